What follows belongs to an exercise in optimizing a design on an open flow for small area, a short achievable clock period and few clock cycles per item; a production flow would make more cautious choices.
RTL that was checked went through simulation tests only; none was proved equivalent to the original.
The runs stand in the order in which they began. Some may have run side by side, so a run need not build on the results above it, and the first need not be the original design.
The series may have gaps, and a smaller design here may also do less where the tests do not look.
For runs 2, 3, 6 to 8 and 11, only the layout was checked, not whether the RTL still works.
Power is estimated from default activity; no workload was simulated.

===== config.mk =====
export PLATFORM = sky130hd
export DESIGN_NAME = fc_layer_top
export DESIGN_NICKNAME = fc_layer_top
export VERILOG_FILES = /design/flow/design.v
export SDC_FILE = /design/flow/constraint.sdc
export NUM_CORES = 4
export LEC_CHECK = 0
export CAP_MARGIN = 20
export CORE_MARGIN = 2
export CORE_UTILIZATION = 40
export PLACE_DENSITY = 0.6
export SLEW_MARGIN = 20

===== constraint.sdc =====
create_clock -name core_clock -period 13.0 [get_ports {clk}]
set_input_delay 2.6000 -clock core_clock [delete_from_list [all_inputs] [get_ports {clk}]]
set_output_delay 2.6000 -clock core_clock [all_outputs]
set_load 0.01 [all_outputs]

===== design.v =====
`default_nettype none
package fc_data_pkg;
    localparam int LANES = 4;
    typedef logic signed [7:0] act_t;
    typedef logic signed [7:0] weight_t;
    typedef logic [LANES*8-1:0] weight_word_t;
    typedef logic signed [15:0] bias_t;
    typedef logic signed [23:0] acc_t;
endpackage
`default_nettype wire
`default_nettype none
package fc_ctrl_pkg;
    typedef logic [9:0] in_addr_t;
    typedef logic [11:0] w_addr_t;
    typedef logic [7:0] och_idx_t;
    typedef enum logic [1:0] {S_IDLE, S_ISSUE, S_WAIT_TILE, S_DRAIN} seq_state_t;
    typedef enum logic [1:0] {M_IDLE, M_LOAD, M_MAC} mac_state_t;
endpackage
`default_nettype wire
`default_nettype none
module fc_tile_sequencer #(
    parameter int ICH_B = 4,
    parameter int OCH_B = 2,
    parameter int OCH_T = 4
) (
    input  logic      clk,
    input  logic      areset,
    input  logic      i_run,
    input  logic      i_layer_written,
    output logic                  o_tile_start,
    output logic                  o_first_ich,
    output logic                  o_last_ich,
    output fc_ctrl_pkg::in_addr_t o_in_base,
    output fc_ctrl_pkg::w_addr_t  o_w_base,
    input  logic                  i_tile_done,
    output logic      o_idle,
    output logic      o_run,
    output logic      o_done,
    output logic      o_en_err
);
    localparam int ICH_W = (ICH_B > 1) ? $clog2(ICH_B) : 1;
    localparam int OCH_W = (OCH_B > 1) ? $clog2(OCH_B) : 1;
    fc_ctrl_pkg::seq_state_t state;
    logic [ICH_W-1:0]        r_ich;
    logic [OCH_W-1:0]        r_och;
    logic                    r_run;
    logic                    r_done;
    logic                    r_err;
    always_ff @(posedge clk) begin
        if (areset) begin
            state  <= fc_ctrl_pkg::S_IDLE;
            r_ich  <= '0;
            r_och  <= '0;
            r_run  <= 1'b0;
            r_done <= 1'b0;
            r_err  <= 1'b0;
        end else begin
            r_done <= (state == fc_ctrl_pkg::S_DRAIN) && i_layer_written;
            if (i_run && r_run) begin
                r_err <= 1'b1;
            end
            case (state)
                fc_ctrl_pkg::S_IDLE: begin
                    if (i_run) begin
                        r_run <= 1'b1;
                        r_ich <= '0;
                        r_och <= '0;
                        state <= fc_ctrl_pkg::S_ISSUE;
                    end
                end
                fc_ctrl_pkg::S_ISSUE: begin
                    state <= fc_ctrl_pkg::S_WAIT_TILE;
                end
                fc_ctrl_pkg::S_WAIT_TILE: begin
                    if (i_tile_done) begin
                        if (o_last_ich) begin
                            r_ich <= '0;
                            if (r_och == OCH_W'(OCH_B - 1)) begin
                                state <= fc_ctrl_pkg::S_DRAIN;
                            end else begin
                                r_och <= r_och + 1'b1;
                                state <= fc_ctrl_pkg::S_ISSUE;
                            end
                        end else begin
                            r_ich <= r_ich + 1'b1;
                            state <= fc_ctrl_pkg::S_ISSUE;
                        end
                    end
                end
                fc_ctrl_pkg::S_DRAIN: begin
                    if (i_layer_written) begin
                        r_run <= 1'b0;
                        state <= fc_ctrl_pkg::S_IDLE;
                    end
                end
                default: state <= fc_ctrl_pkg::S_IDLE;
            endcase
        end
    end
    assign o_tile_start = (state == fc_ctrl_pkg::S_ISSUE);
    assign o_first_ich  = (r_ich == '0);
    assign o_last_ich   = (r_ich == ICH_W'(ICH_B - 1));
    assign o_in_base = fc_ctrl_pkg::in_addr_t'(r_ich)
                        * fc_ctrl_pkg::in_addr_t'(fc_data_pkg::LANES);
    assign o_w_base  = fc_ctrl_pkg::w_addr_t'(r_och)
                        * fc_ctrl_pkg::w_addr_t'(OCH_T * ICH_B)
                        + fc_ctrl_pkg::w_addr_t'(r_ich);
    assign o_idle   = !r_run;
    assign o_run    = r_run;
    assign o_done   = r_done;
    assign o_en_err = r_err;
endmodule
`default_nettype wire
`default_nettype none
module fc_mac_engine #(
    parameter int ICH_B = 4,
    parameter int OCH_T = 4
) (
    input  logic                       clk,
    input  logic                       areset,
    input  logic                       i_tile_start,
    input  logic                       i_first_ich,
    input  logic                       i_last_ich,
    input  fc_ctrl_pkg::in_addr_t      i_in_base,
    input  fc_ctrl_pkg::w_addr_t       i_w_base,
    output logic                       o_tile_done,
    output fc_ctrl_pkg::in_addr_t      o_in_addr,
    output logic                       o_in_ce,
    input  fc_data_pkg::act_t          i_in_q,
    output fc_ctrl_pkg::w_addr_t       o_w_addr,
    output logic                       o_w_ce,
    input  fc_data_pkg::weight_word_t  i_w_q,
    output logic                       o_acc_valid,
    output fc_ctrl_pkg::och_idx_t      o_acc_idx,
    output fc_data_pkg::acc_t          o_acc_value
);
    localparam int LANES   = fc_data_pkg::LANES;
    localparam int W_BITS  = 8;
    localparam int CNT_MAX = (LANES > OCH_T) ? LANES : OCH_T;
    localparam int CNT_W   = (CNT_MAX > 1) ? $clog2(CNT_MAX) : 1;
    fc_ctrl_pkg::mac_state_t state;
    logic [CNT_W-1:0]        r_cnt;
    fc_ctrl_pkg::in_addr_t   r_in_addr;
    fc_ctrl_pkg::w_addr_t    r_w_addr;
    fc_ctrl_pkg::och_idx_t   r_och_base;
    logic                    r_first;
    logic                    r_last;
    logic                    r_in_ce_d;
    logic [CNT_W-1:0]        r_lane_d;
    logic signed [7:0]       act_buf [0:LANES-1];
    logic                    r_v1;
    logic                    r_first1;
    logic                    r_last1;
    logic [CNT_W-1:0]        r_ch1;
    logic                    r_v2;
    logic                    r_first2;
    logic                    r_last2;
    logic [CNT_W-1:0]        r_ch2;
    logic signed [2*W_BITS-1:0] prod [0:LANES-1];
    logic signed [23:0]      dot;
    logic signed [23:0]      r_dot;
    logic signed [23:0]      acc_next;
    logic signed [23:0]      acc_bank [0:OCH_T-1];
    logic                    r_tile_done;
    always_ff @(posedge clk) begin
        if (areset) begin
            state <= fc_ctrl_pkg::M_IDLE;
            r_cnt <= '0;
        end else begin
            case (state)
                fc_ctrl_pkg::M_IDLE: begin
                    if (i_tile_start) begin
                        r_cnt <= '0;
                        state <= fc_ctrl_pkg::M_LOAD;
                    end
                end
                fc_ctrl_pkg::M_LOAD: begin
                    if (r_cnt == CNT_W'(LANES - 1)) begin
                        r_cnt <= '0;
                        state <= fc_ctrl_pkg::M_MAC;
                    end else begin
                        r_cnt <= r_cnt + 1'b1;
                    end
                end
                fc_ctrl_pkg::M_MAC: begin
                    if (r_cnt == CNT_W'(OCH_T - 1)) begin
                        r_cnt <= '0;
                        state <= fc_ctrl_pkg::M_IDLE;
                    end else begin
                        r_cnt <= r_cnt + 1'b1;
                    end
                end
                default: state <= fc_ctrl_pkg::M_IDLE;
            endcase
        end
    end
    always_ff @(posedge clk) begin
        if ((state == fc_ctrl_pkg::M_IDLE) && i_tile_start) begin
            r_in_addr  <= i_in_base;
            r_w_addr   <= i_w_base;
            r_och_base <= fc_ctrl_pkg::och_idx_t'(i_w_base
                          / fc_ctrl_pkg::w_addr_t'(ICH_B));
            r_first    <= i_first_ich;
            r_last     <= i_last_ich;
        end else if (state == fc_ctrl_pkg::M_LOAD) begin
            r_in_addr <= r_in_addr + 1'b1;
        end else if (state == fc_ctrl_pkg::M_MAC) begin
            r_w_addr <= r_w_addr + fc_ctrl_pkg::w_addr_t'(ICH_B);
        end
    end
    assign o_in_ce   = (state == fc_ctrl_pkg::M_LOAD);
    assign o_in_addr = r_in_addr;
    assign o_w_ce    = (state == fc_ctrl_pkg::M_MAC);
    assign o_w_addr  = r_w_addr;
    always_comb begin
        dot = '0;
        for (int i = 0; i < LANES; i++) begin
            prod[i] = act_buf[i] * $signed(i_w_q[i*W_BITS +: W_BITS]);
            dot     = dot + 24'(prod[i]);
        end
    end
    assign acc_next = r_first2 ? r_dot : acc_bank[r_ch2] + r_dot;
    always_ff @(posedge clk) begin
        if (areset) begin
            r_in_ce_d   <= 1'b0;
            r_v1        <= 1'b0;
            r_v2        <= 1'b0;
            r_tile_done <= 1'b0;
        end else begin
            r_in_ce_d   <= o_in_ce;
            r_v1        <= o_w_ce;
            r_v2        <= r_v1;
            r_tile_done <= r_v2 && (r_ch2 == CNT_W'(OCH_T - 1));
        end
    end
    always_ff @(posedge clk) begin
        r_lane_d <= r_cnt;
        if (r_in_ce_d) begin
            act_buf[r_lane_d] <= i_in_q;
        end
        r_ch1    <= r_cnt;
        r_first1 <= r_first;
        r_last1  <= r_last;
        r_ch2    <= r_ch1;
        r_first2 <= r_first1;
        r_last2  <= r_last1;
        r_dot    <= dot;
        if (r_v2) begin
            acc_bank[r_ch2] <= acc_next;
        end
    end
    assign o_acc_valid    = r_v2 && r_last2;
    assign o_acc_idx      = r_och_base + fc_ctrl_pkg::och_idx_t'(r_ch2);
    assign o_acc_value    = acc_next;
    assign o_tile_done    = r_tile_done;
endmodule
`default_nettype wire
`default_nettype none
module fc_requant #(
    parameter int OCH_B       = 2,
    parameter int OCH_T       = 4,
    parameter int SCALE_SHIFT = 8,
    parameter int RELU        = 1
) (
    input  logic                  clk,
    input  logic                  areset,
    input  logic                  i_acc_valid,
    input  fc_ctrl_pkg::och_idx_t i_acc_idx,
    input  fc_data_pkg::acc_t     i_acc_value,
    output fc_ctrl_pkg::och_idx_t o_b_addr,
    output logic                  o_b_ce,
    input  fc_data_pkg::bias_t    i_b_q,
    output fc_ctrl_pkg::och_idx_t o_out_addr,
    output logic                  o_out_ce,
    output fc_data_pkg::act_t     o_out_d,
    output logic                  o_layer_written
);
    localparam int OCH = OCH_B * OCH_T;
    localparam int ACT_BITS = 8;
    localparam logic signed [23:0] SAT_HI = 24'sd127;
    localparam logic signed [23:0] SAT_LO = -24'sd128;
    logic                  r_v1;
    fc_ctrl_pkg::och_idx_t r_idx1;
    logic signed [23:0]    r_acc1;
    logic signed [23:0]    biased;
    logic signed [23:0]    shifted;
    fc_data_pkg::act_t     quant;
    assign o_b_ce   = i_acc_valid;
    assign o_b_addr = i_acc_idx;
    always_comb begin
        biased  = r_acc1 + 24'($signed(i_b_q));
        shifted = biased >>> SCALE_SHIFT;
        if ((RELU != 0) && (shifted < 0)) begin
            quant = '0;
        end else if (shifted > SAT_HI) begin
            quant = fc_data_pkg::act_t'(SAT_HI);
        end else if (shifted < SAT_LO) begin
            quant = fc_data_pkg::act_t'(SAT_LO);
        end else begin
            quant = fc_data_pkg::act_t'(shifted);
        end
    end
    always_ff @(posedge clk) begin
        if (areset) begin
            r_v1            <= 1'b0;
            o_out_ce        <= 1'b0;
            o_layer_written <= 1'b0;
        end else begin
            r_v1            <= i_acc_valid;
            o_out_ce        <= r_v1;
            o_layer_written <= r_v1 && (r_idx1 == fc_ctrl_pkg::och_idx_t'(OCH - 1));
        end
    end
    always_ff @(posedge clk) begin
        r_idx1     <= i_acc_idx;
        r_acc1     <= i_acc_value;
        o_out_addr <= r_idx1;
        o_out_d    <= quant;
    end
endmodule
`default_nettype wire
`default_nettype none
module fc_layer_top #(
    parameter int ICH_B       = 4,
    parameter int OCH_B       = 2,
    parameter int OCH_T       = 4,
    parameter int SCALE_SHIFT = 8,
    parameter int RELU        = 1
) (
    input  logic                      clk,
    input  logic                      areset,
    input  logic                      i_run,
    output logic                      o_idle,
    output logic                      o_run,
    output logic                      o_done,
    output logic                      o_en_err,
    output fc_ctrl_pkg::in_addr_t     o_in_addr,
    output logic                      o_in_ce,
    input  fc_data_pkg::act_t         i_in_q,
    output fc_ctrl_pkg::w_addr_t      o_w_addr,
    output logic                      o_w_ce,
    input  fc_data_pkg::weight_word_t i_w_q,
    output fc_ctrl_pkg::och_idx_t     o_b_addr,
    output logic                      o_b_ce,
    input  fc_data_pkg::bias_t        i_b_q,
    output fc_ctrl_pkg::och_idx_t     o_out_addr,
    output logic                      o_out_ce,
    output fc_data_pkg::act_t         o_out_d
);
    logic                  tile_start;
    logic                  tile_first_ich;
    logic                  tile_last_ich;
    fc_ctrl_pkg::in_addr_t tile_in_base;
    fc_ctrl_pkg::w_addr_t  tile_w_base;
    logic                  tile_done;
    logic                  acc_valid;
    fc_ctrl_pkg::och_idx_t acc_idx;
    fc_data_pkg::acc_t     acc_value;
    logic                  layer_written;
    fc_tile_sequencer #(.ICH_B(ICH_B), .OCH_B(OCH_B), .OCH_T(OCH_T)) u_seq (
        .clk(clk), .areset(areset), .i_run(i_run), .i_layer_written(layer_written),
        .o_tile_start(tile_start), .o_first_ich(tile_first_ich),
        .o_last_ich(tile_last_ich), .o_in_base(tile_in_base), .o_w_base(tile_w_base),
        .i_tile_done(tile_done), .o_idle(o_idle), .o_run(o_run), .o_done(o_done),
        .o_en_err(o_en_err)
    );
    fc_mac_engine #(.ICH_B(ICH_B), .OCH_T(OCH_T)) u_mac (
        .clk(clk), .areset(areset), .i_tile_start(tile_start), .i_first_ich(tile_first_ich),
        .i_last_ich(tile_last_ich), .i_in_base(tile_in_base), .i_w_base(tile_w_base),
        .o_tile_done(tile_done),
        .o_in_addr(o_in_addr), .o_in_ce(o_in_ce), .i_in_q(i_in_q),
        .o_w_addr(o_w_addr), .o_w_ce(o_w_ce), .i_w_q(i_w_q),
        .o_acc_valid(acc_valid), .o_acc_idx(acc_idx), .o_acc_value(acc_value)
    );
    fc_requant #(
        .OCH_B(OCH_B), .OCH_T(OCH_T), .SCALE_SHIFT(SCALE_SHIFT), .RELU(RELU)
    ) u_requant (
        .clk(clk), .areset(areset),
        .i_acc_valid(acc_valid), .i_acc_idx(acc_idx), .i_acc_value(acc_value),
        .o_b_addr(o_b_addr), .o_b_ce(o_b_ce), .i_b_q(i_b_q),
        .o_out_addr(o_out_addr), .o_out_ce(o_out_ce), .o_out_d(o_out_d),
        .o_layer_written(layer_written)
    );
endmodule
`default_nettype wire

===== run.sh =====
#!/bin/bash
# synth_recipe.tcl (not shown) runs the flow's synth.tcl, then flattens the netlist and writes it again
# the make line also repeats each setting of config.mk as NAME=value (left out here)
make -C /OpenROAD-flow-scripts/flow DESIGN_CONFIG=/design/flow/config.mk WORK_HOME=/design/flow/orfs CLKGATE_MAP_FILE= SYNTH_SCRIPT=/design/flow/synth_recipe.tcl finish

==> reports/results.tsv, run 1 <==
stage	metric	value	unit
clocking	htreeDepth	1	
clocking	post_cts_buffers	0	
clocking	cts_buffers	30	
clocking	cts_resized	0	
drt	drt_wl_total	46.8	mm
clocking	root_buffer	clkbuf_16	
drt	drtIter0Drc	700	
worst_setup_path	critical_path.n_buffers_inverters	9	
grt	grt_pass1_wl	79.6	mm
layout	layout_common_cells	inv_1, fa_1, ha_1	
yosys	synth_area_leaders	fa_1, edfxtp_1, ha_1	
yosys	async_flop_share	0	%
floorplan	ios	113	
sta	final_hold_viol_count	0	
worst_setup_path	cp-end-kind	register	
floorplan	die_area	56200	um^2
layout	area_delta_synth_final	14.5	%
sta	slew_headroom	41.6	%
clocking	cts_buffer_depth	3	
layout	layout-drive-gt1-share	6.26	%
sta	timing.setup.tns	0	ns
sta	period_share	95.1	%
drt	num_vias	14000	
placed_design	hpwl	37.6	mm
yosys	synth_top_area_cell	fa_1	
worst_setup_path	cpLargestDelayFamily	adder cells	
yosys	synth_top_cell_area_share	29.8	%
layout	nets	2659	
worst_setup_path	crit_type	in2reg	
worst_setup_path	slowest_stage	clkdlybuf4s50_1	
job	cap_violations	0	
placed_design	portBuffers	102	
floorplan	die_x	237	um
yosys	syn_area_per_cell	11.1	um^2
grt	grt_max_degree	50	
drt	vias_per_cell	4.95	
clocking	cts_tree	done	
sta	finalClockSkew	0.0319	ns
yosys	yosysSeqAreaShare	29.0	%
layout	fillers	4929	
yosys	synthCells	1958	
yosys	synth-edff-count	145	
placed_design	place.gp.congestion	0.847	
layout	mostFrequentLayoutCell	inv_1	
worst_setup_path	path_max_fanout	4	
worst_setup_path	crit_top_cell	fa_1	
yosys	synthFlopType	edfxtp_1	
worst_setup_path	startpoint_type	input port	
grt	gr-total-overflow	0	
yosys	yosys.cell_types.count	74	
sta	fmax	80.9	MHz
clocking	cts.clk_slew.worst_paths	0.06	ns
grt	grt_pass1_vias	15400	
run_status	outcome	timing/DRC/antenna clean	
sta	maxSlewViolCount	0	
clocking	clk_latency	0.60	ns
worst_hold_path	hold_class	reg2reg	
yosys	synth_area	21700	um^2
yosys	synth_warnings	4	
drt	dr.pass1.iters	5	
grt	grt_usage	17.7	%
sta	setup_viol	0	
clocking	cts.sinks	242	
sta	period_needed	12.36	ns
grt	antenna_found_initial	1	
worst_setup_path	arrival	12.88	ns
yosys	synth_seq_cells	242	
drt	wl_per_cell	16.6	um
drt	ant_nets	0	
floorplan	core	53700	um^2
worst_setup_path	cpPeakStageDelay	0.53	ns
floorplan	initial_core_util	40.4	%
clocking	hold_buffers	0	
floorplan	dieHeight	237	um
sta	rsz0062_at_grt	no	
floorplan	std_cell_rows	85	
drt	route.detailed.drc	0	
sta	tightest_slew	0.873	ns
worst_setup_path	required	13.52	ns
==> cells by family after synthesis <==
kind of cell | synth area share [%]
simple gates | 11.5
flops | 29.0
buf+inv | 7.41
xor+xnor | 3.35
compound gates | 6.08
mux | 2.82
fa+ha+maj | 39.9
other cells | 0.0173
==> synthesized netlist by cell type, types with 10 or more instances <==
master / count
a21o_1: 18
a21oi_1: 65
and2_1: 131
and3_1: 11
buf_4: 10
clkbuf_1: 19
dfxtp_1: 97
edfxtp_1: 145
fa_1: 323
ha_1: 175
inv_1: 386
mux4_2: 24
nand2_1: 153
nand2b_1: 29
nand3_1: 15
nor2_1: 65
nor2b_1: 17
nor3_1: 14
o21ai_0: 45
xnor2_1: 45
xor2_1: 38
==> flip-flops by register name, indices dropped and copies added, names as in the netlist, 2 cells and up <==
register	cells
u_mac.r_w_addr	12
u_mac.r_ch2	2
u_mac.state	2
u_requant.o_out_d	8
u_requant.r_acc1	24
u_mac.acc_bank	96
u_requant.r_idx1	3
u_mac.r_dot	24
u_mac.r_in_addr	10
u_seq.r_ich	2
u_mac.r_lane_d	2
u_requant.o_out_addr	3
u_seq.state	2
u_mac.act_buf	32
u_mac.r_cnt	2
==> final cells by class <==
type,count,area (um^2),share of cell area [%]
Sequential cell,242,6300,25.3
Multi-Input combinational cell,1309,13900,55.8
Timing Repair Buffer,132,1250,5.01
Tap cell,696,871,3.50
Antenna cell,1,2.50,0.0101
Clock inverter,20,344,1.38
Clock buffer,36,783,3.15
Inverter,387,1450,5.84
==> per-stage QoR <==
step                hold slack (ns)  cells  util (%)  instance area (um^2)  setup WS, ns
floorplan                     0.310   1968         -                 21800         0.963
global placement              0.312   2766      44.2                 23700        0.0753
detailed placement            0.316   2766      44.2                 23700        0.0542
CTS                           0.331   2822      46.3                 24900         0.628
global route                  0.349   2822      46.3                 24900        0.0665
finish                        0.328   2823      46.3                 24900         0.639
==> path summary, 6_finish.rpt <==
| check | start | end | slack (ns) | depth (start not counted) |
|---|---|---|---|---|
| min | u_mac.r_last1 | u_mac.r_last2 | 0.33 | 0 |
| max | i_w_q[5] | u_mac.r_dot[22] | 0.64 | 39 |
| min reg2reg | u_mac.r_last1 | u_mac.r_last2 | 0.33 | 0 |
| max reg2reg | u_mac.act_buf[0][2] | u_mac.r_dot[22] | 2.47 | 38 |
==> layer usage <==
| metal | wire, um | track usage [%] |
|---|---|---|
| met1 | 21500 | 24.3 |
| met2 | 22500 | 30.1 |
| met4 | 1000 | 3.89 |
| met5 | 0 | 0 |
| met3 | 1810 | 2.34 |
Testbench counts, summed over its fixed seeds: cycles 50,176, runs 512.
Power of run 1 is not shown: default switching activity piles up to over one toggle a cycle in this logic, so the estimate is an artifact.
==> run 2, diff against run 1 <==
==> design.v (replaced) <==
`default_nettype none
package fc_data_pkg;
    localparam int LANES = 4;
    typedef logic signed [7:0] act_t;
    typedef logic signed [7:0] weight_t;
    typedef logic [LANES*8-1:0] weight_word_t;
    typedef logic signed [15:0] bias_t;
    typedef logic signed [23:0] acc_t;
endpackage
`default_nettype wire
`default_nettype none
package fc_ctrl_pkg;
    typedef logic [9:0] in_addr_t;
    typedef logic [11:0] w_addr_t;
    typedef logic [7:0] och_idx_t;
    typedef enum logic [1:0] {S_IDLE, S_ISSUE, S_WAIT_TILE, S_DRAIN} seq_state_t;
    typedef enum logic [1:0] {M_IDLE, M_LOAD, M_MAC} mac_state_t;
endpackage
`default_nettype wire
`default_nettype none
module fc_layer_top #(
    parameter int ICH_B       = 4,
    parameter int OCH_B       = 2,
    parameter int OCH_T       = 4,
    parameter int SCALE_SHIFT = 8,
    parameter int RELU        = 1
) (
    input  logic                      clk,
    input  logic                      areset,
    input  logic                      i_run,
    output logic                      o_idle,
    output logic                      o_run,
    output logic                      o_done,
    output logic                      o_en_err,
    output fc_ctrl_pkg::in_addr_t     o_in_addr,
    output logic                      o_in_ce,
    input  fc_data_pkg::act_t         i_in_q,
    output fc_ctrl_pkg::w_addr_t      o_w_addr,
    output logic                      o_w_ce,
    input  fc_data_pkg::weight_word_t i_w_q,
    output fc_ctrl_pkg::och_idx_t     o_b_addr,
    output logic                      o_b_ce,
    input  fc_data_pkg::bias_t        i_b_q,
    output fc_ctrl_pkg::och_idx_t     o_out_addr,
    output logic                      o_out_ce,
    output fc_data_pkg::act_t         o_out_d
);
    localparam logic [5:0] LAST = 6'd38;     
    logic       r_run;
    logic       r_idle;
    logic       r_done;
    logic       r_err;
    logic [5:0] c;
    logic       start;
    logic       fin;
    assign start = !r_run && i_run;
    assign fin   = r_run && (c == LAST);
    always_ff @(posedge clk) begin
        if (areset) begin
            r_run  <= 1'b0;
            r_idle <= 1'b1;
            r_done <= 1'b0;
            r_err  <= 1'b0;
        end else begin
            r_err  <= r_err | (i_run & r_run);
            r_done <= fin;
            r_run  <= start | (r_run & !fin);
            r_idle <= !(start | (r_run & !fin));
        end
    end
    always_ff @(posedge clk) begin
        c <= r_run ? c + 6'd1 : 6'd0;
    end
    assign o_run    = r_run;
    assign o_idle   = r_idle;
    assign o_done   = r_done;
    assign o_en_err = r_err;
    logic [6:0] kw, ko;          
    logic       r_in_ce;
    logic       r_w_ce;
    logic [4:0] r_w_addr;
    logic       r_b_ce;
    logic [2:0] r_b_addr;
    logic       r_out_ce;
    logic [2:0] r_out_addr;
    assign kw = {1'b0, c} - 7'd2;
    assign ko = {1'b0, c} - 7'd6;
    always_ff @(posedge clk) begin
        if (areset) begin
            r_in_ce  <= 1'b0;
            r_w_ce   <= 1'b0;
            r_b_ce   <= 1'b0;
            r_out_ce <= 1'b0;
        end else begin
            r_in_ce  <= start | (r_run && (c < 6'd31));
            r_w_ce   <= r_run && (kw < 7'd32);
            r_b_ce   <= r_run && (kw < 7'd32) && (kw[3:2] == 2'd0);
            r_out_ce <= r_run && (ko < 7'd32) && (ko[3:2] == 2'd3);
        end
    end
    always_ff @(posedge clk) begin
        r_w_addr   <= {kw[4], kw[1:0], kw[3:2]};
        r_b_addr   <= {kw[4], kw[1:0]};
        r_out_addr <= {ko[4], ko[1:0]};
    end
    assign o_in_ce    = r_in_ce;
    assign o_in_addr  = {6'd0, c[3:0]};
    assign o_w_ce     = r_w_ce;
    assign o_w_addr   = {7'd0, r_w_addr};
    assign o_b_ce     = r_b_ce;
    assign o_b_addr   = {5'd0, r_b_addr};
    assign o_out_ce   = r_out_ce;
    assign o_out_addr = {5'd0, r_out_addr};
    logic [7:0] sr1, sr2, sr3;
    logic [7:0] act [0:3];
    logic [7:0] nc012;
    logic       ld_act;
    assign ld_act = (c[1:0] == 2'd0);
    always_ff @(posedge clk) begin
        sr3 <= i_in_q;
        sr2 <= sr3;
        sr1 <= sr2;
        if (ld_act) begin
            act[0] <= sr1;
            act[1] <= sr2;
            act[2] <= sr3;
            act[3] <= i_in_q;
            nc012  <= 8'({sr1[7], 1'b0, sr1[5], 1'b0, sr1[3], 1'b0, sr1[1]})
                    + 8'({sr2[7], 1'b0, sr2[5], 1'b0, sr2[3], 1'b0, sr2[1]})
                    + 8'({sr3[7], 1'b0, sr3[5], 1'b0, sr3[3], 1'b0, sr3[1]});
        end
    end
    logic b_one [0:3][0:3];
    logic b_two [0:3][0:3];
    logic b_neg [0:3][0:3];
    always_comb begin
        for (int l = 0; l < 4; l++) begin
            for (int i = 0; i < 4; i++) begin
                b_neg[l][i] = act[l][2 * i + 1];
                b_one[l][i] = act[l][2 * i] ^ ((i == 0) ? 1'b0 : act[l][(i == 0) ? 0 : 2 * i - 1]);
                b_two[l][i] = !b_one[l][i] && (act[l][2 * i + 1] ^ act[l][2 * i]);
            end
        end
    end
    logic [31:0] wq;
    always_ff @(posedge clk) begin
        wq <= i_w_q;
    end
    logic [19:0] a_old;
    logic pp1;
    logic pp2;
    logic pp3;
    logic pp4;
    logic pp5;
    logic pp6;
    logic pp7;
    logic pp8;
    logic pp9;
    logic pp10;
    logic pp11;
    logic pp12;
    logic pp13;
    logic pp14;
    logic pp15;
    logic pp16;
    logic pp17;
    logic pp18;
    logic pp19;
    logic pp20;
    logic pp21;
    logic pp22;
    logic pp23;
    logic pp24;
    logic pp25;
    logic pp26;
    logic pp27;
    logic pp28;
    logic pp29;
    logic pp30;
    logic pp31;
    logic pp32;
    logic pp33;
    logic pp34;
    logic pp35;
    logic pp36;
    logic pp37;
    logic pp38;
    logic pp39;
    logic pp40;
    logic pp41;
    logic pp42;
    logic pp43;
    logic pp44;
    logic pp45;
    logic pp46;
    logic pp47;
    logic pp48;
    logic pp49;
    logic pp50;
    logic pp51;
    logic pp52;
    logic pp53;
    logic pp54;
    logic pp55;
    logic pp56;
    logic pp57;
    logic pp58;
    logic pp59;
    logic pp60;
    logic pp61;
    logic pp62;
    logic pp63;
    logic pp64;
    logic pp65;
    logic pp66;
    logic pp67;
    logic pp68;
    logic pp69;
    logic pp70;
    logic pp71;
    logic pp72;
    logic pp73;
    logic pp74;
    logic pp75;
    logic pp76;
    logic pp77;
    logic pp78;
    logic pp79;
    logic pp80;
    logic pp81;
    logic pp82;
    logic pp83;
    logic pp84;
    logic pp85;
    logic pp86;
    logic pp87;
    logic pp88;
    logic pp89;
    logic pp90;
    logic pp91;
    logic pp92;
    logic pp93;
    logic pp94;
    logic pp95;
    logic pp96;
    logic pp97;
    logic pp98;
    logic pp99;
    logic pp100;
    logic pp101;
    logic pp102;
    logic pp103;
    logic pp104;
    logic pp105;
    logic pp106;
    logic pp107;
    logic pp108;
    logic pp109;
    logic pp110;
    logic pp111;
    logic pp112;
    logic pp113;
    logic pp114;
    logic pp115;
    logic pp116;
    logic pp117;
    logic pp118;
    logic pp119;
    logic pp120;
    logic pp121;
    logic pp122;
    logic pp123;
    logic pp124;
    logic pp125;
    logic pp126;
    logic pp127;
    logic pp128;
    logic pp129;
    logic pp130;
    logic pp131;
    logic pp132;
    logic pp133;
    logic pp134;
    logic pp135;
    logic pp136;
    logic pp137;
    logic pp138;
    logic pp139;
    logic pp140;
    logic pp141;
    logic pp142;
    logic pp143;
    logic pp144;
    logic fs145;
    logic fc146;
    logic fs147;
    logic fc148;
    logic fs149;
    logic fc150;
    logic fs151;
    logic fc152;
    logic fs153;
    logic fc154;
    logic hs155;
    logic hc156;
    logic fs157;
    logic fc158;
    logic fs159;
    logic fc160;
    logic fs161;
    logic fc162;
    logic fs163;
    logic fc164;
    logic hs165;
    logic hc166;
    logic fs167;
    logic fc168;
    logic fs169;
    logic fc170;
    logic fs171;
    logic fc172;
    logic fs173;
    logic fc174;
    logic hs175;
    logic hc176;
    logic fs177;
    logic fc178;
    logic fs179;
    logic fc180;
    logic hs181;
    logic hc182;
    logic fs183;
    logic fc184;
    logic fs185;
    logic fc186;
    logic fs187;
    logic fc188;
    logic fs189;
    logic fc190;
    logic fs191;
    logic fc192;
    logic fs193;
    logic fc194;
    logic hs195;
    logic hc196;
    logic fs197;
    logic fc198;
    logic fs199;
    logic fc200;
    logic fs201;
    logic fc202;
    logic hs203;
    logic hc204;
    logic fs205;
    logic fc206;
    logic fs207;
    logic fc208;
    logic fs209;
    logic fc210;
    logic fs211;
    logic fc212;
    logic fs213;
    logic fc214;
    logic fs215;
    logic fc216;
    logic fs217;
    logic fc218;
    logic fs219;
    logic fc220;
    logic fs221;
    logic fc222;
    logic fs223;
    logic fc224;
    logic fs225;
    logic fc226;
    logic fs227;
    logic fc228;
    logic fs229;
    logic fc230;
    logic fs231;
    logic fc232;
    logic fs233;
    logic fc234;
    logic fs235;
    logic fc236;
    logic fs237;
    logic fc238;
    logic fs239;
    logic fc240;
    logic fs241;
    logic fc242;
    logic fs243;
    logic fc244;
    logic fs245;
    logic fc246;
    logic fs247;
    logic fc248;
    logic fs249;
    logic fc250;
    logic hs251;
    logic hc252;
    logic fs253;
    logic fc254;
    logic fs255;
    logic fc256;
    logic hs257;
    logic hc258;
    logic hs259;
    logic hc260;
    logic fs261;
    logic fc262;
    logic fs263;
    logic fc264;
    logic fs265;
    logic fc266;
    logic fs267;
    logic fc268;
    logic hs269;
    logic hc270;
    logic fs271;
    logic fc272;
    logic fs273;
    logic fc274;
    logic fs275;
    logic fc276;
    logic fs277;
    logic fc278;
    logic fs279;
    logic fc280;
    logic fs281;
    logic fc282;
    logic fs283;
    logic fc284;
    logic fs285;
    logic fc286;
    logic fs287;
    logic fc288;
    logic fs289;
    logic fc290;
    logic fs291;
    logic fc292;
    logic fs293;
    logic fc294;
    logic fs295;
    logic fc296;
    logic fs297;
    logic fc298;
    logic fs299;
    logic fc300;
    logic fs301;
    logic fc302;
    logic fs303;
    logic fc304;
    logic fs305;
    logic fc306;
    logic fs307;
    logic fc308;
    logic fs309;
    logic fc310;
    logic fs311;
    logic fc312;
    logic fs313;
    logic fc314;
    logic fs315;
    logic fc316;
    logic fs317;
    logic fc318;
    logic fs319;
    logic fc320;
    logic fs321;
    logic fc322;
    logic fs323;
    logic fc324;
    logic fs325;
    logic fc326;
    logic fs327;
    logic fc328;
    logic hs329;
    logic hc330;
    logic fs331;
    logic fc332;
    logic fs333;
    logic fc334;
    logic fs335;
    logic fc336;
    logic hs337;
    logic hc338;
    logic fs339;
    logic fc340;
    logic fs341;
    logic fc342;
    logic fs343;
    logic fc344;
    logic fs345;
    logic fc346;
    logic fs347;
    logic fc348;
    logic fs349;
    logic fc350;
    logic fs351;
    logic fc352;
    logic fs353;
    logic fc354;
    logic fs355;
    logic fc356;
    logic fs357;
    logic fc358;
    logic fs359;
    logic fc360;
    logic fs361;
    logic fc362;
    logic fs363;
    logic fc364;
    logic fs365;
    logic fc366;
    logic fs367;
    logic fc368;
    logic fs369;
    logic fc370;
    logic fs371;
    logic fc372;
    logic fs373;
    logic fc374;
    logic fs375;
    logic fc376;
    logic fs377;
    logic fc378;
    logic fs379;
    logic fc380;
    logic fs381;
    logic fc382;
    logic fs383;
    logic fc384;
    logic fs385;
    logic fc386;
    logic fs387;
    logic fc388;
    logic fs389;
    logic fc390;
    logic hs391;
    logic hc392;
    logic hs393;
    logic hc394;
    logic fs395;
    logic fc396;
    logic fs397;
    logic fc398;
    logic fs399;
    logic fc400;
    logic fs401;
    logic fc402;
    logic fs403;
    logic fc404;
    logic fs405;
    logic fc406;
    logic fs407;
    logic fc408;
    logic fs409;
    logic fc410;
    logic fs411;
    logic fc412;
    logic fs413;
    logic fc414;
    logic fs415;
    logic fc416;
    logic fs417;
    logic fc418;
    logic fs419;
    logic fc420;
    logic fs421;
    logic fc422;
    logic fs423;
    logic fc424;
    logic hs425;
    logic hc426;
    logic fs427;
    logic fc428;
    logic fs429;
    logic fc430;
    logic fs431;
    logic fc432;
    logic fs433;
    logic fc434;
    logic fs435;
    logic fc436;
    logic fs437;
    logic fc438;
    logic fs439;
    logic fc440;
    logic fs441;
    logic fc442;
    logic fs443;
    logic fc444;
    logic fs445;
    logic fc446;
    logic fs447;
    logic fc448;
    logic fs449;
    logic fc450;
    logic fs451;
    logic fc452;
    logic fs453;
    logic fc454;
    logic fs455;
    logic fc456;
    logic fs457;
    logic fc458;
    logic hs459;
    logic hc460;
    logic hs461;
    logic hc462;
    logic hs463;
    assign pp1 = (b_one[0][0] & wq[0]) ^ b_neg[0][0];
    assign pp2 = ((b_one[0][0] & wq[1]) | (b_two[0][0] & wq[0])) ^ b_neg[0][0];
    assign pp3 = ((b_one[0][0] & wq[2]) | (b_two[0][0] & wq[1])) ^ b_neg[0][0];
    assign pp4 = ((b_one[0][0] & wq[3]) | (b_two[0][0] & wq[2])) ^ b_neg[0][0];
    assign pp5 = ((b_one[0][0] & wq[4]) | (b_two[0][0] & wq[3])) ^ b_neg[0][0];
    assign pp6 = ((b_one[0][0] & wq[5]) | (b_two[0][0] & wq[4])) ^ b_neg[0][0];
    assign pp7 = ((b_one[0][0] & wq[6]) | (b_two[0][0] & wq[5])) ^ b_neg[0][0];
    assign pp8 = ((b_one[0][0] & wq[7]) | (b_two[0][0] & wq[6])) ^ b_neg[0][0];
    assign pp9 = ~(((b_one[0][0] & wq[7]) | (b_two[0][0] & wq[7])) ^ b_neg[0][0]);
    assign pp10 = (b_one[0][1] & wq[0]) ^ b_neg[0][1];
    assign pp11 = ((b_one[0][1] & wq[1]) | (b_two[0][1] & wq[0])) ^ b_neg[0][1];
    assign pp12 = ((b_one[0][1] & wq[2]) | (b_two[0][1] & wq[1])) ^ b_neg[0][1];
    assign pp13 = ((b_one[0][1] & wq[3]) | (b_two[0][1] & wq[2])) ^ b_neg[0][1];
    assign pp14 = ((b_one[0][1] & wq[4]) | (b_two[0][1] & wq[3])) ^ b_neg[0][1];
    assign pp15 = ((b_one[0][1] & wq[5]) | (b_two[0][1] & wq[4])) ^ b_neg[0][1];
    assign pp16 = ((b_one[0][1] & wq[6]) | (b_two[0][1] & wq[5])) ^ b_neg[0][1];
    assign pp17 = ((b_one[0][1] & wq[7]) | (b_two[0][1] & wq[6])) ^ b_neg[0][1];
    assign pp18 = ~(((b_one[0][1] & wq[7]) | (b_two[0][1] & wq[7])) ^ b_neg[0][1]);
    assign pp19 = (b_one[0][2] & wq[0]) ^ b_neg[0][2];
    assign pp20 = ((b_one[0][2] & wq[1]) | (b_two[0][2] & wq[0])) ^ b_neg[0][2];
    assign pp21 = ((b_one[0][2] & wq[2]) | (b_two[0][2] & wq[1])) ^ b_neg[0][2];
    assign pp22 = ((b_one[0][2] & wq[3]) | (b_two[0][2] & wq[2])) ^ b_neg[0][2];
    assign pp23 = ((b_one[0][2] & wq[4]) | (b_two[0][2] & wq[3])) ^ b_neg[0][2];
    assign pp24 = ((b_one[0][2] & wq[5]) | (b_two[0][2] & wq[4])) ^ b_neg[0][2];
    assign pp25 = ((b_one[0][2] & wq[6]) | (b_two[0][2] & wq[5])) ^ b_neg[0][2];
    assign pp26 = ((b_one[0][2] & wq[7]) | (b_two[0][2] & wq[6])) ^ b_neg[0][2];
    assign pp27 = ~(((b_one[0][2] & wq[7]) | (b_two[0][2] & wq[7])) ^ b_neg[0][2]);
    assign pp28 = (b_one[0][3] & wq[0]) ^ b_neg[0][3];
    assign pp29 = ((b_one[0][3] & wq[1]) | (b_two[0][3] & wq[0])) ^ b_neg[0][3];
    assign pp30 = ((b_one[0][3] & wq[2]) | (b_two[0][3] & wq[1])) ^ b_neg[0][3];
    assign pp31 = ((b_one[0][3] & wq[3]) | (b_two[0][3] & wq[2])) ^ b_neg[0][3];
    assign pp32 = ((b_one[0][3] & wq[4]) | (b_two[0][3] & wq[3])) ^ b_neg[0][3];
    assign pp33 = ((b_one[0][3] & wq[5]) | (b_two[0][3] & wq[4])) ^ b_neg[0][3];
    assign pp34 = ((b_one[0][3] & wq[6]) | (b_two[0][3] & wq[5])) ^ b_neg[0][3];
    assign pp35 = ((b_one[0][3] & wq[7]) | (b_two[0][3] & wq[6])) ^ b_neg[0][3];
    assign pp36 = ~(((b_one[0][3] & wq[7]) | (b_two[0][3] & wq[7])) ^ b_neg[0][3]);
    assign pp37 = (b_one[1][0] & wq[8]) ^ b_neg[1][0];
    assign pp38 = ((b_one[1][0] & wq[9]) | (b_two[1][0] & wq[8])) ^ b_neg[1][0];
    assign pp39 = ((b_one[1][0] & wq[10]) | (b_two[1][0] & wq[9])) ^ b_neg[1][0];
    assign pp40 = ((b_one[1][0] & wq[11]) | (b_two[1][0] & wq[10])) ^ b_neg[1][0];
    assign pp41 = ((b_one[1][0] & wq[12]) | (b_two[1][0] & wq[11])) ^ b_neg[1][0];
    assign pp42 = ((b_one[1][0] & wq[13]) | (b_two[1][0] & wq[12])) ^ b_neg[1][0];
    assign pp43 = ((b_one[1][0] & wq[14]) | (b_two[1][0] & wq[13])) ^ b_neg[1][0];
    assign pp44 = ((b_one[1][0] & wq[15]) | (b_two[1][0] & wq[14])) ^ b_neg[1][0];
    assign pp45 = ~(((b_one[1][0] & wq[15]) | (b_two[1][0] & wq[15])) ^ b_neg[1][0]);
    assign pp46 = (b_one[1][1] & wq[8]) ^ b_neg[1][1];
    assign pp47 = ((b_one[1][1] & wq[9]) | (b_two[1][1] & wq[8])) ^ b_neg[1][1];
    assign pp48 = ((b_one[1][1] & wq[10]) | (b_two[1][1] & wq[9])) ^ b_neg[1][1];
    assign pp49 = ((b_one[1][1] & wq[11]) | (b_two[1][1] & wq[10])) ^ b_neg[1][1];
    assign pp50 = ((b_one[1][1] & wq[12]) | (b_two[1][1] & wq[11])) ^ b_neg[1][1];
    assign pp51 = ((b_one[1][1] & wq[13]) | (b_two[1][1] & wq[12])) ^ b_neg[1][1];
    assign pp52 = ((b_one[1][1] & wq[14]) | (b_two[1][1] & wq[13])) ^ b_neg[1][1];
    assign pp53 = ((b_one[1][1] & wq[15]) | (b_two[1][1] & wq[14])) ^ b_neg[1][1];
    assign pp54 = ~(((b_one[1][1] & wq[15]) | (b_two[1][1] & wq[15])) ^ b_neg[1][1]);
    assign pp55 = (b_one[1][2] & wq[8]) ^ b_neg[1][2];
    assign pp56 = ((b_one[1][2] & wq[9]) | (b_two[1][2] & wq[8])) ^ b_neg[1][2];
    assign pp57 = ((b_one[1][2] & wq[10]) | (b_two[1][2] & wq[9])) ^ b_neg[1][2];
    assign pp58 = ((b_one[1][2] & wq[11]) | (b_two[1][2] & wq[10])) ^ b_neg[1][2];
    assign pp59 = ((b_one[1][2] & wq[12]) | (b_two[1][2] & wq[11])) ^ b_neg[1][2];
    assign pp60 = ((b_one[1][2] & wq[13]) | (b_two[1][2] & wq[12])) ^ b_neg[1][2];
    assign pp61 = ((b_one[1][2] & wq[14]) | (b_two[1][2] & wq[13])) ^ b_neg[1][2];
    assign pp62 = ((b_one[1][2] & wq[15]) | (b_two[1][2] & wq[14])) ^ b_neg[1][2];
    assign pp63 = ~(((b_one[1][2] & wq[15]) | (b_two[1][2] & wq[15])) ^ b_neg[1][2]);
    assign pp64 = (b_one[1][3] & wq[8]) ^ b_neg[1][3];
    assign pp65 = ((b_one[1][3] & wq[9]) | (b_two[1][3] & wq[8])) ^ b_neg[1][3];
    assign pp66 = ((b_one[1][3] & wq[10]) | (b_two[1][3] & wq[9])) ^ b_neg[1][3];
    assign pp67 = ((b_one[1][3] & wq[11]) | (b_two[1][3] & wq[10])) ^ b_neg[1][3];
    assign pp68 = ((b_one[1][3] & wq[12]) | (b_two[1][3] & wq[11])) ^ b_neg[1][3];
    assign pp69 = ((b_one[1][3] & wq[13]) | (b_two[1][3] & wq[12])) ^ b_neg[1][3];
    assign pp70 = ((b_one[1][3] & wq[14]) | (b_two[1][3] & wq[13])) ^ b_neg[1][3];
    assign pp71 = ((b_one[1][3] & wq[15]) | (b_two[1][3] & wq[14])) ^ b_neg[1][3];
    assign pp72 = ~(((b_one[1][3] & wq[15]) | (b_two[1][3] & wq[15])) ^ b_neg[1][3]);
    assign pp73 = (b_one[2][0] & wq[16]) ^ b_neg[2][0];
    assign pp74 = ((b_one[2][0] & wq[17]) | (b_two[2][0] & wq[16])) ^ b_neg[2][0];
    assign pp75 = ((b_one[2][0] & wq[18]) | (b_two[2][0] & wq[17])) ^ b_neg[2][0];
    assign pp76 = ((b_one[2][0] & wq[19]) | (b_two[2][0] & wq[18])) ^ b_neg[2][0];
    assign pp77 = ((b_one[2][0] & wq[20]) | (b_two[2][0] & wq[19])) ^ b_neg[2][0];
    assign pp78 = ((b_one[2][0] & wq[21]) | (b_two[2][0] & wq[20])) ^ b_neg[2][0];
    assign pp79 = ((b_one[2][0] & wq[22]) | (b_two[2][0] & wq[21])) ^ b_neg[2][0];
    assign pp80 = ((b_one[2][0] & wq[23]) | (b_two[2][0] & wq[22])) ^ b_neg[2][0];
    assign pp81 = ~(((b_one[2][0] & wq[23]) | (b_two[2][0] & wq[23])) ^ b_neg[2][0]);
    assign pp82 = (b_one[2][1] & wq[16]) ^ b_neg[2][1];
    assign pp83 = ((b_one[2][1] & wq[17]) | (b_two[2][1] & wq[16])) ^ b_neg[2][1];
    assign pp84 = ((b_one[2][1] & wq[18]) | (b_two[2][1] & wq[17])) ^ b_neg[2][1];
    assign pp85 = ((b_one[2][1] & wq[19]) | (b_two[2][1] & wq[18])) ^ b_neg[2][1];
    assign pp86 = ((b_one[2][1] & wq[20]) | (b_two[2][1] & wq[19])) ^ b_neg[2][1];
    assign pp87 = ((b_one[2][1] & wq[21]) | (b_two[2][1] & wq[20])) ^ b_neg[2][1];
    assign pp88 = ((b_one[2][1] & wq[22]) | (b_two[2][1] & wq[21])) ^ b_neg[2][1];
    assign pp89 = ((b_one[2][1] & wq[23]) | (b_two[2][1] & wq[22])) ^ b_neg[2][1];
    assign pp90 = ~(((b_one[2][1] & wq[23]) | (b_two[2][1] & wq[23])) ^ b_neg[2][1]);
    assign pp91 = (b_one[2][2] & wq[16]) ^ b_neg[2][2];
    assign pp92 = ((b_one[2][2] & wq[17]) | (b_two[2][2] & wq[16])) ^ b_neg[2][2];
    assign pp93 = ((b_one[2][2] & wq[18]) | (b_two[2][2] & wq[17])) ^ b_neg[2][2];
    assign pp94 = ((b_one[2][2] & wq[19]) | (b_two[2][2] & wq[18])) ^ b_neg[2][2];
    assign pp95 = ((b_one[2][2] & wq[20]) | (b_two[2][2] & wq[19])) ^ b_neg[2][2];
    assign pp96 = ((b_one[2][2] & wq[21]) | (b_two[2][2] & wq[20])) ^ b_neg[2][2];
    assign pp97 = ((b_one[2][2] & wq[22]) | (b_two[2][2] & wq[21])) ^ b_neg[2][2];
    assign pp98 = ((b_one[2][2] & wq[23]) | (b_two[2][2] & wq[22])) ^ b_neg[2][2];
    assign pp99 = ~(((b_one[2][2] & wq[23]) | (b_two[2][2] & wq[23])) ^ b_neg[2][2]);
    assign pp100 = (b_one[2][3] & wq[16]) ^ b_neg[2][3];
    assign pp101 = ((b_one[2][3] & wq[17]) | (b_two[2][3] & wq[16])) ^ b_neg[2][3];
    assign pp102 = ((b_one[2][3] & wq[18]) | (b_two[2][3] & wq[17])) ^ b_neg[2][3];
    assign pp103 = ((b_one[2][3] & wq[19]) | (b_two[2][3] & wq[18])) ^ b_neg[2][3];
    assign pp104 = ((b_one[2][3] & wq[20]) | (b_two[2][3] & wq[19])) ^ b_neg[2][3];
    assign pp105 = ((b_one[2][3] & wq[21]) | (b_two[2][3] & wq[20])) ^ b_neg[2][3];
    assign pp106 = ((b_one[2][3] & wq[22]) | (b_two[2][3] & wq[21])) ^ b_neg[2][3];
    assign pp107 = ((b_one[2][3] & wq[23]) | (b_two[2][3] & wq[22])) ^ b_neg[2][3];
    assign pp108 = ~(((b_one[2][3] & wq[23]) | (b_two[2][3] & wq[23])) ^ b_neg[2][3]);
    assign pp109 = (b_one[3][0] & wq[24]) ^ b_neg[3][0];
    assign pp110 = ((b_one[3][0] & wq[25]) | (b_two[3][0] & wq[24])) ^ b_neg[3][0];
    assign pp111 = ((b_one[3][0] & wq[26]) | (b_two[3][0] & wq[25])) ^ b_neg[3][0];
    assign pp112 = ((b_one[3][0] & wq[27]) | (b_two[3][0] & wq[26])) ^ b_neg[3][0];
    assign pp113 = ((b_one[3][0] & wq[28]) | (b_two[3][0] & wq[27])) ^ b_neg[3][0];
    assign pp114 = ((b_one[3][0] & wq[29]) | (b_two[3][0] & wq[28])) ^ b_neg[3][0];
    assign pp115 = ((b_one[3][0] & wq[30]) | (b_two[3][0] & wq[29])) ^ b_neg[3][0];
    assign pp116 = ((b_one[3][0] & wq[31]) | (b_two[3][0] & wq[30])) ^ b_neg[3][0];
    assign pp117 = ~(((b_one[3][0] & wq[31]) | (b_two[3][0] & wq[31])) ^ b_neg[3][0]);
    assign pp118 = (b_one[3][1] & wq[24]) ^ b_neg[3][1];
    assign pp119 = ((b_one[3][1] & wq[25]) | (b_two[3][1] & wq[24])) ^ b_neg[3][1];
    assign pp120 = ((b_one[3][1] & wq[26]) | (b_two[3][1] & wq[25])) ^ b_neg[3][1];
    assign pp121 = ((b_one[3][1] & wq[27]) | (b_two[3][1] & wq[26])) ^ b_neg[3][1];
    assign pp122 = ((b_one[3][1] & wq[28]) | (b_two[3][1] & wq[27])) ^ b_neg[3][1];
    assign pp123 = ((b_one[3][1] & wq[29]) | (b_two[3][1] & wq[28])) ^ b_neg[3][1];
    assign pp124 = ((b_one[3][1] & wq[30]) | (b_two[3][1] & wq[29])) ^ b_neg[3][1];
    assign pp125 = ((b_one[3][1] & wq[31]) | (b_two[3][1] & wq[30])) ^ b_neg[3][1];
    assign pp126 = ~(((b_one[3][1] & wq[31]) | (b_two[3][1] & wq[31])) ^ b_neg[3][1]);
    assign pp127 = (b_one[3][2] & wq[24]) ^ b_neg[3][2];
    assign pp128 = ((b_one[3][2] & wq[25]) | (b_two[3][2] & wq[24])) ^ b_neg[3][2];
    assign pp129 = ((b_one[3][2] & wq[26]) | (b_two[3][2] & wq[25])) ^ b_neg[3][2];
    assign pp130 = ((b_one[3][2] & wq[27]) | (b_two[3][2] & wq[26])) ^ b_neg[3][2];
    assign pp131 = ((b_one[3][2] & wq[28]) | (b_two[3][2] & wq[27])) ^ b_neg[3][2];
    assign pp132 = ((b_one[3][2] & wq[29]) | (b_two[3][2] & wq[28])) ^ b_neg[3][2];
    assign pp133 = ((b_one[3][2] & wq[30]) | (b_two[3][2] & wq[29])) ^ b_neg[3][2];
    assign pp134 = ((b_one[3][2] & wq[31]) | (b_two[3][2] & wq[30])) ^ b_neg[3][2];
    assign pp135 = ~(((b_one[3][2] & wq[31]) | (b_two[3][2] & wq[31])) ^ b_neg[3][2]);
    assign pp136 = (b_one[3][3] & wq[24]) ^ b_neg[3][3];
    assign pp137 = ((b_one[3][3] & wq[25]) | (b_two[3][3] & wq[24])) ^ b_neg[3][3];
    assign pp138 = ((b_one[3][3] & wq[26]) | (b_two[3][3] & wq[25])) ^ b_neg[3][3];
    assign pp139 = ((b_one[3][3] & wq[27]) | (b_two[3][3] & wq[26])) ^ b_neg[3][3];
    assign pp140 = ((b_one[3][3] & wq[28]) | (b_two[3][3] & wq[27])) ^ b_neg[3][3];
    assign pp141 = ((b_one[3][3] & wq[29]) | (b_two[3][3] & wq[28])) ^ b_neg[3][3];
    assign pp142 = ((b_one[3][3] & wq[30]) | (b_two[3][3] & wq[29])) ^ b_neg[3][3];
    assign pp143 = ((b_one[3][3] & wq[31]) | (b_two[3][3] & wq[30])) ^ b_neg[3][3];
    assign pp144 = ~(((b_one[3][3] & wq[31]) | (b_two[3][3] & wq[31])) ^ b_neg[3][3]);
    assign fs145 = pp5 ^ pp12 ^ pp19;
    assign fc146 = (pp5 & pp12) | (pp5 & pp19) | (pp12 & pp19);
    assign fs147 = pp6 ^ pp13 ^ pp20;
    assign fc148 = (pp6 & pp13) | (pp6 & pp20) | (pp13 & pp20);
    assign fs149 = pp7 ^ pp14 ^ pp21;
    assign fc150 = (pp7 & pp14) | (pp7 & pp21) | (pp14 & pp21);
    assign fs151 = pp28 ^ pp43 ^ pp50;
    assign fc152 = (pp28 & pp43) | (pp28 & pp50) | (pp43 & pp50);
    assign fs153 = pp57 ^ pp64 ^ pp79;
    assign fc154 = (pp57 & pp64) | (pp57 & pp79) | (pp64 & pp79);
    assign hs155 = pp86 ^ pp93;
    assign hc156 = pp86 & pp93;
    assign fs157 = pp8 ^ pp15 ^ pp22;
    assign fc158 = (pp8 & pp15) | (pp8 & pp22) | (pp15 & pp22);
    assign fs159 = pp29 ^ pp44 ^ pp51;
    assign fc160 = (pp29 & pp44) | (pp29 & pp51) | (pp44 & pp51);
    assign fs161 = pp58 ^ pp65 ^ pp80;
    assign fc162 = (pp58 & pp65) | (pp58 & pp80) | (pp65 & pp80);
    assign fs163 = pp87 ^ pp94 ^ pp101;
    assign fc164 = (pp87 & pp94) | (pp87 & pp101) | (pp94 & pp101);
    assign hs165 = pp116 ^ pp123;
    assign hc166 = pp116 & pp123;
    assign fs167 = pp9 ^ pp16 ^ pp23;
    assign fc168 = (pp9 & pp16) | (pp9 & pp23) | (pp16 & pp23);
    assign fs169 = pp30 ^ pp45 ^ pp52;
    assign fc170 = (pp30 & pp45) | (pp30 & pp52) | (pp45 & pp52);
    assign fs171 = pp59 ^ pp66 ^ pp81;
    assign fc172 = (pp59 & pp66) | (pp59 & pp81) | (pp66 & pp81);
    assign fs173 = pp88 ^ pp95 ^ pp102;
    assign fc174 = (pp88 & pp95) | (pp88 & pp102) | (pp95 & pp102);
    assign hs175 = pp117 ^ pp124;
    assign hc176 = pp117 & pp124;
    assign fs177 = pp17 ^ pp24 ^ pp31;
    assign fc178 = (pp17 & pp24) | (pp17 & pp31) | (pp24 & pp31);
    assign fs179 = pp53 ^ pp60 ^ pp67;
    assign fc180 = (pp53 & pp60) | (pp53 & pp67) | (pp60 & pp67);
    assign hs181 = pp89 ^ pp96;
    assign hc182 = pp89 & pp96;
    assign fs183 = pp18 ^ pp25 ^ pp32;
    assign fc184 = (pp18 & pp25) | (pp18 & pp32) | (pp25 & pp32);
    assign fs185 = pp54 ^ pp61 ^ pp68;
    assign fc186 = (pp54 & pp61) | (pp54 & pp68) | (pp61 & pp68);
    assign fs187 = pp3 ^ pp10 ^ pp39;
    assign fc188 = (pp3 & pp10) | (pp3 & pp39) | (pp10 & pp39);
    assign fs189 = pp4 ^ pp11 ^ pp40;
    assign fc190 = (pp4 & pp11) | (pp4 & pp40) | (pp11 & pp40);
    assign fs191 = fs145 ^ pp41 ^ pp48;
    assign fc192 = (fs145 & pp41) | (fs145 & pp48) | (pp41 & pp48);
    assign fs193 = pp55 ^ pp77 ^ pp84;
    assign fc194 = (pp55 & pp77) | (pp55 & pp84) | (pp77 & pp84);
    assign hs195 = pp91 ^ pp113;
    assign hc196 = pp91 & pp113;
    assign fs197 = fc146 ^ fs147 ^ pp42;
    assign fc198 = (fc146 & fs147) | (fc146 & pp42) | (fs147 & pp42);
    assign fs199 = pp49 ^ pp56 ^ pp78;
    assign fc200 = (pp49 & pp56) | (pp49 & pp78) | (pp56 & pp78);
    assign fs201 = pp85 ^ pp92 ^ pp114;
    assign fc202 = (pp85 & pp92) | (pp85 & pp114) | (pp92 & pp114);
    assign hs203 = pp121 ^ pp128;
    assign hc204 = pp121 & pp128;
    assign fs205 = fc148 ^ fs149 ^ fs151;
    assign fc206 = (fc148 & fs149) | (fc148 & fs151) | (fs149 & fs151);
    assign fs207 = fs153 ^ hs155 ^ pp100;
    assign fc208 = (fs153 & hs155) | (fs153 & pp100) | (hs155 & pp100);
    assign fs209 = pp115 ^ pp122 ^ pp129;
    assign fc210 = (pp115 & pp122) | (pp115 & pp129) | (pp122 & pp129);
    assign fs211 = pp136 ^ nc012[6] ^ b_neg[3][3];
    assign fc212 = (pp136 & nc012[6]) | (pp136 & b_neg[3][3]) | (nc012[6] & b_neg[3][3]);
    assign fs213 = fc150 ^ fc152 ^ fc154;
    assign fc214 = (fc150 & fc152) | (fc150 & fc154) | (fc152 & fc154);
    assign fs215 = hc156 ^ fs157 ^ fs159;
    assign fc216 = (hc156 & fs157) | (hc156 & fs159) | (fs157 & fs159);
    assign fs217 = fs161 ^ fs163 ^ hs165;
    assign fc218 = (fs161 & fs163) | (fs161 & hs165) | (fs163 & hs165);
    assign fs219 = pp130 ^ pp137 ^ nc012[7];
    assign fc220 = (pp130 & pp137) | (pp130 & nc012[7]) | (pp137 & nc012[7]);
    assign fs221 = fc158 ^ fc160 ^ fc162;
    assign fc222 = (fc158 & fc160) | (fc158 & fc162) | (fc160 & fc162);
    assign fs223 = fc164 ^ hc166 ^ fs167;
    assign fc224 = (fc164 & hc166) | (fc164 & fs167) | (hc166 & fs167);
    assign fs225 = fs169 ^ fs171 ^ fs173;
    assign fc226 = (fs169 & fs171) | (fs169 & fs173) | (fs171 & fs173);
    assign fs227 = hs175 ^ pp131 ^ pp138;
    assign fc228 = (hs175 & pp131) | (hs175 & pp138) | (pp131 & pp138);
    assign fs229 = fc168 ^ fc170 ^ fc172;
    assign fc230 = (fc168 & fc170) | (fc168 & fc172) | (fc170 & fc172);
    assign fs231 = fc174 ^ hc176 ^ fs177;
    assign fc232 = (fc174 & hc176) | (fc174 & fs177) | (hc176 & fs177);
    assign fs233 = fs179 ^ hs181 ^ pp103;
    assign fc234 = (fs179 & hs181) | (fs179 & pp103) | (hs181 & pp103);
    assign fs235 = pp125 ^ pp132 ^ pp139;
    assign fc236 = (pp125 & pp132) | (pp125 & pp139) | (pp132 & pp139);
    assign fs237 = fc178 ^ fc180 ^ hc182;
    assign fc238 = (fc178 & fc180) | (fc178 & hc182) | (fc180 & hc182);
    assign fs239 = fs183 ^ fs185 ^ pp90;
    assign fc240 = (fs183 & fs185) | (fs183 & pp90) | (fs185 & pp90);
    assign fs241 = pp97 ^ pp104 ^ pp126;
    assign fc242 = (pp97 & pp104) | (pp97 & pp126) | (pp104 & pp126);
    assign fs243 = pp133 ^ pp140 ^ a_old[10];
    assign fc244 = (pp133 & pp140) | (pp133 & a_old[10]) | (pp140 & a_old[10]);
    assign fs245 = fc184 ^ fc186 ^ pp26;
    assign fc246 = (fc184 & fc186) | (fc184 & pp26) | (fc186 & pp26);
    assign fs247 = pp33 ^ pp62 ^ pp69;
    assign fc248 = (pp33 & pp62) | (pp33 & pp69) | (pp62 & pp69);
    assign fs249 = pp98 ^ pp105 ^ pp134;
    assign fc250 = (pp98 & pp105) | (pp98 & pp134) | (pp105 & pp134);
    assign hs251 = pp141 ^ a_old[11];
    assign hc252 = pp141 & a_old[11];
    assign fs253 = pp27 ^ pp34 ^ pp63;
    assign fc254 = (pp27 & pp34) | (pp27 & pp63) | (pp34 & pp63);
    assign fs255 = pp70 ^ pp99 ^ pp106;
    assign fc256 = (pp70 & pp99) | (pp70 & pp106) | (pp99 & pp106);
    assign hs257 = pp1 ^ pp37;
    assign hc258 = pp1 & pp37;
    assign hs259 = pp2 ^ pp38;
    assign hc260 = pp2 & pp38;
    assign fs261 = fs187 ^ pp46 ^ pp75;
    assign fc262 = (fs187 & pp46) | (fs187 & pp75) | (pp46 & pp75);
    assign fs263 = pp82 ^ pp111 ^ pp118;
    assign fc264 = (pp82 & pp111) | (pp82 & pp118) | (pp111 & pp118);
    assign fs265 = fc188 ^ fs189 ^ pp47;
    assign fc266 = (fc188 & fs189) | (fc188 & pp47) | (fs189 & pp47);
    assign fs267 = pp76 ^ pp83 ^ pp112;
    assign fc268 = (pp76 & pp83) | (pp76 & pp112) | (pp83 & pp112);
    assign hs269 = pp119 ^ nc012[3];
    assign hc270 = pp119 & nc012[3];
    assign fs271 = fc190 ^ fs191 ^ fs193;
    assign fc272 = (fc190 & fs191) | (fc190 & fs193) | (fs191 & fs193);
    assign fs273 = hs195 ^ pp120 ^ pp127;
    assign fc274 = (hs195 & pp120) | (hs195 & pp127) | (pp120 & pp127);
    assign fs275 = nc012[4] ^ b_neg[3][2] ^ a_old[4];
    assign fc276 = (nc012[4] & b_neg[3][2]) | (nc012[4] & a_old[4]) | (b_neg[3][2] & a_old[4]);
    assign fs277 = fc192 ^ fc194 ^ hc196;
    assign fc278 = (fc192 & fc194) | (fc192 & hc196) | (fc194 & hc196);
    assign fs279 = fs197 ^ fs199 ^ fs201;
    assign fc280 = (fs197 & fs199) | (fs197 & fs201) | (fs199 & fs201);
    assign fs281 = hs203 ^ nc012[5] ^ a_old[5];
    assign fc282 = (hs203 & nc012[5]) | (hs203 & a_old[5]) | (nc012[5] & a_old[5]);
    assign fs283 = fc198 ^ fc200 ^ fc202;
    assign fc284 = (fc198 & fc200) | (fc198 & fc202) | (fc200 & fc202);
    assign fs285 = hc204 ^ fs205 ^ fs207;
    assign fc286 = (hc204 & fs205) | (hc204 & fs207) | (fs205 & fs207);
    assign fs287 = fs209 ^ fs211 ^ a_old[6];
    assign fc288 = (fs209 & fs211) | (fs209 & a_old[6]) | (fs211 & a_old[6]);
    assign fs289 = fc206 ^ fc208 ^ fc210;
    assign fc290 = (fc206 & fc208) | (fc206 & fc210) | (fc208 & fc210);
    assign fs291 = fc212 ^ fs213 ^ fs215;
    assign fc292 = (fc212 & fs213) | (fc212 & fs215) | (fs213 & fs215);
    assign fs293 = fs217 ^ fs219 ^ a_old[7];
    assign fc294 = (fs217 & fs219) | (fs217 & a_old[7]) | (fs219 & a_old[7]);
    assign fs295 = fc214 ^ fc216 ^ fc218;
    assign fc296 = (fc214 & fc216) | (fc214 & fc218) | (fc216 & fc218);
    assign fs297 = fc220 ^ fs221 ^ fs223;
    assign fc298 = (fc220 & fs221) | (fc220 & fs223) | (fs221 & fs223);
    assign fs299 = fs225 ^ fs227 ^ a_old[8];
    assign fc300 = (fs225 & fs227) | (fs225 & a_old[8]) | (fs227 & a_old[8]);
    assign fs301 = fc222 ^ fc224 ^ fc226;
    assign fc302 = (fc222 & fc224) | (fc222 & fc226) | (fc224 & fc226);
    assign fs303 = fc228 ^ fs229 ^ fs231;
    assign fc304 = (fc228 & fs229) | (fc228 & fs231) | (fs229 & fs231);
    assign fs305 = fs233 ^ fs235 ^ a_old[9];
    assign fc306 = (fs233 & fs235) | (fs233 & a_old[9]) | (fs235 & a_old[9]);
    assign fs307 = fc230 ^ fc232 ^ fc234;
    assign fc308 = (fc230 & fc232) | (fc230 & fc234) | (fc232 & fc234);
    assign fs309 = fc236 ^ fs237 ^ fs239;
    assign fc310 = (fc236 & fs237) | (fc236 & fs239) | (fs237 & fs239);
    assign fs311 = fs241 ^ fs243 ^ 1'b1;
    assign fc312 = (fs241 & fs243) | (fs241 & 1'b1) | (fs243 & 1'b1);
    assign fs313 = fc238 ^ fc240 ^ fc242;
    assign fc314 = (fc238 & fc240) | (fc238 & fc242) | (fc240 & fc242);
    assign fs315 = fc244 ^ fs245 ^ fs247;
    assign fc316 = (fc244 & fs245) | (fc244 & fs247) | (fs245 & fs247);
    assign fs317 = fs249 ^ hs251 ^ 1'b1;
    assign fc318 = (fs249 & hs251) | (fs249 & 1'b1) | (hs251 & 1'b1);
    assign fs319 = fc246 ^ fc248 ^ fc250;
    assign fc320 = (fc246 & fc248) | (fc246 & fc250) | (fc248 & fc250);
    assign fs321 = hc252 ^ fs253 ^ fs255;
    assign fc322 = (hc252 & fs253) | (hc252 & fs255) | (fs253 & fs255);
    assign fs323 = pp135 ^ pp142 ^ a_old[12];
    assign fc324 = (pp135 & pp142) | (pp135 & a_old[12]) | (pp142 & a_old[12]);
    assign fs325 = fc254 ^ fc256 ^ pp35;
    assign fc326 = (fc254 & fc256) | (fc254 & pp35) | (fc256 & pp35);
    assign fs327 = pp71 ^ pp107 ^ pp143;
    assign fc328 = (pp71 & pp107) | (pp71 & pp143) | (pp107 & pp143);
    assign hs329 = a_old[13] ^ 1'b1;
    assign hc330 = a_old[13] & 1'b1;
    assign fs331 = pp36 ^ pp72 ^ pp108;
    assign fc332 = (pp36 & pp72) | (pp36 & pp108) | (pp72 & pp108);
    assign fs333 = hs257 ^ pp73 ^ pp109;
    assign fc334 = (hs257 & pp73) | (hs257 & pp109) | (pp73 & pp109);
    assign fs335 = hc258 ^ hs259 ^ pp74;
    assign fc336 = (hc258 & hs259) | (hc258 & pp74) | (hs259 & pp74);
    assign hs337 = pp110 ^ nc012[1];
    assign hc338 = pp110 & nc012[1];
    assign fs339 = hc260 ^ fs261 ^ fs263;
    assign fc340 = (hc260 & fs261) | (hc260 & fs263) | (fs261 & fs263);
    assign fs341 = nc012[2] ^ b_neg[3][1] ^ a_old[2];
    assign fc342 = (nc012[2] & b_neg[3][1]) | (nc012[2] & a_old[2]) | (b_neg[3][1] & a_old[2]);
    assign fs343 = fc262 ^ fc264 ^ fs265;
    assign fc344 = (fc262 & fc264) | (fc262 & fs265) | (fc264 & fs265);
    assign fs345 = fs267 ^ hs269 ^ a_old[3];
    assign fc346 = (fs267 & hs269) | (fs267 & a_old[3]) | (hs269 & a_old[3]);
    assign fs347 = fc266 ^ fc268 ^ hc270;
    assign fc348 = (fc266 & fc268) | (fc266 & hc270) | (fc268 & hc270);
    assign fs349 = fs271 ^ fs273 ^ fs275;
    assign fc350 = (fs271 & fs273) | (fs271 & fs275) | (fs273 & fs275);
    assign fs351 = fc272 ^ fc274 ^ fc276;
    assign fc352 = (fc272 & fc274) | (fc272 & fc276) | (fc274 & fc276);
    assign fs353 = fs277 ^ fs279 ^ fs281;
    assign fc354 = (fs277 & fs279) | (fs277 & fs281) | (fs279 & fs281);
    assign fs355 = fc278 ^ fc280 ^ fc282;
    assign fc356 = (fc278 & fc280) | (fc278 & fc282) | (fc280 & fc282);
    assign fs357 = fs283 ^ fs285 ^ fs287;
    assign fc358 = (fs283 & fs285) | (fs283 & fs287) | (fs285 & fs287);
    assign fs359 = fc284 ^ fc286 ^ fc288;
    assign fc360 = (fc284 & fc286) | (fc284 & fc288) | (fc286 & fc288);
    assign fs361 = fs289 ^ fs291 ^ fs293;
    assign fc362 = (fs289 & fs291) | (fs289 & fs293) | (fs291 & fs293);
    assign fs363 = fc290 ^ fc292 ^ fc294;
    assign fc364 = (fc290 & fc292) | (fc290 & fc294) | (fc292 & fc294);
    assign fs365 = fs295 ^ fs297 ^ fs299;
    assign fc366 = (fs295 & fs297) | (fs295 & fs299) | (fs297 & fs299);
    assign fs367 = fc296 ^ fc298 ^ fc300;
    assign fc368 = (fc296 & fc298) | (fc296 & fc300) | (fc298 & fc300);
    assign fs369 = fs301 ^ fs303 ^ fs305;
    assign fc370 = (fs301 & fs303) | (fs301 & fs305) | (fs303 & fs305);
    assign fs371 = fc302 ^ fc304 ^ fc306;
    assign fc372 = (fc302 & fc304) | (fc302 & fc306) | (fc304 & fc306);
    assign fs373 = fs307 ^ fs309 ^ fs311;
    assign fc374 = (fs307 & fs309) | (fs307 & fs311) | (fs309 & fs311);
    assign fs375 = fc308 ^ fc310 ^ fc312;
    assign fc376 = (fc308 & fc310) | (fc308 & fc312) | (fc310 & fc312);
    assign fs377 = fs313 ^ fs315 ^ fs317;
    assign fc378 = (fs313 & fs315) | (fs313 & fs317) | (fs315 & fs317);
    assign fs379 = fc314 ^ fc316 ^ fc318;
    assign fc380 = (fc314 & fc316) | (fc314 & fc318) | (fc316 & fc318);
    assign fs381 = fs319 ^ fs321 ^ fs323;
    assign fc382 = (fs319 & fs321) | (fs319 & fs323) | (fs321 & fs323);
    assign fs383 = fc320 ^ fc322 ^ fc324;
    assign fc384 = (fc320 & fc322) | (fc320 & fc324) | (fc322 & fc324);
    assign fs385 = fs325 ^ fs327 ^ hs329;
    assign fc386 = (fs325 & fs327) | (fs325 & hs329) | (fs327 & hs329);
    assign fs387 = fc326 ^ fc328 ^ hc330;
    assign fc388 = (fc326 & fc328) | (fc326 & hc330) | (fc328 & hc330);
    assign fs389 = fs331 ^ pp144 ^ a_old[14];
    assign fc390 = (fs331 & pp144) | (fs331 & a_old[14]) | (pp144 & a_old[14]);
    assign hs391 = fc332 ^ a_old[15];
    assign hc392 = fc332 & a_old[15];
    assign hs393 = fs333 ^ nc012[0];
    assign hc394 = fs333 & nc012[0];
    assign fs395 = fc334 ^ fs335 ^ hs337;
    assign fc396 = (fc334 & fs335) | (fc334 & hs337) | (fs335 & hs337);
    assign fs397 = fc336 ^ hc338 ^ fs339;
    assign fc398 = (fc336 & hc338) | (fc336 & fs339) | (hc338 & fs339);
    assign fs399 = fc340 ^ fc342 ^ fs343;
    assign fc400 = (fc340 & fc342) | (fc340 & fs343) | (fc342 & fs343);
    assign fs401 = fc344 ^ fc346 ^ fs347;
    assign fc402 = (fc344 & fc346) | (fc344 & fs347) | (fc346 & fs347);
    assign fs403 = fc348 ^ fc350 ^ fs351;
    assign fc404 = (fc348 & fc350) | (fc348 & fs351) | (fc350 & fs351);
    assign fs405 = fc352 ^ fc354 ^ fs355;
    assign fc406 = (fc352 & fc354) | (fc352 & fs355) | (fc354 & fs355);
    assign fs407 = fc356 ^ fc358 ^ fs359;
    assign fc408 = (fc356 & fc358) | (fc356 & fs359) | (fc358 & fs359);
    assign fs409 = fc360 ^ fc362 ^ fs363;
    assign fc410 = (fc360 & fc362) | (fc360 & fs363) | (fc362 & fs363);
    assign fs411 = fc364 ^ fc366 ^ fs367;
    assign fc412 = (fc364 & fc366) | (fc364 & fs367) | (fc366 & fs367);
    assign fs413 = fc368 ^ fc370 ^ fs371;
    assign fc414 = (fc368 & fc370) | (fc368 & fs371) | (fc370 & fs371);
    assign fs415 = fc372 ^ fc374 ^ fs375;
    assign fc416 = (fc372 & fc374) | (fc372 & fs375) | (fc374 & fs375);
    assign fs417 = fc376 ^ fc378 ^ fs379;
    assign fc418 = (fc376 & fc378) | (fc376 & fs379) | (fc378 & fs379);
    assign fs419 = fc380 ^ fc382 ^ fs383;
    assign fc420 = (fc380 & fc382) | (fc380 & fs383) | (fc382 & fs383);
    assign fs421 = fc384 ^ fc386 ^ fs387;
    assign fc422 = (fc384 & fc386) | (fc384 & fs387) | (fc386 & fs387);
    assign fs423 = fc388 ^ fc390 ^ hs391;
    assign fc424 = (fc388 & fc390) | (fc388 & hs391) | (fc390 & hs391);
    assign hs425 = r_cs_0_0 ^ r_cs_0_1;
    assign hc426 = r_cs_0_0 & r_cs_0_1;
    assign fs427 = r_cs_1_0 ^ r_cs_1_1 ^ r_cs_1_2;
    assign fc428 = (r_cs_1_0 & r_cs_1_1) | (r_cs_1_0 & r_cs_1_2) | (r_cs_1_1 & r_cs_1_2);
    assign fs429 = r_cs_2_0 ^ r_cs_2_1 ^ r_cs_2_2;
    assign fc430 = (r_cs_2_0 & r_cs_2_1) | (r_cs_2_0 & r_cs_2_2) | (r_cs_2_1 & r_cs_2_2);
    assign fs431 = r_cs_3_0 ^ r_cs_3_1 ^ r_cs_3_2;
    assign fc432 = (r_cs_3_0 & r_cs_3_1) | (r_cs_3_0 & r_cs_3_2) | (r_cs_3_1 & r_cs_3_2);
    assign fs433 = r_cs_4_0 ^ r_cs_4_1 ^ r_cs_4_2;
    assign fc434 = (r_cs_4_0 & r_cs_4_1) | (r_cs_4_0 & r_cs_4_2) | (r_cs_4_1 & r_cs_4_2);
    assign fs435 = r_cs_5_0 ^ r_cs_5_1 ^ r_cs_5_2;
    assign fc436 = (r_cs_5_0 & r_cs_5_1) | (r_cs_5_0 & r_cs_5_2) | (r_cs_5_1 & r_cs_5_2);
    assign fs437 = r_cs_6_0 ^ r_cs_6_1 ^ r_cs_6_2;
    assign fc438 = (r_cs_6_0 & r_cs_6_1) | (r_cs_6_0 & r_cs_6_2) | (r_cs_6_1 & r_cs_6_2);
    assign fs439 = r_cs_7_0 ^ r_cs_7_1 ^ r_cs_7_2;
    assign fc440 = (r_cs_7_0 & r_cs_7_1) | (r_cs_7_0 & r_cs_7_2) | (r_cs_7_1 & r_cs_7_2);
    assign fs441 = r_cs_8_0 ^ r_cs_8_1 ^ r_cs_8_2;
    assign fc442 = (r_cs_8_0 & r_cs_8_1) | (r_cs_8_0 & r_cs_8_2) | (r_cs_8_1 & r_cs_8_2);
    assign fs443 = r_cs_9_0 ^ r_cs_9_1 ^ r_cs_9_2;
    assign fc444 = (r_cs_9_0 & r_cs_9_1) | (r_cs_9_0 & r_cs_9_2) | (r_cs_9_1 & r_cs_9_2);
    assign fs445 = r_cs_10_0 ^ r_cs_10_1 ^ r_cs_10_2;
    assign fc446 = (r_cs_10_0 & r_cs_10_1) | (r_cs_10_0 & r_cs_10_2) | (r_cs_10_1 & r_cs_10_2);
    assign fs447 = r_cs_11_0 ^ r_cs_11_1 ^ r_cs_11_2;
    assign fc448 = (r_cs_11_0 & r_cs_11_1) | (r_cs_11_0 & r_cs_11_2) | (r_cs_11_1 & r_cs_11_2);
    assign fs449 = r_cs_12_0 ^ r_cs_12_1 ^ r_cs_12_2;
    assign fc450 = (r_cs_12_0 & r_cs_12_1) | (r_cs_12_0 & r_cs_12_2) | (r_cs_12_1 & r_cs_12_2);
    assign fs451 = r_cs_13_0 ^ r_cs_13_1 ^ r_cs_13_2;
    assign fc452 = (r_cs_13_0 & r_cs_13_1) | (r_cs_13_0 & r_cs_13_2) | (r_cs_13_1 & r_cs_13_2);
    assign fs453 = r_cs_14_0 ^ r_cs_14_1 ^ r_cs_14_2;
    assign fc454 = (r_cs_14_0 & r_cs_14_1) | (r_cs_14_0 & r_cs_14_2) | (r_cs_14_1 & r_cs_14_2);
    assign fs455 = r_cs_15_0 ^ r_cs_15_1 ^ r_cs_15_2;
    assign fc456 = (r_cs_15_0 & r_cs_15_1) | (r_cs_15_0 & r_cs_15_2) | (r_cs_15_1 & r_cs_15_2);
    assign fs457 = r_cs_16_0 ^ r_cs_16_1 ^ r_cs_16_2;
    assign fc458 = (r_cs_16_0 & r_cs_16_1) | (r_cs_16_0 & r_cs_16_2) | (r_cs_16_1 & r_cs_16_2);
    assign hs459 = r_cs_17_0 ^ r_cs_17_1;
    assign hc460 = r_cs_17_0 & r_cs_17_1;
    assign hs461 = r_cs_18_0 ^ r_cs_18_1;
    assign hc462 = r_cs_18_0 & r_cs_18_1;
    assign hs463 = r_cs_19_0 ^ r_cs_19_1;
    logic r_cs_0_0;
    logic r_cs_0_1;
    logic r_cs_0_2;
    logic r_cs_1_0;
    logic r_cs_1_1;
    logic r_cs_1_2;
    logic r_cs_2_0;
    logic r_cs_2_1;
    logic r_cs_2_2;
    logic r_cs_3_0;
    logic r_cs_3_1;
    logic r_cs_3_2;
    logic r_cs_4_0;
    logic r_cs_4_1;
    logic r_cs_4_2;
    logic r_cs_5_0;
    logic r_cs_5_1;
    logic r_cs_5_2;
    logic r_cs_6_0;
    logic r_cs_6_1;
    logic r_cs_6_2;
    logic r_cs_7_0;
    logic r_cs_7_1;
    logic r_cs_7_2;
    logic r_cs_8_0;
    logic r_cs_8_1;
    logic r_cs_8_2;
    logic r_cs_9_0;
    logic r_cs_9_1;
    logic r_cs_9_2;
    logic r_cs_10_0;
    logic r_cs_10_1;
    logic r_cs_10_2;
    logic r_cs_11_0;
    logic r_cs_11_1;
    logic r_cs_11_2;
    logic r_cs_12_0;
    logic r_cs_12_1;
    logic r_cs_12_2;
    logic r_cs_13_0;
    logic r_cs_13_1;
    logic r_cs_13_2;
    logic r_cs_14_0;
    logic r_cs_14_1;
    logic r_cs_14_2;
    logic r_cs_15_0;
    logic r_cs_15_1;
    logic r_cs_15_2;
    logic r_cs_16_0;
    logic r_cs_16_1;
    logic r_cs_16_2;
    logic r_cs_17_0;
    logic r_cs_17_1;
    logic r_cs_18_0;
    logic r_cs_18_1;
    logic r_cs_19_0;
    logic r_cs_19_1;
    always_ff @(posedge clk) begin
        r_cs_0_0 <= hs393;
        r_cs_0_1 <= b_neg[3][0];
        r_cs_0_2 <= a_old[0];
        r_cs_1_0 <= hc394;
        r_cs_1_1 <= fs395;
        r_cs_1_2 <= a_old[1];
        r_cs_2_0 <= fc396;
        r_cs_2_1 <= fs397;
        r_cs_2_2 <= fs341;
        r_cs_3_0 <= fc398;
        r_cs_3_1 <= fs399;
        r_cs_3_2 <= fs345;
        r_cs_4_0 <= fc400;
        r_cs_4_1 <= fs401;
        r_cs_4_2 <= fs349;
        r_cs_5_0 <= fc402;
        r_cs_5_1 <= fs403;
        r_cs_5_2 <= fs353;
        r_cs_6_0 <= fc404;
        r_cs_6_1 <= fs405;
        r_cs_6_2 <= fs357;
        r_cs_7_0 <= fc406;
        r_cs_7_1 <= fs407;
        r_cs_7_2 <= fs361;
        r_cs_8_0 <= fc408;
        r_cs_8_1 <= fs409;
        r_cs_8_2 <= fs365;
        r_cs_9_0 <= fc410;
        r_cs_9_1 <= fs411;
        r_cs_9_2 <= fs369;
        r_cs_10_0 <= fc412;
        r_cs_10_1 <= fs413;
        r_cs_10_2 <= fs373;
        r_cs_11_0 <= fc414;
        r_cs_11_1 <= fs415;
        r_cs_11_2 <= fs377;
        r_cs_12_0 <= fc416;
        r_cs_12_1 <= fs417;
        r_cs_12_2 <= fs381;
        r_cs_13_0 <= fc418;
        r_cs_13_1 <= fs419;
        r_cs_13_2 <= fs385;
        r_cs_14_0 <= fc420;
        r_cs_14_1 <= fs421;
        r_cs_14_2 <= fs389;
        r_cs_15_0 <= fc422;
        r_cs_15_1 <= fs423;
        r_cs_15_2 <= 1'b1;
        r_cs_16_0 <= fc424;
        r_cs_16_1 <= hc392;
        r_cs_16_2 <= a_old[16];
        r_cs_17_0 <= a_old[17];
        r_cs_17_1 <= 1'b1;
        r_cs_18_0 <= a_old[18];
        r_cs_18_1 <= 1'b1;
        r_cs_19_0 <= a_old[19];
        r_cs_19_1 <= 1'b1;
    end
    logic [19:0] s2_a, s2_b, s2_sum;
    logic [7:0]  quant;
    assign s2_a   = {hc462, hc460, fc458, fc456, fc454, fc452, fc450, fc448, fc446, fc444, fc442, fc440, fc438, fc436, fc434, fc432, fc430, fc428, hc426, hs425};
    assign s2_b   = {hs463, hs461, hs459, fs457, fs455, fs453, fs451, fs449, fs447, fs445, fs443, fs441, fs439, fs437, fs435, fs433, fs431, fs429, fs427, r_cs_0_2};
    assign s2_sum = s2_a + s2_b;
    assign quant = s2_sum[19] ? 8'd0 : ((|s2_sum[18:15]) ? 8'd127 : {1'b0, s2_sum[14:8]});
    logic [19:0] a3, a2, a1;
    logic [6:0]  kb;
    logic        ld_bias;
    logic [7:0]  r_out_d;
    assign kb      = {1'b0, c} - 7'd4;
    assign ld_bias = (kb < 7'd32) && (kb[3:2] == 2'd0);
    always_ff @(posedge clk) begin
        a3 <= s2_sum;
        a2 <= a3;
        a1 <= ld_bias ? 20'($signed(i_b_q)) : a2;
        r_out_d <= quant;
    end
    assign a_old   = a1;
    assign o_out_d = r_out_d;
endmodule
`default_nettype wire
==> run 2 against run 1 <==
  * Cell area down 30%
  * Register-to-register slack better by 5.9 ns
  * Flip-flop and latch count shrank 6
  * Cell count shrank 22%
  * Die area shrank 29%
  * Maximum frequency increased to 2.7 times the previous value
  * Non-clock buffer count fell by 35
  * Worst hold slack worse by 0.0038 ns
  * Sequential share of layout area increased by 4.3 points
  * Worst setup slack improved by 7.7 ns
  * Still clean
  * Critical path depth fell by 27
  * Count of clock-buffer cells in the layout grew 3
==> reports/results.tsv, run 2 <==
stage	metric	value	unit	change
run_status	outcome	timing/DRC/antenna clean		
clocking	cts.clk_slew.worst_paths	0.06	ns	about the same
grt	grt_max_degree	43		-14%
layout	mostFrequentLayoutCell	dfxtp_1		
sta	slew_headroom	30.6	%	-11 points
worst_setup_path	required	13.43	ns	-0.09 ns
layout	reg_top3	act: 32 flops, wq: 32 flops		
placed_design	place.gp.congestion	0.887		+4.7%
job	cap_violations	0		unchanged
sta	maxSlewViolCount	0		unchanged
yosys	syn_area_per_cell	9.20	um^2	-17%
placed_design	place_ws	8.36	ns	+8.30 ns
yosys	synth_top_area_cell	dfxtp_1		
drt	num_vias	11400		-19%
yosys	synth_warnings	5		+1
layout	layout_common_cells	dfxtp_1, nand2_1, inv_1		
placed_design	portBuffers	88		-14%
worst_setup_path	path_max_fanout	26		+22
drt	drt_wl_total	39.1	mm	-16%
sta	timing.setup.tns	0	ns	unchanged
sta	setup_ws	8.35	ns	+7.72 ns
worst_setup_path	arrival	5.08	ns	-7.80 ns
layout	layout-drive-gt1-share	4.70	%	-1.6 points
clocking	cts_buffer_depth	3		unchanged
sta	finalClockSkew	0.0108	ns	-0.0211 ns
clocking	post_cts_buffers	0		unchanged
layout	fin_util	45.8	%	-0.47 points
layout	n_antenna_cell	0		-1
grt	grt_pass1_vias	10500		-32%
yosys	async_flop_share	0	%	unchanged
floorplan	dieHeight	200	um	-16%
sta	rsz0062_at_grt	no		
yosys	synth_seq_cells	236		-2.5%
clocking	cts_tree	done		
worst_setup_path	startpoint_type	register		
yosys	synth-edff-count	40		-72%
floorplan	die_area	40000	um^2	-29%
floorplan	initial_core_util	40.7	%	+0.22 points
floorplan	ios	113		unchanged
layout	area_delta_synth_final	12.7	%	
yosys	synth_common_cells	dfxtp_1, nand2_1, inv_1, fa_1, clkbuf_1		
pwr	powerDensity	276	nW/um^2	
clocking	cts_resized	0		unchanged
yosys	synth_area_leaders	dfxtp_1, fa_1, edfxtp_1		
grt	grt_usage	19.7	%	+1.9 points
drt	drtIter0Drc	935		+34%
clocking	cts.sinks	236		-2.5%
grt	gr-total-overflow	0		unchanged
pwr	p_leak	7.20	nW	
yosys	yosysMostFrequentCell	dfxtp_1		
layout	multi_input_area	8950	um^2	-35%
yosys	synthFlopType	dfxtp_1		
clocking	hold_buffers	0		unchanged
sta	tightest_slew	1.04	ns	+0.168 ns
sta	fmax	215	MHz	+170%
grt	grt_pass1_wl	60.0	mm	-25%
layout	nets	1903		-28%
floorplan	core	37800	um^2	-30%
drt	ant_nets	0		unchanged
clocking	cts_buffers	28		-6.7%
worst_hold_path	hold_class	reg2reg		
drt	route.detailed.drc	0		unchanged
clocking	clk_latency	0.56	ns	-0.04 ns
drt	wl_per_cell	17.8	um	+7.7%
yosys	synth_area	15400	um^2	-29%
yosys	yosysSeqAreaShare	33.4	%	+4.4 points
floorplan	std_cell_rows	71		-16%
worst_setup_path	cp-end-kind	register		
yosys	synth_top_cell_area_share	25.6	%	-4.2 points
layout	final_area	17300	um^2	-30%
clocking	root_buffer	clkbuf_16		
yosys	yosys.cell_types.count	66		-11%
placed_design	hpwl	29.6	mm	-21%
sta	setup_viol	0		unchanged
worst_setup_path	crit_type	reg2reg		
sta	period_share	35.7	%	-59 points
placed_design	dp_cells	2140		-23%
layout	final_cells	2193		-22%
pwr	ir_worst_vdd	0.000187	V	
sta	period_needed	4.65	ns	-7.72 ns
sta	final_hold_viol_count	0		unchanged
placed_design	placed_area	16300	um^2	-31%
layout	fillers	3643		-26%
yosys	synthCells	1668		-15%
floorplan	die_x	200	um	-16%
grt	antenna_found_initial	0		-1
drt	dr.pass1.iters	5		unchanged
layout	regArea	5120	um^2	-19%
drt	vias_per_cell	5.19		+4.8%
clocking	htreeDepth	1		unchanged
run 2: final cells by class:
class / instances / share of cell area [%]
Sequential cell: 236 / 29.6
Timing Repair Buffer: 97 / 5.53
Inverter: 175 / 3.80
Tap cell: 511 / 3.70
Multi-Input combinational cell: 1122 / 51.8
Clock buffer: 39 / 4.83
Clock inverter: 13 / 0.781
run 2: path summary, 6_finish.rpt:
check / from / end / slack [ns] / depth (start not counted)
worst max-delay path: act[0][1] / r_cs_5_1 / 8.35 / 12
worst max register to register: act[0][1] / r_cs_5_1 / 8.35 / 12
worst min-delay path: a3[11] / a2[11] / 0.32 / 0
worst min register to register: a3[11] / a2[11] / 0.32 / 0
run 2: where the power goes:
part / leakage [nW] / internal (mW) / switching [mW]
Combinational: 4.67 / 1.17 / 1.60
Sequential: 2.05 / 1.04 / 0.161
Clock: 0.476 / 0.476 / 0.327
Total: 7.20 / 2.69 / 2.09
run 2: cell families (layout without fill, tap and decap cells):
| kind of cell | Yosys count | after routing | share of synthesized area, % |
|---|---|---|---|
| adder cells (fa/ha/maj) | 223 | 223 | 24.5 |
| AO/OA/AOI/OAI | 367 | 367 | 15.7 |
| AND/OR/NAND/NOR | 426 | 426 | 12.6 |
| XOR/XNOR | 73 | 73 | 4.21 |
| multiplexers | 9 | 9 | 0.611 |
| flip-flops | 236 | 236 | 33.4 |
| buffers and inverters | 333 | 324 | 8.95 |
| other | 1 | 24 | 0.0244 |
run 2: critical path, stage by stage (launching register included):
cell,delay [ns]
edfxtp_1,0.98
nand2_1,0.42
nor2_1,0.18
a211oi_1,0.06
o21ai_0,0.28
fa_1,0.51
fa_1,0.55
inv_1,0.06
fa_1,0.50
inv_1,0.06
fa_1,0.41
inv_1,0.09
fa_1,0.41
run 2: stage by stage:
stage / power, mW / hold slack (ns)
2_1_floorplan: 3.19 / 0.310
3_3_place_gp: 3.91 / 0.310
3_5_place_dp: 3.99 / 0.312
4_1_cts: 4.82 / 0.326
5_1_grt: 5.26 / 0.328
6_report: 4.78 / 0.324
run 2: metal layers:
metal	GRT usage, %	vias to the layer above	wire (um)
met5	0	-	0
met4	6.50	0	1230
met3	3.04	55	2270
met2	30.6	317	17500
met1	28.1	5462	18100
li1	-	5545	-
==> run 3, diff against run 2 <==
==> design.v (replaced) <==
`default_nettype none
package fc_data_pkg;
    localparam int LANES = 4;
    typedef logic signed [7:0] act_t;
    typedef logic signed [7:0] weight_t;
    typedef logic [LANES*8-1:0] weight_word_t;
    typedef logic signed [15:0] bias_t;
    typedef logic signed [23:0] acc_t;
endpackage
`default_nettype wire
`default_nettype none
package fc_ctrl_pkg;
    typedef logic [9:0] in_addr_t;
    typedef logic [11:0] w_addr_t;
    typedef logic [7:0] och_idx_t;
    typedef enum logic [1:0] {S_IDLE, S_ISSUE, S_WAIT_TILE, S_DRAIN} seq_state_t;
    typedef enum logic [1:0] {M_IDLE, M_LOAD, M_MAC} mac_state_t;
endpackage
`default_nettype wire
`default_nettype none
module fc_layer_top #(
    parameter int ICH_B       = 4,
    parameter int OCH_B       = 2,
    parameter int OCH_T       = 4,
    parameter int SCALE_SHIFT = 8,
    parameter int RELU        = 1
) (
    input  logic                      clk,
    input  logic                      areset,
    input  logic                      i_run,
    output logic                      o_idle,
    output logic                      o_run,
    output logic                      o_done,
    output logic                      o_en_err,
    output fc_ctrl_pkg::in_addr_t     o_in_addr,
    output logic                      o_in_ce,
    input  fc_data_pkg::act_t         i_in_q,
    output fc_ctrl_pkg::w_addr_t      o_w_addr,
    output logic                      o_w_ce,
    input  fc_data_pkg::weight_word_t i_w_q,
    output fc_ctrl_pkg::och_idx_t     o_b_addr,
    output logic                      o_b_ce,
    input  fc_data_pkg::bias_t        i_b_q,
    output fc_ctrl_pkg::och_idx_t     o_out_addr,
    output logic                      o_out_ce,
    output fc_data_pkg::act_t         o_out_d
);
    localparam logic [5:0] LAST = 6'd38;     
    logic       r_run;
    logic       r_run_o;         
    logic       r_idle;
    logic       r_done;
    logic       r_err;
    logic [5:0] c;
    logic       start;
    logic       fin;
    assign start = !r_run && i_run;
    assign fin   = r_run && (c == LAST);
    always_ff @(posedge clk) begin
        if (areset) begin
            r_run  <= 1'b0;
            r_run_o <= 1'b0;
            r_idle <= 1'b1;
            r_done <= 1'b0;
            r_err  <= 1'b0;
        end else begin
            r_err  <= r_err | (i_run & r_run);
            r_done <= fin;
            r_run  <= start | (r_run & !fin);
            r_run_o <= start | (r_run & !fin);
            r_idle <= !(start | (r_run & !fin));
        end
    end
    always_ff @(posedge clk) begin
        c <= r_run ? c + 6'd1 : 6'd0;
    end
    assign o_run    = r_run_o;
    assign o_idle   = r_idle;
    assign o_done   = r_done;
    assign o_en_err = r_err;
    logic [6:0] kw, ko;          
    logic       r_in_ce;
    logic [3:0] r_in_addr;       
    logic       r_w_ce;
    logic [4:0] r_w_addr;
    logic       r_b_ce;
    logic [2:0] r_b_addr;
    logic       r_out_ce;
    logic [2:0] r_out_addr;
    assign kw = {1'b0, c} - 7'd2;
    assign ko = {1'b0, c} - 7'd6;
    always_ff @(posedge clk) begin
        if (areset) begin
            r_in_ce  <= 1'b0;
            r_w_ce   <= 1'b0;
            r_b_ce   <= 1'b0;
            r_out_ce <= 1'b0;
        end else begin
            r_in_ce  <= start | (r_run && (c < 6'd31));
            r_w_ce   <= r_run && (kw < 7'd32);
            r_b_ce   <= r_run && (kw < 7'd32) && (kw[3:2] == 2'd0);
            r_out_ce <= r_run && (ko < 7'd32) && (ko[3:2] == 2'd3);
        end
    end
    always_ff @(posedge clk) begin
        r_in_addr  <= r_run ? c[3:0] + 4'd1 : 4'd0;
        r_w_addr   <= {kw[4], kw[1:0], kw[3:2]};
        r_b_addr   <= {kw[4], kw[1:0]};
        r_out_addr <= {ko[4], ko[1:0]};
    end
    assign o_in_ce    = r_in_ce;
    assign o_in_addr  = {6'd0, r_in_addr};
    assign o_w_ce     = r_w_ce;
    assign o_w_addr   = {7'd0, r_w_addr};
    assign o_b_ce     = r_b_ce;
    assign o_b_addr   = {5'd0, r_b_addr};
    assign o_out_ce   = r_out_ce;
    assign o_out_addr = {5'd0, r_out_addr};
    logic [7:0] sr1, sr2, sr3;
    logic [7:0] act [0:3];
    always_ff @(posedge clk) begin
        sr3 <= i_in_q;
        sr2 <= sr3;
        sr1 <= sr2;
        if (c[1:0] == 2'd0) begin
            act[0] <= sr1;
            act[1] <= sr2;
            act[2] <= sr3;
            act[3] <= i_in_q;
        end
    end
    logic [15:0] e_one, e_two, e_neg;
    logic [2:0]  cnt0, cnt1, cnt2, cnt3;
    always_ff @(posedge clk) begin
        for (int l = 0; l < 4; l++) begin
            for (int i = 0; i < 4; i++) begin
                e_neg[l * 4 + i] <= i_w_q[8 * l + 2 * i + 1];
                e_one[l * 4 + i] <= i_w_q[8 * l + 2 * i]
                                  ^ ((i == 0) ? 1'b0 : i_w_q[8 * l + ((i == 0) ? 0 : 2 * i - 1)]);
                e_two[l * 4 + i] <= (i_w_q[8 * l + 2 * i] == ((i == 0) ? 1'b0 : i_w_q[8 * l + ((i == 0) ? 0 : 2 * i - 1)]))
                                  && (i_w_q[8 * l + 2 * i + 1] != i_w_q[8 * l + 2 * i]);
            end
        end
        cnt0 <= 3'(i_w_q[1])  + 3'(i_w_q[9])  + 3'(i_w_q[17]) + 3'(i_w_q[25]);
        cnt1 <= 3'(i_w_q[3])  + 3'(i_w_q[11]) + 3'(i_w_q[19]) + 3'(i_w_q[27]);
        cnt2 <= 3'(i_w_q[5])  + 3'(i_w_q[13]) + 3'(i_w_q[21]) + 3'(i_w_q[29]);
        cnt3 <= 3'(i_w_q[7])  + 3'(i_w_q[15]) + 3'(i_w_q[23]) + 3'(i_w_q[31]);
    end
    logic [19:0] a_old;
    logic pp1;
    logic pp2;
    logic pp3;
    logic pp4;
    logic pp5;
    logic pp6;
    logic pp7;
    logic pp8;
    logic pp9;
    logic pp10;
    logic pp11;
    logic pp12;
    logic pp13;
    logic pp14;
    logic pp15;
    logic pp16;
    logic pp17;
    logic pp18;
    logic pp19;
    logic pp20;
    logic pp21;
    logic pp22;
    logic pp23;
    logic pp24;
    logic pp25;
    logic pp26;
    logic pp27;
    logic pp28;
    logic pp29;
    logic pp30;
    logic pp31;
    logic pp32;
    logic pp33;
    logic pp34;
    logic pp35;
    logic pp36;
    logic pp37;
    logic pp38;
    logic pp39;
    logic pp40;
    logic pp41;
    logic pp42;
    logic pp43;
    logic pp44;
    logic pp45;
    logic pp46;
    logic pp47;
    logic pp48;
    logic pp49;
    logic pp50;
    logic pp51;
    logic pp52;
    logic pp53;
    logic pp54;
    logic pp55;
    logic pp56;
    logic pp57;
    logic pp58;
    logic pp59;
    logic pp60;
    logic pp61;
    logic pp62;
    logic pp63;
    logic pp64;
    logic pp65;
    logic pp66;
    logic pp67;
    logic pp68;
    logic pp69;
    logic pp70;
    logic pp71;
    logic pp72;
    logic pp73;
    logic pp74;
    logic pp75;
    logic pp76;
    logic pp77;
    logic pp78;
    logic pp79;
    logic pp80;
    logic pp81;
    logic pp82;
    logic pp83;
    logic pp84;
    logic pp85;
    logic pp86;
    logic pp87;
    logic pp88;
    logic pp89;
    logic pp90;
    logic pp91;
    logic pp92;
    logic pp93;
    logic pp94;
    logic pp95;
    logic pp96;
    logic pp97;
    logic pp98;
    logic pp99;
    logic pp100;
    logic pp101;
    logic pp102;
    logic pp103;
    logic pp104;
    logic pp105;
    logic pp106;
    logic pp107;
    logic pp108;
    logic pp109;
    logic pp110;
    logic pp111;
    logic pp112;
    logic pp113;
    logic pp114;
    logic pp115;
    logic pp116;
    logic pp117;
    logic pp118;
    logic pp119;
    logic pp120;
    logic pp121;
    logic pp122;
    logic pp123;
    logic pp124;
    logic pp125;
    logic pp126;
    logic pp127;
    logic pp128;
    logic pp129;
    logic pp130;
    logic pp131;
    logic pp132;
    logic pp133;
    logic pp134;
    logic pp135;
    logic pp136;
    logic pp137;
    logic pp138;
    logic pp139;
    logic pp140;
    logic pp141;
    logic pp142;
    logic pp143;
    logic pp144;
    logic fs145;
    logic fc146;
    logic fs147;
    logic fc148;
    logic fs149;
    logic fc150;
    logic fs151;
    logic fc152;
    logic fs153;
    logic fc154;
    logic hs155;
    logic hc156;
    logic fs157;
    logic fc158;
    logic fs159;
    logic fc160;
    logic fs161;
    logic fc162;
    logic fs163;
    logic fc164;
    logic hs165;
    logic hc166;
    logic fs167;
    logic fc168;
    logic fs169;
    logic fc170;
    logic fs171;
    logic fc172;
    logic fs173;
    logic fc174;
    logic fs175;
    logic fc176;
    logic fs177;
    logic fc178;
    logic fs179;
    logic fc180;
    logic hs181;
    logic hc182;
    logic fs183;
    logic fc184;
    logic fs185;
    logic fc186;
    logic fs187;
    logic fc188;
    logic fs189;
    logic fc190;
    logic fs191;
    logic fc192;
    logic fs193;
    logic fc194;
    logic hs195;
    logic hc196;
    logic fs197;
    logic fc198;
    logic fs199;
    logic fc200;
    logic fs201;
    logic fc202;
    logic hs203;
    logic hc204;
    logic fs205;
    logic fc206;
    logic fs207;
    logic fc208;
    logic fs209;
    logic fc210;
    logic fs211;
    logic fc212;
    logic fs213;
    logic fc214;
    logic fs215;
    logic fc216;
    logic fs217;
    logic fc218;
    logic fs219;
    logic fc220;
    logic fs221;
    logic fc222;
    logic fs223;
    logic fc224;
    logic fs225;
    logic fc226;
    logic fs227;
    logic fc228;
    logic fs229;
    logic fc230;
    logic fs231;
    logic fc232;
    logic fs233;
    logic fc234;
    logic fs235;
    logic fc236;
    logic fs237;
    logic fc238;
    logic fs239;
    logic fc240;
    logic fs241;
    logic fc242;
    logic fs243;
    logic fc244;
    logic fs245;
    logic fc246;
    logic fs247;
    logic fc248;
    logic fs249;
    logic fc250;
    logic hs251;
    logic hc252;
    logic fs253;
    logic fc254;
    logic fs255;
    logic fc256;
    logic fs257;
    logic fc258;
    logic hs259;
    logic hc260;
    logic fs261;
    logic fc262;
    logic fs263;
    logic fc264;
    logic hs265;
    logic hc266;
    logic fs267;
    logic fc268;
    logic fs269;
    logic fc270;
    logic fs271;
    logic fc272;
    logic fs273;
    logic fc274;
    logic fs275;
    logic fc276;
    logic fs277;
    logic fc278;
    logic fs279;
    logic fc280;
    logic fs281;
    logic fc282;
    logic fs283;
    logic fc284;
    logic fs285;
    logic fc286;
    logic fs287;
    logic fc288;
    logic fs289;
    logic fc290;
    logic fs291;
    logic fc292;
    logic fs293;
    logic fc294;
    logic fs295;
    logic fc296;
    logic fs297;
    logic fc298;
    logic fs299;
    logic fc300;
    logic fs301;
    logic fc302;
    logic fs303;
    logic fc304;
    logic fs305;
    logic fc306;
    logic fs307;
    logic fc308;
    logic fs309;
    logic fc310;
    logic fs311;
    logic fc312;
    logic fs313;
    logic fc314;
    logic fs315;
    logic fc316;
    logic fs317;
    logic fc318;
    logic fs319;
    logic fc320;
    logic fs321;
    logic fc322;
    logic fs323;
    logic fc324;
    logic hs325;
    logic hc326;
    logic fs327;
    logic fc328;
    logic fs329;
    logic fc330;
    logic fs331;
    logic fc332;
    logic hs333;
    logic hc334;
    logic fs335;
    logic fc336;
    logic fs337;
    logic fc338;
    logic fs339;
    logic fc340;
    logic fs341;
    logic fc342;
    logic fs343;
    logic fc344;
    logic fs345;
    logic fc346;
    logic fs347;
    logic fc348;
    logic fs349;
    logic fc350;
    logic fs351;
    logic fc352;
    logic fs353;
    logic fc354;
    logic fs355;
    logic fc356;
    logic fs357;
    logic fc358;
    logic fs359;
    logic fc360;
    logic fs361;
    logic fc362;
    logic fs363;
    logic fc364;
    logic fs365;
    logic fc366;
    logic fs367;
    logic fc368;
    logic fs369;
    logic fc370;
    logic fs371;
    logic fc372;
    logic fs373;
    logic fc374;
    logic fs375;
    logic fc376;
    logic fs377;
    logic fc378;
    logic fs379;
    logic fc380;
    logic fs381;
    logic fc382;
    logic fs383;
    logic fc384;
    logic fs385;
    logic fc386;
    logic hs387;
    logic hc388;
    logic hs389;
    logic hc390;
    logic fs391;
    logic fc392;
    logic fs393;
    logic fc394;
    logic fs395;
    logic fc396;
    logic fs397;
    logic fc398;
    logic fs399;
    logic fc400;
    logic fs401;
    logic fc402;
    logic fs403;
    logic fc404;
    logic fs405;
    logic fc406;
    logic fs407;
    logic fc408;
    logic fs409;
    logic fc410;
    logic fs411;
    logic fc412;
    logic fs413;
    logic fc414;
    logic fs415;
    logic fc416;
    logic fs417;
    logic fc418;
    logic fs419;
    logic fc420;
    logic hs421;
    logic hc422;
    logic fs423;
    logic fc424;
    logic fs425;
    logic fc426;
    logic fs427;
    logic fc428;
    logic fs429;
    logic fc430;
    logic fs431;
    logic fc432;
    logic fs433;
    logic fc434;
    logic fs435;
    logic fc436;
    logic fs437;
    logic fc438;
    logic fs439;
    logic fc440;
    logic fs441;
    logic fc442;
    logic fs443;
    logic fc444;
    logic fs445;
    logic fc446;
    logic fs447;
    logic fc448;
    logic fs449;
    logic fc450;
    logic fs451;
    logic fc452;
    logic fs453;
    logic fc454;
    logic hs455;
    logic hc456;
    logic hs457;
    logic hc458;
    logic hs459;
    assign pp1 = (e_one[0] & act[0][0]) ^ e_neg[0];
    assign pp2 = ((e_one[0] & act[0][1]) | (e_two[0] & act[0][0])) ^ e_neg[0];
    assign pp3 = ((e_one[0] & act[0][2]) | (e_two[0] & act[0][1])) ^ e_neg[0];
    assign pp4 = ((e_one[0] & act[0][3]) | (e_two[0] & act[0][2])) ^ e_neg[0];
    assign pp5 = ((e_one[0] & act[0][4]) | (e_two[0] & act[0][3])) ^ e_neg[0];
    assign pp6 = ((e_one[0] & act[0][5]) | (e_two[0] & act[0][4])) ^ e_neg[0];
    assign pp7 = ((e_one[0] & act[0][6]) | (e_two[0] & act[0][5])) ^ e_neg[0];
    assign pp8 = ((e_one[0] & act[0][7]) | (e_two[0] & act[0][6])) ^ e_neg[0];
    assign pp9 = ~(((e_one[0] & act[0][7]) | (e_two[0] & act[0][7])) ^ e_neg[0]);
    assign pp10 = (e_one[1] & act[0][0]) ^ e_neg[1];
    assign pp11 = ((e_one[1] & act[0][1]) | (e_two[1] & act[0][0])) ^ e_neg[1];
    assign pp12 = ((e_one[1] & act[0][2]) | (e_two[1] & act[0][1])) ^ e_neg[1];
    assign pp13 = ((e_one[1] & act[0][3]) | (e_two[1] & act[0][2])) ^ e_neg[1];
    assign pp14 = ((e_one[1] & act[0][4]) | (e_two[1] & act[0][3])) ^ e_neg[1];
    assign pp15 = ((e_one[1] & act[0][5]) | (e_two[1] & act[0][4])) ^ e_neg[1];
    assign pp16 = ((e_one[1] & act[0][6]) | (e_two[1] & act[0][5])) ^ e_neg[1];
    assign pp17 = ((e_one[1] & act[0][7]) | (e_two[1] & act[0][6])) ^ e_neg[1];
    assign pp18 = ~(((e_one[1] & act[0][7]) | (e_two[1] & act[0][7])) ^ e_neg[1]);
    assign pp19 = (e_one[2] & act[0][0]) ^ e_neg[2];
    assign pp20 = ((e_one[2] & act[0][1]) | (e_two[2] & act[0][0])) ^ e_neg[2];
    assign pp21 = ((e_one[2] & act[0][2]) | (e_two[2] & act[0][1])) ^ e_neg[2];
    assign pp22 = ((e_one[2] & act[0][3]) | (e_two[2] & act[0][2])) ^ e_neg[2];
    assign pp23 = ((e_one[2] & act[0][4]) | (e_two[2] & act[0][3])) ^ e_neg[2];
    assign pp24 = ((e_one[2] & act[0][5]) | (e_two[2] & act[0][4])) ^ e_neg[2];
    assign pp25 = ((e_one[2] & act[0][6]) | (e_two[2] & act[0][5])) ^ e_neg[2];
    assign pp26 = ((e_one[2] & act[0][7]) | (e_two[2] & act[0][6])) ^ e_neg[2];
    assign pp27 = ~(((e_one[2] & act[0][7]) | (e_two[2] & act[0][7])) ^ e_neg[2]);
    assign pp28 = (e_one[3] & act[0][0]) ^ e_neg[3];
    assign pp29 = ((e_one[3] & act[0][1]) | (e_two[3] & act[0][0])) ^ e_neg[3];
    assign pp30 = ((e_one[3] & act[0][2]) | (e_two[3] & act[0][1])) ^ e_neg[3];
    assign pp31 = ((e_one[3] & act[0][3]) | (e_two[3] & act[0][2])) ^ e_neg[3];
    assign pp32 = ((e_one[3] & act[0][4]) | (e_two[3] & act[0][3])) ^ e_neg[3];
    assign pp33 = ((e_one[3] & act[0][5]) | (e_two[3] & act[0][4])) ^ e_neg[3];
    assign pp34 = ((e_one[3] & act[0][6]) | (e_two[3] & act[0][5])) ^ e_neg[3];
    assign pp35 = ((e_one[3] & act[0][7]) | (e_two[3] & act[0][6])) ^ e_neg[3];
    assign pp36 = ~(((e_one[3] & act[0][7]) | (e_two[3] & act[0][7])) ^ e_neg[3]);
    assign pp37 = (e_one[4] & act[1][0]) ^ e_neg[4];
    assign pp38 = ((e_one[4] & act[1][1]) | (e_two[4] & act[1][0])) ^ e_neg[4];
    assign pp39 = ((e_one[4] & act[1][2]) | (e_two[4] & act[1][1])) ^ e_neg[4];
    assign pp40 = ((e_one[4] & act[1][3]) | (e_two[4] & act[1][2])) ^ e_neg[4];
    assign pp41 = ((e_one[4] & act[1][4]) | (e_two[4] & act[1][3])) ^ e_neg[4];
    assign pp42 = ((e_one[4] & act[1][5]) | (e_two[4] & act[1][4])) ^ e_neg[4];
    assign pp43 = ((e_one[4] & act[1][6]) | (e_two[4] & act[1][5])) ^ e_neg[4];
    assign pp44 = ((e_one[4] & act[1][7]) | (e_two[4] & act[1][6])) ^ e_neg[4];
    assign pp45 = ~(((e_one[4] & act[1][7]) | (e_two[4] & act[1][7])) ^ e_neg[4]);
    assign pp46 = (e_one[5] & act[1][0]) ^ e_neg[5];
    assign pp47 = ((e_one[5] & act[1][1]) | (e_two[5] & act[1][0])) ^ e_neg[5];
    assign pp48 = ((e_one[5] & act[1][2]) | (e_two[5] & act[1][1])) ^ e_neg[5];
    assign pp49 = ((e_one[5] & act[1][3]) | (e_two[5] & act[1][2])) ^ e_neg[5];
    assign pp50 = ((e_one[5] & act[1][4]) | (e_two[5] & act[1][3])) ^ e_neg[5];
    assign pp51 = ((e_one[5] & act[1][5]) | (e_two[5] & act[1][4])) ^ e_neg[5];
    assign pp52 = ((e_one[5] & act[1][6]) | (e_two[5] & act[1][5])) ^ e_neg[5];
    assign pp53 = ((e_one[5] & act[1][7]) | (e_two[5] & act[1][6])) ^ e_neg[5];
    assign pp54 = ~(((e_one[5] & act[1][7]) | (e_two[5] & act[1][7])) ^ e_neg[5]);
    assign pp55 = (e_one[6] & act[1][0]) ^ e_neg[6];
    assign pp56 = ((e_one[6] & act[1][1]) | (e_two[6] & act[1][0])) ^ e_neg[6];
    assign pp57 = ((e_one[6] & act[1][2]) | (e_two[6] & act[1][1])) ^ e_neg[6];
    assign pp58 = ((e_one[6] & act[1][3]) | (e_two[6] & act[1][2])) ^ e_neg[6];
    assign pp59 = ((e_one[6] & act[1][4]) | (e_two[6] & act[1][3])) ^ e_neg[6];
    assign pp60 = ((e_one[6] & act[1][5]) | (e_two[6] & act[1][4])) ^ e_neg[6];
    assign pp61 = ((e_one[6] & act[1][6]) | (e_two[6] & act[1][5])) ^ e_neg[6];
    assign pp62 = ((e_one[6] & act[1][7]) | (e_two[6] & act[1][6])) ^ e_neg[6];
    assign pp63 = ~(((e_one[6] & act[1][7]) | (e_two[6] & act[1][7])) ^ e_neg[6]);
    assign pp64 = (e_one[7] & act[1][0]) ^ e_neg[7];
    assign pp65 = ((e_one[7] & act[1][1]) | (e_two[7] & act[1][0])) ^ e_neg[7];
    assign pp66 = ((e_one[7] & act[1][2]) | (e_two[7] & act[1][1])) ^ e_neg[7];
    assign pp67 = ((e_one[7] & act[1][3]) | (e_two[7] & act[1][2])) ^ e_neg[7];
    assign pp68 = ((e_one[7] & act[1][4]) | (e_two[7] & act[1][3])) ^ e_neg[7];
    assign pp69 = ((e_one[7] & act[1][5]) | (e_two[7] & act[1][4])) ^ e_neg[7];
    assign pp70 = ((e_one[7] & act[1][6]) | (e_two[7] & act[1][5])) ^ e_neg[7];
    assign pp71 = ((e_one[7] & act[1][7]) | (e_two[7] & act[1][6])) ^ e_neg[7];
    assign pp72 = ~(((e_one[7] & act[1][7]) | (e_two[7] & act[1][7])) ^ e_neg[7]);
    assign pp73 = (e_one[8] & act[2][0]) ^ e_neg[8];
    assign pp74 = ((e_one[8] & act[2][1]) | (e_two[8] & act[2][0])) ^ e_neg[8];
    assign pp75 = ((e_one[8] & act[2][2]) | (e_two[8] & act[2][1])) ^ e_neg[8];
    assign pp76 = ((e_one[8] & act[2][3]) | (e_two[8] & act[2][2])) ^ e_neg[8];
    assign pp77 = ((e_one[8] & act[2][4]) | (e_two[8] & act[2][3])) ^ e_neg[8];
    assign pp78 = ((e_one[8] & act[2][5]) | (e_two[8] & act[2][4])) ^ e_neg[8];
    assign pp79 = ((e_one[8] & act[2][6]) | (e_two[8] & act[2][5])) ^ e_neg[8];
    assign pp80 = ((e_one[8] & act[2][7]) | (e_two[8] & act[2][6])) ^ e_neg[8];
    assign pp81 = ~(((e_one[8] & act[2][7]) | (e_two[8] & act[2][7])) ^ e_neg[8]);
    assign pp82 = (e_one[9] & act[2][0]) ^ e_neg[9];
    assign pp83 = ((e_one[9] & act[2][1]) | (e_two[9] & act[2][0])) ^ e_neg[9];
    assign pp84 = ((e_one[9] & act[2][2]) | (e_two[9] & act[2][1])) ^ e_neg[9];
    assign pp85 = ((e_one[9] & act[2][3]) | (e_two[9] & act[2][2])) ^ e_neg[9];
    assign pp86 = ((e_one[9] & act[2][4]) | (e_two[9] & act[2][3])) ^ e_neg[9];
    assign pp87 = ((e_one[9] & act[2][5]) | (e_two[9] & act[2][4])) ^ e_neg[9];
    assign pp88 = ((e_one[9] & act[2][6]) | (e_two[9] & act[2][5])) ^ e_neg[9];
    assign pp89 = ((e_one[9] & act[2][7]) | (e_two[9] & act[2][6])) ^ e_neg[9];
    assign pp90 = ~(((e_one[9] & act[2][7]) | (e_two[9] & act[2][7])) ^ e_neg[9]);
    assign pp91 = (e_one[10] & act[2][0]) ^ e_neg[10];
    assign pp92 = ((e_one[10] & act[2][1]) | (e_two[10] & act[2][0])) ^ e_neg[10];
    assign pp93 = ((e_one[10] & act[2][2]) | (e_two[10] & act[2][1])) ^ e_neg[10];
    assign pp94 = ((e_one[10] & act[2][3]) | (e_two[10] & act[2][2])) ^ e_neg[10];
    assign pp95 = ((e_one[10] & act[2][4]) | (e_two[10] & act[2][3])) ^ e_neg[10];
    assign pp96 = ((e_one[10] & act[2][5]) | (e_two[10] & act[2][4])) ^ e_neg[10];
    assign pp97 = ((e_one[10] & act[2][6]) | (e_two[10] & act[2][5])) ^ e_neg[10];
    assign pp98 = ((e_one[10] & act[2][7]) | (e_two[10] & act[2][6])) ^ e_neg[10];
    assign pp99 = ~(((e_one[10] & act[2][7]) | (e_two[10] & act[2][7])) ^ e_neg[10]);
    assign pp100 = (e_one[11] & act[2][0]) ^ e_neg[11];
    assign pp101 = ((e_one[11] & act[2][1]) | (e_two[11] & act[2][0])) ^ e_neg[11];
    assign pp102 = ((e_one[11] & act[2][2]) | (e_two[11] & act[2][1])) ^ e_neg[11];
    assign pp103 = ((e_one[11] & act[2][3]) | (e_two[11] & act[2][2])) ^ e_neg[11];
    assign pp104 = ((e_one[11] & act[2][4]) | (e_two[11] & act[2][3])) ^ e_neg[11];
    assign pp105 = ((e_one[11] & act[2][5]) | (e_two[11] & act[2][4])) ^ e_neg[11];
    assign pp106 = ((e_one[11] & act[2][6]) | (e_two[11] & act[2][5])) ^ e_neg[11];
    assign pp107 = ((e_one[11] & act[2][7]) | (e_two[11] & act[2][6])) ^ e_neg[11];
    assign pp108 = ~(((e_one[11] & act[2][7]) | (e_two[11] & act[2][7])) ^ e_neg[11]);
    assign pp109 = (e_one[12] & act[3][0]) ^ e_neg[12];
    assign pp110 = ((e_one[12] & act[3][1]) | (e_two[12] & act[3][0])) ^ e_neg[12];
    assign pp111 = ((e_one[12] & act[3][2]) | (e_two[12] & act[3][1])) ^ e_neg[12];
    assign pp112 = ((e_one[12] & act[3][3]) | (e_two[12] & act[3][2])) ^ e_neg[12];
    assign pp113 = ((e_one[12] & act[3][4]) | (e_two[12] & act[3][3])) ^ e_neg[12];
    assign pp114 = ((e_one[12] & act[3][5]) | (e_two[12] & act[3][4])) ^ e_neg[12];
    assign pp115 = ((e_one[12] & act[3][6]) | (e_two[12] & act[3][5])) ^ e_neg[12];
    assign pp116 = ((e_one[12] & act[3][7]) | (e_two[12] & act[3][6])) ^ e_neg[12];
    assign pp117 = ~(((e_one[12] & act[3][7]) | (e_two[12] & act[3][7])) ^ e_neg[12]);
    assign pp118 = (e_one[13] & act[3][0]) ^ e_neg[13];
    assign pp119 = ((e_one[13] & act[3][1]) | (e_two[13] & act[3][0])) ^ e_neg[13];
    assign pp120 = ((e_one[13] & act[3][2]) | (e_two[13] & act[3][1])) ^ e_neg[13];
    assign pp121 = ((e_one[13] & act[3][3]) | (e_two[13] & act[3][2])) ^ e_neg[13];
    assign pp122 = ((e_one[13] & act[3][4]) | (e_two[13] & act[3][3])) ^ e_neg[13];
    assign pp123 = ((e_one[13] & act[3][5]) | (e_two[13] & act[3][4])) ^ e_neg[13];
    assign pp124 = ((e_one[13] & act[3][6]) | (e_two[13] & act[3][5])) ^ e_neg[13];
    assign pp125 = ((e_one[13] & act[3][7]) | (e_two[13] & act[3][6])) ^ e_neg[13];
    assign pp126 = ~(((e_one[13] & act[3][7]) | (e_two[13] & act[3][7])) ^ e_neg[13]);
    assign pp127 = (e_one[14] & act[3][0]) ^ e_neg[14];
    assign pp128 = ((e_one[14] & act[3][1]) | (e_two[14] & act[3][0])) ^ e_neg[14];
    assign pp129 = ((e_one[14] & act[3][2]) | (e_two[14] & act[3][1])) ^ e_neg[14];
    assign pp130 = ((e_one[14] & act[3][3]) | (e_two[14] & act[3][2])) ^ e_neg[14];
    assign pp131 = ((e_one[14] & act[3][4]) | (e_two[14] & act[3][3])) ^ e_neg[14];
    assign pp132 = ((e_one[14] & act[3][5]) | (e_two[14] & act[3][4])) ^ e_neg[14];
    assign pp133 = ((e_one[14] & act[3][6]) | (e_two[14] & act[3][5])) ^ e_neg[14];
    assign pp134 = ((e_one[14] & act[3][7]) | (e_two[14] & act[3][6])) ^ e_neg[14];
    assign pp135 = ~(((e_one[14] & act[3][7]) | (e_two[14] & act[3][7])) ^ e_neg[14]);
    assign pp136 = (e_one[15] & act[3][0]) ^ e_neg[15];
    assign pp137 = ((e_one[15] & act[3][1]) | (e_two[15] & act[3][0])) ^ e_neg[15];
    assign pp138 = ((e_one[15] & act[3][2]) | (e_two[15] & act[3][1])) ^ e_neg[15];
    assign pp139 = ((e_one[15] & act[3][3]) | (e_two[15] & act[3][2])) ^ e_neg[15];
    assign pp140 = ((e_one[15] & act[3][4]) | (e_two[15] & act[3][3])) ^ e_neg[15];
    assign pp141 = ((e_one[15] & act[3][5]) | (e_two[15] & act[3][4])) ^ e_neg[15];
    assign pp142 = ((e_one[15] & act[3][6]) | (e_two[15] & act[3][5])) ^ e_neg[15];
    assign pp143 = ((e_one[15] & act[3][7]) | (e_two[15] & act[3][6])) ^ e_neg[15];
    assign pp144 = ~(((e_one[15] & act[3][7]) | (e_two[15] & act[3][7])) ^ e_neg[15]);
    assign fs145 = a_old[4] ^ cnt1[2] ^ cnt2[0];
    assign fc146 = (a_old[4] & cnt1[2]) | (a_old[4] & cnt2[0]) | (cnt1[2] & cnt2[0]);
    assign fs147 = a_old[5] ^ cnt2[1] ^ pp114;
    assign fc148 = (a_old[5] & cnt2[1]) | (a_old[5] & pp114) | (cnt2[1] & pp114);
    assign fs149 = a_old[6] ^ cnt2[2] ^ cnt3[0];
    assign fc150 = (a_old[6] & cnt2[2]) | (a_old[6] & cnt3[0]) | (cnt2[2] & cnt3[0]);
    assign fs151 = pp100 ^ pp115 ^ pp122;
    assign fc152 = (pp100 & pp115) | (pp100 & pp122) | (pp115 & pp122);
    assign fs153 = pp129 ^ pp136 ^ pp14;
    assign fc154 = (pp129 & pp136) | (pp129 & pp14) | (pp136 & pp14);
    assign hs155 = pp21 ^ pp28;
    assign hc156 = pp21 & pp28;
    assign fs157 = a_old[7] ^ cnt3[1] ^ pp101;
    assign fc158 = (a_old[7] & cnt3[1]) | (a_old[7] & pp101) | (cnt3[1] & pp101);
    assign fs159 = pp116 ^ pp123 ^ pp130;
    assign fc160 = (pp116 & pp123) | (pp116 & pp130) | (pp123 & pp130);
    assign fs161 = pp137 ^ pp15 ^ pp22;
    assign fc162 = (pp137 & pp15) | (pp137 & pp22) | (pp15 & pp22);
    assign fs163 = pp29 ^ pp44 ^ pp51;
    assign fc164 = (pp29 & pp44) | (pp29 & pp51) | (pp44 & pp51);
    assign hs165 = pp58 ^ pp65;
    assign hc166 = pp58 & pp65;
    assign fs167 = a_old[8] ^ cnt3[2] ^ pp102;
    assign fc168 = (a_old[8] & cnt3[2]) | (a_old[8] & pp102) | (cnt3[2] & pp102);
    assign fs169 = pp117 ^ pp124 ^ pp131;
    assign fc170 = (pp117 & pp124) | (pp117 & pp131) | (pp124 & pp131);
    assign fs171 = pp138 ^ pp16 ^ pp23;
    assign fc172 = (pp138 & pp16) | (pp138 & pp23) | (pp16 & pp23);
    assign fs173 = pp30 ^ pp45 ^ pp52;
    assign fc174 = (pp30 & pp45) | (pp30 & pp52) | (pp45 & pp52);
    assign fs175 = pp59 ^ pp66 ^ pp81;
    assign fc176 = (pp59 & pp66) | (pp59 & pp81) | (pp66 & pp81);
    assign fs177 = a_old[9] ^ pp103 ^ pp125;
    assign fc178 = (a_old[9] & pp103) | (a_old[9] & pp125) | (pp103 & pp125);
    assign fs179 = pp132 ^ pp139 ^ pp17;
    assign fc180 = (pp132 & pp139) | (pp132 & pp17) | (pp139 & pp17);
    assign hs181 = pp24 ^ pp31;
    assign hc182 = pp24 & pp31;
    assign fs183 = 1'b1 ^ a_old[10] ^ pp104;
    assign fc184 = (1'b1 & a_old[10]) | (1'b1 & pp104) | (a_old[10] & pp104);
    assign fs185 = pp126 ^ pp133 ^ pp140;
    assign fc186 = (pp126 & pp133) | (pp126 & pp140) | (pp133 & pp140);
    assign fs187 = a_old[2] ^ cnt0[2] ^ cnt1[0];
    assign fc188 = (a_old[2] & cnt0[2]) | (a_old[2] & cnt1[0]) | (cnt0[2] & cnt1[0]);
    assign fs189 = a_old[3] ^ cnt1[1] ^ pp11;
    assign fc190 = (a_old[3] & cnt1[1]) | (a_old[3] & pp11) | (cnt1[1] & pp11);
    assign fs191 = fs145 ^ pp113 ^ pp12;
    assign fc192 = (fs145 & pp113) | (fs145 & pp12) | (pp113 & pp12);
    assign fs193 = pp120 ^ pp127 ^ pp19;
    assign fc194 = (pp120 & pp127) | (pp120 & pp19) | (pp127 & pp19);
    assign hs195 = pp41 ^ pp48;
    assign hc196 = pp41 & pp48;
    assign fs197 = fc146 ^ pp121 ^ pp128;
    assign fc198 = (fc146 & pp121) | (fc146 & pp128) | (pp121 & pp128);
    assign fs199 = pp13 ^ pp20 ^ pp42;
    assign fc200 = (pp13 & pp20) | (pp13 & pp42) | (pp20 & pp42);
    assign fs201 = pp49 ^ pp56 ^ pp6;
    assign fc202 = (pp49 & pp56) | (pp49 & pp6) | (pp56 & pp6);
    assign hs203 = pp78 ^ pp85;
    assign hc204 = pp78 & pp85;
    assign fs205 = fs149 ^ pp43 ^ pp50;
    assign fc206 = (fs149 & pp43) | (fs149 & pp50) | (pp43 & pp50);
    assign fs207 = pp57 ^ pp64 ^ pp7;
    assign fc208 = (pp57 & pp64) | (pp57 & pp7) | (pp64 & pp7);
    assign fs209 = pp79 ^ pp86 ^ pp93;
    assign fc210 = (pp79 & pp86) | (pp79 & pp93) | (pp86 & pp93);
    assign fs211 = hs155 ^ fc148 ^ fs151;
    assign fc212 = (hs155 & fc148) | (hs155 & fs151) | (fc148 & fs151);
    assign fs213 = fc150 ^ pp8 ^ pp80;
    assign fc214 = (fc150 & pp8) | (fc150 & pp80) | (pp8 & pp80);
    assign fs215 = pp87 ^ pp94 ^ hc156;
    assign fc216 = (pp87 & pp94) | (pp87 & hc156) | (pp94 & hc156);
    assign fs217 = hs165 ^ fc152 ^ fc154;
    assign fc218 = (hs165 & fc152) | (hs165 & fc154) | (fc152 & fc154);
    assign fs219 = fs157 ^ fs159 ^ fs161;
    assign fc220 = (fs157 & fs159) | (fs157 & fs161) | (fs159 & fs161);
    assign fs221 = pp88 ^ pp9 ^ pp95;
    assign fc222 = (pp88 & pp9) | (pp88 & pp95) | (pp9 & pp95);
    assign fs223 = hc166 ^ fc158 ^ fc160;
    assign fc224 = (hc166 & fc158) | (hc166 & fc160) | (fc158 & fc160);
    assign fs225 = fc162 ^ fc164 ^ fs167;
    assign fc226 = (fc162 & fc164) | (fc162 & fs167) | (fc164 & fs167);
    assign fs227 = fs169 ^ fs171 ^ fs173;
    assign fc228 = (fs169 & fs171) | (fs169 & fs173) | (fs171 & fs173);
    assign fs229 = pp53 ^ pp60 ^ pp67;
    assign fc230 = (pp53 & pp60) | (pp53 & pp67) | (pp60 & pp67);
    assign fs231 = pp89 ^ pp96 ^ hs181;
    assign fc232 = (pp89 & pp96) | (pp89 & hs181) | (pp96 & hs181);
    assign fs233 = fc168 ^ fc170 ^ fc172;
    assign fc234 = (fc168 & fc170) | (fc168 & fc172) | (fc170 & fc172);
    assign fs235 = fc174 ^ fc176 ^ fs177;
    assign fc236 = (fc174 & fc176) | (fc174 & fs177) | (fc176 & fs177);
    assign fs237 = pp18 ^ pp25 ^ pp32;
    assign fc238 = (pp18 & pp25) | (pp18 & pp32) | (pp25 & pp32);
    assign fs239 = pp54 ^ pp61 ^ pp68;
    assign fc240 = (pp54 & pp61) | (pp54 & pp68) | (pp61 & pp68);
    assign fs241 = pp90 ^ pp97 ^ hc182;
    assign fc242 = (pp90 & pp97) | (pp90 & hc182) | (pp97 & hc182);
    assign fs243 = fc178 ^ fc180 ^ fs183;
    assign fc244 = (fc178 & fc180) | (fc178 & fs183) | (fc180 & fs183);
    assign fs245 = 1'b1 ^ a_old[11] ^ pp105;
    assign fc246 = (1'b1 & a_old[11]) | (1'b1 & pp105) | (a_old[11] & pp105);
    assign fs247 = pp134 ^ pp141 ^ pp26;
    assign fc248 = (pp134 & pp141) | (pp134 & pp26) | (pp141 & pp26);
    assign fs249 = pp33 ^ pp62 ^ pp69;
    assign fc250 = (pp33 & pp62) | (pp33 & pp69) | (pp62 & pp69);
    assign hs251 = pp98 ^ fc184;
    assign hc252 = pp98 & fc184;
    assign fs253 = a_old[12] ^ pp106 ^ pp135;
    assign fc254 = (a_old[12] & pp106) | (a_old[12] & pp135) | (pp106 & pp135);
    assign fs255 = pp142 ^ pp27 ^ pp34;
    assign fc256 = (pp142 & pp27) | (pp142 & pp34) | (pp27 & pp34);
    assign fs257 = fs187 ^ pp10 ^ pp111;
    assign fc258 = (fs187 & pp10) | (fs187 & pp111) | (pp10 & pp111);
    assign hs259 = pp118 ^ pp3;
    assign hc260 = pp118 & pp3;
    assign fs261 = fc188 ^ pp112 ^ pp119;
    assign fc262 = (fc188 & pp112) | (fc188 & pp119) | (pp112 & pp119);
    assign fs263 = pp4 ^ pp40 ^ pp47;
    assign fc264 = (pp4 & pp40) | (pp4 & pp47) | (pp40 & pp47);
    assign hs265 = pp76 ^ pp83;
    assign hc266 = pp76 & pp83;
    assign fs267 = pp5 ^ pp55 ^ pp77;
    assign fc268 = (pp5 & pp55) | (pp5 & pp77) | (pp55 & pp77);
    assign fs269 = pp84 ^ pp91 ^ hs195;
    assign fc270 = (pp84 & pp91) | (pp84 & hs195) | (pp91 & hs195);
    assign fs271 = fc190 ^ fs191 ^ fs193;
    assign fc272 = (fc190 & fs191) | (fc190 & fs193) | (fs191 & fs193);
    assign fs273 = pp92 ^ hc196 ^ hs203;
    assign fc274 = (pp92 & hc196) | (pp92 & hs203) | (hc196 & hs203);
    assign fs275 = fc192 ^ fc194 ^ fs147;
    assign fc276 = (fc192 & fc194) | (fc192 & fs147) | (fc194 & fs147);
    assign fs277 = fs197 ^ fs199 ^ fs201;
    assign fc278 = (fs197 & fs199) | (fs197 & fs201) | (fs199 & fs201);
    assign fs279 = hc204 ^ fc198 ^ fc200;
    assign fc280 = (hc204 & fc198) | (hc204 & fc200) | (fc198 & fc200);
    assign fs281 = fc202 ^ fs153 ^ fs205;
    assign fc282 = (fc202 & fs153) | (fc202 & fs205) | (fs153 & fs205);
    assign fs283 = fs207 ^ fs209 ^ fs211;
    assign fc284 = (fs207 & fs209) | (fs207 & fs211) | (fs209 & fs211);
    assign fs285 = fc206 ^ fc208 ^ fc210;
    assign fc286 = (fc206 & fc208) | (fc206 & fc210) | (fc208 & fc210);
    assign fs287 = fs163 ^ fs213 ^ fs215;
    assign fc288 = (fs163 & fs213) | (fs163 & fs215) | (fs213 & fs215);
    assign fs289 = fc212 ^ fs217 ^ fs219;
    assign fc290 = (fc212 & fs217) | (fc212 & fs219) | (fs217 & fs219);
    assign fs291 = fc214 ^ fs175 ^ fs221;
    assign fc292 = (fc214 & fs175) | (fc214 & fs221) | (fs175 & fs221);
    assign fs293 = fc216 ^ fc218 ^ fc220;
    assign fc294 = (fc216 & fc218) | (fc216 & fc220) | (fc218 & fc220);
    assign fs295 = fs223 ^ fs225 ^ fs227;
    assign fc296 = (fs223 & fs225) | (fs223 & fs227) | (fs225 & fs227);
    assign fs297 = fc222 ^ fs179 ^ fs229;
    assign fc298 = (fc222 & fs179) | (fc222 & fs229) | (fs179 & fs229);
    assign fs299 = fc224 ^ fs231 ^ fc226;
    assign fc300 = (fc224 & fs231) | (fc224 & fc226) | (fs231 & fc226);
    assign fs301 = fc228 ^ fs233 ^ fs235;
    assign fc302 = (fc228 & fs233) | (fc228 & fs235) | (fs233 & fs235);
    assign fs303 = fc230 ^ fs185 ^ fs237;
    assign fc304 = (fc230 & fs185) | (fc230 & fs237) | (fs185 & fs237);
    assign fs305 = fs239 ^ fc232 ^ fs241;
    assign fc306 = (fs239 & fc232) | (fs239 & fs241) | (fc232 & fs241);
    assign fs307 = fc234 ^ fc236 ^ fs243;
    assign fc308 = (fc234 & fc236) | (fc234 & fs243) | (fc236 & fs243);
    assign fs309 = fc186 ^ fc238 ^ fc240;
    assign fc310 = (fc186 & fc238) | (fc186 & fc240) | (fc238 & fc240);
    assign fs311 = fs245 ^ fs247 ^ fs249;
    assign fc312 = (fs245 & fs247) | (fs245 & fs249) | (fs247 & fs249);
    assign fs313 = fc242 ^ hs251 ^ fc244;
    assign fc314 = (fc242 & hs251) | (fc242 & fc244) | (hs251 & fc244);
    assign fs315 = pp63 ^ pp70 ^ pp99;
    assign fc316 = (pp63 & pp70) | (pp63 & pp99) | (pp70 & pp99);
    assign fs317 = fc246 ^ fc248 ^ fc250;
    assign fc318 = (fc246 & fc248) | (fc246 & fc250) | (fc248 & fc250);
    assign fs319 = fs253 ^ fs255 ^ hc252;
    assign fc320 = (fs253 & fs255) | (fs253 & hc252) | (fs255 & hc252);
    assign fs321 = 1'b1 ^ a_old[13] ^ pp107;
    assign fc322 = (1'b1 & a_old[13]) | (1'b1 & pp107) | (a_old[13] & pp107);
    assign fs323 = pp143 ^ pp35 ^ pp71;
    assign fc324 = (pp143 & pp35) | (pp143 & pp71) | (pp35 & pp71);
    assign hs325 = fc254 ^ fc256;
    assign hc326 = fc254 & fc256;
    assign fs327 = a_old[14] ^ pp108 ^ pp144;
    assign fc328 = (a_old[14] & pp108) | (a_old[14] & pp144) | (pp108 & pp144);
    assign fs329 = a_old[0] ^ cnt0[0] ^ pp1;
    assign fc330 = (a_old[0] & cnt0[0]) | (a_old[0] & pp1) | (cnt0[0] & pp1);
    assign fs331 = a_old[1] ^ cnt0[1] ^ pp110;
    assign fc332 = (a_old[1] & cnt0[1]) | (a_old[1] & pp110) | (cnt0[1] & pp110);
    assign hs333 = pp2 ^ pp38;
    assign hc334 = pp2 & pp38;
    assign fs335 = pp39 ^ pp46 ^ pp75;
    assign fc336 = (pp39 & pp46) | (pp39 & pp75) | (pp46 & pp75);
    assign fs337 = pp82 ^ hs259 ^ fs257;
    assign fc338 = (pp82 & hs259) | (pp82 & fs257) | (hs259 & fs257);
    assign fs339 = hc260 ^ hs265 ^ fc258;
    assign fc340 = (hc260 & hs265) | (hc260 & fc258) | (hs265 & fc258);
    assign fs341 = fs189 ^ fs261 ^ fs263;
    assign fc342 = (fs189 & fs261) | (fs189 & fs263) | (fs261 & fs263);
    assign fs343 = hc266 ^ fc262 ^ fc264;
    assign fc344 = (hc266 & fc262) | (hc266 & fc264) | (fc262 & fc264);
    assign fs345 = fs267 ^ fs269 ^ fs271;
    assign fc346 = (fs267 & fs269) | (fs267 & fs271) | (fs269 & fs271);
    assign fs347 = fc268 ^ fc270 ^ fs273;
    assign fc348 = (fc268 & fc270) | (fc268 & fs273) | (fc270 & fs273);
    assign fs349 = fc272 ^ fs275 ^ fs277;
    assign fc350 = (fc272 & fs275) | (fc272 & fs277) | (fs275 & fs277);
    assign fs351 = fc274 ^ fc276 ^ fc278;
    assign fc352 = (fc274 & fc276) | (fc274 & fc278) | (fc276 & fc278);
    assign fs353 = fs279 ^ fs281 ^ fs283;
    assign fc354 = (fs279 & fs281) | (fs279 & fs283) | (fs281 & fs283);
    assign fs355 = fc280 ^ fc282 ^ fs285;
    assign fc356 = (fc280 & fc282) | (fc280 & fs285) | (fc282 & fs285);
    assign fs357 = fs287 ^ fc284 ^ fs289;
    assign fc358 = (fs287 & fc284) | (fs287 & fs289) | (fc284 & fs289);
    assign fs359 = fc286 ^ fs291 ^ fc288;
    assign fc360 = (fc286 & fs291) | (fc286 & fc288) | (fs291 & fc288);
    assign fs361 = fc290 ^ fs293 ^ fs295;
    assign fc362 = (fc290 & fs293) | (fc290 & fs295) | (fs293 & fs295);
    assign fs363 = fc292 ^ fs297 ^ fc294;
    assign fc364 = (fc292 & fs297) | (fc292 & fc294) | (fs297 & fc294);
    assign fs365 = fc296 ^ fs299 ^ fs301;
    assign fc366 = (fc296 & fs299) | (fc296 & fs301) | (fs299 & fs301);
    assign fs367 = fc298 ^ fs303 ^ fs305;
    assign fc368 = (fc298 & fs303) | (fc298 & fs305) | (fs303 & fs305);
    assign fs369 = fc300 ^ fc302 ^ fs307;
    assign fc370 = (fc300 & fc302) | (fc300 & fs307) | (fc302 & fs307);
    assign fs371 = fc304 ^ fs309 ^ fs311;
    assign fc372 = (fc304 & fs309) | (fc304 & fs311) | (fs309 & fs311);
    assign fs373 = fc306 ^ fc308 ^ fs313;
    assign fc374 = (fc306 & fc308) | (fc306 & fs313) | (fc308 & fs313);
    assign fs375 = fs315 ^ fc310 ^ fc312;
    assign fc376 = (fs315 & fc310) | (fs315 & fc312) | (fc310 & fc312);
    assign fs377 = fs317 ^ fs319 ^ fc314;
    assign fc378 = (fs317 & fs319) | (fs317 & fc314) | (fs319 & fc314);
    assign fs379 = fc316 ^ fs321 ^ fs323;
    assign fc380 = (fc316 & fs321) | (fc316 & fs323) | (fs321 & fs323);
    assign fs381 = hs325 ^ fc318 ^ fc320;
    assign fc382 = (hs325 & fc318) | (hs325 & fc320) | (fc318 & fc320);
    assign fs383 = pp36 ^ pp72 ^ fc322;
    assign fc384 = (pp36 & pp72) | (pp36 & fc322) | (pp72 & fc322);
    assign fs385 = fc324 ^ fs327 ^ hc326;
    assign fc386 = (fc324 & fs327) | (fc324 & hc326) | (fs327 & hc326);
    assign hs387 = 1'b1 ^ a_old[15];
    assign hc388 = 1'b1 & a_old[15];
    assign hs389 = pp109 ^ pp37;
    assign hc390 = pp109 & pp37;
    assign fs391 = pp74 ^ hs333 ^ fc330;
    assign fc392 = (pp74 & hs333) | (pp74 & fc330) | (hs333 & fc330);
    assign fs393 = hc334 ^ fc332 ^ fs335;
    assign fc394 = (hc334 & fc332) | (hc334 & fs335) | (fc332 & fs335);
    assign fs395 = fc336 ^ fc338 ^ fs339;
    assign fc396 = (fc336 & fc338) | (fc336 & fs339) | (fc338 & fs339);
    assign fs397 = fc340 ^ fc342 ^ fs343;
    assign fc398 = (fc340 & fc342) | (fc340 & fs343) | (fc342 & fs343);
    assign fs399 = fc344 ^ fs347 ^ fc346;
    assign fc400 = (fc344 & fs347) | (fc344 & fc346) | (fs347 & fc346);
    assign fs401 = fc348 ^ fc350 ^ fs351;
    assign fc402 = (fc348 & fc350) | (fc348 & fs351) | (fc350 & fs351);
    assign fs403 = fc352 ^ fs355 ^ fc354;
    assign fc404 = (fc352 & fs355) | (fc352 & fc354) | (fs355 & fc354);
    assign fs405 = fc356 ^ fs359 ^ fc358;
    assign fc406 = (fc356 & fs359) | (fc356 & fc358) | (fs359 & fc358);
    assign fs407 = fc360 ^ fs363 ^ fc362;
    assign fc408 = (fc360 & fs363) | (fc360 & fc362) | (fs363 & fc362);
    assign fs409 = fc364 ^ fs367 ^ fc366;
    assign fc410 = (fc364 & fs367) | (fc364 & fc366) | (fs367 & fc366);
    assign fs411 = fs371 ^ fc368 ^ fc370;
    assign fc412 = (fs371 & fc368) | (fs371 & fc370) | (fc368 & fc370);
    assign fs413 = fc372 ^ fs375 ^ fc374;
    assign fc414 = (fc372 & fs375) | (fc372 & fc374) | (fs375 & fc374);
    assign fs415 = fs379 ^ fc376 ^ fs381;
    assign fc416 = (fs379 & fc376) | (fs379 & fs381) | (fc376 & fs381);
    assign fs417 = fc380 ^ fs383 ^ fs385;
    assign fc418 = (fc380 & fs383) | (fc380 & fs385) | (fs383 & fs385);
    assign fs419 = hs387 ^ fc328 ^ fc384;
    assign fc420 = (hs387 & fc328) | (hs387 & fc384) | (fc328 & fc384);
    assign hs421 = r_cs_0_0 ^ r_cs_0_1;
    assign hc422 = r_cs_0_0 & r_cs_0_1;
    assign fs423 = r_cs_1_0 ^ r_cs_1_1 ^ r_cs_1_2;
    assign fc424 = (r_cs_1_0 & r_cs_1_1) | (r_cs_1_0 & r_cs_1_2) | (r_cs_1_1 & r_cs_1_2);
    assign fs425 = r_cs_2_0 ^ r_cs_2_1 ^ r_cs_2_2;
    assign fc426 = (r_cs_2_0 & r_cs_2_1) | (r_cs_2_0 & r_cs_2_2) | (r_cs_2_1 & r_cs_2_2);
    assign fs427 = r_cs_3_0 ^ r_cs_3_1 ^ r_cs_3_2;
    assign fc428 = (r_cs_3_0 & r_cs_3_1) | (r_cs_3_0 & r_cs_3_2) | (r_cs_3_1 & r_cs_3_2);
    assign fs429 = r_cs_4_0 ^ r_cs_4_1 ^ r_cs_4_2;
    assign fc430 = (r_cs_4_0 & r_cs_4_1) | (r_cs_4_0 & r_cs_4_2) | (r_cs_4_1 & r_cs_4_2);
    assign fs431 = r_cs_5_0 ^ r_cs_5_1 ^ r_cs_5_2;
    assign fc432 = (r_cs_5_0 & r_cs_5_1) | (r_cs_5_0 & r_cs_5_2) | (r_cs_5_1 & r_cs_5_2);
    assign fs433 = r_cs_6_0 ^ r_cs_6_1 ^ r_cs_6_2;
    assign fc434 = (r_cs_6_0 & r_cs_6_1) | (r_cs_6_0 & r_cs_6_2) | (r_cs_6_1 & r_cs_6_2);
    assign fs435 = r_cs_7_0 ^ r_cs_7_1 ^ r_cs_7_2;
    assign fc436 = (r_cs_7_0 & r_cs_7_1) | (r_cs_7_0 & r_cs_7_2) | (r_cs_7_1 & r_cs_7_2);
    assign fs437 = r_cs_8_0 ^ r_cs_8_1 ^ r_cs_8_2;
    assign fc438 = (r_cs_8_0 & r_cs_8_1) | (r_cs_8_0 & r_cs_8_2) | (r_cs_8_1 & r_cs_8_2);
    assign fs439 = r_cs_9_0 ^ r_cs_9_1 ^ r_cs_9_2;
    assign fc440 = (r_cs_9_0 & r_cs_9_1) | (r_cs_9_0 & r_cs_9_2) | (r_cs_9_1 & r_cs_9_2);
    assign fs441 = r_cs_10_0 ^ r_cs_10_1 ^ r_cs_10_2;
    assign fc442 = (r_cs_10_0 & r_cs_10_1) | (r_cs_10_0 & r_cs_10_2) | (r_cs_10_1 & r_cs_10_2);
    assign fs443 = r_cs_11_0 ^ r_cs_11_1 ^ r_cs_11_2;
    assign fc444 = (r_cs_11_0 & r_cs_11_1) | (r_cs_11_0 & r_cs_11_2) | (r_cs_11_1 & r_cs_11_2);
    assign fs445 = r_cs_12_0 ^ r_cs_12_1 ^ r_cs_12_2;
    assign fc446 = (r_cs_12_0 & r_cs_12_1) | (r_cs_12_0 & r_cs_12_2) | (r_cs_12_1 & r_cs_12_2);
    assign fs447 = r_cs_13_0 ^ r_cs_13_1 ^ r_cs_13_2;
    assign fc448 = (r_cs_13_0 & r_cs_13_1) | (r_cs_13_0 & r_cs_13_2) | (r_cs_13_1 & r_cs_13_2);
    assign fs449 = r_cs_14_0 ^ r_cs_14_1 ^ r_cs_14_2;
    assign fc450 = (r_cs_14_0 & r_cs_14_1) | (r_cs_14_0 & r_cs_14_2) | (r_cs_14_1 & r_cs_14_2);
    assign fs451 = r_cs_15_0 ^ r_cs_15_1 ^ r_cs_15_2;
    assign fc452 = (r_cs_15_0 & r_cs_15_1) | (r_cs_15_0 & r_cs_15_2) | (r_cs_15_1 & r_cs_15_2);
    assign fs453 = r_cs_16_0 ^ r_cs_16_1 ^ r_cs_16_2;
    assign fc454 = (r_cs_16_0 & r_cs_16_1) | (r_cs_16_0 & r_cs_16_2) | (r_cs_16_1 & r_cs_16_2);
    assign hs455 = r_cs_17_0 ^ r_cs_17_1;
    assign hc456 = r_cs_17_0 & r_cs_17_1;
    assign hs457 = r_cs_18_0 ^ r_cs_18_1;
    assign hc458 = r_cs_18_0 & r_cs_18_1;
    assign hs459 = r_cs_19_0 ^ r_cs_19_1;
    logic r_cs_0_0;
    logic r_cs_0_1;
    logic r_cs_0_2;
    logic r_cs_1_0;
    logic r_cs_1_1;
    logic r_cs_1_2;
    logic r_cs_2_0;
    logic r_cs_2_1;
    logic r_cs_2_2;
    logic r_cs_3_0;
    logic r_cs_3_1;
    logic r_cs_3_2;
    logic r_cs_4_0;
    logic r_cs_4_1;
    logic r_cs_4_2;
    logic r_cs_5_0;
    logic r_cs_5_1;
    logic r_cs_5_2;
    logic r_cs_6_0;
    logic r_cs_6_1;
    logic r_cs_6_2;
    logic r_cs_7_0;
    logic r_cs_7_1;
    logic r_cs_7_2;
    logic r_cs_8_0;
    logic r_cs_8_1;
    logic r_cs_8_2;
    logic r_cs_9_0;
    logic r_cs_9_1;
    logic r_cs_9_2;
    logic r_cs_10_0;
    logic r_cs_10_1;
    logic r_cs_10_2;
    logic r_cs_11_0;
    logic r_cs_11_1;
    logic r_cs_11_2;
    logic r_cs_12_0;
    logic r_cs_12_1;
    logic r_cs_12_2;
    logic r_cs_13_0;
    logic r_cs_13_1;
    logic r_cs_13_2;
    logic r_cs_14_0;
    logic r_cs_14_1;
    logic r_cs_14_2;
    logic r_cs_15_0;
    logic r_cs_15_1;
    logic r_cs_15_2;
    logic r_cs_16_0;
    logic r_cs_16_1;
    logic r_cs_16_2;
    logic r_cs_17_0;
    logic r_cs_17_1;
    logic r_cs_18_0;
    logic r_cs_18_1;
    logic r_cs_19_0;
    logic r_cs_19_1;
    always_ff @(posedge clk) begin
        r_cs_0_0 <= hs389;
        r_cs_0_1 <= pp73;
        r_cs_0_2 <= fs329;
        r_cs_1_0 <= hc390;
        r_cs_1_1 <= fs391;
        r_cs_1_2 <= fs331;
        r_cs_2_0 <= fc392;
        r_cs_2_1 <= fs393;
        r_cs_2_2 <= fs337;
        r_cs_3_0 <= fc394;
        r_cs_3_1 <= fs395;
        r_cs_3_2 <= fs341;
        r_cs_4_0 <= fc396;
        r_cs_4_1 <= fs397;
        r_cs_4_2 <= fs345;
        r_cs_5_0 <= fc398;
        r_cs_5_1 <= fs399;
        r_cs_5_2 <= fs349;
        r_cs_6_0 <= fc400;
        r_cs_6_1 <= fs401;
        r_cs_6_2 <= fs353;
        r_cs_7_0 <= fc402;
        r_cs_7_1 <= fs403;
        r_cs_7_2 <= fs357;
        r_cs_8_0 <= fc404;
        r_cs_8_1 <= fs405;
        r_cs_8_2 <= fs361;
        r_cs_9_0 <= fc406;
        r_cs_9_1 <= fs407;
        r_cs_9_2 <= fs365;
        r_cs_10_0 <= fc408;
        r_cs_10_1 <= fs409;
        r_cs_10_2 <= fs369;
        r_cs_11_0 <= fc410;
        r_cs_11_1 <= fs411;
        r_cs_11_2 <= fs373;
        r_cs_12_0 <= fc412;
        r_cs_12_1 <= fs413;
        r_cs_12_2 <= fs377;
        r_cs_13_0 <= fc414;
        r_cs_13_1 <= fs415;
        r_cs_13_2 <= fc378;
        r_cs_14_0 <= fc416;
        r_cs_14_1 <= fs417;
        r_cs_14_2 <= fc382;
        r_cs_15_0 <= fc418;
        r_cs_15_1 <= fs419;
        r_cs_15_2 <= fc386;
        r_cs_16_0 <= fc420;
        r_cs_16_1 <= a_old[16];
        r_cs_16_2 <= hc388;
        r_cs_17_0 <= 1'b1;
        r_cs_17_1 <= a_old[17];
        r_cs_18_0 <= 1'b1;
        r_cs_18_1 <= a_old[18];
        r_cs_19_0 <= 1'b1;
        r_cs_19_1 <= a_old[19];
    end
    logic [19:0] s2_a, s2_b, s2_sum;
    logic [7:0]  quant;
    assign s2_a   = {hc458, hc456, fc454, fc452, fc450, fc448, fc446, fc444, fc442, fc440, fc438, fc436, fc434, fc432, fc430, fc428, fc426, fc424, hc422, hs421};
    assign s2_b   = {hs459, hs457, hs455, fs453, fs451, fs449, fs447, fs445, fs443, fs441, fs439, fs437, fs435, fs433, fs431, fs429, fs427, fs425, fs423, r_cs_0_2};
    assign s2_sum = s2_a + s2_b;
    assign quant = s2_sum[19] ? 8'd0 : ((|s2_sum[18:15]) ? 8'd127 : {1'b0, s2_sum[14:8]});
    logic [19:0] a3, a2, a1;
    logic [6:0]  kb;
    logic        ld_bias;
    logic [7:0]  r_out_d;
    assign kb      = {1'b0, c} - 7'd4;
    assign ld_bias = (kb < 7'd32) && (kb[3:2] == 2'd0);
    always_ff @(posedge clk) begin
        a3 <= s2_sum;
        a2 <= a3;
        a1 <= ld_bias ? 20'($signed(i_b_q)) : a2;
        r_out_d <= quant;
    end
    assign a_old   = a1;
    assign o_out_d = r_out_d;
endmodule
`default_nettype wire
==> run 3 against run 2 <==
  * Still clean on timing, DRC and antenna
  * Cell count fell by 17%
  * Clock skew rose by 0.0028 ns
  * Maximum frequency rose by 5.9%
  * Worst setup slack improved by 0.26 ns
  * Worst hold slack got worse by 0.0027 ns
  * Via count fell by 22%
  * Sequential share of layout area rose by 4.6 points
  * Cell area fell by 7.8%
  * Critical path type is now reg2out
==> reports/results.tsv, run 3 <==
stage	metric	value	unit	change
sta	fmax	228	MHz	+5.9%
layout	nets	1585		-17%
layout	fin_util	46.0	%	+0.15 points
worst_setup_path	crit_type	reg2out		
drt	met1Wirelength	15.1	mm	-16%
yosys	yosysMostFrequentCell	dfxtp_1		
sta	setup_ws	8.61	ns	+0.258 ns
clocking	root_buffer	clkbuf_16		
yosys	synthFlopType	dfxtp_1		
grt	grt_pass1_wl	51.1	mm	-15%
drt	vias_per_cell	4.88		-6.0%
sta	setup_viol	0		unchanged
placed_design	place_ws	8.49	ns	+0.136 ns
yosys	synth-edff-count	32		-20%
drt	met2_length	14.8	mm	-16%
clocking	cts_resized	0		unchanged
yosys	synth_area_leaders	dfxtp_1, fa_1, edfxtp_1		
layout	area_delta_synth_final	12.5	%	
worst_setup_path	rr_endpoint	r_cs_9_1		
placed_design	portBuffers	88		unchanged
floorplan	die_area	37000	um^2	-7.4%
sta	maxSlewViolCount	0		unchanged
yosys	synth_area	14200	um^2	-7.6%
worst_setup_path	arrival	1.79	ns	-3.29 ns
grt	antenna_found_initial	0		unchanged
sta	final_hold_viol_count	0		unchanged
yosys	synth_warnings	2		-3
grt	grt_pass1_vias	9054		-14%
worst_setup_path	rrSetupSlack	9.45	ns	+1.10 ns
floorplan	die_x	192	um	-3.8%
clocking	cts_tree	done		
yosys	synth_top_cell_area_share	31.7	%	+6.2 points
clocking	cts.sinks	257		+8.9%
sta	tightest_slew	0.723	ns	-0.319 ns
clocking	cts_buffer_depth	3		unchanged
drt	dr.pass1.iters	5		unchanged
worst_setup_path	startpoint_type	register		
sta	slew_headroom	51.8	%	+21 points
sta	finalClockSkew	0.0135	ns	+0.00275 ns
grt	gr-total-overflow	0		unchanged
drt	ant_nets	0		unchanged
drt	route.detailed.drc	0		unchanged
placed_design	hpwl	26.5	mm	-11%
worst_setup_path	slowest_stage	clkdlybuf4s50_1		
floorplan	core	34700	um^2	-8.1%
clocking	hold_buffers	0		unchanged
drt	num_vias	8824		-22%
sta	rsz0062_at_grt	no		
worst_hold_path	hold_end	a2[17]		
clocking	post_cts_buffers	0		unchanged
drt	wl_met3	1.76	mm	-23%
worst_setup_path	cpLargestDelayFamily	buffers and inverters		
grt	grt_max_degree	33		-23%
clocking	htreeDepth	1		unchanged
sta	timing.setup.tns	0	ns	unchanged
worst_setup_path	path_cells	clkdlybuf4s50_1		
floorplan	ios	113		unchanged
clocking	cts.clk_slew.worst_paths	0.06	ns	about the same
layout	n_antenna_cell	0		unchanged
worst_setup_path	path_max_fanout	13		-50%
worst_hold_path	hold_class	reg2reg		
drt	highest-signal-layer	met4		
layout	layout-drive-gt1-share	4.72	%	+0.026 points
worst_setup_path	required	10.40	ns	-3.03 ns
drt	wl_per_cell	17.9	um	+0.15%
sta	period_share	33.8	%	-2.0 points
clocking	cts_buffers	26		-7.1%
floorplan	initial_core_util	40.9	%	+0.21 points
grt	grt_usage	18.0	%	-1.6 points
worst_setup_path	rr_worst_depth	8		-4
yosys	synth_common_cells	dfxtp_1, inv_1, fa_1, a22oi_1, xor2_1		
layout	largest_register_ffs	32		
yosys	synth_seq_cells	257		+8.9%
drt	drt_wl_total	32.3	mm	-17%
layout	regMostFlops	act		
run_status	outcome	timing/DRC/antenna clean		
yosys	yosysSeqAreaShare	38.5	%	+5.1 points
worst_hold_path	min_delay_path_depth	0		unchanged
drt	drtIter0Drc	611		-35%
worst_setup_path	cp-end-kind	primary output		
layout	layout_common_cells	dfxtp_1, inv_1, fa_1		
yosys	synth_top_area_cell	dfxtp_1		
floorplan	dieHeight	192	um	-3.8%
worst_setup_path	cpPeakStageDelay	0.63	ns	-0.35 ns
yosys	synthCells	1319		-21%
yosys	yosys.cell_types.count	60		-9.1%
yosys	syn_area_per_cell	10.8	um^2	+17%
yosys	async_flop_share	0	%	unchanged
placed_design	place.gp.congestion	0.910		+2.7%
layout	mostFrequentLayoutCell	dfxtp_1		
worst_setup_path	critical_path.n_buffers_inverters	1		-2
clocking	clk_latency	0.54	ns	-0.02 ns
worst_hold_path	min-delay-start	a3[17]		
floorplan	std_cell_rows	68		-4.2%
worst_setup_path	r2r-start	act[3][4]		
job	cap_violations	0		unchanged
sta	period_needed	4.39	ns	-0.258 ns
run 3: cell types whose count changed after synthesis, sizes merged, moves of 39 or more:
cell	previous run	this run
a22oi	20	112
nand2	182	95
a21oi	109	23
nor2	97	21
xor2	45	98
xnor2	28	80
maj3	39	0
run 3: final cells by class:
type | count | area (um^2)
Timing Repair Buffer | 90 | 896
Clock inverter | 13 | 118
Tap cell | 455 | 569
Sequential cell | 257 | 5470
Clock buffer | 35 | 734
Inverter | 168 | 631
Fill cell | 3257 | 18800
Multi-Input combinational cell | 792 | 7550
run 3: cell families (layout without fill, tap and decap cells):
logic type / Yosys count / count (layout) / synth area share (%)
AOI/OAI and AO/OA: 216 / 216 / 10.9
xor gates and xnor gates: 178 / 178 / 11.0
adders and majority gates: 191 / 191 / 24.5
buffers and inverters: 293 / 306 / 8.94
DFF: 257 / 257 / 38.5
muxes: 2 / 2 / 0.150
other: 1 / 24 / 0.0264
and+or+nand+nor: 181 / 181 / 5.95
run 3: worst max path at each step:
| stage | end | slack (ns) | start | depth (start not counted) |
|---|---|---|---|---|
| 6_report | o_in_addr[3] | 8.61 | c[3] | 1 |
| 5_1_grt | o_in_addr[3] | 8.51 | c[3] | 1 |
| 4_1_cts | o_in_addr[3] | 8.59 | c[3] | 1 |
| 3_5_place_dp | cnt0[1] | 8.49 | i_w_q[9] | 6 |
| 3_3_place_gp | cnt1[1] | 8.54 | i_w_q[11] | 6 |
| 2_1_floorplan | cnt0[1] | 9.26 | i_w_q[1] | 5 |
run 3: per-layer routing:
| metal | vias up | global-route usage (%) |
|---|---|---|
| li1 | 4218 | - |
| met1 | 4283 | 25.1 |
| met2 | 274 | 29.7 |
| met3 | 49 | 2.60 |
| met4 | 0 | 4.08 |
| met5 | - | 0 |
run 3: stage by stage:
| step | instances | instance area [um^2] | hold WS [ns] |
|---|---|---|---|
| 6_report | 1810 | 16000 | 0.321 |
| 5_1_grt | 1810 | 16000 | 0.329 |
| 4_1_cts | 1810 | 16000 | 0.324 |
| 3_5_place_dp | 1762 | 15100 | 0.312 |
| 3_3_place_gp | 1762 | 15100 | 0.310 |
| 2_1_floorplan | 1342 | 14300 | 0.310 |
Power of run 3 is not shown: the default activity estimate is doubtful for this run.
==> run 4, diff against run 3 <==
--- a/design.v
+++ b/design.v
@@ -67,7 +67,7 @@
             r_err  <= r_err | (i_run & r_run);
             r_done <= fin;
             r_run  <= start | (r_run & !fin);
-            r_run_o <= start | (r_run & !fin);
+            r_run_o <= (!r_run_o && i_run) | (r_run_o & !fin);
             r_idle <= !(start | (r_run & !fin));
         end
     end
@@ -84,7 +84,6 @@
     logic       r_w_ce;
     logic [4:0] r_w_addr;
     logic       r_b_ce;
-    logic [2:0] r_b_addr;
     logic       r_out_ce;
     logic [2:0] r_out_addr;
     assign kw = {1'b0, c} - 7'd2;
@@ -92,20 +91,20 @@
     always_ff @(posedge clk) begin
         if (areset) begin
             r_in_ce  <= 1'b0;
+            r_in_addr <= 4'd0;
             r_w_ce   <= 1'b0;
             r_b_ce   <= 1'b0;
             r_out_ce <= 1'b0;
         end else begin
             r_in_ce  <= start | (r_run && (c < 6'd31));
+            r_in_addr <= r_run ? r_in_addr + 4'd1 : 4'd0;
             r_w_ce   <= r_run && (kw < 7'd32);
             r_b_ce   <= r_run && (kw < 7'd32) && (kw[3:2] == 2'd0);
             r_out_ce <= r_run && (ko < 7'd32) && (ko[3:2] == 2'd3);
         end
     end
     always_ff @(posedge clk) begin
-        r_in_addr  <= r_run ? c[3:0] + 4'd1 : 4'd0;
         r_w_addr   <= {kw[4], kw[1:0], kw[3:2]};
-        r_b_addr   <= {kw[4], kw[1:0]};
         r_out_addr <= {ko[4], ko[1:0]};
     end
     assign o_in_ce    = r_in_ce;
@@ -113,7 +112,7 @@
     assign o_w_ce     = r_w_ce;
     assign o_w_addr   = {7'd0, r_w_addr};
     assign o_b_ce     = r_b_ce;
-    assign o_b_addr   = {5'd0, r_b_addr};
+    assign o_b_addr   = {5'd0, r_w_addr[4:2]};     
     assign o_out_ce   = r_out_ce;
     assign o_out_addr = {5'd0, r_out_addr};
     logic [7:0] sr1, sr2, sr3;
==> run 4 against run 3 <==
  * Still clean
  * Clock skew down 0.0051 ns
  * Core utilization decreased by 0.076 points
  * Maximum frequency up 8.0%
  * Die area increased by 0.50%
==> reports/results.tsv, run 4 <==
stage	metric	value	unit	change
worst_setup_path	startpoint_type	register		
layout	largest_register_ffs	32		unchanged
drt	route.detailed.drc	0		unchanged
grt	met2_usage	29.2	%	-0.51 points
grt	grt_pass1_wl	51.8	mm	+1.4%
drt	drt_wl_total	32.9	mm	+1.7%
clocking	cts_buffers	27		+3.8%
worst_setup_path	required	10.40	ns	about the same
sta	fmax	246	MHz	+8.0%
clocking	cts_buffer_depth	3		unchanged
yosys	synthFlopType	dfxtp_1		
sta	holdWs	0.322	ns	+0.000493 ns
layout	regArea	5570	um^2	+1.8%
layout	n_antenna_cell	0		unchanged
yosys	synth_top_cell_area_share	32.3	%	+0.54 points
worst_setup_path	cpLargestDelayFamily	buffers and inverters		
worst_hold_path	min-delay-start	a3[5]		
worst_setup_path	cp_num_cells	1		unchanged
worst_setup_path	path_cells	clkdlybuf4s50_1		
floorplan	std_cell_rows	69		+1.5%
drt	num_vias	8803		-0.24%
floorplan	initial_core_util	40.4	%	-0.49 points
worst_setup_path	critical_path.n_buffers_inverters	1		unchanged
worst_setup_path	rr_worst_depth	8		unchanged
worst_setup_path	crit_type	reg2out		
yosys	synth_area	14300	um^2	+0.51%
yosys	yosys.cell_types.count	61		+1.7%
grt	grt_usage	18.2	%	+0.14 points
job	cap_violations	0		unchanged
placed_design	portBuffers	88		unchanged
yosys	async_flop_share	0	%	unchanged
worst_setup_path	cp-end-kind	primary output		
drt	dr.pass1.iters	5		unchanged
yosys	synth-edff-count	32		unchanged
clocking	cts.sinks	262		+1.9%
yosys	yosysMostFrequentCell	dfxtp_1		
sta	slew_headroom	47.4	%	-4.4 points
grt	grt_use_met3	3.20	%	+0.60 points
sta	maxSlewViolCount	0		unchanged
floorplan	die_area	37200	um^2	+0.50%
yosys	synth_area_leaders	dfxtp_1, fa_1, edfxtp_1		
floorplan	dieHeight	193	um	+0.25%
clocking	clk_latency	0.54	ns	about the same
placed_design	place.gp.congestion	0.896		-1.5%
worst_setup_path	cpPeakStageDelay	0.55	ns	-0.08 ns
sta	finalClockSkew	0.00846	ns	-0.00507 ns
clocking	htreeDepth	1		unchanged
layout	mostFrequentLayoutCell	dfxtp_1		
layout	layout-drive-gt1-share	4.69	%	-0.038 points
worst_setup_path	setup.worst_path.end	o_in_addr[0]		
clocking	cts.clk_slew.worst_paths	0.06	ns	about the same
drt	wl_per_cell	18.0	um	+0.75%
drt	vias_per_cell	4.82		-1.2%
sta	rsz0062_at_grt	no		
sta	setup_viol	0		unchanged
floorplan	die_x	193	um	+0.25%
yosys	syn_area_per_cell	10.8	um^2	+0.36%
clocking	cts_tree	done		
worst_setup_path	rrSetupSlack	9.42	ns	-0.03 ns
yosys	yosysSeqAreaShare	39.0	%	+0.51 points
yosys	synth_top_area_cell	dfxtp_1		
run_status	outcome	timing/DRC/antenna clean		
drt	ant_nets	0		unchanged
sta	period_share	31.3	%	-2.5 points
layout	regMostFlops	act		
clocking	post_cts_buffers	0		unchanged
yosys	synth_seq_cells	262		+1.9%
worst_setup_path	path_max_fanout	4		-9
grt	grt_max_degree	33		unchanged
sta	timing.setup.tns	0	ns	unchanged
grt	busiest_layer	met2		
floorplan	core	35300	um^2	+1.7%
layout	area_delta_synth_final	13.6	%	
clocking	hold_buffers	0		unchanged
worst_setup_path	rr_endpoint	r_cs_9_1		
worst_setup_path	slowest_stage	clkdlybuf4s50_1		
sta	final_hold_viol_count	0		unchanged
clocking	root_buffer	clkbuf_16		
drt	drtIter0Drc	512		-16%
layout	multi_input_area	7610	um^2	+0.88%
grt	grt_pass1_vias	9329		+3.0%
yosys	synth_common_cells	dfxtp_1, inv_1, fa_1, a22oi_1, xor2_1		
worst_hold_path	hold_class	reg2reg		
yosys	synth_warnings	2		unchanged
worst_setup_path	crit_start	r_in_addr[0]		
worst_setup_path	r2r-start	act[3][5]		
layout	nets	1597		+0.76%
clocking	cts_resized	0		unchanged
grt	antenna_found_initial	0		unchanged
floorplan	ios	113		unchanged
sta	period_needed	4.06	ns	-0.326 ns
layout	layout_common_cells	dfxtp_1, inv_1, fa_1		
worst_setup_path	arrival	1.46	ns	-0.33 ns
grt	use_met1	25.0	%	-0.15 points
sta	tightest_slew	0.789	ns	+0.0660 ns
grt	gr-total-overflow	0		unchanged
placed_design	hpwl	26.7	mm	+0.54%
yosys	synthCells	1321		+0.15%
layout	fillers	3272		+0.46%
run 4: cell families (layout without fill, tap and decap cells):
logic type	count (synthesis)	count (layout)	synth area share, %
compound gates	229	229	11.7
xor+xnor	179	179	11.0
fa+ha+maj	192	192	24.4
buf+inv	281	303	8.24
flops	262	262	39.0
mux	1	1	0.0702
other cells	1	24	0.0263
simple gates	176	176	5.55
run 4: layout make-up:
class	instances	area share [%]
tap	461	3.56
inverter	164	3.80
multi-input combinational	801	47.0
timing repair buffer	90	5.53
clock inverter	17	1.40
sequential	262	34.3
clock buffer	32	4.41
run 4: per-layer routing:
metal / vias to the layer above / wire [um]
li1: 4254 / -
met1: 4223 / 15500
met2: 262 / 14700
met3: 64 / 1870
met4: 0 / 853
met5: - / 0
run 4: worst min-delay path by stage:
stage / to / slack, ns / cells after the start
4_1_cts: a2[5] / 0.32 / 0
6_report: a2[5] / 0.32 / 0
3_5_place_dp: r_cs_16_1 / 0.31 / 0
3_3_place_gp: a2[6] / 0.31 / 0
2_1_floorplan: a2[0] / 0.31 / 0
5_1_grt: a2[5] / 0.32 / 0
run 4: metrics by stage:
stage | setup slack, ns | instances | utilization (%) | instance area (um^2)
final | 8.94 | 1827 | 45.9 | 16200
after global routing | 8.87 | 1827 | 45.9 | 16200
after CTS | 8.90 | 1827 | 45.9 | 16200
after detailed placement | 8.45 | 1778 | 43.2 | 15300
after global placement | 8.49 | 1778 | 43.2 | 15300
after floorplan | 9.25 | 1344 | - | 14300
Testbench counts for the RTL of run 4, summed over its fixed seeds: cycles 20,480, runs 512.
Power of run 4 is not shown: the default activity estimate is doubtful for this run.
==> run 5, diff against run 4 <==
==> flow/run.sh (new file) <==
#!/bin/bash
# Standard layout, with the port buffers made from buf_4 cells instead of
# the resizer's default choice, and timing repair aiming at slack 9.4 ns.
export BUFFER_PORTS_ARGS="-buffer_cell sky130_fd_sc_hd__buf_4"
export SETUP_SLACK_MARGIN=9.4
bash standard.sh > standard.log 2>&1
==> standard.sh (new file) <==
#!/bin/bash
# synth_recipe.tcl (not shown) runs the flow's synth.tcl, then flattens the netlist and writes it again
# the make line also repeats each setting of config.mk as NAME=value (left out here)
make -C /OpenROAD-flow-scripts/flow DESIGN_CONFIG=/design/flow/config.mk WORK_HOME=/design/flow/orfs CLKGATE_MAP_FILE= SYNTH_SCRIPT=/design/flow/synth_recipe.tcl "${@:-finish}"
removed: run.sh
==> run 5 against run 4 <==
  * Still clean
  * Synthesized cell count is the same
  * Flip-flop and latch count is the same
  * Routed wire length grew 0.12%
  * Sequential share of layout area grew 0.19 points
  * Register-to-register slack is essentially flat
==> reports/results.tsv, run 5 <==
stage	metric	value	unit	change
run_status	outcome	timing/DRC/antenna clean		
layout	final_cells	1848		+1.1%
sta	rsz0062_at_grt	yes		
yosys	synth_top_area_cell	dfxtp_1		
worst_setup_path	required	10.40	ns	about the same
worst_setup_path	cp_num_cells	1		unchanged
grt	grt_pass1_vias	9021		-3.3%
placed_design	place.gp.congestion	0.906		+1.1%
clocking	cts_tree	done		
worst_setup_path	path_max_fanout	3		-1
clocking	hold_buffers	0		unchanged
yosys	yosysMostFrequentCell	dfxtp_1		
layout	n_antenna_cell	0		unchanged
layout	area_delta_synth_final	13.8	%	
floorplan	ios	113		unchanged
clocking	cts.sinks	262		unchanged
worst_setup_path	cp-end-kind	primary output		
drt	num_vias	8969		+1.9%
layout	layout-drive-gt1-share	15.6	%	+11 points
clocking	cts.clk_slew.worst_paths	0.06	ns	about the same
floorplan	die_x	193	um	unchanged
placed_design	portBuffers	88		unchanged
worst_setup_path	arrival	1.02	ns	-0.44 ns
floorplan	std_cell_rows	69		unchanged
sta	finalClockSkew	0.0233	ns	+0.0149 ns
drt	ant_nets	0		unchanged
floorplan	die_area	37200	um^2	unchanged
yosys	synth-edff-count	32		unchanged
drt	dr.pass1.iters	5		unchanged
floorplan	dieHeight	193	um	unchanged
grt	grt_max_degree	33		unchanged
yosys	synth_seq_cells	262		unchanged
placed_design	hpwl	26.6	mm	-0.11%
worst_setup_path	rrSetupSlack	9.41	ns	about the same
worst_setup_path	crit_type	reg2out		
sta	timing.setup.tns	0	ns	unchanged
yosys	synth_area_leaders	dfxtp_1, fa_1, edfxtp_1		
yosys	yosysSeqAreaShare	39.0	%	unchanged
worst_setup_path	cpLargestDelayFamily	flip-flops		
drt	vias_per_cell	4.85		+0.73%
layout	nets	1621		+1.5%
yosys	syn_area_per_cell	10.8	um^2	unchanged
drt	drtIter0Drc	543		+6.1%
floorplan	initial_core_util	40.4	%	unchanged
sta	holdWs	0.320	ns	-0.00176 ns
drt	route.detailed.drc	0		unchanged
layout	fillers	3249		-0.70%
yosys	synth_common_cells	dfxtp_1, inv_1, fa_1, a22oi_1, xor2_1		
sta	tightest_slew	0.791	ns	+0.00238 ns
sta	maxSlewViolCount	0		unchanged
sta	period_needed	3.62	ns	-0.445 ns
worst_hold_path	hold_class	reg2reg		
grt	gr-total-overflow	0		unchanged
layout	regMostFlops	act		
layout	mostFrequentLayoutCell	dfxtp_1		
yosys	async_flop_share	0	%	unchanged
placed_design	dp_cells	1778		unchanged
yosys	synthFlopType	dfxtp_1		
sta	setup_viol	0		unchanged
grt	grt_pass1_wl	50.9	mm	-1.8%
yosys	synth_warnings	2		unchanged
sta	fmax	276	MHz	+12%
layout	largest_register_ffs	32		unchanged
sta	slew_headroom	47.3	%	-0.16 points
clocking	cts_buffers	26		-3.7%
yosys	synth_area	14300	um^2	unchanged
clocking	clk_latency	0.54	ns	about the same
grt	grt_usage	18.0	%	-0.15 points
clocking	htreeDepth	1		unchanged
worst_setup_path	startpoint_type	register		
drt	drt_wl_total	32.9	mm	+0.12%
worst_setup_path	rr_worst_depth	9		+1
floorplan	core	35300	um^2	unchanged
worst_hold_path	min_delay_path_depth	0		unchanged
yosys	yosys.cell_types.count	61		unchanged
clocking	root_buffer	clkbuf_16		
layout	layout_common_cells	dfxtp_1, inv_1, fa_1		
yosys	synth_top_cell_area_share	32.3	%	unchanged
worst_setup_path	cpPeakStageDelay	0.36	ns	-0.19 ns
clocking	cts_buffer_depth	3		unchanged
drt	wl_per_cell	17.8	um	-1.0%
sta	final_hold_viol_count	0		unchanged
job	cap_violations	0		unchanged
worst_setup_path	slowest_stage	dfxtp_4		
yosys	synthCells	1321		unchanged
grt	antenna_found_initial	0		unchanged
sta	period_share	27.8	%	-3.4 points
worst_setup_path	critical_path.n_buffers_inverters	1		unchanged
worst_setup_path	path_cells	buf_6		
==> run 5: cell counts after synthesis <==
Identical to the previous run, type by type.
==> run 5: logic make-up (layout without fill, tap and decap cells) <==
family                   Yosys count  in the layout  synth area share (%)
adder cells (fa/ha/maj)          192            192                  24.4
XOR/XNOR                         179            179                  11.0
other                              1             24                0.0263
multiplexers                       1              1                0.0702
AND/OR/NAND/NOR                  176            176                  5.55
buffers and inverters            281            324                  8.24
AO/OA/AOI/OAI                    229            229                  11.7
flip-flops                       262            262                  39.0
==> run 5: metal layers <==
metal / vias to the layer above / part of all wire (%) / routed length, um / track usage [%]
li1: 4303 / - / - / -
met4: 0 / 2.4 / 788 / 5.05
met2: 240 / 46 / 15200 / 29.2
met3: 50 / 4.5 / 1480 / 2.16
met5: - / 0 / 0 / 0
met1: 4376 / 47 / 15500 / 25.4
==> run 5: repair_timing <==
action                     in CTS  in global routing
gates resized for setup        47                 17
setup endpoints to repair      30                 33
setup buffers                   5                 20
pin swaps                       0                  1
==> run 5: final timing paths <==
| kind | startpoint | endpoint |
|---|---|---|
| setup / recovery | r_out_addr[0] | o_w_addr[2] |
| hold / removal | a3[19] | a2[19] |
| setup reg to reg | act[3][4] | r_cs_7_1 |
| hold reg to reg | a3[19] | a2[19] |
==> run 5: cell type report <==
type                       count  area [um^2]  share of cell area, %
clock buffer                  33          707                   4.36
inverter                     164          623                   3.84
sequential                   262         5600                   34.5
clock inverter                12         78.8                  0.486
timing repair buffer         115          976                   6.02
multi-input combinational    801         7660                   47.2
tap                          461          577                   3.56
==> run 5: per-stage QoR <==
| stage | setup WS, ns | area (um^2) | util [%] |
|---|---|---|---|
| after floorplan | 9.31 | 14400 | - |
| after global placement | 9.13 | 15100 | 42.7 |
| after detailed placement | 9.10 | 15100 | 42.7 |
| after CTS | 9.34 | 16000 | 45.4 |
| after global routing | 9.31 | 16200 | 45.9 |
| final | 9.38 | 16200 | 45.9 |
Power of run 5 is not shown: the default activity estimate is doubtful for this run.
==> run 6, diff against run 5 <==
--- a/design.v
+++ b/design.v
@@ -749,316 +749,177 @@
     assign pp142 = ((e_one[15] & act[3][6]) | (e_two[15] & act[3][5])) ^ e_neg[15];
     assign pp143 = ((e_one[15] & act[3][7]) | (e_two[15] & act[3][6])) ^ e_neg[15];
     assign pp144 = ~(((e_one[15] & act[3][7]) | (e_two[15] & act[3][7])) ^ e_neg[15]);
-    assign fs145 = a_old[4] ^ cnt1[2] ^ cnt2[0];
-    assign fc146 = (a_old[4] & cnt1[2]) | (a_old[4] & cnt2[0]) | (cnt1[2] & cnt2[0]);
-    assign fs147 = a_old[5] ^ cnt2[1] ^ pp114;
-    assign fc148 = (a_old[5] & cnt2[1]) | (a_old[5] & pp114) | (cnt2[1] & pp114);
-    assign fs149 = a_old[6] ^ cnt2[2] ^ cnt3[0];
-    assign fc150 = (a_old[6] & cnt2[2]) | (a_old[6] & cnt3[0]) | (cnt2[2] & cnt3[0]);
-    assign fs151 = pp100 ^ pp115 ^ pp122;
-    assign fc152 = (pp100 & pp115) | (pp100 & pp122) | (pp115 & pp122);
-    assign fs153 = pp129 ^ pp136 ^ pp14;
-    assign fc154 = (pp129 & pp136) | (pp129 & pp14) | (pp136 & pp14);
+    fc_fa u_fs145 (.a(a_old[4]), .b(cnt1[2]), .c(cnt2[0]), .s(fs145), .co(fc146));
+    fc_fa u_fs147 (.a(a_old[5]), .b(cnt2[1]), .c(pp114), .s(fs147), .co(fc148));
+    fc_fa u_fs149 (.a(a_old[6]), .b(cnt2[2]), .c(cnt3[0]), .s(fs149), .co(fc150));
+    fc_fa u_fs151 (.a(pp100), .b(pp115), .c(pp122), .s(fs151), .co(fc152));
+    fc_fa u_fs153 (.a(pp129), .b(pp136), .c(pp14), .s(fs153), .co(fc154));
     assign hs155 = pp21 ^ pp28;
     assign hc156 = pp21 & pp28;
-    assign fs157 = a_old[7] ^ cnt3[1] ^ pp101;
-    assign fc158 = (a_old[7] & cnt3[1]) | (a_old[7] & pp101) | (cnt3[1] & pp101);
-    assign fs159 = pp116 ^ pp123 ^ pp130;
-    assign fc160 = (pp116 & pp123) | (pp116 & pp130) | (pp123 & pp130);
-    assign fs161 = pp137 ^ pp15 ^ pp22;
-    assign fc162 = (pp137 & pp15) | (pp137 & pp22) | (pp15 & pp22);
-    assign fs163 = pp29 ^ pp44 ^ pp51;
-    assign fc164 = (pp29 & pp44) | (pp29 & pp51) | (pp44 & pp51);
+    fc_fa u_fs157 (.a(a_old[7]), .b(cnt3[1]), .c(pp101), .s(fs157), .co(fc158));
+    fc_fa u_fs159 (.a(pp116), .b(pp123), .c(pp130), .s(fs159), .co(fc160));
+    fc_fa u_fs161 (.a(pp137), .b(pp15), .c(pp22), .s(fs161), .co(fc162));
+    fc_fa u_fs163 (.a(pp29), .b(pp44), .c(pp51), .s(fs163), .co(fc164));
     assign hs165 = pp58 ^ pp65;
     assign hc166 = pp58 & pp65;
-    assign fs167 = a_old[8] ^ cnt3[2] ^ pp102;
-    assign fc168 = (a_old[8] & cnt3[2]) | (a_old[8] & pp102) | (cnt3[2] & pp102);
-    assign fs169 = pp117 ^ pp124 ^ pp131;
-    assign fc170 = (pp117 & pp124) | (pp117 & pp131) | (pp124 & pp131);
-    assign fs171 = pp138 ^ pp16 ^ pp23;
-    assign fc172 = (pp138 & pp16) | (pp138 & pp23) | (pp16 & pp23);
-    assign fs173 = pp30 ^ pp45 ^ pp52;
-    assign fc174 = (pp30 & pp45) | (pp30 & pp52) | (pp45 & pp52);
-    assign fs175 = pp59 ^ pp66 ^ pp81;
-    assign fc176 = (pp59 & pp66) | (pp59 & pp81) | (pp66 & pp81);
-    assign fs177 = a_old[9] ^ pp103 ^ pp125;
-    assign fc178 = (a_old[9] & pp103) | (a_old[9] & pp125) | (pp103 & pp125);
-    assign fs179 = pp132 ^ pp139 ^ pp17;
-    assign fc180 = (pp132 & pp139) | (pp132 & pp17) | (pp139 & pp17);
+    fc_fa u_fs167 (.a(a_old[8]), .b(cnt3[2]), .c(pp102), .s(fs167), .co(fc168));
+    fc_fa u_fs169 (.a(pp117), .b(pp124), .c(pp131), .s(fs169), .co(fc170));
+    fc_fa u_fs171 (.a(pp138), .b(pp16), .c(pp23), .s(fs171), .co(fc172));
+    fc_fa u_fs173 (.a(pp30), .b(pp45), .c(pp52), .s(fs173), .co(fc174));
+    fc_fa u_fs175 (.a(pp59), .b(pp66), .c(pp81), .s(fs175), .co(fc176));
+    fc_fa u_fs177 (.a(a_old[9]), .b(pp103), .c(pp125), .s(fs177), .co(fc178));
+    fc_fa u_fs179 (.a(pp132), .b(pp139), .c(pp17), .s(fs179), .co(fc180));
     assign hs181 = pp24 ^ pp31;
     assign hc182 = pp24 & pp31;
     assign fs183 = 1'b1 ^ a_old[10] ^ pp104;
     assign fc184 = (1'b1 & a_old[10]) | (1'b1 & pp104) | (a_old[10] & pp104);
-    assign fs185 = pp126 ^ pp133 ^ pp140;
-    assign fc186 = (pp126 & pp133) | (pp126 & pp140) | (pp133 & pp140);
-    assign fs187 = a_old[2] ^ cnt0[2] ^ cnt1[0];
-    assign fc188 = (a_old[2] & cnt0[2]) | (a_old[2] & cnt1[0]) | (cnt0[2] & cnt1[0]);
-    assign fs189 = a_old[3] ^ cnt1[1] ^ pp11;
-    assign fc190 = (a_old[3] & cnt1[1]) | (a_old[3] & pp11) | (cnt1[1] & pp11);
-    assign fs191 = fs145 ^ pp113 ^ pp12;
-    assign fc192 = (fs145 & pp113) | (fs145 & pp12) | (pp113 & pp12);
-    assign fs193 = pp120 ^ pp127 ^ pp19;
-    assign fc194 = (pp120 & pp127) | (pp120 & pp19) | (pp127 & pp19);
+    fc_fa u_fs185 (.a(pp126), .b(pp133), .c(pp140), .s(fs185), .co(fc186));
+    fc_fa u_fs187 (.a(a_old[2]), .b(cnt0[2]), .c(cnt1[0]), .s(fs187), .co(fc188));
+    fc_fa u_fs189 (.a(a_old[3]), .b(cnt1[1]), .c(pp11), .s(fs189), .co(fc190));
+    fc_fa u_fs191 (.a(fs145), .b(pp113), .c(pp12), .s(fs191), .co(fc192));
+    fc_fa u_fs193 (.a(pp120), .b(pp127), .c(pp19), .s(fs193), .co(fc194));
     assign hs195 = pp41 ^ pp48;
     assign hc196 = pp41 & pp48;
-    assign fs197 = fc146 ^ pp121 ^ pp128;
-    assign fc198 = (fc146 & pp121) | (fc146 & pp128) | (pp121 & pp128);
-    assign fs199 = pp13 ^ pp20 ^ pp42;
-    assign fc200 = (pp13 & pp20) | (pp13 & pp42) | (pp20 & pp42);
-    assign fs201 = pp49 ^ pp56 ^ pp6;
-    assign fc202 = (pp49 & pp56) | (pp49 & pp6) | (pp56 & pp6);
+    fc_fa u_fs197 (.a(fc146), .b(pp121), .c(pp128), .s(fs197), .co(fc198));
+    fc_fa u_fs199 (.a(pp13), .b(pp20), .c(pp42), .s(fs199), .co(fc200));
+    fc_fa u_fs201 (.a(pp49), .b(pp56), .c(pp6), .s(fs201), .co(fc202));
     assign hs203 = pp78 ^ pp85;
     assign hc204 = pp78 & pp85;
-    assign fs205 = fs149 ^ pp43 ^ pp50;
-    assign fc206 = (fs149 & pp43) | (fs149 & pp50) | (pp43 & pp50);
-    assign fs207 = pp57 ^ pp64 ^ pp7;
-    assign fc208 = (pp57 & pp64) | (pp57 & pp7) | (pp64 & pp7);
-    assign fs209 = pp79 ^ pp86 ^ pp93;
-    assign fc210 = (pp79 & pp86) | (pp79 & pp93) | (pp86 & pp93);
-    assign fs211 = hs155 ^ fc148 ^ fs151;
-    assign fc212 = (hs155 & fc148) | (hs155 & fs151) | (fc148 & fs151);
-    assign fs213 = fc150 ^ pp8 ^ pp80;
-    assign fc214 = (fc150 & pp8) | (fc150 & pp80) | (pp8 & pp80);
-    assign fs215 = pp87 ^ pp94 ^ hc156;
-    assign fc216 = (pp87 & pp94) | (pp87 & hc156) | (pp94 & hc156);
-    assign fs217 = hs165 ^ fc152 ^ fc154;
-    assign fc218 = (hs165 & fc152) | (hs165 & fc154) | (fc152 & fc154);
-    assign fs219 = fs157 ^ fs159 ^ fs161;
-    assign fc220 = (fs157 & fs159) | (fs157 & fs161) | (fs159 & fs161);
-    assign fs221 = pp88 ^ pp9 ^ pp95;
-    assign fc222 = (pp88 & pp9) | (pp88 & pp95) | (pp9 & pp95);
-    assign fs223 = hc166 ^ fc158 ^ fc160;
-    assign fc224 = (hc166 & fc158) | (hc166 & fc160) | (fc158 & fc160);
-    assign fs225 = fc162 ^ fc164 ^ fs167;
-    assign fc226 = (fc162 & fc164) | (fc162 & fs167) | (fc164 & fs167);
-    assign fs227 = fs169 ^ fs171 ^ fs173;
-    assign fc228 = (fs169 & fs171) | (fs169 & fs173) | (fs171 & fs173);
-    assign fs229 = pp53 ^ pp60 ^ pp67;
-    assign fc230 = (pp53 & pp60) | (pp53 & pp67) | (pp60 & pp67);
-    assign fs231 = pp89 ^ pp96 ^ hs181;
-    assign fc232 = (pp89 & pp96) | (pp89 & hs181) | (pp96 & hs181);
-    assign fs233 = fc168 ^ fc170 ^ fc172;
-    assign fc234 = (fc168 & fc170) | (fc168 & fc172) | (fc170 & fc172);
-    assign fs235 = fc174 ^ fc176 ^ fs177;
-    assign fc236 = (fc174 & fc176) | (fc174 & fs177) | (fc176 & fs177);
-    assign fs237 = pp18 ^ pp25 ^ pp32;
-    assign fc238 = (pp18 & pp25) | (pp18 & pp32) | (pp25 & pp32);
-    assign fs239 = pp54 ^ pp61 ^ pp68;
-    assign fc240 = (pp54 & pp61) | (pp54 & pp68) | (pp61 & pp68);
-    assign fs241 = pp90 ^ pp97 ^ hc182;
-    assign fc242 = (pp90 & pp97) | (pp90 & hc182) | (pp97 & hc182);
-    assign fs243 = fc178 ^ fc180 ^ fs183;
-    assign fc244 = (fc178 & fc180) | (fc178 & fs183) | (fc180 & fs183);
+    fc_fa u_fs205 (.a(fs149), .b(pp43), .c(pp50), .s(fs205), .co(fc206));
+    fc_fa u_fs207 (.a(pp57), .b(pp64), .c(pp7), .s(fs207), .co(fc208));
+    fc_fa u_fs209 (.a(pp79), .b(pp86), .c(pp93), .s(fs209), .co(fc210));
+    fc_fa u_fs211 (.a(hs155), .b(fc148), .c(fs151), .s(fs211), .co(fc212));
+    fc_fa u_fs213 (.a(fc150), .b(pp8), .c(pp80), .s(fs213), .co(fc214));
+    fc_fa u_fs215 (.a(pp87), .b(pp94), .c(hc156), .s(fs215), .co(fc216));
+    fc_fa u_fs217 (.a(hs165), .b(fc152), .c(fc154), .s(fs217), .co(fc218));
+    fc_fa u_fs219 (.a(fs157), .b(fs159), .c(fs161), .s(fs219), .co(fc220));
+    fc_fa u_fs221 (.a(pp88), .b(pp9), .c(pp95), .s(fs221), .co(fc222));
+    fc_fa u_fs223 (.a(hc166), .b(fc158), .c(fc160), .s(fs223), .co(fc224));
+    fc_fa u_fs225 (.a(fc162), .b(fc164), .c(fs167), .s(fs225), .co(fc226));
+    fc_fa u_fs227 (.a(fs169), .b(fs171), .c(fs173), .s(fs227), .co(fc228));
+    fc_fa u_fs229 (.a(pp53), .b(pp60), .c(pp67), .s(fs229), .co(fc230));
+    fc_fa u_fs231 (.a(pp89), .b(pp96), .c(hs181), .s(fs231), .co(fc232));
+    fc_fa u_fs233 (.a(fc168), .b(fc170), .c(fc172), .s(fs233), .co(fc234));
+    fc_fa u_fs235 (.a(fc174), .b(fc176), .c(fs177), .s(fs235), .co(fc236));
+    fc_fa u_fs237 (.a(pp18), .b(pp25), .c(pp32), .s(fs237), .co(fc238));
+    fc_fa u_fs239 (.a(pp54), .b(pp61), .c(pp68), .s(fs239), .co(fc240));
+    fc_fa u_fs241 (.a(pp90), .b(pp97), .c(hc182), .s(fs241), .co(fc242));
+    fc_fa u_fs243 (.a(fc178), .b(fc180), .c(fs183), .s(fs243), .co(fc244));
     assign fs245 = 1'b1 ^ a_old[11] ^ pp105;
     assign fc246 = (1'b1 & a_old[11]) | (1'b1 & pp105) | (a_old[11] & pp105);
-    assign fs247 = pp134 ^ pp141 ^ pp26;
-    assign fc248 = (pp134 & pp141) | (pp134 & pp26) | (pp141 & pp26);
-    assign fs249 = pp33 ^ pp62 ^ pp69;
-    assign fc250 = (pp33 & pp62) | (pp33 & pp69) | (pp62 & pp69);
+    fc_fa u_fs247 (.a(pp134), .b(pp141), .c(pp26), .s(fs247), .co(fc248));
+    fc_fa u_fs249 (.a(pp33), .b(pp62), .c(pp69), .s(fs249), .co(fc250));
     assign hs251 = pp98 ^ fc184;
     assign hc252 = pp98 & fc184;
-    assign fs253 = a_old[12] ^ pp106 ^ pp135;
-    assign fc254 = (a_old[12] & pp106) | (a_old[12] & pp135) | (pp106 & pp135);
-    assign fs255 = pp142 ^ pp27 ^ pp34;
-    assign fc256 = (pp142 & pp27) | (pp142 & pp34) | (pp27 & pp34);
-    assign fs257 = fs187 ^ pp10 ^ pp111;
-    assign fc258 = (fs187 & pp10) | (fs187 & pp111) | (pp10 & pp111);
+    fc_fa u_fs253 (.a(a_old[12]), .b(pp106), .c(pp135), .s(fs253), .co(fc254));
+    fc_fa u_fs255 (.a(pp142), .b(pp27), .c(pp34), .s(fs255), .co(fc256));
+    fc_fa u_fs257 (.a(fs187), .b(pp10), .c(pp111), .s(fs257), .co(fc258));
     assign hs259 = pp118 ^ pp3;
     assign hc260 = pp118 & pp3;
-    assign fs261 = fc188 ^ pp112 ^ pp119;
-    assign fc262 = (fc188 & pp112) | (fc188 & pp119) | (pp112 & pp119);
-    assign fs263 = pp4 ^ pp40 ^ pp47;
-    assign fc264 = (pp4 & pp40) | (pp4 & pp47) | (pp40 & pp47);
+    fc_fa u_fs261 (.a(fc188), .b(pp112), .c(pp119), .s(fs261), .co(fc262));
+    fc_fa u_fs263 (.a(pp4), .b(pp40), .c(pp47), .s(fs263), .co(fc264));
     assign hs265 = pp76 ^ pp83;
     assign hc266 = pp76 & pp83;
-    assign fs267 = pp5 ^ pp55 ^ pp77;
-    assign fc268 = (pp5 & pp55) | (pp5 & pp77) | (pp55 & pp77);
-    assign fs269 = pp84 ^ pp91 ^ hs195;
-    assign fc270 = (pp84 & pp91) | (pp84 & hs195) | (pp91 & hs195);
-    assign fs271 = fc190 ^ fs191 ^ fs193;
-    assign fc272 = (fc190 & fs191) | (fc190 & fs193) | (fs191 & fs193);
-    assign fs273 = pp92 ^ hc196 ^ hs203;
-    assign fc274 = (pp92 & hc196) | (pp92 & hs203) | (hc196 & hs203);
-    assign fs275 = fc192 ^ fc194 ^ fs147;
-    assign fc276 = (fc192 & fc194) | (fc192 & fs147) | (fc194 & fs147);
-    assign fs277 = fs197 ^ fs199 ^ fs201;
-    assign fc278 = (fs197 & fs199) | (fs197 & fs201) | (fs199 & fs201);
-    assign fs279 = hc204 ^ fc198 ^ fc200;
-    assign fc280 = (hc204 & fc198) | (hc204 & fc200) | (fc198 & fc200);
-    assign fs281 = fc202 ^ fs153 ^ fs205;
-    assign fc282 = (fc202 & fs153) | (fc202 & fs205) | (fs153 & fs205);
-    assign fs283 = fs207 ^ fs209 ^ fs211;
-    assign fc284 = (fs207 & fs209) | (fs207 & fs211) | (fs209 & fs211);
-    assign fs285 = fc206 ^ fc208 ^ fc210;
-    assign fc286 = (fc206 & fc208) | (fc206 & fc210) | (fc208 & fc210);
-    assign fs287 = fs163 ^ fs213 ^ fs215;
-    assign fc288 = (fs163 & fs213) | (fs163 & fs215) | (fs213 & fs215);
-    assign fs289 = fc212 ^ fs217 ^ fs219;
-    assign fc290 = (fc212 & fs217) | (fc212 & fs219) | (fs217 & fs219);
-    assign fs291 = fc214 ^ fs175 ^ fs221;
-    assign fc292 = (fc214 & fs175) | (fc214 & fs221) | (fs175 & fs221);
-    assign fs293 = fc216 ^ fc218 ^ fc220;
-    assign fc294 = (fc216 & fc218) | (fc216 & fc220) | (fc218 & fc220);
-    assign fs295 = fs223 ^ fs225 ^ fs227;
-    assign fc296 = (fs223 & fs225) | (fs223 & fs227) | (fs225 & fs227);
-    assign fs297 = fc222 ^ fs179 ^ fs229;
-    assign fc298 = (fc222 & fs179) | (fc222 & fs229) | (fs179 & fs229);
-    assign fs299 = fc224 ^ fs231 ^ fc226;
-    assign fc300 = (fc224 & fs231) | (fc224 & fc226) | (fs231 & fc226);
-    assign fs301 = fc228 ^ fs233 ^ fs235;
-    assign fc302 = (fc228 & fs233) | (fc228 & fs235) | (fs233 & fs235);
-    assign fs303 = fc230 ^ fs185 ^ fs237;
-    assign fc304 = (fc230 & fs185) | (fc230 & fs237) | (fs185 & fs237);
-    assign fs305 = fs239 ^ fc232 ^ fs241;
-    assign fc306 = (fs239 & fc232) | (fs239 & fs241) | (fc232 & fs241);
-    assign fs307 = fc234 ^ fc236 ^ fs243;
-    assign fc308 = (fc234 & fc236) | (fc234 & fs243) | (fc236 & fs243);
-    assign fs309 = fc186 ^ fc238 ^ fc240;
-    assign fc310 = (fc186 & fc238) | (fc186 & fc240) | (fc238 & fc240);
-    assign fs311 = fs245 ^ fs247 ^ fs249;
-    assign fc312 = (fs245 & fs247) | (fs245 & fs249) | (fs247 & fs249);
-    assign fs313 = fc242 ^ hs251 ^ fc244;
-    assign fc314 = (fc242 & hs251) | (fc242 & fc244) | (hs251 & fc244);
-    assign fs315 = pp63 ^ pp70 ^ pp99;
-    assign fc316 = (pp63 & pp70) | (pp63 & pp99) | (pp70 & pp99);
-    assign fs317 = fc246 ^ fc248 ^ fc250;
-    assign fc318 = (fc246 & fc248) | (fc246 & fc250) | (fc248 & fc250);
-    assign fs319 = fs253 ^ fs255 ^ hc252;
-    assign fc320 = (fs253 & fs255) | (fs253 & hc252) | (fs255 & hc252);
+    fc_fa u_fs267 (.a(pp5), .b(pp55), .c(pp77), .s(fs267), .co(fc268));
+    fc_fa u_fs269 (.a(pp84), .b(pp91), .c(hs195), .s(fs269), .co(fc270));
+    fc_fa u_fs271 (.a(fc190), .b(fs191), .c(fs193), .s(fs271), .co(fc272));
+    fc_fa u_fs273 (.a(pp92), .b(hc196), .c(hs203), .s(fs273), .co(fc274));
+    fc_fa u_fs275 (.a(fc192), .b(fc194), .c(fs147), .s(fs275), .co(fc276));
+    fc_fa u_fs277 (.a(fs197), .b(fs199), .c(fs201), .s(fs277), .co(fc278));
+    fc_fa u_fs279 (.a(hc204), .b(fc198), .c(fc200), .s(fs279), .co(fc280));
+    fc_fa u_fs281 (.a(fc202), .b(fs153), .c(fs205), .s(fs281), .co(fc282));
+    fc_fa u_fs283 (.a(fs207), .b(fs209), .c(fs211), .s(fs283), .co(fc284));
+    fc_fa u_fs285 (.a(fc206), .b(fc208), .c(fc210), .s(fs285), .co(fc286));
+    fc_fa u_fs287 (.a(fs163), .b(fs213), .c(fs215), .s(fs287), .co(fc288));
+    fc_fa u_fs289 (.a(fc212), .b(fs217), .c(fs219), .s(fs289), .co(fc290));
+    fc_fa u_fs291 (.a(fc214), .b(fs175), .c(fs221), .s(fs291), .co(fc292));
+    fc_fa u_fs293 (.a(fc216), .b(fc218), .c(fc220), .s(fs293), .co(fc294));
+    fc_fa u_fs295 (.a(fs223), .b(fs225), .c(fs227), .s(fs295), .co(fc296));
+    fc_fa u_fs297 (.a(fc222), .b(fs179), .c(fs229), .s(fs297), .co(fc298));
+    fc_fa u_fs299 (.a(fc224), .b(fs231), .c(fc226), .s(fs299), .co(fc300));
+    fc_fa u_fs301 (.a(fc228), .b(fs233), .c(fs235), .s(fs301), .co(fc302));
+    fc_fa u_fs303 (.a(fc230), .b(fs185), .c(fs237), .s(fs303), .co(fc304));
+    fc_fa u_fs305 (.a(fs239), .b(fc232), .c(fs241), .s(fs305), .co(fc306));
+    fc_fa u_fs307 (.a(fc234), .b(fc236), .c(fs243), .s(fs307), .co(fc308));
+    fc_fa u_fs309 (.a(fc186), .b(fc238), .c(fc240), .s(fs309), .co(fc310));
+    fc_fa u_fs311 (.a(fs245), .b(fs247), .c(fs249), .s(fs311), .co(fc312));
+    fc_fa u_fs313 (.a(fc242), .b(hs251), .c(fc244), .s(fs313), .co(fc314));
+    fc_fa u_fs315 (.a(pp63), .b(pp70), .c(pp99), .s(fs315), .co(fc316));
+    fc_fa u_fs317 (.a(fc246), .b(fc248), .c(fc250), .s(fs317), .co(fc318));
+    fc_fa u_fs319 (.a(fs253), .b(fs255), .c(hc252), .s(fs319), .co(fc320));
     assign fs321 = 1'b1 ^ a_old[13] ^ pp107;
     assign fc322 = (1'b1 & a_old[13]) | (1'b1 & pp107) | (a_old[13] & pp107);
-    assign fs323 = pp143 ^ pp35 ^ pp71;
-    assign fc324 = (pp143 & pp35) | (pp143 & pp71) | (pp35 & pp71);
+    fc_fa u_fs323 (.a(pp143), .b(pp35), .c(pp71), .s(fs323), .co(fc324));
     assign hs325 = fc254 ^ fc256;
     assign hc326 = fc254 & fc256;
-    assign fs327 = a_old[14] ^ pp108 ^ pp144;
-    assign fc328 = (a_old[14] & pp108) | (a_old[14] & pp144) | (pp108 & pp144);
-    assign fs329 = a_old[0] ^ cnt0[0] ^ pp1;
-    assign fc330 = (a_old[0] & cnt0[0]) | (a_old[0] & pp1) | (cnt0[0] & pp1);
-    assign fs331 = a_old[1] ^ cnt0[1] ^ pp110;
-    assign fc332 = (a_old[1] & cnt0[1]) | (a_old[1] & pp110) | (cnt0[1] & pp110);
+    fc_fa u_fs327 (.a(a_old[14]), .b(pp108), .c(pp144), .s(fs327), .co(fc328));
+    fc_fa u_fs329 (.a(a_old[0]), .b(cnt0[0]), .c(pp1), .s(fs329), .co(fc330));
+    fc_fa u_fs331 (.a(a_old[1]), .b(cnt0[1]), .c(pp110), .s(fs331), .co(fc332));
     assign hs333 = pp2 ^ pp38;
     assign hc334 = pp2 & pp38;
-    assign fs335 = pp39 ^ pp46 ^ pp75;
-    assign fc336 = (pp39 & pp46) | (pp39 & pp75) | (pp46 & pp75);
-    assign fs337 = pp82 ^ hs259 ^ fs257;
-    assign fc338 = (pp82 & hs259) | (pp82 & fs257) | (hs259 & fs257);
-    assign fs339 = hc260 ^ hs265 ^ fc258;
-    assign fc340 = (hc260 & hs265) | (hc260 & fc258) | (hs265 & fc258);
-    assign fs341 = fs189 ^ fs261 ^ fs263;
-    assign fc342 = (fs189 & fs261) | (fs189 & fs263) | (fs261 & fs263);
-    assign fs343 = hc266 ^ fc262 ^ fc264;
-    assign fc344 = (hc266 & fc262) | (hc266 & fc264) | (fc262 & fc264);
-    assign fs345 = fs267 ^ fs269 ^ fs271;
-    assign fc346 = (fs267 & fs269) | (fs267 & fs271) | (fs269 & fs271);
-    assign fs347 = fc268 ^ fc270 ^ fs273;
-    assign fc348 = (fc268 & fc270) | (fc268 & fs273) | (fc270 & fs273);
-    assign fs349 = fc272 ^ fs275 ^ fs277;
-    assign fc350 = (fc272 & fs275) | (fc272 & fs277) | (fs275 & fs277);
-    assign fs351 = fc274 ^ fc276 ^ fc278;
-    assign fc352 = (fc274 & fc276) | (fc274 & fc278) | (fc276 & fc278);
-    assign fs353 = fs279 ^ fs281 ^ fs283;
-    assign fc354 = (fs279 & fs281) | (fs279 & fs283) | (fs281 & fs283);
-    assign fs355 = fc280 ^ fc282 ^ fs285;
-    assign fc356 = (fc280 & fc282) | (fc280 & fs285) | (fc282 & fs285);
-    assign fs357 = fs287 ^ fc284 ^ fs289;
-    assign fc358 = (fs287 & fc284) | (fs287 & fs289) | (fc284 & fs289);
-    assign fs359 = fc286 ^ fs291 ^ fc288;
-    assign fc360 = (fc286 & fs291) | (fc286 & fc288) | (fs291 & fc288);
-    assign fs361 = fc290 ^ fs293 ^ fs295;
-    assign fc362 = (fc290 & fs293) | (fc290 & fs295) | (fs293 & fs295);
-    assign fs363 = fc292 ^ fs297 ^ fc294;
-    assign fc364 = (fc292 & fs297) | (fc292 & fc294) | (fs297 & fc294);
-    assign fs365 = fc296 ^ fs299 ^ fs301;
-    assign fc366 = (fc296 & fs299) | (fc296 & fs301) | (fs299 & fs301);
-    assign fs367 = fc298 ^ fs303 ^ fs305;
-    assign fc368 = (fc298 & fs303) | (fc298 & fs305) | (fs303 & fs305);
-    assign fs369 = fc300 ^ fc302 ^ fs307;
-    assign fc370 = (fc300 & fc302) | (fc300 & fs307) | (fc302 & fs307);
-    assign fs371 = fc304 ^ fs309 ^ fs311;
-    assign fc372 = (fc304 & fs309) | (fc304 & fs311) | (fs309 & fs311);
-    assign fs373 = fc306 ^ fc308 ^ fs313;
-    assign fc374 = (fc306 & fc308) | (fc306 & fs313) | (fc308 & fs313);
-    assign fs375 = fs315 ^ fc310 ^ fc312;
-    assign fc376 = (fs315 & fc310) | (fs315 & fc312) | (fc310 & fc312);
-    assign fs377 = fs317 ^ fs319 ^ fc314;
-    assign fc378 = (fs317 & fs319) | (fs317 & fc314) | (fs319 & fc314);
-    assign fs379 = fc316 ^ fs321 ^ fs323;
-    assign fc380 = (fc316 & fs321) | (fc316 & fs323) | (fs321 & fs323);
-    assign fs381 = hs325 ^ fc318 ^ fc320;
-    assign fc382 = (hs325 & fc318) | (hs325 & fc320) | (fc318 & fc320);
-    assign fs383 = pp36 ^ pp72 ^ fc322;
-    assign fc384 = (pp36 & pp72) | (pp36 & fc322) | (pp72 & fc322);
-    assign fs385 = fc324 ^ fs327 ^ hc326;
-    assign fc386 = (fc324 & fs327) | (fc324 & hc326) | (fs327 & hc326);
+    fc_fa u_fs335 (.a(pp39), .b(pp46), .c(pp75), .s(fs335), .co(fc336));
+    fc_fa u_fs337 (.a(pp82), .b(hs259), .c(fs257), .s(fs337), .co(fc338));
+    fc_fa u_fs339 (.a(hc260), .b(hs265), .c(fc258), .s(fs339), .co(fc340));
+    fc_fa u_fs341 (.a(fs189), .b(fs261), .c(fs263), .s(fs341), .co(fc342));
+    fc_fa u_fs343 (.a(hc266), .b(fc262), .c(fc264), .s(fs343), .co(fc344));
+    fc_fa u_fs345 (.a(fs267), .b(fs269), .c(fs271), .s(fs345), .co(fc346));
+    fc_fa u_fs347 (.a(fc268), .b(fc270), .c(fs273), .s(fs347), .co(fc348));
+    fc_fa u_fs349 (.a(fc272), .b(fs275), .c(fs277), .s(fs349), .co(fc350));
+    fc_fa u_fs351 (.a(fc274), .b(fc276), .c(fc278), .s(fs351), .co(fc352));
+    fc_fa u_fs353 (.a(fs279), .b(fs281), .c(fs283), .s(fs353), .co(fc354));
+    fc_fa u_fs355 (.a(fc280), .b(fc282), .c(fs285), .s(fs355), .co(fc356));
+    fc_fa u_fs357 (.a(fs287), .b(fc284), .c(fs289), .s(fs357), .co(fc358));
+    fc_fa u_fs359 (.a(fc286), .b(fs291), .c(fc288), .s(fs359), .co(fc360));
+    fc_fa u_fs361 (.a(fc290), .b(fs293), .c(fs295), .s(fs361), .co(fc362));
+    fc_fa u_fs363 (.a(fc292), .b(fs297), .c(fc294), .s(fs363), .co(fc364));
+    fc_fa u_fs365 (.a(fc296), .b(fs299), .c(fs301), .s(fs365), .co(fc366));
+    fc_fa u_fs367 (.a(fc298), .b(fs303), .c(fs305), .s(fs367), .co(fc368));
+    fc_fa u_fs369 (.a(fc300), .b(fc302), .c(fs307), .s(fs369), .co(fc370));
+    fc_fa u_fs371 (.a(fc304), .b(fs309), .c(fs311), .s(fs371), .co(fc372));
+    fc_fa u_fs373 (.a(fc306), .b(fc308), .c(fs313), .s(fs373), .co(fc374));
+    fc_fa u_fs375 (.a(fs315), .b(fc310), .c(fc312), .s(fs375), .co(fc376));
+    fc_fa u_fs377 (.a(fs317), .b(fs319), .c(fc314), .s(fs377), .co(fc378));
+    fc_fa u_fs379 (.a(fc316), .b(fs321), .c(fs323), .s(fs379), .co(fc380));
+    fc_fa u_fs381 (.a(hs325), .b(fc318), .c(fc320), .s(fs381), .co(fc382));
+    fc_fa u_fs383 (.a(pp36), .b(pp72), .c(fc322), .s(fs383), .co(fc384));
+    fc_fa u_fs385 (.a(fc324), .b(fs327), .c(hc326), .s(fs385), .co(fc386));
     assign hs387 = 1'b1 ^ a_old[15];
     assign hc388 = 1'b1 & a_old[15];
     assign hs389 = pp109 ^ pp37;
     assign hc390 = pp109 & pp37;
-    assign fs391 = pp74 ^ hs333 ^ fc330;
-    assign fc392 = (pp74 & hs333) | (pp74 & fc330) | (hs333 & fc330);
-    assign fs393 = hc334 ^ fc332 ^ fs335;
-    assign fc394 = (hc334 & fc332) | (hc334 & fs335) | (fc332 & fs335);
-    assign fs395 = fc336 ^ fc338 ^ fs339;
-    assign fc396 = (fc336 & fc338) | (fc336 & fs339) | (fc338 & fs339);
-    assign fs397 = fc340 ^ fc342 ^ fs343;
-    assign fc398 = (fc340 & fc342) | (fc340 & fs343) | (fc342 & fs343);
-    assign fs399 = fc344 ^ fs347 ^ fc346;
-    assign fc400 = (fc344 & fs347) | (fc344 & fc346) | (fs347 & fc346);
-    assign fs401 = fc348 ^ fc350 ^ fs351;
-    assign fc402 = (fc348 & fc350) | (fc348 & fs351) | (fc350 & fs351);
-    assign fs403 = fc352 ^ fs355 ^ fc354;
-    assign fc404 = (fc352 & fs355) | (fc352 & fc354) | (fs355 & fc354);
-    assign fs405 = fc356 ^ fs359 ^ fc358;
-    assign fc406 = (fc356 & fs359) | (fc356 & fc358) | (fs359 & fc358);
-    assign fs407 = fc360 ^ fs363 ^ fc362;
-    assign fc408 = (fc360 & fs363) | (fc360 & fc362) | (fs363 & fc362);
-    assign fs409 = fc364 ^ fs367 ^ fc366;
-    assign fc410 = (fc364 & fs367) | (fc364 & fc366) | (fs367 & fc366);
-    assign fs411 = fs371 ^ fc368 ^ fc370;
-    assign fc412 = (fs371 & fc368) | (fs371 & fc370) | (fc368 & fc370);
-    assign fs413 = fc372 ^ fs375 ^ fc374;
-    assign fc414 = (fc372 & fs375) | (fc372 & fc374) | (fs375 & fc374);
-    assign fs415 = fs379 ^ fc376 ^ fs381;
-    assign fc416 = (fs379 & fc376) | (fs379 & fs381) | (fc376 & fs381);
-    assign fs417 = fc380 ^ fs383 ^ fs385;
-    assign fc418 = (fc380 & fs383) | (fc380 & fs385) | (fs383 & fs385);
-    assign fs419 = hs387 ^ fc328 ^ fc384;
-    assign fc420 = (hs387 & fc328) | (hs387 & fc384) | (fc328 & fc384);
+    fc_fa u_fs391 (.a(pp74), .b(hs333), .c(fc330), .s(fs391), .co(fc392));
+    fc_fa u_fs393 (.a(hc334), .b(fc332), .c(fs335), .s(fs393), .co(fc394));
+    fc_fa u_fs395 (.a(fc336), .b(fc338), .c(fs339), .s(fs395), .co(fc396));
+    fc_fa u_fs397 (.a(fc340), .b(fc342), .c(fs343), .s(fs397), .co(fc398));
+    fc_fa u_fs399 (.a(fc344), .b(fs347), .c(fc346), .s(fs399), .co(fc400));
+    fc_fa u_fs401 (.a(fc348), .b(fc350), .c(fs351), .s(fs401), .co(fc402));
+    fc_fa u_fs403 (.a(fc352), .b(fs355), .c(fc354), .s(fs403), .co(fc404));
+    fc_fa u_fs405 (.a(fc356), .b(fs359), .c(fc358), .s(fs405), .co(fc406));
+    fc_fa u_fs407 (.a(fc360), .b(fs363), .c(fc362), .s(fs407), .co(fc408));
+    fc_fa u_fs409 (.a(fc364), .b(fs367), .c(fc366), .s(fs409), .co(fc410));
+    fc_fa u_fs411 (.a(fs371), .b(fc368), .c(fc370), .s(fs411), .co(fc412));
+    fc_fa u_fs413 (.a(fc372), .b(fs375), .c(fc374), .s(fs413), .co(fc414));
+    fc_fa u_fs415 (.a(fs379), .b(fc376), .c(fs381), .s(fs415), .co(fc416));
+    fc_fa u_fs417 (.a(fc380), .b(fs383), .c(fs385), .s(fs417), .co(fc418));
+    fc_fa u_fs419 (.a(hs387), .b(fc328), .c(fc384), .s(fs419), .co(fc420));
     assign hs421 = r_cs_0_0 ^ r_cs_0_1;
     assign hc422 = r_cs_0_0 & r_cs_0_1;
-    assign fs423 = r_cs_1_0 ^ r_cs_1_1 ^ r_cs_1_2;
-    assign fc424 = (r_cs_1_0 & r_cs_1_1) | (r_cs_1_0 & r_cs_1_2) | (r_cs_1_1 & r_cs_1_2);
-    assign fs425 = r_cs_2_0 ^ r_cs_2_1 ^ r_cs_2_2;
-    assign fc426 = (r_cs_2_0 & r_cs_2_1) | (r_cs_2_0 & r_cs_2_2) | (r_cs_2_1 & r_cs_2_2);
-    assign fs427 = r_cs_3_0 ^ r_cs_3_1 ^ r_cs_3_2;
-    assign fc428 = (r_cs_3_0 & r_cs_3_1) | (r_cs_3_0 & r_cs_3_2) | (r_cs_3_1 & r_cs_3_2);
-    assign fs429 = r_cs_4_0 ^ r_cs_4_1 ^ r_cs_4_2;
-    assign fc430 = (r_cs_4_0 & r_cs_4_1) | (r_cs_4_0 & r_cs_4_2) | (r_cs_4_1 & r_cs_4_2);
-    assign fs431 = r_cs_5_0 ^ r_cs_5_1 ^ r_cs_5_2;
-    assign fc432 = (r_cs_5_0 & r_cs_5_1) | (r_cs_5_0 & r_cs_5_2) | (r_cs_5_1 & r_cs_5_2);
-    assign fs433 = r_cs_6_0 ^ r_cs_6_1 ^ r_cs_6_2;
-    assign fc434 = (r_cs_6_0 & r_cs_6_1) | (r_cs_6_0 & r_cs_6_2) | (r_cs_6_1 & r_cs_6_2);
-    assign fs435 = r_cs_7_0 ^ r_cs_7_1 ^ r_cs_7_2;
-    assign fc436 = (r_cs_7_0 & r_cs_7_1) | (r_cs_7_0 & r_cs_7_2) | (r_cs_7_1 & r_cs_7_2);
-    assign fs437 = r_cs_8_0 ^ r_cs_8_1 ^ r_cs_8_2;
-    assign fc438 = (r_cs_8_0 & r_cs_8_1) | (r_cs_8_0 & r_cs_8_2) | (r_cs_8_1 & r_cs_8_2);
-    assign fs439 = r_cs_9_0 ^ r_cs_9_1 ^ r_cs_9_2;
-    assign fc440 = (r_cs_9_0 & r_cs_9_1) | (r_cs_9_0 & r_cs_9_2) | (r_cs_9_1 & r_cs_9_2);
-    assign fs441 = r_cs_10_0 ^ r_cs_10_1 ^ r_cs_10_2;
-    assign fc442 = (r_cs_10_0 & r_cs_10_1) | (r_cs_10_0 & r_cs_10_2) | (r_cs_10_1 & r_cs_10_2);
-    assign fs443 = r_cs_11_0 ^ r_cs_11_1 ^ r_cs_11_2;
-    assign fc444 = (r_cs_11_0 & r_cs_11_1) | (r_cs_11_0 & r_cs_11_2) | (r_cs_11_1 & r_cs_11_2);
-    assign fs445 = r_cs_12_0 ^ r_cs_12_1 ^ r_cs_12_2;
-    assign fc446 = (r_cs_12_0 & r_cs_12_1) | (r_cs_12_0 & r_cs_12_2) | (r_cs_12_1 & r_cs_12_2);
-    assign fs447 = r_cs_13_0 ^ r_cs_13_1 ^ r_cs_13_2;
-    assign fc448 = (r_cs_13_0 & r_cs_13_1) | (r_cs_13_0 & r_cs_13_2) | (r_cs_13_1 & r_cs_13_2);
-    assign fs449 = r_cs_14_0 ^ r_cs_14_1 ^ r_cs_14_2;
-    assign fc450 = (r_cs_14_0 & r_cs_14_1) | (r_cs_14_0 & r_cs_14_2) | (r_cs_14_1 & r_cs_14_2);
-    assign fs451 = r_cs_15_0 ^ r_cs_15_1 ^ r_cs_15_2;
-    assign fc452 = (r_cs_15_0 & r_cs_15_1) | (r_cs_15_0 & r_cs_15_2) | (r_cs_15_1 & r_cs_15_2);
-    assign fs453 = r_cs_16_0 ^ r_cs_16_1 ^ r_cs_16_2;
-    assign fc454 = (r_cs_16_0 & r_cs_16_1) | (r_cs_16_0 & r_cs_16_2) | (r_cs_16_1 & r_cs_16_2);
+    fc_fa u_fs423 (.a(r_cs_1_0), .b(r_cs_1_1), .c(r_cs_1_2), .s(fs423), .co(fc424));
+    fc_fa u_fs425 (.a(r_cs_2_0), .b(r_cs_2_1), .c(r_cs_2_2), .s(fs425), .co(fc426));
+    fc_fa u_fs427 (.a(r_cs_3_0), .b(r_cs_3_1), .c(r_cs_3_2), .s(fs427), .co(fc428));
+    fc_fa u_fs429 (.a(r_cs_4_0), .b(r_cs_4_1), .c(r_cs_4_2), .s(fs429), .co(fc430));
+    fc_fa u_fs431 (.a(r_cs_5_0), .b(r_cs_5_1), .c(r_cs_5_2), .s(fs431), .co(fc432));
+    fc_fa u_fs433 (.a(r_cs_6_0), .b(r_cs_6_1), .c(r_cs_6_2), .s(fs433), .co(fc434));
+    fc_fa u_fs435 (.a(r_cs_7_0), .b(r_cs_7_1), .c(r_cs_7_2), .s(fs435), .co(fc436));
+    fc_fa u_fs437 (.a(r_cs_8_0), .b(r_cs_8_1), .c(r_cs_8_2), .s(fs437), .co(fc438));
+    fc_fa u_fs439 (.a(r_cs_9_0), .b(r_cs_9_1), .c(r_cs_9_2), .s(fs439), .co(fc440));
+    fc_fa u_fs441 (.a(r_cs_10_0), .b(r_cs_10_1), .c(r_cs_10_2), .s(fs441), .co(fc442));
+    fc_fa u_fs443 (.a(r_cs_11_0), .b(r_cs_11_1), .c(r_cs_11_2), .s(fs443), .co(fc444));
+    fc_fa u_fs445 (.a(r_cs_12_0), .b(r_cs_12_1), .c(r_cs_12_2), .s(fs445), .co(fc446));
+    fc_fa u_fs447 (.a(r_cs_13_0), .b(r_cs_13_1), .c(r_cs_13_2), .s(fs447), .co(fc448));
+    fc_fa u_fs449 (.a(r_cs_14_0), .b(r_cs_14_1), .c(r_cs_14_2), .s(fs449), .co(fc450));
+    fc_fa u_fs451 (.a(r_cs_15_0), .b(r_cs_15_1), .c(r_cs_15_2), .s(fs451), .co(fc452));
+    fc_fa u_fs453 (.a(r_cs_16_0), .b(r_cs_16_1), .c(r_cs_16_2), .s(fs453), .co(fc454));
     assign hs455 = r_cs_17_0 ^ r_cs_17_1;
     assign hc456 = r_cs_17_0 & r_cs_17_1;
     assign hs457 = r_cs_18_0 ^ r_cs_18_1;
@@ -1201,4 +1062,14 @@
     assign a_old   = a1;
     assign o_out_d = r_out_d;
 endmodule
+module fc_fa (
+    input  logic a,
+    input  logic b,
+    input  logic c,
+    output logic s,
+    output logic co
+);
+    assign s  = a ^ b ^ c;
+    assign co = (a & b) | (a & c) | (b & c);
+endmodule
 `default_nettype wire
==> flow/run.sh (replaced) <==
#!/bin/bash
# The standard layout (standard synthesis included, unchanged), with the
# port buffers made from buf_4 cells instead of the resizer's default choice
# (clkdlybuf4s50_1, a delay cell). All tool output goes to standard.log here;
# ORFS also keeps its per-step logs under orfs/logs.
export BUFFER_PORTS_ARGS="-buffer_cell sky130_fd_sc_hd__buf_4"
bash standard.sh > standard.log 2>&1
--- a/config.mk
+++ b/config.mk
@@ -7,6 +7,10 @@
 export LEC_CHECK = 0
 export CAP_MARGIN = 20
 export CORE_MARGIN = 2
-export CORE_UTILIZATION = 40
-export PLACE_DENSITY = 0.6
+export CORE_UTILIZATION = 60
+export CTS_CLUSTER_DIAMETER = 100
+export CTS_CLUSTER_SIZE = 30
+export PLACE_DENSITY = 0.7
 export SLEW_MARGIN = 20
+export SYNTH_HIERARCHICAL = 1
+export SYNTH_MINIMUM_KEEP_SIZE = 0
==> run 6 against run 5 <==
  * Via count fell by 6.8%
  * Largest cell class unchanged
  * Maximum frequency fell by 0.67%
  * Area after synthesis fell by 3.6%
  * Flip-flop and latch count did not move
  * Highest routed layer is now met5
  * Cell area fell by 9.6%
  * Core utilization rose by 19 points
==> reports/results.tsv, run 6 <==
stage	metric	value	unit	change
worst_setup_path	arrival	1.04	ns	+0.02 ns
clocking	post_cts_buffers	0		-5
yosys	synth_area_leaders	dfxtp_1, fa_1, xnor2_1		
yosys	async_flop_share	0	%	unchanged
drt	vias_per_cell	5.61		+16%
grt	antenna_found_initial	0		unchanged
grt	grt_pass1_vias	8369		-7.2%
sta	timing.setup.tns	0	ns	unchanged
layout	fillers	1784		-45%
drt	dr.pass1.iters	5		unchanged
grt	grt_usage	25.8	%	+7.8 points
sta	rsz0062_at_grt	no		
yosys	yosysMostFrequentCell	dfxtp_1		
layout	regMostFlops	act		
worst_setup_path	path_cells	buf_4		
drt	wl_per_cell	20.5	um	+15%
sta	setup_viol	0		unchanged
drt	ant_nets	0		unchanged
worst_setup_path	crit_type	reg2out		
worst_setup_path	cpLargestDelayFamily	flip-flops		
yosys	synth_top_cell_area_share	33.5	%	+1.2 points
sta	maxSlewViolCount	0		unchanged
clocking	cts_buffers	12		-54%
sta	period_share	28.0	%	+0.19 points
clocking	root_buffer	clkbuf_16		
floorplan	die_area	24100	um^2	-35%
clocking	clk_latency	0.51	ns	-0.03 ns
placed_design	place.gp.congestion	0.990		+9.3%
sta	period_needed	3.64	ns	+0.0243 ns
floorplan	initial_core_util	60.9	%	+21 points
yosys	synth_seq_cells	262		unchanged
placed_design	hpwl	24.6	mm	-7.6%
clocking	cts.clk_slew.worst_paths	0.11	ns	+0.05 ns
sta	slew_headroom	52.6	%	+5.3 points
grt	gr-total-overflow	0		unchanged
layout	multi_input_area	7550	um^2	-1.4%
layout	nets	1453		-10%
worst_hold_path	hold_class	reg2reg		
grt	grt_max_degree	33		unchanged
grt	grt_pass1_wl	47.1	mm	-7.5%
clocking	cts_tree	done		
layout	n_antenna_cell	0		unchanged
yosys	synthFlopType	dfxtp_1		
drt	drtIter0Drc	615		+13%
yosys	synthCells	1193		-9.7%
drt	route.detailed.drc	0		unchanged
floorplan	std_cell_rows	55		-20%
sta	finalClockSkew	0.0243	ns	+0.000925 ns
run_status	outcome	timing/DRC/antenna clean		
yosys	synth_warnings	8		+6
clocking	cts_resized	0		-100%
drt	num_vias	8363		-6.8%
yosys	synth_top_area_cell	dfxtp_1		
yosys	synth-edff-count	32		unchanged
clocking	cts_buffer_depth	3		unchanged
worst_setup_path	required	10.40	ns	about the same
worst_setup_path	critical_path.n_buffers_inverters	1		unchanged
yosys	yosys.cell_types.count	56		-8.2%
drt	drt_wl_total	30.5	mm	-7.4%
sta	tightest_slew	0.711	ns	-0.0797 ns
clocking	htreeDepth	1		unchanged
yosys	syn_area_per_cell	11.5	um^2	+6.7%
layout	mostFrequentLayoutCell	dfxtp_1		
layout	regArea	5570	um^2	-0.65%
yosys	synth_common_cells	dfxtp_1, fa_1, xnor2_1, a22oi_1, nand2_1		
worst_setup_path	path_max_fanout	3		unchanged
floorplan	die_x	155	um	-19%
layout	layout-drive-gt1-share	9.54	%	-6.0 points
worst_setup_path	cpPeakStageDelay	0.39	ns	+0.03 ns
floorplan	dieHeight	155	um	-19%
job	cap_violations	0		unchanged
layout	layout_common_cells	dfxtp_1, fa_1, xnor2_1		
clocking	hold_buffers	0		unchanged
layout	largest_register_ffs	32		unchanged
sta	fmax	275	MHz	-0.67%
floorplan	ios	113		unchanged
yosys	synth_area	13700	um^2	-3.6%
clocking	cts.sinks	262		unchanged
worst_setup_path	slowest_stage	dfxtp_1		
worst_setup_path	startpoint_type	register		
sta	final_hold_viol_count	0		unchanged
yosys	yosysSeqAreaShare	40.5	%	+1.5 points
floorplan	core	22600	um^2	-36%
placed_design	portBuffers	88		unchanged
layout	area_delta_synth_final	6.67	%	
worst_setup_path	cp-end-kind	primary output		
-- run 6: changes by cell type after synthesis, moves of 4 or more --
cell,change
nor3_1,+6
a21oi_1,-7
inv_1,-120
or3_1,-7
nand2_1,-6
nand3_1,+9
xnor2_1,+62
a21oi_2,-6
nand2b_1,+6
clkbuf_1,+4
a211oi_1,+7
xor2_1,-63
-- run 6: stage by stage --
step / worst slack, ns / hold slack (ns) / utilization [%] / instances / area [um^2]
floorplan: 9.26 / 0.310 / - / 1216 / 13800
global placement: 9.07 / 0.310 / 63.4 / 1473 / 14300
detailed placement: 9.00 / 0.312 / 63.4 / 1473 / 14300
CTS: 9.35 / 0.333 / 65.0 / 1491 / 14700
global route: 9.32 / 0.340 / 65.0 / 1491 / 14700
finish: 9.36 / 0.336 / 65.0 / 1491 / 14700
-- run 6: area by class of cell --
class | count | share of cell area, %
clock buffer | 17 | 2.32
clock inverter | 1 | 0.0597
inverter | 44 | 1.13
multi-input combinational | 792 | 51.5
sequential | 262 | 38.0
tap | 285 | 2.43
timing repair buffer | 90 | 4.61
-- run 6: worst register-to-register path: stages (launching register included) --
cell	delay, ns
edfxtp_1	0.57
a22oi_1	0.28
xnor2_1	0.17
fa_1	0.51
fa_1	0.59
fa_1	0.46
fa_1	0.40
fa_1	0.44
-- run 6: cells by family after synthesis --
family                   after synthesis  synth area share, %
adder cells (fa/ha/maj)              192                 25.3
multiplexers                           2                0.146
AND/OR/NAND/NOR                      177                 5.85
flip-flops                           262                 40.5
XOR/XNOR                             179                 11.5
buffers and inverters                162                 5.24
other                                  1               0.0273
AO/OA/AOI/OAI                        218                 11.4
-- run 6: path summary, 6_finish.rpt --
| kind | start | end | slack, ns | cells past startpoint |
|---|---|---|---|---|
| worst min register to register | a3[19] | a2[19] | 0.34 | 0 |
| worst min-delay path | a3[19] | a2[19] | 0.34 | 0 |
| worst max register to register | act[3][5] | r_cs_9_1 | 9.46 | 7 |
| worst max-delay path | r_in_addr[2] | o_in_addr[2] | 9.36 | 1 |
-- run 6: routing by layer --
| metal | routed length (um) | GRT usage, % |
|---|---|---|
| met2 | 13900 | 41.3 |
| met5 | 47 | 1.45 |
| met4 | 613 | 5.50 |
| met1 | 13800 | 36.9 |
| met3 | 2120 | 4.79 |
-- run 6: modules after synthesis, one instance, submodules excluded --
module        cells inside  area [um^2]  copies in the design
fc_fa                    1         20.0                   139
fc_layer_top          1054        11000                     1
Power of run 6 is not shown: the default activity estimate is doubtful for this run.
==> run 7, diff against run 6 <==
--- a/config.mk
+++ b/config.mk
@@ -7,10 +7,10 @@
 export LEC_CHECK = 0
 export CAP_MARGIN = 20
 export CORE_MARGIN = 2
-export CORE_UTILIZATION = 60
+export CORE_UTILIZATION = 75
 export CTS_CLUSTER_DIAMETER = 100
 export CTS_CLUSTER_SIZE = 30
-export PLACE_DENSITY = 0.7
+export PLACE_DENSITY = 0.85
 export SLEW_MARGIN = 20
 export SYNTH_HIERARCHICAL = 1
 export SYNTH_MINIMUM_KEEP_SIZE = 0
==> run 7 against run 6 <==
  * Cell count is 3.7% lower
  * Routed wire length about the same
  * Cell area is 0.45% lower
  * Sequential share of layout area rose by 0.17 points
  * Worst hold slack got worse by 0.0037 ns
  * Count of clock-buffer cells in the layout is 1 higher
  * First-iteration DRC count rose by 27%
  * Critical path type unchanged
==> reports/results.tsv, run 7 <==
stage	metric	value	unit	change
run_status	outcome	timing/DRC/antenna clean		
grt	gr-total-overflow	0		unchanged
worst_setup_path	path_max_fanout	3		unchanged
floorplan	initial_core_util	76.5	%	+16 points
yosys	yosysSeqAreaShare	40.5	%	unchanged
worst_setup_path	cpPeakStageDelay	0.40	ns	about the same
clocking	cts_buffer_depth	3		unchanged
floorplan	dieHeight	139	um	-10%
clocking	clk_latency	0.49	ns	-0.02 ns
layout	final_area	14600	um^2	-0.45%
yosys	synth_area_leaders	dfxtp_1, fa_1, xnor2_1		
placed_design	portBuffers	88		unchanged
worst_setup_path	cp-end-kind	primary output		
drt	vias_per_cell	6.14		+9.4%
sta	final_hold_viol_count	0		unchanged
drt	route.detailed.drc	0		unchanged
sta	setup_viol	0		unchanged
yosys	synthCells	1193		unchanged
grt	grt_max_degree	33		unchanged
yosys	async_flop_share	0	%	unchanged
layout	n_antenna_cell	0		unchanged
sta	fmax	275	MHz	+0.26%
sta	timing.setup.tns	0	ns	unchanged
yosys	synth_fa_ha_area_share	25.3	%	unchanged
floorplan	die_x	139	um	-10%
layout	layout_common_cells	dfxtp_1, fa_1, xnor2_1		
drt	ant_nets	0		unchanged
yosys	synth-edff-count	32		unchanged
drt	dr.pass1.iters	6		+1
layout	fillers	1106		-38%
sta	slew_headroom	40.5	%	-12 points
yosys	synth_xor_xnor_area_share	11.5	%	unchanged
yosys	synth_simple_gate_area_share	5.85	%	unchanged
job	cap_violations	0		unchanged
clocking	post_cts_buffers	0		unchanged
worst_setup_path	path_cells	buf_4		
layout	nets	1453		unchanged
worst_setup_path	critical_path.n_buffers_inverters	1		unchanged
placed_design	place.gp.congestion	1.02		+3.1%
floorplan	core	18000	um^2	-20%
layout	layout-drive-gt1-share	9.53	%	about the same
worst_setup_path	required	10.40	ns	about the same
layout	mostFrequentLayoutCell	dfxtp_1		
yosys	synth_warnings	8		unchanged
sta	period_needed	3.63	ns	-0.00962 ns
layout	fin_util	81.3	%	+16 points
placed_design	hpwl	24.3	mm	-1.0%
yosys	synth_compound_area_share	11.4	%	unchanged
worst_setup_path	startpoint_type	register		
yosys	yosys.cell_types.count	56		unchanged
floorplan	die_area	19400	um^2	-20%
grt	grt_usage	32.0	%	+6.2 points
sta	rsz0062_at_grt	no		
yosys	synth_top_cell_area_share	33.5	%	unchanged
yosys	synth_area	13700	um^2	unchanged
sta	finalClockSkew	0.0193	ns	-0.00496 ns
yosys	syn_area_per_cell	11.5	um^2	unchanged
layout	area_delta_synth_final	6.19	%	
yosys	synthFlopType	dfxtp_1		
yosys	yosysMostFrequentCell	dfxtp_1		
yosys	synth_seq_cells	262		unchanged
clocking	cts_tree	done		
worst_setup_path	arrival	1.03	ns	about the same
yosys	synthMuxAreaShare	0.146	%	unchanged
floorplan	std_cell_rows	49		-11%
clocking	root_buffer	clkbuf_16		
grt	antenna_found_initial	0		unchanged
drt	wl_per_cell	21.2	um	+3.9%
worst_setup_path	cpLargestDelayFamily	flip-flops		
layout	largest_register_ffs	32		unchanged
sta	maxSlewViolCount	0		unchanged
drt	num_vias	8811		+5.4%
floorplan	ios	113		unchanged
clocking	htreeDepth	1		unchanged
yosys	synth_top_area_cell	dfxtp_1		
clocking	cts_resized	0		unchanged
yosys	synth_comb_area_leader	adder cells		
worst_setup_path	slowest_stage	dfxtp_1		
worst_hold_path	hold_class	reg2reg		
clocking	cts.clk_slew.worst_paths	0.11	ns	about the same
drt	drtIter0Drc	784		+27%
worst_setup_path	crit_type	reg2out		
drt	drt_wl_total	30.5	mm	about the same
grt	grt_pass1_vias	9012		+7.7%
layout	regMostFlops	act		
clocking	cts.sinks	262		unchanged
clocking	cts_buffers	12		unchanged
yosys	synth_common_cells	dfxtp_1, fa_1, xnor2_1, a22oi_1, nand2_1		
placed_design	placed_area	14200	um^2	-0.49%
clocking	hold_buffers	0		unchanged
grt	grt_pass1_wl	48.3	mm	+2.5%
sta	tightest_slew	0.893	ns	+0.182 ns
sta	period_share	27.9	%	-0.074 points
[run 7: cell counts after synthesis]
No cell type changed its count.
[run 7: final timing paths]
kind | start | endpoint | slack (ns) | cells after the start
setup reg to reg | act[3][7] | r_cs_8_1 | 9.48 | 7
hold / removal | a3[9] | a2[9] | 0.33 | 0
hold reg to reg | a3[9] | a2[9] | 0.33 | 0
setup / recovery | r_in_addr[2] | o_in_addr[2] | 9.37 | 1
[run 7: cell families (layout without fill, tap and decap cells)]
kind of cell               Yosys count  count (layout)
DFF                                262             262
AOI/OAI and AO/OA                  218             218
adders and majority gates          192             192
xor gates and xnor gates           179             179
and+or+nand+nor                    177             177
buffers and inverters              162             153
muxes                                2               2
other                                1              24
[run 7: per-module statistics from Yosys, one instance, submodules excluded]
module,cells,copies in the design
fc_fa,1,139
fc_layer_top,1054,1
[run 7: final cells by class]
cell class                      count  area (um^2)  area share (%)
Timing Repair Buffer               90          676            4.63
Inverter                           44          165            1.13
Clock inverter                      1         8.76          0.0600
Multi-Input combinational cell    792         7550            51.7
Clock buffer                       18          344            2.36
Sequential cell                   262         5570            38.1
Tap cell                          229          287            1.96
[run 7: stage by stage]
step | hold WS (ns) | instances | setup slack (ns)
after floorplan | 0.310 | 1216 | 9.26
after global placement | 0.310 | 1417 | 9.09
after detailed placement | 0.312 | 1417 | 9.00
after CTS | 0.337 | 1436 | 9.36
after global routing | 0.339 | 1436 | 9.34
final | 0.332 | 1436 | 9.37
[run 7: metal layers]
layer | wire length [um] | track usage (%) | vias to the layer above
met5 | 0 | 0 | -
met4 | 705 | 7.97 | 0
met3 | 3000 | 7.40 | 67
met2 | 15000 | 55.1 | 476
met1 | 11800 | 41.5 | 4328
li1 | - | - | 3940
Power of run 7 is not shown: the default activity estimate is doubtful for this run.
==> run 8, diff against run 7 <==
--- a/config.mk
+++ b/config.mk
@@ -7,10 +7,10 @@
 export LEC_CHECK = 0
 export CAP_MARGIN = 20
 export CORE_MARGIN = 2
-export CORE_UTILIZATION = 75
-export CTS_CLUSTER_DIAMETER = 100
-export CTS_CLUSTER_SIZE = 30
-export PLACE_DENSITY = 0.85
+export CORE_UTILIZATION = 60
+export CTS_CLUSTER_DIAMETER = 60
+export CTS_CLUSTER_SIZE = 20
+export PLACE_DENSITY = 0.7
 export SLEW_MARGIN = 20
 export SYNTH_HIERARCHICAL = 1
 export SYNTH_MINIMUM_KEEP_SIZE = 0
==> run 8 against run 7 <==
  * Clock skew is 0.0071 ns lower
  * Cell count is 5.0% higher
  * Sequential share of layout area is 1.0 points lower
  * Critical endpoint unchanged
==> reports/results.tsv, run 8 <==
stage	metric	value	unit	change
worst_setup_path	path_max_fanout	3		unchanged
floorplan	die_x	155	um	+11%
drt	drtIter0Drc	608		-22%
sta	setup_viol	0		unchanged
clocking	root_buffer	clkbuf_16		
yosys	synth_warnings	8		unchanged
sta	tightest_slew	0.714	ns	-0.179 ns
grt	gr-total-overflow	0		unchanged
grt	grt_pass1_wl	47.3	mm	-1.9%
placed_design	dp_cells	1473		+4.0%
yosys	async_flop_share	0	%	unchanged
sta	slew_headroom	52.4	%	+12 points
layout	nets	1461		+0.55%
sta	final_hold_viol_count	0		unchanged
worst_setup_path	cpLargestDelayFamily	flip-flops		
yosys	synth_area	13700	um^2	unchanged
layout	area_delta_synth_final	9.08	%	
yosys	synth_top_area_cell	dfxtp_1		
drt	dr.pass1.iters	5		-1
yosys	synth_top_cell_area_share	33.5	%	unchanged
clocking	cts.clk_slew.worst_paths	0.08	ns	-0.03 ns
floorplan	initial_core_util	60.9	%	-16 points
yosys	synth_common_cells	dfxtp_1, fa_1, xnor2_1, a22oi_1, nand2_1		
clocking	post_cts_buffers	0		unchanged
yosys	synth_area_leaders	dfxtp_1, fa_1, xnor2_1		
clocking	cts.sinks	262		unchanged
drt	vias_per_cell	5.66		-7.8%
worst_setup_path	cp-end-kind	primary output		
worst_setup_path	required	10.40	ns	about the same
sta	maxSlewViolCount	0		unchanged
clocking	cts_tree	done		
layout	mostFrequentLayoutCell	dfxtp_1		
yosys	yosysSeqAreaShare	40.5	%	unchanged
floorplan	die_area	24100	um^2	+24%
clocking	clk_latency	0.51	ns	+0.02 ns
drt	wl_per_cell	20.4	um	-3.9%
drt	route.detailed.drc	0		unchanged
worst_setup_path	crit_type	reg2out		
layout	largest_register_ffs	32		unchanged
job	cap_violations	0		unchanged
worst_setup_path	path_cells	buf_4		
clocking	cts_resized	0		unchanged
clocking	hold_buffers	0		unchanged
clocking	cts_buffers	20		+8
grt	grt_pass1_vias	8495		-5.7%
layout	n_antenna_cell	0		unchanged
layout	layout_common_cells	dfxtp_1, fa_1, xnor2_1		
worst_setup_path	startpoint_type	register		
sta	finalClockSkew	0.0122	ns	-0.00706 ns
layout	final_cells	1508		+5.0%
sta	timing.setup.tns	0	ns	unchanged
layout	fin_util	66.4	%	-15 points
worst_setup_path	arrival	1.04	ns	about the same
floorplan	ios	113		unchanged
sta	rsz0062_at_grt	no		
clocking	htreeDepth	1		unchanged
worst_hold_path	hold_class	reg2reg		
worst_setup_path	cpPeakStageDelay	0.39	ns	about the same
placed_design	place.gp.congestion	0.990		-3.0%
floorplan	dieHeight	155	um	+11%
sta	fmax	275	MHz	-0.25%
yosys	synthFlopType	dfxtp_1		
layout	fillers	1763		+59%
grt	grt_max_degree	33		unchanged
yosys	yosysMostFrequentCell	dfxtp_1		
grt	grt_usage	25.9	%	-6.2 points
worst_setup_path	slowest_stage	dfxtp_1		
layout	layout-drive-gt1-share	11.0	%	+1.4 points
grt	antenna_found_initial	0		unchanged
worst_setup_path	critical_path.n_buffers_inverters	1		unchanged
clocking	cts_buffer_depth	3		unchanged
yosys	yosys.cell_types.count	56		unchanged
yosys	synthCells	1193		unchanged
run_status	outcome	timing/DRC/antenna clean		
sta	period_needed	3.64	ns	+0.00917 ns
yosys	syn_area_per_cell	11.5	um^2	unchanged
drt	drt_wl_total	30.8	mm	+0.89%
placed_design	portBuffers	88		unchanged
placed_design	hpwl	24.6	mm	+1.1%
yosys	synth-edff-count	32		unchanged
sta	period_share	28.0	%	+0.071 points
drt	num_vias	8530		-3.2%
drt	ant_nets	0		unchanged
floorplan	core	22600	um^2	+26%
floorplan	std_cell_rows	55		+12%
yosys	synth_seq_cells	262		unchanged
layout	regMostFlops	act		
==> run 8: kinds of logic (layout without fill, tap and decap cells) <==
group                    count (synthesis)  count (layout)  share of synthesized area (%)
flip-flops                             262             262                           40.5
AO/OA/AOI/OAI                          218             218                           11.4
adder cells (fa/ha/maj)                192             192                           25.3
XOR/XNOR                               179             179                           11.5
AND/OR/NAND/NOR                        177             177                           5.85
buffers and inverters                  162             169                           5.24
multiplexers                             2               2                          0.146
other                                    1              24                         0.0273
==> run 8: through the flow <==
stage	setup WS, ns	hold slack [ns]	area (um^2)
5_1_grt	9.32	0.334	15000
2_1_floorplan	9.26	0.310	13800
3_5_place_dp	9.00	0.312	14300
6_report	9.36	0.328	15000
4_1_cts	9.34	0.329	15000
3_3_place_gp	9.07	0.310	14300
==> run 8: path summary, 6_finish.rpt <==
kind | from | end | slack [ns] | depth (start not counted)
hold / removal | a3[18] | a2[18] | 0.33 | 0
setup / recovery | r_in_addr[2] | o_in_addr[2] | 9.36 | 1
setup reg to reg | act[3][5] | r_cs_9_1 | 9.46 | 7
hold reg to reg | a3[18] | a2[18] | 0.33 | 0
==> run 8: area by class of cell <==
| type | count | area [um^2] | area share, % |
|---|---|---|---|
| sequential | 262 | 5570 | 37.1 |
| clock buffer | 24 | 558 | 3.72 |
| clock inverter | 11 | 123 | 0.818 |
| multi-input combinational | 792 | 7550 | 50.4 |
| tap | 285 | 357 | 2.38 |
| timing repair buffer | 90 | 676 | 4.51 |
| inverter | 44 | 165 | 1.10 |
==> run 8: Yosys stat by module, one instance, submodules excluded <==
module / area (um^2) / flops+latches / cells inside / copies in the design
fc_fa: 20.0 / 0 / 1 / 139
fc_layer_top: 11000 / 262 / 1054 / 1
==> run 8: routing by layer <==
| metal | share of wire [%] | vias up | GRT usage, % |
|---|---|---|---|
| met5 | 0 | - | 0 |
| met4 | 1.8 | 0 | 5.11 |
| met3 | 8.1 | 42 | 5.85 |
| met2 | 46 | 313 | 41.9 |
| met1 | 44 | 4217 | 36.3 |
| li1 | - | 3958 | - |
Power of run 8 is not shown: the default activity estimate is doubtful for this run.
## Run 9: large edit since run 8, in outline
design.v: 1075 -> 1263 lines; modules unchanged: 1
  fc_layer_top: edited, 1044 -> 1232 lines, shown in part
==> module fc_layer_top, changes in run 9, first 51 of 945 lines <==
@@ -47,7 +47,7 @@
             r_err  <= r_err | (i_run & r_run);
             r_done <= fin;
             r_run  <= start | (r_run & !fin);
-            r_run_o <= (!r_run_o && i_run) | (r_run_o & !fin);
+            r_run_o <= (r_idle && i_run) | (r_run & !fin);
             r_idle <= !(start | (r_run & !fin));
         end
     end
@@ -77,7 +77,7 @@
             r_out_ce <= 1'b0;
         end else begin
             r_in_ce  <= start | (r_run && (c < 6'd31));
-            r_in_addr <= r_run ? r_in_addr + 4'd1 : 4'd0;
+            r_in_addr <= r_run ? c[3:0] + 4'd1 : 4'd0;
             r_w_ce   <= r_run && (kw < 7'd32);
             r_b_ce   <= r_run && (kw < 7'd32) && (kw[3:2] == 2'd0);
             r_out_ce <= r_run && (ko < 7'd32) && (ko[3:2] == 2'd3);
@@ -109,7 +109,6 @@
         end
     end
     logic [15:0] e_one, e_two, e_neg;
-    logic [2:0]  cnt0, cnt1, cnt2, cnt3;
     always_ff @(posedge clk) begin
         for (int l = 0; l < 4; l++) begin
             for (int i = 0; i < 4; i++) begin
@@ -120,10 +119,6 @@
                                   && (i_w_q[8 * l + 2 * i + 1] != i_w_q[8 * l + 2 * i]);
             end
         end
-        cnt0 <= 3'(i_w_q[1])  + 3'(i_w_q[9])  + 3'(i_w_q[17]) + 3'(i_w_q[25]);
-        cnt1 <= 3'(i_w_q[3])  + 3'(i_w_q[11]) + 3'(i_w_q[19]) + 3'(i_w_q[27]);
-        cnt2 <= 3'(i_w_q[5])  + 3'(i_w_q[13]) + 3'(i_w_q[21]) + 3'(i_w_q[29]);
-        cnt3 <= 3'(i_w_q[7])  + 3'(i_w_q[15]) + 3'(i_w_q[23]) + 3'(i_w_q[31]);
     end
     logic [19:0] a_old;
     logic pp1;
@@ -280,22 +275,22 @@
     logic fc152;
     logic fs153;
     logic fc154;
-    logic hs155;
-    logic hc156;
+    logic fs155;
+    logic fc156;
     logic fs157;
     logic fc158;
-    logic fs159;
-    logic fc160;
+    logic hs159;
+    logic hc160;
--- a/config.mk
+++ b/config.mk
@@ -8,8 +8,8 @@
 export CAP_MARGIN = 20
 export CORE_MARGIN = 2
 export CORE_UTILIZATION = 60
-export CTS_CLUSTER_DIAMETER = 60
-export CTS_CLUSTER_SIZE = 20
+export CTS_CLUSTER_DIAMETER = 100
+export CTS_CLUSTER_SIZE = 30
 export PLACE_DENSITY = 0.7
 export SLEW_MARGIN = 20
 export SYNTH_HIERARCHICAL = 1
==> run 9 against run 8 <==
  * Still clean
  * Routed wire length is 10% lower
  * Via count shrank 10%
  * Die area down 5.4%
  * Flip-flop and latch count shrank 12
  * Worst setup slack got worse by 0.18 ns
  * Synthesized cell count down 8.2%
  * Critical path type is now reg2reg
  * Critical endpoint is now r_out_d[5]
  * Highest routed layer unchanged
==> reports/results.tsv, run 9 <==
stage	metric	value	unit	change
sta	setup_viol	0		unchanged
yosys	synth_area	13000	um^2	-5.6%
layout	largest_register_ffs	32		unchanged
sta	period_share	29.4	%	+1.4 points
worst_hold_path	min_delay_path_depth	0		unchanged
drt	ant_nets	0		unchanged
yosys	yosysMostFrequentCell	dfxtp_1		
layout	area_delta_synth_final	7.10	%	
yosys	synth_area_leaders	dfxtp_1, fa_1, xnor2_1		
clocking	htreeDepth	1		unchanged
clocking	cts_buffer_depth	3		unchanged
yosys	synthFlopType	dfxtp_1		
sta	tightest_slew	0.849	ns	+0.135 ns
drt	dr.pass1.iters	6		+1
worst_setup_path	path_max_fanout	7		+4
sta	rsz0062_at_grt	no		
grt	gr-total-overflow	0		unchanged
floorplan	die_area	22800	um^2	-5.4%
grt	grt_pass1_wl	43.2	mm	-8.7%
sta	slew_headroom	43.4	%	-9.0 points
grt	grt_usage	25.2	%	-0.73 points
yosys	synthCells	1095		-8.2%
drt	num_vias	7650		-10%
layout	fin_util	65.7	%	-0.72 points
clocking	cts.sinks	250		-4.6%
yosys	synth_common_cells	dfxtp_1, fa_1, xnor2_1, a22oi_1, nand2_1		
drt	route.detailed.drc	0		unchanged
sta	maxSlewViolCount	0		unchanged
worst_hold_path	hold_class	reg2reg		
clocking	root_buffer	clkbuf_16		
grt	grt_pass1_vias	7609		-10%
run_status	outcome	timing/DRC/antenna clean		
worst_setup_path	required	13.34	ns	+2.94 ns
worst_setup_path	crit_top_cell	fa_1		
sta	period_needed	3.82	ns	+0.178 ns
worst_setup_path	cpPeakStageDelay	0.58	ns	+0.19 ns
clocking	post_cts_buffers	0		unchanged
sta	final_hold_viol_count	0		unchanged
layout	n_antenna_cell	0		unchanged
yosys	synth_warnings	8		unchanged
placed_design	place.gp.congestion	0.978		-1.3%
clocking	cts_resized	0		unchanged
worst_setup_path	path_cells	fa_1, fa_1, a211o_1, a211o_1, a21boi_1, o21ai_0, fa_1, xor2_1, nor4_2, a21oi_1		
yosys	yosysSeqAreaShare	41.0	%	+0.54 points
worst_setup_path	cp-end-kind	register		
grt	grt_max_degree	33		unchanged
clocking	cts.clk_slew.worst_paths	0.10	ns	+0.02 ns
worst_setup_path	startpoint_type	register		
sta	fmax	262	MHz	-4.7%
yosys	synth_top_area_cell	dfxtp_1		
drt	wl_per_cell	20.0	um	-2.1%
layout	layout_common_cells	dfxtp_1, fa_1, xnor2_1		
placed_design	portBuffers	88		unchanged
yosys	syn_area_per_cell	11.9	um^2	+2.9%
clocking	hold_buffers	0		unchanged
worst_setup_path	arrival	4.16	ns	+3.12 ns
job	cap_violations	0		unchanged
worst_setup_path	cpLargestDelayFamily	adder cells		
floorplan	std_cell_rows	53		-3.6%
worst_setup_path	cp_num_cells	10		+9
layout	mostFrequentLayoutCell	dfxtp_1		
layout	nets	1359		-7.0%
grt	antenna_found_initial	0		unchanged
floorplan	die_x	151	um	-2.8%
drt	vias_per_cell	5.52		-2.4%
clocking	cts_buffers	12		-40%
placed_design	hpwl	22.3	mm	-9.3%
clocking	clk_latency	0.49	ns	-0.02 ns
yosys	synth-edff-count	32		unchanged
sta	finalClockSkew	0.0177	ns	+0.00548 ns
layout	regMostFlops	act		
worst_setup_path	rr_worst_depth	10		+3
floorplan	dieHeight	151	um	-2.8%
yosys	synth_top_cell_area_share	33.6	%	+0.13 points
layout	fillers	1669		-5.3%
drt	drt_wl_total	27.7	mm	-10%
yosys	yosys.cell_types.count	40		-29%
worst_setup_path	crit_type	reg2reg		
floorplan	initial_core_util	61.4	%	+0.46 points
worst_setup_path	critical_path.n_buffers_inverters	0		-1
layout	final_area	13900	um^2	-7.3%
layout	layout-drive-gt1-share	9.99	%	-0.97 points
clocking	cts_tree	done		
floorplan	ios	113		unchanged
sta	timing.setup.tns	0	ns	unchanged
yosys	async_flop_share	0	%	unchanged
floorplan	core	21200	um^2	-6.3%
yosys	synth_seq_cells	250		-4.6%
placed_design	placed_area	13500	um^2	-5.4%
drt	drtIter0Drc	497		-18%
worst_setup_path	slowest_stage	nor4_2		
run 9: worst paths after layout:
| path | from | endpoint | slack, ns |
|---|---|---|---|
| hold / removal | a3[2] | a2[2] | 0.34 |
| hold reg to reg | a3[2] | a2[2] | 0.34 |
| setup reg to reg | r_cs_1_0 | r_out_d[5] | 9.18 |
| setup / recovery | r_cs_1_0 | r_out_d[5] | 9.18 |
run 9: logic make-up (layout without fill, tap and decap cells):
| kind of cell | count (synthesis) | after routing | synth area share, % |
|---|---|---|---|
| compound gates | 185 | 185 | 9.85 |
| xor+xnor | 174 | 174 | 11.7 |
| fa+ha+maj | 192 | 192 | 27.4 |
| buf+inv | 148 | 141 | 5.17 |
| flops | 250 | 250 | 41.0 |
| other cells | 1 | 24 | 0.0289 |
| simple gates | 145 | 145 | 4.82 |
run 9: metrics by stage:
stage	setup WS, ns	std cells	hold slack, ns
finish	9.18	1386	0.336
global route	8.90	1386	0.343
CTS	9.15	1386	0.337
detailed placement	9.16	1369	0.312
global placement	9.30	1369	0.310
floorplan	9.55	1118	0.310
run 9: modules after synthesis (local to each module, per instance):
| module | cells | area (um^2) | flops+latches | copies in the design |
|---|---|---|---|---|
| fc_layer_top | 952 | 10100 | 250 | 1 |
| fc_fa | 1 | 20.0 | 0 | 143 |
run 9: layer usage:
layer	up-vias	share of wire, %	GRT usage, %
li1	3545	-	-
met4	0	1.5	4.21
met5	-	0	0
met2	275	45	39.3
met3	25	7.1	5.60
met1	3805	46	37.0
run 9: final cells by class:
cell class | instances | area [um^2] | area share [%]
inverters | 34 | 128 | 0.918
well taps | 275 | 344 | 2.48
clock inverters | 2 | 25.0 | 0.180
clock buffers | 15 | 333 | 2.39
repair buffers | 90 | 676 | 4.86
flip-flops and latches | 250 | 5330 | 38.3
multi-input cells | 720 | 7070 | 50.9
Testbench counts for the RTL of run 9, summed over its fixed seeds: cycles 20,480, runs 512.
Power of run 9 is not shown: the default activity estimate is doubtful for this run.
==> run 10, diff against run 9 <==
==> flow/run.sh (replaced) <==
#!/bin/bash
# The standard layout (standard synthesis included, unchanged), with the
# port buffers made from buf_4 cells instead of the resizer's default choice
# (clkdlybuf4s50_1, a delay cell), and timing repair aiming at 9.5 ns of
# setup slack. All tool output goes to standard.log here; ORFS also keeps its
# per-step logs under orfs/logs.
export BUFFER_PORTS_ARGS="-buffer_cell sky130_fd_sc_hd__buf_4"
export SETUP_SLACK_MARGIN=9.5
bash standard.sh > standard.log 2>&1
==> run 10 against run 9 <==
  * Still clean
  * Area after synthesis did not move
  * Maximum frequency grew 7.0%
  * Clock skew increased by 0.0016 ns
  * Sequential share of layout area is 0.77 points lower
  * Largest cell class unchanged
==> reports/results.tsv, run 10 <==
stage	metric	value	unit	change
run_status	outcome	timing/DRC/antenna clean		
layout	n_antenna_cell	0		unchanged
worst_setup_path	setup.worst_path.end	o_w_addr[3]		
grt	grt_max_degree	33		unchanged
placed_design	place.gp.congestion	0.978		unchanged
worst_setup_path	r2r-start	act[2][0]		
sta	setup_ws	9.43	ns	+0.249 ns
worst_setup_path	rr_worst_depth	7		-3
floorplan	dieHeight	151	um	unchanged
job	cap_violations	0		unchanged
sta	setup_viol	0		unchanged
worst_setup_path	cpPeakStageDelay	0.37	ns	-0.21 ns
layout	nets	1384		+1.8%
yosys	synth-edff-count	32		unchanged
floorplan	std_cell_rows	53		unchanged
clocking	root_buffer	clkbuf_16		
worst_setup_path	crit_start	r_out_addr[1]		
sta	finalClockSkew	0.0193	ns	+0.00156 ns
placed_design	place_ws	9.16	ns	unchanged
clocking	cts_buffer_depth	3		unchanged
drt	num_vias	7745		+1.2%
sta	period_needed	3.57	ns	-0.249 ns
drt	ant_nets	0		unchanged
drt	vias_per_cell	5.49		-0.55%
worst_setup_path	path_max_fanout	3		-4
floorplan	die_x	151	um	unchanged
yosys	synth_area_leaders	dfxtp_1, fa_1, xnor2_1		
worst_setup_path	critical_path.n_buffers_inverters	1		+1
yosys	yosysMostFrequentCell	dfxtp_1		
clocking	cts_tree	done		
yosys	syn_area_per_cell	11.9	um^2	unchanged
worst_setup_path	arrival	0.97	ns	-3.19 ns
floorplan	core	21200	um^2	unchanged
sta	rsz0062_at_grt	yes		
worst_setup_path	slowest_stage	dfxtp_4		
sta	holdWs	0.336	ns	-0.0000430 ns
sta	slew_headroom	43.0	%	-0.39 points
grt	grt_usage	25.3	%	+0.14 points
layout	fin_util	67.7	%	+2.0 points
layout	layout_common_cells	dfxtp_1, fa_1, xnor2_1		
yosys	synth_top_cell_area_share	33.6	%	unchanged
yosys	synth_common_cells	dfxtp_1, fa_1, xnor2_1, a22oi_1, nand2_1		
yosys	synth_warnings	8		unchanged
worst_setup_path	required	10.40	ns	-2.94 ns
yosys	yosys.cell_types.count	40		unchanged
floorplan	die_area	22800	um^2	unchanged
grt	grt_pass1_vias	7667		+0.76%
clocking	clk_latency	0.49	ns	about the same
placed_design	hpwl	22.3	mm	unchanged
layout	area_delta_synth_final	10.4	%	
floorplan	initial_core_util	61.4	%	unchanged
layout	mostFrequentLayoutCell	dfxtp_1		
worst_setup_path	path_cells	buf_6		
sta	final_hold_viol_count	0		unchanged
floorplan	ios	113		unchanged
sta	timing.setup.tns	0	ns	unchanged
sta	fmax	280	MHz	+7.0%
drt	route.detailed.drc	0		unchanged
grt	antenna_found_initial	0		unchanged
drt	drt_wl_total	28.0	mm	+1.2%
placed_design	portBuffers	88		unchanged
drt	drtIter0Drc	556		+12%
grt	grt_pass1_wl	43.5	mm	+0.53%
clocking	cts.sinks	250		unchanged
worst_setup_path	rrSetupSlack	9.54	ns	+0.36 ns
yosys	async_flop_share	0	%	unchanged
drt	wl_per_cell	19.9	um	-0.61%
sta	maxSlewViolCount	0		unchanged
sta	tightest_slew	0.855	ns	+0.00589 ns
yosys	yosysSeqAreaShare	41.0	%	unchanged
yosys	synth_top_area_cell	dfxtp_1		
clocking	cts_buffers	12		unchanged
worst_hold_path	hold_class	reg2reg		
worst_setup_path	rr_endpoint	r_cs_8_1		
clocking	htreeDepth	1		unchanged
yosys	synth_area	13000	um^2	unchanged
worst_setup_path	startpoint_type	register		
worst_setup_path	cp_num_cells	1		-9
layout	regMostFlops	act		
worst_setup_path	crit_type	reg2out		
grt	gr-total-overflow	0		unchanged
layout	largest_register_ffs	32		unchanged
worst_setup_path	cpLargestDelayFamily	flip-flops		
yosys	synthFlopType	dfxtp_1		
clocking	cts.clk_slew.worst_paths	0.10	ns	about the same
worst_setup_path	cp-end-kind	primary output		
clocking	hold_buffers	0		unchanged
yosys	synth_seq_cells	250		unchanged
layout	layout-drive-gt1-share	16.7	%	+6.7 points
yosys	synthCells	1095		unchanged
drt	dr.pass1.iters	6		unchanged
sta	period_share	27.5	%	-1.9 points
-- run 10: cell counts after synthesis --
No cell type changed its count.
-- run 10: what timing repair did --
| action | in CTS | in global routing |
|---|---|---|
| resized for setup | 48 | 39 |
| setup buffers | 3 | 22 |
| gates cloned | 0 | 0 |
| pin swaps | 3 | 7 |
| endpoints found under the setup margin | 45 | 48 |
-- run 10: layout make-up --
class	count	area, um^2
Fill cell	1631	6830
Inverter	34	128
Timing Repair Buffer	115	968
Clock inverter	2	25.0
Sequential cell	250	5380
Multi-Input combinational cell	720	7150
Tap cell	275	344
Clock buffer	15	333
-- run 10: worst min-delay path by stage --
stage,from,to,slack [ns],cells after the start
2_1_floorplan,a3[0],a2[0],0.31,0
3_3_place_gp,a3[9],a2[9],0.31,0
3_5_place_dp,a3[2],a2[2],0.31,0
4_1_cts,a3[2],a2[2],0.34,0
5_1_grt,a3[18],a2[18],0.34,0
6_report,a3[2],a2[2],0.34,0
-- run 10: Yosys stat by module, one instance, submodules excluded --
| module | cell area (um^2) | flip-flops and latches | cells |
|---|---|---|---|
| fc_layer_top | 10100 | 250 | 952 |
| fc_fa | 20.0 | 0 | 1 |
-- run 10: logic make-up (layout without fill, tap and decap cells) --
kind of cell	count (synthesis)	in the layout	synth area share, %
flops	250	250	41.0
fa+ha+maj	192	192	27.4
compound gates	185	185	9.85
xor+xnor	174	174	11.7
buf+inv	148	166	5.17
simple gates	145	145	4.82
other cells	1	24	0.0289
-- run 10: worst register-to-register path, delay by kind of cell (launching register included) --
family                   cells  cell delay (ns)
AO/OA/AOI/OAI                1             0.29
adder cells (fa/ha/maj)      5             2.32
XOR/XNOR                     1             0.17
flip-flops                   1             0.56
-- run 10: per-stage QoR --
step,area (um^2),std cells
after global routing,14300,1411
after CTS,14100,1389
after floorplan,13100,1118
final,14300,1411
after global placement,13500,1369
after detailed placement,13500,1369
-- run 10: layer usage --
metal  wire length (um)  vias up  track usage (%)
met3               2280       31             5.72
met2              12800      305             39.8
met4                469        0             3.97
li1                   -     3595                -
met5                  0        -                0
met1              12500     3814             37.0
Power of run 10 is not shown: the default activity estimate is doubtful for this run.
==> run 11, diff against run 10 <==
--- a/design.v
+++ b/design.v
@@ -129,6 +129,7 @@
         end
     end
     logic [15:0] e_one, e_two, e_neg;
+    logic [2:0]  cnt0, cnt1, cnt2, cnt3;
     always_ff @(posedge clk) begin
         for (int l = 0; l < 4; l++) begin
             for (int i = 0; i < 4; i++) begin
@@ -139,6 +140,10 @@
                                   && (i_w_q[8 * l + 2 * i + 1] != i_w_q[8 * l + 2 * i]);
             end
         end
+        cnt0 <= 3'(i_w_q[1])  + 3'(i_w_q[9])  + 3'(i_w_q[17]) + 3'(i_w_q[25]);
+        cnt1 <= 3'(i_w_q[3])  + 3'(i_w_q[11]) + 3'(i_w_q[19]) + 3'(i_w_q[27]);
+        cnt2 <= 3'(i_w_q[5])  + 3'(i_w_q[13]) + 3'(i_w_q[21]) + 3'(i_w_q[29]);
+        cnt3 <= 3'(i_w_q[7])  + 3'(i_w_q[15]) + 3'(i_w_q[23]) + 3'(i_w_q[31]);
     end
     logic [19:0] a_old;
     logic pp1;
@@ -295,22 +300,22 @@
     logic fc152;
     logic fs153;
     logic fc154;
-    logic fs155;
-    logic fc156;
+    logic hs155;
+    logic hc156;
     logic fs157;
     logic fc158;
-    logic hs159;
-    logic hc160;
+    logic fs159;
+    logic fc160;
     logic fs161;
     logic fc162;
     logic fs163;
     logic fc164;
-    logic fs165;
-    logic fc166;
+    logic hs165;
+    logic hc166;
     logic fs167;
     logic fc168;
-    logic hs169;
-    logic hc170;
+    logic fs169;
+    logic fc170;
     logic fs171;
     logic fc172;
     logic fs173;
@@ -319,14 +324,14 @@
     logic fc176;
     logic fs177;
     logic fc178;
-    logic hs179;
-    logic hc180;
-    logic fs181;
-    logic fc182;
+    logic fs179;
+    logic fc180;
+    logic hs181;
+    logic hc182;
     logic fs183;
     logic fc184;
-    logic hs185;
-    logic hc186;
+    logic fs185;
+    logic fc186;
     logic fs187;
     logic fc188;
     logic fs189;
@@ -335,22 +340,22 @@
     logic fc192;
     logic fs193;
     logic fc194;
-    logic fs195;
-    logic fc196;
+    logic hs195;
+    logic hc196;
     logic fs197;
     logic fc198;
     logic fs199;
     logic fc200;
-    logic hs201;
-    logic hc202;
-    logic fs203;
-    logic fc204;
+    logic fs201;
+    logic fc202;
+    logic hs203;
+    logic hc204;
     logic fs205;
     logic fc206;
     logic fs207;
     logic fc208;
-    logic hs209;
-    logic hc210;
+    logic fs209;
+    logic fc210;
     logic fs211;
     logic fc212;
     logic fs213;
@@ -391,24 +396,24 @@
     logic fc248;
     logic fs249;
     logic fc250;
-    logic fs251;
-    logic fc252;
+    logic hs251;
+    logic hc252;
     logic fs253;
     logic fc254;
     logic fs255;
     logic fc256;
-    logic hs257;
-    logic hc258;
-    logic fs259;
-    logic fc260;
+    logic fs257;
+    logic fc258;
+    logic hs259;
+    logic hc260;
     logic fs261;
     logic fc262;
     logic fs263;
     logic fc264;
     logic hs265;
     logic hc266;
-    logic hs267;
-    logic hc268;
+    logic fs267;
+    logic fc268;
     logic fs269;
     logic fc270;
     logic fs271;
@@ -417,8 +422,8 @@
     logic fc274;
     logic fs275;
     logic fc276;
-    logic hs277;
-    logic hc278;
+    logic fs277;
+    logic fc278;
     logic fs279;
     logic fc280;
     logic fs281;
@@ -465,28 +470,28 @@
     logic fc322;
     logic fs323;
     logic fc324;
-    logic fs325;
-    logic fc326;
+    logic hs325;
+    logic hc326;
     logic fs327;
     logic fc328;
     logic fs329;
     logic fc330;
     logic fs331;
     logic fc332;
-    logic fs333;
-    logic fc334;
+    logic hs333;
+    logic hc334;
     logic fs335;
     logic fc336;
-    logic hs337;
-    logic hc338;
+    logic fs337;
+    logic fc338;
     logic fs339;
     logic fc340;
     logic fs341;
     logic fc342;
     logic fs343;
     logic fc344;
-    logic hs345;
-    logic hc346;
+    logic fs345;
+    logic fc346;
     logic fs347;
     logic fc348;
     logic fs349;
@@ -527,10 +532,10 @@
     logic fc384;
     logic fs385;
     logic fc386;
-    logic fs387;
-    logic fc388;
-    logic fs389;
-    logic fc390;
+    logic hs387;
+    logic hc388;
+    logic hs389;
+    logic hc390;
     logic fs391;
     logic fc392;
     logic fs393;
@@ -539,10 +544,10 @@
     logic fc396;
     logic fs397;
     logic fc398;
-    logic hs399;
-    logic hc400;
-    logic hs401;
-    logic hc402;
+    logic fs399;
+    logic fc400;
+    logic fs401;
+    logic fc402;
     logic fs403;
     logic fc404;
     logic fs405;
@@ -561,8 +566,8 @@
     logic fc418;
     logic fs419;
     logic fc420;
-    logic fs421;
-    logic fc422;
+    logic hs421;
+    logic hc422;
     logic fs423;
     logic fc424;
     logic fs425;
@@ -573,8 +578,8 @@
     logic fc430;
     logic fs431;
     logic fc432;
-    logic hs433;
-    logic hc434;
+    logic fs433;
+    logic fc434;
     logic fs435;
     logic fc436;
     logic fs437;
@@ -595,23 +600,11 @@
     logic fc452;
     logic fs453;
     logic fc454;
-    logic fs455;
-    logic fc456;
-    logic fs457;
-    logic fc458;
-    logic fs459;
-    logic fc460;
-    logic fs461;
-    logic fc462;
-    logic fs463;
-    logic fc464;
-    logic fs465;
-    logic fc466;
-    logic hs467;
-    logic hc468;
-    logic hs469;
-    logic hc470;
-    logic hs471;
+    logic hs455;
+    logic hc456;
+    logic hs457;
+    logic hc458;
+    logic hs459;
     assign pp1 = (e_one[0] & act[0][0]) ^ e_neg[0];
     assign pp2 = ((e_one[0] & act[0][1]) | (e_two[0] & act[0][0])) ^ e_neg[0];
     assign pp3 = ((e_one[0] & act[0][2]) | (e_two[0] & act[0][1])) ^ e_neg[0];
@@ -756,190 +749,182 @@
     assign pp142 = ((e_one[15] & act[3][6]) | (e_two[15] & act[3][5])) ^ e_neg[15];
     assign pp143 = ((e_one[15] & act[3][7]) | (e_two[15] & act[3][6])) ^ e_neg[15];
     assign pp144 = ~(((e_one[15] & act[3][7]) | (e_two[15] & act[3][7])) ^ e_neg[15]);
-    fc_fa u_fs145 (.a(a_old[6]), .b(e_neg[11]), .c(e_neg[15]), .s(fs145), .co(fc146));
-    fc_fa u_fs147 (.a(a_old[4]), .b(e_neg[10]), .c(e_neg[14]), .s(fs147), .co(fc148));
-    fc_fa u_fs149 (.a(e_neg[2]), .b(e_neg[6]), .c(pp113), .s(fs149), .co(fc150));
-    fc_fa u_fs151 (.a(a_old[5]), .b(pp114), .c(pp121), .s(fs151), .co(fc152));
-    fc_fa u_fs153 (.a(e_neg[3]), .b(e_neg[7]), .c(fs145), .s(fs153), .co(fc154));
-    fc_fa u_fs155 (.a(pp100), .b(pp115), .c(pp122), .s(fs155), .co(fc156));
-    fc_fa u_fs157 (.a(pp129), .b(pp136), .c(pp14), .s(fs157), .co(fc158));
-    assign hs159 = pp21 ^ pp28;
-    assign hc160 = pp21 & pp28;
-    fc_fa u_fs161 (.a(a_old[7]), .b(fc146), .c(pp101), .s(fs161), .co(fc162));
-    fc_fa u_fs163 (.a(pp116), .b(pp123), .c(pp130), .s(fs163), .co(fc164));
-    fc_fa u_fs165 (.a(pp137), .b(pp15), .c(pp22), .s(fs165), .co(fc166));
-    fc_fa u_fs167 (.a(pp29), .b(pp44), .c(pp51), .s(fs167), .co(fc168));
-    assign hs169 = pp58 ^ pp65;
-    assign hc170 = pp58 & pp65;
-    fc_fa u_fs171 (.a(a_old[8]), .b(pp102), .c(pp117), .s(fs171), .co(fc172));
-    fc_fa u_fs173 (.a(pp124), .b(pp131), .c(pp138), .s(fs173), .co(fc174));
-    fc_fa u_fs175 (.a(pp16), .b(pp23), .c(pp30), .s(fs175), .co(fc176));
-    fc_fa u_fs177 (.a(pp45), .b(pp52), .c(pp59), .s(fs177), .co(fc178));
-    assign hs179 = pp66 ^ pp81;
-    assign hc180 = pp66 & pp81;
-    fc_fa u_fs181 (.a(a_old[9]), .b(pp103), .c(pp125), .s(fs181), .co(fc182));
-    fc_fa u_fs183 (.a(pp132), .b(pp139), .c(pp17), .s(fs183), .co(fc184));
-    assign hs185 = pp24 ^ pp31;
-    assign hc186 = pp24 & pp31;
-    assign fs187 = 1'b1 ^ a_old[10] ^ pp104;
-    assign fc188 = (1'b1 & a_old[10]) | (1'b1 & pp104) | (a_old[10] & pp104);
-    fc_fa u_fs189 (.a(pp126), .b(pp133), .c(pp140), .s(fs189), .co(fc190));
-    fc_fa u_fs191 (.a(a_old[2]), .b(e_neg[13]), .c(e_neg[1]), .s(fs191), .co(fc192));
-    fc_fa u_fs193 (.a(e_neg[5]), .b(e_neg[9]), .c(pp10), .s(fs193), .co(fc194));
-    fc_fa u_fs195 (.a(a_old[3]), .b(pp11), .c(pp112), .s(fs195), .co(fc196));
-    fc_fa u_fs197 (.a(fs147), .b(pp12), .c(pp120), .s(fs197), .co(fc198));
-    fc_fa u_fs199 (.a(pp127), .b(pp19), .c(pp41), .s(fs199), .co(fc200));
-    assign hs201 = pp48 ^ pp5;
-    assign hc202 = pp48 & pp5;
-    fc_fa u_fs203 (.a(fc148), .b(pp128), .c(pp13), .s(fs203), .co(fc204));
-    fc_fa u_fs205 (.a(pp20), .b(pp42), .c(pp49), .s(fs205), .co(fc206));
-    fc_fa u_fs207 (.a(pp56), .b(pp6), .c(pp78), .s(fs207), .co(fc208));
-    assign hs209 = pp85 ^ pp92;
-    assign hc210 = pp85 & pp92;
-    fc_fa u_fs211 (.a(pp43), .b(pp50), .c(pp57), .s(fs211), .co(fc212));
-    fc_fa u_fs213 (.a(pp64), .b(pp7), .c(pp79), .s(fs213), .co(fc214));
-    fc_fa u_fs215 (.a(pp86), .b(pp93), .c(hs159), .s(fs215), .co(fc216));
-    fc_fa u_fs217 (.a(fc152), .b(fs153), .c(fs155), .s(fs217), .co(fc218));
-    fc_fa u_fs219 (.a(pp8), .b(pp80), .c(pp87), .s(fs219), .co(fc220));
-    fc_fa u_fs221 (.a(pp94), .b(hc160), .c(hs169), .s(fs221), .co(fc222));
-    fc_fa u_fs223 (.a(fc154), .b(fc156), .c(fc158), .s(fs223), .co(fc224));
-    fc_fa u_fs225 (.a(fs161), .b(fs163), .c(fs165), .s(fs225), .co(fc226));
-    fc_fa u_fs227 (.a(pp88), .b(pp9), .c(pp95), .s(fs227), .co(fc228));
-    fc_fa u_fs229 (.a(hc170), .b(hs179), .c(fc162), .s(fs229), .co(fc230));
-    fc_fa u_fs231 (.a(fc164), .b(fc166), .c(fc168), .s(fs231), .co(fc232));
-    fc_fa u_fs233 (.a(fs171), .b(fs173), .c(fs175), .s(fs233), .co(fc234));
-    fc_fa u_fs235 (.a(pp53), .b(pp60), .c(pp67), .s(fs235), .co(fc236));
-    fc_fa u_fs237 (.a(pp89), .b(pp96), .c(hc180), .s(fs237), .co(fc238));
-    fc_fa u_fs239 (.a(hs185), .b(fc172), .c(fc174), .s(fs239), .co(fc240));
-    fc_fa u_fs241 (.a(fc176), .b(fc178), .c(fs181), .s(fs241), .co(fc242));
-    fc_fa u_fs243 (.a(pp18), .b(pp25), .c(pp32), .s(fs243), .co(fc244));
-    fc_fa u_fs245 (.a(pp54), .b(pp61), .c(pp68), .s(fs245), .co(fc246));
-    fc_fa u_fs247 (.a(pp90), .b(pp97), .c(hc186), .s(fs247), .co(fc248));
-    fc_fa u_fs249 (.a(fc182), .b(fc184), .c(fs187), .s(fs249), .co(fc250));
-    assign fs251 = 1'b1 ^ a_old[11] ^ pp105;
-    assign fc252 = (1'b1 & a_old[11]) | (1'b1 & pp105) | (a_old[11] & pp105);
-    fc_fa u_fs253 (.a(pp134), .b(pp141), .c(pp26), .s(fs253), .co(fc254));
-    fc_fa u_fs255 (.a(pp33), .b(pp62), .c(pp69), .s(fs255), .co(fc256));
-    assign hs257 = pp98 ^ fc188;
-    assign hc258 = pp98 & fc188;
-    fc_fa u_fs259 (.a(a_old[12]), .b(pp106), .c(pp135), .s(fs259), .co(fc260));
-    fc_fa u_fs261 (.a(pp142), .b(pp27), .c(pp34), .s(fs261), .co(fc262));
-    fc_fa u_fs263 (.a(a_old[0]), .b(e_neg[0]), .c(e_neg[12]), .s(fs263), .co(fc264));
-    assign hs265 = e_neg[4] ^ e_neg[8];
-    assign hc266 = e_neg[4] & e_neg[8];
-    assign hs267 = a_old[1] ^ pp110;
-    assign hc268 = a_old[1] & pp110;
-    fc_fa u_fs269 (.a(fs191), .b(pp111), .c(pp118), .s(fs269), .co(fc270));
-    fc_fa u_fs271 (.a(pp3), .b(pp39), .c(pp46), .s(fs271), .co(fc272));
-    fc_fa u_fs273 (.a(fc192), .b(pp119), .c(pp4), .s(fs273), .co(fc274));
-    fc_fa u_fs275 (.a(pp40), .b(pp47), .c(pp76), .s(fs275), .co(fc276));
-    assign hs277 = pp83 ^ fc194;
-    assign hc278 = pp83 & fc194;
-    fc_fa u_fs279 (.a(pp55), .b(pp77), .c(pp84), .s(fs279), .co(fc280));
-    fc_fa u_fs281 (.a(pp91), .b(hs201), .c(fc196), .s(fs281), .co(fc282));
-    fc_fa u_fs283 (.a(fs149), .b(fs197), .c(fs199), .s(fs283), .co(fc284));
-    fc_fa u_fs285 (.a(hc202), .b(hs209), .c(fc150), .s(fs285), .co(fc286));
-    fc_fa u_fs287 (.a(fc198), .b(fc200), .c(fs151), .s(fs287), .co(fc288));
-    fc_fa u_fs289 (.a(fs203), .b(fs205), .c(fs207), .s(fs289), .co(fc290));
-    fc_fa u_fs291 (.a(hc210), .b(fc204), .c(fc206), .s(fs291), .co(fc292));
-    fc_fa u_fs293 (.a(fc208), .b(fs157), .c(fs211), .s(fs293), .co(fc294));
-    fc_fa u_fs295 (.a(fs213), .b(fs215), .c(fs217), .s(fs295), .co(fc296));
-    fc_fa u_fs297 (.a(fc212), .b(fc214), .c(fs167), .s(fs297), .co(fc298));
-    fc_fa u_fs299 (.a(fs219), .b(fc216), .c(fs221), .s(fs299), .co(fc300));
-    fc_fa u_fs301 (.a(fc218), .b(fs223), .c(fs225), .s(fs301), .co(fc302));
-    fc_fa u_fs303 (.a(fc220), .b(fs177), .c(fs227), .s(fs303), .co(fc304));
-    fc_fa u_fs305 (.a(fc222), .b(fc224), .c(fc226), .s(fs305), .co(fc306));
-    fc_fa u_fs307 (.a(fs229), .b(fs231), .c(fs233), .s(fs307), .co(fc308));
-    fc_fa u_fs309 (.a(fc228), .b(fs183), .c(fs235), .s(fs309), .co(fc310));
-    fc_fa u_fs311 (.a(fs237), .b(fc230), .c(fc232), .s(fs311), .co(fc312));
-    fc_fa u_fs313 (.a(fc234), .b(fs239), .c(fs241), .s(fs313), .co(fc314));
-    fc_fa u_fs315 (.a(fc236), .b(fs189), .c(fs243), .s(fs315), .co(fc316));
-    fc_fa u_fs317 (.a(fs245), .b(fc238), .c(fs247), .s(fs317), .co(fc318));
-    fc_fa u_fs319 (.a(fc240), .b(fc242), .c(fs249), .s(fs319), .co(fc320));
-    fc_fa u_fs321 (.a(fc190), .b(fc244), .c(fc246), .s(fs321), .co(fc322));
-    fc_fa u_fs323 (.a(fs251), .b(fs253), .c(fs255), .s(fs323), .co(fc324));
-    fc_fa u_fs325 (.a(fc248), .b(hs257), .c(fc250), .s(fs325), .co(fc326));
-    fc_fa u_fs327 (.a(pp63), .b(pp70), .c(pp99), .s(fs327), .co(fc328));
-    fc_fa u_fs329 (.a(fc252), .b(fc254), .c(fc256), .s(fs329), .co(fc330));
-    fc_fa u_fs331 (.a(fs259), .b(fs261), .c(hc258), .s(fs331), .co(fc332));
-    assign fs333 = 1'b1 ^ a_old[13] ^ pp107;
-    assign fc334 = (1'b1 & a_old[13]) | (1'b1 & pp107) | (a_old[13] & pp107);
-    fc_fa u_fs335 (.a(pp143), .b(pp35), .c(pp71), .s(fs335), .co(fc336));
-    assign hs337 = fc260 ^ fc262;
-    assign hc338 = fc260 & fc262;
-    fc_fa u_fs339 (.a(a_old[14]), .b(pp108), .c(pp144), .s(fs339), .co(fc340));
-    fc_fa u_fs341 (.a(hs265), .b(fs263), .c(pp1), .s(fs341), .co(fc342));
-    fc_fa u_fs343 (.a(hc266), .b(fc264), .c(pp2), .s(fs343), .co(fc344));
-    assign hs345 = pp38 ^ pp74;
-    assign hc346 = pp38 & pp74;
-    fc_fa u_fs347 (.a(pp75), .b(pp82), .c(hc268), .s(fs347), .co(fc348));
-    fc_fa u_fs349 (.a(fs193), .b(fs269), .c(fs271), .s(fs349), .co(fc350));
-    fc_fa u_fs351 (.a(fc270), .b(fc272), .c(fs195), .s(fs351), .co(fc352));
-    fc_fa u_fs353 (.a(fs273), .b(fs275), .c(hs277), .s(fs353), .co(fc354));
-    fc_fa u_fs355 (.a(fc274), .b(fc276), .c(fs279), .s(fs355), .co(fc356));
-    fc_fa u_fs357 (.a(hc278), .b(fs281), .c(fs283), .s(fs357), .co(fc358));
-    fc_fa u_fs359 (.a(fc280), .b(fc282), .c(fc284), .s(fs359), .co(fc360));
-    fc_fa u_fs361 (.a(fs285), .b(fs287), .c(fs289), .s(fs361), .co(fc362));
-    fc_fa u_fs363 (.a(fc286), .b(fc288), .c(fc290), .s(fs363), .co(fc364));
-    fc_fa u_fs365 (.a(fs291), .b(fs293), .c(fs295), .s(fs365), .co(fc366));
-    fc_fa u_fs367 (.a(fc292), .b(fc294), .c(fs297), .s(fs367), .co(fc368));
-    fc_fa u_fs369 (.a(fs299), .b(fc296), .c(fs301), .s(fs369), .co(fc370));
-    fc_fa u_fs371 (.a(fc298), .b(fs303), .c(fc300), .s(fs371), .co(fc372));
-    fc_fa u_fs373 (.a(fc302), .b(fs305), .c(fs307), .s(fs373), .co(fc374));
-    fc_fa u_fs375 (.a(fc304), .b(fs309), .c(fc306), .s(fs375), .co(fc376));
-    fc_fa u_fs377 (.a(fs311), .b(fc308), .c(fs313), .s(fs377), .co(fc378));
-    fc_fa u_fs379 (.a(fc310), .b(fs315), .c(fc312), .s(fs379), .co(fc380));
-    fc_fa u_fs381 (.a(fs317), .b(fc314), .c(fs319), .s(fs381), .co(fc382));
-    fc_fa u_fs383 (.a(fc316), .b(fs321), .c(fs323), .s(fs383), .co(fc384));
-    fc_fa u_fs385 (.a(fc318), .b(fc320), .c(fs325), .s(fs385), .co(fc386));
-    fc_fa u_fs387 (.a(fs327), .b(fc322), .c(fc324), .s(fs387), .co(fc388));
-    fc_fa u_fs389 (.a(fs329), .b(fs331), .c(fc326), .s(fs389), .co(fc390));
-    fc_fa u_fs391 (.a(fc328), .b(fs333), .c(fs335), .s(fs391), .co(fc392));
-    fc_fa u_fs393 (.a(hs337), .b(fc330), .c(fc332), .s(fs393), .co(fc394));
-    fc_fa u_fs395 (.a(pp36), .b(pp72), .c(fc334), .s(fs395), .co(fc396));
-    fc_fa u_fs397 (.a(fc336), .b(fs339), .c(hc338), .s(fs397), .co(fc398));
-    assign hs399 = 1'b1 ^ a_old[15];
-    assign hc400 = 1'b1 & a_old[15];
-    assign hs401 = pp109 ^ pp37;
-    assign hc402 = pp109 & pp37;
-    fc_fa u_fs403 (.a(hs267), .b(hs345), .c(fc342), .s(fs403), .co(fc404));
-    fc_fa u_fs405 (.a(hc346), .b(fc344), .c(fs347), .s(fs405), .co(fc406));
-    fc_fa u_fs407 (.a(fc348), .b(fc350), .c(fs351), .s(fs407), .co(fc408));
-    fc_fa u_fs409 (.a(fc352), .b(fs355), .c(fc354), .s(fs409), .co(fc410));
-    fc_fa u_fs411 (.a(fc356), .b(fc358), .c(fs359), .s(fs411), .co(fc412));
-    fc_fa u_fs413 (.a(fc360), .b(fc362), .c(fs363), .s(fs413), .co(fc414));
-    fc_fa u_fs415 (.a(fc364), .b(fs367), .c(fc366), .s(fs415), .co(fc416));
-    fc_fa u_fs417 (.a(fc368), .b(fs371), .c(fc370), .s(fs417), .co(fc418));
-    fc_fa u_fs419 (.a(fc372), .b(fs375), .c(fc374), .s(fs419), .co(fc420));
-    fc_fa u_fs421 (.a(fc376), .b(fs379), .c(fc378), .s(fs421), .co(fc422));
-    fc_fa u_fs423 (.a(fs383), .b(fc380), .c(fc382), .s(fs423), .co(fc424));
-    fc_fa u_fs425 (.a(fc384), .b(fs387), .c(fc386), .s(fs425), .co(fc426));
-    fc_fa u_fs427 (.a(fs391), .b(fc388), .c(fs393), .s(fs427), .co(fc428));
-    fc_fa u_fs429 (.a(fc392), .b(fs395), .c(fs397), .s(fs429), .co(fc430));
-    fc_fa u_fs431 (.a(hs399), .b(fc340), .c(fc396), .s(fs431), .co(fc432));
-    assign hs433 = r_cs_0_0 ^ r_cs_0_1;
-    assign hc434 = r_cs_0_0 & r_cs_0_1;
-    fc_fa u_fs435 (.a(r_cs_1_0), .b(r_cs_1_1), .c(r_cs_1_2), .s(fs435), .co(fc436));
-    fc_fa u_fs437 (.a(r_cs_2_0), .b(r_cs_2_1), .c(r_cs_2_2), .s(fs437), .co(fc438));
-    fc_fa u_fs439 (.a(r_cs_3_0), .b(r_cs_3_1), .c(r_cs_3_2), .s(fs439), .co(fc440));
-    fc_fa u_fs441 (.a(r_cs_4_0), .b(r_cs_4_1), .c(r_cs_4_2), .s(fs441), .co(fc442));
-    fc_fa u_fs443 (.a(r_cs_5_0), .b(r_cs_5_1), .c(r_cs_5_2), .s(fs443), .co(fc444));
-    fc_fa u_fs445 (.a(r_cs_6_0), .b(r_cs_6_1), .c(r_cs_6_2), .s(fs445), .co(fc446));
-    fc_fa u_fs447 (.a(r_cs_7_0), .b(r_cs_7_1), .c(r_cs_7_2), .s(fs447), .co(fc448));
-    fc_fa u_fs449 (.a(r_cs_8_0), .b(r_cs_8_1), .c(r_cs_8_2), .s(fs449), .co(fc450));
-    fc_fa u_fs451 (.a(r_cs_9_0), .b(r_cs_9_1), .c(r_cs_9_2), .s(fs451), .co(fc452));
-    fc_fa u_fs453 (.a(r_cs_10_0), .b(r_cs_10_1), .c(r_cs_10_2), .s(fs453), .co(fc454));
-    fc_fa u_fs455 (.a(r_cs_11_0), .b(r_cs_11_1), .c(r_cs_11_2), .s(fs455), .co(fc456));
-    fc_fa u_fs457 (.a(r_cs_12_0), .b(r_cs_12_1), .c(r_cs_12_2), .s(fs457), .co(fc458));
-    fc_fa u_fs459 (.a(r_cs_13_0), .b(r_cs_13_1), .c(r_cs_13_2), .s(fs459), .co(fc460));
-    fc_fa u_fs461 (.a(r_cs_14_0), .b(r_cs_14_1), .c(r_cs_14_2), .s(fs461), .co(fc462));
-    fc_fa u_fs463 (.a(r_cs_15_0), .b(r_cs_15_1), .c(r_cs_15_2), .s(fs463), .co(fc464));
-    fc_fa u_fs465 (.a(r_cs_16_0), .b(r_cs_16_1), .c(r_cs_16_2), .s(fs465), .co(fc466));
-    assign hs467 = r_cs_17_0 ^ r_cs_17_1;
-    assign hc468 = r_cs_17_0 & r_cs_17_1;
-    assign hs469 = r_cs_18_0 ^ r_cs_18_1;
-    assign hc470 = r_cs_18_0 & r_cs_18_1;
-    assign hs471 = r_cs_19_0 ^ r_cs_19_1;
+    fc_fa u_fs145 (.a(a_old[4]), .b(cnt1[2]), .c(cnt2[0]), .s(fs145), .co(fc146));
+    fc_fa u_fs147 (.a(a_old[5]), .b(cnt2[1]), .c(pp114), .s(fs147), .co(fc148));
+    fc_fa u_fs149 (.a(a_old[6]), .b(cnt2[2]), .c(cnt3[0]), .s(fs149), .co(fc150));
+    fc_fa u_fs151 (.a(pp100), .b(pp115), .c(pp122), .s(fs151), .co(fc152));
+    fc_fa u_fs153 (.a(pp129), .b(pp136), .c(pp14), .s(fs153), .co(fc154));
+    assign hs155 = pp21 ^ pp28;
+    assign hc156 = pp21 & pp28;
+    fc_fa u_fs157 (.a(a_old[7]), .b(cnt3[1]), .c(pp101), .s(fs157), .co(fc158));
+    fc_fa u_fs159 (.a(pp116), .b(pp123), .c(pp130), .s(fs159), .co(fc160));
+    fc_fa u_fs161 (.a(pp137), .b(pp15), .c(pp22), .s(fs161), .co(fc162));
+    fc_fa u_fs163 (.a(pp29), .b(pp44), .c(pp51), .s(fs163), .co(fc164));
+    assign hs165 = pp58 ^ pp65;
+    assign hc166 = pp58 & pp65;
+    fc_fa u_fs167 (.a(a_old[8]), .b(cnt3[2]), .c(pp102), .s(fs167), .co(fc168));
+    fc_fa u_fs169 (.a(pp117), .b(pp124), .c(pp131), .s(fs169), .co(fc170));
+    fc_fa u_fs171 (.a(pp138), .b(pp16), .c(pp23), .s(fs171), .co(fc172));
+    fc_fa u_fs173 (.a(pp30), .b(pp45), .c(pp52), .s(fs173), .co(fc174));
+    fc_fa u_fs175 (.a(pp59), .b(pp66), .c(pp81), .s(fs175), .co(fc176));
+    fc_fa u_fs177 (.a(a_old[9]), .b(pp103), .c(pp125), .s(fs177), .co(fc178));
+    fc_fa u_fs179 (.a(pp132), .b(pp139), .c(pp17), .s(fs179), .co(fc180));
+    assign hs181 = pp24 ^ pp31;
+    assign hc182 = pp24 & pp31;
+    assign fs183 = 1'b1 ^ a_old[10] ^ pp104;
+    assign fc184 = (1'b1 & a_old[10]) | (1'b1 & pp104) | (a_old[10] & pp104);
+    fc_fa u_fs185 (.a(pp126), .b(pp133), .c(pp140), .s(fs185), .co(fc186));
+    fc_fa u_fs187 (.a(a_old[2]), .b(cnt0[2]), .c(cnt1[0]), .s(fs187), .co(fc188));
+    fc_fa u_fs189 (.a(a_old[3]), .b(cnt1[1]), .c(pp11), .s(fs189), .co(fc190));
+    fc_fa u_fs191 (.a(fs145), .b(pp113), .c(pp12), .s(fs191), .co(fc192));
+    fc_fa u_fs193 (.a(pp120), .b(pp127), .c(pp19), .s(fs193), .co(fc194));
+    assign hs195 = pp41 ^ pp48;
+    assign hc196 = pp41 & pp48;
+    fc_fa u_fs197 (.a(fc146), .b(pp121), .c(pp128), .s(fs197), .co(fc198));
+    fc_fa u_fs199 (.a(pp13), .b(pp20), .c(pp42), .s(fs199), .co(fc200));
+    fc_fa u_fs201 (.a(pp49), .b(pp56), .c(pp6), .s(fs201), .co(fc202));
+    assign hs203 = pp78 ^ pp85;
+    assign hc204 = pp78 & pp85;
+    fc_fa u_fs205 (.a(fs149), .b(pp43), .c(pp50), .s(fs205), .co(fc206));
+    fc_fa u_fs207 (.a(pp57), .b(pp64), .c(pp7), .s(fs207), .co(fc208));
+    fc_fa u_fs209 (.a(pp79), .b(pp86), .c(pp93), .s(fs209), .co(fc210));
+    fc_fa u_fs211 (.a(hs155), .b(fc148), .c(fs151), .s(fs211), .co(fc212));
+    fc_fa u_fs213 (.a(fc150), .b(pp8), .c(pp80), .s(fs213), .co(fc214));
+    fc_fa u_fs215 (.a(pp87), .b(pp94), .c(hc156), .s(fs215), .co(fc216));
+    fc_fa u_fs217 (.a(hs165), .b(fc152), .c(fc154), .s(fs217), .co(fc218));
+    fc_fa u_fs219 (.a(fs157), .b(fs159), .c(fs161), .s(fs219), .co(fc220));
+    fc_fa u_fs221 (.a(pp88), .b(pp9), .c(pp95), .s(fs221), .co(fc222));
+    fc_fa u_fs223 (.a(hc166), .b(fc158), .c(fc160), .s(fs223), .co(fc224));
+    fc_fa u_fs225 (.a(fc162), .b(fc164), .c(fs167), .s(fs225), .co(fc226));
+    fc_fa u_fs227 (.a(fs169), .b(fs171), .c(fs173), .s(fs227), .co(fc228));
+    fc_fa u_fs229 (.a(pp53), .b(pp60), .c(pp67), .s(fs229), .co(fc230));
+    fc_fa u_fs231 (.a(pp89), .b(pp96), .c(hs181), .s(fs231), .co(fc232));
+    fc_fa u_fs233 (.a(fc168), .b(fc170), .c(fc172), .s(fs233), .co(fc234));
+    fc_fa u_fs235 (.a(fc174), .b(fc176), .c(fs177), .s(fs235), .co(fc236));
+    fc_fa u_fs237 (.a(pp18), .b(pp25), .c(pp32), .s(fs237), .co(fc238));
+    fc_fa u_fs239 (.a(pp54), .b(pp61), .c(pp68), .s(fs239), .co(fc240));
+    fc_fa u_fs241 (.a(pp90), .b(pp97), .c(hc182), .s(fs241), .co(fc242));
+    fc_fa u_fs243 (.a(fc178), .b(fc180), .c(fs183), .s(fs243), .co(fc244));
+    assign fs245 = 1'b1 ^ a_old[11] ^ pp105;
+    assign fc246 = (1'b1 & a_old[11]) | (1'b1 & pp105) | (a_old[11] & pp105);
+    fc_fa u_fs247 (.a(pp134), .b(pp141), .c(pp26), .s(fs247), .co(fc248));
+    fc_fa u_fs249 (.a(pp33), .b(pp62), .c(pp69), .s(fs249), .co(fc250));
+    assign hs251 = pp98 ^ fc184;
+    assign hc252 = pp98 & fc184;
+    fc_fa u_fs253 (.a(a_old[12]), .b(pp106), .c(pp135), .s(fs253), .co(fc254));
+    fc_fa u_fs255 (.a(pp142), .b(pp27), .c(pp34), .s(fs255), .co(fc256));
+    fc_fa u_fs257 (.a(fs187), .b(pp10), .c(pp111), .s(fs257), .co(fc258));
+    assign hs259 = pp118 ^ pp3;
+    assign hc260 = pp118 & pp3;
+    fc_fa u_fs261 (.a(fc188), .b(pp112), .c(pp119), .s(fs261), .co(fc262));
+    fc_fa u_fs263 (.a(pp4), .b(pp40), .c(pp47), .s(fs263), .co(fc264));
+    assign hs265 = pp76 ^ pp83;
+    assign hc266 = pp76 & pp83;
+    fc_fa u_fs267 (.a(pp5), .b(pp55), .c(pp77), .s(fs267), .co(fc268));
+    fc_fa u_fs269 (.a(pp84), .b(pp91), .c(hs195), .s(fs269), .co(fc270));
+    fc_fa u_fs271 (.a(fc190), .b(fs191), .c(fs193), .s(fs271), .co(fc272));
+    fc_fa u_fs273 (.a(pp92), .b(hc196), .c(hs203), .s(fs273), .co(fc274));
+    fc_fa u_fs275 (.a(fc192), .b(fc194), .c(fs147), .s(fs275), .co(fc276));
+    fc_fa u_fs277 (.a(fs197), .b(fs199), .c(fs201), .s(fs277), .co(fc278));
+    fc_fa u_fs279 (.a(hc204), .b(fc198), .c(fc200), .s(fs279), .co(fc280));
+    fc_fa u_fs281 (.a(fc202), .b(fs153), .c(fs205), .s(fs281), .co(fc282));
+    fc_fa u_fs283 (.a(fs207), .b(fs209), .c(fs211), .s(fs283), .co(fc284));
+    fc_fa u_fs285 (.a(fc206), .b(fc208), .c(fc210), .s(fs285), .co(fc286));
+    fc_fa u_fs287 (.a(fs163), .b(fs213), .c(fs215), .s(fs287), .co(fc288));
+    fc_fa u_fs289 (.a(fc212), .b(fs217), .c(fs219), .s(fs289), .co(fc290));
+    fc_fa u_fs291 (.a(fc214), .b(fs175), .c(fs221), .s(fs291), .co(fc292));
+    fc_fa u_fs293 (.a(fc216), .b(fc218), .c(fc220), .s(fs293), .co(fc294));
+    fc_fa u_fs295 (.a(fs223), .b(fs225), .c(fs227), .s(fs295), .co(fc296));
+    fc_fa u_fs297 (.a(fc222), .b(fs179), .c(fs229), .s(fs297), .co(fc298));
+    fc_fa u_fs299 (.a(fc224), .b(fs231), .c(fc226), .s(fs299), .co(fc300));
+    fc_fa u_fs301 (.a(fc228), .b(fs233), .c(fs235), .s(fs301), .co(fc302));
+    fc_fa u_fs303 (.a(fc230), .b(fs185), .c(fs237), .s(fs303), .co(fc304));
+    fc_fa u_fs305 (.a(fs239), .b(fc232), .c(fs241), .s(fs305), .co(fc306));
+    fc_fa u_fs307 (.a(fc234), .b(fc236), .c(fs243), .s(fs307), .co(fc308));
+    fc_fa u_fs309 (.a(fc186), .b(fc238), .c(fc240), .s(fs309), .co(fc310));
+    fc_fa u_fs311 (.a(fs245), .b(fs247), .c(fs249), .s(fs311), .co(fc312));
+    fc_fa u_fs313 (.a(fc242), .b(hs251), .c(fc244), .s(fs313), .co(fc314));
+    fc_fa u_fs315 (.a(pp63), .b(pp70), .c(pp99), .s(fs315), .co(fc316));
+    fc_fa u_fs317 (.a(fc246), .b(fc248), .c(fc250), .s(fs317), .co(fc318));
+    fc_fa u_fs319 (.a(fs253), .b(fs255), .c(hc252), .s(fs319), .co(fc320));
+    assign fs321 = 1'b1 ^ a_old[13] ^ pp107;
+    assign fc322 = (1'b1 & a_old[13]) | (1'b1 & pp107) | (a_old[13] & pp107);
+    fc_fa u_fs323 (.a(pp143), .b(pp35), .c(pp71), .s(fs323), .co(fc324));
+    assign hs325 = fc254 ^ fc256;
+    assign hc326 = fc254 & fc256;
+    fc_fa u_fs327 (.a(a_old[14]), .b(pp108), .c(pp144), .s(fs327), .co(fc328));
+    fc_fa u_fs329 (.a(a_old[0]), .b(cnt0[0]), .c(pp1), .s(fs329), .co(fc330));
+    fc_fa u_fs331 (.a(a_old[1]), .b(cnt0[1]), .c(pp110), .s(fs331), .co(fc332));
+    assign hs333 = pp2 ^ pp38;
+    assign hc334 = pp2 & pp38;
+    fc_fa u_fs335 (.a(pp39), .b(pp46), .c(pp75), .s(fs335), .co(fc336));
+    fc_fa u_fs337 (.a(pp82), .b(hs259), .c(fs257), .s(fs337), .co(fc338));
+    fc_fa u_fs339 (.a(hc260), .b(hs265), .c(fc258), .s(fs339), .co(fc340));
+    fc_fa u_fs341 (.a(fs189), .b(fs261), .c(fs263), .s(fs341), .co(fc342));
+    fc_fa u_fs343 (.a(hc266), .b(fc262), .c(fc264), .s(fs343), .co(fc344));
+    fc_fa u_fs345 (.a(fs267), .b(fs269), .c(fs271), .s(fs345), .co(fc346));
+    fc_fa u_fs347 (.a(fc268), .b(fc270), .c(fs273), .s(fs347), .co(fc348));
+    fc_fa u_fs349 (.a(fc272), .b(fs275), .c(fs277), .s(fs349), .co(fc350));
+    fc_fa u_fs351 (.a(fc274), .b(fc276), .c(fc278), .s(fs351), .co(fc352));
+    fc_fa u_fs353 (.a(fs279), .b(fs281), .c(fs283), .s(fs353), .co(fc354));
+    fc_fa u_fs355 (.a(fc280), .b(fc282), .c(fs285), .s(fs355), .co(fc356));
+    fc_fa u_fs357 (.a(fs287), .b(fc284), .c(fs289), .s(fs357), .co(fc358));
+    fc_fa u_fs359 (.a(fc286), .b(fs291), .c(fc288), .s(fs359), .co(fc360));
+    fc_fa u_fs361 (.a(fc290), .b(fs293), .c(fs295), .s(fs361), .co(fc362));
+    fc_fa u_fs363 (.a(fc292), .b(fs297), .c(fc294), .s(fs363), .co(fc364));
+    fc_fa u_fs365 (.a(fc296), .b(fs299), .c(fs301), .s(fs365), .co(fc366));
+    fc_fa u_fs367 (.a(fc298), .b(fs303), .c(fs305), .s(fs367), .co(fc368));
+    fc_fa u_fs369 (.a(fc300), .b(fc302), .c(fs307), .s(fs369), .co(fc370));
+    fc_fa u_fs371 (.a(fc304), .b(fs309), .c(fs311), .s(fs371), .co(fc372));
+    fc_fa u_fs373 (.a(fc306), .b(fc308), .c(fs313), .s(fs373), .co(fc374));
+    fc_fa u_fs375 (.a(fs315), .b(fc310), .c(fc312), .s(fs375), .co(fc376));
+    fc_fa u_fs377 (.a(fs317), .b(fs319), .c(fc314), .s(fs377), .co(fc378));
+    fc_fa u_fs379 (.a(fc316), .b(fs321), .c(fs323), .s(fs379), .co(fc380));
+    fc_fa u_fs381 (.a(hs325), .b(fc318), .c(fc320), .s(fs381), .co(fc382));
+    fc_fa u_fs383 (.a(pp36), .b(pp72), .c(fc322), .s(fs383), .co(fc384));
+    fc_fa u_fs385 (.a(fc324), .b(fs327), .c(hc326), .s(fs385), .co(fc386));
+    assign hs387 = 1'b1 ^ a_old[15];
+    assign hc388 = 1'b1 & a_old[15];
+    assign hs389 = pp109 ^ pp37;
+    assign hc390 = pp109 & pp37;
+    fc_fa u_fs391 (.a(pp74), .b(hs333), .c(fc330), .s(fs391), .co(fc392));
+    fc_fa u_fs393 (.a(hc334), .b(fc332), .c(fs335), .s(fs393), .co(fc394));
+    fc_fa u_fs395 (.a(fc336), .b(fc338), .c(fs339), .s(fs395), .co(fc396));
+    fc_fa u_fs397 (.a(fc340), .b(fc342), .c(fs343), .s(fs397), .co(fc398));
+    fc_fa u_fs399 (.a(fc344), .b(fs347), .c(fc346), .s(fs399), .co(fc400));
+    fc_fa u_fs401 (.a(fc348), .b(fc350), .c(fs351), .s(fs401), .co(fc402));
+    fc_fa u_fs403 (.a(fc352), .b(fs355), .c(fc354), .s(fs403), .co(fc404));
+    fc_fa u_fs405 (.a(fc356), .b(fs359), .c(fc358), .s(fs405), .co(fc406));
+    fc_fa u_fs407 (.a(fc360), .b(fs363), .c(fc362), .s(fs407), .co(fc408));
+    fc_fa u_fs409 (.a(fc364), .b(fs367), .c(fc366), .s(fs409), .co(fc410));
+    fc_fa u_fs411 (.a(fs371), .b(fc368), .c(fc370), .s(fs411), .co(fc412));
+    fc_fa u_fs413 (.a(fc372), .b(fs375), .c(fc374), .s(fs413), .co(fc414));
+    fc_fa u_fs415 (.a(fs379), .b(fc376), .c(fs381), .s(fs415), .co(fc416));
+    fc_fa u_fs417 (.a(fc380), .b(fs383), .c(fs385), .s(fs417), .co(fc418));
+    fc_fa u_fs419 (.a(hs387), .b(fc328), .c(fc384), .s(fs419), .co(fc420));
+    assign hs421 = r_cs_0_0 ^ r_cs_0_1;
+    assign hc422 = r_cs_0_0 & r_cs_0_1;
+    fc_fa u_fs423 (.a(r_cs_1_0), .b(r_cs_1_1), .c(r_cs_1_2), .s(fs423), .co(fc424));
+    fc_fa u_fs425 (.a(r_cs_2_0), .b(r_cs_2_1), .c(r_cs_2_2), .s(fs425), .co(fc426));
+    fc_fa u_fs427 (.a(r_cs_3_0), .b(r_cs_3_1), .c(r_cs_3_2), .s(fs427), .co(fc428));
+    fc_fa u_fs429 (.a(r_cs_4_0), .b(r_cs_4_1), .c(r_cs_4_2), .s(fs429), .co(fc430));
+    fc_fa u_fs431 (.a(r_cs_5_0), .b(r_cs_5_1), .c(r_cs_5_2), .s(fs431), .co(fc432));
+    fc_fa u_fs433 (.a(r_cs_6_0), .b(r_cs_6_1), .c(r_cs_6_2), .s(fs433), .co(fc434));
+    fc_fa u_fs435 (.a(r_cs_7_0), .b(r_cs_7_1), .c(r_cs_7_2), .s(fs435), .co(fc436));
+    fc_fa u_fs437 (.a(r_cs_8_0), .b(r_cs_8_1), .c(r_cs_8_2), .s(fs437), .co(fc438));
+    fc_fa u_fs439 (.a(r_cs_9_0), .b(r_cs_9_1), .c(r_cs_9_2), .s(fs439), .co(fc440));
+    fc_fa u_fs441 (.a(r_cs_10_0), .b(r_cs_10_1), .c(r_cs_10_2), .s(fs441), .co(fc442));
+    fc_fa u_fs443 (.a(r_cs_11_0), .b(r_cs_11_1), .c(r_cs_11_2), .s(fs443), .co(fc444));
+    fc_fa u_fs445 (.a(r_cs_12_0), .b(r_cs_12_1), .c(r_cs_12_2), .s(fs445), .co(fc446));
+    fc_fa u_fs447 (.a(r_cs_13_0), .b(r_cs_13_1), .c(r_cs_13_2), .s(fs447), .co(fc448));
+    fc_fa u_fs449 (.a(r_cs_14_0), .b(r_cs_14_1), .c(r_cs_14_2), .s(fs449), .co(fc450));
+    fc_fa u_fs451 (.a(r_cs_15_0), .b(r_cs_15_1), .c(r_cs_15_2), .s(fs451), .co(fc452));
+    fc_fa u_fs453 (.a(r_cs_16_0), .b(r_cs_16_1), .c(r_cs_16_2), .s(fs453), .co(fc454));
+    assign hs455 = r_cs_17_0 ^ r_cs_17_1;
+    assign hc456 = r_cs_17_0 & r_cs_17_1;
+    assign hs457 = r_cs_18_0 ^ r_cs_18_1;
+    assign hc458 = r_cs_18_0 & r_cs_18_1;
+    assign hs459 = r_cs_19_0 ^ r_cs_19_1;
     logic r_cs_0_0;
     logic r_cs_0_1;
     logic r_cs_0_2;
@@ -998,57 +983,57 @@
     logic r_cs_19_0;
     logic r_cs_19_1;
     always_ff @(posedge clk) begin
-        r_cs_0_0 <= hs401;
+        r_cs_0_0 <= hs389;
         r_cs_0_1 <= pp73;
-        r_cs_0_2 <= fs341;
-        r_cs_1_0 <= hc402;
-        r_cs_1_1 <= fs403;
-        r_cs_1_2 <= fs343;
-        r_cs_2_0 <= fc404;
-        r_cs_2_1 <= fs405;
-        r_cs_2_2 <= fs349;
-        r_cs_3_0 <= fc406;
-        r_cs_3_1 <= fs407;
-        r_cs_3_2 <= fs353;
-        r_cs_4_0 <= fc408;
-        r_cs_4_1 <= fs409;
-        r_cs_4_2 <= fs357;
-        r_cs_5_0 <= fc410;
-        r_cs_5_1 <= fs411;
-        r_cs_5_2 <= fs361;
-        r_cs_6_0 <= fc412;
-        r_cs_6_1 <= fs413;
-        r_cs_6_2 <= fs365;
-        r_cs_7_0 <= fc414;
-        r_cs_7_1 <= fs415;
-        r_cs_7_2 <= fs369;
-        r_cs_8_0 <= fc416;
-        r_cs_8_1 <= fs417;
-        r_cs_8_2 <= fs373;
-        r_cs_9_0 <= fc418;
-        r_cs_9_1 <= fs419;
-        r_cs_9_2 <= fs377;
-        r_cs_10_0 <= fc420;
-        r_cs_10_1 <= fs421;
-        r_cs_10_2 <= fs381;
-        r_cs_11_0 <= fc422;
-        r_cs_11_1 <= fs423;
-        r_cs_11_2 <= fs385;
-        r_cs_12_0 <= fc424;
-        r_cs_12_1 <= fs425;
-        r_cs_12_2 <= fs389;
-        r_cs_13_0 <= fc426;
-        r_cs_13_1 <= fs427;
-        r_cs_13_2 <= fc390;
-        r_cs_14_0 <= fc428;
-        r_cs_14_1 <= fs429;
-        r_cs_14_2 <= fc394;
-        r_cs_15_0 <= fc430;
-        r_cs_15_1 <= fs431;
-        r_cs_15_2 <= fc398;
-        r_cs_16_0 <= fc432;
+        r_cs_0_2 <= fs329;
+        r_cs_1_0 <= hc390;
+        r_cs_1_1 <= fs391;
+        r_cs_1_2 <= fs331;
+        r_cs_2_0 <= fc392;
+        r_cs_2_1 <= fs393;
+        r_cs_2_2 <= fs337;
+        r_cs_3_0 <= fc394;
+        r_cs_3_1 <= fs395;
+        r_cs_3_2 <= fs341;
+        r_cs_4_0 <= fc396;
+        r_cs_4_1 <= fs397;
+        r_cs_4_2 <= fs345;
+        r_cs_5_0 <= fc398;
+        r_cs_5_1 <= fs399;
+        r_cs_5_2 <= fs349;
+        r_cs_6_0 <= fc400;
+        r_cs_6_1 <= fs401;
+        r_cs_6_2 <= fs353;
+        r_cs_7_0 <= fc402;
+        r_cs_7_1 <= fs403;
+        r_cs_7_2 <= fs357;
+        r_cs_8_0 <= fc404;
+        r_cs_8_1 <= fs405;
+        r_cs_8_2 <= fs361;
+        r_cs_9_0 <= fc406;
+        r_cs_9_1 <= fs407;
+        r_cs_9_2 <= fs365;
+        r_cs_10_0 <= fc408;
+        r_cs_10_1 <= fs409;
+        r_cs_10_2 <= fs369;
+        r_cs_11_0 <= fc410;
+        r_cs_11_1 <= fs411;
+        r_cs_11_2 <= fs373;
+        r_cs_12_0 <= fc412;
+        r_cs_12_1 <= fs413;
+        r_cs_12_2 <= fs377;
+        r_cs_13_0 <= fc414;
+        r_cs_13_1 <= fs415;
+        r_cs_13_2 <= fc378;
+        r_cs_14_0 <= fc416;
+        r_cs_14_1 <= fs417;
+        r_cs_14_2 <= fc382;
+        r_cs_15_0 <= fc418;
+        r_cs_15_1 <= fs419;
+        r_cs_15_2 <= fc386;
+        r_cs_16_0 <= fc420;
         r_cs_16_1 <= a_old[16];
-        r_cs_16_2 <= hc400;
+        r_cs_16_2 <= hc388;
         r_cs_17_0 <= 1'b1;
         r_cs_17_1 <= a_old[17];
         r_cs_18_0 <= 1'b1;
@@ -1059,65 +1044,65 @@
     logic [19:0] s2_sum;
     logic [7:0]  quant;
     logic cg_0_0, cp_0_0;
-    assign cg_0_0 = hs433 & r_cs_0_2;
-    assign cp_0_0 = hs433 ^ r_cs_0_2;
+    assign cg_0_0 = hs421 & r_cs_0_2;
+    assign cp_0_0 = hs421 ^ r_cs_0_2;
     logic cg_1_1, cp_1_1;
-    assign cg_1_1 = hc434 & fs435;
-    assign cp_1_1 = hc434 ^ fs435;
+    assign cg_1_1 = hc422 & fs423;
+    assign cp_1_1 = hc422 ^ fs423;
     logic cg_2_2, cp_2_2;
-    assign cg_2_2 = fc436 & fs437;
-    assign cp_2_2 = fc436 ^ fs437;
+    assign cg_2_2 = fc424 & fs425;
+    assign cp_2_2 = fc424 ^ fs425;
     logic cg_3_3, cp_3_3;
-    assign cg_3_3 = fc438 & fs439;
-    assign cp_3_3 = fc438 ^ fs439;
+    assign cg_3_3 = fc426 & fs427;
+    assign cp_3_3 = fc426 ^ fs427;
     logic cg_4_4, cp_4_4;
-    assign cg_4_4 = fc440 & fs441;
-    assign cp_4_4 = fc440 ^ fs441;
+    assign cg_4_4 = fc428 & fs429;
+    assign cp_4_4 = fc428 ^ fs429;
     logic cg_5_5, cp_5_5;
-    assign cg_5_5 = fc442 & fs443;
-    assign cp_5_5 = fc442 ^ fs443;
+    assign cg_5_5 = fc430 & fs431;
+    assign cp_5_5 = fc430 ^ fs431;
     logic cg_6_6, cp_6_6;
-    assign cg_6_6 = fc444 & fs445;
-    assign cp_6_6 = fc444 ^ fs445;
+    assign cg_6_6 = fc432 & fs433;
+    assign cp_6_6 = fc432 ^ fs433;
     logic cg_7_7, cp_7_7;
-    assign cg_7_7 = fc446 & fs447;
-    assign cp_7_7 = fc446 ^ fs447;
+    assign cg_7_7 = fc434 & fs435;
+    assign cp_7_7 = fc434 ^ fs435;
     logic cg_8_8, cp_8_8;
-    assign cg_8_8 = fc448 & fs449;
-    assign cp_8_8 = fc448 ^ fs449;
+    assign cg_8_8 = fc436 & fs437;
+    assign cp_8_8 = fc436 ^ fs437;
     logic cg_9_9, cp_9_9;
-    assign cg_9_9 = fc450 & fs451;
-    assign cp_9_9 = fc450 ^ fs451;
+    assign cg_9_9 = fc438 & fs439;
+    assign cp_9_9 = fc438 ^ fs439;
     logic cg_10_10, cp_10_10;
-    assign cg_10_10 = fc452 & fs453;
-    assign cp_10_10 = fc452 ^ fs453;
+    assign cg_10_10 = fc440 & fs441;
+    assign cp_10_10 = fc440 ^ fs441;
     logic cg_11_11, cp_11_11;
-    assign cg_11_11 = fc454 & fs455;
-    assign cp_11_11 = fc454 ^ fs455;
+    assign cg_11_11 = fc442 & fs443;
+    assign cp_11_11 = fc442 ^ fs443;
     logic cg_12_12, cp_12_12;
-    assign cg_12_12 = fc456 & fs457;
-    assign cp_12_12 = fc456 ^ fs457;
+    assign cg_12_12 = fc444 & fs445;
+    assign cp_12_12 = fc444 ^ fs445;
     logic cg_13_13, cp_13_13;
-    assign cg_13_13 = fc458 & fs459;
-    assign cp_13_13 = fc458 ^ fs459;
+    assign cg_13_13 = fc446 & fs447;
+    assign cp_13_13 = fc446 ^ fs447;
     logic cg_14_14, cp_14_14;
-    assign cg_14_14 = fc460 & fs461;
-    assign cp_14_14 = fc460 ^ fs461;
+    assign cg_14_14 = fc448 & fs449;
+    assign cp_14_14 = fc448 ^ fs449;
     logic cg_15_15, cp_15_15;
-    assign cg_15_15 = fc462 & fs463;
-    assign cp_15_15 = fc462 ^ fs463;
+    assign cg_15_15 = fc450 & fs451;
+    assign cp_15_15 = fc450 ^ fs451;
     logic cg_16_16, cp_16_16;
-    assign cg_16_16 = fc464 & fs465;
-    assign cp_16_16 = fc464 ^ fs465;
+    assign cg_16_16 = fc452 & fs453;
+    assign cp_16_16 = fc452 ^ fs453;
     logic cg_17_17, cp_17_17;
-    assign cg_17_17 = fc466 & hs467;
-    assign cp_17_17 = fc466 ^ hs467;
+    assign cg_17_17 = fc454 & hs455;
+    assign cp_17_17 = fc454 ^ hs455;
     logic cg_18_18, cp_18_18;
-    assign cg_18_18 = hc468 & hs469;
-    assign cp_18_18 = hc468 ^ hs469;
+    assign cg_18_18 = hc456 & hs457;
+    assign cp_18_18 = hc456 ^ hs457;
     logic cg_19_19, cp_19_19;
-    assign cg_19_19 = hc470 & hs471;
-    assign cp_19_19 = hc470 ^ hs471;
+    assign cg_19_19 = hc458 & hs459;
+    assign cp_19_19 = hc458 ^ hs459;
     logic cg_1_0, cp_1_0;
     assign cg_1_0 = cg_1_1 | (cp_1_1 & cg_0_0);
     assign cp_1_0 = cp_1_1 & cp_0_0;
==> run 11 against run 10 <==
  * Worst hold slack hardly changed
  * Via count is 1.5% higher
  * First-iteration DRC count is 9.0% lower
  * Die area is 3.4% higher
  * Critical path type unchanged
==> reports/results.tsv, run 11 <==
stage	metric	value	unit	change
sta	period_share	27.3	%	-0.12 points
worst_setup_path	slowest_stage	dfxtp_2		
layout	mostFrequentLayoutCell	dfxtp_1		
worst_setup_path	cp-end-kind	primary output		
worst_setup_path	cpPeakStageDelay	0.34	ns	-0.03 ns
sta	fmax	281	MHz	+0.43%
yosys	synthFlopType	dfxtp_1		
clocking	cts.sinks	262		+4.8%
worst_setup_path	path_cells	buf_4		
yosys	synthCells	1127		+2.9%
yosys	synth_warnings	8		unchanged
grt	antenna_found_initial	0		unchanged
floorplan	dieHeight	154	um	+1.7%
drt	ant_nets	0		unchanged
yosys	synth_simple_gate_area_share	4.90	%	+0.081 points
grt	grt_max_degree	33		unchanged
drt	route.detailed.drc	0		unchanged
worst_setup_path	arrival	0.95	ns	-0.02 ns
grt	gr-total-overflow	0		unchanged
worst_setup_path	path_max_fanout	3		unchanged
worst_setup_path	required	10.40	ns	about the same
sta	maxSlewViolCount	0		unchanged
yosys	yosysMostFrequentCell	dfxtp_1		
sta	slew_headroom	57.2	%	+14 points
drt	num_vias	7861		+1.5%
clocking	cts.clk_slew.worst_paths	0.10	ns	about the same
drt	highest-signal-layer	met4		
layout	area_delta_synth_final	9.37	%	
clocking	clk_latency	0.50	ns	about the same
grt	grt_pass1_vias	7922		+3.3%
yosys	yosysSeqAreaShare	41.4	%	+0.41 points
sta	finalClockSkew	0.0261	ns	+0.00682 ns
drt	met2_length	13.4	mm	+4.7%
yosys	synth_fa_ha_area_share	27.0	%	-0.36 points
layout	layout_common_cells	dfxtp_1, fa_1, xnor2_1		
yosys	synth_xor_xnor_area_share	11.3	%	-0.46 points
placed_design	place.gp.congestion	0.914		-6.5%
drt	wl_met3	1.97	mm	-13%
floorplan	initial_core_util	61.3	%	about the same
floorplan	std_cell_rows	54		+1.9%
yosys	synthMuxAreaShare	0	%	unchanged
yosys	synth_area_leaders	dfxtp_1, fa_1, xnor2_1		
sta	rsz0062_at_grt	yes		
yosys	synth_top_area_cell	dfxtp_1		
layout	nets	1416		+2.3%
grt	grt_usage	24.1	%	-1.2 points
job	cap_violations	0		unchanged
sta	setup_viol	0		unchanged
sta	tightest_slew	0.641	ns	-0.215 ns
worst_setup_path	critical_path.n_buffers_inverters	1		unchanged
drt	wl_per_cell	19.6	um	-1.3%
drt	drt_wl_total	28.2	mm	+0.76%
clocking	htreeDepth	1		unchanged
sta	period_needed	3.55	ns	-0.0152 ns
grt	grt_pass1_wl	43.9	mm	+0.94%
yosys	synth_comb_area_leader	adder cells		
sta	final_hold_viol_count	0		unchanged
yosys	synth_compound_area_share	9.49	%	-0.36 points
floorplan	ios	113		unchanged
yosys	yosys.cell_types.count	43		+7.5%
yosys	synth_top_cell_area_share	34.3	%	+0.66 points
yosys	synth_seq_cells	262		+4.8%
worst_setup_path	crit_type	reg2out		
drt	met1Wirelength	12.5	mm	+0.37%
sta	holdWs	0.336	ns	+0.0000470 ns
worst_hold_path	hold_class	reg2reg		
drt	vias_per_cell	5.46		-0.62%
clocking	cts_buffers	12		unchanged
floorplan	die_x	154	um	+1.7%
layout	largest_register_ffs	32		unchanged
drt	dr.pass1.iters	5		-1
drt	drtIter0Drc	506		-9.0%
clocking	hold_buffers	0		unchanged
clocking	cts_tree	done		
yosys	synth_area	13400	um^2	+3.5%
clocking	cts_buffer_depth	3		unchanged
floorplan	core	21900	um^2	+3.5%
layout	n_antenna_cell	0		unchanged
run_status	outcome	timing/DRC/antenna clean		
clocking	root_buffer	clkbuf_16		
placed_design	portBuffers	88		unchanged
worst_setup_path	cpLargestDelayFamily	flip-flops		
floorplan	die_area	23600	um^2	+3.4%
yosys	synth_common_cells	dfxtp_1, fa_1, xnor2_1, a22oi_1, nand2_1		
placed_design	hpwl	22.7	mm	+1.9%
yosys	synth-edff-count	32		unchanged
yosys	syn_area_per_cell	11.9	um^2	+0.53%
layout	layout-drive-gt1-share	15.8	%	-0.88 points
sta	timing.setup.tns	0	ns	unchanged
layout	regMostFlops	act		
yosys	async_flop_share	0	%	unchanged
worst_setup_path	startpoint_type	register		
[run 11: final timing paths]
| path | start | end | slack [ns] | cells after the start |
|---|---|---|---|---|
| setup reg to reg | act[3][5] | r_cs_7_1 | 9.45 | 8 |
| setup / recovery | r_out_addr[1] | o_out_addr[1] | 9.45 | 1 |
| hold / removal | a3[0] | a2[0] | 0.34 | 0 |
| hold reg to reg | a3[0] | a2[0] | 0.34 | 0 |
[run 11: timing repair]
item,in CTS,in global routing
resized for setup,42,25
setup buffers,2,18
setup endpoints to repair,38,49
pin swaps,1,1
[run 11: final cells by class]
type | instances | area (um^2)
fill | 1708 | 7200
inverter | 53 | 231
sequential | 262 | 5600
clock inverter | 1 | 8.76
timing repair buffer | 109 | 908
multi-input combinational | 721 | 7260
clock buffer | 15 | 333
tap | 280 | 350
[run 11: stage by stage]
| step | utilization [%] | std cells | setup slack (ns) | cell area (um^2) |
|---|---|---|---|---|
| floorplan | - | 1150 | 9.33 | 13600 |
| global route | 67.1 | 1441 | 9.40 | 14700 |
| global placement | 64.0 | 1405 | 9.13 | 14000 |
| CTS | 66.1 | 1423 | 9.42 | 14500 |
| detailed placement | 64.0 | 1405 | 9.09 | 14000 |
| finish | 67.1 | 1441 | 9.45 | 14700 |
[run 11: cell families after synthesis]
| kind of cell | count (synthesis) |
|---|---|
| simple gates | 140 |
| xor+xnor | 173 |
| fa+ha+maj | 198 |
| buf+inv | 167 |
| compound gates | 186 |
| other cells | 1 |
| flops | 262 |
[run 11: per-module statistics from Yosys (local to each module, per instance)]
module	cells inside	flip-flops and latches	cell area, um^2	copies in the design
fc_fa	1	0	20.0	139
fc_layer_top	988	262	10600	1
[run 11: metal layers]
layer | vias to the layer above | global-route usage, %
li1 | 3695 | -
met1 | 3869 | 33.6
met2 | 268 | 40.6
met3 | 29 | 4.57
met4 | 0 | 3.10
met5 | - | 0
Power of run 11 is not shown: the default activity estimate is doubtful for this run.
==> run 12, diff against run 11 <==
==> design.v: back to that of run 9 <==
==> flow/run.sh (replaced) <==
#!/bin/bash
# The standard layout (standard synthesis included, unchanged), with the
# port buffers made from buf_4 cells instead of the resizer's default choice
# (clkdlybuf4s50_1, a delay cell), timing repair aiming at 9.5 ns of setup
# slack, and clock tree synthesis with larger sink clusters and no dummy
# loads. All tool output goes to standard.log here; ORFS also keeps its
# per-step logs under orfs/logs.
export BUFFER_PORTS_ARGS="-buffer_cell sky130_fd_sc_hd__buf_4"
export SETUP_SLACK_MARGIN=9.5
export CTS_ARGS="-sink_clustering_enable -repair_clock_nets -sink_clustering_size 30 -sink_clustering_max_diameter 100 -dont_use_dummy_load"
bash standard.sh > standard.log 2>&1
==> run 12 against run 11 <==
  * Flip-flop and latch count fell by 12
  * Clock skew rose by 0.010 ns
  * First-iteration DRC count rose by 6.9%
  * Cell count fell by 2.4%
  * Critical endpoint is now o_b_addr[0]
  * Worst setup slack got worse by 0.018 ns
  * Global-route usage rose by 1.3 points
  * Count of clock-buffer cells in the layout fell by 3
  * Core utilization rose by 0.37 points
  * Register-to-register slack improved by 0.06 ns
==> reports/results.tsv, run 12 <==
stage	metric	value	unit	change
run_status	outcome	timing/DRC/antenna clean		
yosys	synth-edff-count	32		unchanged
sta	maxSlewViolCount	0		unchanged
clocking	cts_buffers	12		unchanged
layout	nets	1384		-2.3%
placed_design	portBuffers	88		unchanged
yosys	synth_area	13000	um^2	-3.4%
yosys	synth_seq_cells	250		-4.6%
floorplan	die_x	151	um	-1.6%
sta	fmax	280	MHz	-0.51%
grt	antenna_found_initial	0		unchanged
sta	final_hold_viol_count	0		unchanged
worst_setup_path	slowest_stage	dfxtp_2		
worst_setup_path	critical_path.n_buffers_inverters	1		unchanged
floorplan	ios	113		unchanged
layout	final_cells	1406		-2.4%
placed_design	place.gp.congestion	0.978		+6.9%
yosys	synthFlopType	dfxtp_1		
layout	multi_input_area	7150	um^2	-1.4%
sta	period_share	27.5	%	+0.14 points
layout	n_antenna_cell	0		unchanged
yosys	yosys.cell_types.count	40		-7.0%
grt	gr-total-overflow	0		unchanged
layout	layout_common_cells	dfxtp_1, fa_1, xnor2_1		
yosys	syn_area_per_cell	11.9	um^2	-0.53%
yosys	synth_common_cells	dfxtp_1, fa_1, xnor2_1, a22oi_1, nand2_1		
sta	timing.setup.tns	0	ns	unchanged
yosys	async_flop_share	0	%	unchanged
clocking	htreeDepth	1		unchanged
floorplan	dieHeight	151	um	-1.6%
floorplan	initial_core_util	61.4	%	about the same
yosys	synth_warnings	8		unchanged
clocking	cts_tree	done		
sta	period_needed	3.57	ns	+0.0182 ns
sta	setup_viol	0		unchanged
worst_setup_path	cp-end-kind	primary output		
layout	final_area	14300	um^2	-2.8%
placed_design	placed_area	13500	um^2	-3.3%
worst_setup_path	path_cells	buf_4		
sta	rsz0062_at_grt	yes		
clocking	root_buffer	clkbuf_16		
worst_setup_path	arrival	0.97	ns	+0.02 ns
drt	route.detailed.drc	0		unchanged
layout	regMostFlops	act		
drt	ant_nets	0		unchanged
clocking	cts.sinks	250		-4.6%
yosys	yosysMostFrequentCell	dfxtp_1		
drt	wl_per_cell	19.9	um	+1.8%
clocking	hold_buffers	0		unchanged
worst_setup_path	cpLargestDelayFamily	flip-flops		
worst_hold_path	hold_class	reg2reg		
yosys	synth_top_area_cell	dfxtp_1		
yosys	synthCells	1095		-2.8%
job	cap_violations	0		unchanged
layout	regArea	5380	um^2	-3.9%
clocking	clk_latency	0.50	ns	about the same
sta	finalClockSkew	0.0363	ns	+0.0102 ns
worst_setup_path	path_max_fanout	3		unchanged
worst_setup_path	startpoint_type	register		
placed_design	dp_cells	1369		-2.6%
floorplan	core	21200	um^2	-3.4%
drt	vias_per_cell	5.52		+1.1%
grt	grt_pass1_wl	43.5	mm	-0.77%
drt	dr.pass1.iters	6		+1
sta	tightest_slew	0.856	ns	+0.215 ns
grt	grt_usage	25.4	%	+1.3 points
layout	area_delta_synth_final	9.97	%	
placed_design	place_ws	9.16	ns	+0.0689 ns
layout	mostFrequentLayoutCell	dfxtp_1		
placed_design	hpwl	22.3	mm	-1.8%
worst_setup_path	required	10.40	ns	about the same
yosys	yosysSeqAreaShare	41.0	%	-0.41 points
drt	drtIter0Drc	541		+6.9%
drt	num_vias	7756		-1.3%
layout	layout-drive-gt1-share	16.6	%	+0.77 points
yosys	synth_area_leaders	dfxtp_1, fa_1, xnor2_1		
clocking	cts_buffer_depth	3		unchanged
floorplan	std_cell_rows	53		-1.9%
grt	grt_max_degree	33		unchanged
yosys	synth_top_cell_area_share	33.6	%	-0.66 points
worst_setup_path	crit_type	reg2out		
drt	drt_wl_total	28.0	mm	-0.70%
floorplan	die_area	22800	um^2	-3.3%
grt	grt_pass1_vias	7671		-3.2%
sta	setup_ws	9.43	ns	-0.0182 ns
sta	slew_headroom	42.9	%	-14 points
clocking	cts.clk_slew.worst_paths	0.11	ns	about the same
worst_setup_path	cpPeakStageDelay	0.34	ns	about the same
layout	largest_register_ffs	32		unchanged
layout	fillers	1632		-4.4%
run 12: changes by cell type in the layout (fill, tap and decap cells not counted), moves of 7 or more:
cell	previous run	this run
inv_1	46	34
dfxtp_1	203	179
nand2_1	80	94
dfxtp_2	27	37
ha_2	8	1
run 12: repair_timing:
action,CTS,global route
endpoints found under the setup margin,45,48
pin swaps,3,7
setup buffers,3,22
cloned,0,0
resized for setup,51,37
run 12: worst paths after layout:
| check | start | to | slack (ns) | depth (start not counted) |
|---|---|---|---|---|
| min | a3[2] | a2[2] | 0.34 | 0 |
| min reg2reg | a3[2] | a2[2] | 0.34 | 0 |
| max | r_out_addr[0] | o_b_addr[0] | 9.43 | 1 |
| max reg2reg | act[2][2] | r_cs_9_1 | 9.51 | 7 |
run 12: metrics by stage:
| step | util, % | hold WS [ns] |
|---|---|---|
| 2_1_floorplan | - | 0.310 |
| 3_3_place_gp | 64.0 | 0.310 |
| 3_5_place_dp | 64.0 | 0.312 |
| 4_1_cts | 66.2 | 0.337 |
| 5_1_grt | 67.5 | 0.343 |
| 6_report | 67.5 | 0.336 |
run 12: routing by layer:
metal  routed length (um)  global-route usage, %
met5                    0                      0
met4                  449                   4.11
met3                 2230                   5.81
met2                12900                   39.8
met1                12500                   37.0
run 12: final cells by class:
cell class,count,area share (%)
multi-input combinational,720,50.1
sequential,250,37.7
timing repair buffer,115,6.79
tap,275,2.41
clock buffer,12,2.10
inverter,34,0.894
run 12: cells by family (layout without fill, tap and decap cells):
logic type      count (synthesis)  after routing  share of synthesized area, %
flops                         250            250                          41.0
fa+ha+maj                     192            192                          27.4
compound gates                185            185                          9.85
xor+xnor                      174            174                          11.7
buf+inv                       148            161                          5.17
simple gates                  145            145                          4.82
other cells                     1             24                        0.0289
run 12: modules after synthesis (local to each module, per instance):
module / copies in the design / cells inside / flops+latches
fc_layer_top: 1 / 952 / 250
fc_fa: 143 / 1 / 0
Testbench counts for the RTL of run 12, summed over its fixed seeds: cycles 20,480, runs 512.
Power of run 12 is not shown: the default activity estimate is doubtful for this run.
==> run 13, diff against run 12 <==
--- a/design.v
+++ b/design.v
@@ -329,8 +329,8 @@
     logic hc186;
     logic fs187;
     logic fc188;
-    logic fs189;
-    logic fc190;
+    logic hs189;
+    logic hc190;
     logic fs191;
     logic fc192;
     logic fs193;
@@ -397,28 +397,28 @@
     logic fc254;
     logic fs255;
     logic fc256;
-    logic hs257;
-    logic hc258;
-    logic fs259;
-    logic fc260;
+    logic fs257;
+    logic fc258;
+    logic hs259;
+    logic hc260;
     logic fs261;
     logic fc262;
-    logic fs263;
-    logic fc264;
+    logic hs263;
+    logic hc264;
     logic hs265;
     logic hc266;
-    logic hs267;
-    logic hc268;
+    logic fs267;
+    logic fc268;
     logic fs269;
     logic fc270;
     logic fs271;
     logic fc272;
     logic fs273;
     logic fc274;
-    logic fs275;
-    logic fc276;
-    logic hs277;
-    logic hc278;
+    logic hs275;
+    logic hc276;
+    logic fs277;
+    logic fc278;
     logic fs279;
     logic fc280;
     logic fs281;
@@ -475,18 +475,18 @@
     logic fc332;
     logic fs333;
     logic fc334;
-    logic fs335;
-    logic fc336;
-    logic hs337;
-    logic hc338;
+    logic hs335;
+    logic hc336;
+    logic fs337;
+    logic fc338;
     logic fs339;
     logic fc340;
-    logic fs341;
-    logic fc342;
+    logic hs341;
+    logic hc342;
     logic fs343;
     logic fc344;
-    logic hs345;
-    logic hc346;
+    logic fs345;
+    logic fc346;
     logic fs347;
     logic fc348;
     logic fs349;
@@ -535,14 +535,14 @@
     logic fc392;
     logic fs393;
     logic fc394;
-    logic fs395;
-    logic fc396;
+    logic hs395;
+    logic hc396;
     logic fs397;
     logic fc398;
-    logic hs399;
-    logic hc400;
-    logic hs401;
-    logic hc402;
+    logic fs399;
+    logic fc400;
+    logic fs401;
+    logic fc402;
     logic fs403;
     logic fc404;
     logic fs405;
@@ -567,14 +567,14 @@
     logic fc424;
     logic fs425;
     logic fc426;
-    logic fs427;
-    logic fc428;
+    logic hs427;
+    logic hc428;
     logic fs429;
     logic fc430;
     logic fs431;
     logic fc432;
-    logic hs433;
-    logic hc434;
+    logic fs433;
+    logic fc434;
     logic fs435;
     logic fc436;
     logic fs437;
@@ -599,19 +599,8 @@
     logic fc456;
     logic fs457;
     logic fc458;
-    logic fs459;
-    logic fc460;
-    logic fs461;
-    logic fc462;
-    logic fs463;
-    logic fc464;
-    logic fs465;
-    logic fc466;
-    logic hs467;
-    logic hc468;
-    logic hs469;
-    logic hc470;
-    logic hs471;
+    logic hs459;
+    logic hc460;
     assign pp1 = (e_one[0] & act[0][0]) ^ e_neg[0];
     assign pp2 = ((e_one[0] & act[0][1]) | (e_two[0] & act[0][0])) ^ e_neg[0];
     assign pp3 = ((e_one[0] & act[0][2]) | (e_two[0] & act[0][1])) ^ e_neg[0];
@@ -781,9 +770,9 @@
     fc_fa u_fs183 (.a(pp132), .b(pp139), .c(pp17), .s(fs183), .co(fc184));
     assign hs185 = pp24 ^ pp31;
     assign hc186 = pp24 & pp31;
-    assign fs187 = 1'b1 ^ a_old[10] ^ pp104;
-    assign fc188 = (1'b1 & a_old[10]) | (1'b1 & pp104) | (a_old[10] & pp104);
-    fc_fa u_fs189 (.a(pp126), .b(pp133), .c(pp140), .s(fs189), .co(fc190));
+    fc_fa u_fs187 (.a(a_old[10]), .b(pp104), .c(pp126), .s(fs187), .co(fc188));
+    assign hs189 = pp133 ^ pp140;
+    assign hc190 = pp133 & pp140;
     fc_fa u_fs191 (.a(a_old[2]), .b(e_neg[13]), .c(e_neg[1]), .s(fs191), .co(fc192));
     fc_fa u_fs193 (.a(e_neg[5]), .b(e_neg[9]), .c(pp10), .s(fs193), .co(fc194));
     fc_fa u_fs195 (.a(a_old[3]), .b(pp11), .c(pp112), .s(fs195), .co(fc196));
@@ -815,131 +804,121 @@
     fc_fa u_fs243 (.a(pp18), .b(pp25), .c(pp32), .s(fs243), .co(fc244));
     fc_fa u_fs245 (.a(pp54), .b(pp61), .c(pp68), .s(fs245), .co(fc246));
     fc_fa u_fs247 (.a(pp90), .b(pp97), .c(hc186), .s(fs247), .co(fc248));
-    fc_fa u_fs249 (.a(fc182), .b(fc184), .c(fs187), .s(fs249), .co(fc250));
-    assign fs251 = 1'b1 ^ a_old[11] ^ pp105;
-    assign fc252 = (1'b1 & a_old[11]) | (1'b1 & pp105) | (a_old[11] & pp105);
-    fc_fa u_fs253 (.a(pp134), .b(pp141), .c(pp26), .s(fs253), .co(fc254));
-    fc_fa u_fs255 (.a(pp33), .b(pp62), .c(pp69), .s(fs255), .co(fc256));
-    assign hs257 = pp98 ^ fc188;
-    assign hc258 = pp98 & fc188;
-    fc_fa u_fs259 (.a(a_old[12]), .b(pp106), .c(pp135), .s(fs259), .co(fc260));
-    fc_fa u_fs261 (.a(pp142), .b(pp27), .c(pp34), .s(fs261), .co(fc262));
-    fc_fa u_fs263 (.a(a_old[0]), .b(e_neg[0]), .c(e_neg[12]), .s(fs263), .co(fc264));
-    assign hs265 = e_neg[4] ^ e_neg[8];
-    assign hc266 = e_neg[4] & e_neg[8];
-    assign hs267 = a_old[1] ^ pp110;
-    assign hc268 = a_old[1] & pp110;
-    fc_fa u_fs269 (.a(fs191), .b(pp111), .c(pp118), .s(fs269), .co(fc270));
-    fc_fa u_fs271 (.a(pp3), .b(pp39), .c(pp46), .s(fs271), .co(fc272));
-    fc_fa u_fs273 (.a(fc192), .b(pp119), .c(pp4), .s(fs273), .co(fc274));
-    fc_fa u_fs275 (.a(pp40), .b(pp47), .c(pp76), .s(fs275), .co(fc276));
-    assign hs277 = pp83 ^ fc194;
-    assign hc278 = pp83 & fc194;
-    fc_fa u_fs279 (.a(pp55), .b(pp77), .c(pp84), .s(fs279), .co(fc280));
-    fc_fa u_fs281 (.a(pp91), .b(hs201), .c(fc196), .s(fs281), .co(fc282));
-    fc_fa u_fs283 (.a(fs149), .b(fs197), .c(fs199), .s(fs283), .co(fc284));
-    fc_fa u_fs285 (.a(hc202), .b(hs209), .c(fc150), .s(fs285), .co(fc286));
-    fc_fa u_fs287 (.a(fc198), .b(fc200), .c(fs151), .s(fs287), .co(fc288));
-    fc_fa u_fs289 (.a(fs203), .b(fs205), .c(fs207), .s(fs289), .co(fc290));
-    fc_fa u_fs291 (.a(hc210), .b(fc204), .c(fc206), .s(fs291), .co(fc292));
-    fc_fa u_fs293 (.a(fc208), .b(fs157), .c(fs211), .s(fs293), .co(fc294));
-    fc_fa u_fs295 (.a(fs213), .b(fs215), .c(fs217), .s(fs295), .co(fc296));
-    fc_fa u_fs297 (.a(fc212), .b(fc214), .c(fs167), .s(fs297), .co(fc298));
-    fc_fa u_fs299 (.a(fs219), .b(fc216), .c(fs221), .s(fs299), .co(fc300));
-    fc_fa u_fs301 (.a(fc218), .b(fs223), .c(fs225), .s(fs301), .co(fc302));
-    fc_fa u_fs303 (.a(fc220), .b(fs177), .c(fs227), .s(fs303), .co(fc304));
-    fc_fa u_fs305 (.a(fc222), .b(fc224), .c(fc226), .s(fs305), .co(fc306));
-    fc_fa u_fs307 (.a(fs229), .b(fs231), .c(fs233), .s(fs307), .co(fc308));
-    fc_fa u_fs309 (.a(fc228), .b(fs183), .c(fs235), .s(fs309), .co(fc310));
-    fc_fa u_fs311 (.a(fs237), .b(fc230), .c(fc232), .s(fs311), .co(fc312));
-    fc_fa u_fs313 (.a(fc234), .b(fs239), .c(fs241), .s(fs313), .co(fc314));
-    fc_fa u_fs315 (.a(fc236), .b(fs189), .c(fs243), .s(fs315), .co(fc316));
-    fc_fa u_fs317 (.a(fs245), .b(fc238), .c(fs247), .s(fs317), .co(fc318));
-    fc_fa u_fs319 (.a(fc240), .b(fc242), .c(fs249), .s(fs319), .co(fc320));
-    fc_fa u_fs321 (.a(fc190), .b(fc244), .c(fc246), .s(fs321), .co(fc322));
-    fc_fa u_fs323 (.a(fs251), .b(fs253), .c(fs255), .s(fs323), .co(fc324));
-    fc_fa u_fs325 (.a(fc248), .b(hs257), .c(fc250), .s(fs325), .co(fc326));
-    fc_fa u_fs327 (.a(pp63), .b(pp70), .c(pp99), .s(fs327), .co(fc328));
-    fc_fa u_fs329 (.a(fc252), .b(fc254), .c(fc256), .s(fs329), .co(fc330));
-    fc_fa u_fs331 (.a(fs259), .b(fs261), .c(hc258), .s(fs331), .co(fc332));
-    assign fs333 = 1'b1 ^ a_old[13] ^ pp107;
-    assign fc334 = (1'b1 & a_old[13]) | (1'b1 & pp107) | (a_old[13] & pp107);
-    fc_fa u_fs335 (.a(pp143), .b(pp35), .c(pp71), .s(fs335), .co(fc336));
-    assign hs337 = fc260 ^ fc262;
-    assign hc338 = fc260 & fc262;
-    fc_fa u_fs339 (.a(a_old[14]), .b(pp108), .c(pp144), .s(fs339), .co(fc340));
-    fc_fa u_fs341 (.a(hs265), .b(fs263), .c(pp1), .s(fs341), .co(fc342));
-    fc_fa u_fs343 (.a(hc266), .b(fc264), .c(pp2), .s(fs343), .co(fc344));
-    assign hs345 = pp38 ^ pp74;
-    assign hc346 = pp38 & pp74;
-    fc_fa u_fs347 (.a(pp75), .b(pp82), .c(hc268), .s(fs347), .co(fc348));
-    fc_fa u_fs349 (.a(fs193), .b(fs269), .c(fs271), .s(fs349), .co(fc350));
-    fc_fa u_fs351 (.a(fc270), .b(fc272), .c(fs195), .s(fs351), .co(fc352));
-    fc_fa u_fs353 (.a(fs273), .b(fs275), .c(hs277), .s(fs353), .co(fc354));
-    fc_fa u_fs355 (.a(fc274), .b(fc276), .c(fs279), .s(fs355), .co(fc356));
-    fc_fa u_fs357 (.a(hc278), .b(fs281), .c(fs283), .s(fs357), .co(fc358));
-    fc_fa u_fs359 (.a(fc280), .b(fc282), .c(fc284), .s(fs359), .co(fc360));
-    fc_fa u_fs361 (.a(fs285), .b(fs287), .c(fs289), .s(fs361), .co(fc362));
-    fc_fa u_fs363 (.a(fc286), .b(fc288), .c(fc290), .s(fs363), .co(fc364));
-    fc_fa u_fs365 (.a(fs291), .b(fs293), .c(fs295), .s(fs365), .co(fc366));
-    fc_fa u_fs367 (.a(fc292), .b(fc294), .c(fs297), .s(fs367), .co(fc368));
-    fc_fa u_fs369 (.a(fs299), .b(fc296), .c(fs301), .s(fs369), .co(fc370));
-    fc_fa u_fs371 (.a(fc298), .b(fs303), .c(fc300), .s(fs371), .co(fc372));
-    fc_fa u_fs373 (.a(fc302), .b(fs305), .c(fs307), .s(fs373), .co(fc374));
-    fc_fa u_fs375 (.a(fc304), .b(fs309), .c(fc306), .s(fs375), .co(fc376));
-    fc_fa u_fs377 (.a(fs311), .b(fc308), .c(fs313), .s(fs377), .co(fc378));
-    fc_fa u_fs379 (.a(fc310), .b(fs315), .c(fc312), .s(fs379), .co(fc380));
-    fc_fa u_fs381 (.a(fs317), .b(fc314), .c(fs319), .s(fs381), .co(fc382));
-    fc_fa u_fs383 (.a(fc316), .b(fs321), .c(fs323), .s(fs383), .co(fc384));
-    fc_fa u_fs385 (.a(fc318), .b(fc320), .c(fs325), .s(fs385), .co(fc386));
-    fc_fa u_fs387 (.a(fs327), .b(fc322), .c(fc324), .s(fs387), .co(fc388));
-    fc_fa u_fs389 (.a(fs329), .b(fs331), .c(fc326), .s(fs389), .co(fc390));
-    fc_fa u_fs391 (.a(fc328), .b(fs333), .c(fs335), .s(fs391), .co(fc392));
-    fc_fa u_fs393 (.a(hs337), .b(fc330), .c(fc332), .s(fs393), .co(fc394));
-    fc_fa u_fs395 (.a(pp36), .b(pp72), .c(fc334), .s(fs395), .co(fc396));
-    fc_fa u_fs397 (.a(fc336), .b(fs339), .c(hc338), .s(fs397), .co(fc398));
-    assign hs399 = 1'b1 ^ a_old[15];
-    assign hc400 = 1'b1 & a_old[15];
-    assign hs401 = pp109 ^ pp37;
-    assign hc402 = pp109 & pp37;
-    fc_fa u_fs403 (.a(hs267), .b(hs345), .c(fc342), .s(fs403), .co(fc404));
-    fc_fa u_fs405 (.a(hc346), .b(fc344), .c(fs347), .s(fs405), .co(fc406));
-    fc_fa u_fs407 (.a(fc348), .b(fc350), .c(fs351), .s(fs407), .co(fc408));
-    fc_fa u_fs409 (.a(fc352), .b(fs355), .c(fc354), .s(fs409), .co(fc410));
-    fc_fa u_fs411 (.a(fc356), .b(fc358), .c(fs359), .s(fs411), .co(fc412));
-    fc_fa u_fs413 (.a(fc360), .b(fc362), .c(fs363), .s(fs413), .co(fc414));
-    fc_fa u_fs415 (.a(fc364), .b(fs367), .c(fc366), .s(fs415), .co(fc416));
-    fc_fa u_fs417 (.a(fc368), .b(fs371), .c(fc370), .s(fs417), .co(fc418));
-    fc_fa u_fs419 (.a(fc372), .b(fs375), .c(fc374), .s(fs419), .co(fc420));
-    fc_fa u_fs421 (.a(fc376), .b(fs379), .c(fc378), .s(fs421), .co(fc422));
-    fc_fa u_fs423 (.a(fs383), .b(fc380), .c(fc382), .s(fs423), .co(fc424));
-    fc_fa u_fs425 (.a(fc384), .b(fs387), .c(fc386), .s(fs425), .co(fc426));
-    fc_fa u_fs427 (.a(fs391), .b(fc388), .c(fs393), .s(fs427), .co(fc428));
-    fc_fa u_fs429 (.a(fc392), .b(fs395), .c(fs397), .s(fs429), .co(fc430));
-    fc_fa u_fs431 (.a(hs399), .b(fc340), .c(fc396), .s(fs431), .co(fc432));
-    assign hs433 = r_cs_0_0 ^ r_cs_0_1;
-    assign hc434 = r_cs_0_0 & r_cs_0_1;
-    fc_fa u_fs435 (.a(r_cs_1_0), .b(r_cs_1_1), .c(r_cs_1_2), .s(fs435), .co(fc436));
-    fc_fa u_fs437 (.a(r_cs_2_0), .b(r_cs_2_1), .c(r_cs_2_2), .s(fs437), .co(fc438));
-    fc_fa u_fs439 (.a(r_cs_3_0), .b(r_cs_3_1), .c(r_cs_3_2), .s(fs439), .co(fc440));
-    fc_fa u_fs441 (.a(r_cs_4_0), .b(r_cs_4_1), .c(r_cs_4_2), .s(fs441), .co(fc442));
-    fc_fa u_fs443 (.a(r_cs_5_0), .b(r_cs_5_1), .c(r_cs_5_2), .s(fs443), .co(fc444));
-    fc_fa u_fs445 (.a(r_cs_6_0), .b(r_cs_6_1), .c(r_cs_6_2), .s(fs445), .co(fc446));
-    fc_fa u_fs447 (.a(r_cs_7_0), .b(r_cs_7_1), .c(r_cs_7_2), .s(fs447), .co(fc448));
-    fc_fa u_fs449 (.a(r_cs_8_0), .b(r_cs_8_1), .c(r_cs_8_2), .s(fs449), .co(fc450));
-    fc_fa u_fs451 (.a(r_cs_9_0), .b(r_cs_9_1), .c(r_cs_9_2), .s(fs451), .co(fc452));
-    fc_fa u_fs453 (.a(r_cs_10_0), .b(r_cs_10_1), .c(r_cs_10_2), .s(fs453), .co(fc454));
-    fc_fa u_fs455 (.a(r_cs_11_0), .b(r_cs_11_1), .c(r_cs_11_2), .s(fs455), .co(fc456));
-    fc_fa u_fs457 (.a(r_cs_12_0), .b(r_cs_12_1), .c(r_cs_12_2), .s(fs457), .co(fc458));
-    fc_fa u_fs459 (.a(r_cs_13_0), .b(r_cs_13_1), .c(r_cs_13_2), .s(fs459), .co(fc460));
-    fc_fa u_fs461 (.a(r_cs_14_0), .b(r_cs_14_1), .c(r_cs_14_2), .s(fs461), .co(fc462));
-    fc_fa u_fs463 (.a(r_cs_15_0), .b(r_cs_15_1), .c(r_cs_15_2), .s(fs463), .co(fc464));
-    fc_fa u_fs465 (.a(r_cs_16_0), .b(r_cs_16_1), .c(r_cs_16_2), .s(fs465), .co(fc466));
-    assign hs467 = r_cs_17_0 ^ r_cs_17_1;
-    assign hc468 = r_cs_17_0 & r_cs_17_1;
-    assign hs469 = r_cs_18_0 ^ r_cs_18_1;
-    assign hc470 = r_cs_18_0 & r_cs_18_1;
-    assign hs471 = r_cs_19_0 ^ r_cs_19_1;
+    fc_fa u_fs249 (.a(hs189), .b(fc182), .c(fc184), .s(fs249), .co(fc250));
+    fc_fa u_fs251 (.a(a_old[11]), .b(pp105), .c(pp134), .s(fs251), .co(fc252));
+    fc_fa u_fs253 (.a(pp141), .b(pp26), .c(pp33), .s(fs253), .co(fc254));
+    fc_fa u_fs255 (.a(pp62), .b(pp69), .c(pp98), .s(fs255), .co(fc256));
+    fc_fa u_fs257 (.a(a_old[12]), .b(pp106), .c(pp135), .s(fs257), .co(fc258));
+    assign hs259 = pp142 ^ pp27;
+    assign hc260 = pp142 & pp27;
+    fc_fa u_fs261 (.a(a_old[0]), .b(e_neg[0]), .c(e_neg[12]), .s(fs261), .co(fc262));
+    assign hs263 = e_neg[4] ^ e_neg[8];
+    assign hc264 = e_neg[4] & e_neg[8];
+    assign hs265 = a_old[1] ^ pp110;
+    assign hc266 = a_old[1] & pp110;
+    fc_fa u_fs267 (.a(fs191), .b(pp111), .c(pp118), .s(fs267), .co(fc268));
+    fc_fa u_fs269 (.a(pp3), .b(pp39), .c(pp46), .s(fs269), .co(fc270));
+    fc_fa u_fs271 (.a(fc192), .b(pp119), .c(pp4), .s(fs271), .co(fc272));
+    fc_fa u_fs273 (.a(pp40), .b(pp47), .c(pp76), .s(fs273), .co(fc274));
+    assign hs275 = pp83 ^ fc194;
+    assign hc276 = pp83 & fc194;
+    fc_fa u_fs277 (.a(pp55), .b(pp77), .c(pp84), .s(fs277), .co(fc278));
+    fc_fa u_fs279 (.a(pp91), .b(hs201), .c(fc196), .s(fs279), .co(fc280));
+    fc_fa u_fs281 (.a(fs149), .b(fs197), .c(fs199), .s(fs281), .co(fc282));
+    fc_fa u_fs283 (.a(hc202), .b(hs209), .c(fc150), .s(fs283), .co(fc284));
+    fc_fa u_fs285 (.a(fc198), .b(fc200), .c(fs151), .s(fs285), .co(fc286));
+    fc_fa u_fs287 (.a(fs203), .b(fs205), .c(fs207), .s(fs287), .co(fc288));
+    fc_fa u_fs289 (.a(hc210), .b(fc204), .c(fc206), .s(fs289), .co(fc290));
+    fc_fa u_fs291 (.a(fc208), .b(fs157), .c(fs211), .s(fs291), .co(fc292));
+    fc_fa u_fs293 (.a(fs213), .b(fs215), .c(fs217), .s(fs293), .co(fc294));
+    fc_fa u_fs295 (.a(fc212), .b(fc214), .c(fs167), .s(fs295), .co(fc296));
+    fc_fa u_fs297 (.a(fs219), .b(fc216), .c(fs221), .s(fs297), .co(fc298));
+    fc_fa u_fs299 (.a(fc218), .b(fs223), .c(fs225), .s(fs299), .co(fc300));
+    fc_fa u_fs301 (.a(fc220), .b(fs177), .c(fs227), .s(fs301), .co(fc302));
+    fc_fa u_fs303 (.a(fc222), .b(fc224), .c(fc226), .s(fs303), .co(fc304));
+    fc_fa u_fs305 (.a(fs229), .b(fs231), .c(fs233), .s(fs305), .co(fc306));
+    fc_fa u_fs307 (.a(fc228), .b(fs183), .c(fs235), .s(fs307), .co(fc308));
+    fc_fa u_fs309 (.a(fs237), .b(fc230), .c(fc232), .s(fs309), .co(fc310));
+    fc_fa u_fs311 (.a(fc234), .b(fs239), .c(fs241), .s(fs311), .co(fc312));
+    fc_fa u_fs313 (.a(fc236), .b(fs187), .c(fs243), .s(fs313), .co(fc314));
+    fc_fa u_fs315 (.a(fs245), .b(fc238), .c(fs247), .s(fs315), .co(fc316));
+    fc_fa u_fs317 (.a(fc240), .b(fc242), .c(fs249), .s(fs317), .co(fc318));
+    fc_fa u_fs319 (.a(hc190), .b(fc188), .c(fc244), .s(fs319), .co(fc320));
+    fc_fa u_fs321 (.a(fc246), .b(fs251), .c(fs253), .s(fs321), .co(fc322));
+    fc_fa u_fs323 (.a(fs255), .b(fc248), .c(fc250), .s(fs323), .co(fc324));
+    fc_fa u_fs325 (.a(pp34), .b(pp63), .c(pp70), .s(fs325), .co(fc326));
+    fc_fa u_fs327 (.a(pp99), .b(hs259), .c(fc252), .s(fs327), .co(fc328));
+    fc_fa u_fs329 (.a(fc254), .b(fc256), .c(fs257), .s(fs329), .co(fc330));
+    fc_fa u_fs331 (.a(a_old[13]), .b(pp107), .c(pp143), .s(fs331), .co(fc332));
+    fc_fa u_fs333 (.a(pp35), .b(pp71), .c(hc260), .s(fs333), .co(fc334));
+    assign hs335 = a_old[14] ^ pp108;
+    assign hc336 = a_old[14] & pp108;
+    fc_fa u_fs337 (.a(hs263), .b(fs261), .c(pp1), .s(fs337), .co(fc338));
+    fc_fa u_fs339 (.a(hc264), .b(fc262), .c(pp2), .s(fs339), .co(fc340));
+    assign hs341 = pp38 ^ pp74;
+    assign hc342 = pp38 & pp74;
+    fc_fa u_fs343 (.a(pp75), .b(pp82), .c(hc266), .s(fs343), .co(fc344));
+    fc_fa u_fs345 (.a(fs193), .b(fs267), .c(fs269), .s(fs345), .co(fc346));
+    fc_fa u_fs347 (.a(fc268), .b(fc270), .c(fs195), .s(fs347), .co(fc348));
+    fc_fa u_fs349 (.a(fs271), .b(fs273), .c(hs275), .s(fs349), .co(fc350));
+    fc_fa u_fs351 (.a(fc272), .b(fc274), .c(fs277), .s(fs351), .co(fc352));
+    fc_fa u_fs353 (.a(hc276), .b(fs279), .c(fs281), .s(fs353), .co(fc354));
+    fc_fa u_fs355 (.a(fc278), .b(fc280), .c(fc282), .s(fs355), .co(fc356));
+    fc_fa u_fs357 (.a(fs283), .b(fs285), .c(fs287), .s(fs357), .co(fc358));
+    fc_fa u_fs359 (.a(fc284), .b(fc286), .c(fc288), .s(fs359), .co(fc360));
+    fc_fa u_fs361 (.a(fs289), .b(fs291), .c(fs293), .s(fs361), .co(fc362));
+    fc_fa u_fs363 (.a(fc290), .b(fc292), .c(fs295), .s(fs363), .co(fc364));
+    fc_fa u_fs365 (.a(fs297), .b(fc294), .c(fs299), .s(fs365), .co(fc366));
+    fc_fa u_fs367 (.a(fc296), .b(fs301), .c(fc298), .s(fs367), .co(fc368));
+    fc_fa u_fs369 (.a(fc300), .b(fs303), .c(fs305), .s(fs369), .co(fc370));
+    fc_fa u_fs371 (.a(fc302), .b(fs307), .c(fc304), .s(fs371), .co(fc372));
+    fc_fa u_fs373 (.a(fs309), .b(fc306), .c(fs311), .s(fs373), .co(fc374));
+    fc_fa u_fs375 (.a(fc308), .b(fs313), .c(fc310), .s(fs375), .co(fc376));
+    fc_fa u_fs377 (.a(fs315), .b(fc312), .c(fs317), .s(fs377), .co(fc378));
+    fc_fa u_fs379 (.a(fc314), .b(fs319), .c(fs321), .s(fs379), .co(fc380));
+    fc_fa u_fs381 (.a(fc316), .b(fc318), .c(fs323), .s(fs381), .co(fc382));
+    fc_fa u_fs383 (.a(fs325), .b(fc320), .c(fc322), .s(fs383), .co(fc384));
+    fc_fa u_fs385 (.a(fs327), .b(fs329), .c(fc324), .s(fs385), .co(fc386));
+    fc_fa u_fs387 (.a(fc258), .b(fc326), .c(fs331), .s(fs387), .co(fc388));
+    fc_fa u_fs389 (.a(fs333), .b(fc328), .c(fc330), .s(fs389), .co(fc390));
+    fc_fa u_fs391 (.a(pp144), .b(pp36), .c(pp72), .s(fs391), .co(fc392));
+    fc_fa u_fs393 (.a(hs335), .b(fc332), .c(fc334), .s(fs393), .co(fc394));
+    assign hs395 = pp109 ^ pp37;
+    assign hc396 = pp109 & pp37;
+    fc_fa u_fs397 (.a(hs265), .b(hs341), .c(fc338), .s(fs397), .co(fc398));
+    fc_fa u_fs399 (.a(hc342), .b(fc340), .c(fs343), .s(fs399), .co(fc400));
+    fc_fa u_fs401 (.a(fc344), .b(fc346), .c(fs347), .s(fs401), .co(fc402));
+    fc_fa u_fs403 (.a(fc348), .b(fs351), .c(fc350), .s(fs403), .co(fc404));
+    fc_fa u_fs405 (.a(fc352), .b(fc354), .c(fs355), .s(fs405), .co(fc406));
+    fc_fa u_fs407 (.a(fc356), .b(fc358), .c(fs359), .s(fs407), .co(fc408));
+    fc_fa u_fs409 (.a(fc360), .b(fs363), .c(fc362), .s(fs409), .co(fc410));
+    fc_fa u_fs411 (.a(fc364), .b(fs367), .c(fc366), .s(fs411), .co(fc412));
+    fc_fa u_fs413 (.a(fc368), .b(fs371), .c(fc370), .s(fs413), .co(fc414));
+    fc_fa u_fs415 (.a(fc372), .b(fs375), .c(fc374), .s(fs415), .co(fc416));
+    fc_fa u_fs417 (.a(fs379), .b(fc376), .c(fc378), .s(fs417), .co(fc418));
+    fc_fa u_fs419 (.a(fc380), .b(fs383), .c(fc382), .s(fs419), .co(fc420));
+    fc_fa u_fs421 (.a(fs387), .b(fc384), .c(fs389), .s(fs421), .co(fc422));
+    fc_fa u_fs423 (.a(fs391), .b(fc388), .c(fs393), .s(fs423), .co(fc424));
+    fc_fa u_fs425 (.a(a_old[15]), .b(hc336), .c(fc392), .s(fs425), .co(fc426));
+    assign hs427 = r_cs_0_0 ^ r_cs_0_1;
+    assign hc428 = r_cs_0_0 & r_cs_0_1;
+    fc_fa u_fs429 (.a(r_cs_1_0), .b(r_cs_1_1), .c(r_cs_1_2), .s(fs429), .co(fc430));
+    fc_fa u_fs431 (.a(r_cs_2_0), .b(r_cs_2_1), .c(r_cs_2_2), .s(fs431), .co(fc432));
+    fc_fa u_fs433 (.a(r_cs_3_0), .b(r_cs_3_1), .c(r_cs_3_2), .s(fs433), .co(fc434));
+    fc_fa u_fs435 (.a(r_cs_4_0), .b(r_cs_4_1), .c(r_cs_4_2), .s(fs435), .co(fc436));
+    fc_fa u_fs437 (.a(r_cs_5_0), .b(r_cs_5_1), .c(r_cs_5_2), .s(fs437), .co(fc438));
+    fc_fa u_fs439 (.a(r_cs_6_0), .b(r_cs_6_1), .c(r_cs_6_2), .s(fs439), .co(fc440));
+    fc_fa u_fs441 (.a(r_cs_7_0), .b(r_cs_7_1), .c(r_cs_7_2), .s(fs441), .co(fc442));
+    fc_fa u_fs443 (.a(r_cs_8_0), .b(r_cs_8_1), .c(r_cs_8_2), .s(fs443), .co(fc444));
+    fc_fa u_fs445 (.a(r_cs_9_0), .b(r_cs_9_1), .c(r_cs_9_2), .s(fs445), .co(fc446));
+    fc_fa u_fs447 (.a(r_cs_10_0), .b(r_cs_10_1), .c(r_cs_10_2), .s(fs447), .co(fc448));
+    fc_fa u_fs449 (.a(r_cs_11_0), .b(r_cs_11_1), .c(r_cs_11_2), .s(fs449), .co(fc450));
+    fc_fa u_fs451 (.a(r_cs_12_0), .b(r_cs_12_1), .c(r_cs_12_2), .s(fs451), .co(fc452));
+    fc_fa u_fs453 (.a(r_cs_13_0), .b(r_cs_13_1), .c(r_cs_13_2), .s(fs453), .co(fc454));
+    fc_fa u_fs455 (.a(r_cs_14_0), .b(r_cs_14_1), .c(r_cs_14_2), .s(fs455), .co(fc456));
+    fc_fa u_fs457 (.a(r_cs_15_0), .b(r_cs_15_1), .c(r_cs_15_2), .s(fs457), .co(fc458));
+    assign hs459 = r_cs_16_0 ^ r_cs_16_1;
+    assign hc460 = r_cs_16_0 & r_cs_16_1;
     logic r_cs_0_0;
     logic r_cs_0_1;
     logic r_cs_0_2;
@@ -990,134 +969,126 @@
     logic r_cs_15_2;
     logic r_cs_16_0;
     logic r_cs_16_1;
-    logic r_cs_16_2;
     logic r_cs_17_0;
-    logic r_cs_17_1;
     logic r_cs_18_0;
-    logic r_cs_18_1;
     logic r_cs_19_0;
-    logic r_cs_19_1;
     always_ff @(posedge clk) begin
-        r_cs_0_0 <= hs401;
+        r_cs_0_0 <= hs395;
         r_cs_0_1 <= pp73;
-        r_cs_0_2 <= fs341;
-        r_cs_1_0 <= hc402;
-        r_cs_1_1 <= fs403;
-        r_cs_1_2 <= fs343;
-        r_cs_2_0 <= fc404;
-        r_cs_2_1 <= fs405;
-        r_cs_2_2 <= fs349;
-        r_cs_3_0 <= fc406;
-        r_cs_3_1 <= fs407;
-        r_cs_3_2 <= fs353;
-        r_cs_4_0 <= fc408;
-        r_cs_4_1 <= fs409;
-        r_cs_4_2 <= fs357;
-        r_cs_5_0 <= fc410;
-        r_cs_5_1 <= fs411;
-        r_cs_5_2 <= fs361;
-        r_cs_6_0 <= fc412;
-        r_cs_6_1 <= fs413;
-        r_cs_6_2 <= fs365;
-        r_cs_7_0 <= fc414;
-        r_cs_7_1 <= fs415;
-        r_cs_7_2 <= fs369;
-        r_cs_8_0 <= fc416;
-        r_cs_8_1 <= fs417;
-        r_cs_8_2 <= fs373;
-        r_cs_9_0 <= fc418;
-        r_cs_9_1 <= fs419;
-        r_cs_9_2 <= fs377;
-        r_cs_10_0 <= fc420;
-        r_cs_10_1 <= fs421;
-        r_cs_10_2 <= fs381;
-        r_cs_11_0 <= fc422;
-        r_cs_11_1 <= fs423;
-        r_cs_11_2 <= fs385;
-        r_cs_12_0 <= fc424;
-        r_cs_12_1 <= fs425;
-        r_cs_12_2 <= fs389;
-        r_cs_13_0 <= fc426;
-        r_cs_13_1 <= fs427;
-        r_cs_13_2 <= fc390;
-        r_cs_14_0 <= fc428;
-        r_cs_14_1 <= fs429;
-        r_cs_14_2 <= fc394;
-        r_cs_15_0 <= fc430;
-        r_cs_15_1 <= fs431;
-        r_cs_15_2 <= fc398;
-        r_cs_16_0 <= fc432;
+        r_cs_0_2 <= fs337;
+        r_cs_1_0 <= hc396;
+        r_cs_1_1 <= fs397;
+        r_cs_1_2 <= fs339;
+        r_cs_2_0 <= fc398;
+        r_cs_2_1 <= fs399;
+        r_cs_2_2 <= fs345;
+        r_cs_3_0 <= fc400;
+        r_cs_3_1 <= fs401;
+        r_cs_3_2 <= fs349;
+        r_cs_4_0 <= fc402;
+        r_cs_4_1 <= fs403;
+        r_cs_4_2 <= fs353;
+        r_cs_5_0 <= fc404;
+        r_cs_5_1 <= fs405;
+        r_cs_5_2 <= fs357;
+        r_cs_6_0 <= fc406;
+        r_cs_6_1 <= fs407;
+        r_cs_6_2 <= fs361;
+        r_cs_7_0 <= fc408;
+        r_cs_7_1 <= fs409;
+        r_cs_7_2 <= fs365;
+        r_cs_8_0 <= fc410;
+        r_cs_8_1 <= fs411;
+        r_cs_8_2 <= fs369;
+        r_cs_9_0 <= fc412;
+        r_cs_9_1 <= fs413;
+        r_cs_9_2 <= fs373;
+        r_cs_10_0 <= fc414;
+        r_cs_10_1 <= fs415;
+        r_cs_10_2 <= fs377;
+        r_cs_11_0 <= fc416;
+        r_cs_11_1 <= fs417;
+        r_cs_11_2 <= fs381;
+        r_cs_12_0 <= fc418;
+        r_cs_12_1 <= fs419;
+        r_cs_12_2 <= fs385;
+        r_cs_13_0 <= fc420;
+        r_cs_13_1 <= fs421;
+        r_cs_13_2 <= fc386;
+        r_cs_14_0 <= fc422;
+        r_cs_14_1 <= fs423;
+        r_cs_14_2 <= fc390;
+        r_cs_15_0 <= fc424;
+        r_cs_15_1 <= fs425;
+        r_cs_15_2 <= fc394;
+        r_cs_16_0 <= fc426;
         r_cs_16_1 <= a_old[16];
-        r_cs_16_2 <= hc400;
-        r_cs_17_0 <= 1'b1;
-        r_cs_17_1 <= a_old[17];
-        r_cs_18_0 <= 1'b1;
-        r_cs_18_1 <= a_old[18];
-        r_cs_19_0 <= 1'b1;
-        r_cs_19_1 <= a_old[19];
+        r_cs_17_0 <= a_old[17];
+        r_cs_18_0 <= a_old[18];
+        r_cs_19_0 <= a_old[19];
     end
     logic [19:0] s2_sum;
     logic [7:0]  quant;
     logic cg_0_0, cp_0_0;
-    assign cg_0_0 = hs433 & r_cs_0_2;
-    assign cp_0_0 = hs433 ^ r_cs_0_2;
+    assign cg_0_0 = hs427 & r_cs_0_2;
+    assign cp_0_0 = hs427 ^ r_cs_0_2;
     logic cg_1_1, cp_1_1;
-    assign cg_1_1 = hc434 & fs435;
-    assign cp_1_1 = hc434 ^ fs435;
+    assign cg_1_1 = hc428 & fs429;
+    assign cp_1_1 = hc428 ^ fs429;
     logic cg_2_2, cp_2_2;
-    assign cg_2_2 = fc436 & fs437;
-    assign cp_2_2 = fc436 ^ fs437;
+    assign cg_2_2 = fc430 & fs431;
+    assign cp_2_2 = fc430 ^ fs431;
     logic cg_3_3, cp_3_3;
-    assign cg_3_3 = fc438 & fs439;
-    assign cp_3_3 = fc438 ^ fs439;
+    assign cg_3_3 = fc432 & fs433;
+    assign cp_3_3 = fc432 ^ fs433;
     logic cg_4_4, cp_4_4;
-    assign cg_4_4 = fc440 & fs441;
-    assign cp_4_4 = fc440 ^ fs441;
+    assign cg_4_4 = fc434 & fs435;
+    assign cp_4_4 = fc434 ^ fs435;
     logic cg_5_5, cp_5_5;
-    assign cg_5_5 = fc442 & fs443;
-    assign cp_5_5 = fc442 ^ fs443;
+    assign cg_5_5 = fc436 & fs437;
+    assign cp_5_5 = fc436 ^ fs437;
     logic cg_6_6, cp_6_6;
-    assign cg_6_6 = fc444 & fs445;
-    assign cp_6_6 = fc444 ^ fs445;
+    assign cg_6_6 = fc438 & fs439;
+    assign cp_6_6 = fc438 ^ fs439;
     logic cg_7_7, cp_7_7;
-    assign cg_7_7 = fc446 & fs447;
-    assign cp_7_7 = fc446 ^ fs447;
+    assign cg_7_7 = fc440 & fs441;
+    assign cp_7_7 = fc440 ^ fs441;
     logic cg_8_8, cp_8_8;
-    assign cg_8_8 = fc448 & fs449;
-    assign cp_8_8 = fc448 ^ fs449;
+    assign cg_8_8 = fc442 & fs443;
+    assign cp_8_8 = fc442 ^ fs443;
     logic cg_9_9, cp_9_9;
-    assign cg_9_9 = fc450 & fs451;
-    assign cp_9_9 = fc450 ^ fs451;
+    assign cg_9_9 = fc444 & fs445;
+    assign cp_9_9 = fc444 ^ fs445;
     logic cg_10_10, cp_10_10;
-    assign cg_10_10 = fc452 & fs453;
-    assign cp_10_10 = fc452 ^ fs453;
+    assign cg_10_10 = fc446 & fs447;
+    assign cp_10_10 = fc446 ^ fs447;
     logic cg_11_11, cp_11_11;
-    assign cg_11_11 = fc454 & fs455;
-    assign cp_11_11 = fc454 ^ fs455;
+    assign cg_11_11 = fc448 & fs449;
+    assign cp_11_11 = fc448 ^ fs449;
     logic cg_12_12, cp_12_12;
-    assign cg_12_12 = fc456 & fs457;
-    assign cp_12_12 = fc456 ^ fs457;
+    assign cg_12_12 = fc450 & fs451;
+    assign cp_12_12 = fc450 ^ fs451;
     logic cg_13_13, cp_13_13;
-    assign cg_13_13 = fc458 & fs459;
-    assign cp_13_13 = fc458 ^ fs459;
+    assign cg_13_13 = fc452 & fs453;
+    assign cp_13_13 = fc452 ^ fs453;
     logic cg_14_14, cp_14_14;
-    assign cg_14_14 = fc460 & fs461;
-    assign cp_14_14 = fc460 ^ fs461;
+    assign cg_14_14 = fc454 & fs455;
+    assign cp_14_14 = fc454 ^ fs455;
     logic cg_15_15, cp_15_15;
-    assign cg_15_15 = fc462 & fs463;
-    assign cp_15_15 = fc462 ^ fs463;
+    assign cg_15_15 = fc456 & fs457;
+    assign cp_15_15 = fc456 ^ fs457;
     logic cg_16_16, cp_16_16;
-    assign cg_16_16 = fc464 & fs465;
-    assign cp_16_16 = fc464 ^ fs465;
+    assign cg_16_16 = fc458 & hs459;
+    assign cp_16_16 = fc458 ^ hs459;
     logic cg_17_17, cp_17_17;
-    assign cg_17_17 = fc466 & hs467;
-    assign cp_17_17 = fc466 ^ hs467;
+    assign cg_17_17 = hc460 & r_cs_17_0;
+    assign cp_17_17 = hc460 ^ r_cs_17_0;
     logic cg_18_18, cp_18_18;
-    assign cg_18_18 = hc468 & hs469;
-    assign cp_18_18 = hc468 ^ hs469;
+    assign cg_18_18 = r_cs_18_0 & 1'b0;
+    assign cp_18_18 = r_cs_18_0 ^ 1'b0;
     logic cg_19_19, cp_19_19;
-    assign cg_19_19 = hc470 & hs471;
-    assign cp_19_19 = hc470 ^ hs471;
+    assign cg_19_19 = r_cs_19_0 & 1'b0;
+    assign cp_19_19 = r_cs_19_0 ^ 1'b0;
     logic cg_1_0, cp_1_0;
     assign cg_1_0 = cg_1_1 | (cp_1_1 & cg_0_0);
     assign cp_1_0 = cp_1_1 & cp_0_0;
@@ -1244,7 +1215,7 @@
     always_ff @(posedge clk) begin
         a3 <= s2_sum;
         a2 <= a3;
-        a1 <= ld_bias ? 20'($signed(i_b_q)) : a2;
+        a1 <= ld_bias ? 20'($signed(i_b_q)) + 20'd700416 : a2;
         r_out_d <= quant;
     end
     assign a_old   = a1;
==> run 13 against run 12 <==
  * Highest routed layer unchanged
  * Area after synthesis down 0.45%
  * Still clean on timing, DRC and antenna
  * Core utilization up 0.47 points
  * Via count fell by 1.1%
  * Critical path type unchanged
  * Clock skew shrank 0.0034 ns
  * Non-clock buffer count is 4 higher
  * Sequential share of layout area decreased by 0.33 points
  * Worst setup slack better by 0.0037 ns
  * Cell area is 0.39% higher
  * Worst hold slack lost 0.0044 ns
  * Largest cell class unchanged
==> reports/results.tsv, run 13 <==
stage	metric	value	unit	change
run_status	outcome	timing/DRC/antenna clean		
sta	timing.setup.tns	0	ns	unchanged
sta	slew_headroom	36.9	%	-6.0 points
clocking	htreeDepth	1		unchanged
drt	num_vias	7672		-1.1%
yosys	synth_simple_gate_area_share	4.95	%	+0.13 points
yosys	synth_comb_area_leader	adder cells		
yosys	synth_top_area_cell	dfxtp_1		
grt	antenna_found_initial	0		unchanged
worst_setup_path	startpoint_type	register		
clocking	cts_tree	done		
layout	largest_register_ffs	32		unchanged
layout	area_delta_synth_final	10.9	%	
clocking	clk_latency	0.49	ns	about the same
worst_setup_path	cp-end-kind	primary output		
worst_setup_path	required	10.40	ns	about the same
grt	grt_pass1_wl	41.3	mm	-5.2%
worst_setup_path	path_max_fanout	3		unchanged
yosys	synth_fa_ha_area_share	27.3	%	-0.089 points
floorplan	die_x	151	um	-0.22%
yosys	synth_compound_area_share	9.69	%	-0.16 points
layout	nets	1379		-0.36%
clocking	cts.sinks	249		-0.40%
placed_design	place.gp.congestion	0.922		-5.7%
worst_hold_path	hold_class	reg2reg		
yosys	synthCells	1087		-0.73%
sta	fmax	280	MHz	+0.10%
floorplan	initial_core_util	61.3	%	-0.086 points
worst_setup_path	slowest_stage	dfxtp_2		
drt	drt_wl_total	27.1	mm	-3.3%
worst_setup_path	cpPeakStageDelay	0.34	ns	about the same
sta	finalClockSkew	0.0329	ns	-0.00338 ns
layout	fillers	1599		-2.0%
yosys	synth_area	12900	um^2	-0.45%
drt	drtIter0Drc	521		-3.7%
placed_design	hpwl	21.4	mm	-4.0%
yosys	yosys.cell_types.count	41		+2.5%
grt	grt_max_degree	33		unchanged
worst_setup_path	critical_path.n_buffers_inverters	1		unchanged
sta	rsz0062_at_grt	yes		
drt	wl_per_cell	19.3	um	-3.0%
sta	period_needed	3.57	ns	-0.00371 ns
clocking	cts.clk_slew.worst_paths	0.11	ns	about the same
yosys	yosysMostFrequentCell	dfxtp_1		
clocking	cts_buffers	12		unchanged
yosys	yosysSeqAreaShare	41.1	%	about the same
grt	use_met1	35.9	%	-1.1 points
yosys	syn_area_per_cell	11.9	um^2	+0.28%
sta	setup_viol	0		unchanged
grt	busiest_layer	met2		
floorplan	core	21100	um^2	-0.31%
placed_design	portBuffers	88		unchanged
grt	grt_pass1_vias	7302		-4.8%
layout	fin_util	67.9	%	+0.47 points
worst_setup_path	crit_type	reg2out		
worst_setup_path	cpLargestDelayFamily	flip-flops		
sta	maxSlewViolCount	0		unchanged
drt	vias_per_cell	5.47		-0.80%
floorplan	die_area	22700	um^2	-0.44%
drt	route.detailed.drc	0		unchanged
drt	ant_nets	0		unchanged
clocking	hold_buffers	0		unchanged
layout	layout-drive-gt1-share	18.6	%	+2.0 points
yosys	synth_common_cells	dfxtp_1, fa_1, xnor2_1, a22oi_1, nand2_1		
worst_setup_path	path_cells	buf_4		
yosys	synth_xor_xnor_area_share	11.9	%	+0.12 points
floorplan	dieHeight	151	um	-0.22%
sta	final_hold_viol_count	0		unchanged
clocking	root_buffer	clkbuf_16		
sta	period_share	27.5	%	-0.029 points
yosys	synth-edff-count	32		unchanged
worst_setup_path	arrival	0.97	ns	about the same
floorplan	ios	113		unchanged
floorplan	std_cell_rows	53		unchanged
yosys	synthFlopType	dfxtp_1		
grt	gr-total-overflow	0		unchanged
grt	met2_usage	37.5	%	-2.3 points
yosys	synth_area_leaders	dfxtp_1, fa_1, xnor2_1		
grt	grt_use_met3	5.30	%	-0.51 points
layout	mostFrequentLayoutCell	dfxtp_1		
drt	dr.pass1.iters	5		-1
sta	tightest_slew	0.946	ns	+0.0898 ns
layout	regMostFlops	act		
yosys	synth_warnings	8		unchanged
yosys	synth_seq_cells	249		-0.40%
job	cap_violations	0		unchanged
layout	layout_common_cells	dfxtp_1, fa_1, xnor2_1		
yosys	synthMuxAreaShare	0	%	unchanged
clocking	cts_buffer_depth	3		unchanged
yosys	synth_top_cell_area_share	33.6	%	about the same
grt	grt_usage	24.2	%	-1.1 points
yosys	async_flop_share	0	%	unchanged
layout	n_antenna_cell	0		unchanged
run 13: changes by cell type after synthesis, moves of 3 or more:
cell	change
o21a_1	-3
inv_1	-5
o21ai_1	+3
xnor2_1	+3
nor2b_1	+3
clkbuf_1	-3
a211o_1	-3
a21o_1	-6
nand2_1	-8
run 13: repair_timing:
item	4_1_cts	5_1_grt
resized for setup	55	47
pin swaps	5	18
endpoints found under the setup margin	45	47
setup buffers	3	26
run 13: kinds of logic after synthesis:
kind of cell    Yosys count
flops                   249
fa+ha+maj               191
compound gates          182
xor+xnor                175
simple gates            145
buf+inv                 144
other cells               1
run 13: routing by layer:
layer,wire (um),vias to the layer above
li1,-,3583
met1,12100,3782
met2,12200,277
met3,2300,30
met4,516,0
met5,0,-
run 13: layout make-up:
type / instances / area [um^2] / share of cell area [%]
sequential: 249 / 5350 / 37.4
inverter: 30 / 113 / 0.786
clock buffer: 12 / 300 / 2.10
timing repair buffer: 119 / 998 / 6.97
tap: 275 / 344 / 2.40
multi-input combinational: 717 / 7220 / 50.4
run 13: per-module statistics from Yosys (local to each module, per instance):
module / flip-flops and latches / area (um^2)
fc_fa: 0 / 20.0
fc_layer_top: 249 / 10100
run 13: final timing paths:
kind / from / end / slack [ns] / depth (start not counted)
worst max-delay path: r_out_addr[0] / o_w_addr[2] / 9.43 / 1
worst max register to register: act[3][6] / r_cs_11_1 / 9.49 / 9
worst min-delay path: a3[17] / a2[17] / 0.33 / 0
worst min register to register: a3[17] / a2[17] / 0.33 / 0
run 13: metrics by stage:
| step | worst slack, ns | hold slack, ns | area (um^2) | instances |
|---|---|---|---|---|
| after floorplan | 9.63 | 0.310 | 13000 | 1110 |
| after global placement | 9.26 | 0.310 | 13500 | 1361 |
| after detailed placement | 9.21 | 0.312 | 13500 | 1361 |
| after CTS | 9.42 | 0.335 | 14000 | 1376 |
| after global routing | 9.39 | 0.344 | 14300 | 1402 |
| final | 9.43 | 0.331 | 14300 | 1402 |
Testbench counts for the RTL of run 13, summed over its fixed seeds: cycles 20,480, runs 512.
Power of run 13 is not shown: the default activity estimate is doubtful for this run.
==> run 14, diff against run 13 <==
==> flow/run.sh (replaced) <==
#!/bin/bash
# The standard layout (standard synthesis included, unchanged), with the
# port buffers made from buf_4 cells instead of the resizer's default choice
# (clkdlybuf4s50_1, a delay cell), timing repair aiming at 9.7 ns of setup
# slack, and clock tree synthesis with larger sink clusters and no dummy
# loads. All tool output goes to standard.log here; ORFS also keeps its
# per-step logs under orfs/logs.
export BUFFER_PORTS_ARGS="-buffer_cell sky130_fd_sc_hd__buf_4"
export SETUP_SLACK_MARGIN=9.7
export CTS_ARGS="-sink_clustering_enable -repair_clock_nets -sink_clustering_size 30 -sink_clustering_max_diameter 100 -dont_use_dummy_load"
bash standard.sh > standard.log 2>&1
==> run 14 against run 13 <==
  * Die area is the same
  * Worst hold slack worse by 0.0038 ns
  * Clock skew decreased by 0.0023 ns
  * Critical path depth unchanged
  * Flip-flop and latch count stayed put
  * Cell area increased by 2.1%
  * Via count increased by 0.95%
  * Synthesized cell count unchanged
  * Highest routed layer unchanged
==> reports/results.tsv, run 14 <==
stage	metric	value	unit	change
floorplan	dieHeight	151	um	unchanged
yosys	synthCells	1087		unchanged
layout	regMostFlops	act		
layout	layout-drive-gt1-share	24.1	%	+5.5 points
sta	period_needed	3.57	ns	+0.000600 ns
sta	fmax	280	MHz	about the same
layout	fin_util	69.4	%	+1.4 points
sta	timing.setup.tns	0	ns	unchanged
yosys	synthFlopType	dfxtp_1		
yosys	synth_area_leaders	dfxtp_1, fa_1, xnor2_1		
worst_hold_path	hold_class	reg2reg		
layout	fillers	1550		-3.1%
floorplan	die_x	151	um	unchanged
sta	setup_viol	0		unchanged
drt	dr.pass1.iters	5		unchanged
sta	period_share	27.5	%	about the same
drt	num_vias	7745		+0.95%
yosys	synth_common_cells	dfxtp_1, fa_1, xnor2_1, a22oi_1, nand2_1		
worst_setup_path	path_max_fanout	3		unchanged
drt	ant_nets	0		unchanged
placed_design	portBuffers	88		unchanged
clocking	hold_buffers	0		unchanged
grt	grt_usage	25.4	%	+1.1 points
grt	grt_pass1_wl	42.8	mm	+3.7%
layout	nets	1397		+1.3%
worst_setup_path	arrival	0.97	ns	about the same
clocking	root_buffer	clkbuf_16		
layout	area_delta_synth_final	13.2	%	
yosys	synth_warnings	8		unchanged
grt	gr-total-overflow	0		unchanged
placed_design	place.gp.congestion	0.890		-3.4%
run_status	outcome	timing/DRC/antenna clean		
floorplan	ios	113		unchanged
worst_setup_path	cpPeakStageDelay	0.34	ns	about the same
layout	mostFrequentLayoutCell	dfxtp_1		
drt	wl_per_cell	19.7	um	+2.1%
clocking	htreeDepth	1		unchanged
grt	grt_max_degree	33		unchanged
layout	multi_input_area	7340	um^2	+1.7%
worst_setup_path	critical_path.n_buffers_inverters	1		unchanged
worst_setup_path	startpoint_type	register		
worst_setup_path	cp-end-kind	primary output		
yosys	yosysMostFrequentCell	dfxtp_1		
floorplan	die_area	22700	um^2	unchanged
sta	maxSlewViolCount	0		unchanged
drt	drt_wl_total	28.0	mm	+3.4%
worst_setup_path	path_cells	buf_4		
yosys	synth_seq_cells	249		unchanged
layout	n_antenna_cell	0		unchanged
sta	final_hold_viol_count	0		unchanged
sta	rsz0062_at_grt	yes		
yosys	yosysSeqAreaShare	41.1	%	unchanged
layout	final_area	14600	um^2	+2.1%
clocking	cts_tree	done		
yosys	syn_area_per_cell	11.9	um^2	unchanged
clocking	cts.clk_slew.worst_paths	0.11	ns	about the same
worst_setup_path	required	10.40	ns	about the same
yosys	synth-edff-count	32		unchanged
clocking	cts_buffer_depth	3		unchanged
placed_design	placed_area	13500	um^2	about the same
sta	finalClockSkew	0.0306	ns	-0.00230 ns
grt	grt_pass1_vias	7632		+4.5%
clocking	cts.sinks	249		unchanged
drt	drtIter0Drc	569		+9.2%
worst_setup_path	cpLargestDelayFamily	flip-flops		
sta	holdWs	0.327	ns	-0.00385 ns
yosys	synth_top_cell_area_share	33.6	%	unchanged
job	cap_violations	0		unchanged
worst_setup_path	slowest_stage	dfxtp_2		
yosys	synth_area	12900	um^2	unchanged
placed_design	hpwl	21.7	mm	+1.3%
drt	route.detailed.drc	0		unchanged
floorplan	core	21100	um^2	unchanged
layout	largest_register_ffs	32		unchanged
yosys	yosys.cell_types.count	41		unchanged
floorplan	std_cell_rows	53		unchanged
floorplan	initial_core_util	61.3	%	unchanged
clocking	cts_buffers	12		unchanged
yosys	synth_top_area_cell	dfxtp_1		
sta	tightest_slew	0.930	ns	-0.0158 ns
layout	layout_common_cells	dfxtp_1, xnor2_1, fa_1		
clocking	clk_latency	0.50	ns	about the same
layout	regArea	5380	um^2	+0.54%
drt	vias_per_cell	5.45		-0.33%
worst_setup_path	crit_type	reg2out		
yosys	async_flop_share	0	%	unchanged
worst_setup_path	rrSetupSlack	9.56	ns	+0.07 ns
sta	slew_headroom	38.0	%	+1.1 points
grt	antenna_found_initial	0		unchanged
==> run 14: cell counts after synthesis <==
No cell type changed its count.
==> run 14: area by class of cell <==
class                      count  area share [%]
clock buffer                  12            2.05
timing repair buffer         137            7.85
inverter                      30           0.770
multi-input combinational    717            50.2
sequential                   249            36.8
tap                          275            2.35
==> run 14: metal layers <==
layer | vias to the layer above | track usage, % | routed length (um)
met3 | 33 | 6.27 | 2320
met5 | - | 0 | 0
li1 | 3614 | - | -
met2 | 255 | 38.8 | 12500
met1 | 3843 | 36.9 | 12500
met4 | 0 | 5.75 | 654
==> run 14: kinds of logic after synthesis <==
family,share of synthesized area (%)
flops,41.1
compound gates,9.69
simple gates,4.95
other cells,0.0290
buf+inv,5.13
xor+xnor,11.9
fa+ha+maj,27.3
==> run 14: modules after synthesis, one instance, submodules excluded <==
module        copies in the design  cells  cell area (um^2)  flops+latches
fc_fa                          142      1              20.0              0
fc_layer_top                     1    945             10100            249
==> run 14: what timing repair did <==
item | in CTS | in global routing
pin swaps | 21 | 17
gates resized for setup | 108 | 48
endpoints found under the setup margin | 56 | 48
setup buffers | 41 | 6
==> run 14: path summary, 6_finish.rpt <==
path,from,to,cells after the start
max reg2reg,r_cs_1_0,r_out_d[1],13
min,sr3[6],sr2[6],0
min reg2reg,sr3[6],sr2[6],0
max,r_out_addr[0],o_w_addr[2],1
==> run 14: per-stage QoR <==
stage	setup WS, ns	std cells
3_3_place_gp	9.40	1361
6_report	9.43	1420
2_1_floorplan	9.70	1110
5_1_grt	9.39	1420
3_5_place_dp	9.33	1361
4_1_cts	9.41	1414
Power of run 14 is not shown: the default activity estimate is doubtful for this run.
==> run 15, diff against run 14 <==
==> flow/run.sh (replaced) <==
#!/bin/bash
# The standard layout (standard synthesis included, unchanged), with the
# port buffers made from buf_4 cells instead of the resizer's default choice
# (clkdlybuf4s50_1, a delay cell), timing repair aiming at 9.40 ns of setup
# slack, and clock tree synthesis with larger sink clusters and no dummy
# loads. All tool output goes to standard.log here; ORFS also keeps its
# per-step logs under orfs/logs.
export BUFFER_PORTS_ARGS="-buffer_cell sky130_fd_sc_hd__buf_4"
export SETUP_SLACK_MARGIN=9.40
export CTS_ARGS="-sink_clustering_enable -repair_clock_nets -sink_clustering_size 30 -sink_clustering_max_diameter 100 -dont_use_dummy_load"
bash standard.sh > standard.log 2>&1
==> run 15 against run 14 <==
  * First-iteration DRC count fell by 23%
  * Via count is 2.5% lower
  * Highest routed layer unchanged
  * Area after synthesis stayed put
  * Worst setup slack improved by 0.0041 ns
  * Register-to-register slack worse by 0.07 ns
  * Maximum frequency rose by 0.12%
  * Cell area fell by 5.3%
  * Clock skew up 0.00078 ns
  * Die area unchanged
  * Critical endpoint unchanged
  * Sequential share of layout area is 1.6 points higher
  * Still clean on timing, DRC and antenna
  * Flip-flop and latch count unchanged
  * Non-clock buffer count shrank 41
==> reports/results.tsv, run 15 <==
stage	metric	value	unit	change
run_status	outcome	timing/DRC/antenna clean		
yosys	yosysMostFrequentCell	dfxtp_1		
floorplan	dieHeight	151	um	unchanged
sta	maxSlewViolCount	0		unchanged
drt	ant_nets	0		unchanged
clocking	cts_buffer_depth	3		unchanged
clocking	cts_tree	done		
clocking	hold_buffers	0		unchanged
clocking	cts_buffers	12		unchanged
worst_setup_path	arrival	0.97	ns	about the same
clocking	cts.sinks	249		unchanged
yosys	yosysSeqAreaShare	41.1	%	unchanged
layout	area_delta_synth_final	7.24	%	
yosys	synth-edff-count	32		unchanged
floorplan	core	21100	um^2	unchanged
layout	fillers	1663		+7.3%
worst_setup_path	path_max_fanout	3		unchanged
floorplan	die_area	22700	um^2	unchanged
sta	slew_headroom	37.2	%	-0.84 points
layout	multi_input_area	7070	um^2	-3.8%
layout	nets	1356		-2.9%
floorplan	std_cell_rows	53		unchanged
drt	wl_per_cell	19.3	um	-2.3%
sta	rsz0062_at_grt	yes		
yosys	synthFlopType	dfxtp_1		
worst_setup_path	cpPeakStageDelay	0.34	ns	about the same
clocking	htreeDepth	1		unchanged
drt	drtIter0Drc	440		-23%
yosys	synth_seq_cells	249		unchanged
grt	gr-total-overflow	0		unchanged
layout	regMostFlops	act		
grt	grt_usage	24.1	%	-1.3 points
grt	grt_pass1_vias	7273		-4.7%
grt	grt_max_degree	33		unchanged
placed_design	place.gp.congestion	0.922		+3.5%
worst_hold_path	min-delay-start	a3[17]		
drt	route.detailed.drc	0		unchanged
yosys	async_flop_share	0	%	unchanged
sta	tightest_slew	0.943	ns	+0.0125 ns
worst_setup_path	critical_path.n_buffers_inverters	1		unchanged
layout	layout-drive-gt1-share	11.4	%	-13 points
worst_setup_path	cp-end-kind	primary output		
layout	n_antenna_cell	0		unchanged
drt	num_vias	7551		-2.5%
drt	vias_per_cell	5.48		+0.39%
yosys	yosys.cell_types.count	41		unchanged
yosys	synth_area_leaders	dfxtp_1, fa_1, xnor2_1		
yosys	synth_area	12900	um^2	unchanged
yosys	synth_top_cell_area_share	33.6	%	unchanged
yosys	syn_area_per_cell	11.9	um^2	unchanged
job	cap_violations	0		unchanged
sta	finalClockSkew	0.0314	ns	+0.000779 ns
placed_design	portBuffers	88		unchanged
worst_setup_path	crit_type	reg2out		
layout	largest_register_ffs	32		unchanged
worst_setup_path	path_cells	buf_4		
layout	layout_common_cells	dfxtp_1, fa_1, xnor2_1		
sta	period_needed	3.57	ns	-0.00410 ns
grt	antenna_found_initial	0		unchanged
clocking	clk_latency	0.49	ns	about the same
sta	setup_viol	0		unchanged
worst_hold_path	hold_class	reg2reg		
worst_setup_path	slowest_stage	dfxtp_2		
floorplan	die_x	151	um	unchanged
floorplan	ios	113		unchanged
yosys	synth_top_area_cell	dfxtp_1		
worst_setup_path	startpoint_type	register		
worst_setup_path	rrSetupSlack	9.49	ns	-0.07 ns
sta	fmax	280	MHz	+0.12%
drt	dr.pass1.iters	5		unchanged
sta	period_share	27.4	%	-0.032 points
sta	timing.setup.tns	0	ns	unchanged
yosys	synth_common_cells	dfxtp_1, fa_1, xnor2_1, a22oi_1, nand2_1		
worst_setup_path	required	10.40	ns	about the same
clocking	cts.clk_slew.worst_paths	0.10	ns	about the same
placed_design	hpwl	21.4	mm	-1.3%
clocking	root_buffer	clkbuf_16		
worst_setup_path	cpLargestDelayFamily	flip-flops		
drt	drt_wl_total	26.6	mm	-5.1%
grt	grt_pass1_wl	41.0	mm	-4.2%
yosys	synthCells	1087		unchanged
floorplan	initial_core_util	61.3	%	unchanged
yosys	synth_warnings	8		unchanged
sta	final_hold_viol_count	0		unchanged
layout	regArea	5310	um^2	-1.3%
worst_setup_path	crit_start	r_out_addr[0]		
worst_setup_path	r2r-start	act[3][1]		
layout	mostFrequentLayoutCell	dfxtp_1		
==> run 15: cell type report <==
type                            count  share of cell area (%)
Sequential cell                   249                    38.3
Clock buffer                       12                    2.17
Tap cell                          275                    2.48
Inverter                           30                   0.813
Multi-Input combinational cell    717                    51.0
Timing Repair Buffer               96                    5.20
==> run 15: worst paths after layout <==
check                     end  depth (start not counted)
setup / recovery  o_w_addr[2]                          1
hold / removal         a2[17]                          0
setup reg to reg     r_cs_8_1                          7
hold reg to reg        a2[17]                          0
==> run 15: per-layer routing <==
metal  global-route usage [%]  share of wire [%]
met1                     35.8                 46
met2                     37.2                 45
met3                     5.30                7.4
met4                     3.88                1.6
met5                        0                  0
==> run 15: stage by stage <==
stage               instance area [um^2]  instances  utilization, %  hold WS (ns)  setup WS [ns]
CTS                                13800       1375            65.5         0.335           9.40
finish                             13900       1379            65.7         0.335           9.43
global route                       13900       1379            65.7         0.343           9.39
global placement                   13500       1361            63.9         0.310           9.26
floorplan                          13000       1110               -         0.310           9.63
detailed placement                 13500       1361            63.9         0.312           9.21
==> run 15: cells by family (layout without fill, tap and decap cells) <==
group,Yosys count,count (layout),share of synthesized area (%)
XOR/XNOR,175,175,11.9
other,1,24,0.0290
AND/OR/NAND/NOR,145,145,4.95
AO/OA/AOI/OAI,182,182,9.69
flip-flops,249,249,41.1
buffers and inverters,144,138,5.13
adder cells (fa/ha/maj),191,191,27.3
==> run 15: per-module statistics from Yosys, one instance, submodules excluded <==
module        cells  cell area [um^2]
fc_layer_top    945             10100
fc_fa             1              20.0
==> run 15: repair_timing <==
action	4_1_cts	5_1_grt
endpoints found under the setup margin	13	17
pin swaps	2	5
setup buffers	2	4
gates resized for setup	3	7
Power of run 15 is not shown: the default activity estimate is doubtful for this run.
==> run 16, diff against run 15 <==
==> flow/run.sh (replaced) <==
#!/bin/bash
# The standard layout (standard synthesis included, unchanged), with the
# port buffers made from buf_4 cells instead of the resizer's default choice
# (clkdlybuf4s50_1, a delay cell), timing repair aiming at 9.45 ns of setup
# slack, and clock tree synthesis with larger sink clusters and no dummy
# loads. All tool output goes to standard.log here; ORFS also keeps its
# per-step logs under orfs/logs.
export BUFFER_PORTS_ARGS="-buffer_cell sky130_fd_sc_hd__buf_4"
export SETUP_SLACK_MARGIN=9.45
export CTS_ARGS="-sink_clustering_enable -repair_clock_nets -sink_clustering_size 30 -sink_clustering_max_diameter 100 -dont_use_dummy_load"
bash standard.sh > standard.log 2>&1
==> run 16 against run 15 <==
  * Still clean on timing, DRC and antenna
  * Routed wire length increased by 1.2%
  * Global-route usage rose by 0.072 points
  * Non-clock buffer count is 6 higher
  * Worst setup slack lost 0.0024 ns
  * Count of clock-buffer cells in the layout is the same
  * Clock skew hardly changed
  * Flip-flop and latch count is the same
  * Synthesized cell count is the same
  * Cell count grew 0.44%
  * Critical path depth stayed put
  * Die area stayed put
  * Worst hold slack about the same
==> reports/results.tsv, run 16 <==
stage	metric	value	unit	change
run_status	outcome	timing/DRC/antenna clean		
worst_setup_path	path_max_fanout	3		unchanged
floorplan	core	21100	um^2	unchanged
floorplan	std_cell_rows	53		unchanged
yosys	synth_xor_xnor_area_share	11.9	%	unchanged
clocking	cts.clk_slew.worst_paths	0.10	ns	about the same
worst_hold_path	min-delay-start	a3[17]		
grt	antenna_found_initial	0		unchanged
sta	slew_headroom	36.8	%	-0.41 points
worst_setup_path	crit_start	r_out_addr[0]		
yosys	yosysMostFrequentCell	dfxtp_1		
clocking	cts_buffer_depth	3		unchanged
drt	route.detailed.drc	0		unchanged
yosys	synthMuxAreaShare	0	%	unchanged
yosys	synth-edff-count	32		unchanged
layout	n_antenna_cell	0		unchanged
sta	period_share	27.4	%	about the same
worst_setup_path	arrival	0.97	ns	about the same
drt	vias_per_cell	5.53		+1.0%
worst_setup_path	crit_type	reg2out		
floorplan	die_area	22700	um^2	unchanged
sta	rsz0062_at_grt	yes		
sta	timing.setup.tns	0	ns	unchanged
placed_design	place_ws	9.21	ns	unchanged
yosys	async_flop_share	0	%	unchanged
layout	largest_register_ffs	32		unchanged
sta	setup_ws	9.43	ns	-0.00240 ns
layout	area_delta_synth_final	8.44	%	
yosys	syn_area_per_cell	11.9	um^2	unchanged
yosys	synth_compound_area_share	9.69	%	unchanged
drt	num_vias	7660		+1.4%
layout	nets	1362		+0.44%
yosys	synth_seq_cells	249		unchanged
clocking	cts_tree	done		
sta	tightest_slew	0.949	ns	+0.00619 ns
floorplan	dieHeight	151	um	unchanged
drt	wl_per_cell	19.4	um	+0.75%
layout	multi_input_area	7080	um^2	+0.18%
floorplan	ios	113		unchanged
yosys	synth_simple_gate_area_share	4.95	%	unchanged
grt	grt_max_degree	33		unchanged
sta	finalClockSkew	0.0312	ns	-0.000170 ns
drt	drtIter0Drc	456		+3.6%
worst_hold_path	hold_class	reg2reg		
grt	grt_usage	24.1	%	+0.072 points
worst_setup_path	rr_endpoint	r_cs_10_1		
yosys	synth_top_area_cell	dfxtp_1		
worst_hold_path	hold_end	a2[17]		
layout	layout_common_cells	dfxtp_1, fa_1, xnor2_1		
layout	mostFrequentLayoutCell	dfxtp_1		
layout	fillers	1638		-1.5%
sta	maxSlewViolCount	0		unchanged
sta	setup_viol	0		unchanged
worst_setup_path	slowest_stage	dfxtp_2		
yosys	synth_common_cells	dfxtp_1, fa_1, xnor2_1, a22oi_1, nand2_1		
yosys	synth_top_cell_area_share	33.6	%	unchanged
worst_setup_path	rr_worst_depth	7		unchanged
clocking	htreeDepth	1		unchanged
layout	fin_util	66.4	%	+0.73 points
grt	grt_pass1_wl	41.1	mm	+0.25%
layout	regMostFlops	act		
placed_design	portBuffers	88		unchanged
worst_hold_path	min_delay_path_depth	0		unchanged
sta	period_needed	3.57	ns	+0.00240 ns
clocking	cts.sinks	249		unchanged
worst_setup_path	rrSetupSlack	9.50	ns	about the same
yosys	synthCells	1087		unchanged
sta	final_hold_viol_count	0		unchanged
sta	fmax	280	MHz	about the same
grt	gr-total-overflow	0		unchanged
placed_design	place.gp.congestion	0.922		unchanged
job	cap_violations	0		unchanged
worst_setup_path	cpLargestDelayFamily	flip-flops		
layout	layout-drive-gt1-share	13.5	%	+2.1 points
worst_setup_path	required	10.40	ns	about the same
yosys	synth_comb_area_leader	adder cells		
drt	ant_nets	0		unchanged
yosys	synthFlopType	dfxtp_1		
floorplan	die_x	151	um	unchanged
floorplan	initial_core_util	61.3	%	unchanged
yosys	synth_area	12900	um^2	unchanged
yosys	yosysSeqAreaShare	41.1	%	unchanged
worst_setup_path	r2r-start	act[2][3]		
layout	regArea	5340	um^2	+0.47%
yosys	synth_warnings	8		unchanged
placed_design	hpwl	21.4	mm	unchanged
worst_setup_path	cpPeakStageDelay	0.34	ns	about the same
clocking	clk_latency	0.49	ns	about the same
worst_setup_path	critical_path.n_buffers_inverters	1		unchanged
grt	grt_pass1_vias	7289		+0.22%
drt	dr.pass1.iters	5		unchanged
clocking	cts_buffers	12		unchanged
worst_setup_path	path_cells	buf_4		
worst_setup_path	cp-end-kind	primary output		
clocking	root_buffer	clkbuf_16		
yosys	synth_area_leaders	dfxtp_1, fa_1, xnor2_1		
worst_setup_path	startpoint_type	register		
yosys	synth_fa_ha_area_share	27.3	%	unchanged
drt	drt_wl_total	26.9	mm	+1.2%
yosys	yosys.cell_types.count	41		unchanged
## run 16: cell counts after synthesis
No cell type changed its count.
## run 16: cells by family (layout without fill, tap and decap cells)
family                     after synthesis  in the layout
AOI/OAI and AO/OA                      182            182
xor gates and xnor gates               175            175
adders and majority gates              191            191
buffers and inverters                  144            144
DFF                                    249            249
other                                    1             24
and+or+nand+nor                        145            145
## run 16: worst max-delay path by stage
stage          slack (ns)  depth (start not counted)          end
4_1_cts              9.42                          1  o_w_addr[2]
3_5_place_dp         9.21                         11   r_out_d[5]
3_3_place_gp         9.26                         11   r_out_d[0]
5_1_grt              9.39                          1  o_w_addr[2]
2_1_floorplan        9.63                         11   r_out_d[0]
6_report             9.43                          1  o_b_addr[0]
## run 16: Yosys stat by module (local to each module, per instance)
module	area, um^2	cells	times used
fc_layer_top	10100	945	1
fc_fa	20.0	1	142
## run 16: repair_timing
action,CTS,global route
pin swaps,5,8
setup buffers,2,10
resized for setup,24,25
hold buffers,0,0
setup endpoints to repair,29,35
## run 16: cell type report
class	count	area share, %
clock buffer	12	2.14
sequential	249	38.1
timing repair buffer	102	5.97
tap	275	2.46
inverter	30	0.804
multi-input combinational	717	50.5
## run 16: layer usage
| layer | track usage, % | vias to the layer above | part of all wire, % |
|---|---|---|---|
| met5 | 0 | - | 0 |
| met4 | 3.88 | 0 | 1.5 |
| met3 | 5.30 | 24 | 7.7 |
| met2 | 37.4 | 252 | 45 |
| met1 | 35.9 | 3835 | 46 |
| li1 | - | 3549 | - |
## run 16: through the flow
step	hold WS [ns]	area (um^2)	instances
finish	0.335	14000	1385
global route	0.343	14000	1385
global placement	0.310	13500	1361
detailed placement	0.312	13500	1361
CTS	0.335	13900	1375
floorplan	0.310	13000	1110
Power of run 16 is not shown: the default activity estimate is doubtful for this run.
==> run 17, diff against run 16 <==
==> flow/run.sh (replaced) <==
#!/bin/bash
# The standard layout (standard synthesis included, unchanged), with the
# port buffers made from buf_4 cells instead of the resizer's default choice
# (clkdlybuf4s50_1, a delay cell), timing repair aiming at 9.30 ns of setup
# slack, and clock tree synthesis with larger sink clusters and no dummy
# loads. All tool output goes to standard.log here; ORFS also keeps its
# per-step logs under orfs/logs.
export BUFFER_PORTS_ARGS="-buffer_cell sky130_fd_sc_hd__buf_4"
export SETUP_SLACK_MARGIN=9.30
export CTS_ARGS="-sink_clustering_enable -repair_clock_nets -sink_clustering_size 30 -sink_clustering_max_diameter 100 -dont_use_dummy_load"
bash standard.sh > standard.log 2>&1
==> run 17 against run 16 <==
  * Still clean
  * Count of clock-buffer cells in the layout did not move
  * Worst setup slack got worse by 0.017 ns
  * Die area did not move
  * Cell area fell by 1.3%
  * Critical path depth did not move
  * Via count fell by 1.7%
  * Cell count fell by 0.72%
  * Worst hold slack got worse by 0.00098 ns
  * First-iteration DRC count fell by 5.7%
==> reports/results.tsv, run 17 <==
stage	metric	value	unit	change
clocking	cts.sinks	249		unchanged
yosys	synth_top_area_cell	dfxtp_1		
sta	slew_headroom	37.5	%	+0.74 points
drt	ant_nets	0		unchanged
grt	grt_pass1_wl	41.0	mm	-0.29%
grt	grt_usage	24.1	%	-0.079 points
floorplan	die_x	151	um	unchanged
grt	gr-total-overflow	0		unchanged
worst_hold_path	hold_end	a2[17]		
sta	fmax	279	MHz	-0.47%
worst_setup_path	r2r-start	act[2][1]		
worst_setup_path	rr_endpoint	r_cs_8_1		
layout	regArea	5310	um^2	-0.54%
floorplan	ios	113		unchanged
clocking	hold_buffers	0		unchanged
layout	regMostFlops	act		
worst_setup_path	cp-end-kind	primary output		
worst_setup_path	arrival	0.98	ns	about the same
sta	timing.setup.tns	0	ns	unchanged
drt	dr.pass1.iters	5		unchanged
layout	nets	1352		-0.73%
worst_hold_path	min_delay_path_depth	0		unchanged
layout	n_antenna_cell	0		unchanged
clocking	cts_buffers	12		unchanged
sta	tightest_slew	0.938	ns	-0.0112 ns
run_status	outcome	timing/DRC/antenna clean		
yosys	synth_common_cells	dfxtp_1, fa_1, xnor2_1, a22oi_1, nand2_1		
placed_design	portBuffers	88		unchanged
drt	wl_per_cell	19.3	um	-0.67%
worst_setup_path	rr_worst_depth	7		unchanged
floorplan	std_cell_rows	53		unchanged
clocking	cts_buffer_depth	3		unchanged
yosys	synth_warnings	8		unchanged
worst_hold_path	min-delay-start	a3[17]		
layout	mostFrequentLayoutCell	dfxtp_1		
floorplan	dieHeight	151	um	unchanged
worst_setup_path	path_max_fanout	3		unchanged
clocking	cts.clk_slew.worst_paths	0.11	ns	about the same
yosys	synthCells	1087		unchanged
drt	route.detailed.drc	0		unchanged
grt	grt_pass1_vias	7269		-0.27%
yosys	syn_area_per_cell	11.9	um^2	unchanged
worst_setup_path	crit_type	reg2out		
layout	area_delta_synth_final	6.98	%	
clocking	clk_latency	0.49	ns	about the same
floorplan	die_area	22700	um^2	unchanged
drt	vias_per_cell	5.47		-1.0%
sta	setup_viol	0		unchanged
sta	period_share	27.6	%	+0.13 points
clocking	cts_tree	done		
grt	met2_usage	37.2	%	-0.20 points
yosys	yosysSeqAreaShare	41.1	%	unchanged
worst_setup_path	startpoint_type	register		
layout	layout-drive-gt1-share	10.9	%	-2.6 points
layout	fillers	1670		+2.0%
yosys	synthFlopType	dfxtp_1		
grt	grt_use_met3	5.30	%	unchanged
yosys	async_flop_share	0	%	unchanged
clocking	root_buffer	clkbuf_16		
sta	final_hold_viol_count	0		unchanged
yosys	synth_area	12900	um^2	unchanged
worst_setup_path	cpLargestDelayFamily	flip-flops		
grt	busiest_layer	met2		
worst_setup_path	rrSetupSlack	9.46	ns	-0.04 ns
yosys	yosys.cell_types.count	41		unchanged
sta	period_needed	3.58	ns	+0.0168 ns
yosys	synth_seq_cells	249		unchanged
grt	use_met1	35.8	%	-0.061 points
placed_design	place.gp.congestion	0.922		unchanged
worst_setup_path	slowest_stage	dfxtp_1		
grt	grt_max_degree	33		unchanged
worst_setup_path	required	10.40	ns	about the same
layout	layout_common_cells	dfxtp_1, fa_1, xnor2_1		
drt	drtIter0Drc	430		-5.7%
sta	maxSlewViolCount	0		unchanged
drt	drt_wl_total	26.5	mm	-1.4%
worst_hold_path	hold_class	reg2reg		
worst_setup_path	cpPeakStageDelay	0.36	ns	+0.02 ns
layout	largest_register_ffs	32		unchanged
yosys	synth_area_leaders	dfxtp_1, fa_1, xnor2_1		
floorplan	initial_core_util	61.3	%	unchanged
grt	antenna_found_initial	0		unchanged
placed_design	hpwl	21.4	mm	unchanged
drt	num_vias	7527		-1.7%
layout	multi_input_area	7070	um^2	-0.18%
clocking	htreeDepth	1		unchanged
sta	finalClockSkew	0.0328	ns	+0.00159 ns
floorplan	core	21100	um^2	unchanged
worst_setup_path	path_cells	buf_4		
yosys	yosysMostFrequentCell	dfxtp_1		
job	cap_violations	0		unchanged
sta	rsz0062_at_grt	no		
yosys	synth_top_cell_area_share	33.6	%	unchanged
yosys	synth-edff-count	32		unchanged
worst_setup_path	critical_path.n_buffers_inverters	1		unchanged
run 17: cell counts after synthesis:
No cell type changed its count.
run 17: Yosys stat by module (local to each module, per instance):
module,area (um^2),flops+latches
fc_layer_top,10100,249
fc_fa,20.0,0
run 17: kinds of logic (layout without fill, tap and decap cells):
logic type	Yosys count	after routing	synth area share [%]
xor+xnor	175	175	11.9
compound gates	182	182	9.69
flops	249	249	41.1
other cells	1	24	0.0290
simple gates	145	145	4.95
fa+ha+maj	191	191	27.3
buf+inv	144	134	5.13
run 17: layer usage:
layer / up-vias / share of wire [%]
met4: 0 / 1.6
met1: 3726 / 46
met3: 28 / 7.9
met2: 241 / 44
met5: - / 0
li1: 3532 / -
run 17: what timing repair did:
item                       CTS  global route
setup endpoints to repair    8            11
gates cloned                 0             0
pin swaps                    0             6
setup buffers                0             2
resized for setup            2             6
run 17: worst max-delay path by stage:
stage / cells after the start / slack [ns] / endpoint / start
5_1_grt: 13 / 9.29 / r_out_d[2] / r_cs_0_0
6_report: 1 / 9.42 / o_w_addr[2] / r_out_addr[0]
2_1_floorplan: 11 / 9.63 / r_out_d[0] / r_cs_1_0
4_1_cts: 6 / 9.32 / r_cs_7_1 / e_neg[11]
3_5_place_dp: 11 / 9.21 / r_out_d[5] / r_cs_1_0
3_3_place_gp: 11 / 9.26 / r_out_d[0] / r_cs_1_0
run 17: worst register-to-register path: stages, from the launching register on:
cell	delay (ns)
edfxtp_1	0.60
a22oi_1	0.30
xnor2_1	0.19
fa_1	0.49
fa_1	0.58
fa_1	0.44
fa_1	0.39
fa_1	0.44
run 17: cell type report:
type,instances,share of cell area [%]
clock buffers,12,2.17
well taps,275,2.49
repair buffers,92,5.00
inverters,30,0.815
flip-flops and latches,249,38.4
multi-input cells,717,51.1
run 17: per-stage QoR:
stage	std cells	hold WS, ns	util [%]	setup slack (ns)	instance area, um^2
4_1_cts	1373	0.335	65.4	9.32	13800
3_3_place_gp	1361	0.310	63.9	9.26	13500
2_1_floorplan	1110	0.310	-	9.63	13000
6_report	1375	0.334	65.5	9.42	13800
5_1_grt	1375	0.343	65.5	9.29	13800
3_5_place_dp	1361	0.312	63.9	9.21	13500
Power of run 17 is not shown: the default activity estimate is doubtful for this run.
==> run 18, diff against run 17 <==
==> flow/run.sh (replaced) <==
#!/bin/bash
# The standard layout (standard synthesis included, unchanged), with the
# port buffers made from buf_4 cells instead of the resizer's default choice
# (clkdlybuf4s50_1, a delay cell), timing repair aiming at 9.35 ns of setup
# slack, and clock tree synthesis with larger sink clusters and no dummy
# loads. All tool output goes to standard.log here; ORFS also keeps its
# per-step logs under orfs/logs.
export BUFFER_PORTS_ARGS="-buffer_cell sky130_fd_sc_hd__buf_4"
export SETUP_SLACK_MARGIN=9.35
export CTS_ARGS="-sink_clustering_enable -repair_clock_nets -sink_clustering_size 30 -sink_clustering_max_diameter 100 -dont_use_dummy_load"
bash standard.sh > standard.log 2>&1
==> run 18 against run 17 <==
  * Register-to-register slack about the same
  * Non-clock buffer count unchanged
  * Critical path type unchanged
  * Maximum frequency hardly changed
  * Highest routed layer unchanged
  * Count of clock-buffer cells in the layout is the same
  * Via count down 0.20%
  * Clock skew fell by 0.00076 ns
  * Sequential share of layout area stayed put
==> reports/results.tsv, run 18 <==
stage	metric	value	unit	change
sta	tightest_slew	0.944	ns	+0.00601 ns
sta	final_hold_viol_count	0		unchanged
drt	route.detailed.drc	0		unchanged
yosys	synthCells	1087		unchanged
sta	period_share	27.6	%	about the same
sta	maxSlewViolCount	0		unchanged
worst_hold_path	min_delay_path_depth	0		unchanged
yosys	syn_area_per_cell	11.9	um^2	unchanged
worst_setup_path	required	10.40	ns	about the same
clocking	cts_buffers	12		unchanged
yosys	yosysMostFrequentCell	dfxtp_1		
worst_setup_path	crit_type	reg2out		
clocking	root_buffer	clkbuf_16		
yosys	async_flop_share	0	%	unchanged
worst_setup_path	critical_path.n_buffers_inverters	1		unchanged
grt	grt_pass1_wl	41.0	mm	unchanged
floorplan	core	21100	um^2	unchanged
floorplan	dieHeight	151	um	unchanged
sta	rsz0062_at_grt	no		
worst_hold_path	hold_class	reg2reg		
clocking	cts_tree	done		
layout	regMostFlops	act		
floorplan	die_x	151	um	unchanged
layout	mostFrequentLayoutCell	dfxtp_1		
worst_setup_path	slowest_stage	dfxtp_1		
clocking	hold_buffers	0		unchanged
sta	fmax	279	MHz	about the same
grt	antenna_found_initial	0		unchanged
yosys	synth_area_leaders	dfxtp_1, fa_1, xnor2_1		
clocking	htreeDepth	1		unchanged
grt	grt_pass1_vias	7274		+0.069%
layout	n_antenna_cell	0		unchanged
grt	gr-total-overflow	0		unchanged
job	cap_violations	0		unchanged
yosys	synth_top_area_cell	dfxtp_1		
clocking	cts.sinks	249		unchanged
run_status	outcome	timing/DRC/antenna clean		
drt	drt_wl_total	26.6	mm	about the same
floorplan	die_area	22700	um^2	unchanged
layout	area_delta_synth_final	6.98	%	unchanged
clocking	cts_buffer_depth	3		unchanged
yosys	synth-edff-count	32		unchanged
grt	use_met1	35.8	%	about the same
sta	timing.setup.tns	0	ns	unchanged
layout	largest_register_ffs	32		unchanged
grt	grt_use_met3	5.30	%	unchanged
floorplan	initial_core_util	61.3	%	unchanged
yosys	synth_area	12900	um^2	unchanged
placed_design	place.gp.congestion	0.922		unchanged
worst_setup_path	path_max_fanout	3		unchanged
yosys	yosysSeqAreaShare	41.1	%	unchanged
clocking	clk_latency	0.49	ns	about the same
yosys	synth_warnings	8		unchanged
worst_setup_path	path_cells	buf_4		
placed_design	hpwl	21.4	mm	unchanged
layout	layout-drive-gt1-share	10.8	%	-0.091 points
layout	fin_util	65.5	%	unchanged
worst_setup_path	cp-end-kind	primary output		
drt	ant_nets	0		unchanged
yosys	synth_common_cells	dfxtp_1, fa_1, xnor2_1, a22oi_1, nand2_1		
worst_setup_path	rr_worst_depth	7		unchanged
floorplan	ios	113		unchanged
grt	met2_usage	37.2	%	about the same
drt	dr.pass1.iters	5		unchanged
yosys	yosys.cell_types.count	41		unchanged
layout	layout_common_cells	dfxtp_1, fa_1, xnor2_1		
yosys	synth_seq_cells	249		unchanged
layout	nets	1352		unchanged
grt	busiest_layer	met2		
yosys	synthFlopType	dfxtp_1		
sta	slew_headroom	37.1	%	-0.40 points
yosys	synth_top_cell_area_share	33.6	%	unchanged
worst_setup_path	startpoint_type	register		
drt	wl_per_cell	19.3	um	about the same
worst_setup_path	arrival	0.98	ns	about the same
floorplan	std_cell_rows	53		unchanged
worst_setup_path	cpPeakStageDelay	0.36	ns	about the same
sta	setup_viol	0		unchanged
worst_setup_path	cpLargestDelayFamily	flip-flops		
worst_setup_path	cp_num_cells	1		unchanged
grt	grt_max_degree	33		unchanged
drt	vias_per_cell	5.46		-0.20%
drt	drtIter0Drc	421		-2.1%
sta	period_needed	3.58	ns	-0.00121 ns
grt	grt_usage	24.1	%	unchanged
drt	num_vias	7512		-0.20%
placed_design	portBuffers	88		unchanged
clocking	cts.clk_slew.worst_paths	0.11	ns	about the same
sta	finalClockSkew	0.0321	ns	-0.000755 ns
==> run 18: repair_timing <==
action / CTS / global route
setup buffers: 1 / 1
endpoints found under the setup margin: 11 / 7
gates resized for setup: 3 / 4
pin swaps: 2 / 5
==> run 18: final cells by class <==
type,count,area [um^2]
Fill cell,1669,7270
Multi-Input combinational cell,717,7070
Inverter,30,113
Timing Repair Buffer,92,691
Sequential cell,249,5310
Clock buffer,12,300
Tap cell,275,344
==> run 18: layer usage <==
metal / vias up / routed length, um / part of all wire [%]
li1: 3532 / - / -
met1: 3736 / 12300 / 46
met2: 218 / 11900 / 45
met3: 26 / 2030 / 7.6
met4: 0 / 411 / 1.5
met5: - / 0 / 0
==> run 18: per-stage QoR <==
stage / worst slack [ns] / hold slack [ns] / instance area (um^2) / instances
after global placement: 9.26 / 0.310 / 13500 / 1361
after CTS: 9.36 / 0.335 / 13800 / 1374
final: 9.42 / 0.335 / 13800 / 1375
after floorplan: 9.63 / 0.310 / 13000 / 1110
after global routing: 9.35 / 0.343 / 13800 / 1375
after detailed placement: 9.21 / 0.312 / 13500 / 1361
==> run 18: worst paths after layout <==
kind | slack, ns | from | to
min reg2reg | 0.33 | a3[17] | a2[17]
min | 0.33 | a3[17] | a2[17]
max reg2reg | 9.46 | act[2][1] | r_cs_8_1
max | 9.42 | r_out_addr[0] | o_w_addr[2]
==> run 18: modules after synthesis (local to each module, per instance) <==
module        flops+latches  cell area [um^2]
fc_layer_top            249             10100
fc_fa                     0              20.0
==> run 18: worst reg2reg max path, cell delays in order, from the launching register on <==
cell      delay (ns)
edfxtp_1        0.59
a22oi_1         0.29
xnor2_1         0.18
fa_1            0.49
fa_1            0.58
fa_1            0.44
fa_1            0.39
fa_1            0.44
==> run 18: cell families after synthesis <==
logic type / share of synthesized area, %
AO/OA/AOI/OAI: 9.69
adder cells (fa/ha/maj): 27.3
AND/OR/NAND/NOR: 4.95
buffers and inverters: 5.13
XOR/XNOR: 11.9
other: 0.0290
flip-flops: 41.1
Power of run 18 is not shown: the default activity estimate is doubtful for this run.
==> run 19, diff against run 18 <==
==> flow/run.sh (replaced) <==
#!/bin/bash
# The standard layout (standard synthesis included, unchanged) with:
#  - port buffers made from buf_4 cells instead of the resizer's default
#    choice (clkdlybuf4s50_1, a delay cell); after global placement the input
#    port buffers are set to buf_1 (flow/post_gpl.tcl), as inputs have slack,
#  - timing repair aiming at 9.4 ns of setup slack,
#  - clock tree synthesis without dummy loads.
# All tool output goes to standard.log here; ORFS also keeps its per-step
# logs under orfs/logs.
export BUFFER_PORTS_ARGS="-buffer_cell sky130_fd_sc_hd__buf_4"
export POST_GLOBAL_PLACE_TCL="$PWD/flow/post_gpl.tcl"
export SETUP_SLACK_MARGIN=9.40
export CTS_ARGS="-sink_clustering_enable -repair_clock_nets -sink_clustering_size 30 -sink_clustering_max_diameter 100 -dont_use_dummy_load"
bash standard.sh > standard.log 2>&1
==> flow/post_gpl.tcl (new file) <==
# Port input buffers: the smallest buffer (inputs arrive early enough).
set n 0
foreach inst [[ord::get_db_block] getInsts] {
  if {[string match "input*" [$inst getName]] && [[$inst getMaster] getName] eq "sky130_fd_sc_hd__buf_4"} {
    replace_cell [$inst getName] sky130_fd_sc_hd__buf_1
    incr n
  }
}
puts "post_gpl: $n input buffers set to buf_1"
==> run 19 against run 18 <==
  * Cell count rose by 0.22%
  * Core utilization fell by 0.79 points
  * Critical path depth did not move
  * Synthesized cell count did not move
  * Worst setup slack improved by 0.026 ns
==> reports/results.tsv, run 19 <==
stage	metric	value	unit	change
grt	grt_pass1_wl	40.9	mm	-0.35%
yosys	synth_area_leaders	dfxtp_1, fa_1, xnor2_1		
yosys	synthFlopType	dfxtp_1		
drt	drtIter0Drc	430		+2.1%
floorplan	die_area	22700	um^2	unchanged
sta	fmax	281	MHz	+0.73%
clocking	cts.clk_slew.worst_paths	0.11	ns	about the same
grt	grt_usage	24.0	%	-0.080 points
clocking	cts.sinks	249		unchanged
yosys	yosysSeqAreaShare	41.1	%	unchanged
clocking	htreeDepth	1		unchanged
worst_setup_path	cp_num_cells	1		unchanged
sta	rsz0062_at_grt	yes		
floorplan	std_cell_rows	53		unchanged
layout	regMostFlops	act		
worst_setup_path	cp-end-kind	primary output		
sta	tightest_slew	0.916	ns	-0.0280 ns
layout	nets	1355		+0.22%
placed_design	hpwl	21.3	mm	-0.57%
run_status	outcome	timing/DRC/antenna clean		
worst_setup_path	path_max_fanout	3		unchanged
yosys	synth_warnings	8		unchanged
sta	final_hold_viol_count	0		unchanged
layout	largest_register_ffs	32		unchanged
drt	dr.pass1.iters	5		unchanged
yosys	yosysMostFrequentCell	dfxtp_1		
floorplan	die_x	151	um	unchanged
job	cap_violations	0		unchanged
yosys	synth_seq_cells	249		unchanged
layout	layout-drive-gt1-share	6.26	%	-4.6 points
drt	drt_wl_total	26.4	mm	-0.65%
yosys	syn_area_per_cell	11.9	um^2	unchanged
sta	setup_viol	0		unchanged
sta	period_share	27.4	%	-0.20 points
floorplan	ios	113		unchanged
clocking	cts_tree	done		
yosys	yosys.cell_types.count	41		unchanged
layout	layout_common_cells	dfxtp_1, fa_1, xnor2_1		
worst_setup_path	required	10.40	ns	about the same
drt	ant_nets	0		unchanged
sta	slew_headroom	39.0	%	+1.9 points
worst_hold_path	min_delay_path_depth	0		unchanged
yosys	synth_common_cells	dfxtp_1, fa_1, xnor2_1, a22oi_1, nand2_1		
yosys	synth-edff-count	32		unchanged
layout	n_antenna_cell	0		unchanged
yosys	synth_area	12900	um^2	unchanged
worst_setup_path	path_cells	buf_4		
floorplan	initial_core_util	61.3	%	unchanged
worst_setup_path	crit_type	reg2out		
worst_setup_path	startpoint_type	register		
yosys	synth_top_area_cell	dfxtp_1		
floorplan	core	21100	um^2	unchanged
worst_setup_path	critical_path.n_buffers_inverters	1		unchanged
drt	route.detailed.drc	0		unchanged
worst_setup_path	cpLargestDelayFamily	flip-flops		
sta	timing.setup.tns	0	ns	unchanged
clocking	cts_buffer_depth	3		unchanged
clocking	root_buffer	clkbuf_16		
grt	grt_pass1_vias	7303		+0.40%
worst_setup_path	arrival	0.96	ns	-0.02 ns
sta	maxSlewViolCount	0		unchanged
floorplan	dieHeight	151	um	unchanged
placed_design	portBuffers	88		unchanged
layout	area_delta_synth_final	5.69	%	
clocking	cts_buffers	12		unchanged
clocking	clk_latency	0.49	ns	about the same
yosys	synth_top_cell_area_share	33.6	%	unchanged
sta	period_needed	3.56	ns	-0.0261 ns
worst_setup_path	cpPeakStageDelay	0.34	ns	-0.02 ns
grt	antenna_found_initial	0		unchanged
grt	gr-total-overflow	0		unchanged
layout	mostFrequentLayoutCell	dfxtp_1		
drt	num_vias	7479		-0.44%
worst_setup_path	slowest_stage	dfxtp_2		
yosys	async_flop_share	0	%	unchanged
drt	vias_per_cell	5.43		-0.66%
grt	grt_max_degree	33		unchanged
sta	holdWs	0.336	ns	+0.00123 ns
sta	finalClockSkew	0.0536	ns	+0.0215 ns
drt	wl_per_cell	19.2	um	-0.87%
yosys	synthCells	1087		unchanged
worst_hold_path	hold_class	reg2reg		
worst_setup_path	rr_worst_depth	6		-1
==> run 19: metal layers <==
layer  GRT usage, %  wire length (um)  vias up
met2           36.7             11600      230
met3           5.39              2180       20
met1           35.8             12200     3690
met4           4.21               356        0
li1               -                 -     3539
met5              0                 0        -
==> run 19: stage by stage <==
stage	instance area, um^2	setup slack, ns	util, %	std cells
floorplan	13000	9.63	-	1110
detailed placement	13300	9.21	62.9	1361
CTS	13600	9.41	64.4	1374
global placement	13500	9.26	63.9	1361
finish	13700	9.44	64.8	1378
global route	13700	9.31	64.8	1378
==> run 19: path summary, 6_finish.rpt <==
kind                  from     endpoint  slack, ns
min                  a3[1]        a2[1]       0.34
max reg2reg       e_neg[3]     r_cs_9_1       9.50
max          r_out_addr[0]  o_w_addr[2]       9.44
min reg2reg          a3[1]        a2[1]       0.34
==> run 19: what timing repair did <==
item	4_1_cts	5_1_grt
setup buffers	1	4
setup endpoints to repair	11	14
gates resized for setup	4	10
pin swaps	2	6
hold buffers	0	0
cloned	0	0
==> run 19: worst register-to-register path, delay by kind of cell (launching register included) <==
kind	cells	cell delay, ns
adder cells (fa/ha/maj)	5	2.36
flip-flops	1	0.81
XOR/XNOR	1	0.23
==> run 19: cell type report <==
| class | count | area, um^2 |
|---|---|---|
| clock buffer | 12 | 300 |
| fill | 1711 | 7430 |
| inverter | 30 | 113 |
| multi-input combinational | 717 | 7090 |
| sequential | 249 | 5310 |
| tap | 275 | 344 |
| timing repair buffer | 95 | 499 |
==> run 19: per-module statistics from Yosys (local to each module, per instance) <==
module / copies in the design / cell area (um^2) / flops+latches / cells
fc_layer_top: 1 / 10100 / 249 / 945
fc_fa: 142 / 20.0 / 0 / 1
==> run 19: cell families (layout without fill, tap and decap cells) <==
group / Yosys count / count (layout) / synth area share (%)
flops: 249 / 249 / 41.1
fa+ha+maj: 191 / 191 / 27.3
compound gates: 182 / 182 / 9.69
xor+xnor: 175 / 175 / 11.9
simple gates: 145 / 145 / 4.95
buf+inv: 144 / 137 / 5.13
other cells: 1 / 24 / 0.0290
Power of run 19 is not shown: the default activity estimate is doubtful for this run.
==> run 20, diff against run 19 <==
--- a/config.mk
+++ b/config.mk
@@ -10,7 +10,7 @@
 export CORE_UTILIZATION = 60
 export CTS_CLUSTER_DIAMETER = 100
 export CTS_CLUSTER_SIZE = 30
-export PLACE_DENSITY = 0.7
+export PLACE_DENSITY = 0.8
 export SLEW_MARGIN = 20
 export SYNTH_HIERARCHICAL = 1
 export SYNTH_MINIMUM_KEEP_SIZE = 0
==> run 20 against run 19 <==
  * Non-clock buffer count grew 1
  * First-iteration DRC count grew 73%
  * Cell count is essentially flat
  * Core utilization shrank 0.065 points
  * Cell area shrank 0.10%
  * Via count grew 3.8%
  * Count of clock-buffer cells in the layout is the same
  * Highest routed layer unchanged
==> reports/results.tsv, run 20 <==
stage	metric	value	unit	change
drt	dr.pass1.iters	6		+1
sta	tightest_slew	0.942	ns	+0.0260 ns
layout	largest_register_ffs	32		unchanged
clocking	cts.clk_slew.worst_paths	0.11	ns	about the same
worst_setup_path	path_cells	buf_4		
drt	wl_per_cell	19.9	um	+4.1%
yosys	yosys.cell_types.count	41		unchanged
layout	nets	1356		+0.074%
layout	area_delta_synth_final	5.59	%	
clocking	clk_latency	0.49	ns	about the same
clocking	cts_tree	done		
drt	drt_wl_total	27.5	mm	+4.2%
yosys	synth_top_area_cell	dfxtp_1		
worst_setup_path	rr_worst_depth	7		+1
worst_setup_path	rr_endpoint	r_cs_10_1		
worst_setup_path	path_max_fanout	3		unchanged
layout	layout-drive-gt1-share	6.16	%	-0.096 points
grt	gr-total-overflow	0		unchanged
clocking	htreeDepth	1		unchanged
worst_setup_path	r2r-start	act[2][3]		
floorplan	dieHeight	151	um	unchanged
drt	drtIter0Drc	746		+73%
worst_setup_path	cpLargestDelayFamily	flip-flops		
yosys	synth_common_cells	dfxtp_1, fa_1, xnor2_1, a22oi_1, nand2_1		
clocking	cts_buffer_depth	3		unchanged
yosys	async_flop_share	0	%	unchanged
grt	grt_pass1_wl	42.0	mm	+2.8%
clocking	cts.sinks	249		unchanged
worst_setup_path	setup.worst_path.end	o_b_addr[1]		
worst_setup_path	arrival	0.96	ns	about the same
sta	rsz0062_at_grt	yes		
worst_setup_path	crit_type	reg2out		
grt	grt_max_degree	33		unchanged
yosys	synth_area	12900	um^2	unchanged
drt	vias_per_cell	5.63		+3.7%
sta	period_needed	3.56	ns	+0.00237 ns
worst_setup_path	crit_start	r_out_addr[1]		
sta	finalClockSkew	0.0248	ns	-0.0288 ns
worst_setup_path	slowest_stage	dfxtp_1		
drt	ant_nets	0		unchanged
sta	slew_headroom	37.2	%	-1.7 points
layout	final_area	13600	um^2	-0.10%
worst_setup_path	rrSetupSlack	9.47	ns	-0.03 ns
grt	grt_pass1_vias	7695		+5.4%
worst_setup_path	cp_num_cells	1		unchanged
worst_hold_path	min_delay_path_depth	0		unchanged
worst_setup_path	startpoint_type	register		
yosys	synth_top_cell_area_share	33.6	%	unchanged
floorplan	die_area	22700	um^2	unchanged
clocking	root_buffer	clkbuf_16		
layout	n_antenna_cell	0		unchanged
yosys	yosysMostFrequentCell	dfxtp_1		
worst_setup_path	cpPeakStageDelay	0.36	ns	+0.02 ns
drt	num_vias	7761		+3.8%
yosys	yosysSeqAreaShare	41.1	%	unchanged
floorplan	die_x	151	um	unchanged
clocking	cts_buffers	12		unchanged
placed_design	hpwl	21.8	mm	+2.5%
placed_design	placed_area	13300	um^2	unchanged
yosys	synth_warnings	8		unchanged
sta	period_share	27.4	%	about the same
floorplan	initial_core_util	61.3	%	unchanged
layout	regMostFlops	act		
job	cap_violations	0		unchanged
yosys	synthFlopType	dfxtp_1		
yosys	synth_area_leaders	dfxtp_1, fa_1, xnor2_1		
floorplan	std_cell_rows	53		unchanged
yosys	syn_area_per_cell	11.9	um^2	unchanged
sta	final_hold_viol_count	0		unchanged
layout	layout_common_cells	dfxtp_1, fa_1, xnor2_1		
sta	maxSlewViolCount	0		unchanged
grt	antenna_found_initial	0		unchanged
sta	fmax	281	MHz	about the same
floorplan	ios	113		unchanged
placed_design	portBuffers	88		unchanged
yosys	synth-edff-count	32		unchanged
sta	setup_viol	0		unchanged
drt	route.detailed.drc	0		unchanged
worst_setup_path	cp-end-kind	primary output		
worst_setup_path	critical_path.n_buffers_inverters	1		unchanged
yosys	synth_seq_cells	249		unchanged
worst_setup_path	required	10.40	ns	about the same
layout	mostFrequentLayoutCell	dfxtp_1		
yosys	synthCells	1087		unchanged
floorplan	core	21100	um^2	unchanged
grt	grt_usage	24.7	%	+0.70 points
run_status	outcome	timing/DRC/antenna clean		
worst_hold_path	hold_class	reg2reg		
sta	timing.setup.tns	0	ns	unchanged
-- run 20: layout make-up --
cell class                      instances  area (um^2)
Timing Repair Buffer                   96          503
Fill cell                            1645         7450
Tap cell                              275          344
Clock buffer                           12          300
Inverter                               30          113
Multi-Input combinational cell        717         7070
Sequential cell                       249         5310
-- run 20: what timing repair did --
action	CTS	global route
endpoints found under the setup margin	15	14
pin swaps	5	4
setup buffers	4	2
hold buffers	0	0
gates resized for setup	6	4
-- run 20: kinds of logic after synthesis --
| group | count (synthesis) | share of synthesized area (%) |
|---|---|---|
| AOI/OAI and AO/OA | 182 | 9.69 |
| xor gates and xnor gates | 175 | 11.9 |
| adders and majority gates | 191 | 27.3 |
| buffers and inverters | 144 | 5.13 |
| DFF | 249 | 41.1 |
| other | 1 | 0.0290 |
| and+or+nand+nor | 145 | 4.95 |
-- run 20: worst min path at each step --
stage,start,to,slack (ns)
floorplan,a3[0],a2[0],0.31
global placement,a3[9],a2[9],0.31
detailed placement,a3[19],a2[19],0.31
CTS,a3[13],a2[13],0.31
global route,a3[13],a2[13],0.30
finish,a3[13],a2[13],0.31
-- run 20: metrics by stage --
stage          worst slack, ns  util [%]  std cells  hold WS (ns)
2_1_floorplan             9.63         -       1110         0.310
3_3_place_gp              9.28      63.9       1361         0.310
3_5_place_dp              9.12      62.9       1361         0.312
4_1_cts                   9.39      64.6       1377         0.305
5_1_grt                   9.36      64.7       1379         0.302
6_report                  9.44      64.7       1379         0.307
-- run 20: metal layers --
metal,track usage (%),vias up,share of wire [%]
met2,39.0,341,46
met5,0,-,0
met1,35.9,3843,44
li1,-,3537,-
met4,5.28,0,1.7
met3,4.73,40,8.2
-- run 20: modules after synthesis (local to each module, per instance) --
module	cell area, um^2	copies in the design	cells inside	flops+latches
fc_layer_top	10100	1	945	249
fc_fa	20.0	142	1	0
Power of run 20 is not shown: the default activity estimate is doubtful for this run.
==> run 21, diff against run 20 <==
--- a/config.mk
+++ b/config.mk
@@ -5,12 +5,13 @@
 export SDC_FILE = /design/flow/constraint.sdc
 export NUM_CORES = 4
 export LEC_CHECK = 0
+export ABC_CLOCK_PERIOD_IN_PS = 3000
 export CAP_MARGIN = 20
 export CORE_MARGIN = 2
 export CORE_UTILIZATION = 60
 export CTS_CLUSTER_DIAMETER = 100
 export CTS_CLUSTER_SIZE = 30
-export PLACE_DENSITY = 0.8
+export PLACE_DENSITY = 0.7
 export SLEW_MARGIN = 20
 export SYNTH_HIERARCHICAL = 1
 export SYNTH_MINIMUM_KEEP_SIZE = 0
==> run 21 against run 20 <==
  * Routed wire length decreased by 4.1%
  * Largest cell class unchanged
  * First-iteration DRC count decreased by 42%
  * Critical path type unchanged
  * Clock skew up 0.029 ns
  * Worst setup slack better by 0.0024 ns
  * Still clean
  * Sequential share of layout area is essentially flat
==> reports/results.tsv, run 21 <==
stage	metric	value	unit	change
clocking	hold_buffers	0		unchanged
floorplan	core	21100	um^2	unchanged
worst_setup_path	slowest_stage	dfxtp_2		
drt	drt_wl_total	26.4	mm	-4.1%
grt	grt_usage	24.0	%	-0.70 points
floorplan	initial_core_util	61.3	%	unchanged
yosys	synthCells	1087		unchanged
worst_setup_path	startpoint_type	register		
floorplan	die_area	22700	um^2	unchanged
drt	num_vias	7479		-3.6%
worst_setup_path	path_cells	buf_4		
worst_setup_path	required	10.40	ns	about the same
sta	setup_viol	0		unchanged
worst_setup_path	critical_path.n_buffers_inverters	1		unchanged
worst_setup_path	crit_type	reg2out		
grt	grt_max_degree	33		unchanged
yosys	synth_xor_xnor_area_share	11.9	%	unchanged
grt	met2_usage	36.7	%	-2.3 points
sta	period_share	27.4	%	about the same
layout	mostFrequentLayoutCell	dfxtp_1		
grt	busiest_layer	met2		
sta	timing.setup.tns	0	ns	unchanged
yosys	yosys.cell_types.count	41		unchanged
layout	layout_common_cells	dfxtp_1, fa_1, xnor2_1		
yosys	synth_comb_area_leader	adder cells		
drt	vias_per_cell	5.43		-3.6%
drt	dr.pass1.iters	5		-1
clocking	cts_tree	done		
yosys	syn_area_per_cell	11.9	um^2	unchanged
yosys	synth_top_area_cell	dfxtp_1		
yosys	synth_area_leaders	dfxtp_1, fa_1, xnor2_1		
worst_setup_path	cp-end-kind	primary output		
worst_setup_path	arrival	0.96	ns	about the same
worst_setup_path	cpLargestDelayFamily	flip-flops		
placed_design	portBuffers	88		unchanged
placed_design	hpwl	21.3	mm	-2.4%
layout	largest_register_ffs	32		unchanged
clocking	cts_buffer_depth	3		unchanged
clocking	htreeDepth	1		unchanged
yosys	synth_compound_area_share	9.69	%	unchanged
sta	rsz0062_at_grt	yes		
sta	final_hold_viol_count	0		unchanged
drt	wl_per_cell	19.2	um	-4.0%
layout	n_antenna_cell	0		unchanged
clocking	root_buffer	clkbuf_16		
worst_setup_path	path_max_fanout	3		unchanged
grt	grt_use_met3	5.39	%	+0.67 points
yosys	yosysSeqAreaShare	41.1	%	unchanged
layout	regMostFlops	act		
sta	period_needed	3.56	ns	-0.00237 ns
grt	grt_pass1_wl	40.9	mm	-2.8%
grt	grt_pass1_vias	7303		-5.1%
floorplan	std_cell_rows	53		unchanged
yosys	synth_area	12900	um^2	unchanged
sta	maxSlewViolCount	0		unchanged
sta	tightest_slew	0.916	ns	-0.0260 ns
floorplan	die_x	151	um	unchanged
layout	fillers	1711		+4.0%
floorplan	ios	113		unchanged
sta	slew_headroom	39.0	%	+1.7 points
clocking	cts_buffers	12		unchanged
grt	use_met1	35.8	%	-0.13 points
layout	nets	1355		-0.074%
yosys	synth_fa_ha_area_share	27.3	%	unchanged
drt	ant_nets	0		unchanged
yosys	synthFlopType	dfxtp_1		
yosys	async_flop_share	0	%	unchanged
yosys	synthMuxAreaShare	0	%	unchanged
job	cap_violations	0		unchanged
layout	area_delta_synth_final	5.69	%	
clocking	clk_latency	0.49	ns	about the same
yosys	synth_warnings	8		unchanged
drt	drtIter0Drc	430		-42%
drt	route.detailed.drc	0		unchanged
clocking	cts.clk_slew.worst_paths	0.11	ns	about the same
clocking	cts.sinks	249		unchanged
worst_setup_path	cpPeakStageDelay	0.34	ns	-0.02 ns
yosys	yosysMostFrequentCell	dfxtp_1		
grt	antenna_found_initial	0		unchanged
floorplan	dieHeight	151	um	unchanged
yosys	synth_top_cell_area_share	33.6	%	unchanged
yosys	synth_common_cells	dfxtp_1, fa_1, xnor2_1, a22oi_1, nand2_1		
worst_setup_path	rrSetupSlack	9.50	ns	+0.03 ns
sta	fmax	281	MHz	about the same
sta	finalClockSkew	0.0536	ns	+0.0288 ns
yosys	synth_seq_cells	249		unchanged
grt	gr-total-overflow	0		unchanged
layout	layout-drive-gt1-share	6.26	%	+0.096 points
yosys	synth_simple_gate_area_share	4.95	%	unchanged
worst_hold_path	hold_class	reg2reg		
yosys	synth-edff-count	32		unchanged
run_status	outcome	timing/DRC/antenna clean		
run 21: worst register-to-register path, stage by stage, from the launching register on:
cell	delay, ns
dfxtp_1	0.81
xnor2_1	0.23
fa_1	0.51
fa_1	0.56
fa_1	0.47
fa_1	0.39
fa_1	0.43
run 21: per-module statistics from Yosys (local to each module, per instance):
| module | times used | cells |
|---|---|---|
| fc_fa | 142 | 1 |
| fc_layer_top | 1 | 945 |
run 21: layer usage:
layer,vias to the layer above,wire length [um]
met5,-,0
met2,230,11600
li1,3539,-
met1,3690,12200
met3,20,2180
met4,0,356
run 21: kinds of logic after synthesis:
| family | Yosys count |
|---|---|
| other | 1 |
| xor gates and xnor gates | 175 |
| AOI/OAI and AO/OA | 182 |
| buffers and inverters | 144 |
| adders and majority gates | 191 |
| DFF | 249 |
| and+or+nand+nor | 145 |
run 21: layout make-up:
type                    instances  area (um^2)  area share, %
multi-input cells             717         7090           51.9
flip-flops and latches        249         5310           38.9
repair buffers                 95          499           3.66
well taps                     275          344           2.52
clock buffers                  12          300           2.20
inverters                      30          113          0.825
run 21: per-stage QoR:
step | instance area [um^2] | utilization [%] | setup slack, ns | std cells | hold WS [ns]
global placement | 13500 | 63.9 | 9.26 | 1361 | 0.310
detailed placement | 13300 | 62.9 | 9.21 | 1361 | 0.312
global route | 13700 | 64.8 | 9.31 | 1378 | 0.341
CTS | 13600 | 64.4 | 9.41 | 1374 | 0.337
finish | 13700 | 64.8 | 9.44 | 1378 | 0.336
floorplan | 13000 | - | 9.63 | 1110 | 0.310
run 21: final timing paths:
kind                 start           to  cells past startpoint
max          r_out_addr[0]  o_w_addr[2]                      1
min reg2reg          a3[1]        a2[1]                      0
min                  a3[1]        a2[1]                      0
max reg2reg       e_neg[3]     r_cs_9_1                      6
run 21: timing repair:
| action | CTS | global route |
|---|---|---|
| setup buffers | 1 | 4 |
| setup endpoints to repair | 11 | 14 |
| pin swaps | 2 | 6 |
| resized for setup | 4 | 10 |
Power of run 21 is not shown: the default activity estimate is doubtful for this run.
==> run 22, diff against run 21 <==
--- a/config.mk
+++ b/config.mk
@@ -5,7 +5,7 @@
 export SDC_FILE = /design/flow/constraint.sdc
 export NUM_CORES = 4
 export LEC_CHECK = 0
-export ABC_CLOCK_PERIOD_IN_PS = 3000
+export ABC_AREA = 1
 export CAP_MARGIN = 20
 export CORE_MARGIN = 2
 export CORE_UTILIZATION = 60
==> run 22 against run 21 <==
  * Maximum frequency about the same
  * Register-to-register slack worse by 0.02 ns
  * Cell count grew 9.2%
  * Sequential share of layout area is 0.27 points lower
  * Critical path depth unchanged
  * Routed wire length up 13%
  * Highest routed layer unchanged
  * Area after synthesis shrank 0.46%
==> reports/results.tsv, run 22 <==
stage	metric	value	unit	change
sta	tightest_slew	0.699	ns	-0.217 ns
yosys	synth_comb_area_leader	adder cells		
drt	wl_per_cell	19.7	um	+3.1%
worst_setup_path	path_cells	buf_4		
worst_setup_path	rr_endpoint	r_cs_7_1		
sta	period_needed	3.56	ns	-0.000510 ns
yosys	synth_area_leaders	dfxtp_1, fa_1, xor2_1		
placed_design	hpwl	24.8	mm	+17%
sta	fmax	281	MHz	about the same
yosys	synthMuxAreaShare	0	%	unchanged
drt	dr.pass1.iters	5		unchanged
drt	vias_per_cell	5.31		-2.1%
clocking	cts_buffer_depth	3		unchanged
yosys	synth_xor_xnor_area_share	10.8	%	-1.0 points
sta	rsz0062_at_grt	no		
sta	finalClockSkew	0.0301	ns	-0.0235 ns
worst_setup_path	crit_type	reg2out		
floorplan	dieHeight	150	um	-0.23%
clocking	root_buffer	clkbuf_16		
clocking	cts_buffers	12		unchanged
worst_setup_path	rrSetupSlack	9.48	ns	-0.02 ns
sta	final_hold_viol_count	0		unchanged
run_status	outcome	timing/DRC/antenna clean		
job	cap_violations	0		unchanged
floorplan	die_area	22600	um^2	-0.45%
grt	grt_pass1_vias	8013		+9.7%
sta	holdWs	0.336	ns	-0.000314 ns
floorplan	std_cell_rows	53		unchanged
clocking	hold_buffers	0		unchanged
drt	num_vias	7995		+6.9%
sta	slew_headroom	53.4	%	+14 points
yosys	yosysMostFrequentCell	dfxtp_1		
grt	grt_pass1_wl	45.1	mm	+10%
sta	period_share	27.4	%	about the same
floorplan	ios	113		unchanged
clocking	htreeDepth	1		unchanged
yosys	synth_top_cell_area_share	33.8	%	+0.16 points
worst_setup_path	startpoint_type	register		
worst_setup_path	crit_start	r_idle		
worst_setup_path	critical_path.n_buffers_inverters	1		unchanged
worst_setup_path	path_max_fanout	2		-1
layout	mostFrequentLayoutCell	dfxtp_1		
worst_setup_path	cp_num_cells	1		unchanged
grt	grt_usage	27.1	%	+3.1 points
yosys	synth_top_area_cell	dfxtp_1		
layout	n_antenna_cell	0		unchanged
worst_setup_path	required	10.40	ns	about the same
yosys	async_flop_share	0	%	unchanged
yosys	synth_common_cells	dfxtp_1, fa_1, xor2_1, inv_1, nand2_1		
grt	grt_max_degree	33		unchanged
worst_setup_path	cpPeakStageDelay	0.36	ns	+0.02 ns
worst_hold_path	hold_class	reg2reg		
drt	route.detailed.drc	0		unchanged
layout	nets	1482		+9.4%
clocking	clk_latency	0.48	ns	about the same
layout	layout-drive-gt1-share	5.37	%	-0.89 points
yosys	syn_area_per_cell	11.2	um^2	-6.1%
floorplan	initial_core_util	61.2	%	-0.092 points
grt	antenna_found_initial	1		+1
clocking	cts.sinks	249		unchanged
yosys	yosys.cell_types.count	29		-29%
yosys	synth-edff-count	32		unchanged
layout	regMostFlops	act		
worst_setup_path	arrival	0.96	ns	about the same
floorplan	core	21000	um^2	-0.31%
placed_design	portBuffers	88		unchanged
worst_setup_path	slowest_stage	dfxtp_1		
sta	maxSlewViolCount	0		unchanged
clocking	cts.clk_slew.worst_paths	0.10	ns	about the same
yosys	synth_compound_area_share	7.70	%	-2.0 points
layout	area_delta_synth_final	6.92	%	
grt	gr-total-overflow	0		unchanged
drt	drtIter0Drc	722		+68%
floorplan	die_x	150	um	-0.23%
yosys	synthFlopType	dfxtp_1		
yosys	synth_simple_gate_area_share	6.28	%	+1.3 points
yosys	synthCells	1152		+6.0%
yosys	synth_area	12900	um^2	-0.46%
worst_setup_path	rr_worst_depth	8		+2
yosys	synth_warnings	8		unchanged
worst_setup_path	cpLargestDelayFamily	flip-flops		
yosys	synth_fa_ha_area_share	27.4	%	+0.13 points
sta	setup_viol	0		unchanged
worst_setup_path	setup.worst_path.end	o_idle		
clocking	cts_tree	done		
worst_setup_path	cp-end-kind	primary output		
drt	ant_nets	0		unchanged
sta	timing.setup.tns	0	ns	unchanged
yosys	yosysSeqAreaShare	41.3	%	+0.19 points
layout	largest_register_ffs	32		unchanged
drt	drt_wl_total	29.7	mm	+13%
layout	layout_common_cells	dfxtp_1, fa_1, xor2_1		
yosys	synth_seq_cells	249		unchanged
worst_setup_path	r2r-start	act[3][3]		
## run 22: changes by cell type after synthesis, moves of 12 or more
cell,delta
nand2_1,+41
nor2_1,+44
xnor2_1,-118
inv_1,+102
nor2b_1,-12
clkbuf_1,-73
a22oi_1,-112
o22ai_1,+112
xor2_1,+102
## run 22: kinds of logic after synthesis
kind of cell,Yosys count
adder cells (fa/ha/maj),191
other,1
AND/OR/NAND/NOR,205
AO/OA/AOI/OAI,165
buffers and inverters,182
flip-flops,249
XOR/XNOR,159
## run 22: final cells by class
class,instances,area (um^2)
sequential,249,5310
tap,275,344
clock buffer,12,300
inverter,133,499
timing repair buffer,92,473
multi-input combinational,744,6820
fill,1716,7270
## run 22: how the worst min path moves through the flow
stage | slack (ns) | depth (start not counted) | end | from
final | 0.34 | 0 | a2[0] | a3[0]
after global routing | 0.34 | 0 | a2[8] | a3[8]
after CTS | 0.34 | 0 | a2[0] | a3[0]
after detailed placement | 0.31 | 0 | a2[0] | a3[0]
after global placement | 0.31 | 0 | a2[6] | a3[6]
after floorplan | 0.31 | 0 | a2[0] | a3[0]
## run 22: Yosys stat by module, one instance, submodules excluded
module        flip-flops and latches  cell area (um^2)
fc_fa                              0              20.0
fc_layer_top                     249             10000
## run 22: per-stage QoR
step           area [um^2]  std cells  setup WS (ns)  util, %
3_5_place_dp         13400       1491           9.38     63.8
6_report             13700       1505           9.44     65.4
3_3_place_gp         13600       1491           9.51     64.8
4_1_cts              13700       1503           9.41     65.2
5_1_grt              13700       1505           9.40     65.4
2_1_floorplan        12900       1175           9.83        -
## run 22: worst reg2reg max path: stages, from the launching register on
cell and delay [ns]:
edfxtp_1 0.42, inv_1 0.27, o22ai_1 0.16, xor2_1 0.17, fa_1 0.48, fa_1 0.58
fa_1 0.43, fa_1 0.42, fa_1 0.46
## run 22: what timing repair did
item,in CTS,in global routing
endpoints found under the setup margin,5,10
setup buffers,0,2
gates resized for setup,3,8
## run 22: layer usage
| metal | GRT usage (%) | part of all wire [%] | up-vias |
|---|---|---|---|
| li1 | - | - | 3799 |
| met4 | 8.54 | 3.5 | 0 |
| met1 | 37.3 | 43 | 3873 |
| met2 | 45.8 | 48 | 277 |
| met3 | 2.52 | 5.0 | 46 |
| met5 | 0 | 0 | - |
Power of run 22 is not shown: the default activity estimate is doubtful for this run.

afterwards: timing with drivers on the ports:
No port has a modelled driver above. Below, the same layouts with a new extraction and two added sets of constraints.
Step 1 sets driving cells, clkbuf_16 on the clock port and buf_2 on the other inputs (assumed; they add their load-dependent delay and slew).
Step 2 times the ports against the registers' clock, not the clock port: input delays grow and output delays shrink by t, the midpoint of the rising clock arrivals with the driver on.
a / b / c = no drivers / after step 1 / after step 2; a / b = the first two.
run	shift t [ns]	setup slack, ns	hold WS [ns]	worst setup path after step 2	cell pins on the clock port's net
run 1	0.648	0.639 / 0.677 / 0.029	0.328 / 0.328 / 0.328	input to register	1
run 2	0.609	8.354 / 8.354 / 8.354	0.324 / 0.324 / 0.324	register to register	1
run 3	0.582	8.612 / 8.562 / 8.495	0.321 / 0.321 / 0.321	input to register	1
run 4	0.589	8.937 / 8.887 / 8.469	0.322 / 0.322 / 0.322	input to register	1
run 5	0.583	9.383 / 9.332 / 9.098	0.320 / 0.320 / 0.320	input to register	1
run 6	0.546	9.358 / 9.307 / 9.001	0.336 / 0.336 / 0.336	input to register	1
run 7	0.528	9.368 / 9.321 / 8.991	0.332 / 0.332 / 0.332	input to register	1
run 8	0.554	9.359 / 9.310 / 9.011	0.328 / 0.328 / 0.328	input to register	1
run 9	0.526	9.181 / 9.181 / 9.181	0.336 / 0.336 / 0.336	register to register	1
run 10	0.526	9.430 / 9.386 / 9.504	0.336 / 0.336 / 0.336	input to register	1
run 11	0.530	9.445 / 9.400 / 9.086	0.336 / 0.336 / 0.336	input to register	1
run 12	0.523	9.427 / 9.382 / 9.508	0.336 / 0.336 / 0.336	register to register	1
run 13	0.520	9.431 / 9.387 / 9.413	0.331 / 0.331 / 0.331	input to register	1
run 14	0.528	9.430 / 9.384 / 9.510	0.327 / 0.327 / 0.327	input to register	1
run 15	0.520	9.434 / 9.390 / 9.454	0.335 / 0.335 / 0.335	input to register	1
run 16	0.520	9.432 / 9.387 / 9.413	0.335 / 0.335 / 0.335	input to register	1
run 17	0.520	9.415 / 9.371 / 9.453	0.334 / 0.334 / 0.334	input to register	1
run 18	0.519	9.416 / 9.372 / 9.454	0.335 / 0.335 / 0.335	input to register	1
run 19	0.506	9.442 / 9.396 / 9.395	0.336 / 0.336 / 0.336	input to register	1
run 20	0.522	9.440 / 9.394 / 9.391	0.307 / 0.307 / 0.307	input to register	1
run 21	0.506	9.442 / 9.396 / 9.395	0.336 / 0.336 / 0.336	input to register	1
run 22	0.514	9.443 / 9.396 / 9.483	0.336 / 0.336 / 0.336	register to register	1
After both steps every run listed still meets setup and hold. The setup slack of run 1, which loses most, moves by +0.038 ns with the drivers and by -0.610 ns with both steps.
